What follows belongs to an exercise in optimizing a design on an open flow for small area and a short achievable clock period; a production flow would make more cautious choices.
RTL that was checked went through simulation tests only; none was proved equivalent to the original.
Order is by start time. A run may have started before the one above it ended, and the first run may already hold edits.
Not every run is shown, and edits may drop behaviour that the tests do not exercise.
No functional check of the RTL was part of runs 2 to 11.
Power figures rest on the tool's default switching activity, not on a simulated workload.

==> design.v <==
`timescale 1ns/1ps
`default_nettype none
package cnt_pkg;
  localparam int CNT_NUM = 4;
  localparam int CNT_W   = 32;
  localparam int INTR_W  = 2 * CNT_NUM;
  localparam logic [31:0] ADDR_GLB_TRIG = 32'h00;
  localparam logic [31:0] ADDR_INTR_STS = 32'h04;
  localparam logic [31:0] ADDR_MASK_SET = 32'h08;
  localparam logic [31:0] ADDR_MASK_CLR = 32'h0C;
  localparam int TRIG_START_BIT = 0;
  localparam int TRIG_STOP_BIT  = 1;
  localparam int TRIG_CLEAR_BIT = 2;
  localparam logic [31:0] CH_BASE   = 32'h20;
  localparam logic [31:0] CH_STRIDE = 32'h10;
  localparam logic [3:0] OFS_CTRL    = 4'h0;
  localparam logic [3:0] OFS_TARGET  = 4'h4;
  localparam logic [3:0] OFS_COUNT   = 4'h8;
  localparam logic [3:0] OFS_CAPTURE = 4'hC;
  localparam int CTRL_EN_BIT    = 0;
  localparam int CTRL_EDGE_BIT  = 1;
  localparam int CTRL_OVWR_BIT  = 2;
  localparam int CTRL_START_BIT = 4;
  localparam int CTRL_STOP_BIT  = 5;
  localparam int CTRL_CLEAR_BIT = 6;
  localparam int CTRL_RUN_BIT   = 8;
  localparam int CTRL_FULL_BIT  = 9;
  typedef struct packed {
    logic             enable;
    logic             capture_edge;
    logic             overwrite;
    logic [CNT_W-1:0] target;
  } cnt_cfg_t;
  typedef struct packed {
    logic start;
    logic stop;
    logic clear;
  } cnt_trig_t;
  typedef struct packed {
    logic [CNT_W-1:0] count;
    logic [CNT_W-1:0] capture;
    logic             running;
    logic             cap_full;
    logic             cmp_evt;
    logic             cap_evt;
  } cnt_stat_t;
  typedef struct packed {
    logic              sts_clr_wr;
    logic              mask_set_wr;
    logic              mask_clr_wr;
    logic [INTR_W-1:0] data;
  } intr_wr_t;
endpackage
`default_nettype wire
`timescale 1ns/1ps
`default_nettype none
module cnt_apb_regs (
  input  logic                               i_pclk,
  input  logic                               i_prst_n,
  input  logic [31:0]                        i_paddr,
  input  logic [31:0]                        i_pwdata,
  input  logic                               i_pwrite,
  input  logic                               i_psel,
  input  logic                               i_penable,
  output logic [31:0]                        o_prdata,
  output logic [cnt_pkg::CNT_NUM-1:0]        o_cfg_enable,
  output logic [cnt_pkg::CNT_NUM-1:0]        o_cfg_edge,
  output logic [cnt_pkg::CNT_NUM-1:0]        o_cfg_ovwr,
  output logic [cnt_pkg::CNT_NUM*32-1:0]     o_cfg_target,
  output logic [cnt_pkg::CNT_NUM-1:0]        o_trig_start,
  output logic [cnt_pkg::CNT_NUM-1:0]        o_trig_stop,
  output logic [cnt_pkg::CNT_NUM-1:0]        o_trig_clear,
  output logic [cnt_pkg::CNT_NUM-1:0]        o_cap_read,
  output logic [cnt_pkg::CNT_NUM-1:0]        o_cnt_load,
  output logic [31:0]                        o_cnt_load_data,
  input  logic [cnt_pkg::CNT_NUM*32-1:0]     i_stat_count,
  input  logic [cnt_pkg::CNT_NUM*32-1:0]     i_stat_capture,
  input  logic [cnt_pkg::CNT_NUM-1:0]        i_stat_running,
  input  logic [cnt_pkg::CNT_NUM-1:0]        i_stat_cap_full,
  output cnt_pkg::intr_wr_t                  o_intr_wr,
  input  logic [cnt_pkg::INTR_W-1:0]         i_intr_sts,
  input  logic [cnt_pkg::INTR_W-1:0]         i_intr_mask
);
  logic        wr_en;
  logic        rd_en;
  logic [31:0] rdata_mux;
  logic [cnt_pkg::CNT_NUM-1:0]    en_q;
  logic [cnt_pkg::CNT_NUM-1:0]    edge_q;
  logic [cnt_pkg::CNT_NUM-1:0]    ovwr_q;
  logic [cnt_pkg::CNT_NUM*32-1:0] target_q;
  logic [cnt_pkg::CNT_NUM-1:0]    start_q;
  logic [cnt_pkg::CNT_NUM-1:0]    stop_q;
  logic [cnt_pkg::CNT_NUM-1:0]    clear_q;
  logic [cnt_pkg::CNT_NUM-1:0]    ch_sel;
  assign wr_en = i_psel & i_pwrite & ~i_penable;
  assign rd_en = i_psel & ~i_pwrite & ~i_penable;
  for (genvar n = 0; n < cnt_pkg::CNT_NUM; n++) begin : g_sel
    localparam logic [31:0] BASE = cnt_pkg::CH_BASE + n * cnt_pkg::CH_STRIDE;
    assign ch_sel[n] = (i_paddr[31:4] == BASE[31:4]);
  end
  assign o_intr_wr.sts_clr_wr  = wr_en && (i_paddr == cnt_pkg::ADDR_INTR_STS);
  assign o_intr_wr.mask_set_wr = wr_en && (i_paddr == cnt_pkg::ADDR_MASK_SET);
  assign o_intr_wr.mask_clr_wr = wr_en && (i_paddr == cnt_pkg::ADDR_MASK_CLR);
  assign o_intr_wr.data        = i_pwdata[cnt_pkg::INTR_W-1:0];
  always_comb begin
    for (int n = 0; n < cnt_pkg::CNT_NUM; n++) begin
      o_cap_read[n] = rd_en && ch_sel[n] &&
                      (i_paddr[3:0] == cnt_pkg::OFS_CAPTURE);
    end
  end
  always_comb begin
    for (int n = 0; n < cnt_pkg::CNT_NUM; n++) begin
      o_cnt_load[n] = wr_en && ch_sel[n] &&
                      (i_paddr[3:0] == cnt_pkg::OFS_COUNT);
    end
  end
  assign o_cnt_load_data = i_pwdata;
  always_ff @(posedge i_pclk or negedge i_prst_n) begin
    if (!i_prst_n) begin
      en_q     <= '0;
      edge_q   <= '0;
      ovwr_q   <= '0;
      target_q <= '0;
      start_q  <= '0;
      stop_q   <= '0;
      clear_q  <= '0;
    end else begin
      for (int n = 0; n < cnt_pkg::CNT_NUM; n++) begin
        start_q[n] <= 1'b0;
        stop_q[n]  <= 1'b0;
        clear_q[n] <= 1'b0;
        if (wr_en && ch_sel[n]) begin
          case (i_paddr[3:0])
            cnt_pkg::OFS_CTRL: begin
              en_q[n]   <= i_pwdata[cnt_pkg::CTRL_EN_BIT];
              edge_q[n] <= i_pwdata[cnt_pkg::CTRL_EDGE_BIT];
              ovwr_q[n] <= i_pwdata[cnt_pkg::CTRL_OVWR_BIT];
              start_q[n] <= i_pwdata[cnt_pkg::CTRL_START_BIT];
              stop_q[n]  <= i_pwdata[cnt_pkg::CTRL_STOP_BIT];
              clear_q[n] <= i_pwdata[cnt_pkg::CTRL_CLEAR_BIT];
            end
            cnt_pkg::OFS_TARGET: target_q[32*n +: 32] <= i_pwdata;
            default: ;
          endcase
        end
        if (wr_en && (i_paddr == cnt_pkg::ADDR_GLB_TRIG) && en_q[n]) begin
          start_q[n] <= i_pwdata[cnt_pkg::TRIG_START_BIT];
          stop_q[n]  <= i_pwdata[cnt_pkg::TRIG_STOP_BIT];
          clear_q[n] <= i_pwdata[cnt_pkg::TRIG_CLEAR_BIT];
        end
      end
    end
  end
  assign o_cfg_enable = en_q;
  assign o_cfg_edge   = edge_q;
  assign o_cfg_ovwr   = ovwr_q;
  assign o_cfg_target = target_q;
  assign o_trig_start = start_q;
  assign o_trig_stop  = stop_q;
  assign o_trig_clear = clear_q;
  always_comb begin
    rdata_mux = '0;
    case (i_paddr)
      cnt_pkg::ADDR_INTR_STS: rdata_mux[cnt_pkg::INTR_W-1:0] = i_intr_sts;
      cnt_pkg::ADDR_MASK_SET: rdata_mux[cnt_pkg::INTR_W-1:0] = i_intr_mask;
      default: ;
    endcase
    for (int n = 0; n < cnt_pkg::CNT_NUM; n++) begin
      if (ch_sel[n]) begin
        case (i_paddr[3:0])
          cnt_pkg::OFS_CTRL: begin
            rdata_mux[cnt_pkg::CTRL_EN_BIT]   = en_q[n];
            rdata_mux[cnt_pkg::CTRL_EDGE_BIT] = edge_q[n];
            rdata_mux[cnt_pkg::CTRL_OVWR_BIT] = ovwr_q[n];
            rdata_mux[cnt_pkg::CTRL_RUN_BIT]  = i_stat_running[n];
            rdata_mux[cnt_pkg::CTRL_FULL_BIT] = i_stat_cap_full[n];
          end
          cnt_pkg::OFS_TARGET:  rdata_mux = target_q[32*n +: 32];
          cnt_pkg::OFS_COUNT:   rdata_mux = i_stat_count[32*n +: 32];
          cnt_pkg::OFS_CAPTURE: rdata_mux = i_stat_capture[32*n +: 32];
          default: ;
        endcase
      end
    end
  end
  always_ff @(posedge i_pclk or negedge i_prst_n) begin
    if (!i_prst_n) begin
      o_prdata <= '0;
    end else if (rd_en) begin
      o_prdata <= rdata_mux;
    end
  end
endmodule
`default_nettype wire
`timescale 1ns/1ps
`default_nettype none
module cnt_channel (
  input  logic               i_pclk,
  input  logic               i_prst_n,
  input  logic               i_cfg_enable,
  input  logic               i_cfg_edge,
  input  logic               i_cfg_ovwr,
  input  logic [31:0]        i_cfg_target,
  input  logic               i_trig_start,
  input  logic               i_trig_stop,
  input  logic               i_trig_clear,
  input  logic               i_cap_read,
  input  logic               i_load,
  input  logic [31:0]        i_load_data,
  input  logic               i_din_a,
  output logic               o_dout_a,
  output logic               o_dout_a_oen,
  output logic [31:0]        o_stat_count,
  output logic [31:0]        o_stat_capture,
  output logic               o_stat_running,
  output logic               o_stat_cap_full,
  output logic               o_cmp_evt,
  output logic               o_cap_evt
);
  logic                      run_q;
  logic [cnt_pkg::CNT_W-1:0] cnt_q;
  logic [cnt_pkg::CNT_W-1:0] cap_q;
  logic                      cap_full_q;
  logic                      dout_q;
  logic                      cmp_evt_q;
  logic                      cap_evt_q;
  logic                      din_s1;
  logic                      din_s2;
  logic                      din_d;
  logic                      counting;
  logic                      cmp_hit;
  logic                      edge_hit;
  logic                      cap_take;
  assign counting = run_q & i_cfg_enable;
  assign cmp_hit  = counting & ~i_trig_clear & ~i_load & (cnt_q == i_cfg_target);
  always_ff @(posedge i_pclk or negedge i_prst_n) begin
    if (!i_prst_n) begin
      run_q <= 1'b0;
    end else if (i_trig_stop) begin
      run_q <= 1'b0;
    end else if (i_trig_start) begin
      run_q <= 1'b1;
    end
  end
  always_ff @(posedge i_pclk or negedge i_prst_n) begin
    if (!i_prst_n) begin
      cnt_q <= '0;
    end else if (i_trig_clear) begin
      cnt_q <= '0;
    end else if (i_load) begin
      cnt_q <= i_load_data;
    end else if (cmp_hit) begin
      cnt_q <= '0;
    end else if (counting) begin
      cnt_q <= cnt_q + 1'b1;
    end
  end
  always_ff @(posedge i_pclk or negedge i_prst_n) begin
    if (!i_prst_n) begin
      dout_q    <= 1'b0;
      cmp_evt_q <= 1'b0;
    end else begin
      dout_q    <= dout_q ^ cmp_hit;
      cmp_evt_q <= cmp_hit;
    end
  end
  always_ff @(posedge i_pclk or negedge i_prst_n) begin
    if (!i_prst_n) begin
      din_s1 <= 1'b0;
      din_s2 <= 1'b0;
      din_d  <= 1'b0;
    end else begin
      din_s1 <= i_din_a;
      din_s2 <= din_s1;
      din_d  <= din_s2;
    end
  end
  assign edge_hit = i_cfg_edge ? (din_d & ~din_s2) : (din_s2 & ~din_d);
  assign cap_take = i_cfg_enable & edge_hit & (~cap_full_q | i_cfg_ovwr);
  always_ff @(posedge i_pclk or negedge i_prst_n) begin
    if (!i_prst_n) begin
      cap_full_q <= 1'b0;
      cap_evt_q  <= 1'b0;
    end else begin
      cap_evt_q <= cap_take;
      if (cap_take) begin
        cap_full_q <= 1'b1;
      end else if (i_cap_read) begin
        cap_full_q <= 1'b0;
      end
    end
  end
  always_ff @(posedge i_pclk or negedge i_prst_n) begin
    if (!i_prst_n) begin
      cap_q <= '0;
    end else if (cap_take) begin
      cap_q <= cnt_q;
    end
  end
  assign o_dout_a     = dout_q;
  assign o_dout_a_oen = i_cfg_enable;
  assign o_stat_count = cnt_q;
  assign o_stat_capture = cap_q;
  assign o_stat_running = run_q;
  assign o_stat_cap_full = cap_full_q;
  assign o_cmp_evt = cmp_evt_q;
  assign o_cap_evt = cap_evt_q;
endmodule
`default_nettype wire
`timescale 1ns/1ps
`default_nettype none
module cnt_intr_ctrl (
  input  logic                       i_pclk,
  input  logic                       i_prst_n,
  input  logic [cnt_pkg::INTR_W-1:0] i_evt,
  input  cnt_pkg::intr_wr_t          i_wr,
  output logic [cnt_pkg::INTR_W-1:0] o_sts,
  output logic [cnt_pkg::INTR_W-1:0] o_mask,
  output logic                       o_int
);
  logic [cnt_pkg::INTR_W-1:0] sts_q;
  logic [cnt_pkg::INTR_W-1:0] mask_q;
  logic [cnt_pkg::INTR_W-1:0] sts_clr;
  logic                       int_q;
  assign sts_clr = i_wr.sts_clr_wr ? i_wr.data : '0;
  always_ff @(posedge i_pclk or negedge i_prst_n) begin
    if (!i_prst_n) begin
      sts_q <= '0;
    end else begin
      sts_q <= (sts_q & ~sts_clr) | i_evt;
    end
  end
  always_ff @(posedge i_pclk or negedge i_prst_n) begin
    if (!i_prst_n) begin
      mask_q <= '0;
    end else if (i_wr.mask_set_wr) begin
      mask_q <= mask_q | i_wr.data;
    end else if (i_wr.mask_clr_wr) begin
      mask_q <= mask_q & ~i_wr.data;
    end
  end
  always_ff @(posedge i_pclk or negedge i_prst_n) begin
    if (!i_prst_n) begin
      int_q <= 1'b0;
    end else begin
      int_q <= |(sts_q & mask_q);
    end
  end
  assign o_sts  = sts_q;
  assign o_mask = mask_q;
  assign o_int  = int_q;
endmodule
`default_nettype wire
`timescale 1ns/1ps
`default_nettype none
module counter_top (
  input  logic                        i_pclk,
  input  logic                        i_prst_n,
  input  logic [31:0]                 i_paddr,
  input  logic [31:0]                 i_pwdata,
  input  logic                        i_pwrite,
  input  logic                        i_psel,
  input  logic                        i_penable,
  output logic [31:0]                 o_prdata,
  input  logic [cnt_pkg::CNT_NUM-1:0] i_extern_din_a,
  output logic [cnt_pkg::CNT_NUM-1:0] o_extern_dout_a,
  output logic [cnt_pkg::CNT_NUM-1:0] o_extern_dout_a_oen,
  output logic                        o_int
);
  logic [cnt_pkg::CNT_NUM-1:0]    cfg_enable;
  logic [cnt_pkg::CNT_NUM-1:0]    cfg_edge;
  logic [cnt_pkg::CNT_NUM-1:0]    cfg_ovwr;
  logic [cnt_pkg::CNT_NUM*32-1:0] cfg_target;
  logic [cnt_pkg::CNT_NUM-1:0]    trig_start;
  logic [cnt_pkg::CNT_NUM-1:0]    trig_stop;
  logic [cnt_pkg::CNT_NUM-1:0]    trig_clear;
  logic [cnt_pkg::CNT_NUM*32-1:0] stat_count;
  logic [cnt_pkg::CNT_NUM*32-1:0] stat_capture;
  logic [cnt_pkg::CNT_NUM-1:0]    stat_running;
  logic [cnt_pkg::CNT_NUM-1:0]    stat_cap_full;
  logic [cnt_pkg::CNT_NUM-1:0]    cap_read;
  logic [cnt_pkg::CNT_NUM-1:0]    cnt_load;
  logic [31:0]                    cnt_load_data;
  cnt_pkg::intr_wr_t              intr_wr;
  logic [cnt_pkg::INTR_W-1:0]     intr_sts;
  logic [cnt_pkg::INTR_W-1:0]     intr_mask;
  logic [cnt_pkg::INTR_W-1:0]     intr_evt;
  cnt_apb_regs u_regs (
    .i_pclk          (i_pclk),
    .i_prst_n        (i_prst_n),
    .i_paddr         (i_paddr),
    .i_pwdata        (i_pwdata),
    .i_pwrite        (i_pwrite),
    .i_psel          (i_psel),
    .i_penable       (i_penable),
    .o_prdata        (o_prdata),
    .o_cfg_enable    (cfg_enable),
    .o_cfg_edge      (cfg_edge),
    .o_cfg_ovwr      (cfg_ovwr),
    .o_cfg_target    (cfg_target),
    .o_trig_start    (trig_start),
    .o_trig_stop     (trig_stop),
    .o_trig_clear    (trig_clear),
    .o_cap_read      (cap_read),
    .o_cnt_load      (cnt_load),
    .o_cnt_load_data (cnt_load_data),
    .i_stat_count    (stat_count),
    .i_stat_capture  (stat_capture),
    .i_stat_running  (stat_running),
    .i_stat_cap_full (stat_cap_full),
    .o_intr_wr       (intr_wr),
    .i_intr_sts      (intr_sts),
    .i_intr_mask     (intr_mask)
  );
  for (genvar n = 0; n < cnt_pkg::CNT_NUM; n++) begin : g_ch
    cnt_channel u_ch (
      .i_pclk         (i_pclk),
      .i_prst_n       (i_prst_n),
      .i_cfg_enable   (cfg_enable[n]),
      .i_cfg_edge     (cfg_edge[n]),
      .i_cfg_ovwr     (cfg_ovwr[n]),
      .i_cfg_target   (cfg_target[32*n +: 32]),
      .i_trig_start   (trig_start[n]),
      .i_trig_stop    (trig_stop[n]),
      .i_trig_clear   (trig_clear[n]),
      .i_cap_read     (cap_read[n]),
      .i_load         (cnt_load[n]),
      .i_load_data    (cnt_load_data),
      .i_din_a        (i_extern_din_a[n]),
      .o_dout_a       (o_extern_dout_a[n]),
      .o_dout_a_oen   (o_extern_dout_a_oen[n]),
      .o_stat_count   (stat_count[32*n +: 32]),
      .o_stat_capture (stat_capture[32*n +: 32]),
      .o_stat_running (stat_running[n]),
      .o_stat_cap_full(stat_cap_full[n]),
      .o_cmp_evt      (intr_evt[2*n]),
      .o_cap_evt      (intr_evt[2*n+1])
    );
  end
  cnt_intr_ctrl u_intr (
    .i_pclk   (i_pclk),
    .i_prst_n (i_prst_n),
    .i_evt    (intr_evt),
    .i_wr     (intr_wr),
    .o_sts    (intr_sts),
    .o_mask   (intr_mask),
    .o_int    (o_int)
  );
endmodule
`default_nettype wire
==> run.sh <==
#!/bin/bash
# synth_recipe.tcl (not shown) runs the flow's synth.tcl, then flattens the netlist and writes it again
# the make line also repeats each setting of config.mk as NAME=value (left out here)
make -C /OpenROAD-flow-scripts/flow DESIGN_CONFIG=/design/flow/config.mk WORK_HOME=/design/flow/orfs CLKGATE_MAP_FILE= SYNTH_SCRIPT=/design/flow/synth_recipe.tcl finish
==> config.mk <==
export PLATFORM = sky130hd
export DESIGN_NAME = counter_top
export DESIGN_NICKNAME = counter_top
export VERILOG_FILES = /design/flow/design.v
export SDC_FILE = /design/flow/constraint.sdc
export NUM_CORES = 4
export LEC_CHECK = 0
export CAP_MARGIN = 20
export CORE_MARGIN = 2
export CORE_UTILIZATION = 40
export SLEW_MARGIN = 20
==> constraint.sdc <==
create_clock -name core_clock -period 3.5 [get_ports {i_pclk}]
set_input_delay 0.7000 -clock core_clock [delete_from_list [all_inputs] [get_ports {i_pclk}]]
set_output_delay 0.7000 -clock core_clock [all_outputs]
set_load 0.01 [all_outputs]
==> results.toml, run 1 <==
[synthesis]
ys_ff_latch = 489
postSynth.asyncResetShare = 1.000
synth_top_area_frac = 0.4494
yosysSeqAreaShare = 0.4494
synth.avg_cell_area_um2 = 9.729
synth_common_cells = "489 x dfrtp_1, 390 x nand2_1, 291 x mux2_2"
syn-num-nets = 2876
mappedNetlistArea_mm2 = 0.02723
synth_ff_type = "dfrtp_1"
synth_area_leaders = "dfrtp_1 45%, mux2_2 12%, nand2_1 5.4%, a22oi_1 3.5%, xor2_1 3.5%"
syn_inst = 2799
yosysWarnings = 3
synth_enable_flop_cells = 0
yosysMostFrequentCell = "dfrtp_1"
yosysUniqueCellTypes = 77
post-synth-top-area-cell = "dfrtp_1"

[cells_and_area]
drive_gt1_frac = 0.2103
multi_input_area_mm2 = 0.01389
fin_nets = 2994
syn_to_final_growth_pct = 18.18
nFillCells = 6318
register_area_mm2 = 0.01224

[worst_setup_path]
end_kind = "flip-flop"
reg2reg_setup_slack_ns = 0.47
crit_buf_inv = 0
cp_top_family = "simple AND/OR/NAND/NOR gates"
crit_type = "reg -> reg"
cp.arrival_ns = 3.50
cp_cell_sequence = "and3b_1, nand4_1, nor4_1, nand4_1, a21oi_1, o21ai_0"
regToRegStartpoint = "u_regs.clear_q[2]"
start_kind = "flip-flop"
cp_slowest_cell = "a21oi_1"
critPathMaxStageDelay_ns = 0.68
r2r_end = "g_ch[2].u_ch.cnt_q[1]"
cp.required_ns = 3.97
path_max_fanout = 11
crit_top_cell = "nand4_1"
path_depth = 6
reg2reg_depth = 6

[drt]
drc = 0
post_drt_wl_per_cell_um = 28.43
wl_um = 109100
drt-initial-drc-count = 2609
viasPerCell = 6.267
ant_nets = 0
firstDrtPassIters = 7
vias = 24050

[sta]
worst_slew_pin_slew_ns = 1.194
hold_viol = 0
timing.hold.ws_ns = 0.05667
setup_slack_ns = 0.4723
setup_tns_ns = 0
rsz0062_at_grt = "no"
final_max_slew_viol_count = 0
skew_ns = 0.02623
slew_headroom = 0.2013
fmax_ghz = 0.3303
setup_viol = 0
period_needed_ns = 3.028
fin_crit_sh = 0.8651

[cts]
hold_buffers = 0
clk_pin_slew_ns = 0.07
post_cts_buffers = 0
root_buffer = "clkbuf_16"
clock_path_buffers = 3
cts_htree_levels = 2
cts_resized = 0
cts_buffers = 55
cts_tree = "done"
clkLatencyLatePin_ns = 0.63
clkSinkCount = 489

[hold_path]
hp-class = "in -> async"

[global_route]
grt_max_degree = 82
use_met2 = 0.4889
grt-ovfl-total = 0
use_met1 = 0.4251
use_met3 = 0.06001
grt_pass1_vias = 23470
grt_use_total = 0.3101
busiest_layer = "met2"
antenna_found_initial = 8
grt_pass1_wl_um = 162400

[outcome]
status = "timing/DRC/antenna clean"

[job]
drv_cap = 0

[placement]
io_buffers = 113
dp_hpwl_um = 78580
place_congestion = 0.9448
place_ws_ns = -0.09966

[power]
leakagePower_nw = 14.52
power.density_mw_per_mm2 = 384.9
ir_drop_v = 0.0004455

[die]
pin_count = 114
start_util = 0.4048
num_rows = 95
die_h_um = 264.9
die_width_um = 264.9
core_mm2 = 0.06728
die_area_mm2 = 0.07018
[report_power, final]
part | switching, mW | total, mW | internal, mW | leakage (nW)
registers | 0.0244 | 5.70 | 5.68 | 6.66
logic | 0.471 | 0.679 | 0.208 | 6.96
clock network | 2.51 | 6.01 | 3.50 | 0.893
[through the flow]
| stage | cells | cell area, um2 | util | power (mW) |
|---|---|---|---|---|
| finish | 3838 | 32180 | 0.4784 | 12.39 |
| global route | 3835 | 32170 | 0.4782 | 12.72 |
| CTS | 3835 | 32170 | 0.4782 | 12.45 |
| detailed placement | 3733 | 30320 | 0.4507 | 6.482 |
| global placement | 3733 | 30320 | 0.4507 | 6.479 |
| floorplan | 2799 | 27230 | - | 5.956 |
[worst max path at each step]
| stage | start | end |
|---|---|---|
| 6_report | u_regs.clear_q[2] | g_ch[2].u_ch.cnt_q[1] |
| 5_1_grt | u_regs.clear_q[2] | g_ch[2].u_ch.cnt_q[17] |
| 4_1_cts | i_penable | g_ch[1].u_ch.cnt_q[31] |
| 3_5_place_dp | i_penable | g_ch[1].u_ch.cnt_q[31] |
| 3_3_place_gp | i_paddr[29] | g_ch[1].u_ch.cnt_q[31] |
| 2_1_floorplan | i_paddr[2] | g_ch[2].u_ch.cnt_q[12] |
[kinds of logic (layout without fill, tap and decap cells)]
family / Yosys count / in the layout / synth area share
other: 0 / 3 / 0
buffers and inverters: 287 / 450 / 0.04278
AOI/OAI and AO/OA: 614 / 614 / 0.1524
DFF: 489 / 489 / 0.4494
xor gates and xnor gates: 155 / 155 / 0.04985
adders and majority gates: 4 / 4 / 0.001838
and+or+nand+nor: 935 / 935 / 0.1659
muxes: 315 / 315 / 0.1379
[layout make-up]
cell class / instances / share of cell area
diodes: 3 / 0.0002333
clock buffers: 85 / 0.05066
well taps: 873 / 0.03394
repair buffers: 301 / 0.09117
clock inverters: 17 / 0.006765
multi-input cells: 2023 / 0.4315
flip-flops and latches: 489 / 0.3802
inverters: 47 / 0.005482
[cells in the final DEF (no fill, tap or decap), types with 8 or more instances in the layout]
master           Yosys  layout
nand3_1             94      91
o21a_1               9       9
a22oi_1            126     126
nor3_1              52      51
inv_1               46      46
nor2_1             147     144
o2bb2ai_1           11      11
a21o_1              29      29
o31a_1               8       8
a211oi_1            23      22
a21oi_1             67      67
nor4_1              51      51
or3_1               15      15
and4_1              20      20
clkbuf_1           187      17
mux2_2             291     291
dfrtp_1            489     489
clkbuf_16            0      56
xnor2_1             47      47
nand4_1             48      48
o31ai_1             10      10
clkbuf_8             0      12
o21ai_0            167     167
and3_1              27      27
and2_1              20      20
mux4_2              19      19
a221o_1              8       8
nor2b_1             13      11
o221ai_1             8       8
a22o_1              43      43
clkdlybuf4s50_1      0     110
a32oi_1             13      13
buf_12               0      31
xor2_1             108     108
buf_4               15     158
nand2_1            390     390
o22ai_1             40      40
[registers in the layout, indices dropped and copies added, names as in the netlist, 8 cells and up, named ones only]
signal	cells
g_ch.u_ch.cap_q	128
g_ch.u_ch.cnt_q	128
u_intr.sts_q	8
u_regs.o_prdata	32
u_regs.target_q	128
[metal layers]
metal / vias to the layer above / routed length [um] / share of wire
met5: - / 12 / 0.00011
met4: 2 / 4146 / 0.038
met3: 221 / 9346 / 0.086
met2: 1170 / 50030 / 0.46
met1: 12280 / 45580 / 0.42
li1: 10380 / - / -
==> inputs of run 2 (changes only) <==
==> design.v (replaced) <==
`timescale 1ns/1ps
`default_nettype none
package cnt_pkg;
  localparam int CNT_NUM = 4;
  localparam int CNT_W   = 32;
  localparam int INTR_W  = 2 * CNT_NUM;
endpackage
`default_nettype wire
`timescale 1ns/1ps
`default_nettype none
module cnt_apb_regs (
  input  logic [31:0]                 i_paddr,
  input  logic                        i_pwrite,
  input  logic                        i_psel,
  input  logic                        i_penable,
  output logic                        o_wr,
  output logic                        o_rd,
  output logic                        o_sel_trig,
  output logic                        o_sel_sts,
  output logic                        o_sel_mset,
  output logic                        o_sel_mclr,
  output logic [cnt_pkg::CNT_NUM-1:0] o_sel_ctrl,
  output logic [cnt_pkg::CNT_NUM-1:0] o_sel_tgt,
  output logic [cnt_pkg::CNT_NUM-1:0] o_sel_cnt,
  output logic [cnt_pkg::CNT_NUM-1:0] o_sel_cap
);
  logic       base;
  logic [3:0] ofs;
  assign o_wr = i_psel & ~i_penable & i_pwrite;
  assign o_rd = i_psel & ~i_penable & ~i_pwrite;
  assign base = ~|{i_paddr[31:7], i_paddr[1:0]};
  always_comb begin
    for (int k = 0; k < 4; k++) ofs[k] = (i_paddr[3:2] == k[1:0]);
  end
  assign o_sel_trig = base & (i_paddr[6:4] == 3'd0) & ofs[0];
  assign o_sel_sts  = base & (i_paddr[6:4] == 3'd0) & ofs[1];
  assign o_sel_mset = base & (i_paddr[6:4] == 3'd0) & ofs[2];
  assign o_sel_mclr = base & (i_paddr[6:4] == 3'd0) & ofs[3];
  for (genvar n = 0; n < cnt_pkg::CNT_NUM; n++) begin : g_sel
    logic blk;
    assign blk           = base & (i_paddr[6:4] == 3'(n + 2));
    assign o_sel_ctrl[n] = blk & ofs[0];
    assign o_sel_tgt[n]  = blk & ofs[1];
    assign o_sel_cnt[n]  = blk & ofs[2];
    assign o_sel_cap[n]  = blk & ofs[3];
  end
endmodule
`default_nettype wire
`timescale 1ns/1ps
`default_nettype none
module cnt_channel (
  input  logic        i_pclk,
  input  logic        i_prst_n,
  input  logic        i_wr,
  input  logic        i_rd,
  input  logic        i_sel_ctrl,
  input  logic        i_sel_tgt,
  input  logic        i_sel_cnt,
  input  logic        i_sel_cap,
  input  logic        i_glb_trig,    
  input  logic [31:0] i_wdata,
  input  logic        i_din_a,
  output logic        o_dout_a,
  output logic        o_dout_a_oen,
  output logic [31:0] o_rdata,       
  output logic        o_cmp_evt,
  output logic        o_cap_evt
);
  logic        en_q, edge_q, ovwr_q;
  logic [31:0] tgt_q;
  logic        clear_q;      
  logic        run_nx_q;     
  logic        run_q;
  logic [31:0] cnt_q;
  logic [31:0] cap_q;
  logic        full_q;
  logic        cap_vld_q;
  logic        dout_q, cmp_evt_q, cap_evt_q;
  logic        din_s1, din_s2, din_d;
  logic ctrl_wr, glb, start_in, stop_in, clear_in;
  logic load, counting, eq, hit, edge_hit, cap_take, cap_read;
  assign ctrl_wr  = i_wr & i_sel_ctrl;
  assign glb      = i_glb_trig & en_q;
  assign start_in = (ctrl_wr & i_wdata[4]) | (glb & i_wdata[0]);
  assign stop_in  = (ctrl_wr & i_wdata[5]) | (glb & i_wdata[1]);
  assign clear_in = (ctrl_wr & i_wdata[6]) | (glb & i_wdata[2]);
  always_ff @(posedge i_pclk or negedge i_prst_n) begin
    if (!i_prst_n) begin
      en_q   <= 1'b0;
      edge_q <= 1'b0;
      ovwr_q <= 1'b0;
    end else if (ctrl_wr) begin
      en_q   <= i_wdata[0];
      edge_q <= i_wdata[1];
      ovwr_q <= i_wdata[2];
    end
  end
  always_ff @(posedge i_pclk or negedge i_prst_n) begin
    if (!i_prst_n) begin
      tgt_q <= '0;
    end else if (i_wr & i_sel_tgt) begin
      tgt_q <= i_wdata;
    end
  end
  always_ff @(posedge i_pclk or negedge i_prst_n) begin
    if (!i_prst_n) begin
      clear_q  <= 1'b0;
      run_nx_q <= 1'b0;
      run_q    <= 1'b0;
    end else begin
      clear_q  <= clear_in;
      run_nx_q <= ~stop_in & (start_in | run_nx_q);
      run_q    <= run_nx_q;
    end
  end
  assign load     = i_wr & i_sel_cnt;
  assign counting = run_q & en_q;
  assign eq       = (cnt_q == tgt_q);
  assign hit      = counting & eq & ~clear_q & ~load;
  always_ff @(posedge i_pclk or negedge i_prst_n) begin
    if (!i_prst_n) begin
      cnt_q <= '0;
    end else if (clear_q) begin
      cnt_q <= '0;
    end else if (load) begin
      cnt_q <= i_wdata;
    end else if (counting) begin
      cnt_q <= eq ? 32'd0 : cnt_q + 32'd1;
    end
  end
  always_ff @(posedge i_pclk or negedge i_prst_n) begin
    if (!i_prst_n) begin
      dout_q    <= 1'b0;
      cmp_evt_q <= 1'b0;
    end else begin
      dout_q    <= dout_q ^ hit;
      cmp_evt_q <= hit;
    end
  end
  always_ff @(posedge i_pclk or negedge i_prst_n) begin
    if (!i_prst_n) begin
      din_s1 <= 1'b0;
      din_s2 <= 1'b0;
      din_d  <= 1'b0;
    end else begin
      din_s1 <= i_din_a;
      din_s2 <= din_s1;
      din_d  <= din_s2;
    end
  end
  assign edge_hit = (din_s2 ^ din_d) & (din_d == edge_q);
  assign cap_take = en_q & edge_hit & (~full_q | ovwr_q);
  assign cap_read = i_rd & i_sel_cap;
  always_ff @(posedge i_pclk or negedge i_prst_n) begin
    if (!i_prst_n) begin
      full_q    <= 1'b0;
      cap_evt_q <= 1'b0;
    end else begin
      full_q    <= cap_take | (full_q & ~cap_read);
      cap_evt_q <= cap_take;
    end
  end
  always_ff @(posedge i_pclk) begin
    if (cap_take) begin
      cap_q <= cnt_q;
    end
  end
  always_ff @(posedge i_pclk or negedge i_prst_n) begin
    if (!i_prst_n) begin
      cap_vld_q <= 1'b0;
    end else if (cap_take) begin
      cap_vld_q <= 1'b1;
    end
  end
  assign o_rdata = ({32{i_sel_tgt}} & tgt_q)
                 | ({32{i_sel_cnt}} & cnt_q)
                 | ({32{i_sel_cap & cap_vld_q}} & cap_q)
                 | ({32{i_sel_ctrl}} & {22'd0, full_q, run_q, 5'd0, ovwr_q, edge_q, en_q});
  assign o_dout_a     = dout_q;
  assign o_dout_a_oen = en_q;
  assign o_cmp_evt    = cmp_evt_q;
  assign o_cap_evt    = cap_evt_q;
endmodule
`default_nettype wire
`timescale 1ns/1ps
`default_nettype none
module cnt_intr_ctrl (
  input  logic                       i_pclk,
  input  logic                       i_prst_n,
  input  logic [cnt_pkg::INTR_W-1:0] i_evt,
  input  logic                       i_sts_clr_wr,
  input  logic                       i_mask_set_wr,
  input  logic                       i_mask_clr_wr,
  input  logic [cnt_pkg::INTR_W-1:0] i_data,
  output logic [cnt_pkg::INTR_W-1:0] o_sts,
  output logic [cnt_pkg::INTR_W-1:0] o_mask,
  output logic                       o_int
);
  logic [cnt_pkg::INTR_W-1:0] sts_q;
  logic [cnt_pkg::INTR_W-1:0] mask_q;
  logic                       int_q;
  always_ff @(posedge i_pclk or negedge i_prst_n) begin
    if (!i_prst_n) begin
      sts_q <= '0;
    end else begin
      sts_q <= (sts_q & ~({cnt_pkg::INTR_W{i_sts_clr_wr}} & i_data)) | i_evt;
    end
  end
  always_ff @(posedge i_pclk or negedge i_prst_n) begin
    if (!i_prst_n) begin
      mask_q <= '0;
    end else if (i_mask_set_wr) begin
      mask_q <= mask_q | i_data;
    end else if (i_mask_clr_wr) begin
      mask_q <= mask_q & ~i_data;
    end
  end
  always_ff @(posedge i_pclk or negedge i_prst_n) begin
    if (!i_prst_n) begin
      int_q <= 1'b0;
    end else begin
      int_q <= |(sts_q & mask_q);
    end
  end
  assign o_sts  = sts_q;
  assign o_mask = mask_q;
  assign o_int  = int_q;
endmodule
`default_nettype wire
`timescale 1ns/1ps
`default_nettype none
module counter_top (
  input  logic                        i_pclk,
  input  logic                        i_prst_n,
  input  logic [31:0]                 i_paddr,
  input  logic [31:0]                 i_pwdata,
  input  logic                        i_pwrite,
  input  logic                        i_psel,
  input  logic                        i_penable,
  output logic [31:0]                 o_prdata,
  input  logic [cnt_pkg::CNT_NUM-1:0] i_extern_din_a,
  output logic [cnt_pkg::CNT_NUM-1:0] o_extern_dout_a,
  output logic [cnt_pkg::CNT_NUM-1:0] o_extern_dout_a_oen,
  output logic                        o_int
);
  logic                           wr, rd;
  logic                           sel_trig, sel_sts, sel_mset, sel_mclr;
  logic [cnt_pkg::CNT_NUM-1:0]    sel_ctrl, sel_tgt, sel_cnt, sel_cap;
  logic [cnt_pkg::CNT_NUM*32-1:0] ch_rdata;
  logic [cnt_pkg::INTR_W-1:0]     intr_evt;
  logic [cnt_pkg::INTR_W-1:0]     intr_sts;
  logic [cnt_pkg::INTR_W-1:0]     intr_mask;
  logic [31:0]                    rdata;
  logic [31:0]                    prdata_q;
  cnt_apb_regs u_dec (
    .i_paddr    (i_paddr),
    .i_pwrite   (i_pwrite),
    .i_psel     (i_psel),
    .i_penable  (i_penable),
    .o_wr       (wr),
    .o_rd       (rd),
    .o_sel_trig (sel_trig),
    .o_sel_sts  (sel_sts),
    .o_sel_mset (sel_mset),
    .o_sel_mclr (sel_mclr),
    .o_sel_ctrl (sel_ctrl),
    .o_sel_tgt  (sel_tgt),
    .o_sel_cnt  (sel_cnt),
    .o_sel_cap  (sel_cap)
  );
  for (genvar n = 0; n < cnt_pkg::CNT_NUM; n++) begin : g_ch
    cnt_channel u_ch (
      .i_pclk       (i_pclk),
      .i_prst_n     (i_prst_n),
      .i_wr         (wr),
      .i_rd         (rd),
      .i_sel_ctrl   (sel_ctrl[n]),
      .i_sel_tgt    (sel_tgt[n]),
      .i_sel_cnt    (sel_cnt[n]),
      .i_sel_cap    (sel_cap[n]),
      .i_glb_trig   (wr & sel_trig),
      .i_wdata      (i_pwdata),
      .i_din_a      (i_extern_din_a[n]),
      .o_dout_a     (o_extern_dout_a[n]),
      .o_dout_a_oen (o_extern_dout_a_oen[n]),
      .o_rdata      (ch_rdata[32*n +: 32]),
      .o_cmp_evt    (intr_evt[2*n]),
      .o_cap_evt    (intr_evt[2*n+1])
    );
  end
  cnt_intr_ctrl u_intr (
    .i_pclk        (i_pclk),
    .i_prst_n      (i_prst_n),
    .i_evt         (intr_evt),
    .i_sts_clr_wr  (wr & sel_sts),
    .i_mask_set_wr (wr & sel_mset),
    .i_mask_clr_wr (wr & sel_mclr),
    .i_data        (i_pwdata[cnt_pkg::INTR_W-1:0]),
    .o_sts         (intr_sts),
    .o_mask        (intr_mask),
    .o_int         (o_int)
  );
  always_comb begin
    rdata = {24'd0, ({8{sel_sts}} & intr_sts) | ({8{sel_mset}} & intr_mask)};
    for (int n = 0; n < cnt_pkg::CNT_NUM; n++) rdata = rdata | ch_rdata[32*n +: 32];
  end
  always_ff @(posedge i_pclk) begin
    prdata_q <= rdata;
  end
  assign o_prdata = prdata_q;
endmodule
`default_nettype wire
==> run 2 against run 1 <==
Clock power increased by 2%. Sequential power is 2% higher. Critical path type unchanged. Design area down 6.4%. Register-to-register slack lost 0.16 ns. Critical endpoint is now g_ch[3].u_ch.dout_q.
==> results.toml, run 2 <==
[outcome]
status = "timing/DRC/antenna clean"

[global_route]
grt_pass1_wl_um = 144300
grt-ovfl-total = 0
grt_use_total = 0.3075
antenna_found_initial = 0
grt_max_degree = 82
grt_pass1_vias = 20720

[cells_and_area]
syn_to_final_growth_pct = 20.08
final_cell_mix = "329 x dfrtp_1, 196 x nand2_1, 173 x buf_4"
final_common_cell = "dfrtp_1"
top_regs = "g_ch.u_ch.cap_q x128, g_ch.u_ch.cnt_q x128, g_ch.u_ch.tgt_q x128"
drive_gt1_frac = 0.1847
antennaDiodeCount = 0
fin_nets = 2576
stdcell_count = 3382

[worst_setup_path]
start_kind = "flip-flop"
cp_top_family = "simple AND/OR/NAND/NOR gates"
cp_cell_sequence = "xnor2_1, nand4_1, nor4_1, and2_1, nand2_1, nor2_1, xor2_1"
reg2reg_depth = 7
critPathMaxStageDelay_ns = 0.61
cp.required_ns = 4.04
cp_slowest_cell = "and2_1"
end_kind = "flip-flop"
path_max_fanout = 14
cp.arrival_ns = 3.73
path_depth = 7
crit_type = "reg -> reg"
crit_buf_inv = 0

[synthesis]
synth_enable_flop_cells = 128
yosysMostFrequentCell = "dfrtp_1"
ys_ff_latch = 489
mappedNetlistArea_mm2 = 0.02509
synth_ff_type = "dfrtp_1"
yosysUniqueCellTypes = 80
syn_inst = 2313
synth_area_leaders = "dfrtp_1 33%, edfxtp_1 15%, mux2_4 4.9%, xnor2_1 3.4%, a22oi_1 3.2%"
synth_common_cells = "329 x dfrtp_1, 196 x nand2_1, 128 x edfxtp_1"
yosysWarnings = 4
yosysSeqAreaShare = 0.5069
postSynth.asyncResetShare = 0.6728
post-synth-top-area-cell = "dfrtp_1"
synth.avg_cell_area_um2 = 10.85
syn-num-nets = 2390
synth_top_area_frac = 0.3282

[cts]
cts_tree = "done"
root_buffer = "clkbuf_16"
cts_resized = 0
clk_pin_slew_ns = 0.06
clkSinkCount = 489
hold_buffers = 0
clkLatencyLatePin_ns = 0.64
cts_htree_levels = 2
clock_path_buffers = 3
cts_buffers = 54
post_cts_buffers = 0

[sta]
slew_headroom = 0.2385
worst_slew_pin_slew_ns = 1.134
skew_ns = 0.03075
period_needed_ns = 3.189
rsz0062_at_grt = "no"
fin_crit_sh = 0.9111
setup_viol = 0
final_max_slew_viol_count = 0
fmax_ghz = 0.3136
setup_slack_ns = 0.3113
hold_viol = 0

[power]
ir_drop_v = 0.0004074
p_int_mw = 9.533
pwr-share-seq = 0.473
power_mw = 12.34
p_sw_mw = 2.812
pwr-share-clk = 0.497
swShare = 0.2278
leakagePower_nw = 12.30
comb_power_share = 0.030
power.density_mw_per_mm2 = 409.8

[drt]
ant_nets = 0
firstDrtPassIters = 6
drc = 0
wl_um = 100400
drt-initial-drc-count = 3047
post_drt_wl_per_cell_um = 29.68
viasPerCell = 6.465
vias = 21860

[job]
drv_cap = 0

[die]
die_area_mm2 = 0.06474
start_util = 0.4058
core_mm2 = 0.06183
pin_count = 114
die_width_um = 254.4
num_rows = 91
die_h_um = 254.4

[placement]
place_congestion = 0.9898
place_ws_ns = -0.01963
dp_hpwl_um = 73750
io_buffers = 113
dp_cells = 3280

[hold_path]
hp-class = "in -> async"
==> run 2: cell types whose count changed in the layout (fill, tap and decap cells not counted), moves of 40 or more <==
cell | before | now
nand2_1 | 390 | 196
dfrtp_1 | 489 | 329
edfxtp_1 | 0 | 128
mux2_2 | 291 | 53
a221oi_1 | 3 | 74
o21ai_0 | 167 | 127
xor2_1 | 108 | 38
xnor2_1 | 47 | 97
mux2_4 | 0 | 82
==> run 2: power groups by stage <==
stage / Combinational, mW / Clock [mW] / Sequential [mW]
after floorplan: 0.0590 / 0 / 5.95
after global placement: 0.373 / 0 / 5.95
after detailed placement: 0.373 / 0 / 5.95
after CTS: 0.374 / 6.18 / 5.84
after global routing: 0.390 / 6.40 / 5.83
final: 0.373 / 6.14 / 5.84
==> run 2: through the flow <==
| step | util | area [um2] | TNS (ns) | hold WS (ns) |
|---|---|---|---|---|
| 4_1_cts | 0.4871 | 30120 | 0 | 0.1155 |
| 3_5_place_dp | 0.4566 | 28230 | -0.01963 | 0.3379 |
| 6_report | 0.4873 | 30130 | 0 | 0.05449 |
| 2_1_floorplan | - | 25090 | 0 | 0.3312 |
| 5_1_grt | 0.4873 | 30130 | 0 | 0.1128 |
| 3_3_place_gp | 0.4566 | 28230 | 0 | 0.3331 |
==> run 2: layer usage <==
| metal | GRT usage | share of wire | wire length, um | vias to the layer above |
|---|---|---|---|---|
| li1 | - | - | - | 9152 |
| met1 | 0.4154 | 0.39 | 38950 | 10830 |
| met5 | 0 | 0 | 0 | - |
| met2 | 0.4874 | 0.45 | 45300 | 1556 |
| met4 | 0.1486 | 0.060 | 6068 | 0 |
| met3 | 0.04256 | 0.10 | 10070 | 325 |
==> run 2: final cells by class <==
cell class / count / area (um2)
timing repair buffer: 309 / 2895
fill: 5611 / 31700
clock inverter: 34 / 422.9
multi-input combinational: 1616 / 11470
sequential: 489 / 12720
inverter: 29 / 108.9
tap: 837 / 1047
clock buffer: 68 / 1465
==> run 2: kinds of logic (layout without fill, tap and decap cells) <==
| logic type | count (synthesis) | after routing | share of synthesized area |
|---|---|---|---|
| flops | 489 | 489 | 0.5069 |
| fa+ha+maj | 4 | 4 | 0.001995 |
| buf+inv | 208 | 440 | 0.03835 |
| simple gates | 752 | 752 | 0.1624 |
| mux | 145 | 145 | 0.07695 |
| compound gates | 580 | 580 | 0.1662 |
| xor+xnor | 135 | 135 | 0.04713 |
==> run 2: worst paths after layout <==
check	start	endpoint	slack, ns
max in group asynchronous	i_prst_n	g_ch[2].u_ch.cnt_q[30]	2.43
setup reg to reg	g_ch[3].u_ch.cnt_q[9]	g_ch[3].u_ch.dout_q	0.31
setup / recovery	g_ch[3].u_ch.cnt_q[9]	g_ch[3].u_ch.dout_q	0.31
hold reg to reg	g_ch[3].u_ch.din_s1	g_ch[3].u_ch.din_s2	0.35
hold / removal	i_prst_n	g_ch[3].u_ch.cnt_q[20]	0.05
min in group core_clock	g_ch[3].u_ch.din_s1	g_ch[3].u_ch.din_s2	0.35
==> inputs of run 3 (changes only) <==
--- a/design.v
+++ b/design.v
@@ -68,6 +68,7 @@
 );
   logic        en_q, edge_q, ovwr_q;
   logic [31:0] tgt_q;
+  logic        tgt_vld_q;
   logic        clear_q;      
   logic        run_nx_q;     
   logic        run_q;
@@ -95,11 +96,16 @@
       ovwr_q <= i_wdata[2];
     end
   end
+  always_ff @(posedge i_pclk) begin
+    if (i_wr & i_sel_tgt) begin
+      tgt_q <= i_wdata;
+    end
+  end
   always_ff @(posedge i_pclk or negedge i_prst_n) begin
     if (!i_prst_n) begin
-      tgt_q <= '0;
+      tgt_vld_q <= 1'b0;
     end else if (i_wr & i_sel_tgt) begin
-      tgt_q <= i_wdata;
+      tgt_vld_q <= 1'b1;
     end
   end
   always_ff @(posedge i_pclk or negedge i_prst_n) begin
@@ -115,7 +121,7 @@
   end
   assign load     = i_wr & i_sel_cnt;
   assign counting = run_q & en_q;
-  assign eq       = (cnt_q == tgt_q);
+  assign eq       = tgt_vld_q ? (cnt_q == tgt_q) : (cnt_q == 32'd0);
   assign hit      = counting & eq & ~clear_q & ~load;
   always_ff @(posedge i_pclk or negedge i_prst_n) begin
     if (!i_prst_n) begin
@@ -172,7 +178,7 @@
       cap_vld_q <= 1'b1;
     end
   end
-  assign o_rdata = ({32{i_sel_tgt}} & tgt_q)
+  assign o_rdata = ({32{i_sel_tgt & tgt_vld_q}} & tgt_q)
                  | ({32{i_sel_cnt}} & cnt_q)
                  | ({32{i_sel_cap & cap_vld_q}} & cap_q)
                  | ({32{i_sel_ctrl}} & {22'd0, full_q, run_q, 5'd0, ovwr_q, edge_q, en_q});
--- a/config.mk
+++ b/config.mk
@@ -8,4 +8,5 @@
 export CAP_MARGIN = 20
 export CORE_MARGIN = 2
 export CORE_UTILIZATION = 40
+export SETUP_SLACK_MARGIN = 1.0
 export SLEW_MARGIN = 20
==> run 3 against run 2 <==
Still clean on timing, DRC and antenna. Setup slack gained 0.58 ns. Sequential power grew 4.3%. Worst hold slack worse by 0.0081 ns. First-iteration DRC count is 11% higher. Clock-buffer cell count grew 8. Via count up 0.51%. Sequential share of layout area is 0.14 points lower. Final cell count shrank 1.9%. Maximum frequency is 22% higher. Combinational power is 12% lower. Largest cell class unchanged.
==> results.toml, run 3 <==
[outcome]
status = "timing/DRC/antenna clean"

[cts]
clkSinkCount = 493
clk_pin_slew_ns = 0.06
clkLatencyLatePin_ns = 0.62
cts_tree = "done"
cts_buffers = 53
clock_path_buffers = 3
root_buffer = "clkbuf_16"
cts_htree_levels = 2

[die]
pin_count = 114
die_area_mm2 = 0.06252
core_mm2 = 0.06013
die_h_um = 250.0
start_util = 0.4027
die_width_um = 250.0
num_rows = 90

[synthesis]
synth_enable_flop_cells = 256
synth.avg_cell_area_um2 = 11.13
yosysMostFrequentCell = "edfxtp_1"
synth_common_cells = "256 x edfxtp_1, 205 x dfrtp_1, 154 x nand2_1"
synth_area_leaders = "edfxtp_1 32%, dfrtp_1 21%, xor2_1 3.8%, a22oi_1 3.2%, a221oi_1 3.0%"
synth_top_area_frac = 0.3175
post-synth-top-area-cell = "edfxtp_1"
syn_inst = 2176
syn-num-nets = 2257
yosysSeqAreaShare = 0.5558
yosysUniqueCellTypes = 82
ys_ff_latch = 493
synth_ff_type = "edfxtp_1"
postSynth.asyncResetShare = 0.4158
mappedNetlistArea_mm2 = 0.02421
yosysWarnings = 4

[global_route]
grt_max_degree = 75
grt-ovfl-total = 0
antenna_found_initial = 5
grt_pass1_vias = 20360
grt_use_total = 0.3264
grt_pass1_wl_um = 148000

[sta]
slew_headroom = 0.2433
hold_viol = 0
skew_ns = 0.02478
fin_crit_sh = 0.7464
timing.hold.ws_ns = 0.04634
final_max_slew_viol_count = 0
rsz0062_at_grt = "yes"
fmax_ghz = 0.3828
setup_slack_ns = 0.8875
setup_viol = 0
period_needed_ns = 2.613
worst_slew_pin_slew_ns = 1.132

[cells_and_area]
fin_nets = 2569
final_common_cell = "edfxtp_1"
fin_util = 0.5346
final_cell_area_mm2 = 0.03214
top_regs = "g_ch.u_ch.cap_q x128, g_ch.u_ch.cnt_q x128, g_ch.u_ch.tgt_q x128"
drive_gt1_frac = 0.2724
nFillCells = 5205
stdcell_count = 3318
final_cell_mix = "256 x edfxtp_1, 249 x buf_4, 153 x dfrtp_1"
syn_to_final_growth_pct = 32.75

[placement]
dp_cells = 3040
io_buffers = 113
dpl-instance-area_mm2 = 0.02726
dp_hpwl_um = 70720
place_ws_ns = -0.09443
place_congestion = 0.9974

[worst_setup_path]
r2r_end = "g_ch[1].u_ch.cnt_q[4]"
reg2reg_depth = 10
regToRegStartpoint = "g_ch[1].u_ch.cnt_q[14]"
path_max_fanout = 10
crit_type = "in -> reg"
cp.arrival_ns = 3.00
cp.required_ns = 3.89
start_kind = "input port"
reg2reg_setup_slack_ns = 0.89
end_kind = "flip-flop"

[drt]
firstDrtPassIters = 5
dr_wl_met2_um = 47170
met3WireLength_um = 12680
viasPerCell = 6.623
post_drt_wl_per_cell_um = 32.06
wl_met1_um = 39250
wl_um = 106400
drt-initial-drc-count = 3385
ant_nets = 0
vias = 21970
drc = 0
top_layer_used = "met4"

[hold_path]
hp-class = "in -> async"

[power]
power.density_mw_per_mm2 = 385.9
ir_drop_v = 0.0003927
leakagePower_nw = 12.59

[job]
drv_cap = 0
run 3: changes by cell type after synthesis, sizes merged, moves of 59 or more:
cell | before | now
mux2 | 137 | 13
xnor2 | 97 | 38
xor2 | 38 | 105
dfrtp | 329 | 205
edfxtp | 128 | 256
o21ai | 136 | 75
run 3: per-layer routing:
| metal | track usage | vias to the layer above |
|---|---|---|
| li1 | - | 9021 |
| met1 | 0.4360 | 10840 |
| met2 | 0.5079 | 1740 |
| met3 | 0.05674 | 372 |
| met4 | 0.1749 | 0 |
| met5 | 0 | - |
run 3: cell families (layout without fill, tap and decap cells):
logic type	Yosys count	after routing	synth area share
XOR/XNOR	143	143	0.05172
adder cells (fa/ha/maj)	8	8	0.004134
AND/OR/NAND/NOR	719	726	0.1640
AO/OA/AOI/OAI	537	537	0.1686
other	0	3	0
multiplexers	23	23	0.01018
buffers and inverters	253	603	0.04563
flip-flops	493	493	0.5558
run 3: timing repair:
action,in CTS,in global routing
hold buffers,0,0
setup endpoints to repair,175,168
hold endpoints to repair,0,0
gates resized for setup,147,158
pin swaps,39,70
setup buffers,69,76
cloned,21,9
run 3: worst max-delay path by stage:
stage | from | end | slack [ns]
floorplan | i_paddr[21] | g_ch[0].u_ch.cnt_q[26] | 0.92
global placement | i_paddr[10] | prdata_q[8] | -0.1
detailed placement | i_paddr[12] | prdata_q[8] | -0.09
CTS | g_ch[1].u_ch.tgt_q[14] | g_ch[1].u_ch.cnt_q[12] | 0.89
global route | i_paddr[28] | prdata_q[13] | 0.87
finish | i_paddr[27] | prdata_q[8] | 0.89
run 3: critical path, stage by stage:
cell             delay (ns)
clkdlybuf4s50_1        0.51
nor3_4                 0.06
and3_4                 0.20
nand2_4                0.11
buf_12                 0.15
buf_8                  0.11
nor3_4                 0.04
buf_4                  0.15
buf_12                 0.14
a22o_4                 0.22
a221oi_4               0.27
nand4_1                0.31
run 3: per-stage QoR:
stage | power (mW) | TNS (ns)
6_report | 12.40 | 0
3_3_place_gp | 6.533 | -0.09588
3_5_place_dp | 6.537 | -0.09443
4_1_cts | 12.41 | 0
5_1_grt | 12.67 | 0
2_1_floorplan | 6.262 | 0
run 3: cell type report:
| cell class | count | area, um2 | share of cell area |
|---|---|---|---|
| Timing Repair Buffer | 445 | 4619 | 0.1437 |
| Sequential cell | 493 | 13520 | 0.4207 |
| Clock buffer | 76 | 1580 | 0.04916 |
| Tap cell | 782 | 978.4 | 0.03044 |
| Inverter | 58 | 217.7 | 0.006773 |
| Multi-Input combinational cell | 1437 | 10970 | 0.3412 |
| Clock inverter | 24 | 251.5 | 0.007824 |
| Antenna cell | 3 | 7.507 | 0.0002335 |
run 3: power by group:
part | switching (mW) | total [mW] | internal, mW
clock | 2.48 | 5.99 | 3.50
sequential | 0.00319 | 6.09 | 6.09
combinational | 0.228 | 0.330 | 0.102
total | 2.71 | 12.4 | 9.69
==> inputs of run 4 (changes only) <==
--- a/config.mk
+++ b/config.mk
@@ -8,5 +8,4 @@
 export CAP_MARGIN = 20
 export CORE_MARGIN = 2
 export CORE_UTILIZATION = 40
-export SETUP_SLACK_MARGIN = 1.0
 export SLEW_MARGIN = 20
==> run 4 against run 3 <==
Flip-flop and latch count stayed put. Sequential power hardly changed. Clock-buffer cell count increased by 1. Highest routed layer unchanged.
==> results.toml, run 4 <==
[outcome]
status = "timing/DRC/antenna clean"

[sta]
timing.hold.ws_ns = 0.1009
setup_tns_ns = 0
setup_viol = 0
skew_ns = 0.03521
fmax_ghz = 0.3281
period_needed_ns = 3.048
final_max_slew_viol_count = 0
fin_crit_sh = 0.8709
hold_viol = 0
worst_slew_pin_slew_ns = 1.060
slew_headroom = 0.2911
rsz0062_at_grt = "no"

[worst_setup_path]
end_kind = "flip-flop"
path_max_fanout = 7
start_kind = "input port"
crit_end = "g_ch[3].u_ch.cnt_q[25]"
reg2reg_setup_slack_ns = 0.47
r2r_end = "g_ch[0].u_ch.cnt_q[23]"
crit_type = "in -> reg"
regToRegStartpoint = "g_ch[0].u_ch.cnt_q[1]"
reg2reg_depth = 10
cp.required_ns = 3.97
cp.arrival_ns = 3.52
cp-startpoint = "i_paddr[22]"

[cts]
cts_buffers = 53
cts_htree_levels = 2
clock_path_buffers = 3
clk_pin_slew_ns = 0.06
clkLatencyLatePin_ns = 0.63
post_cts_buffers = 0
root_buffer = "clkbuf_16"
hold_buffers = 0
clkSinkCount = 493
cts_resized = 0
cts_tree = "done"

[synthesis]
synth_common_cells = "256 x edfxtp_1, 205 x dfrtp_1, 154 x nand2_1"
ys_ff_latch = 493
synth_top_area_frac = 0.3175
synth-compound-area-share = 0.1686
synth.avg_cell_area_um2 = 11.13
syn-num-nets = 2257
synthMuxAreaShare = 0.01018
synth_enable_flop_cells = 256
synth_simple_gate_area_frac = 0.1640
postSynth.asyncResetShare = 0.4158
post-synth-top-area-cell = "edfxtp_1"
synthAdderAreaFrac = 0.004134
synth_comb_area_leader = "compound AO/OA/AOI/OAI gates"
mappedNetlistArea_mm2 = 0.02421
synth_ff_type = "edfxtp_1"
yosysWarnings = 4
yosysUniqueCellTypes = 82
yosysMostFrequentCell = "edfxtp_1"
synth_xor_area_frac = 0.05172
yosysSeqAreaShare = 0.5558
syn_inst = 2176
synth_area_leaders = "edfxtp_1 32%, dfrtp_1 21%, xor2_1 3.8%, a22oi_1 3.2%, a221oi_1 3.0%"

[die]
core_mm2 = 0.06013
die_h_um = 250.0
die_width_um = 250.0
pin_count = 114
start_util = 0.4027
die_area_mm2 = 0.06252
num_rows = 90

[drt]
vias = 20710
drc = 0
drt-initial-drc-count = 2950
wl_um = 97520
viasPerCell = 6.614
post_drt_wl_per_cell_um = 31.15
firstDrtPassIters = 8
ant_nets = 0

[cells_and_area]
final_cell_area_mm2 = 0.02884
drive_gt1_frac = 0.1350
final_common_cell = "edfxtp_1"
final_cell_mix = "256 x edfxtp_1, 205 x dfrtp_1, 154 x nand2_1"
syn_to_final_growth_pct = 19.11
fin_nets = 2385
stdcell_count = 3131
nFillCells = 5490
top_regs = "g_ch.u_ch.cap_q x128, g_ch.u_ch.cnt_q x128, g_ch.u_ch.tgt_q x128"

[power]
p_sw_mw = 2.663
comb_power_share = 0.027
p_int_mw = 9.473
leakagePower_nw = 10.88
power.density_mw_per_mm2 = 420.8
pwr-share-seq = 0.502
ir_drop_v = 0.0004020
swShare = 0.2194
pwr-share-clk = 0.471

[global_route]
antenna_found_initial = 0
grt-ovfl-total = 0
grt_pass1_wl_um = 140600
grt_pass1_vias = 19880
grt_use_total = 0.3066
grt_max_degree = 89

[job]
drv_cap = 0

[placement]
dp_cells = 3031
io_buffers = 113
dp_hpwl_um = 70640
dpl-instance-area_mm2 = 0.02709
place_congestion = 0.9743

[hold_path]
hp-class = "in -> async"
-- run 4: cell counts after synthesis --
No cell type changed its count.
-- run 4: through the flow --
stage	power (mW)	setup WS (ns)	util
floorplan	6.253	-0.08769	-
global placement	6.529	-0.05982	0.4504
detailed placement	6.531	-0.1651	0.4505
CTS	12.17	0.4558	0.4795
global route	12.40	0.2593	0.4796
finish	12.14	0.4517	0.4797
-- run 4: worst min-delay path by stage --
stage | endpoint | cells past startpoint | slack (ns)
after floorplan | g_ch[0].u_ch.din_s2 | 0 | 0.33
after global placement | g_ch[2].u_ch.din_s2 | 0 | 0.33
after detailed placement | g_ch[3].u_ch.din_s2 | 0 | 0.33
after CTS | g_ch[3].u_ch.din_s1 | 1 | 0.15
after global routing | g_ch[3].u_ch.en_q | 1 | 0.17
final | g_ch[3].u_ch.edge_q | 1 | 0.10
-- run 4: critical path, cell delays in order --
cell,delay [ns]
clkdlybuf4s50_1,0.40
nor4_1,0.41
nand3_2,0.31
nor4_2,0.78
or3_1,0.33
buf_4,0.20
nor3b_1,0.06
o21ai_0,0.13
o311ai_0,0.18
-- run 4: cell type report --
class,instances,area (um2),share of cell area
Inverter,58,217.7,0.007548
Clock inverter,22,197.7,0.006854
Tap cell,782,978.4,0.03392
Sequential cell,493,13460,0.4666
Timing Repair Buffer,268,2650,0.09188
Multi-Input combinational cell,1430,9791,0.3394
Clock buffer,77,1548,0.05366
Antenna cell,1,2.502,0.00008676
-- run 4: layer usage --
layer / global-route usage / share of wire / vias up
met5: 0 / 0 / -
met4: 0.1560 / 0.057 / 0
li1: - / - / 8645
met3: 0.05914 / 0.10 / 291
met2: 0.4868 / 0.46 / 1495
met1: 0.4005 / 0.38 / 10280
-- run 4: power groups by stage --
stage	sequential [mW]	combinational [mW]	clock [mW]
global route	6.09	0.339	5.98
finish	6.09	0.328	5.72
detailed placement	6.21	0.324	0
global placement	6.21	0.322	0
floorplan	6.21	0.0466	0
CTS	6.09	0.325	5.75
-- run 4: cells by family after synthesis --
group           count (synthesis)
compound gates                537
buf+inv                       253
simple gates                  719
mux                            23
xor+xnor                      143
fa+ha+maj                       8
flops                         493
==> inputs of run 5 (changes only) <==
==> flow/run.sh (new file) <==
#!/bin/bash
# Standard layout, with the port buffers made from plain buf_2 cells instead
# of the delay cells buffer_ports picks on its own.
set -euo pipefail
export BUFFER_PORTS_ARGS="-buffer_cell sky130_fd_sc_hd__buf_2"
bash standard.sh finish > make_finish.log 2>&1
==> standard.sh (new file) <==
#!/bin/bash
# synth_recipe.tcl (not shown) runs the flow's synth.tcl, then flattens the netlist and writes it again
# the make line also repeats each setting of config.mk as NAME=value (left out here)
make -C /OpenROAD-flow-scripts/flow DESIGN_CONFIG=/design/flow/config.mk WORK_HOME=/design/flow/orfs CLKGATE_MAP_FILE= SYNTH_SCRIPT=/design/flow/synth_recipe.tcl "${@:-finish}"
--- a/config.mk
+++ b/config.mk
@@ -8,4 +8,5 @@
 export CAP_MARGIN = 20
 export CORE_MARGIN = 2
 export CORE_UTILIZATION = 40
+export SETUP_SLACK_MARGIN = 1.0
 export SLEW_MARGIN = 20
removed: run.sh
==> run 5 against run 4 <==
Still clean. Critical path depth grew 1. Clock power grew 3%. Via count grew 2.2%. Power grew 1.4%. Non-clock buffer count grew 82. Worst hold slack gained 0.037 ns.
==> results.toml, run 5 <==
[cells_and_area]
final_common_cell = "edfxtp_1"
drive_gt1_frac = 0.2789
fin_util = 0.4995
register_area_mm2 = 0.01353
final_cell_mix = "256 x edfxtp_1, 192 x buf_4, 151 x nand2_1, 151 x dfrtp_1, 112 x buf_2"
fin_nets = 2471
antennaDiodeCount = 0
nFillCells = 5347
multi_input_area_mm2 = 0.01070
top_regs = "g_ch.u_ch.cap_q x128, g_ch.u_ch.cnt_q x128, g_ch.u_ch.tgt_q x128"
syn_to_final_growth_pct = 24.05

[synthesis]
synth.avg_cell_area_um2 = 11.13
syn_inst = 2176
mappedNetlistArea_mm2 = 0.02421
post-synth-top-area-cell = "edfxtp_1"
yosysMostFrequentCell = "edfxtp_1"
postSynth.asyncResetShare = 0.4158
synth_top_area_frac = 0.3175
ys_ff_latch = 493
yosysUniqueCellTypes = 82
syn-num-nets = 2257
yosysSeqAreaShare = 0.5558
synth_area_leaders = "edfxtp_1 32%, dfrtp_1 21%, xor2_1 3.8%, a22oi_1 3.2%, a221oi_1 3.0%"
synth_common_cells = "256 x edfxtp_1, 205 x dfrtp_1, 154 x nand2_1"
synth_ff_type = "edfxtp_1"
synth_enable_flop_cells = 256
yosysWarnings = 4

[cts]
clk_pin_slew_ns = 0.06
clkSinkCount = 493
cts_buffers = 53
clkLatencyLatePin_ns = 0.63
root_buffer = "clkbuf_16"
cts_htree_levels = 2
cts_tree = "done"
clock_path_buffers = 3
hold_buffers = 0

[drt]
vias = 21160
firstDrtPassIters = 6
wl_um = 102600
drc = 0
ant_nets = 0
drt-initial-drc-count = 2914
viasPerCell = 6.576
post_drt_wl_per_cell_um = 31.89

[hold_path]
hp-class = "in -> async"

[worst_setup_path]
path_max_fanout = 8
cp_slowest_cell = "dfrtp_2"
cp-startpoint = "g_ch[1].u_ch.cnt_q[18]"
cp.arrival_ns = 3.10
r2r_end = "g_ch[1].u_ch.cnt_q[14]"
start_kind = "flip-flop"
regToRegStartpoint = "g_ch[1].u_ch.cnt_q[18]"
crit_type = "reg -> reg"
end_kind = "flip-flop"
reg2reg_setup_slack_ns = 0.91
cp_cell_sequence = "xor2_2, nor4_1, nand3_1, o31ai_4, buf_6, or2_4, buf_12, buf_16, nor3_1, a221o_1"
reg2reg_depth = 10
crit_end = "g_ch[1].u_ch.cnt_q[14]"
critPathMaxStageDelay_ns = 0.50
cp.required_ns = 4.00

[die]
core_mm2 = 0.06013
start_util = 0.4027
num_rows = 90
die_width_um = 250.0
die_h_um = 250.0
die_area_mm2 = 0.06252
pin_count = 114

[sta]
period_needed_ns = 2.593
hold_viol = 0
final_max_slew_viol_count = 0
skew_ns = 0.02963
rsz0062_at_grt = "yes"
fin_crit_sh = 0.7408
slew_headroom = 0.4108
timing.hold.ws_ns = 0.1375
setup_tns_ns = 0
worst_slew_pin_slew_ns = 0.8838
fmax_ghz = 0.3857
setup_viol = 0

[power]
leakagePower_nw = 11.65
comb_power_share = 0.024
p_sw_mw = 2.684
swShare = 0.2182
ir_drop_v = 0.0003519
pwr-share-seq = 0.495
p_int_mw = 9.618
power.density_mw_per_mm2 = 409.5
pwr-share-clk = 0.481

[global_route]
grt_pass1_vias = 20040
antenna_found_initial = 2
grt-ovfl-total = 0
grt_max_degree = 97
grt_use_total = 0.3193
grt_pass1_wl_um = 145200

[job]
drv_cap = 0

[placement]
dp_hpwl_um = 71210
place_congestion = 0.9898
io_buffers = 113

[outcome]
status = "timing/DRC/antenna clean"
run 5: power groups by stage:
stage / clock network, mW / registers [mW] / logic [mW]
finish: 5.92 / 6.09 / 0.289
global placement: 0 / 6.21 / 0.284
detailed placement: 0 / 6.21 / 0.284
floorplan: 0 / 6.21 / 0.0557
global route: 6.21 / 6.09 / 0.298
CTS: 5.96 / 6.09 / 0.285
run 5: worst min path at each step:
stage	start	end	slack [ns]	cells past startpoint
6_report	i_prst_n	g_ch[3].u_ch.din_d	0.14	1
3_5_place_dp	g_ch[1].u_ch.din_s1	g_ch[1].u_ch.din_s2	0.34	0
5_1_grt	i_extern_din_a[3]	g_ch[3].u_ch.din_s1	0.18	1
4_1_cts	i_prst_n	g_ch[2].u_ch.din_s1	0.17	1
3_3_place_gp	g_ch[2].u_ch.din_s1	g_ch[2].u_ch.din_s2	0.33	0
2_1_floorplan	g_ch[0].u_ch.din_s1	g_ch[0].u_ch.din_s2	0.33	0
run 5: stage by stage:
stage | setup WS, ns | instances | power [mW] | area, um2
finish | 0.9071 | 3217 | 12.30 | 30040
global route | 0.8512 | 3217 | 12.59 | 30040
detailed placement | 0.2689 | 3022 | 6.491 | 26500
floorplan | 0.9244 | 2176 | 6.262 | 24500
CTS | 0.9480 | 3178 | 12.34 | 29150
global placement | 0.3264 | 3021 | 6.490 | 26480
run 5: cell families after synthesis:
| logic type | share of synthesized area |
|---|---|
| compound gates | 0.1686 |
| buf+inv | 0.04563 |
| mux | 0.01018 |
| flops | 0.5558 |
| fa+ha+maj | 0.004134 |
| xor+xnor | 0.05172 |
| simple gates | 0.1640 |
run 5: layer usage:
layer,part of all wire,global-route usage,up-vias
met2,0.45,0.4988,1576
met4,0.065,0.1754,0
met1,0.38,0.4290,10490
li1,-,-,8796
met5,0,0,-
met3,0.10,0.04662,296
run 5: critical path: cells and delay by family, from the launching register on:
family / cells / cell delay [ns]
simple gates: 4 / 0.76
compound gates: 2 / 0.55
flops: 1 / 0.50
buf+inv: 3 / 0.40
xor+xnor: 1 / 0.24
run 5: cell type report:
cell class	count	area share
flip-flops and latches	493	0.4503
clock buffers	78	0.05107
clock inverters	22	0.008830
well taps	782	0.03257
inverters	58	0.007248
multi-input cells	1434	0.3561
repair buffers	350	0.09389
run 5: timing repair:
| item | CTS | global route |
|---|---|---|
| endpoints found under the hold margin | 0 | 0 |
| endpoints found under the setup margin | 108 | 113 |
| pin swaps | 22 | 53 |
| gates cloned | 4 | 5 |
| resized for setup | 94 | 118 |
| setup buffers | 52 | 34 |
==> inputs of run 6 (changes only) <==
==> run.sh (new file) <==
#!/bin/bash
# synth_recipe.tcl (not shown) runs the flow's synth.tcl, then flattens the netlist and writes it again
# the make line also repeats each setting of config.mk as NAME=value (left out here)
make -C /OpenROAD-flow-scripts/flow DESIGN_CONFIG=/design/flow/config.mk WORK_HOME=/design/flow/orfs CLKGATE_MAP_FILE= SYNTH_SCRIPT=/design/flow/synth_recipe.tcl finish
--- a/config.mk
+++ b/config.mk
@@ -8,5 +8,5 @@
 export CAP_MARGIN = 20
 export CORE_MARGIN = 2
 export CORE_UTILIZATION = 40
-export SETUP_SLACK_MARGIN = 1.0
+export SETUP_SLACK_MARGIN = 1.5
 export SLEW_MARGIN = 20
removed: flow/run.sh
removed: standard.sh
==> run 6 against run 5 <==
The layout now fails its checks (hold timing). Area after synthesis unchanged. Critical path depth unchanged. Clock power up 9.3%. Register-to-register slack lost 0.12 ns. Synthesized cell count unchanged. Power grew 5.0%. Largest power group is now the clock network. Highest routed layer is now met5.
==> results.toml, run 6 <==
[outcome]
status = "finished with violations"
so_faults = "hold timing"

[cells_and_area]
drive_gt1_frac = 0.4354
top_regs = "g_ch.u_ch.cap_q x128, g_ch.u_ch.cnt_q x128, g_ch.u_ch.tgt_q x128"
final_common_cell = "buf_4"
syn_to_final_growth_pct = 51.30
nFillCells = 4628
fin_nets = 2785
final_cell_mix = "301 x buf_4, 256 x edfxtp_1, 139 x dfrtp_1"
fin_util = 0.6093

[sta]
rsz0062_at_grt = "yes"
setup_tns_ns = 0
slew_headroom = 0.2448
hold_viol = 5
fmax_ghz = 0.3685
final_max_slew_viol_count = 0
period_needed_ns = 2.714
setup_viol = 0
timing.hold.ws_ns = -0.01702
skew_ns = 0.03040
worst_slew_pin_slew_ns = 1.129
fin_crit_sh = 0.7754

[drt]
firstDrtPassIters = 6
ant_nets = 0
viasPerCell = 6.828
wl_um = 120100
drt-initial-drc-count = 3875
drc = 0
vias = 24120
post_drt_wl_per_cell_um = 33.99

[worst_setup_path]
cp_cell_sequence = "xor2_1, nor4_2, nand4_1, o31ai_2, buf_4, or2_4, buf_6, buf_16, nor3_2, a221o_1"
cp_slowest_cell = "dfrtp_1"
cp.arrival_ns = 3.25
crit_buf_inv = 3
crit_type = "reg -> reg"
start_kind = "flip-flop"
critPathMaxStageDelay_ns = 0.45
end_kind = "flip-flop"
cp.required_ns = 4.04
path_max_fanout = 6
cp_top_family = "simple AND/OR/NAND/NOR gates"

[power]
power.density_mw_per_mm2 = 352.7
power_mw = 12.92
ir_drop_v = 0.0004176
leakagePower_nw = 14.48

[synthesis]
postSynth.asyncResetShare = 0.4158
post-synth-top-area-cell = "edfxtp_1"
synth_enable_flop_cells = 256
mappedNetlistArea_mm2 = 0.02421
syn_inst = 2176
synth.avg_cell_area_um2 = 11.13
synthMuxAreaShare = 0.01018
yosysSeqAreaShare = 0.5558
synth-compound-area-share = 0.1686
syn-num-nets = 2257
synth_ff_type = "edfxtp_1"
yosysWarnings = 4
synth_simple_gate_area_frac = 0.1640
synth_comb_area_leader = "compound AO/OA/AOI/OAI gates"
synth_top_area_frac = 0.3175
ys_ff_latch = 493
synth_common_cells = "256 x edfxtp_1, 205 x dfrtp_1, 154 x nand2_1"
yosysMostFrequentCell = "edfxtp_1"
synth_xor_area_frac = 0.05172
yosysUniqueCellTypes = 82
synth_area_leaders = "edfxtp_1 32%, dfrtp_1 21%, xor2_1 3.8%, a22oi_1 3.2%, a221oi_1 3.0%"
synthAdderAreaFrac = 0.004134

[cts]
clkSinkCount = 493
cts_buffers = 54
clk_pin_slew_ns = 0.07
root_buffer = "clkbuf_16"
clkLatencyLatePin_ns = 0.66
cts_htree_levels = 2
cts_tree = "done"
clock_path_buffers = 3
hold_buffers = 0

[placement]
place_congestion = 0.9670
dp_hpwl_um = 72590
io_buffers = 113

[global_route]
grt_pass1_vias = 23150
grt_use_total = 0.3683
antenna_found_initial = 2
grt_max_degree = 62
grt-ovfl-total = 0
grt_pass1_wl_um = 165600

[hold_path]
hp-class = "in -> async"

[die]
pin_count = 114
num_rows = 90
die_area_mm2 = 0.06252
core_mm2 = 0.06013
die_h_um = 250.0
start_util = 0.4027
die_width_um = 250.0

[job]
drv_cap = 0
[run 6: cells by family after synthesis]
family                   Yosys count
buffers and inverters            253
XOR/XNOR                         143
adder cells (fa/ha/maj)            8
AO/OA/AOI/OAI                    537
flip-flops                       493
AND/OR/NAND/NOR                  719
multiplexers                      23
[run 6: metal layers]
metal / track usage / vias to the layer above / wire length [um]
met5: 0 / - / 16
met4: 0.2512 / 2 / 10880
met3: 0.09846 / 625 / 16180
met2: 0.5482 / 2219 / 51300
met1: 0.4698 / 11820 / 41720
li1: - / 9461 / -
[run 6: through the flow]
stage,setup WS (ns),hold slack [ns],instances,cell area (um2)
finish,0.7862,-0.01702,3533,36640
global route,0.7821,0.03958,3531,36630
CTS,0.9397,0.02985,3455,34830
detailed placement,0.03031,0.3381,3041,27460
global placement,0.05439,0.3367,3041,27460
floorplan,0.9251,0.3312,2176,24820
[run 6: area by class of cell]
cell class / count / area (um2) / area share
multi-input cells: 1439 / 12610 / 0.3441
well taps: 782 / 978.4 / 0.02671
clock inverters: 38 / 518.0 / 0.01414
diodes: 2 / 5.005 / 0.0001366
flip-flops and latches: 493 / 13550 / 0.3698
repair buffers: 658 / 7311 / 0.1995
clock buffers: 63 / 1446 / 0.03948
inverters: 58 / 222.7 / 0.006079
[run 6: power breakdown]
group	switching, mW	internal (mW)	total [mW]
clock network	2.62	3.85	6.47
registers	0.00302	6.09	6.09
logic	0.255	0.107	0.361
total	2.88	10.0	12.9
[run 6: worst paths after layout]
kind | endpoint | slack (ns) | startpoint | cells past startpoint
setup / recovery | g_ch[1].u_ch.cnt_q[12] | 0.79 | g_ch[1].u_ch.cnt_q[30] | 10
hold / removal | g_ch[2].u_ch.cnt_q[3] | -0.02 | i_prst_n | 1
setup reg to reg | g_ch[1].u_ch.cnt_q[12] | 0.79 | g_ch[1].u_ch.cnt_q[30] | 10
hold reg to reg | g_ch[0].u_ch.din_s2 | 0.35 | g_ch[0].u_ch.din_s1 | 0
max in group asynchronous | g_ch[1].u_ch.cnt_q[4] | 2.60 | i_prst_n | 2
min in group core_clock | g_ch[0].u_ch.din_s2 | 0.35 | g_ch[0].u_ch.din_s1 | 0
[run 6: worst register-to-register path, stage by stage, from the launching register on]
cell     delay, ns
dfrtp_1       0.45
xor2_1        0.20
nor4_2        0.32
nand4_1       0.35
o31ai_2       0.32
buf_4         0.19
or2_4         0.20
buf_6         0.14
buf_16        0.13
nor3_2        0.05
a221o_1       0.25
[run 6: what timing repair did]
action | 4_1_cts | 5_1_grt
cloned | 49 | 3
pin swaps | 203 | 174
gates resized for setup | 689 | 257
setup buffers | 264 | 73
setup endpoints to repair | 381 | 336
==> inputs of run 7 (changes only) <==
--- a/design.v
+++ b/design.v
@@ -78,6 +78,7 @@
   logic        cap_vld_q;
   logic        dout_q, cmp_evt_q, cap_evt_q;
   logic        din_s1, din_s2, din_d;
+  logic [31:0] cnt_tgl;
   logic ctrl_wr, glb, start_in, stop_in, clear_in;
   logic load, counting, eq, hit, edge_hit, cap_take, cap_read;
   assign ctrl_wr  = i_wr & i_sel_ctrl;
@@ -123,15 +124,16 @@
   assign counting = run_q & en_q;
   assign eq       = tgt_vld_q ? (cnt_q == tgt_q) : (cnt_q == 32'd0);
   assign hit      = counting & eq & ~clear_q & ~load;
+  always_comb begin
+    cnt_tgl[0] = counting;
+    for (int i = 1; i < 32; i++) cnt_tgl[i] = counting & (&(cnt_q | ~((32'd1 << i) - 32'd1)));
+  end
   always_ff @(posedge i_pclk or negedge i_prst_n) begin
     if (!i_prst_n) begin
       cnt_q <= '0;
-    end else if (clear_q) begin
-      cnt_q <= '0;
-    end else if (load) begin
-      cnt_q <= i_wdata;
-    end else if (counting) begin
-      cnt_q <= eq ? 32'd0 : cnt_q + 32'd1;
+    end else begin
+      cnt_q <= ({32{~clear_q & load}} & i_wdata)
+             | ({32{~clear_q & ~load & ~(counting & eq)}} & (cnt_q ^ cnt_tgl));
     end
   end
   always_ff @(posedge i_pclk or negedge i_prst_n) begin
==> flow/run.sh (new file) <==
#!/bin/bash
# Standard layout, with the port buffers made from plain buf_2 cells instead
# of the delay cells buffer_ports picks on its own.
set -euo pipefail
export BUFFER_PORTS_ARGS="-buffer_cell sky130_fd_sc_hd__buf_2"
bash standard.sh finish > make_finish.log 2>&1
==> standard.sh (new file) <==
#!/bin/bash
# synth_recipe.tcl (not shown) runs the flow's synth.tcl, then flattens the netlist and writes it again
# the make line also repeats each setting of config.mk as NAME=value (left out here)
make -C /OpenROAD-flow-scripts/flow DESIGN_CONFIG=/design/flow/config.mk WORK_HOME=/design/flow/orfs CLKGATE_MAP_FILE= SYNTH_SCRIPT=/design/flow/synth_recipe.tcl "${@:-finish}"
--- a/config.mk
+++ b/config.mk
@@ -8,5 +8,5 @@
 export CAP_MARGIN = 20
 export CORE_MARGIN = 2
 export CORE_UTILIZATION = 40
-export SETUP_SLACK_MARGIN = 1.5
+export SETUP_SLACK_MARGIN = 1.0
 export SLEW_MARGIN = 20
removed: run.sh
==> run 7 against run 6 <==
Critical path type unchanged. Design area shrank 23%. Flip-flop and latch count is the same. Synthesized cell count shrank 5.2%. Area after synthesis shrank 4.1%. The run now finishes clean. Combinational power grew 9.4%. Wire length shrank 9.9%. Setup slack gained 0.064 ns. Core utilization shrank 12 points.
==> results.toml, run 7 <==
[synthesis]
syn_inst = 2062
synth_ff_type = "edfxtp_1"
synth_common_cells = "257 x nand2_1, 256 x edfxtp_1, 205 x dfrtp_1"
synth_top_area_frac = 0.3312
yosysUniqueCellTypes = 68
syn-num-nets = 2139
synth_enable_flop_cells = 256
synth_area_leaders = "edfxtp_1 33%, dfrtp_1 22%, xor2_1 5.3%, xnor2_1 4.4%, nand2_1 4.2%"
yosysMostFrequentCell = "nand2_1"
post-synth-top-area-cell = "edfxtp_1"
yosysWarnings = 4
synth.avg_cell_area_um2 = 11.26
mappedNetlistArea_mm2 = 0.02321
yosysSeqAreaShare = 0.5798
ys_ff_latch = 493
postSynth.asyncResetShare = 0.4158

[placement]
place_congestion = 1.007
dp_hpwl_um = 75410
io_buffers = 113
place_ws_ns = 0.3532
dpl-instance-area_mm2 = 0.02547

[worst_setup_path]
critPathMaxStageDelay_ns = 0.53
path_depth = 9
cp_top_family = "simple AND/OR/NAND/NOR gates"
cp_cell_sequence = "xnor2_2, buf_4, nand4_1, nor4_2, nand3_1, a21bo_2, nand2_1, buf_4, o21ai_0"
start_kind = "flip-flop"
regToRegStartpoint = "g_ch[2].u_ch.cnt_q[4]"
r2r_end = "g_ch[2].u_ch.cnt_q[6]"
reg2reg_depth = 9
crit_buf_inv = 2
crit_top_cell = "buf_4"
end_kind = "flip-flop"
path_max_fanout = 13
cp.arrival_ns = 3.14
cp.required_ns = 3.99
crit_type = "reg -> reg"
cp_slowest_cell = "dfrtp_1"
reg2reg_setup_slack_ns = 0.85

[cts]
hold_buffers = 0
clk_pin_slew_ns = 0.06
clkLatencyLatePin_ns = 0.63
root_buffer = "clkbuf_16"
clkSinkCount = 493
cts_tree = "done"
cts_htree_levels = 2
cts_buffers = 55
clock_path_buffers = 3

[cells_and_area]
final_cell_mix = "256 x edfxtp_1, 255 x nand2_1, 173 x buf_4"
nFillCells = 5160
multi_input_area_mm2 = 0.009692
final_common_cell = "edfxtp_1"
final_cell_area_mm2 = 0.02835
syn_to_final_growth_pct = 22.14
register_area_mm2 = 0.01351
top_regs = "g_ch.u_ch.cap_q x128, g_ch.u_ch.cnt_q x128, g_ch.u_ch.tgt_q x128"
drive_gt1_frac = 0.2540
fin_nets = 2337

[die]
die_width_um = 244.9
core_mm2 = 0.05759
num_rows = 88
start_util = 0.4031
pin_count = 114
die_area_mm2 = 0.05997
die_h_um = 244.9

[sta]
setup_slack_ns = 0.8503
worst_slew_pin_slew_ns = 0.8313
rsz0062_at_grt = "yes"
setup_tns_ns = 0
final_max_slew_viol_count = 0
skew_ns = 0.02561
hold_viol = 0
slew_headroom = 0.4437
fmax_ghz = 0.3774
setup_viol = 0
fin_crit_sh = 0.7570
timing.hold.ws_ns = 0.07373
period_needed_ns = 2.650

[drt]
met3WireLength_um = 13420
wl_met1_um = 42250
ant_nets = 0
wl_um = 108200
dr_wl_met2_um = 46800
post_drt_wl_per_cell_um = 35.21
viasPerCell = 6.417
drc = 0
top_layer_used = "met5"
vias = 19710
firstDrtPassIters = 6
drt-initial-drc-count = 3422

[global_route]
grt_max_degree = 73
grt_pass1_wl_um = 147800
antenna_found_initial = 8
grt_pass1_vias = 18550
grt-ovfl-total = 0
grt_use_total = 0.3538

[hold_path]
hp-class = "in -> async"

[outcome]
status = "timing/DRC/antenna clean"

[job]
drv_cap = 0

[power]
power_mw = 12.25
power.density_mw_per_mm2 = 432.2
leakagePower_nw = 10.67
ir_drop_v = 0.0003690
## run 7: power by group
part | internal, mW | switching (mW) | total (mW)
clock network | 3.35 | 2.42 | 5.77
logic | 0.103 | 0.292 | 0.395
registers | 6.09 | 0.00348 | 6.09
## run 7: worst register-to-register path: stages (launching register included)
cell and delay (ns):
dfrtp_1 0.53, xnor2_2 0.26, buf_4 0.21, nand4_1 0.26
nor4_2 0.30, nand3_1 0.12, a21bo_2 0.28, nand2_1 0.18
buf_4 0.27, o21ai_0 0.13
## run 7: final cells by class
| type | instances | share of cell area |
|---|---|---|
| repair buffers | 311 | 0.08307 |
| inverters | 18 | 0.002383 |
| well taps | 765 | 0.03376 |
| flip-flops and latches | 493 | 0.4767 |
| clock buffers | 79 | 0.05455 |
| multi-input cells | 1381 | 0.3419 |
| clock inverters | 21 | 0.007283 |
| diodes | 4 | 0.0003531 |
## run 7: worst max-delay path by stage
stage	from	to	slack, ns
6_report	g_ch[2].u_ch.cnt_q[4]	g_ch[2].u_ch.cnt_q[6]	0.85
5_1_grt	g_ch[3].u_ch.cnt_q[3]	g_ch[3].u_ch.cnt_q[4]	0.82
4_1_cts	g_ch[3].u_ch.cnt_q[0]	g_ch[3].u_ch.cnt_q[4]	0.91
3_5_place_dp	i_paddr[5]	prdata_q[8]	0.35
3_3_place_gp	i_paddr[5]	prdata_q[8]	0.33
2_1_floorplan	i_paddr[17]	g_ch[1].u_ch.tgt_q[0]	0.59
## run 7: what timing repair did
item,in CTS,in global routing
pin swaps,13,24
setup endpoints to repair,131,128
setup buffers,16,21
cloned,3,3
endpoints found under the hold margin,0,0
resized for setup,91,78
## run 7: through the flow
stage,std cells,utilization
global route,3069,0.4922
finish,3072,0.4923
CTS,3044,0.4839
detailed placement,2925,0.4424
floorplan,2062,-
global placement,2925,0.4424
## run 7: cell families (layout without fill, tap and decap cells)
group                    count (synthesis)  after routing  share of synthesized area
multiplexers                            42             42                    0.01898
flip-flops                             493            493                     0.5798
XOR/XNOR                               256            256                    0.09660
buffers and inverters                  188            429                    0.03558
adder cells (fa/ha/maj)                  4              4                   0.002156
AND/OR/NAND/NOR                        647            647                     0.1437
AO/OA/AOI/OAI                          432            432                     0.1231
other                                    0              4                          0
## run 7: routing by layer
metal / track usage / up-vias
met5: 0 / -
met4: 0.1558 / 4
met3: 0.07457 / 293
met2: 0.5290 / 1521
met1: 0.4959 / 9916
li1: - / 7979
==> inputs of run 8 (changes only) <==
--- a/config.mk
+++ b/config.mk
@@ -8,5 +8,5 @@
 export CAP_MARGIN = 20
 export CORE_MARGIN = 2
 export CORE_UTILIZATION = 40
-export SETUP_SLACK_MARGIN = 1.0
+export SETUP_SLACK_MARGIN = 1.3
 export SLEW_MARGIN = 20
==> run 8 against run 7 <==
Critical path depth is 1 higher. Largest cell class unchanged. Worst hold slack improved by 0.0053 ns. Sequential power about the same. First-iteration DRC count shrank 5.5%. Clock power increased by 4.0%. Combinational power increased by 4%. Sequential share of layout area shrank 4.3 points.
==> results.toml, run 8 <==
[cts]
clkLatencyLatePin_ns = 0.63
cts_htree_levels = 2
cts_tree = "done"
root_buffer = "clkbuf_16"
cts_buffers = 54
clk_pin_slew_ns = 0.06
hold_buffers = 0
clkSinkCount = 493
clock_path_buffers = 3

[die]
core_mm2 = 0.05759
start_util = 0.4031
pin_count = 114
die_area_mm2 = 0.05997
die_h_um = 244.9
num_rows = 88
die_width_um = 244.9

[drt]
viasPerCell = 6.500
drt-initial-drc-count = 3233
vias = 20780
wl_um = 113700
post_drt_wl_per_cell_um = 35.56
drc = 0
firstDrtPassIters = 6
ant_nets = 0

[synthesis]
synth_comb_area_leader = "simple AND/OR/NAND/NOR gates"
synth_ff_type = "edfxtp_1"
synth_area_leaders = "edfxtp_1 33%, dfrtp_1 22%, xor2_1 5.3%, xnor2_1 4.4%, nand2_1 4.2%"
synthAdderAreaFrac = 0.002156
synth_common_cells = "257 x nand2_1, 256 x edfxtp_1, 205 x dfrtp_1"
synth_xor_area_frac = 0.09660
synth-compound-area-share = 0.1231
synthMuxAreaShare = 0.01898
post-synth-top-area-cell = "edfxtp_1"
ys_ff_latch = 493
mappedNetlistArea_mm2 = 0.02321
yosysMostFrequentCell = "nand2_1"
postSynth.asyncResetShare = 0.4158
synth_enable_flop_cells = 256
synth.avg_cell_area_um2 = 11.26
syn_inst = 2062
yosysSeqAreaShare = 0.5798
syn-num-nets = 2139
yosysUniqueCellTypes = 68
synth_simple_gate_area_frac = 0.1437
synth_top_area_frac = 0.3312
yosysWarnings = 4

[worst_setup_path]
cp_cell_sequence = "buf_4, or4_4, nor4_2, nand2_1, a21boi_1, buf_4, nand2b_4, buf_12, buf_16, o21ai_2"
end_kind = "flip-flop"
cp_slowest_cell = "or4_4"
crit_top_cell = "buf_4"
start_kind = "flip-flop"
cp.required_ns = 4.00
cp_top_family = "simple AND/OR/NAND/NOR gates"
path_max_fanout = 8
critPathMaxStageDelay_ns = 0.51
crit_type = "reg -> reg"
crit_buf_inv = 4
cp.arrival_ns = 3.05

[power]
power_mw = 12.50
leakagePower_nw = 11.96
ir_drop_v = 0.0004353
power.density_mw_per_mm2 = 400.0

[cells_and_area]
final_cell_area_mm2 = 0.03125
final_common_cell = "edfxtp_1"
stdcell_count = 3197
syn_to_final_growth_pct = 34.66
fin_util = 0.5427
final_cell_mix = "256 x edfxtp_1, 247 x nand2_1, 243 x buf_4"
top_regs = "g_ch.u_ch.cap_q x128, g_ch.u_ch.cnt_q x128, g_ch.u_ch.tgt_q x128"
fin_nets = 2462
nFillCells = 4887
drive_gt1_frac = 0.3831

[hold_path]
hp-class = "in -> async"

[sta]
setup_slack_ns = 0.9460
period_needed_ns = 2.554
fmax_ghz = 0.3915
setup_tns_ns = 0
final_max_slew_viol_count = 0
fin_crit_sh = 0.7297
worst_slew_pin_slew_ns = 0.9866
skew_ns = 0.02355
slew_headroom = 0.3423
rsz0062_at_grt = "yes"
setup_viol = 0
hold_viol = 0
timing.hold.ws_ns = 0.07899

[global_route]
grt_use_total = 0.3731
grt_pass1_wl_um = 155500
antenna_found_initial = 2
grt-ovfl-total = 0
grt_max_degree = 76
grt_pass1_vias = 19610

[placement]
dp_hpwl_um = 75660
dp_cells = 2934
place_congestion = 1.002
place_ws_ns = 0.05481
dpl-instance-area_mm2 = 0.02556
io_buffers = 113

[job]
drv_cap = 0

[outcome]
status = "timing/DRC/antenna clean"
run 8: final timing paths:
kind                                        from                      to  slack, ns  depth (start not counted)
hold reg to reg              g_ch[2].u_ch.din_s1     g_ch[2].u_ch.din_s2       0.35                          0
hold / removal                          i_prst_n     g_ch[0].u_ch.din_s2       0.08                          1
min in group core_clock        i_extern_din_a[1]     g_ch[1].u_ch.din_s1       0.20                          1
setup / recovery           g_ch[3].u_ch.cnt_q[8]  g_ch[3].u_ch.cnt_q[31]       0.95                         10
setup reg to reg           g_ch[3].u_ch.cnt_q[8]  g_ch[3].u_ch.cnt_q[31]       0.95                         10
max in group asynchronous               i_prst_n  g_ch[1].u_ch.cnt_q[16]       2.43                          2
run 8: timing repair:
| item | 4_1_cts | 5_1_grt |
|---|---|---|
| endpoints found under the setup margin | 311 | 204 |
| pin swaps | 118 | 107 |
| endpoints found under the hold margin | 0 | 0 |
| setup buffers | 97 | 46 |
| gates resized for setup | 390 | 205 |
| cloned | 15 | 2 |
run 8: cell type report:
cell class                 count  area, um2  area share
inverter                      18      68.82    0.002202
tap                          765      957.2     0.03063
sequential                   493      13560      0.4338
clock buffer                  68       1476     0.04724
multi-input combinational   1381      10960      0.3508
clock inverter                33      340.3     0.01089
antenna                        2      5.005   0.0001601
timing repair buffer         437       3886      0.1243
run 8: metal layers:
metal | wire length (um) | up-vias | GRT usage
li1 | - | 8235 | -
met1 | 42160 | 10430 | 0.5039
met2 | 48270 | 1692 | 0.5476
met3 | 15730 | 420 | 0.1024
met4 | 7526 | 2 | 0.1957
met5 | 9 | - | 0
run 8: cell families (layout without fill, tap and decap cells):
family          count (synthesis)  count (layout)
simple gates                  647             647
flops                         493             493
compound gates                432             432
xor+xnor                      256             256
buf+inv                       188             556
mux                            42              42
fa+ha+maj                       4               4
other cells                     0               2
run 8: power breakdown:
group	internal [mW]	switching [mW]	leakage, nW
combinational	0.108	0.304	6.09
sequential	6.09	0.00371	4.99
clock	3.49	2.51	0.876
run 8: worst reg2reg max path: stages, from the launching register on:
cell      delay, ns
dfrtp_2        0.46
buf_4          0.18
or4_4          0.51
nor4_2         0.24
nand2_1        0.15
a21boi_1       0.17
buf_4          0.14
nand2b_4       0.18
buf_12         0.14
buf_16         0.17
o21ai_2        0.08
==> inputs of run 9 (changes only) <==
==> flow/run.sh (replaced) <==
#!/bin/bash
# Standard layout with two changes: the port buffers are plain buf_2 cells
# instead of the delay cells buffer_ports picks on its own, and clock tree
# synthesis adds no dummy loads.
set -euo pipefail
export BUFFER_PORTS_ARGS="-buffer_cell sky130_fd_sc_hd__buf_2"
export CTS_ARGS="-sink_clustering_enable -repair_clock_nets -dont_use_dummy_load"
bash standard.sh finish > make_finish.log 2>&1
--- a/config.mk
+++ b/config.mk
@@ -8,5 +8,6 @@
 export CAP_MARGIN = 20
 export CORE_MARGIN = 2
 export CORE_UTILIZATION = 40
-export SETUP_SLACK_MARGIN = 1.3
+export GPL_TIMING_DRIVEN = 0
+export SETUP_SLACK_MARGIN = 1.0
 export SLEW_MARGIN = 20
==> run 9 against run 8 <==
Still clean on timing, DRC and antenna. Design area shrank 6.6%. Global-route usage grew 1.5 points. Non-clock buffer count shrank 47. Synthesized cell count is the same. Largest power group unchanged. Highest routed layer unchanged.
==> results.toml, run 9 <==
[cts]
root_buffer = "clkbuf_16"
clkSinkCount = 493
clk_pin_slew_ns = 0.06
clkLatencyLatePin_ns = 0.64
cts_buffers = 55
clock_path_buffers = 3
cts_htree_levels = 2
cts_tree = "done"

[worst_setup_path]
regToRegStartpoint = "g_ch[2].u_ch.cnt_q[4]"
crit_end = "g_ch[2].u_ch.cnt_q[2]"
crit_type = "reg -> reg"
reg2reg_depth = 9
end_kind = "flip-flop"
start_kind = "flip-flop"
path_max_fanout = 5
cp.required_ns = 3.98
cp-startpoint = "g_ch[2].u_ch.cnt_q[4]"
cp.arrival_ns = 3.14
r2r_end = "g_ch[2].u_ch.cnt_q[2]"
reg2reg_setup_slack_ns = 0.84

[placement]
io_buffers = 113
place_congestion = 1.030
dpl-instance-area_mm2 = 0.02524
dp_hpwl_um = 83440

[sta]
hold_viol = 0
period_needed_ns = 2.656
fmax_ghz = 0.3765
timing.hold.ws_ns = 0.2008
worst_slew_pin_slew_ns = 1.201
final_max_slew_viol_count = 0
fin_crit_sh = 0.7590
rsz0062_at_grt = "yes"
setup_viol = 0
slew_headroom = 0.1993
skew_ns = 0.05412

[outcome]
status = "timing/DRC/antenna clean"

[synthesis]
synth_area_leaders = "edfxtp_1 33%, dfrtp_1 22%, xor2_1 5.3%, xnor2_1 4.4%, nand2_1 4.2%"
synth_top_area_frac = 0.3312
mappedNetlistArea_mm2 = 0.02321
yosysMostFrequentCell = "nand2_1"
synth.avg_cell_area_um2 = 11.26
synth_common_cells = "257 x nand2_1, 256 x edfxtp_1, 205 x dfrtp_1"
synth_ff_type = "edfxtp_1"
yosysSeqAreaShare = 0.5798
ys_ff_latch = 493
yosysWarnings = 4
syn_inst = 2062
post-synth-top-area-cell = "edfxtp_1"
syn-num-nets = 2139
synth_enable_flop_cells = 256
yosysUniqueCellTypes = 68
postSynth.asyncResetShare = 0.4158

[die]
die_h_um = 244.9
core_mm2 = 0.05759
num_rows = 88
start_util = 0.4031
die_width_um = 244.9
pin_count = 114
die_area_mm2 = 0.05997

[global_route]
grt_max_degree = 86
grt_pass1_wl_um = 158600
grt_pass1_vias = 19100
grt-ovfl-total = 0
antenna_found_initial = 6
grt_use_total = 0.3882

[power]
p_sw_mw = 2.591
leakagePower_nw = 11.13
comb_power_share = 0.036
ir_drop_v = 0.0003561
p_int_mw = 8.921
pwr-share-clk = 0.434
pwr-share-seq = 0.529
power.density_mw_per_mm2 = 394.4
power_mw = 11.51
swShare = 0.2251

[drt]
post_drt_wl_per_cell_um = 38.53
ant_nets = 0
firstDrtPassIters = 7
viasPerCell = 6.653
drc = 0
vias = 20660
wl_um = 119600
drt-initial-drc-count = 3789

[hold_path]
hp-class = "in -> reg"

[cells_and_area]
top_regs = "g_ch.u_ch.cap_q x128, g_ch.u_ch.cnt_q x128, g_ch.u_ch.tgt_q x128"
fin_nets = 2416
final_cell_mix = "256 x edfxtp_1, 247 x nand2_1, 177 x dfrtp_1"
final_common_cell = "edfxtp_1"
fin_util = 0.5068
drive_gt1_frac = 0.2837
final_cell_area_mm2 = 0.02919
syn_to_final_growth_pct = 25.75

[job]
drv_cap = 0
==> run 9: timing repair <==
item / CTS / global route
pin swaps: 29 / 89
endpoints found under the setup margin: 329 / 251
gates cloned: 1 / 8
hold buffers: 1 / 0
gates resized for setup: 264 / 282
setup buffers: 35 / 43
endpoints found under the hold margin: 39 / 0
==> run 9: kinds of logic after synthesis <==
family / count (synthesis) / share of synthesized area
DFF: 493 / 0.5798
AOI/OAI and AO/OA: 432 / 0.1231
and+or+nand+nor: 647 / 0.1437
muxes: 42 / 0.01898
buffers and inverters: 188 / 0.03558
xor gates and xnor gates: 256 / 0.09660
adders and majority gates: 4 / 0.002156
==> run 9: worst min path at each step <==
stage / start / end / slack [ns] / cells after the start
after detailed placement: g_ch[0].u_ch.din_s1 / g_ch[0].u_ch.din_s2 / 0.34 / 0
final: i_extern_din_a[2] / g_ch[2].u_ch.din_s1 / 0.20 / 1
after global routing: i_extern_din_a[2] / g_ch[2].u_ch.din_s1 / 0.19 / 1
after global placement: g_ch[2].u_ch.din_s1 / g_ch[2].u_ch.din_s2 / 0.33 / 0
after CTS: i_extern_din_a[0] / g_ch[0].u_ch.din_s1 / 0.18 / 1
after floorplan: g_ch[0].u_ch.din_s1 / g_ch[0].u_ch.din_s2 / 0.33 / 0
==> run 9: metrics by stage <==
step                      cells  TNS (ns)  setup WS [ns]
after global placement     2940   -687.18         -2.260
final                      3105         0         0.8436
after CTS                  3051         0         0.9723
after floorplan            2062         0         0.5883
after detailed placement   2959    -63.44        -0.9577
after global routing       3102         0         0.8393
==> run 9: power by group through the flow <==
stage          logic [mW]  clock network, mW  registers, mW
2_1_floorplan       0.117                  0           6.21
3_3_place_gp        0.371                  0           6.21
3_5_place_dp        0.384                  0           6.21
4_1_cts             0.398               5.02           6.09
5_1_grt             0.424               5.24           6.09
6_report            0.419               5.00           6.09
==> run 9: final cells by class <==
type	count	area, um2
sequential	493	13490
clock buffer	55	1376
fill	5174	28400
timing repair buffer	220	1859
multi-input combinational	1381	10140
inverter	18	70.07
antenna	3	7.507
tap	765	957.2
buffer	170	1286
==> run 9: per-layer routing <==
layer	up-vias	share of wire	track usage	wire length (um)
met1	10380	0.37	0.5142	44180
li1	8119	-	-	-
met4	6	0.067	0.1957	8031
met5	-	0.00031	0	37
met2	1715	0.42	0.5670	50490
met3	436	0.14	0.1305	16890
==> run 9: critical path, stage by stage, from the launching register on <==
cell and delay, ns:
dfrtp_1 0.39, buf_6 0.15, xnor2_4 0.37, nand4_1 0.33
nor4_2 0.37, nand3_1 0.15, a21bo_4 0.32, nand2_8 0.15
clkbuf_16 0.21, o21ai_0 0.10
==> inputs of run 10 (changes only) <==
==> flow/run.sh (replaced) <==
#!/bin/bash
# Standard layout, with the port buffers made from plain buf_2 cells instead
# of the delay cells buffer_ports picks on its own.
set -euo pipefail
export BUFFER_PORTS_ARGS="-buffer_cell sky130_fd_sc_hd__buf_2"
bash standard.sh finish > make_finish.log 2>&1
--- a/config.mk
+++ b/config.mk
@@ -8,6 +8,5 @@
 export CAP_MARGIN = 20
 export CORE_MARGIN = 2
 export CORE_UTILIZATION = 40
-export GPL_TIMING_DRIVEN = 0
-export SETUP_SLACK_MARGIN = 1.0
+export SETUP_SLACK_MARGIN = 0.6
 export SLEW_MARGIN = 20
==> run 10 against run 9 <==
Combinational power fell by 8.8%. Maximum frequency fell by 7.8%. Sequential power barely moved. First-iteration DRC count fell by 23%. Design area fell by 6.3%. Non-clock buffer count fell by 130. Largest power group unchanged. Global-route usage fell by 4.0 points. Power rose by 8.3%. Largest cell class unchanged. Area after synthesis did not move. Wire length fell by 12%. Sequential share of layout area rose by 3.0 points.
==> results.toml, run 10 <==
[cts]
cts_tree = "done"
clkSinkCount = 493
clk_pin_slew_ns = 0.06
cts_buffers = 55
cts_htree_levels = 2
root_buffer = "clkbuf_16"
clock_path_buffers = 3
hold_buffers = 0
clkLatencyLatePin_ns = 0.64

[synthesis]
synth_enable_flop_cells = 256
yosysWarnings = 4
yosysMostFrequentCell = "nand2_1"
ys_ff_latch = 493
yosysUniqueCellTypes = 68
synth_area_leaders = "edfxtp_1 33%, dfrtp_1 22%, xor2_1 5.3%, xnor2_1 4.4%, nand2_1 4.2%"
syn-num-nets = 2139
synth_ff_type = "edfxtp_1"
mappedNetlistArea_mm2 = 0.02321
synth_top_area_frac = 0.3312
post-synth-top-area-cell = "edfxtp_1"
syn_inst = 2062
postSynth.asyncResetShare = 0.4158
yosysSeqAreaShare = 0.5798
synth.avg_cell_area_um2 = 11.26
synth_common_cells = "257 x nand2_1, 256 x edfxtp_1, 205 x dfrtp_1"

[sta]
fin_crit_sh = 0.8232
fmax_ghz = 0.3471
worst_slew_pin_slew_ns = 1.158
setup_tns_ns = 0
rsz0062_at_grt = "yes"
period_needed_ns = 2.881
slew_headroom = 0.2246
final_max_slew_viol_count = 0
setup_viol = 0
skew_ns = 0.03363
hold_viol = 0

[power]
leakagePower_nw = 10.24
power.density_mw_per_mm2 = 455.7
ir_drop_v = 0.0003533
power_mw = 12.47

[worst_setup_path]
path_max_fanout = 32
cp_cell_sequence = "xnor2_2, nand4_1, nor4_1, nand3_1, a21boi_1, nand2b_1, buf_12, o21ai_0"
end_kind = "flip-flop"
start_kind = "flip-flop"
critPathMaxStageDelay_ns = 0.57
crit_type = "reg -> reg"
cp.arrival_ns = 3.38
regToRegStartpoint = "g_ch[1].u_ch.cnt_q[2]"
crit_buf_inv = 1
cp_top_family = "simple AND/OR/NAND/NOR gates"
cp_slowest_cell = "nor4_1"
cp-startpoint = "g_ch[1].u_ch.cnt_q[2]"
cp.required_ns = 4.00

[die]
start_util = 0.4031
die_area_mm2 = 0.05997
core_mm2 = 0.05759
die_width_um = 244.9
die_h_um = 244.9
pin_count = 114
num_rows = 88

[global_route]
grt_pass1_wl_um = 145900
use_met2 = 0.5182
use_met1 = 0.4827
use_met3 = 0.09436
grt_pass1_vias = 18570
grt_use_total = 0.3485
grt-ovfl-total = 0
busiest_layer = "met2"
grt_max_degree = 80
antenna_found_initial = 6

[cells_and_area]
drive_gt1_frac = 0.1897
top_regs = "g_ch.u_ch.cap_q x128, g_ch.u_ch.cnt_q x128, g_ch.u_ch.tgt_q x128"
final_cell_mix = "256 x nand2_1, 256 x edfxtp_1, 203 x dfrtp_1"
syn_to_final_growth_pct = 17.88
stdcell_count = 3023
fin_util = 0.4751
final_cell_area_mm2 = 0.02736
fin_nets = 2286

[outcome]
status = "timing/DRC/antenna clean"

[drt]
ant_nets = 0
drt-initial-drc-count = 2903
firstDrtPassIters = 7
drc = 0
wl_um = 105000
viasPerCell = 6.423
vias = 19420
post_drt_wl_per_cell_um = 34.74

[hold_path]
hp-class = "in -> async"

[placement]
place_congestion = 0.9954
dp_cells = 2914
dpl-instance-area_mm2 = 0.02538
io_buffers = 113
dp_hpwl_um = 74570

[job]
drv_cap = 0
## run 10: cell counts after synthesis
Identical to the previous run, type by type.
## run 10: cells by family (layout without fill, tap and decap cells)
kind of cell,after synthesis,in the layout,synth area share
other,0,2,0
and+or+nand+nor,647,647,0.1437
adders and majority gates,4,4,0.002156
muxes,42,42,0.01898
AOI/OAI and AO/OA,432,432,0.1231
buffers and inverters,188,382,0.03558
xor gates and xnor gates,256,256,0.09660
DFF,493,493,0.5798
## run 10: worst paths after layout
check / to / slack, ns / cells after the start
setup / recovery: g_ch[1].u_ch.cnt_q[17] / 0.62 / 8
hold / removal: g_ch[0].u_ch.din_s2 / 0.08 / 1
setup reg to reg: g_ch[1].u_ch.cnt_q[17] / 0.62 / 8
hold reg to reg: g_ch[2].u_ch.din_s2 / 0.35 / 0
max in group asynchronous: g_ch[2].u_ch.cnt_q[12] / 2.55 / 2
min in group core_clock: g_ch[2].u_ch.din_s1 / 0.20 / 1
## run 10: layout make-up
cell class / instances / area (um2)
Tap cell: 765 / 957.2
Multi-Input combinational cell: 1381 / 9141
Fill cell: 5259 / 30230
Inverter: 18 / 67.56
Timing Repair Buffer: 260 / 1854
Sequential cell: 493 / 13460
Antenna cell: 2 / 5.005
Clock buffer: 77 / 1645
Clock inverter: 27 / 227.7
## run 10: per-layer routing
layer  vias up  wire (um)
li1       7885          -
met1      9801      42040
met2      1460      44940
met3       266      12930
met4         4       5080
met5         -         27
## run 10: stage by stage
step / setup WS (ns) / hold WS, ns
after floorplan: 0.2025 / 0.3312
after global placement: 0.2866 / 0.3344
after detailed placement: 0.2536 / 0.3416
after CTS: 0.6585 / 0.1030
after global routing: 0.5804 / 0.1375
final: 0.6190 / 0.08155
## run 10: where the power goes
group          leakage, nW  switching, mW  internal (mW)  total, mW
Combinational         4.24          0.283         0.0989      0.382
Clock                0.933           2.49           3.50       6.00
Sequential            5.07        0.00367           6.09       6.09
## run 10: timing repair
item                       CTS  global route
resized for setup            2            13
setup buffers                0             3
setup endpoints to repair   65            91
pin swaps                    1             4
==> inputs of run 11 (changes only) <==
==> flow/run.sh (replaced) <==
#!/bin/bash
# Standard layout with three changes: the port buffers are plain buf_2 cells
# instead of the delay cells buffer_ports picks on its own, and clock tree
# synthesis adds no dummy loads and builds the tree from clkbuf_4/clkbuf_8.
set -euo pipefail
export BUFFER_PORTS_ARGS="-buffer_cell sky130_fd_sc_hd__buf_2"
export CTS_ARGS="-sink_clustering_enable -repair_clock_nets -dont_use_dummy_load -buf_list {sky130_fd_sc_hd__clkbuf_4 sky130_fd_sc_hd__clkbuf_8}"
bash standard.sh finish > make_finish.log 2>&1
--- a/config.mk
+++ b/config.mk
@@ -8,5 +8,5 @@
 export CAP_MARGIN = 20
 export CORE_MARGIN = 2
 export CORE_UTILIZATION = 40
-export SETUP_SLACK_MARGIN = 0.6
+export SETUP_SLACK_MARGIN = 1.0
 export SLEW_MARGIN = 20
==> run 11 against run 10 <==
Critical endpoint is now g_ch[3].u_ch.cnt_q[28]. Largest power group unchanged. Die area unchanged. Non-clock buffer count increased by 57. Clock-buffer cell count increased by 11. Register-to-register slack improved by 0.20 ns. Still clean. Sequential power about the same. Largest cell class unchanged. Critical path type unchanged.
==> results.toml, run 11 <==
[hold_path]
hp-class = "in -> reg"
hold_end = "g_ch[2].u_ch.din_s1"
hp-start = "i_extern_din_a[2]"
min_delay_path_depth = 1

[sta]
slew_headroom = 0.4247
hold_viol = 0
setup_tns_ns = 0
timing.hold.ws_ns = 0.1126
fin_crit_sh = 0.7668
rsz0062_at_grt = "yes"
setup_viol = 0
final_max_slew_viol_count = 0
period_needed_ns = 2.684
fmax_ghz = 0.3726
worst_slew_pin_slew_ns = 0.8630
skew_ns = 0.07234

[synthesis]
mappedNetlistArea_mm2 = 0.02321
synth_area_leaders = "edfxtp_1 33%, dfrtp_1 22%, xor2_1 5.3%, xnor2_1 4.4%, nand2_1 4.2%"
synth.avg_cell_area_um2 = 11.26
syn-num-nets = 2139
synth_enable_flop_cells = 256
post-synth-top-area-cell = "edfxtp_1"
syn_inst = 2062
synth_ff_type = "edfxtp_1"
synth_common_cells = "257 x nand2_1, 256 x edfxtp_1, 205 x dfrtp_1"
yosysSeqAreaShare = 0.5798
yosysMostFrequentCell = "nand2_1"
postSynth.asyncResetShare = 0.4158
yosysWarnings = 4
synth_top_area_frac = 0.3312
ys_ff_latch = 493
yosysUniqueCellTypes = 68

[power]
power.density_mw_per_mm2 = 389.4
ir_drop_v = 0.0002250
power_mw = 10.92
leakagePower_nw = 10.53

[cells_and_area]
top_regs = "g_ch.u_ch.cap_q x128, g_ch.u_ch.cnt_q x128, g_ch.u_ch.tgt_q x128"
syn_to_final_growth_pct = 20.81
final_common_cell = "edfxtp_1"
fin_nets = 2376
drive_gt1_frac = 0.2708
stdcell_count = 3067
final_cell_mix = "256 x edfxtp_1, 253 x nand2_1, 175 x buf_4"

[worst_setup_path]
cp_slowest_cell = "dfrtp_2"
r2r_end = "g_ch[3].u_ch.cnt_q[28]"
regToRegStartpoint = "g_ch[3].u_ch.cnt_q[24]"
reg2reg_depth = 11
critPathMaxStageDelay_ns = 0.45
end_kind = "flip-flop"
cp_cell_sequence = "buf_4, nor4_2, nand2_1, nor4_2, nand2_1, a21boi_2, buf_4, nand2b_4, buf_12, clkbuf_16, o21ai_0"
crit_type = "reg -> reg"
reg2reg_setup_slack_ns = 0.82
path_max_fanout = 8
cp.arrival_ns = 3.24
cp.required_ns = 4.06
start_kind = "flip-flop"

[placement]
place_congestion = 1.007
io_buffers = 113
dp_cells = 2925
dp_hpwl_um = 75410

[die]
die_h_um = 244.9
num_rows = 88
core_mm2 = 0.05759
start_util = 0.4031
pin_count = 114
die_area_mm2 = 0.05997
die_width_um = 244.9

[global_route]
grt_pass1_wl_um = 149200
grt-ovfl-total = 0
antenna_found_initial = 11
grt_max_degree = 73
grt_use_total = 0.3576
grt_pass1_vias = 18830

[cts]
clkLatencyLatePin_ns = 0.71
cts_buffers = 88
cts_tree = "done"
clkSinkCount = 493
cts_htree_levels = 3
root_buffer = "clkbuf_8"
clk_pin_slew_ns = 0.06
clock_path_buffers = 3

[drt]
viasPerCell = 6.518
vias = 19990
wl_um = 108800
drt-initial-drc-count = 3200
ant_nets = 0
drc = 0
post_drt_wl_per_cell_um = 35.48
firstDrtPassIters = 6

[outcome]
status = "timing/DRC/antenna clean"

[job]
drv_cap = 0
## run 11: cell counts after synthesis
Identical to the previous run, type by type.
## run 11: how the worst max path moves through the flow
stage / start / to / slack, ns / cells after the start
after global routing: g_ch[3].u_ch.cnt_q[12] / g_ch[3].u_ch.cnt_q[29] / 0.80 / 11
after detailed placement: i_paddr[5] / prdata_q[8] / 0.35 / 8
after global placement: i_paddr[5] / prdata_q[8] / 0.33 / 8
after floorplan: i_paddr[17] / g_ch[1].u_ch.tgt_q[0] / 0.59 / 7
final: g_ch[3].u_ch.cnt_q[24] / g_ch[3].u_ch.cnt_q[28] / 0.82 / 11
after CTS: g_ch[3].u_ch.tgt_q[24] / g_ch[3].u_ch.cnt_q[5] / 0.89 / 10
## run 11: where the power goes
group | internal [mW] | switching (mW) | leakage [nW]
logic | 0.104 | 0.296 | 4.87
registers | 6.09 | 0.00347 | 5.03
clock network | 2.20 | 2.22 | 0.633
## run 11: layout make-up
type | instances | area [um2]
Fill cell | 5190 | 29550
Sequential cell | 493 | 13520
Multi-Input combinational cell | 1381 | 9829
Timing Repair Buffer | 317 | 2439
Clock buffer | 88 | 1211
Tap cell | 765 | 957.2
Inverter | 18 | 67.56
Antenna cell | 5 | 12.51
## run 11: routing by layer
layer / GRT usage / vias to the layer above / part of all wire
li1: - / 8004 / -
met1: 0.4957 / 10070 / 0.39
met2: 0.5287 / 1599 / 0.44
met3: 0.08605 / 311 / 0.12
met4: 0.1661 / 6 / 0.049
met5: 0 / - / 0.00032
## run 11: what timing repair did
action	4_1_cts	5_1_grt
cloned	3	3
pin swaps	28	25
setup buffers	17	25
endpoints found under the hold margin	3	0
resized for setup	116	102
endpoints found under the setup margin	129	129
hold buffers	1	0
## run 11: critical path, delay by kind of cell, from the launching register on
kind | cells | cell delay (ns)
flip-flops | 1 | 0.45
buffers and inverters | 4 | 0.63
AND/OR/NAND/NOR | 5 | 1.20
AO/OA/AOI/OAI | 2 | 0.26
## run 11: kinds of logic after synthesis
kind of cell             Yosys count  share of synthesized area
AO/OA/AOI/OAI                    432                     0.1231
adder cells (fa/ha/maj)            4                   0.002156
multiplexers                      42                    0.01898
flip-flops                       493                     0.5798
XOR/XNOR                         256                    0.09660
buffers and inverters            188                    0.03558
AND/OR/NAND/NOR                  647                     0.1437
## run 11: per-stage QoR
step	utilization	setup WS (ns)	area (um2)
after floorplan	-	0.5883	23360
after global placement	0.4424	0.3337	25470
after detailed placement	0.4424	0.3532	25470
after CTS	0.4754	0.8856	27380
after global routing	0.4868	0.7976	28030
final	0.4869	0.8161	28040
==> inputs of run 12 (changes only) <==
--- a/design.v
+++ b/design.v
@@ -68,7 +68,6 @@
 );
   logic        en_q, edge_q, ovwr_q;
   logic [31:0] tgt_q;
-  logic        tgt_vld_q;
   logic        clear_q;      
   logic        run_nx_q;     
   logic        run_q;
@@ -97,16 +96,11 @@
       ovwr_q <= i_wdata[2];
     end
   end
-  always_ff @(posedge i_pclk) begin
-    if (i_wr & i_sel_tgt) begin
-      tgt_q <= i_wdata;
-    end
-  end
   always_ff @(posedge i_pclk or negedge i_prst_n) begin
     if (!i_prst_n) begin
-      tgt_vld_q <= 1'b0;
+      tgt_q <= '0;
     end else if (i_wr & i_sel_tgt) begin
-      tgt_vld_q <= 1'b1;
+      tgt_q <= i_wdata;
     end
   end
   always_ff @(posedge i_pclk or negedge i_prst_n) begin
@@ -122,7 +116,7 @@
   end
   assign load     = i_wr & i_sel_cnt;
   assign counting = run_q & en_q;
-  assign eq       = tgt_vld_q ? (cnt_q == tgt_q) : (cnt_q == 32'd0);
+  assign eq       = (cnt_q == tgt_q);
   assign hit      = counting & eq & ~clear_q & ~load;
   always_comb begin
     cnt_tgl[0] = counting;
@@ -180,7 +174,7 @@
       cap_vld_q <= 1'b1;
     end
   end
-  assign o_rdata = ({32{i_sel_tgt & tgt_vld_q}} & tgt_q)
+  assign o_rdata = ({32{i_sel_tgt}} & tgt_q)
                  | ({32{i_sel_cnt}} & cnt_q)
                  | ({32{i_sel_cap & cap_vld_q}} & cap_q)
                  | ({32{i_sel_ctrl}} & {22'd0, full_q, run_q, 5'd0, ovwr_q, edge_q, en_q});
==> flow/run.sh (replaced) <==
#!/bin/bash
# Standard layout, with the port buffers made from plain buf_2 cells instead
# of the delay cells buffer_ports picks on its own.
set -euo pipefail
export BUFFER_PORTS_ARGS="-buffer_cell sky130_fd_sc_hd__buf_2"
bash standard.sh finish > make_finish.log 2>&1
==> run 12 against run 11 <==
Area after synthesis rose by 1.2%. Register-to-register slack better by 0.15 ns. Flip-flop and latch count is 4 lower. Maximum frequency grew 6.0%. First-iteration DRC count decreased by 16%. Synthesized cell count is 5.1% higher. Final cell count up 2.4%. Clock power increased by 28%.
==> results.toml, run 12 <==
[synthesis]
yosysMostFrequentCell = "dfrtp_1"
synth_common_cells = "329 x dfrtp_1, 274 x nand2_1, 143 x o21ai_0"
syn-num-nets = 2244
synth_enable_flop_cells = 128
postSynth.asyncResetShare = 0.6728
syn_inst = 2167
synth_area_leaders = "dfrtp_1 35%, edfxtp_1 16%, mux2_2 6.6%, xnor2_1 5.3%, nand2_1 4.4%"
mappedNetlistArea_mm2 = 0.02348
synth.avg_cell_area_um2 = 10.83
yosysSeqAreaShare = 0.5417
yosysWarnings = 4
yosysUniqueCellTypes = 61
synth_ff_type = "dfrtp_1"
ys_ff_latch = 489
synth_top_area_frac = 0.3507
post-synth-top-area-cell = "dfrtp_1"

[cells_and_area]
nFillCells = 5334
final_common_cell = "dfrtp_1"
register_area_mm2 = 0.01275
final_cell_mix = "302 x dfrtp_1, 272 x nand2_1, 143 x o21ai_0"
top_regs = "g_ch.u_ch.cap_q x128, g_ch.u_ch.cnt_q x128, g_ch.u_ch.tgt_q x128"
multi_input_area_mm2 = 0.01039
syn_to_final_growth_pct = 19.20
drive_gt1_frac = 0.2416
fin_nets = 2407

[cts]
hold_buffers = 0
root_buffer = "clkbuf_16"
clkSinkCount = 489
cts_htree_levels = 2
cts_tree = "done"
cts_buffers = 52
clk_pin_slew_ns = 0.06
clock_path_buffers = 3
clkLatencyLatePin_ns = 0.62

[worst_setup_path]
r2r_end = "g_ch[3].u_ch.cnt_q[31]"
regToRegStartpoint = "g_ch[3].u_ch.run_q"
reg2reg_depth = 6
reg2reg_setup_slack_ns = 0.97
crit_end = "g_ch[3].u_ch.cnt_q[31]"
start_kind = "flip-flop"
cp-startpoint = "g_ch[3].u_ch.run_q"
cp.required_ns = 4.04
path_max_fanout = 5
cp.arrival_ns = 3.07
crit_type = "reg -> reg"
end_kind = "flip-flop"

[die]
pin_count = 114
die_h_um = 246.3
num_rows = 88
die_width_um = 246.3
core_mm2 = 0.05792
die_area_mm2 = 0.06065
start_util = 0.4054

[global_route]
grt_max_degree = 85
use_met1 = 0.4232
grt_pass1_vias = 19100
busiest_layer = "met2"
use_met3 = 0.07364
use_met2 = 0.4700
grt-ovfl-total = 0
antenna_found_initial = 4
grt_pass1_wl_um = 136500
grt_use_total = 0.3117

[sta]
hold_viol = 0
period_needed_ns = 2.532
slew_headroom = 0.3270
final_max_slew_viol_count = 0
setup_slack_ns = 0.9679
worst_slew_pin_slew_ns = 1.010
rsz0062_at_grt = "yes"
setup_viol = 0
skew_ns = 0.02170
fmax_ghz = 0.3949
fin_crit_sh = 0.7235
setup_tns_ns = 0

[outcome]
status = "timing/DRC/antenna clean"

[placement]
io_buffers = 113
place_ws_ns = 0.3320
place_congestion = 1.001
dp_hpwl_um = 66120

[drt]
drt-initial-drc-count = 2689
wl_um = 96330
vias = 19810
post_drt_wl_per_cell_um = 30.67
firstDrtPassIters = 7
drc = 0
ant_nets = 0
viasPerCell = 6.308

[power]
pwr-share-seq = 0.492
ir_drop_v = 0.0003363
leakagePower_nw = 11.52
swShare = 0.2258
p_int_mw = 9.192
power.density_mw_per_mm2 = 424.2
pwr-share-clk = 0.477
p_sw_mw = 2.680
comb_power_share = 0.032

[hold_path]
hp-class = "in -> async"

[job]
drv_cap = 0
==> run 12: repair_timing <==
| action | CTS | global route |
|---|---|---|
| pin swaps | 13 | 17 |
| cloned | 0 | 3 |
| endpoints found under the setup margin | 105 | 259 |
| gates resized for setup | 31 | 58 |
| setup buffers | 7 | 11 |
==> run 12: cell families (layout without fill, tap and decap cells) <==
kind of cell / Yosys count / count (layout) / synth area share
xor gates and xnor gates: 256 / 256 / 0.09550
buffers and inverters: 187 / 392 / 0.03171
DFF: 489 / 489 / 0.5417
and+or+nand+nor: 650 / 650 / 0.1342
other: 0 / 4 / 0
AOI/OAI and AO/OA: 418 / 418 / 0.1179
muxes: 163 / 163 / 0.07690
adders and majority gates: 4 / 4 / 0.002132
==> run 12: worst min-delay path by stage <==
| stage | slack, ns | from | end |
|---|---|---|---|
| after global placement | 0.34 | g_ch[0].u_ch.din_s1 | g_ch[0].u_ch.din_s2 |
| after global routing | 0.09 | i_prst_n | g_ch[3].u_ch.ovwr_q |
| after CTS | 0.07 | i_prst_n | g_ch[3].u_ch.ovwr_q |
| final | 0.05 | i_prst_n | g_ch[3].u_ch.ovwr_q |
| after floorplan | 0.33 | g_ch[0].u_ch.din_s1 | g_ch[0].u_ch.din_s2 |
| after detailed placement | 0.34 | g_ch[0].u_ch.din_s1 | g_ch[0].u_ch.din_s2 |
==> run 12: cell type report <==
class,instances,share of cell area
flip-flops and latches,489,0.4556
multi-input cells,1491,0.3711
repair buffers,264,0.07216
clock buffers,80,0.05835
well taps,765,0.03420
inverters,32,0.004426
clock inverters,16,0.003711
diodes,4,0.0003577
==> run 12: power groups by stage <==
stage	logic [mW]	registers [mW]	clock network [mW]
detailed placement	0.362	5.95	0
global placement	0.359	5.95	0
finish	0.374	5.84	5.66
global route	0.391	5.83	5.93
CTS	0.364	5.84	5.71
floorplan	0.0937	5.95	0
==> run 12: critical path, cell delays in order, from the launching register on <==
cell,delay [ns]
dfrtp_1,0.48
nand4_1,0.41
nor2_2,0.38
nand3_1,0.27
or4_1,0.60
xor2_1,0.16
o21ai_0,0.15
==> run 12: per-stage QoR <==
step / area [um2] / std cells / util / hold slack (ns) / total power, mW
6_report: 27980 / 3141 / 0.4832 / 0.04643 / 11.87
5_1_grt: 27980 / 3138 / 0.4831 / 0.08646 / 12.16
4_1_cts: 27620 / 3123 / 0.4769 / 0.07013 / 11.91
3_5_place_dp: 25690 / 3020 / 0.4436 / 0.3372 / 6.311
3_3_place_gp: 25690 / 3020 / 0.4436 / 0.3368 / 6.307
2_1_floorplan: 23560 / 2167 / - / 0.3312 / 6.042
==> run 12: layer usage <==
layer  vias up  share of wire
met5         -              0
met2      1354           0.44
met1      9931           0.40
li1       8194              -
met4         0          0.057
met3       333           0.11
==> inputs of run 13 (changes only) <==
==> flow/run.sh (replaced) <==
#!/bin/bash
# Standard layout with three changes: the port buffers are plain buf_2 cells
# instead of the delay cells buffer_ports picks on its own, and clock tree
# synthesis adds no dummy loads and builds the tree from clkbuf_4/clkbuf_8.
set -euo pipefail
export BUFFER_PORTS_ARGS="-buffer_cell sky130_fd_sc_hd__buf_2"
export CTS_ARGS="-sink_clustering_enable -repair_clock_nets -dont_use_dummy_load -buf_list {sky130_fd_sc_hd__clkbuf_4 sky130_fd_sc_hd__clkbuf_8}"
bash standard.sh finish > make_finish.log 2>&1
==> run 13 against run 12 <==
Still clean on timing, DRC and antenna. Final cell count decreased by 0.38%. Combinational power about the same. Core utilization decreased by 1.0 points. Synthesized cell count unchanged. Worst hold slack improved by 0.082 ns. Sequential power about the same. Largest cell class unchanged. Largest power group unchanged.
==> results.toml, run 13 <==
[outcome]
status = "timing/DRC/antenna clean"

[worst_setup_path]
cp_slowest_cell = "dfrtp_1"
reg2reg_depth = 7
cp.required_ns = 4.09
crit_buf_inv = 1
cp_top_family = "simple AND/OR/NAND/NOR gates"
path_max_fanout = 6
reg2reg_setup_slack_ns = 1.02
crit_type = "reg -> reg"
path_depth = 7
critPathMaxStageDelay_ns = 0.47
cp_cell_sequence = "xnor2_1, nand4_1, nor3_1, nand3_1, a211oi_2, buf_4, xor2_1"
cp.arrival_ns = 3.07
end_kind = "flip-flop"
start_kind = "flip-flop"

[synthesis]
synth.avg_cell_area_um2 = 10.83
synth_top_area_frac = 0.3507
syn_inst = 2167
yosysUniqueCellTypes = 61
synth_common_cells = "329 x dfrtp_1, 274 x nand2_1, 143 x o21ai_0"
postSynth.asyncResetShare = 0.6728
yosysMostFrequentCell = "dfrtp_1"
yosysSeqAreaShare = 0.5417
yosysWarnings = 4
synth_area_leaders = "dfrtp_1 35%, edfxtp_1 16%, mux2_2 6.6%, xnor2_1 5.3%, nand2_1 4.4%"
synth_ff_type = "dfrtp_1"
mappedNetlistArea_mm2 = 0.02348
post-synth-top-area-cell = "dfrtp_1"
ys_ff_latch = 489
synth_enable_flop_cells = 128
syn-num-nets = 2244

[sta]
setup_tns_ns = 0
rsz0062_at_grt = "yes"
setup_viol = 0
worst_slew_pin_slew_ns = 1.024
period_needed_ns = 2.484
final_max_slew_viol_count = 0
fin_crit_sh = 0.7097
skew_ns = 0.08827
slew_headroom = 0.3176
setup_slack_ns = 1.016
fmax_ghz = 0.4026
hold_viol = 0

[drt]
wl_um = 94870
drc = 0
drt-initial-drc-count = 2759
viasPerCell = 6.325
ant_nets = 0
post_drt_wl_per_cell_um = 30.32
firstDrtPassIters = 6
vias = 19790

[global_route]
antenna_found_initial = 3
grt-ovfl-total = 0
grt_max_degree = 85
grt_pass1_wl_um = 137000
grt_use_total = 0.3140
grt_pass1_vias = 19280

[cells_and_area]
final_cell_mix = "306 x dfrtp_1, 272 x nand2_1, 143 x o21ai_0"
top_regs = "g_ch.u_ch.cap_q x128, g_ch.u_ch.cnt_q x128, g_ch.u_ch.tgt_q x128"
fin_util = 0.4727
fin_nets = 2442
drive_gt1_frac = 0.2421
syn_to_final_growth_pct = 16.61
final_common_cell = "dfrtp_1"

[die]
pin_count = 114
start_util = 0.4054
die_h_um = 246.3
die_width_um = 246.3
die_area_mm2 = 0.06065
num_rows = 88
core_mm2 = 0.05792

[power]
swShare = 0.2358
power_mw = 10.64
ir_drop_v = 0.0002725
comb_power_share = 0.035
power.density_mw_per_mm2 = 388.6
p_sw_mw = 2.509
pwr-share-seq = 0.549
leakagePower_nw = 11.26
p_int_mw = 8.129
pwr-share-clk = 0.416

[job]
drv_cap = 0

[cts]
clock_path_buffers = 3
cts_htree_levels = 3
clkLatencyLatePin_ns = 0.71
cts_tree = "done"
cts_buffers = 88
clk_pin_slew_ns = 0.05
root_buffer = "clkbuf_8"
clkSinkCount = 489

[hold_path]
min_delay_path_depth = 1
hp-class = "in -> reg"

[placement]
place_congestion = 1.001
place_ws_ns = 0.3320
io_buffers = 113
dp_hpwl_um = 66120
run 13: cell counts after synthesis:
Identical to the previous run, type by type.
run 13: per-layer routing:
layer | track usage | share of wire
met5 | 0 | 0.00014
met1 | 0.4270 | 0.40
met4 | 0.1538 | 0.057
met2 | 0.4719 | 0.43
met3 | 0.07200 | 0.11
run 13: what timing repair did:
item / CTS / global route
gates resized for setup: 30 / 39
pin swaps: 9 / 18
hold buffers: 1 / 0
gates cloned: 1 / 0
setup endpoints to repair: 99 / 136
setup buffers: 2 / 16
endpoints found under the hold margin: 17 / 0
run 13: cell families (layout without fill, tap and decap cells):
logic type      after synthesis  count (layout)  share of synthesized area
xor+xnor                    256             256                    0.09550
buf+inv                     187             383                    0.03171
mux                         163             163                    0.07690
compound gates              418             418                     0.1179
flops                       489             489                     0.5417
fa+ha+maj                     4               4                   0.002132
simple gates                650             650                     0.1342
other cells                   0               1                          0
run 13: power by group through the flow:
stage / Sequential, mW / Combinational, mW / Clock [mW]
after global routing: 5.84 / 0.390 / 4.73
after global placement: 5.95 / 0.359 / 0
final: 5.85 / 0.371 / 4.42
after floorplan: 5.95 / 0.0937 / 0
after CTS: 5.85 / 0.365 / 4.48
after detailed placement: 5.95 / 0.362 / 0
run 13: path summary, 6_finish.rpt:
kind,start,end
setup / recovery,g_ch[2].u_ch.cnt_q[0],g_ch[2].u_ch.dout_q
max in group asynchronous,i_prst_n,g_ch[0].u_ch.cnt_q[15]
hold / removal,i_extern_din_a[1],g_ch[1].u_ch.din_s1
hold reg to reg,g_ch[3].u_ch.din_s1,g_ch[3].u_ch.din_s2
setup reg to reg,g_ch[2].u_ch.cnt_q[0],g_ch[2].u_ch.dout_q
min in group asynchronous,i_prst_n,g_ch[3].u_ch.cap_vld_q
run 13: area by class of cell:
type / count / area [um2]
Clock buffer: 88 / 1211
Inverter: 32 / 121.4
Sequential cell: 489 / 12750
Fill cell: 5383 / 30540
Tap cell: 765 / 957.2
Timing Repair Buffer: 263 / 1981
Multi-Input combinational cell: 1491 / 10360
Antenna cell: 1 / 2.502
run 13: metrics by stage:
step | instance area [um2] | hold slack, ns | instances
after floorplan | 23560 | 0.3312 | 2167
after global placement | 25690 | 0.3368 | 3020
after detailed placement | 25690 | 0.3372 | 3020
after CTS | 27090 | 0.09150 | 3112
after global routing | 27380 | 0.1256 | 3129
final | 27380 | 0.1285 | 3129
==> inputs of run 14 (changes only) <==
==> flow/run.sh (replaced) <==
#!/bin/bash
# Standard layout with two changes: synthesis maps the logic with the ABC
# script in abc_speed2.script (see my_synth.tcl), and the port buffers are
# plain buf_2 cells instead of the delay cells buffer_ports picks on its own.
set -euo pipefail
export MY_WORK="$(pwd)"
export MY_ABC_SCRIPT="$MY_WORK/flow/abc_speed2.script"
export BUFFER_PORTS_ARGS="-buffer_cell sky130_fd_sc_hd__buf_2"
sed "s#SYNTH_SCRIPT=[^ ]*#SYNTH_SCRIPT=$MY_WORK/flow/my_synth.tcl#" standard.sh > my_standard.sh
grep -q "SYNTH_SCRIPT=$MY_WORK/flow/my_synth.tcl" my_standard.sh
bash my_standard.sh finish > make_finish.log 2>&1
==> flow/abc_speed2.script (new file) <==
&get -n
&st
&syn2
&if -g -K 6
&synch2
&nf
&st
&syn2
&if -g -K 6
&synch2
&nf
&put
buffer -c
topo
stime -c
upsize -c
dnsize -c
==> flow/my_synth.tcl (new file) <==
# The standard flow's synthesis script, with the ABC mapping script swapped for
# flow/abc_speed2.script. Only the technology mapping of the logic changes;
# the flip-flops are mapped before ABC runs and are left as they are.
proc abc {args} {
  set i [lsearch $args -script]
  if {$i >= 0} { lset args [expr {$i + 1}] $::env(MY_ABC_SCRIPT) }
  puts "abc with [lindex $args [expr {$i + 1}]]"
  yosys abc {*}$args
}
source $::env(MY_WORK)/synth_recipe.tcl
==> run 14 against run 13 <==
Flip-flop and latch count unchanged. Clock-buffer cell count down 7. Sequential power about the same. Core utilization up 0.28 points. Synthesized cell count down 4.2%. Via count down 6.1%. Maximum frequency down 5.4%. Sequential share of layout area down 0.12 points. Design area up 0.20%. Combinational power down 8.9%. Critical path depth unchanged. Largest power group is now the clock network.
==> results.toml, run 14 <==
[placement]
dp_cells = 2892
dpl-instance-area_mm2 = 0.02505
io_buffers = 113
place_congestion = 0.9284
dp_hpwl_um = 57540
place_ws_ns = 0.3674

[sta]
setup_slack_ns = 0.8733
rsz0062_at_grt = "yes"
worst_slew_pin_slew_ns = 0.7043
period_needed_ns = 2.627
timing.hold.ws_ns = 0.04784
hold_viol = 0
skew_ns = 0.02391
setup_viol = 0
fmax_ghz = 0.3807
fin_crit_sh = 0.7505
final_max_slew_viol_count = 0
slew_headroom = 0.5305
setup_tns_ns = 0

[cts]
root_buffer = "clkbuf_16"
hold_buffers = 0
cts_htree_levels = 2
clkLatencyLatePin_ns = 0.62
cts_buffers = 53
clock_path_buffers = 3
clkSinkCount = 489
clk_pin_slew_ns = 0.06
cts_tree = "done"

[synthesis]
synth_area_leaders = "dfrtp_1 35%, edfxtp_1 16%, xor2_1 6.3%, mux2_2 4.9%, nand2_1 3.8%"
synth_ff_type = "dfrtp_1"
synth.avg_cell_area_um2 = 11.24
syn-num-nets = 2153
postSynth.asyncResetShare = 0.6728
yosysMostFrequentCell = "dfrtp_1"
mappedNetlistArea_mm2 = 0.02333
yosysSeqAreaShare = 0.5451
syn_inst = 2076
synth_common_cells = "329 x dfrtp_1, 238 x nand2_1, 167 x xor2_1"
yosysUniqueCellTypes = 61
ys_ff_latch = 489
synth_enable_flop_cells = 128
post-synth-top-area-cell = "dfrtp_1"
synth_top_area_frac = 0.3529
yosysWarnings = 4

[cells_and_area]
stdcell_count = 3014
antennaDiodeCount = 0
final_common_cell = "dfrtp_1"
fin_nets = 2281
syn_to_final_growth_pct = 17.59
final_cell_area_mm2 = 0.02743
final_cell_mix = "312 x dfrtp_1, 237 x nand2_1, 162 x xor2_1"
fin_util = 0.4755
nFillCells = 5232
drive_gt1_frac = 0.2325
top_regs = "g_ch.u_ch.cap_q x128, g_ch.u_ch.cnt_q x128, g_ch.u_ch.tgt_q x128"

[outcome]
status = "timing/DRC/antenna clean"

[global_route]
grt_pass1_wl_um = 124800
grt_pass1_vias = 18400
grt_max_degree = 70
grt_use_total = 0.2811
grt-ovfl-total = 0
antenna_found_initial = 0

[worst_setup_path]
cp_cell_sequence = "xor2_1, nor4_2, buf_4, nand4_1, or4_4, a311oi_4, xor2_1"
critPathMaxStageDelay_ns = 0.65
cp.required_ns = 4.05
crit_type = "reg -> reg"
cp_slowest_cell = "or4_4"
reg2reg_setup_slack_ns = 0.87
cp-startpoint = "g_ch[2].u_ch.tgt_q[19]"
regToRegStartpoint = "g_ch[2].u_ch.tgt_q[19]"
crit_top_cell = "xor2_1"
cp_top_family = "simple AND/OR/NAND/NOR gates"
end_kind = "flip-flop"
cp.arrival_ns = 3.17
crit_buf_inv = 1
reg2reg_depth = 7
start_kind = "flip-flop"
r2r_end = "g_ch[2].u_ch.dout_q"
path_max_fanout = 3

[power]
leakagePower_nw = 11.47
power_mw = 12.06
power.density_mw_per_mm2 = 439.6
ir_drop_v = 0.0003671

[drt]
firstDrtPassIters = 7
vias = 18580
wl_um = 84650
ant_nets = 0
drt-initial-drc-count = 2392
viasPerCell = 6.164
drc = 0
post_drt_wl_per_cell_um = 28.09

[die]
die_area_mm2 = 0.06027
pin_count = 114
start_util = 0.4043
die_h_um = 245.5
core_mm2 = 0.05770
die_width_um = 245.5
num_rows = 88

[hold_path]
hp-class = "in -> async"

[job]
drv_cap = 0
-- run 14: repair_timing --
item	in CTS	in global routing
endpoints found under the hold margin	0	0
gates resized for setup	42	53
setup buffers	5	15
setup endpoints to repair	155	143
gates cloned	1	1
pin swaps	13	25
-- run 14: how the worst max path moves through the flow --
stage	endpoint	slack (ns)	cells past startpoint
after global placement	prdata_q[14]	0.39	7
final	g_ch[2].u_ch.dout_q	0.87	7
after detailed placement	prdata_q[14]	0.37	7
after floorplan	g_ch[0].u_ch.cnt_q[12]	0.99	7
after CTS	g_ch[2].u_ch.dout_q	0.98	7
after global routing	g_ch[2].u_ch.dout_q	0.91	7
-- run 14: cells by family (layout without fill, tap and decap cells) --
group                    after synthesis  after routing  share of synthesized area
AND/OR/NAND/NOR                      594            594                     0.1344
flip-flops                           489            489                     0.5451
AO/OA/AOI/OAI                        414            414                     0.1212
XOR/XNOR                             256            256                    0.09611
buffers and inverters                179            352                    0.03374
multiplexers                         140            140                    0.06731
adder cells (fa/ha/maj)                4              4                   0.002145
-- run 14: final cells by class --
type	instances	area (um2)	area share
flip-flops and latches	489	12740	0.4644
multi-input cells	1408	10180	0.3710
repair buffers	228	1648	0.06007
clock buffers	81	1647	0.06003
well taps	765	957.2	0.03489
clock inverters	19	172.7	0.006294
inverters	24	92.59	0.003375
-- run 14: power by group --
part           total, mW  internal (mW)  switching, mW  leakage (nW)
clock               5.88           3.46           2.43         0.906
sequential          5.84           5.83        0.00327          5.63
combinational      0.338         0.0744          0.264          4.94
-- run 14: layer usage --
layer	vias to the layer above	global-route usage	wire, um
met5	-	0	0
met3	241	0.06439	8695
met2	1077	0.4365	38290
met1	9367	0.3767	33380
li1	7892	-	-
met4	0	0.1219	4290
-- run 14: worst reg2reg max path, stage by stage, from the launching register on --
cell and delay (ns):
dfrtp_1 0.39, xor2_1 0.21, nor4_2 0.34, buf_4 0.17, nand4_1 0.22, or4_4 0.66, a311oi_4 0.40, xor2_1 0.18
==> inputs of run 15 (changes only) <==
==> flow/run.sh (replaced) <==
#!/bin/bash
# Standard layout with three changes: the port buffers are plain buf_2 cells
# instead of the delay cells buffer_ports picks on its own, and clock tree
# synthesis adds no dummy loads and builds the tree from clkbuf_4/clkbuf_8.
set -euo pipefail
export BUFFER_PORTS_ARGS="-buffer_cell sky130_fd_sc_hd__buf_2"
export CTS_ARGS="-sink_clustering_enable -repair_clock_nets -dont_use_dummy_load -buf_list {sky130_fd_sc_hd__clkbuf_4 sky130_fd_sc_hd__clkbuf_8}"
bash standard.sh finish > make_finish.log 2>&1
--- a/config.mk
+++ b/config.mk
@@ -7,6 +7,7 @@
 export LEC_CHECK = 0
 export CAP_MARGIN = 20
 export CORE_MARGIN = 2
-export CORE_UTILIZATION = 40
+export CORE_UTILIZATION = 55
+export PLACE_DENSITY = 0.7
 export SETUP_SLACK_MARGIN = 1.0
 export SLEW_MARGIN = 20
removed: flow/abc_speed2.script
removed: flow/my_synth.tcl
==> run 15 against run 14 <==
Design area is 1.2% lower. Power is 13% lower. Clock skew is 0.014 ns higher. Largest power group is now sequential cells. Wire length is 9.4% higher. Highest routed layer unchanged. First-iteration DRC count is 35% higher. Area after synthesis is 0.64% higher. Worst hold slack worse by 0.017 ns. Setup slack better by 0.062 ns. Final cell count is 3.9% lower. Clock power is 28% lower.
==> results.toml, run 15 <==
[outcome]
status = "timing/DRC/antenna clean"

[global_route]
grt_pass1_wl_um = 131900
grt_use_total = 0.4148
grt-ovfl-total = 0
antenna_found_initial = 2
grt_max_degree = 84
grt_pass1_vias = 19460

[synthesis]
synth_ff_type = "dfrtp_1"
syn-num-nets = 2244
yosysSeqAreaShare = 0.5417
yosysWarnings = 4
mappedNetlistArea_mm2 = 0.02348
post-synth-top-area-cell = "dfrtp_1"
syn_inst = 2167
synth_enable_flop_cells = 128
yosysMostFrequentCell = "dfrtp_1"
ys_ff_latch = 489
synth_top_area_frac = 0.3507
yosysUniqueCellTypes = 61
synth_area_leaders = "dfrtp_1 35%, edfxtp_1 16%, mux2_2 6.6%, xnor2_1 5.3%, nand2_1 4.4%"
postSynth.asyncResetShare = 0.6728
synth_common_cells = "329 x dfrtp_1, 274 x nand2_1, 143 x o21ai_0"
synth.avg_cell_area_um2 = 10.83

[drt]
drc = 0
vias = 20150
wl_um = 92630
ant_nets = 0
post_drt_wl_per_cell_um = 31.99
viasPerCell = 6.957
drt-initial-drc-count = 3236
firstDrtPassIters = 11

[sta]
period_needed_ns = 2.564
skew_ns = 0.03746
hold_viol = 0
fmax_ghz = 0.3900
rsz0062_at_grt = "yes"
timing.hold.ws_ns = 0.03041
setup_tns_ns = 0
setup_viol = 0
slew_headroom = 0.2684
final_max_slew_viol_count = 0
worst_slew_pin_slew_ns = 1.091
fin_crit_sh = 0.7327

[cells_and_area]
final_common_cell = "dfrtp_1"
final_cell_mix = "318 x dfrtp_1, 271 x nand2_1, 143 x o21ai_0"
top_regs = "g_ch.u_ch.cap_q x128, g_ch.u_ch.cnt_q x128, g_ch.u_ch.tgt_q x128"
register_area_mm2 = 0.01273
syn_to_final_growth_pct = 15.46
stdcell_count = 2896
drive_gt1_frac = 0.2399
multi_input_area_mm2 = 0.01045
nFillCells = 3337
fin_nets = 2434

[worst_setup_path]
start_kind = "flip-flop"
crit_type = "reg -> reg"
crit_top_cell = "buf_4"
end_kind = "flip-flop"
cp.arrival_ns = 3.13
cp_top_family = "XOR/XNOR gates"
cp_cell_sequence = "xnor2_1, nand4_1, nor4_1, buf_4, nand3_1, a211oi_2, buf_4, xor2_1"
critPathMaxStageDelay_ns = 0.49
path_max_fanout = 3
cp_slowest_cell = "xnor2_1"
cp.required_ns = 4.07
crit_buf_inv = 2

[hold_path]
hp-class = "in -> async"

[cts]
cts_tree = "done"
clkLatencyLatePin_ns = 0.66
clkSinkCount = 489
root_buffer = "clkbuf_8"
cts_htree_levels = 3
clk_pin_slew_ns = 0.06
hold_buffers = 0
cts_buffers = 83
clock_path_buffers = 3

[power]
leakagePower_nw = 11.26
power.density_mw_per_mm2 = 385.3
ir_drop_v = 0.0002656

[die]
die_area_mm2 = 0.04435
num_rows = 75
die_h_um = 210.6
start_util = 0.5585
core_mm2 = 0.04204
pin_count = 114
die_width_um = 210.6

[placement]
place_congestion = 1.016
io_buffers = 113
dp_hpwl_um = 62860
dp_cells = 2783

[job]
drv_cap = 0
==> run 15: final timing paths <==
path	start	endpoint	slack, ns	cells after the start
setup / recovery	g_ch[2].u_ch.cnt_q[28]	g_ch[2].u_ch.dout_q	0.94	8
hold / removal	i_prst_n	g_ch[3].u_ch.din_s1	0.03	1
setup reg to reg	g_ch[2].u_ch.cnt_q[28]	g_ch[2].u_ch.dout_q	0.94	8
hold reg to reg	g_ch[2].u_ch.din_s1	g_ch[2].u_ch.din_s2	0.35	0
max in group asynchronous	i_prst_n	g_ch[3].u_ch.cnt_q[9]	2.47	2
min in group core_clock	i_extern_din_a[0]	g_ch[0].u_ch.din_s1	0.16	1
==> run 15: kinds of logic (layout without fill, tap and decap cells) <==
kind of cell | count (synthesis) | count (layout) | share of synthesized area
AND/OR/NAND/NOR | 650 | 650 | 0.1342
flip-flops | 489 | 489 | 0.5417
AO/OA/AOI/OAI | 418 | 418 | 0.1179
XOR/XNOR | 256 | 256 | 0.09550
buffers and inverters | 187 | 375 | 0.03171
multiplexers | 163 | 163 | 0.07690
adder cells (fa/ha/maj) | 4 | 4 | 0.002132
other | 0 | 2 | 0
==> run 15: through the flow <==
stage / instance area [um2] / power (mW) / utilization / setup slack, ns
global route: 27100 / 10.69 / 0.6447 / 0.9592
detailed placement: 25330 / 6.304 / 0.6026 / 0.2663
CTS: 26760 / 10.43 / 0.6364 / 0.9631
finish: 27110 / 10.44 / 0.6448 / 0.9356
global placement: 25330 / 6.302 / 0.6026 / 0.2948
floorplan: 23560 / 6.042 / - / 0.4635
==> run 15: layout make-up <==
type	count	area share
Antenna cell	2	0.0001846
Clock buffer	83	0.04214
Inverter	32	0.004431
Multi-Input combinational cell	1491	0.3853
Sequential cell	489	0.4697
Tap cell	539	0.02488
Timing Repair Buffer	260	0.07335
==> run 15: per-layer routing <==
metal  global-route usage  wire [um]  vias up
li1                     -          -     8193
met1               0.5536      34000     9869
met2               0.5969      38870     1711
met3               0.1314      13830      375
met4               0.2426       5922        0
met5                    0          0        -
==> run 15: power by group <==
part	total, mW	switching (mW)	internal (mW)
clock	4.23	2.14	2.09
sequential	5.84	0.00319	5.84
combinational	0.372	0.287	0.0848
total	10.4	2.43	8.01
==> run 15: timing repair <==
action | 4_1_cts | 5_1_grt
endpoints found under the hold margin | 0 | 0
gates resized for setup | 35 | 43
endpoints found under the setup margin | 181 | 187
pin swaps | 10 | 12
cloned | 2 | 2
setup buffers | 10 | 14
==> inputs of run 16 (changes only) <==
--- a/design.v
+++ b/design.v
@@ -22,7 +22,14 @@
   output logic [cnt_pkg::CNT_NUM-1:0] o_sel_ctrl,
   output logic [cnt_pkg::CNT_NUM-1:0] o_sel_tgt,
   output logic [cnt_pkg::CNT_NUM-1:0] o_sel_cnt,
-  output logic [cnt_pkg::CNT_NUM-1:0] o_sel_cap
+  output logic [cnt_pkg::CNT_NUM-1:0] o_sel_cap,
+  output logic                        o_base,
+  output logic                        o_rsel_sts,
+  output logic                        o_rsel_mset,
+  output logic [cnt_pkg::CNT_NUM-1:0] o_rsel_ctrl,
+  output logic [cnt_pkg::CNT_NUM-1:0] o_rsel_tgt,
+  output logic [cnt_pkg::CNT_NUM-1:0] o_rsel_cnt,
+  output logic [cnt_pkg::CNT_NUM-1:0] o_rsel_cap
 );
   logic       base;
   logic [3:0] ofs;
@@ -32,6 +39,9 @@
   always_comb begin
     for (int k = 0; k < 4; k++) ofs[k] = (i_paddr[3:2] == k[1:0]);
   end
+  assign o_base      = base;
+  assign o_rsel_sts  = (i_paddr[6:4] == 3'd0) & ofs[1];
+  assign o_rsel_mset = (i_paddr[6:4] == 3'd0) & ofs[2];
   assign o_sel_trig = base & (i_paddr[6:4] == 3'd0) & ofs[0];
   assign o_sel_sts  = base & (i_paddr[6:4] == 3'd0) & ofs[1];
   assign o_sel_mset = base & (i_paddr[6:4] == 3'd0) & ofs[2];
@@ -43,6 +53,10 @@
     assign o_sel_tgt[n]  = blk & ofs[1];
     assign o_sel_cnt[n]  = blk & ofs[2];
     assign o_sel_cap[n]  = blk & ofs[3];
+    assign o_rsel_ctrl[n] = (i_paddr[6:4] == 3'(n + 2)) & ofs[0];
+    assign o_rsel_tgt[n]  = (i_paddr[6:4] == 3'(n + 2)) & ofs[1];
+    assign o_rsel_cnt[n]  = (i_paddr[6:4] == 3'(n + 2)) & ofs[2];
+    assign o_rsel_cap[n]  = (i_paddr[6:4] == 3'(n + 2)) & ofs[3];
   end
 endmodule
 `default_nettype wire
@@ -57,6 +71,10 @@
   input  logic        i_sel_tgt,
   input  logic        i_sel_cnt,
   input  logic        i_sel_cap,
+  input  logic        i_rsel_ctrl,   
+  input  logic        i_rsel_tgt,
+  input  logic        i_rsel_cnt,
+  input  logic        i_rsel_cap,
   input  logic        i_glb_trig,    
   input  logic [31:0] i_wdata,
   input  logic        i_din_a,
@@ -174,10 +192,10 @@
       cap_vld_q <= 1'b1;
     end
   end
-  assign o_rdata = ({32{i_sel_tgt}} & tgt_q)
-                 | ({32{i_sel_cnt}} & cnt_q)
-                 | ({32{i_sel_cap & cap_vld_q}} & cap_q)
-                 | ({32{i_sel_ctrl}} & {22'd0, full_q, run_q, 5'd0, ovwr_q, edge_q, en_q});
+  assign o_rdata = ({32{i_rsel_tgt}} & tgt_q)
+                 | ({32{i_rsel_cnt}} & cnt_q)
+                 | ({32{i_rsel_cap & cap_vld_q}} & cap_q)
+                 | ({32{i_rsel_ctrl}} & {22'd0, full_q, run_q, 5'd0, ovwr_q, edge_q, en_q});
   assign o_dout_a     = dout_q;
   assign o_dout_a_oen = en_q;
   assign o_cmp_evt    = cmp_evt_q;
@@ -211,10 +229,9 @@
   always_ff @(posedge i_pclk or negedge i_prst_n) begin
     if (!i_prst_n) begin
       mask_q <= '0;
-    end else if (i_mask_set_wr) begin
-      mask_q <= mask_q | i_data;
-    end else if (i_mask_clr_wr) begin
-      mask_q <= mask_q & ~i_data;
+    end else begin
+      mask_q <= (mask_q & ~({cnt_pkg::INTR_W{i_mask_clr_wr & ~i_mask_set_wr}} & i_data))
+              | ({cnt_pkg::INTR_W{i_mask_set_wr}} & i_data);
     end
   end
   always_ff @(posedge i_pclk or negedge i_prst_n) begin
@@ -248,6 +265,9 @@
   logic                           wr, rd;
   logic                           sel_trig, sel_sts, sel_mset, sel_mclr;
   logic [cnt_pkg::CNT_NUM-1:0]    sel_ctrl, sel_tgt, sel_cnt, sel_cap;
+  logic                           base, rsel_sts, rsel_mset;
+  logic [cnt_pkg::CNT_NUM-1:0]    rsel_ctrl, rsel_tgt, rsel_cnt, rsel_cap;
+  logic                           base_q;
   logic [cnt_pkg::CNT_NUM*32-1:0] ch_rdata;
   logic [cnt_pkg::INTR_W-1:0]     intr_evt;
   logic [cnt_pkg::INTR_W-1:0]     intr_sts;
@@ -268,7 +288,14 @@
     .o_sel_ctrl (sel_ctrl),
     .o_sel_tgt  (sel_tgt),
     .o_sel_cnt  (sel_cnt),
-    .o_sel_cap  (sel_cap)
+    .o_sel_cap  (sel_cap),
+    .o_base     (base),
+    .o_rsel_sts (rsel_sts),
+    .o_rsel_mset(rsel_mset),
+    .o_rsel_ctrl(rsel_ctrl),
+    .o_rsel_tgt (rsel_tgt),
+    .o_rsel_cnt (rsel_cnt),
+    .o_rsel_cap (rsel_cap)
   );
   for (genvar n = 0; n < cnt_pkg::CNT_NUM; n++) begin : g_ch
     cnt_channel u_ch (
@@ -280,6 +307,10 @@
       .i_sel_tgt    (sel_tgt[n]),
       .i_sel_cnt    (sel_cnt[n]),
       .i_sel_cap    (sel_cap[n]),
+      .i_rsel_ctrl  (rsel_ctrl[n]),
+      .i_rsel_tgt   (rsel_tgt[n]),
+      .i_rsel_cnt   (rsel_cnt[n]),
+      .i_rsel_cap   (rsel_cap[n]),
       .i_glb_trig   (wr & sel_trig),
       .i_wdata      (i_pwdata),
       .i_din_a      (i_extern_din_a[n]),
@@ -303,12 +334,13 @@
     .o_int         (o_int)
   );
   always_comb begin
-    rdata = {24'd0, ({8{sel_sts}} & intr_sts) | ({8{sel_mset}} & intr_mask)};
+    rdata = {24'd0, ({8{rsel_sts}} & intr_sts) | ({8{rsel_mset}} & intr_mask)};
     for (int n = 0; n < cnt_pkg::CNT_NUM; n++) rdata = rdata | ch_rdata[32*n +: 32];
   end
   always_ff @(posedge i_pclk) begin
     prdata_q <= rdata;
+    base_q   <= base;
   end
-  assign o_prdata = prdata_q;
+  assign o_prdata = prdata_q & {32{base_q}};
 endmodule
 `default_nettype wire
==> flow/run.sh (replaced) <==
#!/bin/bash
# Standard layout with these changes:
#  - synthesis maps the logic with the ABC script in abc_speed2.script (see
#    my_synth.tcl); flip-flops are mapped before ABC and are left as they are
#  - the port buffers are plain buf_2 cells instead of the delay cells
#    buffer_ports picks on its own
#  - clock tree synthesis adds no dummy loads and builds the tree from
#    clkbuf_4/clkbuf_8
set -euo pipefail
export MY_WORK="$(pwd)"
export MY_ABC_SCRIPT="$MY_WORK/flow/abc_speed2.script"
export BUFFER_PORTS_ARGS="-buffer_cell sky130_fd_sc_hd__buf_2"
export CTS_ARGS="-sink_clustering_enable -repair_clock_nets -dont_use_dummy_load -buf_list {sky130_fd_sc_hd__clkbuf_4 sky130_fd_sc_hd__clkbuf_8}"
sed "s#SYNTH_SCRIPT=[^ ]*#SYNTH_SCRIPT=$MY_WORK/flow/my_synth.tcl#" standard.sh > my_standard.sh
grep -q "SYNTH_SCRIPT=$MY_WORK/flow/my_synth.tcl" my_standard.sh
bash my_standard.sh finish > make_finish.log 2>&1
==> flow/abc_speed2.script (new file) <==
&get -n
&st
&syn2
&if -g -K 6
&synch2
&nf
&st
&syn2
&if -g -K 6
&synch2
&nf
&put
buffer -c
topo
stime -c
upsize -c
dnsize -c
==> flow/my_synth.tcl (new file) <==
# The standard flow's synthesis script, with the ABC mapping script swapped for
# flow/abc_speed2.script. Only the technology mapping of the logic changes;
# the flip-flops are mapped before ABC runs and are left as they are.
proc abc {args} {
  set i [lsearch $args -script]
  if {$i >= 0} { lset args [expr {$i + 1}] $::env(MY_ABC_SCRIPT) }
  puts "abc with [lindex $args [expr {$i + 1}]]"
  yosys abc {*}$args
}
source $::env(MY_WORK)/synth_recipe.tcl
--- a/config.mk
+++ b/config.mk
@@ -7,7 +7,6 @@
 export LEC_CHECK = 0
 export CAP_MARGIN = 20
 export CORE_MARGIN = 2
-export CORE_UTILIZATION = 55
-export PLACE_DENSITY = 0.7
+export CORE_UTILIZATION = 40
 export SETUP_SLACK_MARGIN = 1.0
 export SLEW_MARGIN = 20
==> run 16 against run 15 <==
Sequential share of layout area is 0.96 points higher. Worst hold slack better by 0.10 ns. Core utilization is 18 points lower. Area after synthesis is 1.2% lower. Clock skew is 0.037 ns higher. Via count is 8.9% lower. First-iteration DRC count is 32% lower. Clock-buffer cell count is 4 higher. Largest cell class unchanged. Highest routed layer is now met5.
==> results.toml, run 16 <==
[worst_setup_path]
path_depth = 7
path_max_fanout = 16
crit_type = "reg -> reg"
start_kind = "flip-flop"
cp_top_family = "simple AND/OR/NAND/NOR gates"
reg2reg_setup_slack_ns = 0.92
reg2reg_depth = 7
cp.arrival_ns = 3.12
cp_cell_sequence = "xor2_1, nor4_2, nand4_1, nor4_4, nand2b_4, clkbuf_16, o21ai_0"
end_kind = "flip-flop"
critPathMaxStageDelay_ns = 0.47
crit_buf_inv = 1
cp.required_ns = 4.04
cp_slowest_cell = "dfrtp_1"

[placement]
place_congestion = 0.9633
dp_hpwl_um = 57320
dpl-instance-area_mm2 = 0.02498
io_buffers = 113

[drt]
ant_nets = 0
wl_um = 85420
drc = 0
firstDrtPassIters = 6
drt-initial-drc-count = 2204
viasPerCell = 6.262
post_drt_wl_per_cell_um = 29.14
vias = 18350

[cts]
cts_tree = "done"
cts_htree_levels = 3
clock_path_buffers = 3
clk_pin_slew_ns = 0.06
clkSinkCount = 490
clkLatencyLatePin_ns = 0.70
cts_buffers = 87
root_buffer = "clkbuf_8"

[power]
power.density_mw_per_mm2 = 397.7
p_sw_mw = 2.466
swShare = 0.2331
p_int_mw = 8.114
pwr-share-seq = 0.554
pwr-share-clk = 0.415
comb_power_share = 0.031
leakagePower_nw = 11.23
ir_drop_v = 0.0002468

[synthesis]
syn_inst = 2017
synth_top_area_frac = 0.3550
post-synth-top-area-cell = "dfrtp_1"
yosysSeqAreaShare = 0.5493
mappedNetlistArea_mm2 = 0.02319
synth_area_leaders = "dfrtp_1 36%, edfxtp_1 17%, xor2_1 5.0%, xnor2_1 4.6%, mux2_1 3.4%"
synth_ff_type = "dfrtp_1"
synth.avg_cell_area_um2 = 11.50
yosysMostFrequentCell = "dfrtp_1"
yosysUniqueCellTypes = 62
yosysWarnings = 4
syn-num-nets = 2094
postSynth.asyncResetShare = 0.6714
synth_enable_flop_cells = 128
synth_common_cells = "329 x dfrtp_1, 183 x nand2_1, 133 x xor2_1"
ys_ff_latch = 490

[global_route]
grt_use_total = 0.2831
antenna_found_initial = 3
grt_max_degree = 87
grt_pass1_vias = 18300
grt_pass1_wl_um = 123800
grt-ovfl-total = 0

[cells_and_area]
top_regs = "g_ch.u_ch.cap_q x128, g_ch.u_ch.cnt_q x128, g_ch.u_ch.tgt_q x128"
multi_input_area_mm2 = 0.01004
nFillCells = 5332
final_common_cell = "dfrtp_1"
drive_gt1_frac = 0.2034
fin_util = 0.4629
final_cell_area_mm2 = 0.02660
syn_to_final_growth_pct = 14.72
register_area_mm2 = 0.01275
final_cell_mix = "321 x dfrtp_1, 179 x nand2_1, 130 x xor2_1"
fin_nets = 2242

[die]
pin_count = 114
num_rows = 88
die_h_um = 244.8
core_mm2 = 0.05748
start_util = 0.4035
die_area_mm2 = 0.05992
die_width_um = 244.8

[sta]
setup_viol = 0
fin_crit_sh = 0.7364
setup_tns_ns = 0
skew_ns = 0.07457
final_max_slew_viol_count = 0
rsz0062_at_grt = "yes"
hold_viol = 0
worst_slew_pin_slew_ns = 0.9898
slew_headroom = 0.3386
fmax_ghz = 0.3880
period_needed_ns = 2.577

[hold_path]
hp-class = "in -> reg"
min_delay_path_depth = 1

[job]
drv_cap = 0

[outcome]
status = "timing/DRC/antenna clean"
-- run 16: cell types whose count changed in the layout (fill, tap and decap cells not counted), moves of 53 or more --
cell      before  now
buf_4        120   67
mux2_1         2   71
a221oi_1      15   89
a22o_1        10   83
nand2_1      271  179
mux2_2       137   69
a22oi_1      133   34
-- run 16: area by class of cell --
class	count	area share
well taps	765	0.03598
inverters	37	0.005221
multi-input cells	1347	0.3773
diodes	3	0.0002822
repair buffers	202	0.05686
flip-flops and latches	490	0.4793
clock buffers	87	0.04501
-- run 16: cell families after synthesis --
kind of cell / share of synthesized area
adder cells (fa/ha/maj): 0.002158
AO/OA/AOI/OAI: 0.1249
buffers and inverters: 0.03313
XOR/XNOR: 0.09669
flip-flops: 0.5493
AND/OR/NAND/NOR: 0.1225
multiplexers: 0.07144
-- run 16: metal layers --
| layer | track usage | part of all wire |
|---|---|---|
| met1 | 0.3774 | 0.41 |
| met2 | 0.4385 | 0.45 |
| met3 | 0.06582 | 0.093 |
| met5 | 0 | 0.00015 |
| met4 | 0.1297 | 0.049 |
-- run 16: power by group through the flow --
stage	clock (mW)	sequential, mW	combinational [mW]
2_1_floorplan	0	5.97	0.0728
3_3_place_gp	0	5.97	0.315
3_5_place_dp	0	5.97	0.318
4_1_cts	4.45	5.87	0.320
5_1_grt	4.69	5.86	0.344
6_report	4.39	5.87	0.323
-- run 16: metrics by stage --
| step | std cells | worst slack (ns) | hold WS (ns) | total power [mW] |
|---|---|---|---|---|
| 2_1_floorplan | 2017 | 1.021 | 0.3312 | 6.042 |
| 3_3_place_gp | 2832 | 0.06357 | 0.3335 | 6.286 |
| 3_5_place_dp | 2832 | -0.05896 | 0.3365 | 6.289 |
| 4_1_cts | 2922 | 1.028 | 0.09004 | 10.64 |
| 5_1_grt | 2930 | 0.9660 | 0.1015 | 10.89 |
| 6_report | 2931 | 0.9228 | 0.1340 | 10.58 |
-- run 16: worst paths after layout --
kind                                  startpoint                      to
setup / recovery           g_ch[1].u_ch.cnt_q[6]   g_ch[1].u_ch.cnt_q[2]
hold / removal                 i_extern_din_a[1]     g_ch[1].u_ch.din_s1
setup reg to reg           g_ch[1].u_ch.cnt_q[6]   g_ch[1].u_ch.cnt_q[2]
hold reg to reg              g_ch[0].u_ch.din_s1     g_ch[0].u_ch.din_s2
max in group asynchronous               i_prst_n  g_ch[2].u_ch.cnt_q[13]
min in group asynchronous               i_prst_n     g_ch[0].u_ch.din_s2
-- run 16: what timing repair did --
item / 4_1_cts / 5_1_grt
hold endpoints to repair: 49 / 0
hold buffers: 1 / 0
resized for setup: 37 / 22
gates cloned: 0 / 2
endpoints found under the setup margin: 156 / 43
setup buffers: 2 / 4
pin swaps: 11 / 6
==> inputs of run 17 (changes only) <==
==> flow/run.sh (replaced) <==
#!/bin/bash
# Standard layout with these changes:
#  - synthesis maps the logic with the ABC script in abc_speed2.script (see
#    my_synth.tcl); flip-flops are mapped before ABC and are left as they are
#  - the port buffers are plain buf_2 cells instead of the delay cells
#    buffer_ports picks on its own
#  - clock tree synthesis adds no dummy loads and builds the tree from
#    clkbuf_8 cells, with clusters of up to 14 sinks
#  - timing-driven global placement reverts the buffers its trial repairs add
#    (the resize step after placement repairs the design for real)
set -euo pipefail
export MY_WORK="$(pwd)"
export MY_ABC_SCRIPT="$MY_WORK/flow/abc_speed2.script"
export BUFFER_PORTS_ARGS="-buffer_cell sky130_fd_sc_hd__buf_2"
export GPL_KEEP_OVERFLOW=0
export CTS_ARGS="-sink_clustering_enable -repair_clock_nets -dont_use_dummy_load -buf_list {sky130_fd_sc_hd__clkbuf_8} -sink_clustering_size 14 -sink_clustering_max_diameter 60"
sed "s#SYNTH_SCRIPT=[^ ]*#SYNTH_SCRIPT=$MY_WORK/flow/my_synth.tcl#" standard.sh > my_standard.sh
grep -q "SYNTH_SCRIPT=$MY_WORK/flow/my_synth.tcl" my_standard.sh
bash my_standard.sh finish > make_finish.log 2>&1
==> run 17 against run 16 <==
Worst hold slack got worse by 0.0082 ns. Wire length down 0.55%. First-iteration DRC count is 8.7% lower. Flip-flop and latch count stayed put. Setup slack improved by 0.075 ns. Critical endpoint is now g_ch[0].u_ch.cnt_q[6]. Final cell count decreased by 1.2%. Clock-buffer cell count shrank 41. Non-clock buffer count increased by 1. Global-route usage shrank 0.13 points. Design area increased by 0.38%. Clock skew grew 0.025 ns.
==> results.toml, run 17 <==
[die]
num_rows = 88
die_area_mm2 = 0.05992
core_mm2 = 0.05748
die_width_um = 244.8
pin_count = 114
die_h_um = 244.8
start_util = 0.4035

[sta]
period_needed_ns = 2.502
worst_slew_pin_slew_ns = 0.9900
hold_viol = 0
setup_tns_ns = 0
fmax_ghz = 0.3997
rsz0062_at_grt = "yes"
slew_headroom = 0.3400
skew_ns = 0.09916
timing.hold.ws_ns = 0.1258
setup_viol = 0
final_max_slew_viol_count = 0
fin_crit_sh = 0.7148

[job]
drv_cap = 0

[hold_path]
hp-class = "in -> reg"

[drt]
post_drt_wl_per_cell_um = 29.32
drc = 0
wl_um = 84950
drt-initial-drc-count = 2013
firstDrtPassIters = 8
vias = 18080
ant_nets = 0
viasPerCell = 6.241

[cts]
clkSinkCount = 490
clock_path_buffers = 3
cts_tree = "done"
clkLatencyLatePin_ns = 0.69
clk_pin_slew_ns = 0.09
cts_htree_levels = 2
root_buffer = "clkbuf_8"
cts_buffers = 46

[global_route]
antenna_found_initial = 5
grt_pass1_wl_um = 124000
grt_use_total = 0.2818
grt_max_degree = 84
grt-ovfl-total = 0
grt_pass1_vias = 18000

[power]
ir_drop_v = 0.0002460
power.density_mw_per_mm2 = 348.4
leakagePower_nw = 11.14

[synthesis]
synthMuxAreaShare = 0.07144
synthAdderAreaFrac = 0.002158
mappedNetlistArea_mm2 = 0.02319
post-synth-top-area-cell = "dfrtp_1"
synth_xor_area_frac = 0.09669
yosysUniqueCellTypes = 62
synth_area_leaders = "dfrtp_1 36%, edfxtp_1 17%, xor2_1 5.0%, xnor2_1 4.6%, mux2_1 3.4%"
syn_inst = 2017
synth_top_area_frac = 0.3550
synth_ff_type = "dfrtp_1"
synth_enable_flop_cells = 128
synth_common_cells = "329 x dfrtp_1, 183 x nand2_1, 133 x xor2_1"
ys_ff_latch = 490
syn-num-nets = 2094
yosysMostFrequentCell = "dfrtp_1"
synth.avg_cell_area_um2 = 11.50
synth-compound-area-share = 0.1249
yosysSeqAreaShare = 0.5493
synth_simple_gate_area_frac = 0.1225
yosysWarnings = 4
synth_comb_area_leader = "compound AO/OA/AOI/OAI gates"
postSynth.asyncResetShare = 0.6714

[cells_and_area]
final_cell_mix = "303 x dfrtp_1, 178 x nand2_1, 128 x edfxtp_1"
final_common_cell = "dfrtp_1"
syn_to_final_growth_pct = 15.15
final_cell_area_mm2 = 0.02670
top_regs = "g_ch.u_ch.cap_q x128, g_ch.u_ch.cnt_q x128, g_ch.u_ch.tgt_q x128"
fin_nets = 2207
nFillCells = 5256
drive_gt1_frac = 0.2086

[outcome]
status = "timing/DRC/antenna clean"

[placement]
place_congestion = 0.9083
dpl-instance-area_mm2 = 0.02492
io_buffers = 113
dp_hpwl_um = 58220

[worst_setup_path]
cp.required_ns = 4.00
start_kind = "flip-flop"
end_kind = "flip-flop"
cp.arrival_ns = 3.00
path_max_fanout = 8
crit_type = "reg -> reg"
-- run 17: cell counts after synthesis --
Identical to the previous run, type by type.
-- run 17: cell families after synthesis --
| family | count (synthesis) |
|---|---|
| buffers and inverters | 180 |
| DFF | 490 |
| AOI/OAI and AO/OA | 382 |
| muxes | 148 |
| adders and majority gates | 4 |
| xor gates and xnor gates | 256 |
| and+or+nand+nor | 557 |
-- run 17: path summary, 6_finish.rpt --
check | end | startpoint | cells past startpoint | slack (ns)
min | g_ch[1].u_ch.din_s1 | i_extern_din_a[1] | 1 | 0.13
max | g_ch[0].u_ch.cnt_q[6] | g_ch[0].u_ch.cnt_q[18] | 7 | 1.0
max in group asynchronous | g_ch[3].u_ch.cnt_q[6] | i_prst_n | 4 | 1.70
min in group asynchronous | g_ch[0].u_ch.din_s1 | i_prst_n | 2 | 0.53
max reg2reg | g_ch[0].u_ch.cnt_q[6] | g_ch[0].u_ch.cnt_q[18] | 7 | 1.0
min reg2reg | g_ch[0].u_ch.din_s2 | g_ch[0].u_ch.din_s1 | 0 | 0.35
-- run 17: area by class of cell --
cell class                 instances  area, um2  area share
antenna                            4      10.01   0.0003748
inverter                          37      143.9    0.005388
clock buffer                      46      633.1     0.02371
tap                              765      957.2     0.03584
sequential                       490      12770      0.4784
multi-input combinational       1352      10370      0.3882
timing repair buffer             203       1818     0.06808
-- run 17: repair_timing --
action                                 in CTS  in global routing
endpoints found under the hold margin      33                  0
setup endpoints to repair                 277                207
cloned                                      4                  1
pin swaps                                  29                 23
gates resized for setup                    66                 47
hold buffers                                1                  0
setup buffers                              20                 33
-- run 17: worst max-delay path, stage by stage, from the launching register on --
cell	delay, ns
dfrtp_2	0.49
xor2_2	0.24
nor4_4	0.42
nand3_1	0.17
or4_4	0.61
buf_12	0.19
nand2_8	0.14
o21ai_0	0.11
-- run 17: report_power, final --
group | switching (mW) | total (mW) | internal (mW)
Clock | 1.95 | 3.12 | 1.17
Combinational | 0.254 | 0.334 | 0.0798
Sequential | 0.00508 | 5.85 | 5.85
-- run 17: metal layers --
layer,vias up,global-route usage,wire [um]
met5,-,0,9
met4,2,0.1469,4651
met3,239,0.06353,8327
met2,989,0.4330,38150
met1,9269,0.3729,33820
li1,7581,-,-
-- run 17: per-stage QoR --
step	power (mW)	utilization	setup slack, ns	instances
after detailed placement	6.294	0.4336	-0.2783	2788
final	9.305	0.4646	0.9982	2897
after floorplan	6.042	-	1.021	2017
after global routing	9.563	0.4646	0.9629	2896
after CTS	9.357	0.4552	1.000	2859
after global placement	6.258	0.4190	-5.000	2752
==> inputs of run 18 (changes only) <==
--- a/flow/run.sh
+++ b/flow/run.sh
@@ -6,13 +6,10 @@
 #    buffer_ports picks on its own
 #  - clock tree synthesis adds no dummy loads and builds the tree from
 #    clkbuf_8 cells, with clusters of up to 14 sinks
-#  - timing-driven global placement reverts the buffers its trial repairs add
-#    (the resize step after placement repairs the design for real)
 set -euo pipefail
 export MY_WORK="$(pwd)"
 export MY_ABC_SCRIPT="$MY_WORK/flow/abc_speed2.script"
 export BUFFER_PORTS_ARGS="-buffer_cell sky130_fd_sc_hd__buf_2"
-export GPL_KEEP_OVERFLOW=0
 export CTS_ARGS="-sink_clustering_enable -repair_clock_nets -dont_use_dummy_load -buf_list {sky130_fd_sc_hd__clkbuf_8} -sink_clustering_size 14 -sink_clustering_max_diameter 60"
 sed "s#SYNTH_SCRIPT=[^ ]*#SYNTH_SCRIPT=$MY_WORK/flow/my_synth.tcl#" standard.sh > my_standard.sh
 grep -q "SYNTH_SCRIPT=$MY_WORK/flow/my_synth.tcl" my_standard.sh
==> run 18 against run 17 <==
Still clean. Power is 0.28% lower. Non-clock buffer count grew 1. Clock-buffer cell count unchanged. Setup slack got worse by 0.061 ns. Final cell count fell by 0.14%. Core utilization is 1.1 points lower. Maximum frequency down 2.4%. Flip-flop and latch count unchanged. Global-route usage decreased by 0.22 points. Combinational power decreased by 4%. Synthesized cell count unchanged. Design area shrank 2.3%.
==> results.toml, run 18 <==
[outcome]
status = "timing/DRC/antenna clean"

[cells_and_area]
fin_nets = 2203
fin_util = 0.4538
nFillCells = 5331
drive_gt1_frac = 0.1935
final_cell_mix = "311 x dfrtp_1, 179 x nand2_1, 129 x xor2_1"
syn_to_final_growth_pct = 12.47
final_common_cell = "dfrtp_1"
top_regs = "g_ch.u_ch.cap_q x128, g_ch.u_ch.cnt_q x128, g_ch.u_ch.tgt_q x128"

[placement]
place_ws_ns = -0.05896
io_buffers = 113
dp_hpwl_um = 57320
place_congestion = 0.9633

[synthesis]
yosysMostFrequentCell = "dfrtp_1"
ys_ff_latch = 490
syn_inst = 2017
postSynth.asyncResetShare = 0.6714
yosysWarnings = 4
yosysSeqAreaShare = 0.5493
syn-num-nets = 2094
post-synth-top-area-cell = "dfrtp_1"
mappedNetlistArea_mm2 = 0.02319
synth_area_leaders = "dfrtp_1 36%, edfxtp_1 17%, xor2_1 5.0%, xnor2_1 4.6%, mux2_1 3.4%"
synth_enable_flop_cells = 128
synth_ff_type = "dfrtp_1"
yosysUniqueCellTypes = 62
synth.avg_cell_area_um2 = 11.50
synth_top_area_frac = 0.3550
synth_common_cells = "329 x dfrtp_1, 183 x nand2_1, 133 x xor2_1"

[cts]
root_buffer = "clkbuf_8"
clkSinkCount = 490
cts_buffers = 46
clk_pin_slew_ns = 0.09
clkLatencyLatePin_ns = 0.71
cts_htree_levels = 2
cts_tree = "done"
clock_path_buffers = 3

[sta]
timing.hold.ws_ns = 0.1103
hold_viol = 0
setup_slack_ns = 0.9370
fin_crit_sh = 0.7323
skew_ns = 0.08969
setup_tns_ns = 0
rsz0062_at_grt = "yes"
fmax_ghz = 0.3902
worst_slew_pin_slew_ns = 0.9759
slew_headroom = 0.3478
setup_viol = 0
final_max_slew_viol_count = 0
period_needed_ns = 2.563

[global_route]
grt_max_degree = 87
antenna_found_initial = 6
grt_pass1_wl_um = 122700
grt-ovfl-total = 0
grt_pass1_vias = 17880
grt_use_total = 0.2796

[drt]
vias = 18040
viasPerCell = 6.235
firstDrtPassIters = 6
post_drt_wl_per_cell_um = 29.22
drt-initial-drc-count = 2324
drc = 0
wl_um = 84540
ant_nets = 0

[worst_setup_path]
end_kind = "flip-flop"
path_max_fanout = 19
crit_type = "in -> reg"
cp.required_ns = 3.94
start_kind = "input port"
cp.arrival_ns = 3.01

[power]
ir_drop_v = 0.0002365
leakagePower_nw = 10.95
power.density_mw_per_mm2 = 355.8

[die]
die_area_mm2 = 0.05992
die_h_um = 244.8
pin_count = 114
num_rows = 88
die_width_um = 244.8
core_mm2 = 0.05748
start_util = 0.4035

[hold_path]
hp-class = "in -> reg"

[job]
drv_cap = 0
==> run 18: cell counts after synthesis <==
Identical to the previous run, type by type.
==> run 18: power by group <==
| part | switching [mW] | internal, mW | total, mW |
|---|---|---|---|
| Combinational | 0.248 | 0.0719 | 0.320 |
| Clock | 1.94 | 1.17 | 3.11 |
| Sequential | 0.00505 | 5.85 | 5.85 |
==> run 18: final timing paths <==
kind	depth (start not counted)	startpoint	slack, ns	to
setup / recovery	8	i_paddr[2]	0.94	prdata_q[8]
hold / removal	1	i_extern_din_a[1]	0.11	g_ch[1].u_ch.din_s1
setup reg to reg	7	g_ch[1].u_ch.cnt_q[18]	0.98	g_ch[1].u_ch.cnt_q[25]
hold reg to reg	0	g_ch[0].u_ch.din_s1	0.34	g_ch[0].u_ch.din_s2
max in group asynchronous	3	i_prst_n	1.96	g_ch[0].u_ch.cnt_q[19]
min in group asynchronous	2	i_prst_n	0.51	g_ch[3].u_ch.tgt_q[1]
==> run 18: layout make-up <==
type | count | area (um2) | share of cell area
diodes | 4 | 10.01 | 0.0003838
flip-flops and latches | 490 | 12760 | 0.4894
well taps | 765 | 957.2 | 0.03670
inverters | 37 | 138.9 | 0.005325
clock buffers | 46 | 633.1 | 0.02427
repair buffers | 204 | 1525 | 0.05848
multi-input cells | 1347 | 10050 | 0.3855
==> run 18: timing repair <==
action / 4_1_cts / 5_1_grt
gates resized for setup: 35 / 34
pin swaps: 8 / 10
hold buffers: 1 / 0
cloned: 0 / 2
endpoints found under the hold margin: 49 / 0
endpoints found under the setup margin: 149 / 93
setup buffers: 3 / 5
==> run 18: critical path, stage by stage <==
cell and delay, ns:
buf_2 0.38, nand2b_1 0.37, nor3_2 0.17, buf_4 0.27
a22oi_1 0.34, nand2_1 0.17, a2111oi_4 0.31, nand4_1 0.29
==> run 18: cell families (layout without fill, tap and decap cells) <==
family,after synthesis,after routing,share of synthesized area
compound gates,382,382,0.1249
other cells,0,4,0
simple gates,557,557,0.1225
buf+inv,180,287,0.03313
fa+ha+maj,4,4,0.002158
mux,148,148,0.07144
flops,490,490,0.5493
xor+xnor,256,256,0.09669
==> run 18: routing by layer <==
layer  vias up  GRT usage  share of wire
met4         4     0.1254          0.049
met3       226    0.06451           0.10
met1      9178     0.3742           0.40
met5         -          0        0.00027
li1       7542          -              -
met2      1088     0.4332           0.45
==> run 18: per-stage QoR <==
stage	instances	power (mW)	cell area (um2)
floorplan	2017	6.042	23190
global placement	2832	6.286	24980
detailed placement	2832	6.289	24980
CTS	2882	9.346	25840
global route	2892	9.593	26080
finish	2893	9.279	26080
==> inputs of run 19 (changes only) <==
--- a/config.mk
+++ b/config.mk
@@ -5,8 +5,8 @@
 export SDC_FILE = /design/flow/constraint.sdc
 export NUM_CORES = 4
 export LEC_CHECK = 0
-export CAP_MARGIN = 20
+export CAP_MARGIN = 0
 export CORE_MARGIN = 2
 export CORE_UTILIZATION = 40
 export SETUP_SLACK_MARGIN = 1.0
-export SLEW_MARGIN = 20
+export SLEW_MARGIN = 0
==> run 19 against run 18 <==
Power stayed put. Clock skew did not move. Flip-flop and latch count did not move. Worst hold slack did not move. Clock power hardly changed. Sequential share of layout area unchanged. Clock-buffer cell count is the same. Non-clock buffer count is the same. Critical endpoint unchanged. Largest power group unchanged.
==> results.toml, run 19 <==
[synthesis]
postSynth.asyncResetShare = 0.6714
synth_enable_flop_cells = 128
post-synth-top-area-cell = "dfrtp_1"
synth_area_leaders = "dfrtp_1 36%, edfxtp_1 17%, xor2_1 5.0%, xnor2_1 4.6%, mux2_1 3.4%"
mappedNetlistArea_mm2 = 0.02319
ys_ff_latch = 490
yosysWarnings = 4
yosysMostFrequentCell = "dfrtp_1"
synth.avg_cell_area_um2 = 11.50
synth_ff_type = "dfrtp_1"
yosysUniqueCellTypes = 62
syn_inst = 2017
synth_top_area_frac = 0.3550
synth_comb_area_leader = "compound AO/OA/AOI/OAI gates"
synth_xor_area_frac = 0.09669
synthMuxAreaShare = 0.07144
synthAdderAreaFrac = 0.002158
yosysSeqAreaShare = 0.5493
synth_simple_gate_area_frac = 0.1225
synth_common_cells = "329 x dfrtp_1, 183 x nand2_1, 133 x xor2_1"
syn-num-nets = 2094
synth-compound-area-share = 0.1249

[worst_setup_path]
regToRegStartpoint = "g_ch[1].u_ch.cnt_q[18]"
crit_end = "prdata_q[8]"
path_max_fanout = 19
crit_type = "in -> reg"
cp.required_ns = 3.94
start_kind = "input port"
reg2reg_setup_slack_ns = 0.98
r2r_end = "g_ch[1].u_ch.cnt_q[25]"
end_kind = "flip-flop"
cp-startpoint = "i_paddr[2]"
reg2reg_depth = 7
cp.arrival_ns = 3.01

[power]
pwr-share-seq = 0.631
power.density_mw_per_mm2 = 355.8
comb_power_share = 0.035
swShare = 0.2360
pwr-share-clk = 0.335
p_int_mw = 7.089
leakagePower_nw = 10.95
ir_drop_v = 0.0002365
p_sw_mw = 2.190

[sta]
skew_ns = 0.08969
worst_slew_pin_slew_ns = 0.9759
final_max_slew_viol_count = 0
setup_tns_ns = 0
hold_viol = 0
fmax_ghz = 0.3902
setup_viol = 0
rsz0062_at_grt = "yes"
slew_headroom = 0.3478
period_needed_ns = 2.563
fin_crit_sh = 0.7323

[job]
drv_cap = 0

[die]
die_h_um = 244.8
die_area_mm2 = 0.05992
die_width_um = 244.8
num_rows = 88
pin_count = 114
start_util = 0.4035
core_mm2 = 0.05748

[cts]
clock_path_buffers = 3
root_buffer = "clkbuf_8"
clkSinkCount = 490
cts_buffers = 46
clk_pin_slew_ns = 0.09
clkLatencyLatePin_ns = 0.71
cts_htree_levels = 2
cts_tree = "done"

[global_route]
busiest_layer = "met2"
use_met1 = 0.3742
antenna_found_initial = 6
grt_max_degree = 87
use_met3 = 0.06451
grt-ovfl-total = 0
grt_use_total = 0.2796
grt_pass1_wl_um = 122700
grt_pass1_vias = 17880
use_met2 = 0.4332

[cells_and_area]
fin_nets = 2203
multi_input_area_mm2 = 0.01005
top_regs = "g_ch.u_ch.cap_q x128, g_ch.u_ch.cnt_q x128, g_ch.u_ch.tgt_q x128"
register_area_mm2 = 0.01276
drive_gt1_frac = 0.1935
nFillCells = 5331
final_common_cell = "dfrtp_1"
final_cell_mix = "311 x dfrtp_1, 179 x nand2_1, 129 x xor2_1"
syn_to_final_growth_pct = 12.47
fin_util = 0.4538

[placement]
dp_hpwl_um = 57320
io_buffers = 113
place_congestion = 0.9633

[drt]
wl_um = 84540
drt-initial-drc-count = 2324
post_drt_wl_per_cell_um = 29.22
drc = 0
viasPerCell = 6.235
firstDrtPassIters = 6
ant_nets = 0
vias = 18040

[hold_path]
hp-class = "in -> reg"

[outcome]
status = "timing/DRC/antenna clean"
[run 19: cell counts after synthesis]
No cell type changed its count.
[run 19: layout make-up]
type / count / share of cell area
diodes: 4 / 0.0003838
clock buffers: 46 / 0.02427
inverters: 37 / 0.005325
multi-input cells: 1347 / 0.3855
flip-flops and latches: 490 / 0.4894
well taps: 765 / 0.03670
repair buffers: 204 / 0.05848
[run 19: cell families after synthesis]
| family | after synthesis |
|---|---|
| and+or+nand+nor | 557 |
| DFF | 490 |
| AOI/OAI and AO/OA | 382 |
| xor gates and xnor gates | 256 |
| buffers and inverters | 180 |
| muxes | 148 |
| adders and majority gates | 4 |
[run 19: power groups by stage]
stage	Sequential [mW]	Clock (mW)	Combinational [mW]
2_1_floorplan	5.97	0	0.0728
3_3_place_gp	5.97	0	0.315
3_5_place_dp	5.97	0	0.318
4_1_cts	5.85	3.17	0.320
5_1_grt	5.85	3.40	0.344
6_report	5.85	3.11	0.320
[run 19: how the worst min path moves through the flow]
stage / start / endpoint / slack (ns) / cells past startpoint
4_1_cts: i_extern_din_a[3] / g_ch[3].u_ch.din_s1 / 0.08 / 1
5_1_grt: i_extern_din_a[3] / g_ch[3].u_ch.din_s1 / 0.1 / 1
3_5_place_dp: g_ch[0].u_ch.din_s1 / g_ch[0].u_ch.din_s2 / 0.34 / 0
2_1_floorplan: g_ch[0].u_ch.din_s1 / g_ch[0].u_ch.din_s2 / 0.33 / 0
6_report: i_extern_din_a[1] / g_ch[1].u_ch.din_s1 / 0.11 / 1
3_3_place_gp: g_ch[3].u_ch.din_s1 / g_ch[3].u_ch.din_s2 / 0.33 / 0
[run 19: what timing repair did]
item | in CTS | in global routing
setup buffers | 3 | 5
gates cloned | 0 | 2
hold buffers | 1 | 0
pin swaps | 8 | 10
gates resized for setup | 35 | 34
setup endpoints to repair | 149 | 93
hold endpoints to repair | 49 | 0
[run 19: critical path, cell delays in order]
cell and delay (ns):
buf_2 0.38, nand2b_1 0.37, nor3_2 0.17, buf_4 0.27
a22oi_1 0.34, nand2_1 0.17, a2111oi_4 0.31, nand4_1 0.29
[run 19: metal layers]
layer | vias up | wire length [um]
met5 | - | 23
met4 | 4 | 4110
met3 | 226 | 8653
met2 | 1088 | 38090
met1 | 9178 | 33660
li1 | 7542 | -
[run 19: stage by stage]
step / setup WS (ns) / area [um2] / instances / hold slack [ns] / total power [mW]
after global routing: 0.9600 / 26080 / 2892 / 0.09689 / 9.593
final: 0.9370 / 26080 / 2893 / 0.1103 / 9.279
after global placement: 0.06357 / 24980 / 2832 / 0.3335 / 6.286
after detailed placement: -0.05896 / 24980 / 2832 / 0.3365 / 6.289
after CTS: 0.9990 / 25840 / 2882 / 0.07645 / 9.346
after floorplan: 1.021 / 23190 / 2017 / 0.3312 / 6.042
==> inputs of run 20 (changes only) <==
--- a/config.mk
+++ b/config.mk
@@ -5,8 +5,8 @@
 export SDC_FILE = /design/flow/constraint.sdc
 export NUM_CORES = 4
 export LEC_CHECK = 0
-export CAP_MARGIN = 0
+export CAP_MARGIN = 20
 export CORE_MARGIN = 2
 export CORE_UTILIZATION = 40
-export SETUP_SLACK_MARGIN = 1.0
-export SLEW_MARGIN = 0
+export SETUP_SLACK_MARGIN = 1.2
+export SLEW_MARGIN = 20
==> run 20 against run 19 <==
Flip-flop and latch count unchanged. Sequential power about the same. First-iteration DRC count increased by 2.0%. Still clean. Setup slack improved by 0.17 ns. Critical path type is now reg -> reg.
==> results.toml, run 20 <==
[worst_setup_path]
reg2reg_depth = 7
cp.arrival_ns = 2.92
regToRegStartpoint = "g_ch[0].u_ch.cnt_q[16]"
cp.required_ns = 4.02
crit_type = "reg -> reg"
cp-startpoint = "g_ch[0].u_ch.cnt_q[16]"
path_max_fanout = 6
cp_slowest_cell = "or4_4"
end_kind = "flip-flop"
start_kind = "flip-flop"
cp_cell_sequence = "xor2_2, nor3_2, nand3_1, or4_4, nand2_8, clkbuf_16, o21ai_0"
reg2reg_setup_slack_ns = 1.11
r2r_end = "g_ch[0].u_ch.cnt_q[18]"
critPathMaxStageDelay_ns = 0.62

[cells_and_area]
stdcell_count = 2946
fin_nets = 2257
final_common_cell = "dfrtp_1"
top_regs = "g_ch.u_ch.cap_q x128, g_ch.u_ch.cnt_q x128, g_ch.u_ch.tgt_q x128"
drive_gt1_frac = 0.2507
final_cell_mix = "270 x dfrtp_1, 178 x nand2_1, 128 x edfxtp_1"
syn_to_final_growth_pct = 16.26
final_cell_area_mm2 = 0.02696
nFillCells = 5286

[drt]
viasPerCell = 6.163
firstDrtPassIters = 6
wl_um = 86050
vias = 18160
ant_nets = 0
drt-initial-drc-count = 2370
drc = 0
post_drt_wl_per_cell_um = 29.21

[sta]
hold_viol = 0
period_needed_ns = 2.392
setup_slack_ns = 1.108
fmax_ghz = 0.4180
rsz0062_at_grt = "yes"
final_max_slew_viol_count = 0
setup_viol = 0
fin_crit_sh = 0.6835
setup_tns_ns = 0
worst_slew_pin_slew_ns = 1.105
slew_headroom = 0.2631
skew_ns = 0.04776

[cts]
clkSinkCount = 490
root_buffer = "clkbuf_8"
clkLatencyLatePin_ns = 0.68
cts_buffers = 44
cts_tree = "done"
cts_htree_levels = 2
clock_path_buffers = 3
clk_pin_slew_ns = 0.10

[synthesis]
yosysUniqueCellTypes = 62
synth_common_cells = "329 x dfrtp_1, 183 x nand2_1, 133 x xor2_1"
synth_ff_type = "dfrtp_1"
ys_ff_latch = 490
syn_inst = 2017
post-synth-top-area-cell = "dfrtp_1"
yosysWarnings = 4
synth_top_area_frac = 0.3550
synth.avg_cell_area_um2 = 11.50
synth_area_leaders = "dfrtp_1 36%, edfxtp_1 17%, xor2_1 5.0%, xnor2_1 4.6%, mux2_1 3.4%"
synth_enable_flop_cells = 128
syn-num-nets = 2094
postSynth.asyncResetShare = 0.6714
yosysSeqAreaShare = 0.5493
mappedNetlistArea_mm2 = 0.02319
yosysMostFrequentCell = "dfrtp_1"

[placement]
dp_cells = 2836
io_buffers = 113
dpl-instance-area_mm2 = 0.02508
place_ws_ns = -0.04496
dp_hpwl_um = 59010
place_congestion = 0.9533

[global_route]
grt-ovfl-total = 0
grt_max_degree = 87
antenna_found_initial = 3
grt_use_total = 0.2819
grt_pass1_wl_um = 123100
grt_pass1_vias = 17510

[hold_path]
min_delay_path_depth = 1
hp-start = "i_extern_din_a[3]"
hp-class = "in -> reg"
hold_end = "g_ch[3].u_ch.din_s1"

[power]
power.density_mw_per_mm2 = 343.2
ir_drop_v = 0.0002137
power_mw = 9.253
leakagePower_nw = 11.29

[die]
die_width_um = 244.8
num_rows = 88
core_mm2 = 0.05748
pin_count = 114
start_util = 0.4035
die_area_mm2 = 0.05992
die_h_um = 244.8

[outcome]
status = "timing/DRC/antenna clean"

[job]
drv_cap = 0
==> run 20: cell counts after synthesis <==
No cell type changed its count.
==> run 20: report_power, final <==
part / leakage [nW] / switching (mW) / internal, mW
clock: 0.316 / 1.94 / 1.12
combinational: 5.44 / 0.260 / 0.0781
sequential: 5.53 / 0.00475 / 5.84
==> run 20: per-stage QoR <==
stage            util  hold slack, ns
3_5_place_dp   0.4363          0.3355
6_report       0.4691          0.1279
3_3_place_gp   0.4363          0.3367
4_1_cts        0.4592         0.09507
5_1_grt        0.4690         0.09538
2_1_floorplan       -          0.3312
==> run 20: worst max-delay path, delay by kind of cell (launching register included) <==
kind | cells | cell delay [ns]
AND/OR/NAND/NOR | 4 | 1.25
flip-flops | 1 | 0.50
XOR/XNOR | 1 | 0.23
buffers and inverters | 1 | 0.19
AO/OA/AOI/OAI | 1 | 0.08
==> run 20: cells by family (layout without fill, tap and decap cells) <==
kind of cell / count (synthesis) / count (layout) / share of synthesized area
AO/OA/AOI/OAI: 382 / 382 / 0.1249
XOR/XNOR: 256 / 256 / 0.09669
AND/OR/NAND/NOR: 557 / 557 / 0.1225
multiplexers: 148 / 148 / 0.07144
buffers and inverters: 180 / 341 / 0.03313
flip-flops: 490 / 490 / 0.5493
other: 0 / 3 / 0
adder cells (fa/ha/maj): 4 / 4 / 0.002158
==> run 20: repair_timing <==
item	4_1_cts	5_1_grt
gates resized for setup	97	83
pin swaps	28	24
gates cloned	1	4
setup buffers	32	25
hold endpoints to repair	51	0
endpoints found under the setup margin	188	185
hold buffers	1	0
==> run 20: layout make-up <==
type / instances / area, um2 / area share
Antenna cell: 3 / 7.507 / 0.0002785
Clock buffer: 44 / 605.6 / 0.02246
Inverter: 37 / 140.1 / 0.005198
Multi-Input combinational cell: 1347 / 10440 / 0.3873
Sequential cell: 490 / 12810 / 0.4753
Tap cell: 765 / 957.2 / 0.03550
Timing Repair Buffer: 260 / 1992 / 0.07388
==> run 20: worst max-delay path by stage <==
stage                                         to  slack (ns)  cells after the start
after global placement               prdata_q[8]       -0.11                      8
after floorplan           g_ch[0].u_ch.tgt_q[10]        1.11                      7
final                     g_ch[0].u_ch.cnt_q[18]        1.11                      7
after CTS                           o_prdata[18]        1.15                      3
after global routing      g_ch[1].u_ch.cnt_q[20]        1.11                      7
after detailed placement             prdata_q[8]       -0.04                      8
==> run 20: layer usage <==
layer	global-route usage	wire length [um]	up-vias
met5	0	0	-
met4	0.1101	3840	0
met3	0.05893	8948	182
met2	0.4353	38460	1039
met1	0.3889	34790	9303
li1	-	-	7632
==> inputs of run 21 (changes only) <==
--- a/config.mk
+++ b/config.mk
@@ -8,5 +8,5 @@
 export CAP_MARGIN = 20
 export CORE_MARGIN = 2
 export CORE_UTILIZATION = 40
-export SETUP_SLACK_MARGIN = 1.2
+export SETUP_SLACK_MARGIN = 0.8
 export SLEW_MARGIN = 20
==> run 21 against run 20 <==
Sequential share of layout area up 2.0 points. Still clean. Register-to-register slack worse by 0.31 ns. Clock skew up 0.017 ns. Combinational power down 4%. Core utilization down 2.2 points. Synthesized cell count unchanged. Maximum frequency down 11%. Sequential power about the same. Final cell count down 2.2%. Critical endpoint is now g_ch[2].u_ch.cnt_q[19]. Die area unchanged.
==> results.toml, run 21 <==
[worst_setup_path]
reg2reg_setup_slack_ns = 0.80
path_max_fanout = 31
crit_type = "reg -> reg"
cp.arrival_ns = 3.18
cp_slowest_cell = "dfrtp_1"
cp.required_ns = 3.98
cp_cell_sequence = "xnor2_1, nand4_1, nor4_2, buf_4, nand3_1, nand2_1, buf_12, o22ai_1"
start_kind = "flip-flop"
end_kind = "flip-flop"
critPathMaxStageDelay_ns = 0.48

[synthesis]
post-synth-top-area-cell = "dfrtp_1"
yosysWarnings = 4
synth.avg_cell_area_um2 = 11.50
yosysMostFrequentCell = "dfrtp_1"
mappedNetlistArea_mm2 = 0.02319
synth_top_area_frac = 0.3550
synth_ff_type = "dfrtp_1"
postSynth.asyncResetShare = 0.6714
ys_ff_latch = 490
yosysSeqAreaShare = 0.5493
synth_common_cells = "329 x dfrtp_1, 183 x nand2_1, 133 x xor2_1"
yosysUniqueCellTypes = 62
syn-num-nets = 2094
synth_enable_flop_cells = 128
synth_area_leaders = "dfrtp_1 36%, edfxtp_1 17%, xor2_1 5.0%, xnor2_1 4.6%, mux2_1 3.4%"
syn_inst = 2017

[power]
comb_power_share = 0.035
leakagePower_nw = 10.84
p_int_mw = 7.022
power.density_mw_per_mm2 = 358.4
pwr-share-seq = 0.635
swShare = 0.2382
ir_drop_v = 0.0002179
pwr-share-clk = 0.330
p_sw_mw = 2.196

[placement]
place_congestion = 0.9498
io_buffers = 113
dp_hpwl_um = 57420

[global_route]
grt_use_total = 0.2812
grt-ovfl-total = 0
grt_pass1_wl_um = 123700
grt_pass1_vias = 17920
antenna_found_initial = 4
grt_max_degree = 95

[sta]
fin_crit_sh = 0.7716
setup_tns_ns = 0
hold_viol = 0
setup_viol = 0
worst_slew_pin_slew_ns = 0.8122
period_needed_ns = 2.701
rsz0062_at_grt = "yes"
fmax_ghz = 0.3703
final_max_slew_viol_count = 0
timing.hold.ws_ns = 0.08373
skew_ns = 0.06427
slew_headroom = 0.4446

[cts]
cts_htree_levels = 2
clkLatencyLatePin_ns = 0.67
clkSinkCount = 490
clk_pin_slew_ns = 0.10
root_buffer = "clkbuf_8"
clock_path_buffers = 3
cts_tree = "done"
cts_buffers = 43
hold_buffers = 0

[die]
core_mm2 = 0.05748
die_width_um = 244.8
pin_count = 114
die_area_mm2 = 0.05992
die_h_um = 244.8
num_rows = 88
start_util = 0.4035

[drt]
drc = 0
post_drt_wl_per_cell_um = 29.30
wl_um = 84420
viasPerCell = 6.231
firstDrtPassIters = 7
ant_nets = 0
drt-initial-drc-count = 2352
vias = 17950

[cells_and_area]
drive_gt1_frac = 0.1742
nFillCells = 5364
fin_nets = 2192
final_cell_mix = "324 x dfrtp_1, 180 x nand2_1, 133 x xor2_1"
top_regs = "g_ch.u_ch.cap_q x128, g_ch.u_ch.cnt_q x128, g_ch.u_ch.tgt_q x128"
final_common_cell = "dfrtp_1"
syn_to_final_growth_pct = 10.91

[outcome]
status = "timing/DRC/antenna clean"

[hold_path]
hp-class = "in -> async"

[job]
drv_cap = 0
## run 21: changes by cell type in the layout (fill, tap and decap cells not counted), sizes merged
cell,delta
buf,-60
clkbuf,-4
clkinv,-1
dlygate4sd3,-1
inv,+1
## run 21: per-layer routing
metal / vias to the layer above / routed length, um / track usage
li1: 7528 / - / -
met1: 9207 / 34540 / 0.3839
met2: 997 / 38070 / 0.4333
met3: 217 / 7902 / 0.05653
met4: 2 / 3905 / 0.1255
met5: - / 9 / 0
## run 21: area by class of cell
class                      instances  area (um2)  share of cell area
antenna                            3       7.507           0.0002919
clock buffer                      43       591.8             0.02301
inverter                          37       141.4            0.005497
multi-input combinational       1347        9884              0.3843
sequential                       490       12740              0.4955
tap                              765       957.2             0.03721
timing repair buffer             196        1394             0.05419
## run 21: power groups by stage
stage               Clock (mW)  Combinational [mW]  Sequential, mW
global route              3.28               0.349            5.85
global placement             0               0.321            5.97
finish                    3.04               0.325            5.85
CTS                       3.08               0.325            5.85
detailed placement           0               0.324            5.97
floorplan                    0              0.0728            5.97
## run 21: timing repair
| item | 4_1_cts | 5_1_grt |
|---|---|---|
| endpoints found under the setup margin | 123 | 95 |
| setup buffers | 0 | 2 |
| gates resized for setup | 12 | 16 |
| pin swaps | 0 | 5 |
## run 21: cell families after synthesis
family                     Yosys count  share of synthesized area
DFF                                490                     0.5493
AOI/OAI and AO/OA                  382                     0.1249
and+or+nand+nor                    557                     0.1225
xor gates and xnor gates           256                    0.09669
muxes                              148                    0.07144
buffers and inverters              180                    0.03313
adders and majority gates            4                   0.002158
## run 21: through the flow
stage / total power, mW / cell area [um2] / instances / setup WS (ns) / util
3_3_place_gp: 6.291 / 24970 / 2833 / 0.4381 / 0.4345
4_1_cts: 9.252 / 25630 / 2876 / 0.8021 / 0.4460
3_5_place_dp: 6.295 / 24980 / 2833 / 0.4198 / 0.4345
6_report: 9.217 / 25720 / 2881 / 0.7993 / 0.4475
2_1_floorplan: 6.042 / 23190 / 2017 / 0.9893 / -
5_1_grt: 9.486 / 25720 / 2880 / 0.7905 / 0.4475
## run 21: final timing paths
kind,startpoint,endpoint,cells after the start
setup / recovery,g_ch[2].u_ch.cnt_q[14],g_ch[2].u_ch.cnt_q[19],8
hold / removal,i_prst_n,g_ch[0].u_ch.din_s1,1
setup reg to reg,g_ch[2].u_ch.cnt_q[14],g_ch[2].u_ch.cnt_q[19],8
hold reg to reg,g_ch[2].u_ch.din_s1,g_ch[2].u_ch.din_s2,0
max in group asynchronous,i_prst_n,g_ch[2].u_ch.cnt_q[28],2
min in group core_clock,i_extern_din_a[2],g_ch[2].u_ch.din_s1,1
## run 21: worst max-delay path: cells and delay by family, from the launching register on
family	cells	cell delay [ns]
DFF	1	0.48
xor gates and xnor gates	1	0.42
AOI/OAI and AO/OA	1	0.20
buffers and inverters	2	0.43
and+or+nand+nor	4	1.01
==> inputs of run 22 (changes only) <==
--- a/design.v
+++ b/design.v
@@ -123,15 +123,16 @@
   end
   always_ff @(posedge i_pclk or negedge i_prst_n) begin
     if (!i_prst_n) begin
-      clear_q  <= 1'b0;
       run_nx_q <= 1'b0;
       run_q    <= 1'b0;
     end else begin
-      clear_q  <= clear_in;
       run_nx_q <= ~stop_in & (start_in | run_nx_q);
       run_q    <= run_nx_q;
     end
   end
+  always_ff @(posedge i_pclk) begin
+    clear_q <= clear_in;
+  end
   assign load     = i_wr & i_sel_cnt;
   assign counting = run_q & en_q;
   assign eq       = (cnt_q == tgt_q);
@@ -160,14 +161,14 @@
   always_ff @(posedge i_pclk or negedge i_prst_n) begin
     if (!i_prst_n) begin
       din_s1 <= 1'b0;
-      din_s2 <= 1'b0;
-      din_d  <= 1'b0;
     end else begin
       din_s1 <= i_din_a;
-      din_s2 <= din_s1;
-      din_d  <= din_s2;
     end
   end
+  always_ff @(posedge i_pclk) begin
+    din_s2 <= din_s1;
+    din_d  <= din_s2;
+  end
   assign edge_hit = (din_s2 ^ din_d) & (din_d == edge_q);
   assign cap_take = en_q & edge_hit & (~full_q | ovwr_q);
   assign cap_read = i_rd & i_sel_cap;
--- a/config.mk
+++ b/config.mk
@@ -8,5 +8,5 @@
 export CAP_MARGIN = 20
 export CORE_MARGIN = 2
 export CORE_UTILIZATION = 40
-export SETUP_SLACK_MARGIN = 0.8
+export SETUP_SLACK_MARGIN = 1.0
 export SLEW_MARGIN = 20
==> run 22 against run 21 <==
Flip-flop and latch count is the same. Power grew 0.95%. Die area shrank 0.25%. Wire length grew 2.7%. Via count grew 0.91%. Combinational power shrank 2%. Maximum frequency grew 5.9%. Register-to-register slack gained 0.15 ns. Clock power grew 3%. Clock-buffer cell count grew 3.
==> results.toml, run 22 <==
[power]
power.density_mw_per_mm2 = 356.8
ir_drop_v = 0.0002743
swShare = 0.2381
pwr-share-clk = 0.337
p_int_mw = 7.089
comb_power_share = 0.034
leakagePower_nw = 10.96
power_mw = 9.305
p_sw_mw = 2.215
pwr-share-seq = 0.629

[sta]
worst_slew_pin_slew_ns = 0.8603
setup_viol = 0
period_needed_ns = 2.550
setup_tns_ns = 0
hold_viol = 0
final_max_slew_viol_count = 0
fin_crit_sh = 0.7284
skew_ns = 0.07336
timing.hold.ws_ns = 0.1202
slew_headroom = 0.4265
rsz0062_at_grt = "yes"
fmax_ghz = 0.3922

[cells_and_area]
stdcell_count = 2909
final_common_cell = "dfrtp_1"
fin_nets = 2220
drive_gt1_frac = 0.1980
final_cell_mix = "299 x dfrtp_1, 179 x nand2_1, 131 x xor2_1"
syn_to_final_growth_pct = 12.74
fin_util = 0.4537
top_regs = "g_ch.u_ch.cap_q x128, g_ch.u_ch.cnt_q x128, g_ch.u_ch.tgt_q x128"

[placement]
dp_cells = 2838
place_congestion = 0.9915
dp_hpwl_um = 58120
io_buffers = 113

[outcome]
status = "timing/DRC/antenna clean"

[cts]
cts_tree = "done"
cts_buffers = 46
clk_pin_slew_ns = 0.09
clkSinkCount = 490
root_buffer = "clkbuf_8"
clock_path_buffers = 3
clkLatencyLatePin_ns = 0.68
cts_htree_levels = 2

[global_route]
antenna_found_initial = 6
grt-ovfl-total = 0
grt_max_degree = 90
grt_pass1_vias = 17930
grt_pass1_wl_um = 125200
grt_use_total = 0.2866

[worst_setup_path]
start_kind = "flip-flop"
regToRegStartpoint = "g_ch[2].u_ch.cnt_q[8]"
reg2reg_depth = 6
r2r_end = "g_ch[2].u_ch.cnt_q[31]"
cp.required_ns = 4.09
end_kind = "flip-flop"
reg2reg_setup_slack_ns = 0.95
cp-startpoint = "g_ch[2].u_ch.cnt_q[8]"
crit_type = "reg -> reg"
cp.arrival_ns = 3.14
path_max_fanout = 8

[synthesis]
synth_common_cells = "317 x dfrtp_1, 183 x nand2_1, 133 x xor2_1"
synth_top_area_frac = 0.3429
post-synth-top-area-cell = "dfrtp_1"
synth.avg_cell_area_um2 = 11.47
yosysSeqAreaShare = 0.5481
syn-num-nets = 2094
yosysUniqueCellTypes = 62
synth_area_leaders = "dfrtp_1 34%, edfxtp_1 17%, xor2_1 5.0%, xnor2_1 4.7%, dfxtp_1 3.9%"
postSynth.asyncResetShare = 0.6469
ys_ff_latch = 490
yosysWarnings = 4
mappedNetlistArea_mm2 = 0.02313
syn_inst = 2017
synth_enable_flop_cells = 128
synth_ff_type = "dfrtp_1"
yosysMostFrequentCell = "dfrtp_1"

[hold_path]
hp-start = "i_extern_din_a[2]"
min_delay_path_depth = 1
hold_end = "g_ch[2].u_ch.din_s1"
hp-class = "in -> reg"

[drt]
drt-initial-drc-count = 2358
viasPerCell = 6.227
firstDrtPassIters = 5
ant_nets = 0
post_drt_wl_per_cell_um = 29.80
drc = 0
wl_um = 86690
vias = 18120

[die]
die_area_mm2 = 0.05977
start_util = 0.4025
die_h_um = 244.5
num_rows = 88
pin_count = 114
die_width_um = 244.5
core_mm2 = 0.05748

[job]
drv_cap = 0
==> run 22: worst max path at each step <==
stage / slack, ns / endpoint
6_report: 0.95 / g_ch[2].u_ch.cnt_q[31]
5_1_grt: 0.94 / g_ch[1].u_ch.cnt_q[13]
4_1_cts: 0.99 / g_ch[0].u_ch.cnt_q[27]
3_5_place_dp: 0.20 / prdata_q[8]
3_3_place_gp: 0.21 / prdata_q[8]
2_1_floorplan: 1.02 / g_ch[0].u_ch.run_nx_q
==> run 22: power by group through the flow <==
| stage | logic, mW | registers, mW | clock network [mW] |
|---|---|---|---|
| after CTS | 0.315 | 5.85 | 3.19 |
| after detailed placement | 0.314 | 5.97 | 0 |
| after global placement | 0.311 | 5.97 | 0 |
| after floorplan | 0.0728 | 5.97 | 0 |
| after global routing | 0.338 | 5.85 | 3.39 |
| final | 0.317 | 5.85 | 3.14 |
==> run 22: worst max-delay path, cell delays in order, from the launching register on <==
cell and delay, ns:
dfrtp_1 0.58, and4_2 0.42, and4_1 0.42, and4bb_2 0.49
nand3_1 0.21, xor2_1 0.18, o21ai_0 0.14
==> run 22: timing repair <==
item,in CTS,in global routing
pin swaps,9,16
resized for setup,34,38
endpoints found under the hold margin,37,0
hold buffers,1,0
cloned,1,3
setup endpoints to repair,132,112
setup buffers,1,16
==> run 22: stage by stage <==
stage               worst slack [ns]  cell area [um2]
global route                  0.9411            26080
global placement              0.2097            24930
floorplan                      1.021            23130
finish                        0.9505            26080
CTS                           0.9909            25780
detailed placement            0.2006            24930
==> run 22: cells by family after synthesis <==
family | Yosys count | share of synthesized area
xor+xnor | 256 | 0.09693
buf+inv | 180 | 0.03327
compound gates | 382 | 0.1252
flops | 490 | 0.5481
mux | 148 | 0.07162
fa+ha+maj | 4 | 0.002164
simple gates | 557 | 0.1228
==> run 22: area by class of cell <==
| class | instances | area, um2 |
|---|---|---|
| clock buffer | 46 | 633.1 |
| antenna | 3 | 7.507 |
| fill | 5369 | 31400 |
| sequential | 490 | 12700 |
| tap | 765 | 957.2 |
| timing repair buffer | 221 | 1618 |
| inverter | 37 | 138.9 |
| multi-input combinational | 1347 | 10020 |
==> run 22: metal layers <==
metal  routed length, um  GRT usage
met2               39810     0.4488
met1               34770     0.3904
met3                7996    0.05323
met4                4104     0.1220
met5                  11          0
==> inputs of run 23 (changes only) <==
--- a/config.mk
+++ b/config.mk
@@ -8,5 +8,5 @@
 export CAP_MARGIN = 20
 export CORE_MARGIN = 2
 export CORE_UTILIZATION = 40
-export SETUP_SLACK_MARGIN = 1.0
+export SETUP_SLACK_MARGIN = 1.4
 export SLEW_MARGIN = 20
==> run 23 against run 22 <==
Power grew 0.30%. Sequential power barely moved. First-iteration DRC count is 12% higher. Wire length grew 6.3%. Synthesized cell count unchanged. Design area grew 11%. Maximum frequency grew 3.6%. Clock skew increased by 0.049 ns. Register-to-register slack improved by 0.09 ns. Combinational power is 8.5% higher. Core utilization grew 5.1 points. Clock power is essentially flat.
==> results.toml, run 23 <==
[outcome]
status = "timing/DRC/antenna clean"

[synthesis]
synth_ff_type = "dfrtp_1"
ys_ff_latch = 490
mappedNetlistArea_mm2 = 0.02313
yosysMostFrequentCell = "dfrtp_1"
yosysSeqAreaShare = 0.5481
synth_enable_flop_cells = 128
synth_area_leaders = "dfrtp_1 34%, edfxtp_1 17%, xor2_1 5.0%, xnor2_1 4.7%, dfxtp_1 3.9%"
syn_inst = 2017
yosysWarnings = 4
synth.avg_cell_area_um2 = 11.47
post-synth-top-area-cell = "dfrtp_1"
postSynth.asyncResetShare = 0.6469
synth_top_area_frac = 0.3429
yosysUniqueCellTypes = 62
synth_common_cells = "317 x dfrtp_1, 183 x nand2_1, 133 x xor2_1"
syn-num-nets = 2094

[worst_setup_path]
start_kind = "flip-flop"
crit_type = "reg -> reg"
path_max_fanout = 8
crit_top_cell = "buf_12"
cp.required_ns = 4.06
end_kind = "flip-flop"
reg2reg_depth = 10
cp_slowest_cell = "dfrtp_2"
cp.arrival_ns = 3.02
critPathMaxStageDelay_ns = 0.50
cp_cell_sequence = "xnor2_4, nand4_1, nor4_4, buf_4, nand3_4, nand2_8, buf_12, buf_12, buf_16, o21ai_2"

[die]
start_util = 0.4025
num_rows = 88
pin_count = 114
die_area_mm2 = 0.05977
die_h_um = 244.5
die_width_um = 244.5
core_mm2 = 0.05748

[placement]
dpl-instance-area_mm2 = 0.02507
dp_hpwl_um = 57650
dp_cells = 2833
io_buffers = 113
place_congestion = 0.9685

[power]
pwr-share-clk = 0.336
p_int_mw = 7.096
pwr-share-seq = 0.627
power_mw = 9.332
power.density_mw_per_mm2 = 321.6
leakagePower_nw = 12.09
ir_drop_v = 0.0002434
p_sw_mw = 2.236
comb_power_share = 0.037
swShare = 0.2396

[sta]
slew_headroom = 0.4180
setup_viol = 0
rsz0062_at_grt = "yes"
period_needed_ns = 2.462
skew_ns = 0.1224
final_max_slew_viol_count = 0
fmax_ghz = 0.4062
fin_crit_sh = 0.7033
setup_tns_ns = 0
worst_slew_pin_slew_ns = 0.8699
hold_viol = 0
timing.hold.ws_ns = 0.1389

[cts]
cts_tree = "done"
clk_pin_slew_ns = 0.09
clkLatencyLatePin_ns = 0.69
root_buffer = "clkbuf_8"
clock_path_buffers = 3
clkSinkCount = 490
cts_htree_levels = 2
cts_buffers = 46

[drt]
met3WireLength_um = 9942
firstDrtPassIters = 6
top_layer_used = "met5"
ant_nets = 0
wl_um = 92160
dr_wl_met2_um = 40730
vias = 19030
drc = 0
drt-initial-drc-count = 2643
post_drt_wl_per_cell_um = 30.65
wl_met1_um = 36540
viasPerCell = 6.330

[global_route]
grt_max_degree = 79
grt_pass1_wl_um = 131200
grt_pass1_vias = 18650
grt_use_total = 0.3023
antenna_found_initial = 7
grt-ovfl-total = 0

[cells_and_area]
fin_nets = 2317
final_cell_mix = "271 x dfrtp_1, 169 x nand2_1, 128 x edfxtp_1"
syn_to_final_growth_pct = 25.46
drive_gt1_frac = 0.3472
nFillCells = 5114
stdcell_count = 3007
final_common_cell = "dfrtp_1"
top_regs = "g_ch.u_ch.cap_q x128, g_ch.u_ch.cnt_q x128, g_ch.u_ch.tgt_q x128"
final_cell_area_mm2 = 0.02902

[hold_path]
hp-class = "in -> reg"
min_delay_path_depth = 1

[job]
drv_cap = 0
run 23: cell count changes in the layout (fill, tap and decap cells not counted), sizes merged:
cell and delta:
buf +95, clkbuf +2, clkinv -1, diode +1, inv +1
run 23: power by group through the flow:
| stage | logic (mW) | clock network (mW) | registers, mW |
|---|---|---|---|
| 3_3_place_gp | 0.325 | 0 | 5.97 |
| 6_report | 0.344 | 3.14 | 5.85 |
| 2_1_floorplan | 0.0818 | 0 | 5.97 |
| 3_5_place_dp | 0.327 | 0 | 5.97 |
| 5_1_grt | 0.365 | 3.36 | 5.85 |
| 4_1_cts | 0.333 | 3.17 | 5.85 |
run 23: critical path, delay by kind of cell (launching register included):
kind / cells / cell delay (ns)
and+or+nand+nor: 4 / 0.97
xor gates and xnor gates: 1 / 0.26
DFF: 1 / 0.50
buffers and inverters: 4 / 0.58
AOI/OAI and AO/OA: 1 / 0.06
run 23: layer usage:
metal,track usage,up-vias
met2,0.4603,1265
met3,0.06453,287
met1,0.4113,9711
met4,0.1440,4
met5,0,-
li1,-,7766
run 23: layout make-up:
class / instances / area, um2 / area share
sequential: 490 / 12740 / 0.4390
inverter: 37 / 146.4 / 0.005044
multi-input combinational: 1347 / 11330 / 0.3905
clock buffer: 46 / 633.1 / 0.02182
antenna: 4 / 10.01 / 0.0003449
timing repair buffer: 318 / 3202 / 0.1103
tap: 765 / 957.2 / 0.03298
run 23: per-stage QoR:
step | setup WS, ns | util
after floorplan | 1.120 | -
after global placement | 0.2937 | 0.4362
after detailed placement | 0.2784 | 0.4362
after CTS | 1.133 | 0.4867
after global routing | 1.001 | 0.5049
final | 1.038 | 0.5049
run 23: path summary, 6_finish.rpt:
kind | startpoint | to | slack, ns
min in group asynchronous | i_prst_n | g_ch[1].u_ch.en_q | 0.54
worst max register to register | g_ch[2].u_ch.cnt_q[6] | g_ch[2].u_ch.cnt_q[20] | 1.04
worst min-delay path | i_extern_din_a[1] | g_ch[1].u_ch.din_s1 | 0.14
worst max-delay path | g_ch[2].u_ch.cnt_q[6] | g_ch[2].u_ch.cnt_q[20] | 1.04
worst min register to register | g_ch[0].u_ch.din_s1 | g_ch[0].u_ch.din_s2 | 0.34
max in group asynchronous | i_prst_n | g_ch[1].u_ch.cnt_q[14] | 2.07
run 23: what timing repair did:
action	in CTS	in global routing
gates resized for setup	332	168
setup buffers	73	33
gates cloned	13	4
hold buffers	1	0
endpoints found under the hold margin	33	0
pin swaps	92	47
endpoints found under the setup margin	365	242
run 23: cells by family (layout without fill, tap and decap cells):
| kind of cell | count (synthesis) | after routing | share of synthesized area |
|---|---|---|---|
| adder cells (fa/ha/maj) | 4 | 4 | 0.002164 |
| other | 0 | 4 | 0 |
| AND/OR/NAND/NOR | 557 | 557 | 0.1228 |
| multiplexers | 148 | 148 | 0.07162 |
| flip-flops | 490 | 490 | 0.5481 |
| buffers and inverters | 180 | 401 | 0.03327 |
| XOR/XNOR | 256 | 256 | 0.09693 |
| AO/OA/AOI/OAI | 382 | 382 | 0.1252 |
==> inputs of run 24 (changes only) <==
--- a/flow/run.sh
+++ b/flow/run.sh
@@ -1,7 +1,8 @@
 #!/bin/bash
 # Standard layout with these changes:
 #  - synthesis maps the logic with the ABC script in abc_speed2.script (see
-#    my_synth.tcl); flip-flops are mapped before ABC and are left as they are
+#    my_synth.tcl), without the slow four-input OR cells; flip-flops are
+#    mapped before ABC and are left as they are
 #  - the port buffers are plain buf_2 cells instead of the delay cells
 #    buffer_ports picks on its own
 #  - clock tree synthesis adds no dummy loads and builds the tree from
==> flow/my_synth.tcl (replaced) <==
# The standard flow's synthesis script, with the ABC mapping script swapped for
# flow/abc_speed2.script and the four-input OR cells (slow in this library)
# kept out of ABC's mapping. Only the technology mapping of the logic
# changes; the flip-flops are mapped before ABC runs and are left as they are.
proc abc {args} {
  set i [lsearch $args -script]
  if {$i >= 0} { lset args [expr {$i + 1}] $::env(MY_ABC_SCRIPT) }
  foreach c {sky130_fd_sc_hd__or4_* sky130_fd_sc_hd__or4b_* sky130_fd_sc_hd__or4bb_*} {
    lappend args -dont_use $c
  }
  puts "abc with [lindex $args [expr {$i + 1}]]"
  yosys abc {*}$args
}
source $::env(MY_WORK)/synth_recipe.tcl
--- a/config.mk
+++ b/config.mk
@@ -8,5 +8,5 @@
 export CAP_MARGIN = 20
 export CORE_MARGIN = 2
 export CORE_UTILIZATION = 40
-export SETUP_SLACK_MARGIN = 1.4
+export SETUP_SLACK_MARGIN = 1.2
 export SLEW_MARGIN = 20
==> run 24 against run 23 <==
Still clean on timing, DRC and antenna. Combinational power is 3% lower. Area after synthesis is 1.2% higher. Global-route usage is 1.7 points lower. Non-clock buffer count is 76 lower. Clock power hardly changed. Power is 0.29% lower. Critical endpoint is now g_ch[1].u_ch.cnt_q[3].
==> results.toml, run 24 <==
[sta]
period_needed_ns = 2.431
fmax_ghz = 0.4113
setup_tns_ns = 0
hold_viol = 0
slew_headroom = 0.2807
final_max_slew_viol_count = 0
fin_crit_sh = 0.6946
rsz0062_at_grt = "yes"
skew_ns = 0.09088
setup_viol = 0
worst_slew_pin_slew_ns = 1.076

[die]
die_h_um = 246.0
die_area_mm2 = 0.06050
start_util = 0.4051
die_width_um = 246.0
num_rows = 88
core_mm2 = 0.05781
pin_count = 114

[worst_setup_path]
start_kind = "flip-flop"
reg2reg_depth = 9
cp_cell_sequence = "xor2_1, nor4_1, nand4_1, nor4_2, buf_4, nand2b_4, buf_6, buf_12, o21ai_2"
crit_end = "g_ch[1].u_ch.cnt_q[3]"
critPathMaxStageDelay_ns = 0.49
cp_top_family = "simple AND/OR/NAND/NOR gates"
r2r_end = "g_ch[1].u_ch.cnt_q[3]"
reg2reg_setup_slack_ns = 1.07
end_kind = "flip-flop"
cp.required_ns = 3.99
path_max_fanout = 8
path_depth = 9
cp-startpoint = "g_ch[1].u_ch.cnt_q[31]"
crit_buf_inv = 3
regToRegStartpoint = "g_ch[1].u_ch.cnt_q[31]"
cp.arrival_ns = 2.92
cp_slowest_cell = "dfrtp_1"
crit_type = "reg -> reg"

[cts]
cts_buffers = 46
clk_pin_slew_ns = 0.09
clkLatencyLatePin_ns = 0.69
root_buffer = "clkbuf_8"
cts_htree_levels = 2
clkSinkCount = 490
cts_tree = "done"
hold_buffers = 0
clock_path_buffers = 3

[drt]
wl_um = 87250
vias = 18380
drt-initial-drc-count = 2275
ant_nets = 0
drc = 0
firstDrtPassIters = 6
viasPerCell = 6.221
post_drt_wl_per_cell_um = 29.53

[placement]
io_buffers = 113
dpl-instance-area_mm2 = 0.02535
place_congestion = 0.9286
dp_hpwl_um = 56440

[cells_and_area]
final_cell_mix = "285 x dfrtp_1, 204 x nand2_1, 140 x xnor2_1"
drive_gt1_frac = 0.2780
top_regs = "g_ch.u_ch.cap_q x128, g_ch.u_ch.cnt_q x128, g_ch.u_ch.tgt_q x128"
nFillCells = 5232
fin_nets = 2266
final_common_cell = "dfrtp_1"
syn_to_final_growth_pct = 17.14
final_cell_area_mm2 = 0.02743

[power]
power.density_mw_per_mm2 = 339.2
ir_drop_v = 0.0002320
leakagePower_nw = 11.11
power_mw = 9.305

[synthesis]
synth_common_cells = "317 x dfrtp_1, 207 x nand2_1, 166 x xnor2_1"
postSynth.asyncResetShare = 0.6469
yosysUniqueCellTypes = 56
syn-num-nets = 2123
synth_area_leaders = "dfrtp_1 34%, edfxtp_1 16%, xnor2_1 6.2%, dfxtp_1 3.8%, mux2_4 3.8%"
ys_ff_latch = 490
post-synth-top-area-cell = "dfrtp_1"
yosysWarnings = 4
yosysSeqAreaShare = 0.5413
syn_inst = 2046
synth_top_area_frac = 0.3387
synth_enable_flop_cells = 128
synth.avg_cell_area_um2 = 11.45
mappedNetlistArea_mm2 = 0.02342
yosysMostFrequentCell = "dfrtp_1"
synth_ff_type = "dfrtp_1"

[global_route]
grt_pass1_wl_um = 125400
grt_pass1_vias = 18240
grt_max_degree = 80
grt_use_total = 0.2852
grt-ovfl-total = 0
antenna_found_initial = 4

[hold_path]
hp-class = "in -> async"

[outcome]
status = "timing/DRC/antenna clean"

[job]
drv_cap = 0
[run 24: changes by cell type after synthesis, sizes merged, moves of 6 or more]
cell	previous run	this run
a32o	6	12
xnor2	123	166
nor2	74	66
o21ai	101	131
nor4	34	25
nand4	56	68
a22o	83	75
o2bb2ai	31	0
a22oi	34	42
xor2	133	90
nand2	183	209
[run 24: power breakdown]
part	internal [mW]	switching (mW)	leakage, nW	total [mW]
Combinational	0.0776	0.254	5.24	0.332
Clock	1.17	1.95	0.331	3.13
Sequential	5.84	0.00480	5.53	5.85
[run 24: worst reg2reg max path: stages (launching register included)]
cell and delay, ns:
dfrtp_1 0.49, xor2_1 0.19, nor4_1 0.32, nand4_1 0.30, nor4_2 0.23, buf_4 0.18
nand2b_4 0.18, buf_6 0.12, buf_12 0.15, o21ai_2 0.08
[run 24: worst min-delay path by stage]
stage	start	endpoint	slack, ns	depth (start not counted)
finish	i_prst_n	g_ch[1].u_ch.din_s1	0.03	1
global route	i_prst_n	g_ch[1].u_ch.din_s1	0.05	1
CTS	i_prst_n	g_ch[1].u_ch.din_s1	0.03	1
detailed placement	g_ch[1].u_ch.din_s1	g_ch[1].u_ch.din_s2	0.33	0
global placement	g_ch[3].u_ch.din_s1	g_ch[3].u_ch.din_s2	0.33	0
floorplan	g_ch[0].u_ch.din_s1	g_ch[0].u_ch.din_s2	0.32	0
[run 24: layer usage]
metal / part of all wire / track usage / routed length, um
met1: 0.40 / 0.3853 / 34980
met2: 0.44 / 0.4304 / 38790
met3: 0.10 / 0.06985 / 9057
met4: 0.051 / 0.1339 / 4408
met5: 0.00017 / 0 / 15
[run 24: cell families (layout without fill, tap and decap cells)]
family                   Yosys count  count (layout)  synth area share
AND/OR/NAND/NOR                  588             588            0.1291
other                              0               3                 0
adder cells (fa/ha/maj)            4               4          0.002137
buffers and inverters            180             321           0.03409
flip-flops                       490             490            0.5413
multiplexers                     148             148           0.08035
AO/OA/AOI/OAI                    380             380            0.1172
XOR/XNOR                         256             256           0.09574
[run 24: per-stage QoR]
stage	std cells	util	setup WS, ns	hold WS [ns]
after global placement	2866	0.4385	0.5201	0.3270
final	2955	0.4746	1.069	0.02843
after detailed placement	2866	0.4385	0.4663	0.3294
after floorplan	2046	-	1.115	0.3242
after CTS	2934	0.4658	1.101	0.03136
after global routing	2954	0.4745	1.047	0.04992
[run 24: cell type report]
type / count / area [um2] / share of cell area
Antenna cell: 3 / 7.507 / 0.0002737
Clock buffer: 46 / 633.1 / 0.02308
Inverter: 33 / 123.9 / 0.004515
Multi-Input combinational cell: 1376 / 10990 / 0.4006
Sequential cell: 490 / 12720 / 0.4637
Tap cell: 765 / 957.2 / 0.03489
Timing Repair Buffer: 242 / 2001 / 0.07293
[run 24: timing repair]
item,4_1_cts,5_1_grt
pin swaps,48,29
gates resized for setup,142,78
cloned,5,3
setup buffers,17,15
setup endpoints to repair,169,106
endpoints found under the hold margin,0,0
==> inputs of run 25 (changes only) <==
--- a/flow/run.sh
+++ b/flow/run.sh
@@ -1,8 +1,7 @@
 #!/bin/bash
 # Standard layout with these changes:
 #  - synthesis maps the logic with the ABC script in abc_speed2.script (see
-#    my_synth.tcl), without the slow four-input OR cells; flip-flops are
-#    mapped before ABC and are left as they are
+#    my_synth.tcl); flip-flops are mapped before ABC and are left as they are
 #  - the port buffers are plain buf_2 cells instead of the delay cells
 #    buffer_ports picks on its own
 #  - clock tree synthesis adds no dummy loads and builds the tree from
==> flow/my_synth.tcl (replaced) <==
# The standard flow's synthesis script, with the ABC mapping script swapped for
# flow/abc_speed2.script. Only the technology mapping of the logic changes;
# the flip-flops are mapped before ABC runs and are left as they are.
proc abc {args} {
  set i [lsearch $args -script]
  if {$i >= 0} { lset args [expr {$i + 1}] $::env(MY_ABC_SCRIPT) }
  puts "abc with [lindex $args [expr {$i + 1}]]"
  yosys abc {*}$args
}
source $::env(MY_WORK)/synth_recipe.tcl
==> run 25 against run 24 <==
Via count shrank 0.29%. Flip-flop and latch count unchanged. Setup slack better by 0.057 ns. Sequential power about the same. Clock-buffer cell count is 2 lower. Clock skew decreased by 0.038 ns. First-iteration DRC count rose by 10%. Global-route usage up 0.76 points. Combinational power about the same. Sequential share of layout area rose by 1.4 points. Final cell count decreased by 1.4%.
==> results.toml, run 25 <==
[hold_path]
hp-class = "in -> reg"
hp-start = "i_extern_din_a[1]"
hold_end = "g_ch[1].u_ch.din_s1"
min_delay_path_depth = 1

[drt]
firstDrtPassIters = 5
viasPerCell = 6.290
met3WireLength_um = 9761
top_layer_used = "met5"
drc = 0
drt-initial-drc-count = 2509
ant_nets = 0
wl_um = 88180
vias = 18330
wl_met1_um = 33900
dr_wl_met2_um = 39410
post_drt_wl_per_cell_um = 30.26

[cts]
clkSinkCount = 490
clk_pin_slew_ns = 0.10
clock_path_buffers = 3
cts_htree_levels = 2
cts_tree = "done"
clkLatencyLatePin_ns = 0.69
cts_buffers = 44
root_buffer = "clkbuf_8"

[synthesis]
yosysMostFrequentCell = "dfrtp_1"
synthAdderAreaFrac = 0.002164
synth_area_leaders = "dfrtp_1 34%, edfxtp_1 17%, xor2_1 5.0%, xnor2_1 4.7%, dfxtp_1 3.9%"
synth_ff_type = "dfrtp_1"
synthMuxAreaShare = 0.07162
synth_common_cells = "317 x dfrtp_1, 183 x nand2_1, 133 x xor2_1"
synth_enable_flop_cells = 128
synth_top_area_frac = 0.3429
syn_inst = 2017
yosysWarnings = 4
ys_ff_latch = 490
post-synth-top-area-cell = "dfrtp_1"
yosysSeqAreaShare = 0.5481
mappedNetlistArea_mm2 = 0.02313
yosysUniqueCellTypes = 62
postSynth.asyncResetShare = 0.6469
synth.avg_cell_area_um2 = 11.47
synth_comb_area_leader = "compound AO/OA/AOI/OAI gates"
synth_xor_area_frac = 0.09693
syn-num-nets = 2094
synth-compound-area-share = 0.1252
synth_simple_gate_area_frac = 0.1228

[sta]
setup_viol = 0
skew_ns = 0.05252
worst_slew_pin_slew_ns = 0.9359
hold_viol = 0
fmax_ghz = 0.4212
rsz0062_at_grt = "yes"
slew_headroom = 0.3738
fin_crit_sh = 0.6783
final_max_slew_viol_count = 0
period_needed_ns = 2.374
setup_slack_ns = 1.126
setup_tns_ns = 0

[job]
drv_cap = 0

[worst_setup_path]
r2r_end = "g_ch[0].u_ch.cnt_q[13]"
crit_type = "reg -> reg"
cp_slowest_cell = "or4_4"
cp-startpoint = "g_ch[0].u_ch.cnt_q[28]"
critPathMaxStageDelay_ns = 0.64
reg2reg_setup_slack_ns = 1.13
start_kind = "flip-flop"
cp_cell_sequence = "xor2_4, nor4_4, nand4_1, or4_4, nand2_8, buf_12, o21ai_0"
cp_top_family = "simple AND/OR/NAND/NOR gates"
regToRegStartpoint = "g_ch[0].u_ch.cnt_q[28]"
path_max_fanout = 12
end_kind = "flip-flop"
reg2reg_depth = 7
crit_buf_inv = 1
cp.required_ns = 4.03
cp.arrival_ns = 2.91

[cells_and_area]
fin_nets = 2226
final_common_cell = "dfrtp_1"
final_cell_area_mm2 = 0.02667
fin_util = 0.4641
final_cell_mix = "276 x dfrtp_1, 178 x nand2_1, 128 x edfxtp_1"
syn_to_final_growth_pct = 15.32
top_regs = "g_ch.u_ch.cap_q x128, g_ch.u_ch.cnt_q x128, g_ch.u_ch.tgt_q x128"
drive_gt1_frac = 0.2333

[die]
start_util = 0.4025
pin_count = 114
die_h_um = 244.5
core_mm2 = 0.05748
die_width_um = 244.5
num_rows = 88
die_area_mm2 = 0.05977

[power]
power.density_mw_per_mm2 = 347.5
ir_drop_v = 0.0002505
leakagePower_nw = 11.11

[global_route]
grt_pass1_wl_um = 126800
grt-ovfl-total = 0
grt_max_degree = 96
grt_pass1_vias = 17870
antenna_found_initial = 4
grt_use_total = 0.2927

[placement]
dp_hpwl_um = 57630
io_buffers = 113
place_congestion = 0.9407
place_ws_ns = 0.4028
dpl-instance-area_mm2 = 0.02498

[outcome]
status = "timing/DRC/antenna clean"
## run 25: changes by cell type after synthesis, moves of 12 or more
cell / previous run / this run
mux2_1: 3 / 71
mux2_4: 60 / 0
nand2_1: 207 / 183
o21ai_0: 115 / 97
o21ai_1: 16 / 4
o2bb2ai_1: 0 / 31
xnor2_1: 166 / 123
xor2_1: 90 / 133
## run 25: metrics by stage
stage	hold WS [ns]	std cells	power, mW
finish	0.1129	2914	9.269
global route	0.09604	2913	9.556
CTS	0.1025	2895	9.290
detailed placement	0.3294	2828	6.295
global placement	0.3299	2828	6.292
floorplan	0.3242	2017	6.045
## run 25: power by group
part	total (mW)	switching [mW]	internal [mW]	leakage (nW)
combinational	0.329	0.254	0.0749	5.29
clock	3.09	1.97	1.12	0.316
sequential	5.85	0.00620	5.84	5.51
total	9.27	2.23	7.04	11.1
## run 25: final cells by class
class,count,area (um2)
antenna,2,5.005
clock buffer,44,605.6
fill,5235,30800
inverter,37,141.4
multi-input combinational,1347,10410
sequential,490,12730
tap,765,957.2
timing repair buffer,229,1824
## run 25: layer usage
metal / track usage / up-vias
li1: - / 7595
met1: 0.3890 / 9301
met2: 0.4498 / 1171
met3: 0.07375 / 260
met4: 0.1359 / 2
met5: 0 / -
## run 25: repair_timing
action	4_1_cts	5_1_grt
endpoints found under the setup margin	185	221
cloned	3	4
setup buffers	19	13
pin swaps	27	21
gates resized for setup	89	81
endpoints found under the hold margin	43	0
hold buffers	1	0
## run 25: cell families after synthesis
logic type	after synthesis
AND/OR/NAND/NOR	557
buffers and inverters	180
flip-flops	490
multiplexers	148
adder cells (fa/ha/maj)	4
XOR/XNOR	256
AO/OA/AOI/OAI	382
## run 25: how the worst max path moves through the flow
stage / to / slack [ns] / cells past startpoint
6_report: g_ch[0].u_ch.cnt_q[13] / 1.13 / 7
5_1_grt: g_ch[0].u_ch.cnt_q[13] / 1.11 / 7
4_1_cts: o_prdata[11] / 1.18 / 3
3_5_place_dp: prdata_q[8] / 0.40 / 8
3_3_place_gp: prdata_q[8] / 0.40 / 8
2_1_floorplan: g_ch[0].u_ch.tgt_q[10] / 1.11 / 7
==> inputs of run 26 (changes only) <==
--- a/config.mk
+++ b/config.mk
@@ -8,5 +8,5 @@
 export CAP_MARGIN = 20
 export CORE_MARGIN = 2
 export CORE_UTILIZATION = 40
-export SETUP_SLACK_MARGIN = 1.2
+export SETUP_SLACK_MARGIN = 1.3
 export SLEW_MARGIN = 20
==> run 26 against run 25 <==
Still clean. Core utilization rose by 2.6 points. Sequential share of layout area fell by 2.5 points. Via count rose by 0.99%. Sequential power barely moved. Power rose by 0.33%. Clock-buffer cell count rose by 1. Global-route usage fell by 0.43 points. Non-clock buffer count rose by 44. Worst hold slack got worse by 0.075 ns. Combinational power rose by 4%. Setup slack got worse by 0.050 ns. Critical path type unchanged. Largest cell class unchanged.
==> results.toml, run 26 <==
[outcome]
status = "timing/DRC/antenna clean"

[sta]
worst_slew_pin_slew_ns = 0.9289
timing.hold.ws_ns = 0.03774
skew_ns = 0.09763
slew_headroom = 0.3784
setup_tns_ns = 0
fin_crit_sh = 0.6925
fmax_ghz = 0.4126
period_needed_ns = 2.424
setup_viol = 0
hold_viol = 0
final_max_slew_viol_count = 0
rsz0062_at_grt = "yes"

[synthesis]
synth_area_leaders = "dfrtp_1 34%, edfxtp_1 17%, xor2_1 5.0%, xnor2_1 4.7%, dfxtp_1 3.9%"
ys_ff_latch = 490
syn_inst = 2017
yosysUniqueCellTypes = 62
yosysMostFrequentCell = "dfrtp_1"
syn-num-nets = 2094
synth_enable_flop_cells = 128
mappedNetlistArea_mm2 = 0.02313
yosysWarnings = 4
synth.avg_cell_area_um2 = 11.47
yosysSeqAreaShare = 0.5481
synth_top_area_frac = 0.3429
postSynth.asyncResetShare = 0.6469
synth_ff_type = "dfrtp_1"
post-synth-top-area-cell = "dfrtp_1"
synth_common_cells = "317 x dfrtp_1, 183 x nand2_1, 133 x xor2_1"

[power]
leakagePower_nw = 11.72
comb_power_share = 0.037
p_sw_mw = 2.229
power.density_mw_per_mm2 = 329.8
pwr-share-seq = 0.629
pwr-share-clk = 0.334
ir_drop_v = 0.0002375
power_mw = 9.300
swShare = 0.2397
p_int_mw = 7.071

[cts]
cts_htree_levels = 2
clk_pin_slew_ns = 0.09
cts_tree = "done"
cts_buffers = 45
hold_buffers = 0
clkSinkCount = 490
clkLatencyLatePin_ns = 0.69
root_buffer = "clkbuf_8"
clock_path_buffers = 3

[die]
start_util = 0.4025
die_h_um = 244.5
pin_count = 114
num_rows = 88
die_area_mm2 = 0.05977
die_width_um = 244.5
core_mm2 = 0.05748

[worst_setup_path]
end_kind = "flip-flop"
cp.required_ns = 4.00
crit_top_cell = "nor4_4"
crit_buf_inv = 1
path_max_fanout = 13
start_kind = "flip-flop"
reg2reg_setup_slack_ns = 1.08
path_depth = 7
cp_cell_sequence = "xor2_4, nor4_4, nand4_1, nor4_4, nand2b_4, buf_12, o21ai_0"
cp.arrival_ns = 2.92
cp_top_family = "simple AND/OR/NAND/NOR gates"
critPathMaxStageDelay_ns = 0.46
cp_slowest_cell = "dfrtp_2"
crit_type = "reg -> reg"
reg2reg_depth = 7

[drt]
wl_um = 89040
viasPerCell = 6.256
drc = 0
post_drt_wl_per_cell_um = 30.09
drt-initial-drc-count = 2267
firstDrtPassIters = 6
ant_nets = 0
vias = 18510

[cells_and_area]
syn_to_final_growth_pct = 21.90
top_regs = "g_ch.u_ch.cap_q x128, g_ch.u_ch.cnt_q x128, g_ch.u_ch.tgt_q x128"
stdcell_count = 2959
drive_gt1_frac = 0.3111
final_common_cell = "dfrtp_1"
fin_nets = 2271
final_cell_mix = "263 x dfrtp_1, 176 x nand2_1, 128 x edfxtp_1"

[placement]
dp_hpwl_um = 58960
io_buffers = 113
dp_cells = 2838
place_congestion = 0.9853

[hold_path]
hp-class = "in -> async"

[global_route]
grt_max_degree = 83
grt_pass1_vias = 18110
grt-ovfl-total = 0
antenna_found_initial = 3
grt_pass1_wl_um = 125700
grt_use_total = 0.2884

[job]
drv_cap = 0
==> run 26: cell count changes in the layout (fill, tap and decap cells not counted), sizes merged <==
cell and delta:
clkbuf +5, inv +2, dlygate4sd3 -1, buf +41, clkinv -2
==> run 26: final cells by class <==
| cell class | count | area [um2] |
|---|---|---|
| Sequential cell | 490 | 12750 |
| Clock buffer | 45 | 619.3 |
| Inverter | 37 | 138.9 |
| Fill cell | 5108 | 29280 |
| Multi-Input combinational cell | 1347 | 11140 |
| Antenna cell | 2 | 5.005 |
| Tap cell | 765 | 957.2 |
| Timing Repair Buffer | 273 | 2587 |
==> run 26: layer usage <==
layer / up-vias / track usage / part of all wire
met5: - / 0 / 0.00017
met4: 2 / 0.1316 / 0.055
met3: 248 / 0.06069 / 0.10
met2: 1152 / 0.4438 / 0.45
met1: 9450 / 0.3916 / 0.40
li1: 7659 / - / -
==> run 26: path summary, 6_finish.rpt <==
path                                   startpoint                     end
setup / recovery           g_ch[1].u_ch.tgt_q[27]   g_ch[1].u_ch.cnt_q[8]
hold / removal                           i_prst_n     g_ch[0].u_ch.din_s1
setup reg to reg           g_ch[1].u_ch.tgt_q[27]   g_ch[1].u_ch.cnt_q[8]
hold reg to reg               g_ch[3].u_ch.din_s2      g_ch[3].u_ch.din_d
max in group asynchronous                i_prst_n  g_ch[3].u_ch.cnt_q[10]
min in group core_clock         i_extern_din_a[0]     g_ch[0].u_ch.din_s1
==> run 26: stage by stage <==
stage,instance area (um2),setup WS [ns],util
final,28200,1.076,0.4906
after global routing,28200,1.060,0.4906
after CTS,27000,1.140,0.4698
after detailed placement,25120,0.4768,0.4370
after floorplan,23490,1.118,-
after global placement,25120,0.4992,0.4370
==> run 26: repair_timing <==
item,in CTS,in global routing
pin swaps,54,43
endpoints found under the hold margin,0,0
gates cloned,6,6
setup endpoints to repair,229,250
setup buffers,30,32
gates resized for setup,195,207
==> run 26: cell families (layout without fill, tap and decap cells) <==
family          after synthesis  count (layout)  synth area share
compound gates              382             382            0.1252
xor+xnor                    256             256           0.09693
fa+ha+maj                     4               4          0.002164
buf+inv                     180             355           0.03327
flops                       490             490            0.5481
mux                         148             148           0.07162
other cells                   0               2                 0
simple gates                557             557            0.1228
==> run 26: power by group through the flow <==
stage	Sequential, mW	Clock, mW	Combinational (mW)
after detailed placement	5.97	0	0.330
after CTS	5.85	3.14	0.334
after global routing	5.85	3.34	0.361
after floorplan	5.97	0	0.0812
final	5.85	3.11	0.343
after global placement	5.97	0	0.330
==> run 26: worst reg2reg max path, stage by stage, from the launching register on <==
cell,delay [ns]
dfrtp_2,0.46
xor2_4,0.23
nor4_4,0.36
nand4_1,0.32
nor4_4,0.31
nand2b_4,0.27
buf_12,0.18
o21ai_0,0.17
==> inputs of run 27 (changes only) <==
--- a/config.mk
+++ b/config.mk
@@ -8,5 +8,5 @@
 export CAP_MARGIN = 20
 export CORE_MARGIN = 2
 export CORE_UTILIZATION = 40
-export SETUP_SLACK_MARGIN = 1.3
+export SETUP_SLACK_MARGIN = 1.1
 export SLEW_MARGIN = 20
==> run 27 against run 26 <==
Setup slack got worse by 0.016 ns. First-iteration DRC count fell by 7.3%. Die area did not move. Power fell by 0.18%. Area after synthesis did not move. Via count fell by 2.1%. Global-route usage fell by 0.43 points. Largest cell class unchanged.
==> results.toml, run 27 <==
[drt]
vias = 18120
drc = 0
ant_nets = 0
viasPerCell = 6.197
wl_um = 86150
firstDrtPassIters = 5
drt-initial-drc-count = 2102
post_drt_wl_per_cell_um = 29.47

[cells_and_area]
final_cell_area_mm2 = 0.02642
stdcell_count = 2923
syn_to_final_growth_pct = 14.24
fin_nets = 2234
final_cell_mix = "283 x dfrtp_1, 178 x nand2_1, 128 x edfxtp_1"
drive_gt1_frac = 0.2209
top_regs = "g_ch.u_ch.cap_q x128, g_ch.u_ch.cnt_q x128, g_ch.u_ch.tgt_q x128"
final_common_cell = "dfrtp_1"

[worst_setup_path]
cp.required_ns = 4.01
cp.arrival_ns = 2.94
crit_type = "reg -> reg"
end_kind = "flip-flop"
reg2reg_setup_slack_ns = 1.06
start_kind = "flip-flop"
path_max_fanout = 24

[die]
die_width_um = 244.5
die_h_um = 244.5
start_util = 0.4025
core_mm2 = 0.05748
num_rows = 88
pin_count = 114
die_area_mm2 = 0.05977

[synthesis]
post-synth-top-area-cell = "dfrtp_1"
mappedNetlistArea_mm2 = 0.02313
synth_enable_flop_cells = 128
yosysUniqueCellTypes = 62
syn-num-nets = 2094
synth_top_area_frac = 0.3429
yosysSeqAreaShare = 0.5481
synth_common_cells = "317 x dfrtp_1, 183 x nand2_1, 133 x xor2_1"
postSynth.asyncResetShare = 0.6469
yosysMostFrequentCell = "dfrtp_1"
yosysWarnings = 4
ys_ff_latch = 490
syn_inst = 2017
synth.avg_cell_area_um2 = 11.47
synth_area_leaders = "dfrtp_1 34%, edfxtp_1 17%, xor2_1 5.0%, xnor2_1 4.7%, dfxtp_1 3.9%"
synth_ff_type = "dfrtp_1"

[global_route]
grt_pass1_vias = 18090
antenna_found_initial = 7
grt_use_total = 0.2842
grt_max_degree = 73
grt-ovfl-total = 0
grt_pass1_wl_um = 124300

[cts]
clock_path_buffers = 3
cts_tree = "done"
root_buffer = "clkbuf_8"
clkLatencyLatePin_ns = 0.68
cts_buffers = 46
clkSinkCount = 490
cts_htree_levels = 2
clk_pin_slew_ns = 0.10

[placement]
dp_cells = 2838
dpl-instance-area_mm2 = 0.02494
dp_hpwl_um = 58140
place_congestion = 0.9316
io_buffers = 113

[power]
ir_drop_v = 0.0002434
leakagePower_nw = 11.08
power.density_mw_per_mm2 = 351.3

[sta]
setup_tns_ns = 0
slew_headroom = 0.4817
fmax_ghz = 0.4099
setup_viol = 0
worst_slew_pin_slew_ns = 0.7746
period_needed_ns = 2.440
rsz0062_at_grt = "yes"
fin_crit_sh = 0.6970
hold_viol = 0
final_max_slew_viol_count = 0
skew_ns = 0.06691

[outcome]
status = "timing/DRC/antenna clean"

[job]
drv_cap = 0

[hold_path]
hp-class = "in -> reg"
-- run 27: power by group --
part	switching, mW	internal, mW
sequential	0.00492	5.84
clock	1.94	1.17
combinational	0.249	0.0726
total	2.20	7.09
-- run 27: area by class of cell --
type / instances / area [um2]
sequential: 490 / 12720
clock buffer: 46 / 633.1
multi-input combinational: 1347 / 10240
timing repair buffer: 235 / 1730
tap: 765 / 957.2
fill: 5325 / 31050
antenna: 3 / 7.507
inverter: 37 / 138.9
-- run 27: metrics by stage --
step	total power [mW]	hold slack (ns)	setup WS (ns)	utilization
after detailed placement	6.290	0.3269	0.2700	0.4339
after CTS	9.337	0.1175	1.088	0.4539
after floorplan	6.042	0.3242	1.077	-
final	9.284	0.1473	1.060	0.4597
after global placement	6.286	0.3263	0.2452	0.4339
after global routing	9.570	0.1313	1.034	0.4597
-- run 27: what timing repair did --
item	4_1_cts	5_1_grt
resized for setup	68	47
setup buffers	19	14
endpoints found under the hold margin	34	0
gates cloned	0	2
pin swaps	28	22
endpoints found under the setup margin	144	112
hold buffers	1	0
-- run 27: routing by layer --
layer,global-route usage,part of all wire,vias up
met4,0.1205,0.045,4
met3,0.06310,0.10,199
li1,-,-,7611
met5,0,0.00034,-
met1,0.3795,0.40,9254
met2,0.4463,0.46,1047
-- run 27: cell families (layout without fill, tap and decap cells) --
family / after synthesis / after routing / share of synthesized area
and+or+nand+nor: 557 / 557 / 0.1228
DFF: 490 / 490 / 0.5481
AOI/OAI and AO/OA: 382 / 382 / 0.1252
xor gates and xnor gates: 256 / 256 / 0.09693
buffers and inverters: 180 / 318 / 0.03327
muxes: 148 / 148 / 0.07162
adders and majority gates: 4 / 4 / 0.002164
other: 0 / 3 / 0
-- run 27: critical path, stage by stage, from the launching register on --
cell and delay [ns]:
dfrtp_1 0.47, xor2_1 0.24, nor4_1 0.32, nand3_1 0.13, or4_4 0.64, nand2_8 0.13
buf_12 0.17, o21ai_0 0.15
-- run 27: path summary, 6_finish.rpt --
path                                  startpoint                endpoint  cells past startpoint
max                        g_ch[0].u_ch.cnt_q[0]  g_ch[0].u_ch.cnt_q[12]                      7
min                            i_extern_din_a[2]     g_ch[2].u_ch.din_s1                      1
max reg2reg                g_ch[0].u_ch.cnt_q[0]  g_ch[0].u_ch.cnt_q[12]                      7
min reg2reg                  g_ch[3].u_ch.din_s1     g_ch[3].u_ch.din_s2                      0
max in group asynchronous               i_prst_n   g_ch[0].u_ch.cnt_q[5]                      3
min in group asynchronous               i_prst_n  g_ch[2].u_ch.cnt_q[29]                      2
==> inputs of run 28 (changes only) <==
==> flow/run.sh (replaced) <==
#!/bin/bash
# Standard layout with these changes:
#  - synthesis maps the logic with the ABC script in abc_speed2.script (see
#    my_synth.tcl); flip-flops are mapped before ABC and are left as they are
#  - the port buffers are plain buf_1 cells instead of the delay cells
#    buffer_ports picks on its own
#  - clock tree synthesis adds no dummy loads and builds the tree from
#    clkbuf_8 cells, with clusters of up to 14 sinks
set -euo pipefail
export MY_WORK="$(pwd)"
export MY_ABC_SCRIPT="$MY_WORK/flow/abc_speed2.script"
export BUFFER_PORTS_ARGS="-buffer_cell sky130_fd_sc_hd__buf_1"
export CTS_ARGS="-sink_clustering_enable -repair_clock_nets -dont_use_dummy_load -buf_list {sky130_fd_sc_hd__clkbuf_8} -sink_clustering_size 14 -sink_clustering_max_diameter 60"
sed "s#SYNTH_SCRIPT=[^ ]*#SYNTH_SCRIPT=$MY_WORK/flow/my_synth.tcl#" standard.sh > my_standard.sh
grep -q "SYNTH_SCRIPT=$MY_WORK/flow/my_synth.tcl" my_standard.sh
bash my_standard.sh finish > make_finish.log 2>&1
--- a/config.mk
+++ b/config.mk
@@ -8,5 +8,5 @@
 export CAP_MARGIN = 20
 export CORE_MARGIN = 2
 export CORE_UTILIZATION = 40
-export SETUP_SLACK_MARGIN = 1.1
+export SETUP_SLACK_MARGIN = 1.2
 export SLEW_MARGIN = 20
==> run 28 against run 27 <==
Combinational power barely moved. Synthesized cell count stayed put. Clock power barely moved. Setup slack lost 0.019 ns. Sequential power about the same. Flip-flop and latch count unchanged. Critical path depth unchanged. Final cell count is 0.96% higher. Area after synthesis did not move.
==> results.toml, run 28 <==
[synthesis]
mappedNetlistArea_mm2 = 0.02313
synthMuxAreaShare = 0.07162
ys_ff_latch = 490
yosysWarnings = 4
syn_inst = 2017
synth-compound-area-share = 0.1252
synth_common_cells = "317 x dfrtp_1, 183 x nand2_1, 133 x xor2_1"
synth.avg_cell_area_um2 = 11.47
postSynth.asyncResetShare = 0.6469
synth_comb_area_leader = "compound AO/OA/AOI/OAI gates"
yosysSeqAreaShare = 0.5481
synth_enable_flop_cells = 128
synth_top_area_frac = 0.3429
post-synth-top-area-cell = "dfrtp_1"
yosysMostFrequentCell = "dfrtp_1"
syn-num-nets = 2094
synth_simple_gate_area_frac = 0.1228
synth_area_leaders = "dfrtp_1 34%, edfxtp_1 17%, xor2_1 5.0%, xnor2_1 4.7%, dfxtp_1 3.9%"
yosysUniqueCellTypes = 62
synth_ff_type = "dfrtp_1"
synthAdderAreaFrac = 0.002164
synth_xor_area_frac = 0.09693

[sta]
setup_viol = 0
final_max_slew_viol_count = 0
worst_slew_pin_slew_ns = 1.155
skew_ns = 0.06905
period_needed_ns = 2.459
fmax_ghz = 0.4067
hold_viol = 0
rsz0062_at_grt = "yes"
setup_tns_ns = 0
slew_headroom = 0.2299
fin_crit_sh = 0.7025
timing.hold.ws_ns = 0.09346

[die]
die_h_um = 244.5
pin_count = 114
die_area_mm2 = 0.05977
core_mm2 = 0.05748
num_rows = 88
die_width_um = 244.5
start_util = 0.4025

[power]
p_sw_mw = 2.203
leakagePower_nw = 11.15
power.density_mw_per_mm2 = 339.9
p_int_mw = 7.058
pwr-share-seq = 0.632
pwr-share-clk = 0.333
ir_drop_v = 0.0002719
comb_power_share = 0.035
power_mw = 9.260
swShare = 0.2379

[global_route]
grt_max_degree = 78
grt-ovfl-total = 0
grt_pass1_wl_um = 128500
antenna_found_initial = 5
grt_pass1_vias = 18290
grt_use_total = 0.2951

[cts]
cts_tree = "done"
clk_pin_slew_ns = 0.09
clkSinkCount = 490
cts_buffers = 45
root_buffer = "clkbuf_8"
clock_path_buffers = 3
cts_htree_levels = 2
clkLatencyLatePin_ns = 0.70
hold_buffers = 0

[worst_setup_path]
critPathMaxStageDelay_ns = 0.58
cp_cell_sequence = "xor2_1, nor4_4, nand4_1, or4_4, nand2_4, buf_6, a2bb2o_1"
cp.required_ns = 4.08
cp_slowest_cell = "or4_4"
end_kind = "flip-flop"
r2r_end = "g_ch[3].u_ch.cnt_q[0]"
regToRegStartpoint = "g_ch[3].u_ch.tgt_q[22]"
reg2reg_depth = 7
path_max_fanout = 2
cp.arrival_ns = 3.04
start_kind = "flip-flop"
crit_type = "reg -> reg"
reg2reg_setup_slack_ns = 1.04

[drt]
ant_nets = 0
post_drt_wl_per_cell_um = 30.46
viasPerCell = 6.284
firstDrtPassIters = 6
wl_um = 89880
drc = 0
drt-initial-drc-count = 2304
vias = 18540

[placement]
place_congestion = 0.9665
dpl-instance-area_mm2 = 0.02497
dp_cells = 2842
dp_hpwl_um = 58480
io_buffers = 113

[outcome]
status = "timing/DRC/antenna clean"

[hold_path]
hp-class = "in -> reg"
hold_end = "g_ch[3].u_ch.din_s1"
hp-start = "i_extern_din_a[3]"
min_delay_path_depth = 1

[cells_and_area]
nFillCells = 5207
final_cell_mix = "276 x dfrtp_1, 178 x nand2_1, 128 x edfxtp_1"
top_regs = "g_ch.u_ch.cap_q x128, g_ch.u_ch.cnt_q x128, g_ch.u_ch.tgt_q x128"
fin_nets = 2262
stdcell_count = 2951
syn_to_final_growth_pct = 17.78
drive_gt1_frac = 0.2263
final_cell_area_mm2 = 0.02724
final_common_cell = "dfrtp_1"

[job]
drv_cap = 0
run 28: cell count changes in the layout (fill, tap and decap cells not counted), moves of 13 or more:
| cell | before | now |
|---|---|---|
| buf_2 | 112 | 8 |
| buf_1 | 0 | 89 |
| o21ai_0 | 97 | 52 |
| o21ai_2 | 0 | 33 |
| buf_6 | 5 | 19 |
| buf_4 | 99 | 112 |
run 28: worst max path at each step:
stage          depth (start not counted)                endpoint  slack (ns)              startpoint
6_report                               7   g_ch[3].u_ch.cnt_q[0]        1.04  g_ch[3].u_ch.tgt_q[22]
5_1_grt                                6     g_ch[3].u_ch.dout_q        1.04   g_ch[3].u_ch.cnt_q[6]
4_1_cts                                4            o_prdata[24]        1.12                  base_q
3_5_place_dp                           8             prdata_q[8]        0.20              i_paddr[5]
3_3_place_gp                           8             prdata_q[8]        0.18              i_paddr[5]
2_1_floorplan                          7  g_ch[0].u_ch.tgt_q[10]        1.11             i_paddr[19]
run 28: cells by family (layout without fill, tap and decap cells):
family,Yosys count,in the layout
XOR/XNOR,256,256
buffers and inverters,180,346
adder cells (fa/ha/maj),4,4
other,0,3
flip-flops,490,490
multiplexers,148,148
AND/OR/NAND/NOR,557,557
AO/OA/AOI/OAI,382,382
run 28: power groups by stage:
stage | logic, mW | clock network (mW) | registers [mW]
finish | 0.324 | 3.09 | 5.85
global route | 0.346 | 3.32 | 5.85
CTS | 0.321 | 3.13 | 5.85
detailed placement | 0.318 | 0 | 5.97
global placement | 0.315 | 0 | 5.97
floorplan | 0.0771 | 0 | 5.97
run 28: area by class of cell:
cell class              count  area [um2]  share of cell area
clock buffers              45       619.3             0.02273
inverters                  37       140.1            0.005144
diodes                      3       7.507           0.0002756
multi-input cells        1347       10630              0.3903
flip-flops and latches    490       12730              0.4673
well taps                 765       957.2             0.03513
repair buffers            264        2155             0.07909
run 28: through the flow:
stage / utilization / setup WS (ns)
floorplan: - / 1.113
global placement: 0.4344 / 0.1785
detailed placement: 0.4344 / 0.2048
CTS: 0.4626 / 1.119
global route: 0.4740 / 1.041
finish: 0.4740 / 1.041
run 28: what timing repair did:
action	in CTS	in global routing
endpoints found under the setup margin	170	268
gates resized for setup	147	134
setup buffers	42	9
pin swaps	48	33
gates cloned	5	5
run 28: per-layer routing:
layer | vias to the layer above | track usage | part of all wire
li1 | 7662 | - | -
met1 | 9414 | 0.4014 | 0.40
met2 | 1195 | 0.4438 | 0.44
met3 | 271 | 0.06343 | 0.10
met4 | 2 | 0.1526 | 0.058
met5 | - | 0 | 0.00011
run 28: worst max-delay path: cells and delay by family (launching register included):
kind,cells,cell delay [ns]
compound gates,1,0.27
flops,1,0.40
xor+xnor,1,0.21
simple gates,4,1.38
buf+inv,1,0.11
==> inputs of run 29 (changes only) <==
==> flow/run.sh (replaced) <==
#!/bin/bash
# Standard layout with these changes:
#  - synthesis maps the logic with the ABC script in abc_speed2.script (see
#    my_synth.tcl); flip-flops are mapped before ABC and are left as they are
#  - the port buffers are plain buf_2 cells instead of the delay cells
#    buffer_ports picks on its own
#  - clock tree synthesis adds no dummy loads and builds the tree from
#    clkbuf_8 cells, with clusters of up to 14 sinks
set -euo pipefail
export MY_WORK="$(pwd)"
export MY_ABC_SCRIPT="$MY_WORK/flow/abc_speed2.script"
export BUFFER_PORTS_ARGS="-buffer_cell sky130_fd_sc_hd__buf_2"
export CTS_ARGS="-sink_clustering_enable -repair_clock_nets -dont_use_dummy_load -buf_list {sky130_fd_sc_hd__clkbuf_8} -sink_clustering_size 14 -sink_clustering_max_diameter 60"
sed "s#SYNTH_SCRIPT=[^ ]*#SYNTH_SCRIPT=$MY_WORK/flow/my_synth.tcl#" standard.sh > my_standard.sh
grep -q "SYNTH_SCRIPT=$MY_WORK/flow/my_synth.tcl" my_standard.sh
bash my_standard.sh finish > make_finish.log 2>&1
--- a/config.mk
+++ b/config.mk
@@ -8,5 +8,6 @@
 export CAP_MARGIN = 20
 export CORE_MARGIN = 2
 export CORE_UTILIZATION = 40
+export PLACE_DENSITY = 0.75
 export SETUP_SLACK_MARGIN = 1.2
 export SLEW_MARGIN = 20
==> run 29 against run 28 <==
Still clean. Die area did not move. Sequential share of layout area is 0.29 points lower. Final cell count did not move. Clock power down 3%. Area after synthesis unchanged. Wire length decreased by 4.1%. Setup slack worse by 0.0028 ns. Power down 0.75%. Register-to-register slack about the same. Highest routed layer unchanged.
==> results.toml, run 29 <==
[sta]
slew_headroom = 0.3171
fin_crit_sh = 0.7033
final_max_slew_viol_count = 0
fmax_ghz = 0.4062
period_needed_ns = 2.462
setup_slack_ns = 1.038
setup_viol = 0
skew_ns = 0.05780
hold_viol = 0
setup_tns_ns = 0
worst_slew_pin_slew_ns = 1.021
rsz0062_at_grt = "yes"

[worst_setup_path]
critPathMaxStageDelay_ns = 0.48
end_kind = "flip-flop"
crit_buf_inv = 1
cp_cell_sequence = "xor2_1, nor4_4, nand4_1, nor4_4, nand2b_4, buf_12, o21ai_0"
cp.arrival_ns = 2.97
path_max_fanout = 23
cp_slowest_cell = "dfrtp_2"
cp.required_ns = 4.01
crit_type = "reg -> reg"
start_kind = "flip-flop"
cp_top_family = "simple AND/OR/NAND/NOR gates"
crit_top_cell = "nor4_4"

[job]
drv_cap = 0

[synthesis]
syn_inst = 2017
synth_top_area_frac = 0.3429
postSynth.asyncResetShare = 0.6469
post-synth-top-area-cell = "dfrtp_1"
ys_ff_latch = 490
synth_ff_type = "dfrtp_1"
yosysWarnings = 4
synth_enable_flop_cells = 128
synth.avg_cell_area_um2 = 11.47
synth_area_leaders = "dfrtp_1 34%, edfxtp_1 17%, xor2_1 5.0%, xnor2_1 4.7%, dfxtp_1 3.9%"
mappedNetlistArea_mm2 = 0.02313
yosysMostFrequentCell = "dfrtp_1"
yosysUniqueCellTypes = 62
yosysSeqAreaShare = 0.5481
synth_common_cells = "317 x dfrtp_1, 183 x nand2_1, 133 x xor2_1"
syn-num-nets = 2094

[drt]
firstDrtPassIters = 6
drt-initial-drc-count = 2434
wl_um = 86220
vias = 18810
drc = 0
ant_nets = 0
viasPerCell = 6.374
post_drt_wl_per_cell_um = 29.22

[global_route]
grt_use_total = 0.2800
grt_max_degree = 91
grt-ovfl-total = 0
antenna_found_initial = 4
grt_pass1_wl_um = 123200
grt_pass1_vias = 18410

[cells_and_area]
syn_to_final_growth_pct = 18.68
fin_nets = 2264
drive_gt1_frac = 0.2787
final_common_cell = "dfrtp_1"
final_cell_mix = "263 x dfrtp_1, 178 x nand2_1, 128 x edfxtp_1"
top_regs = "g_ch.u_ch.cap_q x128, g_ch.u_ch.cnt_q x128, g_ch.u_ch.tgt_q x128"

[die]
core_mm2 = 0.05748
start_util = 0.4025
die_area_mm2 = 0.05977
die_width_um = 244.5
num_rows = 88
pin_count = 114
die_h_um = 244.5

[cts]
cts_buffers = 43
clkSinkCount = 490
cts_htree_levels = 2
clk_pin_slew_ns = 0.10
cts_tree = "done"
clkLatencyLatePin_ns = 0.67
root_buffer = "clkbuf_8"
hold_buffers = 0
clock_path_buffers = 3

[power]
power.density_mw_per_mm2 = 334.8
leakagePower_nw = 11.50
ir_drop_v = 0.0002129

[placement]
place_ws_ns = 0.4381
dp_hpwl_um = 56820
place_congestion = 1.006
io_buffers = 113

[hold_path]
hp-class = "in -> async"

[outcome]
status = "timing/DRC/antenna clean"
-- run 29: cell count changes in the layout (fill, tap and decap cells not counted), moves of 11 or more --
| cell | before | now |
|---|---|---|
| o21ai_1 | 15 | 4 |
| dfrtp_1 | 276 | 263 |
| buf_4 | 112 | 126 |
| o2bb2ai_2 | 0 | 13 |
| o2bb2ai_1 | 31 | 16 |
| buf_1 | 89 | 0 |
| o21ai_0 | 52 | 66 |
| dfrtp_2 | 41 | 54 |
| buf_2 | 8 | 107 |
-- run 29: what timing repair did --
| item | 4_1_cts | 5_1_grt |
|---|---|---|
| resized for setup | 108 | 178 |
| setup buffers | 19 | 38 |
| cloned | 3 | 7 |
| setup endpoints to repair | 169 | 237 |
| pin swaps | 29 | 61 |
-- run 29: power breakdown --
| part | leakage (nW) | internal, mW | switching, mW |
|---|---|---|---|
| combinational | 5.70 | 0.0776 | 0.253 |
| clock | 0.309 | 1.10 | 1.91 |
| sequential | 5.49 | 5.84 | 0.00510 |
| total | 11.5 | 7.02 | 2.17 |
-- run 29: cell families (layout without fill, tap and decap cells) --
kind of cell             Yosys count  in the layout  synth area share
AND/OR/NAND/NOR                  557            557            0.1228
flip-flops                       490            490            0.5481
other                              0              1                 0
adder cells (fa/ha/maj)            4              4          0.002164
multiplexers                     148            148           0.07162
AO/OA/AOI/OAI                    382            382            0.1252
buffers and inverters            180            348           0.03327
XOR/XNOR                         256            256           0.09693
-- run 29: worst paths after layout --
check	startpoint	to	slack [ns]	cells after the start
worst max register to register	g_ch[1].u_ch.cnt_q[13]	g_ch[1].u_ch.cnt_q[26]	1.04	7
worst min register to register	g_ch[0].u_ch.din_s1	g_ch[0].u_ch.din_s2	0.30	0
worst max-delay path	g_ch[1].u_ch.cnt_q[13]	g_ch[1].u_ch.cnt_q[26]	1.04	7
max in group asynchronous	i_prst_n	g_ch[3].u_ch.cnt_q[8]	2.46	2
worst min-delay path	i_prst_n	g_ch[1].u_ch.cap_vld_q	0.08	1
min in group core_clock	i_extern_din_a[2]	g_ch[2].u_ch.din_s1	0.14	1
-- run 29: metal layers --
layer / share of wire / GRT usage / up-vias
met5: 0.00019 / 0 / -
met1: 0.37 / 0.3655 / 9422
met3: 0.12 / 0.06859 / 316
li1: - / - / 7665
met2: 0.45 / 0.4258 / 1406
met4: 0.063 / 0.1591 / 2
-- run 29: cell type report --
type	instances	area (um2)
Fill cell	5091	30020
Tap cell	765	957.2
Multi-Input combinational cell	1347	10870
Sequential cell	490	12750
Clock buffer	43	591.8
Inverter	37	138.9
Antenna cell	1	2.502
Timing Repair Buffer	268	2141
-- run 29: worst register-to-register path, delay by kind of cell, from the launching register on --
kind / cells / cell delay, ns
buffers and inverters: 1 / 0.20
xor gates and xnor gates: 1 / 0.19
AOI/OAI and AO/OA: 1 / 0.14
DFF: 1 / 0.48
and+or+nand+nor: 4 / 1.29
-- run 29: per-stage QoR --
| stage | hold slack [ns] | instances | utilization | power, mW | cell area [um2] |
|---|---|---|---|---|---|
| 3_5_place_dp | 0.3269 | 2840 | 0.4345 | 6.288 | 24970 |
| 5_1_grt | 0.1259 | 2951 | 0.4776 | 9.452 | 27450 |
| 3_3_place_gp | 0.3246 | 2840 | 0.4345 | 6.283 | 24970 |
| 2_1_floorplan | 0.3242 | 2017 | - | 6.045 | 23380 |
| 6_report | 0.07683 | 2951 | 0.4776 | 9.191 | 27450 |
| 4_1_cts | 0.07934 | 2905 | 0.4575 | 9.218 | 26300 |
==> inputs of run 30 (changes only) <==
==> flow/run.sh (replaced) <==
#!/bin/bash
# Standard layout with these changes:
#  - the port buffers are plain buf_2 cells instead of the delay cells
#    buffer_ports picks on its own
#  - clock tree synthesis adds no dummy loads and builds the tree from
#    clkbuf_8 cells, with clusters of up to 14 sinks
set -euo pipefail
export BUFFER_PORTS_ARGS="-buffer_cell sky130_fd_sc_hd__buf_2"
export CTS_ARGS="-sink_clustering_enable -repair_clock_nets -dont_use_dummy_load -buf_list {sky130_fd_sc_hd__clkbuf_8} -sink_clustering_size 14 -sink_clustering_max_diameter 60"
bash standard.sh finish > make_finish.log 2>&1
--- a/config.mk
+++ b/config.mk
@@ -8,6 +8,5 @@
 export CAP_MARGIN = 20
 export CORE_MARGIN = 2
 export CORE_UTILIZATION = 40
-export PLACE_DENSITY = 0.75
 export SETUP_SLACK_MARGIN = 1.2
 export SLEW_MARGIN = 20
removed: flow/abc_speed2.script
removed: flow/my_synth.tcl
==> run 30 against run 29 <==
Setup slack worse by 0.055 ns. Power increased by 1.8%. Non-clock buffer count up 11. Clock-buffer cell count rose by 2. Critical path depth rose by 1. Die area about the same. Combinational power up 15%. Clock skew grew 0.051 ns. First-iteration DRC count is 2.0% lower. Maximum frequency is 2.2% lower. Synthesized cell count is 0.99% higher. Final cell count is 1.5% higher. Critical path type unchanged. Largest cell class unchanged. Largest power group unchanged.
==> results.toml, run 30 <==
[global_route]
grt-ovfl-total = 0
use_met2 = 0.4772
antenna_found_initial = 5
use_met1 = 0.4300
grt_max_degree = 75
grt_use_total = 0.3187
grt_pass1_vias = 18850
use_met3 = 0.07320
busiest_layer = "met2"
grt_pass1_wl_um = 137200

[placement]
dp_cells = 2880
place_congestion = 1.009
dp_hpwl_um = 63920
dpl-instance-area_mm2 = 0.02543
io_buffers = 113

[sta]
slew_headroom = 0.4079
setup_tns_ns = 0
final_max_slew_viol_count = 0
timing.hold.ws_ns = 0.1040
hold_viol = 0
worst_slew_pin_slew_ns = 0.8808
fmax_ghz = 0.3974
period_needed_ns = 2.516
setup_viol = 0
fin_crit_sh = 0.7189
rsz0062_at_grt = "yes"
skew_ns = 0.1089

[power]
leakagePower_nw = 11.22
pwr-share-clk = 0.334
p_sw_mw = 2.266
power.density_mw_per_mm2 = 332.9
p_int_mw = 7.088
pwr-share-seq = 0.626
swShare = 0.2423
ir_drop_v = 0.0002454
comb_power_share = 0.040

[cells_and_area]
top_regs = "g_ch.u_ch.cap_q x128, g_ch.u_ch.cnt_q x128, g_ch.u_ch.tgt_q x128"
stdcell_count = 2995
fin_nets = 2306
register_area_mm2 = 0.01274
final_cell_area_mm2 = 0.02810
syn_to_final_growth_pct = 21.38
final_cell_mix = "268 x dfrtp_1, 209 x nand2_1, 143 x xor2_1"
drive_gt1_frac = 0.3085
nFillCells = 5178
final_common_cell = "dfrtp_1"
multi_input_area_mm2 = 0.01117

[synthesis]
synth-compound-area-share = 0.1213
synth_simple_gate_area_frac = 0.1352
postSynth.asyncResetShare = 0.6469
yosysWarnings = 4
synth_common_cells = "317 x dfrtp_1, 212 x nand2_1, 153 x xor2_1"
yosysUniqueCellTypes = 57
synthAdderAreaFrac = 0.002162
synth_comb_area_leader = "simple AND/OR/NAND/NOR gates"
synth_top_area_frac = 0.3427
yosysSeqAreaShare = 0.5476
synth_xor_area_frac = 0.09610
synth_enable_flop_cells = 128
ys_ff_latch = 490
synthMuxAreaShare = 0.06935
syn-num-nets = 2114
synth_area_leaders = "dfrtp_1 34%, edfxtp_1 17%, xor2_1 5.8%, mux2_2 5.1%, dfxtp_1 3.9%"
yosysMostFrequentCell = "dfrtp_1"
syn_inst = 2037
synth.avg_cell_area_um2 = 11.36
mappedNetlistArea_mm2 = 0.02315
synth_ff_type = "dfrtp_1"
post-synth-top-area-cell = "dfrtp_1"

[worst_setup_path]
crit_type = "reg -> reg"
cp.arrival_ns = 3.06
start_kind = "flip-flop"
end_kind = "flip-flop"
reg2reg_depth = 8
cp.required_ns = 4.05
path_max_fanout = 8

[drt]
wl_um = 97640
viasPerCell = 6.427
firstDrtPassIters = 8
post_drt_wl_per_cell_um = 32.60
vias = 19250
drc = 0
ant_nets = 0
drt-initial-drc-count = 2385

[die]
pin_count = 114
core_mm2 = 0.05748
num_rows = 88
start_util = 0.4028
die_h_um = 244.6
die_area_mm2 = 0.05981
die_width_um = 244.6

[cts]
cts_buffers = 45
clk_pin_slew_ns = 0.09
cts_htree_levels = 2
root_buffer = "clkbuf_8"
clkLatencyLatePin_ns = 0.70
clkSinkCount = 490
clock_path_buffers = 3
cts_tree = "done"

[job]
drv_cap = 0

[hold_path]
hp-class = "in -> reg"
min_delay_path_depth = 1

[outcome]
status = "timing/DRC/antenna clean"
-- run 30: cell types whose count changed in the layout (fill, tap and decap cells not counted), sizes merged, moves of 20 or more --
cell,before,now
xor2,133,153
nand2,183,212
o2bb2ai,31,1
xnor2,123,101
o21ai,101,124
nor2,74,54
-- run 30: worst max-delay path, cell delays in order (launching register included) --
cell and delay, ns:
dfrtp_1 0.42, xor2_2 0.24, nor4_4 0.43, nand3_2 0.18
or4_4 0.54, nand2_8 0.15, buf_12 0.13, buf_16 0.17
o21ai_0 0.11
-- run 30: what timing repair did --
action	CTS	global route
endpoints found under the setup margin	299	158
resized for setup	142	204
hold endpoints to repair	41	0
pin swaps	35	69
cloned	7	7
setup buffers	21	31
hold buffers	1	0
-- run 30: final timing paths --
check,startpoint,endpoint,slack [ns]
setup / recovery,g_ch[1].u_ch.tgt_q[2],g_ch[1].u_ch.cnt_q[26],0.98
hold / removal,i_extern_din_a[0],g_ch[0].u_ch.din_s1,0.10
setup reg to reg,g_ch[1].u_ch.tgt_q[2],g_ch[1].u_ch.cnt_q[26],0.98
hold reg to reg,g_ch[1].u_ch.din_s1,g_ch[1].u_ch.din_s2,0.29
max in group asynchronous,i_prst_n,g_ch[2].u_ch.cnt_q[24],1.98
min in group asynchronous,i_prst_n,g_ch[2].u_ch.cmp_evt_q,0.53
-- run 30: cell families (layout without fill, tap and decap cells) --
logic type | count (synthesis) | after routing
adders and majority gates | 4 | 4
other | 0 | 3
muxes | 143 | 143
DFF | 490 | 490
and+or+nand+nor | 602 | 602
xor gates and xnor gates | 254 | 254
AOI/OAI and AO/OA | 393 | 393
buffers and inverters | 151 | 341
-- run 30: power by group through the flow --
| stage | clock, mW | combinational, mW | sequential, mW |
|---|---|---|---|
| floorplan | 0 | 0.0956 | 5.97 |
| global placement | 0 | 0.357 | 5.97 |
| detailed placement | 0 | 0.362 | 5.97 |
| CTS | 3.14 | 0.364 | 5.85 |
| global route | 3.32 | 0.396 | 5.86 |
| finish | 3.12 | 0.379 | 5.85 |
-- run 30: stage by stage --
| stage | setup slack (ns) | power, mW | utilization |
|---|---|---|---|
| 2_1_floorplan | 0.7317 | 6.068 | - |
| 3_3_place_gp | 0.3470 | 6.330 | 0.4423 |
| 3_5_place_dp | 0.3042 | 6.335 | 0.4424 |
| 4_1_cts | 1.048 | 9.359 | 0.4697 |
| 5_1_grt | 0.9936 | 9.572 | 0.4888 |
| 6_report | 0.9839 | 9.355 | 0.4889 |
-- run 30: cell type report --
type                    count  area share
diodes                      3   0.0002672
clock buffers              45     0.02204
flip-flops and latches    490      0.4535
repair buffers            279     0.09035
multi-input cells        1396      0.3975
well taps                 765     0.03407
inverters                  17    0.002271
-- run 30: per-layer routing --
layer  up-vias  part of all wire
li1       7819                 -
met1      9789              0.39
met2      1322              0.44
met3       318              0.11
met4         2             0.062
met5         -           0.00013
==> inputs of run 31 (changes only) <==
==> flow/run.sh (replaced) <==
#!/bin/bash
# Standard layout with these changes:
#  - synthesis maps the logic with the ABC script in abc_speed2.script (see
#    my_synth.tcl); flip-flops are mapped before ABC and are left as they are
#  - the port buffers are plain buf_2 cells instead of the delay cells
#    buffer_ports picks on its own
#  - clock tree synthesis adds no dummy loads and builds the tree from
#    clkbuf_8 cells, with clusters of up to 18 sinks
set -euo pipefail
export MY_WORK="$(pwd)"
export MY_ABC_SCRIPT="$MY_WORK/flow/abc_speed2.script"
export BUFFER_PORTS_ARGS="-buffer_cell sky130_fd_sc_hd__buf_2"
export CTS_ARGS="-sink_clustering_enable -repair_clock_nets -dont_use_dummy_load -buf_list {sky130_fd_sc_hd__clkbuf_8} -sink_clustering_size 18 -sink_clustering_max_diameter 60"
sed "s#SYNTH_SCRIPT=[^ ]*#SYNTH_SCRIPT=$MY_WORK/flow/my_synth.tcl#" standard.sh > my_standard.sh
grep -q "SYNTH_SCRIPT=$MY_WORK/flow/my_synth.tcl" my_standard.sh
bash my_standard.sh finish > make_finish.log 2>&1
==> flow/abc_speed2.script (new file) <==
&get -n
&st
&syn2
&if -g -K 6
&synch2
&nf
&st
&syn2
&if -g -K 6
&synch2
&nf
&put
buffer -c
topo
stime -c
upsize -c
dnsize -c
==> flow/my_synth.tcl (new file) <==
# The standard flow's synthesis script, with the ABC mapping script swapped for
# flow/abc_speed2.script. Only the technology mapping of the logic changes;
# the flip-flops are mapped before ABC runs and are left as they are.
proc abc {args} {
  set i [lsearch $args -script]
  if {$i >= 0} { lset args [expr {$i + 1}] $::env(MY_ABC_SCRIPT) }
  puts "abc with [lindex $args [expr {$i + 1}]]"
  yosys abc {*}$args
}
source $::env(MY_WORK)/synth_recipe.tcl
==> run 31 against run 30 <==
Die area hardly changed. Maximum frequency is 6.5% higher. Flip-flop and latch count stayed put. Via count is 5.0% lower. Worst hold slack better by 0.017 ns. Clock power is 5% lower. Non-clock buffer count is 40 lower. Synthesized cell count is 0.98% lower. Sequential share of layout area is 2.3 points higher. Final cell count is 2.5% lower. Critical endpoint is now g_ch[1].u_ch.cnt_q[25]. Core utilization is 2.4 points lower. Wire length is 9.9% lower.
==> results.toml, run 31 <==
[cells_and_area]
final_common_cell = "dfrtp_1"
drive_gt1_frac = 0.2420
nFillCells = 5252
top_regs = "g_ch.u_ch.cap_q x128, g_ch.u_ch.cnt_q x128, g_ch.u_ch.tgt_q x128"
final_cell_area_mm2 = 0.02675
final_cell_mix = "269 x dfrtp_1, 178 x nand2_1, 128 x edfxtp_1"
fin_nets = 2232
syn_to_final_growth_pct = 15.63
fin_util = 0.4653

[synthesis]
synth_ff_type = "dfrtp_1"
ys_ff_latch = 490
synth.avg_cell_area_um2 = 11.47
postSynth.asyncResetShare = 0.6469
yosysWarnings = 4
synth_top_area_frac = 0.3429
synth_common_cells = "317 x dfrtp_1, 183 x nand2_1, 133 x xor2_1"
mappedNetlistArea_mm2 = 0.02313
synth_enable_flop_cells = 128
yosysSeqAreaShare = 0.5481
syn-num-nets = 2094
yosysUniqueCellTypes = 62
yosysMostFrequentCell = "dfrtp_1"
syn_inst = 2017
post-synth-top-area-cell = "dfrtp_1"
synth_area_leaders = "dfrtp_1 34%, edfxtp_1 17%, xor2_1 5.0%, xnor2_1 4.7%, dfxtp_1 3.9%"

[cts]
clock_path_buffers = 3
cts_buffers = 40
clkLatencyLatePin_ns = 0.67
cts_htree_levels = 2
root_buffer = "clkbuf_8"
clkSinkCount = 490
clk_pin_slew_ns = 0.12
cts_tree = "done"

[job]
drv_cap = 0

[sta]
setup_tns_ns = 0
period_needed_ns = 2.363
rsz0062_at_grt = "yes"
slew_headroom = 0.3768
final_max_slew_viol_count = 0
worst_slew_pin_slew_ns = 0.9313
fin_crit_sh = 0.6751
setup_viol = 0
fmax_ghz = 0.4232
skew_ns = 0.05431
hold_viol = 0

[die]
start_util = 0.4025
core_mm2 = 0.05748
pin_count = 114
die_area_mm2 = 0.05977
die_width_um = 244.5
die_h_um = 244.5
num_rows = 88

[worst_setup_path]
end_kind = "flip-flop"
cp.required_ns = 4.03
start_kind = "flip-flop"
reg2reg_depth = 7
crit_type = "reg -> reg"
regToRegStartpoint = "g_ch[1].u_ch.cnt_q[10]"
path_max_fanout = 21
cp-startpoint = "g_ch[1].u_ch.cnt_q[10]"
cp.arrival_ns = 2.90

[power]
power.density_mw_per_mm2 = 341.6
ir_drop_v = 0.0002739
leakagePower_nw = 11.14

[global_route]
grt_use_total = 0.2923
antenna_found_initial = 5
grt_max_degree = 96
grt-ovfl-total = 0
grt_pass1_wl_um = 126600
grt_pass1_vias = 17900

[placement]
place_congestion = 0.9407
dpl-instance-area_mm2 = 0.02498
dp_hpwl_um = 57630
io_buffers = 113

[drt]
firstDrtPassIters = 7
wl_um = 87980
post_drt_wl_per_cell_um = 30.13
ant_nets = 0
drc = 0
viasPerCell = 6.263
drt-initial-drc-count = 2361
vias = 18290

[hold_path]
hp-class = "in -> reg"
hp-start = "i_extern_din_a[1]"
min_delay_path_depth = 1

[outcome]
status = "timing/DRC/antenna clean"
## run 31: cell types whose count changed in the layout (fill, tap and decap cells not counted), sizes merged, moves of 14 or more
cell / delta
nor2: +20
nand2: -29
a22o: +14
a22oi: -17
and4: -16
o21ai: -23
xnor2: +22
xor2: -20
o2bb2ai: +30
o22ai: -15
inv: +17
buf: -36
## run 31: kinds of logic (layout without fill, tap and decap cells)
kind of cell	count (synthesis)	count (layout)	share of synthesized area
other cells	0	2	0
compound gates	382	382	0.1252
xor+xnor	256	256	0.09693
simple gates	557	557	0.1228
flops	490	490	0.5481
mux	148	148	0.07162
buf+inv	180	316	0.03327
fa+ha+maj	4	4	0.002164
## run 31: timing repair
action | in CTS | in global routing
hold buffers | 1 | 0
pin swaps | 27 | 25
setup endpoints to repair | 185 | 210
endpoints found under the hold margin | 41 | 0
resized for setup | 100 | 99
cloned | 3 | 2
setup buffers | 23 | 21
## run 31: layer usage
layer	global-route usage	share of wire
met1	0.3939	0.39
met2	0.4498	0.45
met3	0.06431	0.11
met4	0.1356	0.052
met5	0	0
## run 31: worst paths after layout
kind	slack [ns]	endpoint
min in group asynchronous	0.54	g_ch[0].u_ch.cnt_q[31]
max reg2reg	1.14	g_ch[1].u_ch.cnt_q[25]
max in group asynchronous	1.85	g_ch[1].u_ch.cnt_q[14]
max	1.14	g_ch[1].u_ch.cnt_q[25]
min	0.12	g_ch[1].u_ch.din_s1
min reg2reg	0.35	g_ch[0].u_ch.din_s2
## run 31: metrics by stage
step / setup slack, ns / total power [mW] / hold slack (ns) / cells
floorplan: 1.113 / 6.045 / 0.3242 / 2017
global placement: 0.3975 / 6.292 / 0.3299 / 2828
detailed placement: 0.4028 / 6.295 / 0.3294 / 2828
CTS: 1.186 / 9.166 / 0.09373 / 2895
global route: 1.132 / 9.398 / 0.1063 / 2919
finish: 1.137 / 9.137 / 0.1209 / 2920
## run 31: critical path: stages, from the launching register on
cell,delay (ns)
dfrtp_2,0.49
xor2_1,0.17
nor4_2,0.47
nand3_1,0.21
nor4_4,0.37
nand2b_4,0.22
buf_12,0.18
o21ai_0,0.11
## run 31: area by class of cell
class / instances / area (um2) / share of cell area
Clock buffer: 40 / 550.5 / 0.02058
Inverter: 37 / 141.4 / 0.005286
Tap cell: 765 / 957.2 / 0.03579
Timing Repair Buffer: 239 / 1886 / 0.07050
Multi-Input combinational cell: 1347 / 10470 / 0.3913
Antenna cell: 2 / 5.005 / 0.0001871
Sequential cell: 490 / 12740 / 0.4764
## run 31: report_power, final
group / internal, mW / total (mW) / switching (mW)
clock: 1.03 / 2.96 / 1.93
combinational: 0.0749 / 0.330 / 0.255
sequential: 5.84 / 5.85 / 0.00617
==> inputs of run 32 (changes only) <==
==> flow/run.sh (replaced) <==
#!/bin/bash
# Standard layout with these changes:
#  - synthesis maps the logic with the ABC script in abc_speed2.script (see
#    my_synth.tcl); flip-flops are mapped before ABC and are left as they are
#  - the port buffers are plain buf_2 cells instead of the delay cells
#    buffer_ports picks on its own
#  - clock tree synthesis adds no dummy loads and builds the tree from
#    clkbuf_8 cells, with clusters of up to 14 sinks
#  - timing-driven global placement reverts the buffers its trial repairs add
#    (the resize step after placement repairs the design for real)
set -euo pipefail
export MY_WORK="$(pwd)"
export MY_ABC_SCRIPT="$MY_WORK/flow/abc_speed2.script"
export BUFFER_PORTS_ARGS="-buffer_cell sky130_fd_sc_hd__buf_2"
export GPL_KEEP_OVERFLOW=0
export CTS_ARGS="-sink_clustering_enable -repair_clock_nets -dont_use_dummy_load -buf_list {sky130_fd_sc_hd__clkbuf_8} -sink_clustering_size 14 -sink_clustering_max_diameter 60"
sed "s#SYNTH_SCRIPT=[^ ]*#SYNTH_SCRIPT=$MY_WORK/flow/my_synth.tcl#" standard.sh > my_standard.sh
grep -q "SYNTH_SCRIPT=$MY_WORK/flow/my_synth.tcl" my_standard.sh
bash my_standard.sh finish > make_finish.log 2>&1
==> run 32 against run 31 <==
Still clean on timing, DRC and antenna. First-iteration DRC count up 9.9%. Combinational power up 5%. Maximum frequency down 5.7%. Core utilization up 2.0 points. Worst hold slack worse by 0.083 ns. Clock power up 4%. Sequential share of layout area down 1.9 points. Synthesized cell count unchanged. Flip-flop and latch count unchanged. Via count up 2.2%. Setup slack worse by 0.14 ns. Largest power group unchanged. Highest routed layer is now met5.
==> results.toml, run 32 <==
[sta]
slew_headroom = 0.2715
final_max_slew_viol_count = 0
period_needed_ns = 2.506
setup_slack_ns = 0.9936
rsz0062_at_grt = "yes"
hold_viol = 0
timing.hold.ws_ns = 0.03799
setup_viol = 0
fmax_ghz = 0.3990
fin_crit_sh = 0.7161
skew_ns = 0.08694
worst_slew_pin_slew_ns = 1.084

[worst_setup_path]
cp.required_ns = 4.04
cp_slowest_cell = "dfrtp_1"
reg2reg_depth = 9
end_kind = "flip-flop"
cp_cell_sequence = "xor2_1, nor4_4, nand4_1, nor4_4, nand2b_4, buf_12, buf_12, buf_16, o21ai_2"
crit_type = "reg -> reg"
start_kind = "flip-flop"
critPathMaxStageDelay_ns = 0.53
crit_buf_inv = 3
regToRegStartpoint = "g_ch[1].u_ch.cnt_q[14]"
cp_top_family = "simple AND/OR/NAND/NOR gates"
path_max_fanout = 8
r2r_end = "g_ch[1].u_ch.cnt_q[7]"
cp.arrival_ns = 3.05
reg2reg_setup_slack_ns = 0.99

[power]
p_int_mw = 7.048
power.density_mw_per_mm2 = 332.5
power_mw = 9.271
p_sw_mw = 2.222
swShare = 0.2397
pwr-share-seq = 0.631
comb_power_share = 0.037
pwr-share-clk = 0.332
leakagePower_nw = 11.56
ir_drop_v = 0.0002351

[job]
drv_cap = 0

[cells_and_area]
final_common_cell = "dfrtp_1"
final_cell_area_mm2 = 0.02788
top_regs = "g_ch.u_ch.cap_q x128, g_ch.u_ch.cnt_q x128, g_ch.u_ch.tgt_q x128"
fin_nets = 2254
register_area_mm2 = 0.01274
final_cell_mix = "268 x dfrtp_1, 178 x nand2_1, 128 x edfxtp_1"
stdcell_count = 2947
drive_gt1_frac = 0.2736
nFillCells = 5142
syn_to_final_growth_pct = 20.53
multi_input_area_mm2 = 0.01104

[synthesis]
synth_ff_type = "dfrtp_1"
yosysMostFrequentCell = "dfrtp_1"
post-synth-top-area-cell = "dfrtp_1"
synth_enable_flop_cells = 128
synth_top_area_frac = 0.3429
synth.avg_cell_area_um2 = 11.47
syn_inst = 2017
postSynth.asyncResetShare = 0.6469
yosysWarnings = 4
syn-num-nets = 2094
ys_ff_latch = 490
yosysSeqAreaShare = 0.5481
synth_common_cells = "317 x dfrtp_1, 183 x nand2_1, 133 x xor2_1"
synth_area_leaders = "dfrtp_1 34%, edfxtp_1 17%, xor2_1 5.0%, xnor2_1 4.7%, dfxtp_1 3.9%"
mappedNetlistArea_mm2 = 0.02313
yosysUniqueCellTypes = 62

[cts]
cts_buffers = 44
clkSinkCount = 490
clk_pin_slew_ns = 0.09
cts_htree_levels = 2
hold_buffers = 0
clock_path_buffers = 3
root_buffer = "clkbuf_8"
cts_tree = "done"
clkLatencyLatePin_ns = 0.69

[placement]
dpl-instance-area_mm2 = 0.02502
place_ws_ns = -0.02381
place_congestion = 0.9162
dp_cells = 2789
io_buffers = 113
dp_hpwl_um = 57770

[global_route]
grt_use_total = 0.2999
antenna_found_initial = 9
grt_pass1_vias = 18360
grt_max_degree = 86
grt_pass1_wl_um = 130300
grt-ovfl-total = 0

[drt]
vias = 18690
wl_um = 90530
ant_nets = 0
post_drt_wl_per_cell_um = 30.72
firstDrtPassIters = 6
viasPerCell = 6.341
drc = 0
drt-initial-drc-count = 2594

[die]
start_util = 0.4025
die_h_um = 244.5
core_mm2 = 0.05748
die_width_um = 244.5
pin_count = 114
die_area_mm2 = 0.05977
num_rows = 88

[outcome]
status = "timing/DRC/antenna clean"

[hold_path]
hp-class = "in -> async"
run 32: cell counts after synthesis:
Identical to the previous run, type by type.
run 32: power groups by stage:
| stage | sequential (mW) | combinational (mW) | clock, mW |
|---|---|---|---|
| after floorplan | 5.97 | 0.0771 | 0 |
| after global placement | 5.97 | 0.293 | 0 |
| after detailed placement | 5.97 | 0.326 | 0 |
| after CTS | 5.85 | 0.335 | 3.11 |
| after global routing | 5.85 | 0.367 | 3.31 |
| final | 5.85 | 0.345 | 3.08 |
run 32: cell families after synthesis:
| family | count (synthesis) | synth area share |
|---|---|---|
| fa+ha+maj | 4 | 0.002164 |
| compound gates | 382 | 0.1252 |
| simple gates | 557 | 0.1228 |
| buf+inv | 180 | 0.03327 |
| mux | 148 | 0.07162 |
| flops | 490 | 0.5481 |
| xor+xnor | 256 | 0.09693 |
run 32: metal layers:
layer,vias to the layer above,GRT usage,wire length (um)
met2,1286,0.4495,39610
li1,7671,-,-
met5,-,0,13
met3,321,0.06749,10180
met4,2,0.1711,6098
met1,9407,0.4010,34630
run 32: layout make-up:
cell class | count | share of cell area
flip-flops and latches | 490 | 0.4571
multi-input cells | 1357 | 0.3958
repair buffers | 247 | 0.08536
well taps | 765 | 0.03433
clock buffers | 44 | 0.02172
inverters | 37 | 0.005071
diodes | 7 | 0.0006283
run 32: what timing repair did:
action,in CTS,in global routing
pin swaps,55,31
cloned,12,3
setup endpoints to repair,295,247
resized for setup,150,96
hold endpoints to repair,0,0
setup buffers,56,36
run 32: how the worst max path moves through the flow:
stage | start | end | slack, ns | cells after the start
after global routing | g_ch[1].u_ch.tgt_q[27] | g_ch[1].u_ch.cnt_q[2] | 1.02 | 9
final | g_ch[1].u_ch.cnt_q[14] | g_ch[1].u_ch.cnt_q[7] | 0.99 | 9
after global placement | i_prst_n | g_ch[0].u_ch.cap_vld_q | -4.79 | 1
after floorplan | i_paddr[19] | g_ch[0].u_ch.tgt_q[10] | 1.11 | 7
after CTS | g_ch[1].u_ch.cnt_q[6] | g_ch[1].u_ch.cnt_q[31] | 1.04 | 9
after detailed placement | g_ch[2].u_ch.cnt_q[6] | g_ch[2].u_ch.cnt_q[25] | -0.02 | 6
run 32: through the flow:
| step | TNS (ns) | utilization |
|---|---|---|
| after floorplan | 0 | - |
| after global placement | -2253.60 | 0.4203 |
| after detailed placement | -0.1950 | 0.4353 |
| after CTS | 0 | 0.4716 |
| after global routing | 0 | 0.4848 |
| final | 0 | 0.4851 |
==> inputs of run 33 (changes only) <==
--- a/flow/run.sh
+++ b/flow/run.sh
@@ -6,13 +6,10 @@
 #    buffer_ports picks on its own
 #  - clock tree synthesis adds no dummy loads and builds the tree from
 #    clkbuf_8 cells, with clusters of up to 14 sinks
-#  - timing-driven global placement reverts the buffers its trial repairs add
-#    (the resize step after placement repairs the design for real)
 set -euo pipefail
 export MY_WORK="$(pwd)"
 export MY_ABC_SCRIPT="$MY_WORK/flow/abc_speed2.script"
 export BUFFER_PORTS_ARGS="-buffer_cell sky130_fd_sc_hd__buf_2"
-export GPL_KEEP_OVERFLOW=0
 export CTS_ARGS="-sink_clustering_enable -repair_clock_nets -dont_use_dummy_load -buf_list {sky130_fd_sc_hd__clkbuf_8} -sink_clustering_size 14 -sink_clustering_max_diameter 60"
 sed "s#SYNTH_SCRIPT=[^ ]*#SYNTH_SCRIPT=$MY_WORK/flow/my_synth.tcl#" standard.sh > my_standard.sh
 grep -q "SYNTH_SCRIPT=$MY_WORK/flow/my_synth.tcl" my_standard.sh
--- a/config.mk
+++ b/config.mk
@@ -10,3 +10,4 @@
 export CORE_UTILIZATION = 40
 export SETUP_SLACK_MARGIN = 1.2
 export SLEW_MARGIN = 20
+export TNS_END_PERCENT = 10
==> run 33 against run 32 <==
Die area did not move. Largest power group unchanged. First-iteration DRC count is 17% lower. Maximum frequency fell by 0.22%. Combinational power shrank 5%. Critical endpoint is now g_ch[0].u_ch.cnt_q[3]. Critical path depth shrank 2. Final cell count rose by 0.10%. Sequential share of layout area increased by 1.5 points. Still clean. Synthesized cell count stayed put. Via count down 2.3%. Setup slack worse by 0.0056 ns. Clock skew grew 0.018 ns. Flip-flop and latch count stayed put.
==> results.toml, run 33 <==
[power]
power.density_mw_per_mm2 = 344.6
pwr-share-seq = 0.629
p_int_mw = 7.091
swShare = 0.2373
pwr-share-clk = 0.336
power_mw = 9.298
ir_drop_v = 0.0002254
leakagePower_nw = 11.33
p_sw_mw = 2.207
comb_power_share = 0.035

[synthesis]
synth.avg_cell_area_um2 = 11.47
syn-num-nets = 2094
mappedNetlistArea_mm2 = 0.02313
yosysMostFrequentCell = "dfrtp_1"
syn_inst = 2017
yosysUniqueCellTypes = 62
synth_area_leaders = "dfrtp_1 34%, edfxtp_1 17%, xor2_1 5.0%, xnor2_1 4.7%, dfxtp_1 3.9%"
post-synth-top-area-cell = "dfrtp_1"
synth_common_cells = "317 x dfrtp_1, 183 x nand2_1, 133 x xor2_1"
yosysSeqAreaShare = 0.5481
synth_ff_type = "dfrtp_1"
ys_ff_latch = 490
yosysWarnings = 4
synth_top_area_frac = 0.3429
synth_enable_flop_cells = 128
postSynth.asyncResetShare = 0.6469

[die]
num_rows = 88
die_width_um = 244.5
core_mm2 = 0.05748
die_area_mm2 = 0.05977
pin_count = 114
start_util = 0.4025
die_h_um = 244.5

[sta]
setup_viol = 0
hold_viol = 0
worst_slew_pin_slew_ns = 1.021
slew_headroom = 0.3191
final_max_slew_viol_count = 0
rsz0062_at_grt = "yes"
fmax_ghz = 0.3981
setup_tns_ns = 0
fin_crit_sh = 0.7177
skew_ns = 0.1044
period_needed_ns = 2.512

[global_route]
grt_max_degree = 83
grt_use_total = 0.2825
use_met1 = 0.3874
busiest_layer = "met2"
use_met2 = 0.4239
grt_pass1_vias = 17970
use_met3 = 0.05882
grt_pass1_wl_um = 123300
antenna_found_initial = 5
grt-ovfl-total = 0

[drt]
drt-initial-drc-count = 2164
wl_um = 85920
viasPerCell = 6.191
drc = 0
firstDrtPassIters = 6
post_drt_wl_per_cell_um = 29.12
vias = 18260
ant_nets = 0

[worst_setup_path]
cp_slowest_cell = "or4_4"
cp.arrival_ns = 3.02
end_kind = "flip-flop"
critPathMaxStageDelay_ns = 0.67
start_kind = "flip-flop"
cp-startpoint = "g_ch[0].u_ch.cnt_q[19]"
regToRegStartpoint = "g_ch[0].u_ch.cnt_q[19]"
reg2reg_depth = 7
path_max_fanout = 7
cp.required_ns = 4.00
cp_cell_sequence = "xor2_1, nor4_2, nand4_1, or4_4, nand2_8, buf_4, o21ai_0"
crit_type = "reg -> reg"

[cts]
cts_tree = "done"
root_buffer = "clkbuf_8"
clock_path_buffers = 3
cts_htree_levels = 2
clkLatencyLatePin_ns = 0.68
cts_buffers = 46
clk_pin_slew_ns = 0.09
hold_buffers = 0
clkSinkCount = 490

[cells_and_area]
syn_to_final_growth_pct = 16.67
fin_nets = 2261
final_cell_area_mm2 = 0.02699
stdcell_count = 2950
final_common_cell = "dfrtp_1"
fin_util = 0.4695
top_regs = "g_ch.u_ch.cap_q x128, g_ch.u_ch.cnt_q x128, g_ch.u_ch.tgt_q x128"
multi_input_area_mm2 = 0.01044
nFillCells = 5233
drive_gt1_frac = 0.2415
register_area_mm2 = 0.01273
final_cell_mix = "281 x dfrtp_1, 178 x nand2_1, 128 x edfxtp_1"

[placement]
dp_hpwl_um = 56880
dp_cells = 2839
dpl-instance-area_mm2 = 0.02501
io_buffers = 113
place_congestion = 0.9412

[outcome]
status = "timing/DRC/antenna clean"

[job]
drv_cap = 0

[hold_path]
hp-class = "in -> async"
==> run 33: cells by family (layout without fill, tap and decap cells) <==
family,Yosys count,after routing,synth area share
AOI/OAI and AO/OA,382,382,0.1252
xor gates and xnor gates,256,256,0.09693
adders and majority gates,4,4,0.002164
buffers and inverters,180,345,0.03327
DFF,490,490,0.5481
muxes,148,148,0.07162
other,0,3,0
and+or+nand+nor,557,557,0.1228
==> run 33: per-layer routing <==
layer / vias up / share of wire
met2: 1160 / 0.44
met4: 4 / 0.057
li1: 7650 / -
met5: - / 0.00030
met1: 9188 / 0.40
met3: 262 / 0.11
==> run 33: power groups by stage <==
| stage | combinational (mW) | sequential (mW) | clock, mW |
|---|---|---|---|
| after global routing | 0.348 | 5.85 | 3.36 |
| after detailed placement | 0.319 | 5.97 | 0 |
| after floorplan | 0.0761 | 5.97 | 0 |
| after global placement | 0.318 | 5.97 | 0 |
| final | 0.327 | 5.85 | 3.12 |
| after CTS | 0.320 | 5.85 | 3.15 |
==> run 33: area by class of cell <==
class,count,share of cell area
Sequential cell,490,0.4716
Multi-Input combinational cell,1347,0.3869
Timing Repair Buffer,262,0.07720
Tap cell,765,0.03547
Clock buffer,46,0.02346
Inverter,37,0.005147
Antenna cell,3,0.0002782
==> run 33: path summary, 6_finish.rpt <==
kind	slack, ns	end
worst min register to register	0.34	g_ch[0].u_ch.din_s2
max in group asynchronous	2.43	g_ch[1].u_ch.tgt_q[11]
worst max-delay path	0.99	g_ch[0].u_ch.cnt_q[3]
min in group core_clock	0.13	g_ch[3].u_ch.din_s1
worst min-delay path	0.002	g_ch[0].u_ch.cnt_q[0]
worst max register to register	0.99	g_ch[0].u_ch.cnt_q[3]
==> run 33: worst max-delay path, delay by kind of cell (launching register included) <==
kind	cells	cell delay [ns]
AO/OA/AOI/OAI	1	0.11
AND/OR/NAND/NOR	4	1.43
buffers and inverters	1	0.20
XOR/XNOR	1	0.17
flip-flops	1	0.43
==> run 33: per-stage QoR <==
| stage | hold slack [ns] | worst slack (ns) |
|---|---|---|
| 6_report | 0.002223 | 0.9880 |
| 5_1_grt | 0.05186 | 0.9952 |
| 4_1_cts | 0.03255 | 1.109 |
| 3_5_place_dp | 0.3269 | 0.3946 |
| 3_3_place_gp | 0.3264 | 0.3493 |
| 2_1_floorplan | 0.3242 | 1.113 |
==> run 33: what timing repair did <==
item / 4_1_cts / 5_1_grt
pin swaps: 24 / 31
setup buffers: 16 / 39
gates cloned: 2 / 5
endpoints found under the setup margin: 168 / 224
resized for setup: 77 / 83
==> inputs of run 34 (changes only) <==
--- a/config.mk
+++ b/config.mk
@@ -8,6 +8,6 @@
 export CAP_MARGIN = 20
 export CORE_MARGIN = 2
 export CORE_UTILIZATION = 40
-export SETUP_SLACK_MARGIN = 1.2
+export SETUP_SLACK_MARGIN = 1.4
 export SLEW_MARGIN = 20
 export TNS_END_PERCENT = 10
==> run 34 against run 33 <==
Largest power group unchanged. Global-route usage is 0.25 points higher. First-iteration DRC count is 3.6% lower. Combinational power hardly changed. Clock skew hardly changed. Still clean on timing, DRC and antenna. Maximum frequency is 2.3% higher. Power is 0.12% lower. Non-clock buffer count is 17 lower.
==> results.toml, run 34 <==
[global_route]
grt-ovfl-total = 0
use_met1 = 0.3891
antenna_found_initial = 5
busiest_layer = "met2"
grt_pass1_vias = 18120
use_met3 = 0.06266
use_met2 = 0.4306
grt_pass1_wl_um = 124400
grt_max_degree = 83
grt_use_total = 0.2850

[synthesis]
synth.avg_cell_area_um2 = 11.47
syn_inst = 2017
synth_ff_type = "dfrtp_1"
yosysWarnings = 4
yosysUniqueCellTypes = 62
post-synth-top-area-cell = "dfrtp_1"
synth_top_area_frac = 0.3429
yosysSeqAreaShare = 0.5481
synth_area_leaders = "dfrtp_1 34%, edfxtp_1 17%, xor2_1 5.0%, xnor2_1 4.7%, dfxtp_1 3.9%"
yosysMostFrequentCell = "dfrtp_1"
postSynth.asyncResetShare = 0.6469
synth_common_cells = "317 x dfrtp_1, 183 x nand2_1, 133 x xor2_1"
ys_ff_latch = 490
syn-num-nets = 2094
mappedNetlistArea_mm2 = 0.02313
synth_enable_flop_cells = 128

[die]
die_width_um = 244.5
pin_count = 114
core_mm2 = 0.05748
start_util = 0.4025
die_h_um = 244.5
die_area_mm2 = 0.05977
num_rows = 88

[cts]
root_buffer = "clkbuf_8"
cts_tree = "done"
clock_path_buffers = 3
hold_buffers = 0
clkSinkCount = 490
cts_htree_levels = 2
clk_pin_slew_ns = 0.10
clkLatencyLatePin_ns = 0.68
cts_buffers = 46

[drt]
drc = 0
vias = 18200
viasPerCell = 6.204
post_drt_wl_per_cell_um = 29.37
ant_nets = 0
firstDrtPassIters = 5
drt-initial-drc-count = 2087
wl_um = 86160

[cells_and_area]
drive_gt1_frac = 0.2420
final_cell_area_mm2 = 0.02691
fin_nets = 2244
top_regs = "g_ch.u_ch.cap_q x128, g_ch.u_ch.cnt_q x128, g_ch.u_ch.tgt_q x128"
final_cell_mix = "291 x dfrtp_1, 178 x nand2_1, 128 x xor2_1, 128 x edfxtp_1, 111 x buf_2"
final_common_cell = "dfrtp_1"
stdcell_count = 2934
syn_to_final_growth_pct = 16.33

[hold_path]
hp-class = "in -> async"

[worst_setup_path]
cp.required_ns = 4.02
start_kind = "flip-flop"
path_max_fanout = 7
end_kind = "flip-flop"
crit_type = "reg -> reg"
cp.arrival_ns = 2.97

[outcome]
status = "timing/DRC/antenna clean"

[sta]
setup_slack_ns = 1.045
final_max_slew_viol_count = 0
timing.hold.ws_ns = 0.006276
fin_crit_sh = 0.7015
setup_viol = 0
rsz0062_at_grt = "yes"
worst_slew_pin_slew_ns = 0.7946
hold_viol = 0
slew_headroom = 0.4702
setup_tns_ns = 0
period_needed_ns = 2.455
skew_ns = 0.1040
fmax_ghz = 0.4073

[placement]
place_congestion = 0.9412
dp_hpwl_um = 56880
io_buffers = 113
dpl-instance-area_mm2 = 0.02501
dp_cells = 2839
place_ws_ns = 0.3946

[power]
leakagePower_nw = 11.31
ir_drop_v = 0.0002257
power.density_mw_per_mm2 = 345.1

[job]
drv_cap = 0
run 34: cell types whose count changed in the layout (fill, tap and decap cells not counted), moves of 3 or more:
cell,before,now
buf_4,118,101
xor2_1,124,128
dfrtp_2,36,26
nor4_2,10,6
o21ai_0,89,64
dfrtp_1,281,291
nor4_1,10,14
o21ai_2,7,33
xor2_2,8,5
run 34: critical path, cell delays in order (launching register included):
cell	delay, ns
dfrtp_1	0.42
xor2_2	0.21
nor4_4	0.39
nand3_1	0.13
or4_4	0.63
nand2_8	0.15
buf_6	0.11
buf_4	0.15
o2bb2ai_1	0.09
run 34: power breakdown:
group,switching [mW],internal (mW)
clock network,1.94,1.17
registers,0.00601,5.84
logic,0.249,0.0766
run 34: cell families (layout without fill, tap and decap cells):
| logic type | count (synthesis) | after routing | share of synthesized area |
|---|---|---|---|
| AND/OR/NAND/NOR | 557 | 557 | 0.1228 |
| flip-flops | 490 | 490 | 0.5481 |
| AO/OA/AOI/OAI | 382 | 382 | 0.1252 |
| XOR/XNOR | 256 | 256 | 0.09693 |
| buffers and inverters | 180 | 328 | 0.03327 |
| multiplexers | 148 | 148 | 0.07162 |
| adder cells (fa/ha/maj) | 4 | 4 | 0.002164 |
| other | 0 | 4 | 0 |
run 34: final timing paths:
path | from | to | slack (ns) | cells after the start
setup / recovery | g_ch[3].u_ch.tgt_q[30] | g_ch[3].u_ch.cnt_q[13] | 1.04 | 8
hold / removal | i_prst_n | g_ch[0].u_ch.cnt_q[0] | 0.006 | 1
setup reg to reg | g_ch[3].u_ch.tgt_q[30] | g_ch[3].u_ch.cnt_q[13] | 1.04 | 8
hold reg to reg | g_ch[0].u_ch.din_s1 | g_ch[0].u_ch.din_s2 | 0.34 | 0
max in group asynchronous | i_prst_n | g_ch[1].u_ch.tgt_q[11] | 2.42 | 2
min in group core_clock | i_extern_din_a[3] | g_ch[3].u_ch.din_s1 | 0.13 | 1
run 34: stage by stage:
stage | power [mW] | utilization
final | 9.286 | 0.4682
after global placement | 6.287 | 0.4351
after floorplan | 6.044 | -
after detailed placement | 6.289 | 0.4351
after CTS | 9.324 | 0.4604
after global routing | 9.551 | 0.4681
run 34: repair_timing:
item | 4_1_cts | 5_1_grt
resized for setup | 116 | 84
cloned | 4 | 3
pin swaps | 34 | 33
endpoints found under the setup margin | 281 | 355
setup buffers | 24 | 14
run 34: cell type report:
type                            count  area, um2
Tap cell                          765      957.2
Clock buffer                       46      633.1
Antenna cell                        4      10.01
Timing Repair Buffer              245       1962
Inverter                           37      138.9
Multi-Input combinational cell   1347      10490
Sequential cell                   490      12710
Fill cell                        5256      30570
run 34: per-layer routing:
layer,wire (um),vias up,share of wire
li1,-,7625,-
met1,34250,9202,0.40
met2,37810,1141,0.44
met3,9417,234,0.11
met4,4670,2,0.054
met5,10,-,0.00012
==> inputs of run 35 (changes only) <==
==> flow/run.sh (replaced) <==
#!/bin/bash
# Standard layout with these changes:
#  - synthesis maps the logic with the ABC script in abc_speed2.script (see
#    my_synth.tcl); flip-flops are mapped before ABC and are left as they are
#  - the port buffers are plain buf_2 cells instead of the delay cells
#    buffer_ports picks on its own
#  - clock tree synthesis adds no dummy loads and builds the tree from
#    clkbuf_8 cells, with clusters of up to 12 sinks
set -euo pipefail
export MY_WORK="$(pwd)"
export MY_ABC_SCRIPT="$MY_WORK/flow/abc_speed2.script"
export BUFFER_PORTS_ARGS="-buffer_cell sky130_fd_sc_hd__buf_2"
export CTS_ARGS="-sink_clustering_enable -repair_clock_nets -dont_use_dummy_load -buf_list {sky130_fd_sc_hd__clkbuf_8} -sink_clustering_size 12 -sink_clustering_max_diameter 50"
sed "s#SYNTH_SCRIPT=[^ ]*#SYNTH_SCRIPT=$MY_WORK/flow/my_synth.tcl#" standard.sh > my_standard.sh
grep -q "SYNTH_SCRIPT=$MY_WORK/flow/my_synth.tcl" my_standard.sh
bash my_standard.sh finish > make_finish.log 2>&1
--- a/config.mk
+++ b/config.mk
@@ -8,6 +8,5 @@
 export CAP_MARGIN = 20
 export CORE_MARGIN = 2
 export CORE_UTILIZATION = 40
-export SETUP_SLACK_MARGIN = 1.4
+export SETUP_SLACK_MARGIN = 1.2
 export SLEW_MARGIN = 20
-export TNS_END_PERCENT = 10
==> run 35 against run 34 <==
Area after synthesis did not move. Wire length grew 2.7%. Clock-buffer cell count rose by 9. Non-clock buffer count shrank 1. Power is 3.1% higher. Critical endpoint is now g_ch[1].u_ch.cnt_q[8]. Clock skew fell by 0.014 ns. Sequential power about the same. Register-to-register slack better by 0.096 ns. Core utilization increased by 0.49 points.
==> results.toml, run 35 <==
[worst_setup_path]
end_kind = "flip-flop"
crit_type = "reg -> reg"
regToRegStartpoint = "g_ch[1].u_ch.cnt_q[28]"
cp.required_ns = 4.01
start_kind = "flip-flop"
reg2reg_setup_slack_ns = 1.14
path_max_fanout = 6
cp-startpoint = "g_ch[1].u_ch.cnt_q[28]"
cp.arrival_ns = 2.87

[cells_and_area]
nFillCells = 5209
top_regs = "g_ch.u_ch.cap_q x128, g_ch.u_ch.cnt_q x128, g_ch.u_ch.tgt_q x128"
fin_nets = 2252
final_cell_mix = "276 x dfrtp_1, 178 x nand2_1, 128 x edfxtp_1"
syn_to_final_growth_pct = 17.55
final_common_cell = "dfrtp_1"
drive_gt1_frac = 0.2531

[synthesis]
yosysMostFrequentCell = "dfrtp_1"
syn-num-nets = 2094
synth.avg_cell_area_um2 = 11.47
mappedNetlistArea_mm2 = 0.02313
synth_top_area_frac = 0.3429
yosysSeqAreaShare = 0.5481
postSynth.asyncResetShare = 0.6469
synth_enable_flop_cells = 128
synth_ff_type = "dfrtp_1"
synth_area_leaders = "dfrtp_1 34%, edfxtp_1 17%, xor2_1 5.0%, xnor2_1 4.7%, dfxtp_1 3.9%"
yosysUniqueCellTypes = 62
syn_inst = 2017
post-synth-top-area-cell = "dfrtp_1"
yosysWarnings = 4
ys_ff_latch = 490
synth_common_cells = "317 x dfrtp_1, 183 x nand2_1, 133 x xor2_1"

[sta]
final_max_slew_viol_count = 0
fmax_ghz = 0.4239
worst_slew_pin_slew_ns = 0.8892
setup_slack_ns = 1.141
rsz0062_at_grt = "yes"
fin_crit_sh = 0.6740
setup_viol = 0
period_needed_ns = 2.359
hold_viol = 0
skew_ns = 0.09001
slew_headroom = 0.4050
setup_tns_ns = 0

[power]
ir_drop_v = 0.0002407
comb_power_share = 0.034
pwr-share-seq = 0.611
power.density_mw_per_mm2 = 352.0
swShare = 0.2364
p_sw_mw = 2.263
pwr-share-clk = 0.354
p_int_mw = 7.308
leakagePower_nw = 11.36

[drt]
firstDrtPassIters = 7
drc = 0
ant_nets = 0
viasPerCell = 6.298
vias = 18520
wl_um = 88500
post_drt_wl_per_cell_um = 30.10
drt-initial-drc-count = 2398

[die]
core_mm2 = 0.05748
die_width_um = 244.5
die_area_mm2 = 0.05977
pin_count = 114
die_h_um = 244.5
num_rows = 88
start_util = 0.4025

[global_route]
grt_pass1_vias = 18050
grt_use_total = 0.2922
grt-ovfl-total = 0
antenna_found_initial = 5
grt_pass1_wl_um = 126800
grt_max_degree = 96

[cts]
clk_pin_slew_ns = 0.08
clkLatencyLatePin_ns = 0.71
clkSinkCount = 490
cts_tree = "done"
clock_path_buffers = 3
root_buffer = "clkbuf_8"
cts_htree_levels = 2
cts_buffers = 55

[placement]
place_congestion = 0.9407
io_buffers = 113
dp_hpwl_um = 57630
place_ws_ns = 0.4028

[hold_path]
hp-start = "i_extern_din_a[2]"
hp-class = "in -> reg"

[outcome]
status = "timing/DRC/antenna clean"

[job]
drv_cap = 0
[run 35: routing by layer]
metal	vias up	part of all wire	track usage
met3	292	0.11	0.06277
li1	7640	-	-
met5	-	0.00015	0
met1	9346	0.39	0.3894
met2	1236	0.44	0.4475
met4	2	0.063	0.1532
[run 35: layout make-up]
| type | instances | area [um2] | area share |
|---|---|---|---|
| Inverter | 37 | 141.4 | 0.005200 |
| Multi-Input combinational cell | 1347 | 10600 | 0.3897 |
| Tap cell | 765 | 957.2 | 0.03520 |
| Clock buffer | 55 | 757.0 | 0.02784 |
| Sequential cell | 490 | 12730 | 0.4682 |
| Antenna cell | 2 | 5.005 | 0.0001841 |
| Timing Repair Buffer | 244 | 2001 | 0.07358 |
[run 35: power by group through the flow]
stage,logic (mW),clock network [mW],registers (mW)
finish,0.328,3.39,5.85
detailed placement,0.325,0,5.97
global route,0.351,3.67,5.85
global placement,0.323,0,5.97
CTS,0.327,3.45,5.85
floorplan,0.0771,0,5.97
[run 35: cells by family after synthesis]
| family | share of synthesized area |
|---|---|
| flip-flops | 0.5481 |
| adder cells (fa/ha/maj) | 0.002164 |
| buffers and inverters | 0.03327 |
| AND/OR/NAND/NOR | 0.1228 |
| AO/OA/AOI/OAI | 0.1252 |
| multiplexers | 0.07162 |
| XOR/XNOR | 0.09693 |
[run 35: timing repair]
action | CTS | global route
setup buffers | 20 | 25
hold buffers | 1 | 0
pin swaps | 29 | 37
gates resized for setup | 92 | 128
gates cloned | 3 | 6
setup endpoints to repair | 189 | 226
endpoints found under the hold margin | 43 | 0
[run 35: worst max-delay path, stage by stage (launching register included)]
cell and delay, ns:
dfrtp_2 0.46, xor2_4 0.22, nor4_2 0.30, nand4_1 0.33, nor4_4 0.30, nand2b_4 0.32, buf_12 0.18, o21ai_0 0.09
[run 35: worst paths after layout]
check                                          to  depth (start not counted)
min                           g_ch[2].u_ch.din_s1                          1
max                         g_ch[1].u_ch.cnt_q[8]                          7
max reg2reg                 g_ch[1].u_ch.cnt_q[8]                          7
min in group asynchronous  g_ch[2].u_ch.cnt_q[31]                          2
max in group asynchronous  g_ch[1].u_ch.cnt_q[14]                          4
min reg2reg                    g_ch[0].u_ch.din_d                          0
[run 35: per-stage QoR]
step | util | cells | power [mW] | area (um2) | hold WS [ns]
after global placement | 0.4347 | 2828 | 6.292 | 24980 | 0.3299
after floorplan | - | 2017 | 6.045 | 23380 | 0.3242
final | 0.4731 | 2940 | 9.571 | 27190 | 0.09700
after detailed placement | 0.4347 | 2828 | 6.295 | 24980 | 0.3294
after CTS | 0.4590 | 2907 | 9.625 | 26380 | 0.05051
after global routing | 0.4730 | 2939 | 9.872 | 27190 | 0.07871
==> inputs of run 36 (changes only) <==
==> flow/run.sh (replaced) <==
#!/bin/bash
# Standard layout with these changes:
#  - synthesis maps the logic with the ABC script in abc_speed2.script (see
#    my_synth.tcl); flip-flops are mapped before ABC and are left as they are
#  - the port buffers are plain buf_2 cells instead of the delay cells
#    buffer_ports picks on its own
#  - clock tree synthesis adds no dummy loads and builds the tree from
#    clkbuf_8 cells, with clusters of up to 14 sinks
set -euo pipefail
export MY_WORK="$(pwd)"
export MY_ABC_SCRIPT="$MY_WORK/flow/abc_speed2.script"
export BUFFER_PORTS_ARGS="-buffer_cell sky130_fd_sc_hd__buf_2"
export CTS_ARGS="-sink_clustering_enable -repair_clock_nets -dont_use_dummy_load -buf_list {sky130_fd_sc_hd__clkbuf_8} -sink_clustering_size 14 -sink_clustering_max_diameter 60"
sed "s#SYNTH_SCRIPT=[^ ]*#SYNTH_SCRIPT=$MY_WORK/flow/my_synth.tcl#" standard.sh > my_standard.sh
grep -q "SYNTH_SCRIPT=$MY_WORK/flow/my_synth.tcl" my_standard.sh
bash my_standard.sh finish > make_finish.log 2>&1
--- a/config.mk
+++ b/config.mk
@@ -7,6 +7,6 @@
 export LEC_CHECK = 0
 export CAP_MARGIN = 20
 export CORE_MARGIN = 2
-export CORE_UTILIZATION = 40
+export CORE_UTILIZATION = 45
 export SETUP_SLACK_MARGIN = 1.2
 export SLEW_MARGIN = 20
==> run 36 against run 35 <==
Worst hold slack worse by 0.083 ns. Setup slack worse by 0.26 ns. Flip-flop and latch count stayed put. Wire length is 0.19% higher. First-iteration DRC count is 9.4% lower. Die area is 11% lower. Combinational power is 3% higher. Critical path type unchanged.
==> results.toml, run 36 <==
[drt]
viasPerCell = 6.440
wl_um = 88660
post_drt_wl_per_cell_um = 30.95
firstDrtPassIters = 6
vias = 18450
drc = 0
drt-initial-drc-count = 2172
ant_nets = 0

[global_route]
grt_pass1_vias = 18080
antenna_found_initial = 3
grt_max_degree = 70
grt_use_total = 0.3306
grt-ovfl-total = 0
grt_pass1_wl_um = 127400

[die]
die_width_um = 230.7
start_util = 0.4527
pin_count = 114
core_mm2 = 0.05109
die_h_um = 230.7
num_rows = 83
die_area_mm2 = 0.05323

[cells_and_area]
final_cell_mix = "278 x dfrtp_1, 178 x nand2_1, 128 x edfxtp_1"
drive_gt1_frac = 0.2896
final_cell_area_mm2 = 0.02781
top_regs = "g_ch.u_ch.cap_q x128, g_ch.u_ch.cnt_q x128, g_ch.u_ch.tgt_q x128"
final_common_cell = "dfrtp_1"
fin_util = 0.5443
stdcell_count = 2865
nFillCells = 4360
syn_to_final_growth_pct = 20.24
fin_nets = 2261

[worst_setup_path]
reg2reg_setup_slack_ns = 0.88
cp.required_ns = 4.01
crit_top_cell = "nor4_4"
cp_cell_sequence = "xor2_4, nor4_4, nand4_1, nor4_4, nand2b_4, buf_12, buf_16, o21ai_1"
path_max_fanout = 6
cp.arrival_ns = 3.13
end_kind = "flip-flop"
crit_buf_inv = 2
cp_slowest_cell = "dfrtp_2"
cp_top_family = "simple AND/OR/NAND/NOR gates"
start_kind = "flip-flop"
crit_type = "reg -> reg"
critPathMaxStageDelay_ns = 0.49

[cts]
clk_pin_slew_ns = 0.10
clock_path_buffers = 3
clkSinkCount = 490
cts_buffers = 45
cts_tree = "done"
clkLatencyLatePin_ns = 0.69
hold_buffers = 0
cts_htree_levels = 2
root_buffer = "clkbuf_8"

[placement]
dp_hpwl_um = 57430
place_congestion = 0.9286
dpl-instance-area_mm2 = 0.02491
place_ws_ns = 0.4267
dp_cells = 2747
io_buffers = 113

[synthesis]
synth.avg_cell_area_um2 = 11.47
synth_top_area_frac = 0.3429
yosysMostFrequentCell = "dfrtp_1"
syn_inst = 2017
synth_xor_area_frac = 0.09693
synth_common_cells = "317 x dfrtp_1, 183 x nand2_1, 133 x xor2_1"
ys_ff_latch = 490
synth_enable_flop_cells = 128
syn-num-nets = 2094
synth-compound-area-share = 0.1252
yosysWarnings = 4
yosysSeqAreaShare = 0.5481
yosysUniqueCellTypes = 62
mappedNetlistArea_mm2 = 0.02313
post-synth-top-area-cell = "dfrtp_1"
synthAdderAreaFrac = 0.002164
synthMuxAreaShare = 0.07162
postSynth.asyncResetShare = 0.6469
synth_comb_area_leader = "compound AO/OA/AOI/OAI gates"
synth_simple_gate_area_frac = 0.1228
synth_ff_type = "dfrtp_1"
synth_area_leaders = "dfrtp_1 34%, edfxtp_1 17%, xor2_1 5.0%, xnor2_1 4.7%, dfxtp_1 3.9%"

[sta]
final_max_slew_viol_count = 0
fmax_ghz = 0.3823
skew_ns = 0.07625
setup_tns_ns = 0
setup_viol = 0
worst_slew_pin_slew_ns = 1.215
hold_viol = 0
rsz0062_at_grt = "yes"
slew_headroom = 0.1891
period_needed_ns = 2.616
fin_crit_sh = 0.7473
timing.hold.ws_ns = 0.01398
setup_slack_ns = 0.8844

[power]
ir_drop_v = 0.0002231
p_sw_mw = 2.208
power_mw = 9.279
pwr-share-seq = 0.630
swShare = 0.2379
comb_power_share = 0.037
p_int_mw = 7.071
leakagePower_nw = 11.58
pwr-share-clk = 0.333
power.density_mw_per_mm2 = 333.6

[outcome]
status = "timing/DRC/antenna clean"

[hold_path]
hp-class = "in -> async"

[job]
drv_cap = 0
-- run 36: cell counts after synthesis --
No cell type changed its count.
-- run 36: worst reg2reg max path, cell delays in order, from the launching register on --
cell	delay (ns)
dfrtp_2	0.49
xor2_4	0.23
nor4_4	0.34
nand4_1	0.37
nor4_4	0.44
nand2b_4	0.27
buf_12	0.13
buf_16	0.13
o21ai_1	0.08
-- run 36: kinds of logic (layout without fill, tap and decap cells) --
logic type | Yosys count | count (layout)
simple gates | 557 | 557
flops | 490 | 490
compound gates | 382 | 382
xor+xnor | 256 | 256
buf+inv | 180 | 345
mux | 148 | 148
fa+ha+maj | 4 | 4
other cells | 0 | 3
-- run 36: path summary, 6_finish.rpt --
kind / start / cells past startpoint / end
setup reg to reg: g_ch[1].u_ch.cnt_q[14] / 8 / g_ch[1].u_ch.cnt_q[4]
hold reg to reg: g_ch[0].u_ch.din_s1 / 0 / g_ch[0].u_ch.din_s2
min in group core_clock: i_extern_din_a[1] / 1 / g_ch[1].u_ch.din_s1
setup / recovery: g_ch[1].u_ch.cnt_q[14] / 8 / g_ch[1].u_ch.cnt_q[4]
max in group asynchronous: i_prst_n / 2 / g_ch[3].u_ch.cnt_q[5]
hold / removal: i_prst_n / 1 / g_ch[0].u_ch.din_s1
-- run 36: cell type report --
type	count	area, um2	area share
inverters	37	138.9	0.004993
multi-input cells	1347	10990	0.3951
well taps	680	850.8	0.03059
clock buffers	45	619.3	0.02227
repair buffers	263	2479	0.08912
diodes	3	7.507	0.0002699
flip-flops and latches	490	12730	0.4577
-- run 36: power groups by stage --
stage / logic [mW] / registers (mW) / clock network [mW]
6_report: 0.339 / 5.85 / 3.09
3_5_place_dp: 0.328 / 5.97 / 0
4_1_cts: 0.331 / 5.85 / 3.12
2_1_floorplan: 0.0771 / 5.97 / 0
3_3_place_gp: 0.326 / 5.97 / 0
5_1_grt: 0.361 / 5.85 / 3.33
-- run 36: per-layer routing --
| metal | GRT usage | part of all wire |
|---|---|---|
| met5 | 0 | 0 |
| met4 | 0.1651 | 0.058 |
| met3 | 0.07411 | 0.10 |
| met2 | 0.5024 | 0.45 |
| met1 | 0.4469 | 0.39 |
-- run 36: timing repair --
| action | 4_1_cts | 5_1_grt |
|---|---|---|
| cloned | 10 | 3 |
| pin swaps | 59 | 40 |
| gates resized for setup | 188 | 160 |
| setup endpoints to repair | 179 | 212 |
| setup buffers | 32 | 25 |
==> inputs of run 37 (changes only) <==
--- a/config.mk
+++ b/config.mk
@@ -7,6 +7,7 @@
 export LEC_CHECK = 0
 export CAP_MARGIN = 20
 export CORE_MARGIN = 2
-export CORE_UTILIZATION = 45
+export CORE_UTILIZATION = 40
+export GPL_ROUTABILITY_DRIVEN = 0
 export SETUP_SLACK_MARGIN = 1.2
 export SLEW_MARGIN = 20
==> run 37 against run 36 <==
Still clean. Sequential power barely moved. Area after synthesis unchanged. Worst hold slack improved by 0.099 ns. Synthesized cell count unchanged. Sequential share of layout area increased by 2.0 points. Design area fell by 4.1%. Largest power group unchanged.
==> results.toml, run 37 <==
[synthesis]
mappedNetlistArea_mm2 = 0.02313
syn_inst = 2017
yosysUniqueCellTypes = 62
yosysSeqAreaShare = 0.5481
synth_top_area_frac = 0.3429
yosysMostFrequentCell = "dfrtp_1"
synth_ff_type = "dfrtp_1"
ys_ff_latch = 490
synth_enable_flop_cells = 128
postSynth.asyncResetShare = 0.6469
syn-num-nets = 2094
synth.avg_cell_area_um2 = 11.47
synth_area_leaders = "dfrtp_1 34%, edfxtp_1 17%, xor2_1 5.0%, xnor2_1 4.7%, dfxtp_1 3.9%"
synth_common_cells = "317 x dfrtp_1, 183 x nand2_1, 133 x xor2_1"
yosysWarnings = 4
post-synth-top-area-cell = "dfrtp_1"

[power]
p_int_mw = 7.043
pwr-share-clk = 0.333
p_sw_mw = 2.226
ir_drop_v = 0.0002505
comb_power_share = 0.036
power.density_mw_per_mm2 = 347.5
leakagePower_nw = 11.11
swShare = 0.2402
power_mw = 9.269
pwr-share-seq = 0.631

[cts]
clkSinkCount = 490
cts_buffers = 44
clk_pin_slew_ns = 0.10
clock_path_buffers = 3
cts_tree = "done"
clkLatencyLatePin_ns = 0.69
root_buffer = "clkbuf_8"
cts_htree_levels = 2

[hold_path]
hp-class = "in -> reg"

[global_route]
grt-ovfl-total = 0
busiest_layer = "met2"
use_met2 = 0.4498
grt_max_degree = 96
grt_pass1_vias = 17870
use_met3 = 0.07375
grt_pass1_wl_um = 126800
grt_use_total = 0.2927
use_met1 = 0.3890
antenna_found_initial = 4

[cells_and_area]
nFillCells = 5235
syn_to_final_growth_pct = 15.32
final_common_cell = "dfrtp_1"
fin_nets = 2226
final_cell_area_mm2 = 0.02667
drive_gt1_frac = 0.2333
top_regs = "g_ch.u_ch.cap_q x128, g_ch.u_ch.cnt_q x128, g_ch.u_ch.tgt_q x128"
final_cell_mix = "276 x dfrtp_1, 178 x nand2_1, 128 x edfxtp_1"

[placement]
dp_hpwl_um = 57630
io_buffers = 113
dpl-instance-area_mm2 = 0.02498

[sta]
final_max_slew_viol_count = 0
skew_ns = 0.05252
slew_headroom = 0.3738
rsz0062_at_grt = "yes"
fmax_ghz = 0.4212
setup_viol = 0
timing.hold.ws_ns = 0.1129
worst_slew_pin_slew_ns = 0.9359
fin_crit_sh = 0.6783
hold_viol = 0
setup_tns_ns = 0
period_needed_ns = 2.374

[worst_setup_path]
start_kind = "flip-flop"
critPathMaxStageDelay_ns = 0.64
cp_top_family = "simple AND/OR/NAND/NOR gates"
cp.required_ns = 4.03
crit_type = "reg -> reg"
path_depth = 7
cp-startpoint = "g_ch[0].u_ch.cnt_q[28]"
end_kind = "flip-flop"
cp.arrival_ns = 2.91
cp_cell_sequence = "xor2_4, nor4_4, nand4_1, or4_4, nand2_8, buf_12, o21ai_0"
cp_slowest_cell = "or4_4"
crit_buf_inv = 1
reg2reg_depth = 7
reg2reg_setup_slack_ns = 1.13
regToRegStartpoint = "g_ch[0].u_ch.cnt_q[28]"
path_max_fanout = 12
r2r_end = "g_ch[0].u_ch.cnt_q[13]"
crit_end = "g_ch[0].u_ch.cnt_q[13]"

[die]
core_mm2 = 0.05748
start_util = 0.4025
die_area_mm2 = 0.05977
die_h_um = 244.5
die_width_um = 244.5
num_rows = 88
pin_count = 114

[drt]
vias = 18330
post_drt_wl_per_cell_um = 30.26
drt-initial-drc-count = 2509
ant_nets = 0
wl_um = 88180
firstDrtPassIters = 5
viasPerCell = 6.290
drc = 0

[outcome]
status = "timing/DRC/antenna clean"

[job]
drv_cap = 0
==> run 37: layer usage <==
layer | up-vias | share of wire
li1 | 7595 | -
met1 | 9301 | 0.38
met2 | 1171 | 0.45
met3 | 260 | 0.11
met4 | 2 | 0.058
met5 | - | 0.00018
==> run 37: per-stage QoR <==
step	instances	util	setup WS [ns]
CTS	2895	0.4557	1.178
global route	2913	0.4641	1.108
detailed placement	2828	0.4347	0.4028
global placement	2828	0.4347	0.3975
finish	2914	0.4641	1.126
floorplan	2017	-	1.113
==> run 37: cell type report <==
| type | count | area, um2 | share of cell area |
|---|---|---|---|
| timing repair buffer | 229 | 1824 | 0.06839 |
| clock buffer | 44 | 605.6 | 0.02270 |
| tap | 765 | 957.2 | 0.03588 |
| inverter | 37 | 141.4 | 0.005300 |
| sequential | 490 | 12730 | 0.4773 |
| multi-input combinational | 1347 | 10410 | 0.3902 |
| antenna | 2 | 5.005 | 0.0001876 |
==> run 37: power groups by stage <==
stage	logic [mW]	registers, mW	clock network, mW
global placement	0.323	5.97	0
finish	0.329	5.85	3.09
detailed placement	0.325	5.97	0
CTS	0.328	5.85	3.11
global route	0.351	5.85	3.35
floorplan	0.0771	5.97	0
==> run 37: kinds of logic (layout without fill, tap and decap cells) <==
family | Yosys count | count (layout) | share of synthesized area
and+or+nand+nor | 557 | 557 | 0.1228
DFF | 490 | 490 | 0.5481
AOI/OAI and AO/OA | 382 | 382 | 0.1252
xor gates and xnor gates | 256 | 256 | 0.09693
buffers and inverters | 180 | 310 | 0.03327
muxes | 148 | 148 | 0.07162
adders and majority gates | 4 | 4 | 0.002164
other | 0 | 2 | 0
==> run 37: worst min-delay path by stage <==
stage	from	endpoint	slack, ns	depth (start not counted)
2_1_floorplan	g_ch[0].u_ch.din_s1	g_ch[0].u_ch.din_s2	0.32	0
3_3_place_gp	g_ch[0].u_ch.din_s1	g_ch[0].u_ch.din_s2	0.33	0
3_5_place_dp	g_ch[3].u_ch.din_s1	g_ch[3].u_ch.din_s2	0.33	0
4_1_cts	i_extern_din_a[1]	g_ch[1].u_ch.din_s1	0.10	1
5_1_grt	i_extern_din_a[3]	g_ch[3].u_ch.din_s1	0.1	1
6_report	i_extern_din_a[1]	g_ch[1].u_ch.din_s1	0.11	1
==> run 37: what timing repair did <==
item	4_1_cts	5_1_grt
hold endpoints to repair	43	0
cloned	3	4
setup buffers	19	13
pin swaps	27	21
endpoints found under the setup margin	185	221
hold buffers	1	0
resized for setup	89	81
==> inputs of run 38 (changes only) <==
--- a/config.mk
+++ b/config.mk
@@ -8,6 +8,5 @@
 export CAP_MARGIN = 20
 export CORE_MARGIN = 2
 export CORE_UTILIZATION = 40
-export GPL_ROUTABILITY_DRIVEN = 0
-export SETUP_SLACK_MARGIN = 1.2
+export SETUP_SLACK_MARGIN = 1.25
 export SLEW_MARGIN = 20
==> run 38 against run 37 <==
Clock skew rose by 0.049 ns. Flip-flop and latch count did not move. Global-route usage fell by 0.31 points. Clock-buffer cell count rose by 2. Critical path type unchanged. Still clean. Area after synthesis did not move. Clock power barely moved. Critical endpoint is now g_ch[1].u_ch.cnt_q[12].
==> results.toml, run 38 <==
[synthesis]
postSynth.asyncResetShare = 0.6469
mappedNetlistArea_mm2 = 0.02313
synth_area_leaders = "dfrtp_1 34%, edfxtp_1 17%, xor2_1 5.0%, xnor2_1 4.7%, dfxtp_1 3.9%"
yosysUniqueCellTypes = 62
ys_ff_latch = 490
syn-num-nets = 2094
yosysWarnings = 4
syn_inst = 2017
synth_ff_type = "dfrtp_1"
yosysSeqAreaShare = 0.5481
yosysMostFrequentCell = "dfrtp_1"
synth.avg_cell_area_um2 = 11.47
synth_common_cells = "317 x dfrtp_1, 183 x nand2_1, 133 x xor2_1"
synth_enable_flop_cells = 128
post-synth-top-area-cell = "dfrtp_1"
synth_top_area_frac = 0.3429

[job]
drv_cap = 0

[sta]
worst_slew_pin_slew_ns = 0.9664
setup_viol = 0
final_max_slew_viol_count = 0
hold_viol = 0
fin_crit_sh = 0.6934
skew_ns = 0.1011
period_needed_ns = 2.427
rsz0062_at_grt = "yes"
fmax_ghz = 0.4121
setup_slack_ns = 1.073
slew_headroom = 0.3534
setup_tns_ns = 0

[cts]
clkSinkCount = 490
root_buffer = "clkbuf_8"
clk_pin_slew_ns = 0.10
cts_htree_levels = 2
clock_path_buffers = 3
cts_buffers = 46
cts_tree = "done"
clkLatencyLatePin_ns = 0.69

[worst_setup_path]
path_max_fanout = 9
cp.arrival_ns = 2.97
cp-startpoint = "g_ch[1].u_ch.cnt_q[6]"
crit_type = "reg -> reg"
end_kind = "flip-flop"
regToRegStartpoint = "g_ch[1].u_ch.cnt_q[6]"
start_kind = "flip-flop"
cp.required_ns = 4.04

[die]
core_mm2 = 0.05748
die_area_mm2 = 0.05977
die_h_um = 244.5
pin_count = 114
die_width_um = 244.5
num_rows = 88
start_util = 0.4025

[drt]
post_drt_wl_per_cell_um = 29.85
drc = 0
ant_nets = 0
wl_um = 88140
viasPerCell = 6.244
vias = 18440
firstDrtPassIters = 6
drt-initial-drc-count = 2097

[outcome]
status = "timing/DRC/antenna clean"

[hold_path]
hp-class = "in -> reg"
hp-start = "i_extern_din_a[3]"

[cells_and_area]
final_cell_area_mm2 = 0.02781
fin_util = 0.4838
final_common_cell = "dfrtp_1"
syn_to_final_growth_pct = 20.23
fin_nets = 2263
final_cell_mix = "273 x dfrtp_1, 178 x nand2_1, 128 x edfxtp_1"
top_regs = "g_ch.u_ch.cap_q x128, g_ch.u_ch.cnt_q x128, g_ch.u_ch.tgt_q x128"
drive_gt1_frac = 0.2972

[global_route]
grt_pass1_vias = 18030
grt_pass1_wl_um = 126200
antenna_found_initial = 5
grt_use_total = 0.2897
grt_max_degree = 69
grt-ovfl-total = 0

[placement]
dp_hpwl_um = 58010
io_buffers = 113
dpl-instance-area_mm2 = 0.02501
place_ws_ns = 0.2539
place_congestion = 0.9655

[power]
swShare = 0.2373
comb_power_share = 0.037
pwr-share-clk = 0.335
pwr-share-seq = 0.629
p_int_mw = 7.095
p_sw_mw = 2.208
leakagePower_nw = 11.59
ir_drop_v = 0.0002403
power.density_mw_per_mm2 = 334.5
## run 38: cell counts after synthesis
Identical to the previous run, type by type.
## run 38: final timing paths
check	to	slack (ns)	depth (start not counted)
hold / removal	g_ch[3].u_ch.din_s1	0.13	1
max in group asynchronous	g_ch[1].u_ch.tgt_q[7]	1.96	3
hold reg to reg	g_ch[0].u_ch.din_s2	0.32	0
setup reg to reg	g_ch[1].u_ch.cnt_q[12]	1.07	7
min in group asynchronous	g_ch[3].u_ch.edge_q	0.59	2
setup / recovery	g_ch[1].u_ch.cnt_q[12]	1.07	7
## run 38: kinds of logic after synthesis
group,after synthesis,synth area share
AO/OA/AOI/OAI,382,0.1252
AND/OR/NAND/NOR,557,0.1228
flip-flops,490,0.5481
adder cells (fa/ha/maj),4,0.002164
buffers and inverters,180,0.03327
XOR/XNOR,256,0.09693
multiplexers,148,0.07162
## run 38: area by class of cell
type,count,area [um2]
multi-input cells,1347,10960
well taps,765,957.2
inverters,37,141.4
diodes,4,10.01
clock buffers,46,633.1
flip-flops and latches,490,12740
fillers,5176,29670
repair buffers,264,2369
## run 38: layer usage
layer | track usage | up-vias | part of all wire | wire length [um]
met5 | 0 | - | 0.00035 | 31
met4 | 0.1460 | 4 | 0.058 | 5076
met3 | 0.05959 | 257 | 0.11 | 9371
met2 | 0.4339 | 1157 | 0.44 | 38910
met1 | 0.3987 | 9364 | 0.39 | 34740
li1 | - | 7657 | - | -
## run 38: power groups by stage
stage	clock (mW)	sequential, mW	combinational (mW)
2_1_floorplan	0	5.97	0.0806
3_3_place_gp	0	5.97	0.327
3_5_place_dp	0	5.97	0.330
4_1_cts	3.15	5.85	0.335
5_1_grt	3.37	5.85	0.362
6_report	3.11	5.85	0.341
## run 38: stage by stage
stage / std cells / hold WS (ns) / power, mW
after floorplan: 2017 / 0.3242 / 6.049
after global placement: 2830 / 0.3288 / 6.296
final: 2953 / 0.1346 / 9.302
after CTS: 2918 / 0.09131 / 9.331
after global routing: 2952 / 0.1034 / 9.578
after detailed placement: 2830 / 0.3306 / 6.300
## run 38: critical path, cell delays in order, from the launching register on
cell and delay, ns:
dfrtp_2 0.49, xor2_1 0.26, nor4_4 0.32, nand4_1 0.37, nor4_4 0.29, nand2b_4 0.29, clkbuf_16 0.22, o21ai_0 0.10
## run 38: timing repair
action | 4_1_cts | 5_1_grt
setup buffers | 37 | 24
hold buffers | 1 | 0
gates cloned | 4 | 7
pin swaps | 28 | 66
setup endpoints to repair | 243 | 216
gates resized for setup | 114 | 234
hold endpoints to repair | 1 | 0
==> inputs of run 39 (changes only) <==
--- a/config.mk
+++ b/config.mk
@@ -8,5 +8,6 @@
 export CAP_MARGIN = 20
 export CORE_MARGIN = 2
 export CORE_UTILIZATION = 40
-export SETUP_SLACK_MARGIN = 1.25
+export PLACE_DENSITY = 0.5
+export SETUP_SLACK_MARGIN = 1.2
 export SLEW_MARGIN = 20
==> run 39 against run 38 <==
Area after synthesis is the same. Combinational power about the same. Still clean on timing, DRC and antenna. Setup slack better by 0.031 ns. Core utilization about the same. Worst hold slack improved by 0.0072 ns. Sequential share of layout area is essentially flat.
==> results.toml, run 39 <==
[outcome]
status = "timing/DRC/antenna clean"

[cts]
clkLatencyLatePin_ns = 0.69
cts_htree_levels = 2
clkSinkCount = 490
cts_buffers = 47
clk_pin_slew_ns = 0.08
clock_path_buffers = 3
root_buffer = "clkbuf_8"
cts_tree = "done"

[die]
pin_count = 114
start_util = 0.4025
num_rows = 88
core_mm2 = 0.05748
die_h_um = 244.5
die_width_um = 244.5
die_area_mm2 = 0.05977

[global_route]
grt_pass1_wl_um = 133300
grt_max_degree = 80
grt_use_total = 0.3131
grt_pass1_vias = 17960
grt-ovfl-total = 0
antenna_found_initial = 7

[synthesis]
syn-num-nets = 2094
postSynth.asyncResetShare = 0.6469
synth_common_cells = "317 x dfrtp_1, 183 x nand2_1, 133 x xor2_1"
synthMuxAreaShare = 0.07162
syn_inst = 2017
synth-compound-area-share = 0.1252
post-synth-top-area-cell = "dfrtp_1"
yosysMostFrequentCell = "dfrtp_1"
mappedNetlistArea_mm2 = 0.02313
synth_simple_gate_area_frac = 0.1228
ys_ff_latch = 490
synthAdderAreaFrac = 0.002164
synth_enable_flop_cells = 128
yosysUniqueCellTypes = 62
synth.avg_cell_area_um2 = 11.47
synth_ff_type = "dfrtp_1"
synth_xor_area_frac = 0.09693
synth_comb_area_leader = "compound AO/OA/AOI/OAI gates"
yosysSeqAreaShare = 0.5481
yosysWarnings = 4
synth_top_area_frac = 0.3429
synth_area_leaders = "dfrtp_1 34%, edfxtp_1 17%, xor2_1 5.0%, xnor2_1 4.7%, dfxtp_1 3.9%"

[placement]
io_buffers = 113
place_congestion = 0.9150
dp_cells = 2848
dp_hpwl_um = 61570

[sta]
period_needed_ns = 2.396
rsz0062_at_grt = "yes"
worst_slew_pin_slew_ns = 0.9157
skew_ns = 0.08601
fmax_ghz = 0.4173
fin_crit_sh = 0.6846
setup_tns_ns = 0
setup_viol = 0
slew_headroom = 0.3873
hold_viol = 0
final_max_slew_viol_count = 0

[worst_setup_path]
end_kind = "flip-flop"
cp.required_ns = 4.04
cp.arrival_ns = 2.93
reg2reg_depth = 7
path_max_fanout = 6
crit_type = "reg -> reg"
start_kind = "flip-flop"

[drt]
drc = 0
vias = 18360
drt-initial-drc-count = 1879
met3WireLength_um = 8344
dr_wl_met2_um = 43380
top_layer_used = "met4"
ant_nets = 0
viasPerCell = 6.169
wl_met1_um = 39720
post_drt_wl_per_cell_um = 31.91
firstDrtPassIters = 7
wl_um = 94980

[cells_and_area]
stdcell_count = 2976
syn_to_final_growth_pct = 20.22
fin_util = 0.4838
final_cell_mix = "274 x dfrtp_1, 178 x nand2_1, 132 x buf_4"
nFillCells = 5296
top_regs = "g_ch.u_ch.cap_q x128, g_ch.u_ch.cnt_q x128, g_ch.u_ch.tgt_q x128"
drive_gt1_frac = 0.2868
fin_nets = 2286
final_common_cell = "dfrtp_1"

[job]
drv_cap = 0

[hold_path]
hp-class = "in -> reg"
min_delay_path_depth = 1

[power]
leakagePower_nw = 11.73
power.density_mw_per_mm2 = 337.8
ir_drop_v = 0.0002541
==> run 39: through the flow <==
step           area (um2)  hold WS [ns]  power, mW  setup WS, ns
3_5_place_dp        25190        0.3269      6.300        0.3525
4_1_cts             26780       0.09529      9.439         1.145
5_1_grt             27800        0.1210      9.686         1.080
2_1_floorplan       23380        0.3242      6.045         1.113
6_report            27810        0.1418      9.394         1.104
3_3_place_gp        25190        0.3271      6.298        0.3563
==> run 39: cell type report <==
cell class	count	area, um2	area share
sequential	490	12730	0.4580
multi-input combinational	1348	10940	0.3935
timing repair buffer	285	2377	0.08549
tap	765	957.2	0.03442
clock buffer	47	646.9	0.02326
inverter	37	138.9	0.004994
antenna	4	10.01	0.0003600
==> run 39: path summary, 6_finish.rpt <==
path,from,slack [ns],endpoint
worst max-delay path,g_ch[3].u_ch.tgt_q[7],1.10,g_ch[3].u_ch.cnt_q[23]
worst min-delay path,i_extern_din_a[2],0.14,g_ch[2].u_ch.din_s1
worst max register to register,g_ch[3].u_ch.tgt_q[7],1.10,g_ch[3].u_ch.cnt_q[23]
worst min register to register,g_ch[1].u_ch.din_s1,0.30,g_ch[1].u_ch.din_s2
max in group asynchronous,i_prst_n,1.96,g_ch[1].u_ch.tgt_q[29]
min in group asynchronous,i_prst_n,0.57,g_ch[2].u_ch.tgt_q[3]
==> run 39: power breakdown <==
group	switching (mW)	internal, mW	total, mW
combinational	0.262	0.0811	0.343
clock	2.01	1.20	3.20
sequential	0.00514	5.84	5.85
==> run 39: cells by family (layout without fill, tap and decap cells) <==
family,count (synthesis),after routing
simple gates,557,558
buf+inv,180,369
fa+ha+maj,4,4
mux,148,148
other cells,0,4
flops,490,490
xor+xnor,256,256
compound gates,382,382
==> run 39: worst max-delay path, stage by stage, from the launching register on <==
cell	delay, ns
dfrtp_2	0.46
xor2_4	0.21
nor4_4	0.41
nand3_1	0.13
or4_4	0.64
nand2_8	0.17
clkbuf_16	0.19
o2bb2ai_2	0.06
==> run 39: routing by layer <==
metal,track usage,up-vias
met3,0.05257,170
met1,0.4399,9546
met4,0.1130,0
li1,-,7696
met5,0,-
met2,0.4882,946
==> run 39: repair_timing <==
action | CTS | global route
hold buffers | 1 | 0
pin swaps | 33 | 42
resized for setup | 120 | 151
gates cloned | 4 | 7
setup buffers | 29 | 36
setup endpoints to repair | 192 | 171
endpoints found under the hold margin | 5 | 0
==> inputs of run 40 (changes only) <==
--- a/config.mk
+++ b/config.mk
@@ -8,6 +8,6 @@
 export CAP_MARGIN = 20
 export CORE_MARGIN = 2
 export CORE_UTILIZATION = 40
-export PLACE_DENSITY = 0.5
+export PLACE_DENSITY = 0.65
 export SETUP_SLACK_MARGIN = 1.2
 export SLEW_MARGIN = 20
==> run 40 against run 39 <==
Highest routed layer unchanged. Sequential share of layout area is 0.059 points lower. Register-to-register slack worse by 0.23 ns. Worst hold slack worse by 0.029 ns. Final cell count decreased by 0.87%. Area after synthesis unchanged. Critical path type unchanged. Die area unchanged.
==> results.toml, run 40 <==
[worst_setup_path]
start_kind = "flip-flop"
cp.required_ns = 4.02
cp_cell_sequence = "xor2_1, nor4_1, nand4_1, nor4_4, nand2b_4, buf_6, buf_12, o21ai_2"
cp.arrival_ns = 3.14
crit_end = "g_ch[1].u_ch.cnt_q[30]"
cp_slowest_cell = "dfrtp_1"
cp-startpoint = "g_ch[1].u_ch.cnt_q[8]"
critPathMaxStageDelay_ns = 0.53
regToRegStartpoint = "g_ch[1].u_ch.cnt_q[8]"
end_kind = "flip-flop"
path_depth = 8
path_max_fanout = 8
crit_buf_inv = 2
reg2reg_setup_slack_ns = 0.87
crit_type = "reg -> reg"
cp_top_family = "simple AND/OR/NAND/NOR gates"
reg2reg_depth = 8
r2r_end = "g_ch[1].u_ch.cnt_q[30]"

[drt]
post_drt_wl_per_cell_um = 30.32
vias = 18650
wl_um = 89430
ant_nets = 0
firstDrtPassIters = 6
viasPerCell = 6.323
drc = 0
drt-initial-drc-count = 2395

[sta]
setup_viol = 0
period_needed_ns = 2.626
rsz0062_at_grt = "yes"
skew_ns = 0.1026
hold_viol = 0
fin_crit_sh = 0.7502
slew_headroom = 0.3693
final_max_slew_viol_count = 0
fmax_ghz = 0.3809
setup_tns_ns = 0
worst_slew_pin_slew_ns = 0.9461

[outcome]
status = "timing/DRC/antenna clean"

[die]
pin_count = 114
die_width_um = 244.5
die_area_mm2 = 0.05977
core_mm2 = 0.05748
die_h_um = 244.5
num_rows = 88
start_util = 0.4025

[cts]
clkSinkCount = 490
clkLatencyLatePin_ns = 0.70
cts_buffers = 44
cts_htree_levels = 2
root_buffer = "clkbuf_8"
cts_tree = "done"
hold_buffers = 0
clk_pin_slew_ns = 0.09
clock_path_buffers = 3

[cells_and_area]
final_cell_area_mm2 = 0.02785
fin_nets = 2263
drive_gt1_frac = 0.2894
final_common_cell = "dfrtp_1"
top_regs = "g_ch.u_ch.cap_q x128, g_ch.u_ch.cnt_q x128, g_ch.u_ch.tgt_q x128"
final_cell_mix = "273 x dfrtp_1, 178 x nand2_1, 128 x edfxtp_1"
syn_to_final_growth_pct = 20.39

[synthesis]
mappedNetlistArea_mm2 = 0.02313
syn_inst = 2017
yosysSeqAreaShare = 0.5481
synth_common_cells = "317 x dfrtp_1, 183 x nand2_1, 133 x xor2_1"
postSynth.asyncResetShare = 0.6469
post-synth-top-area-cell = "dfrtp_1"
ys_ff_latch = 490
yosysUniqueCellTypes = 62
yosysWarnings = 4
synth.avg_cell_area_um2 = 11.47
synth_top_area_frac = 0.3429
synth_area_leaders = "dfrtp_1 34%, edfxtp_1 17%, xor2_1 5.0%, xnor2_1 4.7%, dfxtp_1 3.9%"
synth_enable_flop_cells = 128
syn-num-nets = 2094
synth_ff_type = "dfrtp_1"
yosysMostFrequentCell = "dfrtp_1"

[placement]
dp_hpwl_um = 56450
dpl-instance-area_mm2 = 0.02506
place_congestion = 0.9924
io_buffers = 113

[power]
p_int_mw = 7.049
p_sw_mw = 2.182
ir_drop_v = 0.0002677
swShare = 0.2364
comb_power_share = 0.037
power.density_mw_per_mm2 = 331.5
pwr-share-seq = 0.634
pwr-share-clk = 0.329
leakagePower_nw = 11.61

[job]
drv_cap = 0

[hold_path]
hp-class = "in -> reg"
min_delay_path_depth = 1

[global_route]
grt-ovfl-total = 0
grt_pass1_wl_um = 128100
grt_pass1_vias = 18450
grt_use_total = 0.2947
grt_max_degree = 99
antenna_found_initial = 2
[run 40: cell types whose count changed in the layout (fill, tap and decap cells not counted), sizes merged]
cell / change
buf: -16
clkbuf: -5
clkinv: +3
diode: -3
inv: -3
dlygate4sd3: -1
nor2: -1
[run 40: layout make-up]
cell class | instances | area [um2]
multi-input cells | 1347 | 10970
fillers | 5144 | 29630
inverters | 37 | 140.1
flip-flops and latches | 490 | 12740
well taps | 765 | 957.2
clock buffers | 44 | 605.6
diodes | 1 | 2.502
repair buffers | 266 | 2436
[run 40: per-stage QoR]
stage,hold WS (ns),utilization,setup WS [ns],power [mW],cells
after detailed placement,0.3277,0.4360,0.3682,6.303,2833
after global placement,0.3280,0.4360,0.4108,6.297,2833
final,0.1128,0.4845,0.8744,9.230,2950
after floorplan,0.3242,-,1.113,6.045,2017
after global routing,0.1026,0.4845,0.9207,9.502,2950
after CTS,0.08686,0.4679,1.071,9.252,2926
[run 40: metal layers]
metal | part of all wire | global-route usage
met2 | 0.44 | 0.4389
met4 | 0.062 | 0.1628
met3 | 0.11 | 0.07430
met5 | 0 | 0
met1 | 0.39 | 0.3932
[run 40: how the worst min path moves through the flow]
stage	slack (ns)	endpoint	from
floorplan	0.32	g_ch[0].u_ch.din_s2	g_ch[0].u_ch.din_s1
global placement	0.33	g_ch[2].u_ch.din_s2	g_ch[2].u_ch.din_s1
detailed placement	0.33	g_ch[1].u_ch.din_s2	g_ch[1].u_ch.din_s1
CTS	0.09	g_ch[0].u_ch.din_s1	i_extern_din_a[0]
global route	0.10	g_ch[0].u_ch.din_s1	i_extern_din_a[0]
finish	0.11	g_ch[0].u_ch.din_s1	i_extern_din_a[0]
[run 40: cell families (layout without fill, tap and decap cells)]
family                     Yosys count  in the layout  synth area share
AOI/OAI and AO/OA                  382            382            0.1252
xor gates and xnor gates           256            256           0.09693
adders and majority gates            4              4          0.002164
buffers and inverters              180            347           0.03327
DFF                                490            490            0.5481
muxes                              148            148           0.07162
other                                0              1                 0
and+or+nand+nor                    557            557            0.1228
[run 40: what timing repair did]
item | 4_1_cts | 5_1_grt
pin swaps | 46 | 74
resized for setup | 157 | 188
setup endpoints to repair | 192 | 215
setup buffers | 40 | 19
gates cloned | 9 | 4
[run 40: power groups by stage]
stage               logic (mW)  clock network, mW  registers [mW]
finish                   0.344               3.04            5.85
global route             0.365               3.28            5.85
CTS                      0.337               3.06            5.85
detailed placement       0.333                  0            5.97
global placement         0.327                  0            5.97
floorplan               0.0771                  0            5.97

-- separate check: timing with driven ports --
In the flow no input, the clock included, has a driving cell. The finished layouts below were timed again as built, in two steps. Step 1 assumes that a clkbuf_16 drives the clock port and a buf_2 every other input. Step 2, shift: input delay + t, output delay - t, t = (earliest + latest rising clock arrival at the registers) / 2. This alone moves slack from input paths to output paths. Three values: ideal, step 1, step 2; two values: the first two.
run	t, ns	setup WS [ns]	hold WS [ns]	worst setup path at the end
run 1	0.679	0.472 / 0.472 / -0.081	0.057 / 0.043 / 0.347	input to register
run 2	0.681	0.311 / 0.311 / -0.071	0.054 / 0.045 / 0.349	input to register
run 3	0.671	0.887 / 0.889 / 0.248	0.046 / 0.039 / 0.348	input to register
run 4	0.667	0.452 / 0.472 / -0.177	0.101 / 0.091 / 0.346	input to register
run 5	0.679	0.907 / 0.907 / 0.315	0.138 / 0.121 / 0.352	input to register
run 6	0.708	0.786 / 0.786 / 0.359	-0.017 / -0.031 / 0.347	input to register
run 7	0.676	0.850 / 0.850 / 0.358	0.074 / 0.067 / 0.349	input to register
run 8	0.677	0.946 / 0.946 / 0.581	0.079 / 0.066 / 0.346	input to register
run 9	0.668	0.844 / 0.844 / 0.285	0.201 / 0.166 / 0.337	input to register
run 10	0.678	0.619 / 0.619 / 0.076	0.082 / 0.071 / 0.350	input to register
run 11	0.738	0.816 / 0.816 / 0.264	0.113 / 0.074 / 0.332	input to register
run 12	0.674	0.968 / 0.968 / 0.340	0.046 / 0.033 / 0.350	input to register
run 13	0.724	1.016 / 1.016 / 0.328	0.129 / 0.105 / 0.328	input to register
run 14	0.672	0.873 / 0.873 / 0.400	0.048 / 0.037 / 0.346	input to register
run 15	0.694	0.936 / 0.936 / 0.333	0.030 / 0.021 / 0.349	input to register
run 16	0.726	0.923 / 0.923 / 0.369	0.134 / 0.091 / 0.342	input to register
run 17	0.696	0.998 / 0.998 / 0.362	0.126 / 0.088 / 0.351	input to register
run 18	0.723	0.937 / 0.976 / 0.255	0.110 / 0.069 / 0.343	input to register
run 19	0.723	0.937 / 0.976 / 0.255	0.110 / 0.069 / 0.343	input to register
run 20	0.712	1.108 / 1.108 / 0.526	0.128 / 0.096 / 0.347	input to register
run 21	0.701	0.799 / 0.799 / 0.352	0.084 / 0.072 / 0.354	input to register
run 22	0.707	0.950 / 0.950 / 0.416	0.120 / 0.082 / 0.345	input to register
run 23	0.677	1.038 / 1.038 / 0.771	0.139 / 0.109 / 0.343	input to register
run 24	0.702	1.069 / 1.069 / 0.450	0.028 / 0.019 / 0.308	input to register
run 25	0.718	1.126 / 1.126 / 0.479	0.113 / 0.076 / 0.340	input to register
run 26	0.696	1.076 / 1.076 / 0.557	0.038 / 0.027 / 0.332	input to register
run 27	0.702	1.060 / 1.060 / 0.509	0.147 / 0.110 / 0.320	input to register
run 28	0.722	1.041 / 1.041 / 0.560	0.093 / 0.056 / 0.336	input to register
run 29	0.699	1.038 / 1.038 / 0.526	0.077 / 0.070 / 0.304	input to register
run 30	0.705	0.984 / 0.984 / 0.426	0.104 / 0.070 / 0.286	input to register
run 31	0.710	1.137 / 1.137 / 0.575	0.121 / 0.081 / 0.347	input to register
run 32	0.707	0.994 / 0.994 / 0.384	0.038 / 0.031 / 0.350	input to register
run 33	0.684	0.988 / 0.988 / 0.480	0.002 / -0.008 / 0.339	input to register
run 34	0.685	1.045 / 1.045 / 0.507	0.006 / -0.003 / 0.340	input to register
run 35	0.720	1.141 / 1.141 / 0.532	0.097 / 0.060 / 0.332	input to register
run 36	0.709	0.884 / 0.884 / 0.548	0.014 / 0.001 / 0.347	input to register
run 37	0.718	1.126 / 1.126 / 0.479	0.113 / 0.076 / 0.340	input to register
run 38	0.699	1.073 / 1.067 / 0.429	0.135 / 0.092 / 0.316	input to register
run 39	0.710	1.104 / 1.104 / 0.540	0.142 / 0.099 / 0.303	input to register
run 40	0.700	0.874 / 0.874 / 0.542	0.113 / 0.080 / 0.313	input to register
Met with ideal ports but missed after step 2: setup timing in run 1, run 2 and run 4. For run 13, which loses most, drivers alone change the setup slack by 0.000 ns; drivers and shift together by -0.688 ns.
